What follows belongs to an exercise in optimizing a design on an open flow for small area, a short achievable clock period and few clock cycles per item; a production flow would make more cautious choices. Where RTL was checked, it was by simulation tests only, not by an equivalence proof against the original. Runs are listed by start time; runs that overlapped did not see each other's results, and the first one shown may already differ from the original design. The series may have gaps, and a smaller design here may also do less where the tests do not look. Only the layout flow was run in runs 3, 4, 6 to 8, 10 to 12, 14, 15, 17, 18, 22 and 23; the RTL was not checked for function there. Power is estimated from default activity; no workload was simulated.

==> flow/design.v <==
module dmem_wait #(
    parameter int unsigned DEPTH_WORDS = 64,
    parameter int unsigned WAIT_STATES = 0,
    parameter logic [31:0] IO_BASE     = 32'hFFFF_0000
) (
    input  logic        clk,
    input  logic        reset,
    input  logic        req,
    input  logic        we,
    input  logic [1:0]  size,
    input  logic        signed_ld,
    input  logic [31:0] addr,
    input  logic [31:0] wdata,
    output logic [31:0] rdata,
    output logic        ready,
    output logic        err,
    output logic [31:0] io_out
);
    localparam int unsigned AW = $clog2(DEPTH_WORDS);
    typedef enum logic [1:0] {
        S_IDLE,
        S_BUSY,
        S_RESP
    } state_t;
    state_t      r_state;
    state_t      w_next;
    logic [31:0] r_addr;
    logic        r_we;
    logic [1:0]  r_size;
    logic        r_sext;
    logic [31:0] r_wdata;
    logic [3:0]  r_wait;
    logic [31:0] r_rdata;
    logic        r_err;
    logic [31:0] r_io_out;
    logic [31:0] r_cyc;
    logic [31:0] r_mem [DEPTH_WORDS];
    logic        w_in_io;
    logic        w_cap_err;
    logic        w_accept;
    logic        w_perform;
    logic        w_io;
    logic [AW-1:0] w_idx;
    logic [31:0] w_rd_word;
    logic [7:0]  w_byte;
    logic [15:0] w_half;
    logic [31:0] w_load;
    logic [3:0]  w_be;
    logic [31:0] w_wrep;
    logic        w_mem_we;
    logic        w_io_we;
    always_comb begin
        w_in_io   = (addr >= IO_BASE);
        w_cap_err = (size == 2'b11)
                  | ((size == 2'b01) & addr[0])
                  | ((size == 2'b10) & (addr[1:0] != 2'b00))
                  | (w_in_io & (size != 2'b10));
    end
    always_ff @(posedge clk) begin
        if (reset) begin
            r_state <= S_IDLE;
        end else begin
            r_state <= w_next;
        end
    end
    always_comb begin
        w_next = r_state;
        case (r_state)
            S_IDLE: begin
                if (req) begin
                    w_next = w_cap_err ? S_RESP : S_BUSY;
                end
            end
            S_BUSY: begin
                if (r_wait == 4'd0) begin
                    w_next = S_RESP;
                end
            end
            S_RESP:  w_next = S_IDLE;
            default: w_next = S_IDLE;
        endcase
    end
    always_comb begin
        ready     = (r_state == S_RESP);
        w_accept  = (r_state == S_IDLE) && req;
        w_perform = (r_state == S_BUSY) && (r_wait == 4'd0);
    end
    always_comb begin
        w_io  = (r_addr >= IO_BASE);
        w_idx = r_addr[AW+1:2];
        w_rd_word = '0;
        if (w_io) begin
            if (r_addr == IO_BASE) begin
                w_rd_word = r_io_out;
            end else if (r_addr == IO_BASE + 32'd4) begin
                w_rd_word = r_cyc;
            end
        end else begin
            w_rd_word = r_mem[w_idx];
        end
        case (r_addr[1:0])
            2'd0:    w_byte = w_rd_word[7:0];
            2'd1:    w_byte = w_rd_word[15:8];
            2'd2:    w_byte = w_rd_word[23:16];
            default: w_byte = w_rd_word[31:24];
        endcase
        w_half = r_addr[1] ? w_rd_word[31:16] : w_rd_word[15:0];
        case (r_size)
            2'b00:   w_load = {{24{r_sext & w_byte[7]}}, w_byte};
            2'b01:   w_load = {{16{r_sext & w_half[15]}}, w_half};
            default: w_load = w_rd_word;
        endcase
    end
    always_comb begin
        case (r_size)
            2'b00: begin
                w_be   = 4'b0001 << r_addr[1:0];
                w_wrep = {4{r_wdata[7:0]}};
            end
            2'b01: begin
                w_be   = r_addr[1] ? 4'b1100 : 4'b0011;
                w_wrep = {2{r_wdata[15:0]}};
            end
            default: begin
                w_be   = 4'b1111;
                w_wrep = r_wdata;
            end
        endcase
        w_mem_we = w_perform & r_we & ~w_io;
        w_io_we  = w_perform & r_we & w_io & (r_addr == IO_BASE);
    end
    always_ff @(posedge clk) begin
        if (reset) begin
            r_addr  <= '0;
            r_we    <= 1'b0;
            r_size  <= '0;
            r_sext  <= 1'b0;
            r_wdata <= '0;
            r_wait  <= '0;
            r_rdata <= '0;
            r_err   <= 1'b0;
        end else if (w_accept) begin
            r_addr  <= addr;
            r_we    <= we;
            r_size  <= size;
            r_sext  <= signed_ld;
            r_wdata <= wdata;
            r_wait  <= 4'(WAIT_STATES);
            if (w_cap_err) begin
                r_rdata <= '0;
                r_err   <= 1'b1;
            end
        end else if (r_state == S_BUSY) begin
            if (r_wait != 4'd0) begin
                r_wait <= r_wait - 4'd1;
            end else begin
                r_rdata <= r_we ? '0 : w_load;
                r_err   <= 1'b0;
            end
        end
    end
    always_ff @(posedge clk) begin
        if (!reset && w_mem_we) begin
            for (int unsigned k = 0; k < 4; k++) begin
                if (w_be[k]) begin
                    r_mem[w_idx][8*k +: 8] <= w_wrep[8*k +: 8];
                end
            end
        end
    end
    always_ff @(posedge clk) begin
        if (reset) begin
            r_io_out <= '0;
        end else if (w_io_we) begin
            r_io_out <= r_wdata;
        end
    end
    always_ff @(posedge clk) begin
        if (reset) begin
            r_cyc <= '0;
        end else begin
            r_cyc <= r_cyc + 32'd1;
        end
    end
    assign rdata  = r_rdata;
    assign err    = r_err;
    assign io_out = r_io_out;
endmodule
==> flow/run.sh <==
#!/bin/bash
# synth_recipe.tcl (not shown) runs the flow's synth.tcl, then flattens the netlist and writes it again
# the make line also repeats each setting of config.mk as NAME=value (left out here)
make -C /OpenROAD-flow-scripts/flow DESIGN_CONFIG=/design/flow/config.mk WORK_HOME=/design/flow/orfs CLKGATE_MAP_FILE= SYNTH_SCRIPT=/design/flow/synth_recipe.tcl finish
==> flow/config.mk <==
export PLATFORM = sky130hd
export DESIGN_NAME = dmem_wait
export DESIGN_NICKNAME = dmem_wait
export VERILOG_FILES = /design/flow/design.v
export SDC_FILE = /design/flow/constraint.sdc
export NUM_CORES = 4
export LEC_CHECK = 0
export CAP_MARGIN = 20
export CORE_MARGIN = 2
export CORE_UTILIZATION = 40
export SLEW_MARGIN = 20
==> flow/constraint.sdc <==
create_clock -name core_clock -period 5.0 [get_ports {clk}]
set_input_delay 1.0000 -clock core_clock [delete_from_list [all_inputs] [get_ports {clk}]]
set_output_delay 1.0000 -clock core_clock [all_outputs]
set_load 0.01 [all_outputs]
==> results of run 1 <==
## stage by stage
stage / hold slack [ps] / instance area (um^2) / setup WS (ps)
after floorplan: 425 / 87800 / 453
after global placement: 444 / 93000 / 595
after detailed placement: 450 / 93000 / 577
after CTS: 458 / 99900 / 554
after global routing: 481 / 99900 / 345
final: 458 / 99900 / 551
## power by group through the flow
stage / sequential [mW] / combinational (mW) / clock, mW
after floorplan: 21.0 / 1.54 / 0
after global placement: 21.0 / 2.57 / 0
after detailed placement: 21.0 / 2.60 / 0
after CTS: 20.6 / 2.61 / 16.2
after global routing: 20.6 / 2.73 / 16.8
final: 20.7 / 2.63 / 16.0
## state kept, by name, indices dropped and copies added, names as in the netlist, named ones only
register	flops
r_wdata	32
r_wait	4
r_we	1
r_mem	2048
r_state	2
r_err	1
r_rdata	32
r_size	2
r_sext	1
r_addr	32
r_io_out	32
r_cyc	32
## critical path, cell delays in order, from the launching register on
cell	delay (ps)
dfxtp_4	950
buf_12	440
mux4_1	600
a32o_1	290
a31oi_1	360
a31oi_1	150
a221oi_1	460
buf_4	240
a2111oi_4	70
a22oi_2	550
nand2_1	120
## final cells by class
cell class,instances,area (um^2)
Clock buffer,260,5560
Clock inverter,132,1290
Fill cell,18300,118000
Inverter,21,85.1
Tap cell,2854,3570
Multi-Input combinational cell,2100,21200
Antenna cell,6,15.0
Timing Repair Buffer,338,3090
Sequential cell,2225,65100
## logic make-up (layout without fill, tap and decap cells)
group	after synthesis	in the layout	share of synthesized area [%]
flops	2225	2225	74.1
simple gates	922	922	4.42
mux	728	728	16.0
compound gates	419	419	3.21
buf+inv	299	751	1.92
xor+xnor	29	29	0.289
fa+ha+maj	2	2	0.0285
other cells	0	6	0
## final timing paths
path                            cells after the start  slack (ps)                     from                  endpoint
worst min register to register                      2         460  r_addr[30]$_SDFFE_PP0P_   r_addr[30]$_SDFFE_PP0P_
worst max register to register                     10         550                 register  r_rdata[28]$_SDFFE_PP0P_
worst max-delay path                               10         550                 register  r_rdata[28]$_SDFFE_PP0P_
worst min-delay path                                2         460  r_addr[30]$_SDFFE_PP0P_   r_addr[30]$_SDFFE_PP0P_
## cells in the mapped netlist, drive strengths merged (7+ instances only)
master     n
dfxtp    177
o21ai     53
a221oi    33
nor3      28
a221o     11
o211ai    12
nor2b     14
buf      157
nor4       7
and3      15
a31oi     11
mux2      34
clkbuf   121
nand2b    12
o22ai     11
a22oi     55
mux2i    164
nor2     348
edfxtp  2048
xnor2     13
mux4     530
and2      15
xor2      16
nor3b      8
or3       11
a21oi    145
inv       21
a32oi      9
o221ai     7
nand4     22
nand2    398
nand3     30
a211oi    20
## metal layers
layer	GRT usage (%)	routed length, um	share of wire [%]
met4	9.57	12500	4.9
met5	0	123	0.048
met1	31.9	103000	40
met2	34.5	116000	45
met3	5.26	26300	10
## layout by cell type, fill, tap and decap left out, types with 15 or more instances in the layout
master           count
a221oi_1            31
and3_1              15
a22oi_1             54
clkbuf_1            42
xor2_1              16
clkinv_1            43
nor3_1              24
nor2_1             341
nand3_1             30
mux2_2              31
nand2_1            396
clkbuf_16          214
bufinv_16           19
mux2i_1            164
a211oi_1            19
mux4_1              23
dfxtp_1            163
inv_1               17
o21ai_0             36
buf_4              182
a21oi_1            144
clkdlybuf4s50_1    135
nand4_1             22
edfxtp_1          2048
mux4_2             507
clkinv_2            44
buf_12              17
==> results.cfg, run 1 <==
[outcome]
outcome = timing/DRC/antenna clean

[placed_design]
io_buffers = 136
dp.cells = 7535
hpwl_mm = 170
place.gp.congestion = 0.933

[cells_and_area]
instances_no_fill = 7936
nets = 4972
syn2layout_area_growth_pct = 13.9
final_util_pct = 45.9
drive_gt1_share_pct = 22.0

[yosys]
synth_top_area_share_pct = 70.1
synth_top_area_cell = edfxtp_1
netlist-cell-type-count = 78
ys_async_sr_fraction_pct = 0
synth_nets = 4697
yosys-top-cells-area = edfxtp_1, mux4_2, dfxtp_1, mux2i_1, nand2_1
synth_ff_type = edfxtp_1
synth_edf_count = 2048
syn_area_um2 = 87800
synth_warnings = 1
ys_ff_latch = 2225
ys_seq_area_share_pct = 74.1
synth_area_per_cell_um2 = 19.0
netlist_instances = 4624

[pwr]
combPwrFrac_pct = 6.7
p_seq_share_pct = 52.6
power_density_nw_per_um2 = 393
netSwitchingFraction_pct = 22.7
p_leak_nw = 29.4
design_power_total_mw = 39.3
p_switching_mw = 8.92
ir_drop_mv = 0.315
internal-power_mw = 30.3
clock_power_share_pct = 40.7

[setup_path]
arrival_ps = 5180
critPathKind = reg2reg
cp-start-kind = register
critPathCaptureType = register
critPathRequiredTime_ps = 5730
critPathMaxFanout = 51

[global_routing]
grt_pass1_vias = 45900
grt_util_all_layers_pct = 22.8
antenna_found_initial = 15
grt_max_degree = 109
grt_overflow_total = 0
grt_pass1_wl_mm = 359

[drt]
drc = 0
drt.antenna.violating_nets = 0
dr_total_vias = 47600
drt_iter0_drc = 7431
wl_per_cell_um = 32.5
vias_per_cell = 6.00
dr.pass1.iters = 10
totalWireLength_mm = 258

[floorplanning]
die_w_um = 472
row_count = 171
io_pins = 137
die_h_um = 472
dieArea_um2 = 223000
initial_core_util_pct = 40.3
coreArea_um2 = 218000

[cts]
cts_tree = done
cts-resized-gates = 0
insertion_delay_ps = 870
root_buffer = clkbuf_16
postCtsSetupRepairBufs = 0
cts-buffers-inserted = 213
hold_buffers = 0
cts_sinks = 2225
cts_max_path_buffers = 3
cts.clk_slew.worst_paths_ps = 70
h-tree-depth = 4

[run]
cap_violations = 0

[timing]
fin_crit_sh_pct = 89.0
rsz0062_at_grt = no
hold_viol = 0
setup_viol = 0
min_period_ps = 4450
setup-tns-final_ps = 0
relSlewSlack_pct = 14.0
final_max_slew_viol_count = 0
skew_ps = 34.6
tightest_slew_ps = 1280
fmax_mhz = 225

[min_path]
hp-class = reg2reg
Testbench counts, summed over its fixed seeds: cycles 36,000, items 12,000.
==> run 2, diff against run 1 <==
==> flow/design.v (replaced) <==
module dmem_wait (
    input  logic        clk,
    input  logic        reset,
    input  logic        req,
    input  logic        we,
    input  logic [1:0]  size,
    input  logic        signed_ld,
    input  logic [31:0] addr,
    input  logic [31:0] wdata,
    output logic [31:0] rdata,
    output logic        ready,
    output logic        err,
    output logic [31:0] io_out
);
    logic [63:0][31:0] r_mem;
    logic [31:0]       r_io_out;
    logic [31:0]       r_cyc;
    logic [31:0]       r_word;
    logic              r_ready;
    logic              r_err;
    logic [3:0]        r_b;     
    logic [1:0]        r_h;     
    logic              r_w;     
    logic [3:0]        r_sb;    
    logic [1:0]        r_sh;    
    logic        w_io, w_err, w_byte, w_half, w_word, w_ld, w_st;
    logic [1:0]  a;
    logic [3:0]  w_lane;
    logic [63:0] w_dec;
    logic [31:0] w_wrep;
    logic [31:0] w_cyc_next;
    always_comb begin
        a      = addr[1:0];
        w_io   = &addr[31:16];
        w_byte = (size == 2'd0);
        w_half = (size == 2'd1);
        w_word = (size == 2'd2);
        w_err  = (size == 2'd3) | (w_half & a[0]) | (w_word & (a != 2'd0)) | (w_io & ~w_word);
        w_ld   = ~we & ~w_err;
        w_st   = req & we & ~w_err;
        w_lane[0] = w_word | (w_half & ~a[1]) | (w_byte & (a == 2'd0));
        w_lane[1] = w_word | (w_half & ~a[1]) | (w_byte & (a == 2'd1));
        w_lane[2] = w_word | (w_half &  a[1]) | (w_byte & (a == 2'd2));
        w_lane[3] = w_word | (w_half &  a[1]) | (w_byte & (a == 2'd3));
        for (int i = 0; i < 64; i++) w_dec[i] = (addr[7:2] == 6'(i));
        w_wrep[7:0]   = wdata[7:0];
        w_wrep[15:8]  = w_byte ? wdata[7:0] : wdata[15:8];
        w_wrep[23:16] = w_word ? wdata[23:16] : wdata[7:0];
        w_wrep[31:24] = w_word ? wdata[31:24] : (w_half ? wdata[15:8] : wdata[7:0]);
        w_cyc_next = r_cyc + 32'd1;
    end
    always_ff @(posedge clk) begin
        for (int i = 0; i < 64; i++) begin
            for (int k = 0; k < 4; k++) begin
                if (w_st & ~w_io & w_lane[k] & w_dec[i]) begin
                    r_mem[i][8*k +: 8] <= w_wrep[8*k +: 8];
                end
            end
        end
    end
    logic [31:0] w_rd;
    always_comb begin
        w_rd = '0;
        for (int i = 0; i < 64; i++) begin
            w_rd = w_rd | ({32{w_dec[i] & ~w_io}} & r_mem[i]);
        end
        w_rd = w_rd | ({32{w_io & (addr[15:0] == 16'h0000)}} & r_io_out)
                    | ({32{w_io & (addr[15:0] == 16'h0004)}} & w_cyc_next);
    end
    always_ff @(posedge clk) begin
        r_word <= w_rd;
        r_err  <= w_err;
        r_b[0] <= w_ld & (w_word | (w_half & ~a[1]) | (w_byte & (a == 2'd0)));
        r_b[1] <= w_ld & w_byte & (a == 2'd1);
        r_b[2] <= w_ld & ((w_half & a[1]) | (w_byte & (a == 2'd2)));
        r_b[3] <= w_ld & w_byte & (a == 2'd3);
        r_h[0] <= w_ld & (w_word | (w_half & ~a[1]));
        r_h[1] <= w_ld & w_half & a[1];
        r_w    <= w_ld & w_word;
        for (int k = 0; k < 4; k++) r_sb[k] <= w_ld & signed_ld & w_byte & (a == 2'(k));
        r_sh[0] <= w_ld & signed_ld & w_half & ~a[1];
        r_sh[1] <= w_ld & signed_ld & w_half & a[1];
    end
    always_ff @(posedge clk) begin
        if (reset) r_ready <= 1'b0;
        else       r_ready <= req;
    end
    always_ff @(posedge clk) begin
        if (reset) begin
            r_io_out <= '0;
        end else if (w_st & w_io & (addr[15:0] == 16'h0000)) begin
            r_io_out <= wdata;
        end
    end
    always_ff @(posedge clk) begin
        if (reset) r_cyc <= '0;
        else       r_cyc <= w_cyc_next;
    end
    logic w_sgn_b, w_sgn_h;
    always_comb begin
        w_sgn_b = (r_sb[0] & r_word[7]) | (r_sb[1] & r_word[15])
                | (r_sb[2] & r_word[23]) | (r_sb[3] & r_word[31]);
        w_sgn_h = (r_sh[0] & r_word[15]) | (r_sh[1] & r_word[31]);
        rdata[7:0]   = ({8{r_b[0]}} & r_word[7:0])   | ({8{r_b[1]}} & r_word[15:8])
                     | ({8{r_b[2]}} & r_word[23:16]) | ({8{r_b[3]}} & r_word[31:24]);
        rdata[15:8]  = ({8{r_h[0]}} & r_word[15:8])  | ({8{r_h[1]}} & r_word[31:24])
                     | {8{w_sgn_b}};
        rdata[31:16] = ({16{r_w}} & r_word[31:16])   | {16{w_sgn_b | w_sgn_h}};
    end
    assign ready  = r_ready;
    assign err    = r_err;
    assign io_out = r_io_out;
endmodule
==> run 2 against run 1 <==
Die area fell by 3.1%. Routed wire length rose by 38%. Clock power fell by 3%. Flip-flop and latch count fell by 66. First-iteration DRC count rose by 63%. Critical path type is now in2reg. Worst setup slack improved by 180 ps. Critical endpoint is now r_word[8]$_DFF_P_. Largest power group unchanged. Final cell count rose by 19%. Still clean on timing, DRC and antenna. Non-clock buffer count rose by 331.
==> results.cfg, run 2 <==
[setup_path]
path_cells = buf_4, nor4bb_4, buf_12, buf_4, nand3_1, nand4_1, nor4_1, a41oi_1, buf_4, a2111o_1
worst_path_largest_cell_delay_ps = 920
critPathMaxFanout = 50
critPathRequiredTime_ps = 5770
worstPathBufferInverterCount = 4
critPathCaptureType = register
cpLargestDelayFamily = buffers and inverters
crit_slowest_cell = nor4_1
arrival_ps = 5050
cp-start-kind = primary input
regToRegSetupSlack_ps = 1750
critical-path-top-cell-by-count = buf_4
critPathKind = in2reg

[yosys]
ys_top_cells_by_count = edfxtp_1, nand3_1, nand4_1
muxShareOfSynthArea_pct = 0.804
netlist-cell-type-count = 64
synth_simple_gate_area_share_pct = 18.5
synth_warnings = 1
synth-adder-area-share_pct = 0.0147
synth_most_common_cell = edfxtp_1
synth_nets = 6157
synth_compound_area_share_pct = 2.90
ys_seq_area_share_pct = 75.0
syn_area_um2 = 85000
ys_async_sr_fraction_pct = 0
yosys-top-cells-area = edfxtp_1, nand3_1, nand4_1, dfxtp_1, nor2_1
synth_comb_area_leader = simple AND/OR/NAND/NOR gates
synth_top_area_cell = edfxtp_1
synth_ff_type = edfxtp_1
synth_edf_count = 2048
synth_top_area_share_pct = 72.3
netlist_instances = 6085
synth_xor_area_share_pct = 0.319
synth_area_per_cell_um2 = 14.0
ys_ff_latch = 2159

[global_routing]
antenna_found_initial = 19
grt_pass1_wl_mm = 480
grt_util_all_layers_pct = 32.0
grt_max_degree = 102
grt_pass1_vias = 57800
grt_overflow_total = 0

[cells_and_area]
layout_commonest_cell = edfxtp_1
largest_register = r_mem
largest_reg_flops = 2048
final_util_pct = 46.9
mostFrequentLayoutCells = edfxtp_1, nand3_1, buf_4
nets = 6529
drive_gt1_share_pct = 14.1
syn2layout_area_growth_pct = 16.8

[pwr]
power_density_nw_per_um2 = 379
p_leak_nw = 32.2
p_switching_mw = 8.69
clock_power_share_pct = 41.2
combPwrFrac_pct = 5.4
internal-power_mw = 29.0
netSwitchingFraction_pct = 23.1
ir_drop_mv = 0.380
p_seq_share_pct = 53.4

[timing]
fin_crit_sh_pct = 85.4
setup-tns-final_ps = 0
rsz0062_at_grt = no
fin_hold_ws_ps = 475
setup_viol = 0
fmax_mhz = 234
skew_ps = 37.2
relSlewSlack_pct = 15.6
final_max_slew_viol_count = 0
setup_ws_ps = 728
tightest_slew_ps = 1260
hold_viol = 0
min_period_ps = 4270

[drt]
vias_per_cell = 6.67
drc = 0
dr.pass1.iters = 8
drt_iter0_drc = 12100
drt.antenna.violating_nets = 0
totalWireLength_mm = 356
wl_per_cell_um = 37.6
dr_total_vias = 63100

[floorplanning]
dieArea_um2 = 216000
row_count = 169
initial_core_util_pct = 40.2
coreArea_um2 = 212000
io_pins = 137
die_w_um = 465
die_h_um = 465

[cts]
h-tree-depth = 4
cts-buffers-inserted = 210
cts_sinks = 2159
cts_tree = done
cts.clk_slew.worst_paths_ps = 60
postCtsSetupRepairBufs = 0
hold_buffers = 0
cts-resized-gates = 0
root_buffer = clkbuf_16
insertion_delay_ps = 880
cts_max_path_buffers = 3

[placed_design]
post-place-ws_ps = 205
place.gp.congestion = 0.987
io_buffers = 136
hpwl_mm = 218

[run]
cap_violations = 0

[outcome]
outcome = timing/DRC/antenna clean

[min_path]
hp-class = in2reg
run 2: cells by family after synthesis:
group / after synthesis
muxes: 63
adders and majority gates: 1
AOI/OAI and AO/OA: 311
buffers and inverters: 517
and+or+nand+nor: 3003
DFF: 2159
xor gates and xnor gates: 31
run 2: cell type report:
| type | count | area [um^2] |
|---|---|---|
| fillers | 18300 | 112000 |
| flip-flops and latches | 2159 | 63700 |
| multi-input cells | 3409 | 19500 |
| repair buffers | 669 | 5900 |
| clock buffers | 271 | 5580 |
| well taps | 2821 | 3530 |
| clock inverters | 115 | 1020 |
| inverters | 8 | 30.0 |
| diodes | 12 | 30.0 |
run 2: path summary, 6_finish.rpt:
check | end | cells after the start | from
min reg2reg | r_io_out[14]$_SDFFE_PP0P_ | 2 | r_io_out[14]$_SDFFE_PP0P_
max reg2reg | r_word[27]$_DFF_P_ | 6 | r_cyc[2]$_SDFF_PP0_
max | r_word[8]$_DFF_P_ | 10 | addr[4]
min | r_io_out[4]$_SDFFE_PP0P_ | 3 | wdata[4]
run 2: per-layer routing:
layer / vias to the layer above / global-route usage (%) / wire [um]
li1: 24700 / - / -
met1: 31700 / 42.1 / 125000
met2: 5550 / 46.5 / 152000
met3: 1169 / 10.0 / 53600
met4: 16 / 18.9 / 24800
met5: - / 0 / 115
run 2: power groups by stage:
stage / clock network (mW) / logic [mW] / registers [mW]
after CTS: 15.5 / 1.95 / 20.1
after floorplan: 0 / 0.827 / 20.4
after global routing: 16.2 / 2.06 / 20.1
final: 15.5 / 2.03 / 20.1
after global placement: 0 / 1.92 / 20.5
after detailed placement: 0 / 1.94 / 20.5
run 2: through the flow:
stage | total power, mW | cells | instance area (um^2)
2_1_floorplan | 21.2 | 6085 | 85000
3_3_place_gp | 22.4 | 9066 | 92600
3_5_place_dp | 22.4 | 9066 | 92600
4_1_cts | 37.6 | 9452 | 99200
5_1_grt | 38.3 | 9456 | 99200
6_report | 37.6 | 9464 | 99300
run 2: worst register-to-register path: cells and delay by family, from the launching register on:
family           cells  cell delay (ps)
XOR/XNOR             1              210
AO/OA/AOI/OAI        2             1250
AND/OR/NAND/NOR      3             1210
flip-flops           1              390
Testbench counts for the RTL of run 2, summed over its fixed seeds: cycles 24,000, items 12,000.
==> run 3, diff against run 2 <==
--- a/flow/design.v
+++ b/flow/design.v
@@ -16,12 +16,7 @@
     logic [31:0]       r_io_out;
     logic [31:0]       r_cyc;
-    logic [31:0]       r_word;
+    logic [31:0]       r_rdata;
     logic              r_ready;
     logic              r_err;
-    logic [3:0]        r_b;     
-    logic [1:0]        r_h;     
-    logic              r_w;     
-    logic [3:0]        r_sb;    
-    logic [1:0]        r_sh;    
     logic        w_io, w_err, w_byte, w_half, w_word, w_ld, w_st;
     logic [1:0]  a;
@@ -68,17 +63,31 @@
                     | ({32{w_io & (addr[15:0] == 16'h0004)}} & w_cyc_next);
     end
+    logic [3:0]  w_b, w_sb;
+    logic [1:0]  w_h, w_sh;
+    logic        w_w, w_sgn_b, w_sgn_h;
+    logic [31:0] w_load;
+    always_comb begin
+        w_b[0] = w_ld & (w_word | (w_half & ~a[1]) | (w_byte & (a == 2'd0)));
+        w_b[1] = w_ld & w_byte & (a == 2'd1);
+        w_b[2] = w_ld & ((w_half & a[1]) | (w_byte & (a == 2'd2)));
+        w_b[3] = w_ld & w_byte & (a == 2'd3);
+        w_h[0] = w_ld & (w_word | (w_half & ~a[1]));
+        w_h[1] = w_ld & w_half & a[1];
+        w_w    = w_ld & w_word;
+        for (int k = 0; k < 4; k++) w_sb[k] = w_ld & signed_ld & w_byte & (a == 2'(k));
+        w_sh[0] = w_ld & signed_ld & w_half & ~a[1];
+        w_sh[1] = w_ld & signed_ld & w_half & a[1];
+        w_sgn_b = (w_sb[0] & w_rd[7]) | (w_sb[1] & w_rd[15])
+                | (w_sb[2] & w_rd[23]) | (w_sb[3] & w_rd[31]);
+        w_sgn_h = (w_sh[0] & w_rd[15]) | (w_sh[1] & w_rd[31]);
+        w_load[7:0]   = ({8{w_b[0]}} & w_rd[7:0])   | ({8{w_b[1]}} & w_rd[15:8])
+                      | ({8{w_b[2]}} & w_rd[23:16]) | ({8{w_b[3]}} & w_rd[31:24]);
+        w_load[15:8]  = ({8{w_h[0]}} & w_rd[15:8])  | ({8{w_h[1]}} & w_rd[31:24])
+                      | {8{w_sgn_b}};
+        w_load[31:16] = ({16{w_w}} & w_rd[31:16])   | {16{w_sgn_b | w_sgn_h}};
+    end
     always_ff @(posedge clk) begin
-        r_word <= w_rd;
-        r_err  <= w_err;
-        r_b[0] <= w_ld & (w_word | (w_half & ~a[1]) | (w_byte & (a == 2'd0)));
-        r_b[1] <= w_ld & w_byte & (a == 2'd1);
-        r_b[2] <= w_ld & ((w_half & a[1]) | (w_byte & (a == 2'd2)));
-        r_b[3] <= w_ld & w_byte & (a == 2'd3);
-        r_h[0] <= w_ld & (w_word | (w_half & ~a[1]));
-        r_h[1] <= w_ld & w_half & a[1];
-        r_w    <= w_ld & w_word;
-        for (int k = 0; k < 4; k++) r_sb[k] <= w_ld & signed_ld & w_byte & (a == 2'(k));
-        r_sh[0] <= w_ld & signed_ld & w_half & ~a[1];
-        r_sh[1] <= w_ld & signed_ld & w_half & a[1];
+        r_rdata <= w_load;
+        r_err   <= w_err;
     end
     always_ff @(posedge clk) begin
@@ -97,15 +106,5 @@
         else       r_cyc <= w_cyc_next;
     end
-    logic w_sgn_b, w_sgn_h;
-    always_comb begin
-        w_sgn_b = (r_sb[0] & r_word[7]) | (r_sb[1] & r_word[15])
-                | (r_sb[2] & r_word[23]) | (r_sb[3] & r_word[31]);
-        w_sgn_h = (r_sh[0] & r_word[15]) | (r_sh[1] & r_word[31]);
-        rdata[7:0]   = ({8{r_b[0]}} & r_word[7:0])   | ({8{r_b[1]}} & r_word[15:8])
-                     | ({8{r_b[2]}} & r_word[23:16]) | ({8{r_b[3]}} & r_word[31:24]);
-        rdata[15:8]  = ({8{r_h[0]}} & r_word[15:8])  | ({8{r_h[1]}} & r_word[31:24])
-                     | {8{w_sgn_b}};
-        rdata[31:16] = ({16{r_w}} & r_word[31:16])   | {16{w_sgn_b | w_sgn_h}};
-    end
+    assign rdata  = r_rdata;
     assign ready  = r_ready;
     assign err    = r_err;
--- a/flow/config.mk
+++ b/flow/config.mk
@@ -9,3 +9,5 @@
 export CORE_MARGIN = 2
 export CORE_UTILIZATION = 40
+export SETUP_SLACK_MARGIN = 2.0
 export SLEW_MARGIN = 20
+export TNS_END_PERCENT = 10
==> run 3 against run 2 <==
Still clean on timing, DRC and antenna. Worst setup slack improved by 710 ps. Clock skew is 5.3 ps lower. Register-to-register slack better by 90 ps. First-iteration DRC count is 19% higher. Via count increased by 2.5%. Critical path type unchanged. Largest power group unchanged.
==> results.cfg, run 3 <==
[outcome]
outcome = timing/DRC/antenna clean

[placed_design]
hpwl_mm = 259
place.gp.congestion = 1.03
post-place-ws_ps = -309
io_buffers = 136
dp.cells = 8548
dpl_cell_area_um2 = 92500

[timing]
rsz0062_at_grt = yes
fin_crit_sh_pct = 71.2
fmax_mhz = 281
skew_ps = 31.8
setup_ws_ps = 1440
hold_viol = 0
relSlewSlack_pct = 15.3
tightest_slew_ps = 1270
fin_hold_ws_ps = 478
setup_viol = 0
min_period_ps = 3560
setup-tns-final_ps = 0
final_max_slew_viol_count = 0

[yosys]
synth_top_area_cell = edfxtp_1
synth_ff_type = edfxtp_1
netlist-cell-type-count = 72
syn_area_um2 = 82200
ys_async_sr_fraction_pct = 0
synth_edf_count = 2048
ys_top_cells_by_count = edfxtp_1, nand3_1, a22oi_1
ys_seq_area_share_pct = 77.2
synth_most_common_cell = edfxtp_1
yosys-top-cells-area = edfxtp_1, nand3_1, a22oi_1, dfxtp_1, nand4_1
synth_area_per_cell_um2 = 15.0
netlist_instances = 5476
synth_nets = 5548
synth_top_area_share_pct = 74.8
synth_warnings = 1
ys_ff_latch = 2146

[min_path]
hp-class = reg2reg

[cts]
cts_max_path_buffers = 3
insertion_delay_ps = 860
cts.clk_slew.worst_paths_ps = 60
cts_tree = done
cts_sinks = 2146
root_buffer = clkbuf_16
hold_buffers = 0
cts-buffers-inserted = 208
h-tree-depth = 4

[drt]
drt_iter0_drc = 14400
dr_total_vias = 64700
totalWireLength_mm = 415
dr.pass1.iters = 13
wl_per_cell_um = 44.8
drt.antenna.violating_nets = 0
drc = 0
vias_per_cell = 6.97

[cells_and_area]
layout_commonest_cell = edfxtp_1
mostFrequentLayoutCells = edfxtp_1, nand3_1, buf_4
final_util_pct = 51.5
largest_reg_flops = 2048
drive_gt1_share_pct = 27.1
largest_register = r_mem
final_area_um2 = 105000
nets = 6463
syn2layout_area_growth_pct = 28.1
instances_no_fill = 9282

[setup_path]
critPathRequiredTime_ps = 5720
path_cells = buf_8, nor2_4, buf_4, buf_12, nand3_1, nand4_1, nor4_4, a31oi_2, or4_4, buf_6, buf_6, a31oi_4, buf_12, buf_16, o2111ai_2
crit_slowest_cell = or4_4
worst_path_largest_cell_delay_ps = 670
critPathKind = in2reg
arrival_ps = 4280
critPathMaxFanout = 52
cp-start-kind = primary input
critPathCaptureType = register

[floorplanning]
initial_core_util_pct = 40.2
coreArea_um2 = 204000
row_count = 166
io_pins = 137
die_w_um = 457
die_h_um = 457
dieArea_um2 = 209000

[global_routing]
grt_pass1_vias = 58700
grt_pass1_wl_mm = 539
antenna_found_initial = 34
grt_util_all_layers_pct = 38.5
grt_max_degree = 69
grt_overflow_total = 0

[pwr]
design_power_total_mw = 37.8
p_leak_nw = 35.1
ir_drop_mv = 0.345
power_density_nw_per_um2 = 358

[run]
cap_violations = 0
-- run 3: cell count changes after synthesis, moves of 19 or more --
cell,before,now
buf_2,107,54
nor4_1,118,70
a22o_1,22,41
a221o_1,39,5
nand3_1,1527,763
a21oi_1,40,68
buf_1,100,49
nand2_1,191,264
nand4_1,444,265
a22oi_1,36,463
mux2_2,41,15
-- run 3: cells by family after synthesis --
logic type / after synthesis / share of synthesized area (%)
and+or+nand+nor: 2107 / 13.1
AOI/OAI and AO/OA: 781 / 7.17
buffers and inverters: 391 / 1.93
adders and majority gates: 1 / 0.0152
xor gates and xnor gates: 31 / 0.330
muxes: 19 / 0.254
DFF: 2146 / 77.2
-- run 3: what timing repair did --
| item | in CTS | in global routing |
|---|---|---|
| endpoints found under the setup margin | 2063 | 1197 |
| gates resized for setup | 458 | 93 |
| gates cloned | 41 | 2 |
| pin swaps | 112 | 53 |
| setup buffers | 236 | 41 |
-- run 3: power by group --
part | switching (mW) | leakage (nW) | internal (mW)
Sequential | 0.0211 | 19.2 | 19.8
Combinational | 1.67 | 12.7 | 0.762
Clock | 7.03 | 3.16 | 8.42
Total | 8.72 | 35.1 | 29.0
-- run 3: layout make-up --
| class | count | area [um^2] |
|---|---|---|
| inverter | 6 | 22.5 |
| timing repair buffer | 1085 | 11600 |
| multi-input combinational | 2944 | 20300 |
| sequential | 2146 | 63500 |
| tap | 2688 | 3360 |
| clock inverter | 130 | 1050 |
| clock buffer | 250 | 5430 |
| antenna | 33 | 82.6 |
| fill | 16700 | 99000 |
-- run 3: layer usage --
layer / global-route usage, % / vias to the layer above / part of all wire (%)
met5: 2.92 / - / 0.22
met4: 26.5 / 30 / 8.6
met3: 17.8 / 1647 / 17
met2: 52.6 / 6876 / 41
met1: 48.1 / 32400 / 34
li1: - / 23800 / -
-- run 3: worst paths after layout --
| kind | start | endpoint | slack [ps] | depth (start not counted) |
|---|---|---|---|---|
| hold / removal | r_io_out[17]$_SDFFE_PP0P_ | r_io_out[17]$_SDFFE_PP0P_ | 480 | 2 |
| hold reg to reg | r_io_out[17]$_SDFFE_PP0P_ | r_io_out[17]$_SDFFE_PP0P_ | 480 | 2 |
| setup reg to reg | r_mem[1743]$_DFFE_PP_ | r_rdata[23]$_DFF_P_ | 1840 | 12 |
| setup / recovery | addr[3] | r_rdata[23]$_DFF_P_ | 1440 | 15 |
-- run 3: worst max-delay path: cells and delay by family --
kind	cells	cell delay (ps)
AOI/OAI and AO/OA	3	500
and+or+nand+nor	5	1680
buffers and inverters	7	1060
==> run 4, diff against run 3 <==
--- a/flow/config.mk
+++ b/flow/config.mk
@@ -8,5 +8,5 @@
 export CAP_MARGIN = 20
 export CORE_MARGIN = 2
-export CORE_UTILIZATION = 40
+export CORE_UTILIZATION = 60
 export SETUP_SLACK_MARGIN = 2.0
 export SLEW_MARGIN = 20
==> run 4 against run 3 <==
First-iteration DRC count grew 6.2%. Synthesized cell count is the same. Combinational power shrank 4%. Final cell count shrank 12%. Die area shrank 33%. Sequential power is essentially flat. Clock power is essentially flat. Critical path type unchanged. Highest routed layer unchanged.
==> results.cfg, run 4 <==
[outcome]
outcome = timing/DRC/antenna clean

[timing]
rsz0062_at_grt = yes
fmax_mhz = 262
hold_viol = 0
min_period_ps = 3810
relSlewSlack_pct = 18.3
setup_ws_ps = 1190
setup_viol = 0
tightest_slew_ps = 1220
fin_crit_sh_pct = 76.3
skew_ps = 35.8
final_max_slew_viol_count = 0

[cts]
cts.clk_slew.worst_paths_ps = 60
cts_max_path_buffers = 3
insertion_delay_ps = 890
cts_tree = done
h-tree-depth = 4
root_buffer = clkbuf_16
cts_sinks = 2146
cts-buffers-inserted = 203

[cells_and_area]
fillers = 8373
mostFrequentLayoutCells = edfxtp_1, nand3_1, buf_4
largest_reg_flops = 2048
largest_register = r_mem
layout_commonest_cell = edfxtp_1
nets = 6229
drive_gt1_share_pct = 24.4
syn2layout_area_growth_pct = 23.4

[yosys]
netlist-cell-type-count = 72
synth_most_common_cell = edfxtp_1
synth_warnings = 1
syn_area_um2 = 82200
synth_top_area_cell = edfxtp_1
synth_ff_type = edfxtp_1
synth_top_area_share_pct = 74.8
synth_area_per_cell_um2 = 15.0
synth_nets = 5548
ys_seq_area_share_pct = 77.2
ys_top_cells_by_count = edfxtp_1, nand3_1, a22oi_1
yosys-top-cells-area = edfxtp_1, nand3_1, a22oi_1, dfxtp_1, nand4_1
synth_edf_count = 2048
netlist_instances = 5476
ys_ff_latch = 2146
ys_async_sr_fraction_pct = 0

[global_routing]
grt_pass1_vias = 58000
antenna_found_initial = 26
grt_util_all_layers_pct = 54.4
grt_max_degree = 68
grt_pass1_wl_mm = 504
grt_overflow_total = 0

[setup_path]
critical-path-top-cell-by-count = buf_12
worstPathBufferInverterCount = 5
arrival_ps = 4560
worst_path_largest_cell_delay_ps = 740
crit_slowest_cell = a211oi_4
critPathMaxFanout = 23
critPathCaptureType = register
cp-start-kind = primary input
critPathKind = in2reg
cpLargestDelayFamily = simple AND/OR/NAND/NOR gates
path_cells = buf_8, buf_12, nor4_4, buf_4, buf_12, nand3_1, nand4_1, or4_1, or4_4, a211oi_4, buf_6, o22ai_2, or3_1
critPathRequiredTime_ps = 5750

[drt]
dr_total_vias = 64200
wl_per_cell_um = 47.7
drt.antenna.violating_nets = 0
drt_iter0_drc = 15300
dr.pass1.iters = 9
drc = 0
vias_per_cell = 7.91
totalWireLength_mm = 388

[pwr]
p_seq_share_pct = 52.9
design_power_total_mw = 37.5
combPwrFrac_pct = 6.2
p_leak_nw = 33.6
p_switching_mw = 8.54
ir_drop_mv = 0.463
internal-power_mw = 29.0
netSwitchingFraction_pct = 22.7
power_density_nw_per_um2 = 370
clock_power_share_pct = 40.9

[floorplanning]
row_count = 135
dieArea_um2 = 140000
die_w_um = 374
initial_core_util_pct = 60.5
io_pins = 137
coreArea_um2 = 136000
die_h_um = 374

[placed_design]
io_buffers = 136
hpwl_mm = 246
post-place-ws_ps = -265
place.gp.congestion = 1.07

[run]
cap_violations = 0

[min_path]
hp-class = reg2reg
run 4: changes by cell type in the layout (fill, tap and decap cells not counted), moves of 13 or more:
cell	before	now
a22oi_2	23	6
dlygate4sd2_1	17	4
diode_2	33	20
nor2_4	137	154
buf_4	682	535
buf_16	33	13
a22oi_1	440	457
buf_12	151	106
run 4: kinds of logic after synthesis:
kind of cell               count (synthesis)  synth area share [%]
AOI/OAI and AO/OA                        781                  7.17
buffers and inverters                    391                  1.93
xor gates and xnor gates                  31                 0.330
adders and majority gates                  1                0.0152
and+or+nand+nor                         2107                  13.1
DFF                                     2146                  77.2
muxes                                     19                 0.254
run 4: power groups by stage:
| stage | registers [mW] | clock network (mW) | logic (mW) |
|---|---|---|---|
| 4_1_cts | 19.9 | 15.2 | 2.09 |
| 3_5_place_dp | 20.2 | 0 | 1.86 |
| 3_3_place_gp | 20.2 | 0 | 1.83 |
| 6_report | 19.9 | 15.4 | 2.33 |
| 5_1_grt | 19.9 | 15.9 | 2.28 |
| 2_1_floorplan | 20.3 | 0 | 0.701 |
run 4: layout make-up:
class                      count  area, um^2  share of cell area (%)
multi-input combinational   2941       20400                    20.1
timing repair buffer         859        8890                    8.76
inverter                       6        22.5                  0.0222
clock buffer                 250        5350                    5.27
antenna                       20        50.0                  0.0493
sequential                  2146       63500                    62.5
clock inverter               123        1140                    1.12
tap                         1781        2230                    2.20
run 4: per-stage QoR:
step	instance area [um^2]	utilization, %	instances	setup TNS [ps]	hold WS, ps
2_1_floorplan	83500	-	5476	0	450
3_3_place_gp	90500	66.6	7535	-4480	462
3_5_place_dp	90500	66.7	7537	-3880	470
4_1_cts	100000	73.7	8043	0	494
5_1_grt	101000	74.7	8107	0	505
6_report	101000	74.7	8126	0	494
run 4: layer usage:
| layer | vias to the layer above | share of wire, % | global-route usage [%] |
|---|---|---|---|
| li1 | 23300 | - | - |
| met1 | 31100 | 30 | 66.2 |
| met2 | 7835 | 39 | 73.0 |
| met3 | 1972 | 20 | 30.1 |
| met4 | 34 | 10 | 38.7 |
| met5 | - | 0.22 | 2.68 |
run 4: worst reg2reg max path, cell delays in order, from the launching register on:
cell	delay [ps]
edfxtp_1	610
mux2_2	370
nand4_1	320
and4_1	280
nand4_1	90
or4_1	500
a22oi_2	560
buf_4	230
nand3b_1	140
buf_12	140
buf_12	110
buf_16	110
nand4_1	110
run 4: worst paths after layout:
kind | to | startpoint | cells after the start | slack, ps
min reg2reg | r_io_out[14]$_SDFFE_PP0P_ | r_io_out[14]$_SDFFE_PP0P_ | 2 | 490
max reg2reg | r_rdata[21]$_DFF_P_ | r_mem[391]$_DFFE_PP_ | 12 | 1280
max | r_rdata[6]$_DFF_P_ | addr[7] | 13 | 1190
min | r_io_out[14]$_SDFFE_PP0P_ | r_io_out[14]$_SDFFE_PP0P_ | 2 | 490
run 4: what timing repair did:
item | in CTS | in global routing
pin swaps | 81 | 76
gates resized for setup | 326 | 146
gates cloned | 15 | 8
endpoints found under the setup margin | 2054 | 1899
hold buffers | 0 | 0
setup buffers | 118 | 54
==> run 5, diff against run 4 <==
--- a/flow/design.v
+++ b/flow/design.v
@@ -25,4 +25,5 @@
     logic [31:0] w_wrep;
     logic [31:0] w_cyc_next;
+    dmem_wait_dec u_dec (.a(addr[7:2]), .y(w_dec));
     always_comb begin
         a      = addr[1:0];
@@ -38,5 +39,4 @@
         w_lane[2] = w_word | (w_half &  a[1]) | (w_byte & (a == 2'd2));
         w_lane[3] = w_word | (w_half &  a[1]) | (w_byte & (a == 2'd3));
-        for (int i = 0; i < 64; i++) w_dec[i] = (addr[7:2] == 6'(i));
         w_wrep[7:0]   = wdata[7:0];
         w_wrep[15:8]  = w_byte ? wdata[7:0] : wdata[15:8];
@@ -45,8 +45,12 @@
         w_cyc_next = r_cyc + 32'd1;
     end
+    logic [3:0]       w_lane_we;
+    logic [63:0][3:0] w_we;
+    assign w_lane_we = {4{w_st & ~w_io}} & w_lane;
+    dmem_wait_wdec u_wdec (.a(addr[7:2]), .lane(w_lane_we), .y(w_we));
     always_ff @(posedge clk) begin
         for (int i = 0; i < 64; i++) begin
             for (int k = 0; k < 4; k++) begin
-                if (w_st & ~w_io & w_lane[k] & w_dec[i]) begin
+                if (w_we[i][k]) begin
                     r_mem[i][8*k +: 8] <= w_wrep[8*k +: 8];
                 end
@@ -55,12 +59,14 @@
     end
     logic [31:0] w_rd;
-    always_comb begin
-        w_rd = '0;
-        for (int i = 0; i < 64; i++) begin
-            w_rd = w_rd | ({32{w_dec[i] & ~w_io}} & r_mem[i]);
-        end
-        w_rd = w_rd | ({32{w_io & (addr[15:0] == 16'h0000)}} & r_io_out)
-                    | ({32{w_io & (addr[15:0] == 16'h0004)}} & w_cyc_next);
-    end
+    logic [63:0] w_col [32];
+    always_comb begin
+        for (int j = 0; j < 32; j++) begin
+            for (int i = 0; i < 64; i++) w_col[j][i] = r_mem[i][j];
+        end
+    end
+    for (genvar j = 0; j < 32; j++) begin : g_rd
+        dmem_wait_or64 u_or (.sel(w_dec), .d(w_col[j]), .y(w_rd[j]));
+    end
+    logic        w_mld, w_io_o, w_io_c;
     logic [3:0]  w_b, w_sb;
     logic [1:0]  w_h, w_sh;
@@ -68,14 +74,17 @@
     logic [31:0] w_load;
     always_comb begin
-        w_b[0] = w_ld & (w_word | (w_half & ~a[1]) | (w_byte & (a == 2'd0)));
-        w_b[1] = w_ld & w_byte & (a == 2'd1);
-        w_b[2] = w_ld & ((w_half & a[1]) | (w_byte & (a == 2'd2)));
-        w_b[3] = w_ld & w_byte & (a == 2'd3);
-        w_h[0] = w_ld & (w_word | (w_half & ~a[1]));
-        w_h[1] = w_ld & w_half & a[1];
-        w_w    = w_ld & w_word;
-        for (int k = 0; k < 4; k++) w_sb[k] = w_ld & signed_ld & w_byte & (a == 2'(k));
-        w_sh[0] = w_ld & signed_ld & w_half & ~a[1];
-        w_sh[1] = w_ld & signed_ld & w_half & a[1];
+        w_mld  = w_ld & ~w_io;
+        w_io_o = w_ld & w_io & (addr[15:0] == 16'h0000);
+        w_io_c = w_ld & w_io & (addr[15:0] == 16'h0004);
+        w_b[0] = w_mld & (w_word | (w_half & ~a[1]) | (w_byte & (a == 2'd0)));
+        w_b[1] = w_mld & w_byte & (a == 2'd1);
+        w_b[2] = w_mld & ((w_half & a[1]) | (w_byte & (a == 2'd2)));
+        w_b[3] = w_mld & w_byte & (a == 2'd3);
+        w_h[0] = w_mld & (w_word | (w_half & ~a[1]));
+        w_h[1] = w_mld & w_half & a[1];
+        w_w    = w_mld & w_word;
+        for (int k = 0; k < 4; k++) w_sb[k] = w_mld & signed_ld & w_byte & (a == 2'(k));
+        w_sh[0] = w_mld & signed_ld & w_half & ~a[1];
+        w_sh[1] = w_mld & signed_ld & w_half & a[1];
         w_sgn_b = (w_sb[0] & w_rd[7]) | (w_sb[1] & w_rd[15])
                 | (w_sb[2] & w_rd[23]) | (w_sb[3] & w_rd[31]);
@@ -86,4 +95,5 @@
                       | {8{w_sgn_b}};
         w_load[31:16] = ({16{w_w}} & w_rd[31:16])   | {16{w_sgn_b | w_sgn_h}};
+        w_load = w_load | ({32{w_io_o}} & r_io_out) | ({32{w_io_c}} & w_cyc_next);
     end
     always_ff @(posedge clk) begin
@@ -111,2 +121,81 @@
     assign io_out = r_io_out;
 endmodule
+module dmem_wait_dec (
+    input  logic [5:0]  a,
+    output logic [63:0] y
+);
+    always_comb begin
+        for (int i = 0; i < 64; i++) y[i] = (a == 6'(i));
+    end
+endmodule
+module dmem_wait_wdec (
+    input  logic [5:0]        a,
+    input  logic [3:0]        lane,
+    output logic [63:0][3:0]  y
+);
+    logic [7:0][3:0] hl_n;   
+    logic [7:0]      lo_n;   
+    always_comb begin
+        for (int h = 0; h < 8; h++) begin
+            for (int k = 0; k < 4; k++) hl_n[h][k] = ~((a[5:3] == 3'(h)) & lane[k]);
+        end
+        for (int l = 0; l < 8; l++) lo_n[l] = ~(a[2:0] == 3'(l));
+    end
+    for (genvar i = 0; i < 64; i++) begin : g_w
+        for (genvar k = 0; k < 4; k++) begin : g_k
+            dmem_wait_nor2 u_n (.a(hl_n[i/8][k]), .b(lo_n[i%8]), .y(y[i][k]));
+        end
+    end
+endmodule
+module dmem_wait_or64 (
+    input  logic [63:0] sel,
+    input  logic [63:0] d,
+    output logic        y
+);
+    logic [21:0] t;    
+    logic [5:0]  u;    
+    logic [1:0]  v;    
+    for (genvar g = 0; g < 21; g++) begin : g_t
+        dmem_wait_aoi222 u_t (.a0(sel[3*g]),   .b0(d[3*g]),
+                              .a1(sel[3*g+1]), .b1(d[3*g+1]),
+                              .a2(sel[3*g+2]), .b2(d[3*g+2]), .y(t[g]));
+    end
+    dmem_wait_nand2 u_t21 (.a(sel[63]), .b(d[63]), .y(t[21]));
+    for (genvar g = 0; g < 5; g++) begin : g_u
+        dmem_wait_nand4 u_u (.a(t[4*g]), .b(t[4*g+1]), .c(t[4*g+2]), .d(t[4*g+3]), .y(u[g]));
+    end
+    dmem_wait_nand2 u_u5 (.a(t[20]), .b(t[21]), .y(u[5]));
+    dmem_wait_nor3 u_v0 (.a(u[0]), .b(u[1]), .c(u[2]), .y(v[0]));
+    dmem_wait_nor3 u_v1 (.a(u[3]), .b(u[4]), .c(u[5]), .y(v[1]));
+    dmem_wait_nand2 u_y (.a(v[0]), .b(v[1]), .y(y));
+endmodule
+module dmem_wait_aoi222 (
+    input  logic a0, b0, a1, b1, a2, b2,
+    output logic y
+);
+    assign y = ~((a0 & b0) | (a1 & b1) | (a2 & b2));
+endmodule
+module dmem_wait_nand2 (
+    input  logic a, b,
+    output logic y
+);
+    assign y = ~(a & b);
+endmodule
+module dmem_wait_nand4 (
+    input  logic a, b, c, d,
+    output logic y
+);
+    assign y = ~(a & b & c & d);
+endmodule
+module dmem_wait_nor3 (
+    input  logic a, b, c,
+    output logic y
+);
+    assign y = ~(a | b | c);
+endmodule
+module dmem_wait_nor2 (
+    input  logic a, b,
+    output logic y
+);
+    assign y = ~(a | b);
+endmodule
--- a/flow/config.mk
+++ b/flow/config.mk
@@ -8,6 +8,8 @@
 export CAP_MARGIN = 20
 export CORE_MARGIN = 2
-export CORE_UTILIZATION = 60
-export SETUP_SLACK_MARGIN = 2.0
+export CORE_UTILIZATION = 50
+export SETUP_SLACK_MARGIN = 2.5
 export SLEW_MARGIN = 20
+export SYNTH_HIERARCHICAL = 1
+export SYNTH_MINIMUM_KEEP_SIZE = 0
 export TNS_END_PERCENT = 10
==> run 5 against run 4 <==
Highest routed layer unchanged. Via count is 22% lower. Synthesized area shrank 6.2%. Critical path type unchanged. Final cell count is 11% lower. Synthesized cell count fell by 26%. Clock power barely moved. Largest cell class unchanged.
==> results.cfg, run 5 <==
[global_routing]
antenna_found_initial = 13
grt_pass1_wl_mm = 358
grt_max_degree = 65
grt_pass1_vias = 46000
grt_util_all_layers_pct = 32.6
grt_overflow_total = 0

[yosys]
ys_top_cells_by_count = edfxtp_1, a222oi_1, nor2_1
netlist_instances = 4047
synth_area_per_cell_um2 = 19.1
ys_seq_area_share_pct = 82.3
netlist-cell-type-count = 61
synth_top_area_cell = edfxtp_1
ys_ff_latch = 2146
synth_ff_type = edfxtp_1
syn_area_um2 = 77100
synth_top_area_share_pct = 79.7
synth_warnings = 11
ys_async_sr_fraction_pct = 0
synth_most_common_cell = edfxtp_1
synth_edf_count = 2048
yosys-top-cells-area = edfxtp_1, a222oi_1, dfxtp_1, nor2_1, nand4_1
synth_nets = 4119

[placed_design]
io_buffers = 136
place.gp.congestion = 0.907
hpwl_mm = 158
dpl_cell_area_um2 = 84600

[timing]
tightest_slew_ps = 1390
final_max_slew_viol_count = 0
relSlewSlack_pct = 7.59
rsz0062_at_grt = yes
hold_viol = 0
fin_crit_sh_pct = 72.6
min_period_ps = 3630
fmax_mhz = 275
fin_hold_ws_ps = 521
setup_viol = 0
skew_ps = 35.7

[min_path]
hp-class = reg2reg
hp-start = r_cyc[0]$_SDFF_PP0_

[setup_path]
path_cells = buf_16, buf_12, buf_4, nand4bb_4, nor2_4, buf_4, a222oi_1, nand4_1, nor3_2, nand2_2, mux4_2, nand3_4, a2111oi_4, a211oi_2, o21ai_1
critPathMaxFanout = 8
r2r_start = r_mem[7]$_DFFE_PP_
critPathCaptureType = register
critical-path-top-cell-by-count = buf_4
critPathKind = in2reg
arrival_ps = 4300
critPathRequiredTime_ps = 5670
cp-start-kind = primary input
worstPathBufferInverterCount = 4
startpoint = addr[7]
cpLargestDelayFamily = simple AND/OR/NAND/NOR gates
worst_path_largest_cell_delay_ps = 630
crit_slowest_cell = a222oi_1

[cells_and_area]
mostFrequentLayoutCells = edfxtp_1, a222oi_1, buf_4
final_area_um2 = 95600
drive_gt1_share_pct = 26.2
fillers = 10800
final_util_pct = 62.2
layout_commonest_cell = edfxtp_1
ff_latch_area_um2 = 63500
largest_register = r_mem
syn2layout_area_growth_pct = 23.9
nets = 5058
largest_reg_flops = 2048
multi_input_area_um2 = 15600

[drt]
wl_per_cell_um = 36.1
drt_iter0_drc = 10900
vias_per_cell = 6.91
dr_total_vias = 49900
dr.pass1.iters = 12
drc = 0
drt.antenna.violating_nets = 0
totalWireLength_mm = 261

[floorplanning]
dieArea_um2 = 157000
die_w_um = 397
coreArea_um2 = 154000
io_pins = 137
initial_core_util_pct = 50.2
row_count = 144
die_h_um = 397

[outcome]
outcome = timing/DRC/antenna clean

[cts]
cts_tree = done
cts-buffers-inserted = 208
insertion_delay_ps = 860
cts_max_path_buffers = 3
cts.clk_slew.worst_paths_ps = 60
root_buffer = clkbuf_16
hold_buffers = 0
h-tree-depth = 4
cts_sinks = 2146

[pwr]
ir_drop_mv = 0.384
p_leak_nw = 30.9
power_density_nw_per_um2 = 386

[run]
cap_violations = 0
[run 5: metrics by stage]
stage | instances | worst slack, ps | setup TNS [ps] | total power [mW]
floorplan | 4047 | 1530 | 0 | 20.9
global placement | 6533 | -254 | -1150 | 21.8
detailed placement | 6533 | -183 | -638 | 21.8
CTS | 7148 | 1520 | 0 | 36.9
global route | 7209 | 1350 | 0 | 37.8
finish | 7216 | 1370 | 0 | 36.9
[run 5: modules after synthesis, one instance, submodules excluded, a selection]
module | cell area, um^2 | cells inside | flip-flops and latches
dmem_wait_dec | 465 | 95 | 0
dmem_wait_nor3 | 10.0 | 1 | 0
dmem_wait | 66500 | 2655 | 2146
dmem_wait_aoi222 | 10.0 | 1 | 0
dmem_wait_nand4 | 6.26 | 1 | 0
dmem_wait_nor2 | 3.75 | 1 | 0
[run 5: cell type report]
class,instances,area share [%]
clock buffer,264,5.73
clock inverter,125,1.13
timing repair buffer,757,7.68
antenna,7,0.0183
tap,2044,2.68
multi-input combinational,1865,16.3
inverter,8,0.0314
sequential,2146,66.5
[run 5: path summary, 6_finish.rpt]
check                        endpoint  slack [ps]  depth (start not counted)
hold reg to reg   r_cyc[0]$_SDFF_PP0_         520                          1
setup reg to reg  r_rdata[13]$_DFF_P_        1750                          9
hold / removal    r_cyc[0]$_SDFF_PP0_         520                          1
setup / recovery  r_rdata[13]$_DFF_P_        1370                         15
[run 5: power breakdown]
part / internal, mW / switching, mW
clock: 8.40 / 6.72
sequential: 19.8 / 0.0306
combinational: 0.553 / 1.36
[run 5: cells by family (layout without fill, tap and decap cells)]
logic type | after synthesis | count (layout) | share of synthesized area [%]
simple gates | 956 | 987 | 6.51
buf+inv | 67 | 1154 | 0.394
flops | 2146 | 2146 | 82.3
fa+ha+maj | 1 | 1 | 0.0162
other cells | 0 | 7 | 0
xor+xnor | 27 | 27 | 0.307
mux | 53 | 53 | 0.720
compound gates | 797 | 797 | 9.78
[run 5: per-layer routing]
layer  up-vias  global-route usage, %  wire length [um]
li1      20000                      -                 -
met1     25300                   46.6             96100
met2      4008                   47.1            114000
met3       520                   9.75             39700
met4        12                   12.9             11200
met5         -                      0                85
[run 5: timing repair]
action / 4_1_cts / 5_1_grt
setup endpoints to repair: 3641 / 3155
gates resized for setup: 299 / 225
setup buffers: 189 / 56
cloned: 37 / 4
pin swaps: 163 / 96
Testbench counts for the RTL of run 5, summed over its fixed seeds: cycles 24,000, items 12,000.
==> run 6, diff against run 5 <==
--- a/flow/design.v
+++ b/flow/design.v
@@ -71,5 +71,5 @@
     logic [3:0]  w_b, w_sb;
     logic [1:0]  w_h, w_sh;
-    logic        w_w, w_sgn_b, w_sgn_h;
+    logic        w_w;
     logic [31:0] w_load;
     always_comb begin
@@ -87,13 +87,27 @@
         w_sh[0] = w_mld & signed_ld & w_half & ~a[1];
         w_sh[1] = w_mld & signed_ld & w_half & a[1];
-        w_sgn_b = (w_sb[0] & w_rd[7]) | (w_sb[1] & w_rd[15])
-                | (w_sb[2] & w_rd[23]) | (w_sb[3] & w_rd[31]);
-        w_sgn_h = (w_sh[0] & w_rd[15]) | (w_sh[1] & w_rd[31]);
-        w_load[7:0]   = ({8{w_b[0]}} & w_rd[7:0])   | ({8{w_b[1]}} & w_rd[15:8])
-                      | ({8{w_b[2]}} & w_rd[23:16]) | ({8{w_b[3]}} & w_rd[31:24]);
-        w_load[15:8]  = ({8{w_h[0]}} & w_rd[15:8])  | ({8{w_h[1]}} & w_rd[31:24])
-                      | {8{w_sgn_b}};
-        w_load[31:16] = ({16{w_w}} & w_rd[31:16])   | {16{w_sgn_b | w_sgn_h}};
-        w_load = w_load | ({32{w_io_o}} & r_io_out) | ({32{w_io_c}} & w_cyc_next);
+    end
+    logic w_sb01_n, w_sb23_n, w_sh_n;
+    dmem_wait_aoi22 u_sb01 (.a0(w_sb[0]), .b0(w_rd[7]),  .a1(w_sb[1]), .b1(w_rd[15]), .y(w_sb01_n));
+    dmem_wait_aoi22 u_sb23 (.a0(w_sb[2]), .b0(w_rd[23]), .a1(w_sb[3]), .b1(w_rd[31]), .y(w_sb23_n));
+    dmem_wait_aoi22 u_sh   (.a0(w_sh[0]), .b0(w_rd[15]), .a1(w_sh[1]), .b1(w_rd[31]), .y(w_sh_n));
+    for (genvar i = 0; i < 8; i++) begin : g_l0
+        logic p0, p1, p2;
+        dmem_wait_aoi22 u_p0 (.a0(w_b[0]), .b0(w_rd[i]),    .a1(w_b[1]), .b1(w_rd[8+i]),  .y(p0));
+        dmem_wait_aoi22 u_p1 (.a0(w_b[2]), .b0(w_rd[16+i]), .a1(w_b[3]), .b1(w_rd[24+i]), .y(p1));
+        dmem_wait_aoi22 u_p2 (.a0(w_io_o), .b0(r_io_out[i]), .a1(w_io_c), .b1(w_cyc_next[i]), .y(p2));
+        dmem_wait_nand3 u_y (.a(p0), .b(p1), .c(p2), .y(w_load[i]));
+    end
+    for (genvar i = 8; i < 16; i++) begin : g_l1
+        logic p0, p1;
+        dmem_wait_aoi22 u_p0 (.a0(w_h[0]), .b0(w_rd[i]), .a1(w_h[1]), .b1(w_rd[16+i]), .y(p0));
+        dmem_wait_aoi22 u_p1 (.a0(w_io_o), .b0(r_io_out[i]), .a1(w_io_c), .b1(w_cyc_next[i]), .y(p1));
+        dmem_wait_nand4 u_y (.a(p0), .b(p1), .c(w_sb01_n), .d(w_sb23_n), .y(w_load[i]));
+    end
+    for (genvar i = 16; i < 32; i++) begin : g_l2
+        logic p0;
+        dmem_wait_aoi222 u_p0 (.a0(w_w), .b0(w_rd[i]), .a1(w_io_o), .b1(r_io_out[i]),
+                               .a2(w_io_c), .b2(w_cyc_next[i]), .y(p0));
+        dmem_wait_nand4 u_y (.a(p0), .b(w_sb01_n), .c(w_sb23_n), .d(w_sh_n), .y(w_load[i]));
     end
     always_ff @(posedge clk) begin
@@ -125,6 +139,11 @@
     output logic [63:0] y
 );
-    always_comb begin
-        for (int i = 0; i < 64; i++) y[i] = (a == 6'(i));
+    logic [7:0] hi_n, lo_n;
+    always_comb begin
+        for (int h = 0; h < 8; h++) hi_n[h] = ~(a[5:3] == 3'(h));
+        for (int l = 0; l < 8; l++) lo_n[l] = ~(a[2:0] == 3'(l));
+    end
+    for (genvar i = 0; i < 64; i++) begin : g_y
+        dmem_wait_nor2 u_n (.a(hi_n[i/8]), .b(lo_n[i%8]), .y(y[i]));
     end
 endmodule
@@ -153,20 +172,17 @@
     output logic        y
 );
-    logic [21:0] t;    
-    logic [5:0]  u;    
-    logic [1:0]  v;    
-    for (genvar g = 0; g < 21; g++) begin : g_t
-        dmem_wait_aoi222 u_t (.a0(sel[3*g]),   .b0(d[3*g]),
-                              .a1(sel[3*g+1]), .b1(d[3*g+1]),
-                              .a2(sel[3*g+2]), .b2(d[3*g+2]), .y(t[g]));
-    end
-    dmem_wait_nand2 u_t21 (.a(sel[63]), .b(d[63]), .y(t[21]));
-    for (genvar g = 0; g < 5; g++) begin : g_u
+    logic [31:0] t;    
+    logic [7:0]  u;    
+    logic [3:0]  v;    
+    for (genvar g = 0; g < 32; g++) begin : g_t
+        dmem_wait_aoi22 u_t (.a0(sel[2*g]), .b0(d[2*g]), .a1(sel[2*g+1]), .b1(d[2*g+1]), .y(t[g]));
+    end
+    for (genvar g = 0; g < 8; g++) begin : g_u
         dmem_wait_nand4 u_u (.a(t[4*g]), .b(t[4*g+1]), .c(t[4*g+2]), .d(t[4*g+3]), .y(u[g]));
     end
-    dmem_wait_nand2 u_u5 (.a(t[20]), .b(t[21]), .y(u[5]));
-    dmem_wait_nor3 u_v0 (.a(u[0]), .b(u[1]), .c(u[2]), .y(v[0]));
-    dmem_wait_nor3 u_v1 (.a(u[3]), .b(u[4]), .c(u[5]), .y(v[1]));
-    dmem_wait_nand2 u_y (.a(v[0]), .b(v[1]), .y(y));
+    for (genvar g = 0; g < 4; g++) begin : g_v
+        dmem_wait_nor2 u_v (.a(u[2*g]), .b(u[2*g+1]), .y(v[g]));
+    end
+    dmem_wait_nand4 u_y (.a(v[0]), .b(v[1]), .c(v[2]), .d(v[3]), .y(y));
 endmodule
 module dmem_wait_aoi222 (
@@ -188,10 +204,4 @@
     assign y = ~(a & b & c & d);
 endmodule
-module dmem_wait_nor3 (
-    input  logic a, b, c,
-    output logic y
-);
-    assign y = ~(a | b | c);
-endmodule
 module dmem_wait_nor2 (
     input  logic a, b,
@@ -200,2 +210,14 @@
     assign y = ~(a | b);
 endmodule
+module dmem_wait_aoi22 (
+    input  logic a0, b0, a1, b1,
+    output logic y
+);
+    assign y = ~((a0 & b0) | (a1 & b1));
+endmodule
+module dmem_wait_nand3 (
+    input  logic a, b, c,
+    output logic y
+);
+    assign y = ~(a & b & c);
+endmodule
--- a/flow/config.mk
+++ b/flow/config.mk
@@ -9,5 +9,5 @@
 export CORE_MARGIN = 2
 export CORE_UTILIZATION = 50
-export SETUP_SLACK_MARGIN = 2.5
+export SETUP_SLACK_MARGIN = 2.7
 export SLEW_MARGIN = 20
 export SYNTH_HIERARCHICAL = 1
==> run 6 against run 5 <==
First-iteration DRC count decreased by 32%. Worst hold slack got worse by 46 ps. Critical path depth increased by 1. Non-clock buffer count increased by 226. Combinational power increased by 8%. Largest cell class unchanged. Cell area increased by 11%. Routed wire length increased by 7.2%. Clock power increased by 7%. Sequential power about the same. Flip-flop and latch count unchanged. Largest power group unchanged. Critical path type unchanged.
==> results.cfg, run 6 <==
[pwr]
power_density_nw_per_um2 = 360
ir_drop_mv = 0.416
design_power_total_mw = 38.1
p_leak_nw = 32.7

[yosys]
synth_warnings = 11
yosys-top-cells-area = edfxtp_1, a22oi_2, nand4_1, dfxtp_1, nor2_1
ys_async_sr_fraction_pct = 0
synth_ff_type = edfxtp_1
synth_top_area_cell = edfxtp_1
synth_nets = 4473
ys_seq_area_share_pct = 76.3
synth_top_area_share_pct = 73.9
netlist-cell-type-count = 45
netlist_instances = 4401
synth_area_per_cell_um2 = 18.9
synth_most_common_cell = edfxtp_1
ys_ff_latch = 2146
ys_top_cells_by_count = edfxtp_1, a22oi_2, nor2_1
synth_edf_count = 2048
syn_area_um2 = 83200

[placed_design]
io_buffers = 136
place.gp.congestion = 0.955
dp.cells = 7042
dpl_cell_area_um2 = 90900
hpwl_mm = 172

[min_path]
hp-start = r_io_out[13]$_SDFFE_PP0P_
min_path_cells = 2
hp-class = reg2reg
hold_path_end = r_io_out[13]$_SDFFE_PP0P_

[timing]
rsz0062_at_grt = yes
final_max_slew_viol_count = 0
fmax_mhz = 343
skew_ps = 39.9
tightest_slew_ps = 1240
min_period_ps = 2920
relSlewSlack_pct = 17.6
fin_crit_sh_pct = 58.4
hold_viol = 0
setup_viol = 0
setup-tns-final_ps = 0

[cells_and_area]
instances_no_fill = 7979
largest_reg_flops = 2048
layout_commonest_cell = edfxtp_1
multi_input_area_um2 = 22400
drive_gt1_share_pct = 49.2
num_antenna_cells = 0
largest_register = r_mem
final_util_pct = 64.1
mostFrequentLayoutCells = edfxtp_1, a22oi_2, buf_4
final_area_um2 = 106000
fillers = 11400
syn2layout_area_growth_pct = 27.2
nets = 5677
ff_latch_area_um2 = 63600

[drt]
vias_per_cell = 6.46
met3WireLength_mm = 29.7
dr_total_vias = 51500
drt.antenna.violating_nets = 0
top_layer = met5
wl_per_cell_um = 35.1
met1_length_mm = 108
drt_iter0_drc = 7489
route.met2.wl_mm = 129
drc = 0
totalWireLength_mm = 280
dr.pass1.iters = 8

[setup_path]
critPathCaptureType = register
r2r_cells = 7
path_cells = buf_12, or3b_4, buf_8, nor2_4, buf_12, buf_12, a22oi_2, nand4_1, nor2_1, buf_4, nand4_1, buf_6, a22oi_2, buf_6, clkbuf_16, nand4_1
startpoint = addr[3]
critPathRequiredTime_ps = 5740
r2r_start = r_cyc[11]$_SDFF_PP0_
critPathKind = in2reg
critPathMaxFanout = 8
regToRegSetupSlack_ps = 2250
arrival_ps = 3660
reg2reg_to = r_rdata[24]$_DFF_P_
crit_slowest_cell = or3b_4
cp-start-kind = primary input
worst_path_largest_cell_delay_ps = 370

[cts]
root_buffer = clkbuf_16
cts-buffers-inserted = 214
h-tree-depth = 4
insertion_delay_ps = 870
cts_sinks = 2146
cts_tree = done
cts_max_path_buffers = 3
hold_buffers = 0
cts.clk_slew.worst_paths_ps = 70

[floorplanning]
coreArea_um2 = 165000
io_pins = 137
dieArea_um2 = 170000
initial_core_util_pct = 50.4
die_h_um = 412
die_w_um = 412
row_count = 149

[global_routing]
grt_overflow_total = 0
grt_max_degree = 65
grt_pass1_wl_mm = 382
antenna_found_initial = 14
grt_pass1_vias = 49100
grt_util_all_layers_pct = 32.5

[run]
cap_violations = 0

[outcome]
outcome = timing/DRC/antenna clean
-- run 6: cell count changes after synthesis, moves of 27 or more --
cell / change
a22oi_2: +1067
a222oi_1: -656
nand4_1: +152
nand2_1: -85
nor2_1: +65
nor3_2: -64
mux2i_1: -42
clkbuf_1: -27
-- run 6: cells by family after synthesis --
| family | share of synthesized area, % |
|---|---|
| buf+inv | 0.224 |
| mux | 0.230 |
| fa+ha+maj | 0.0150 |
| flops | 76.3 |
| compound gates | 16.6 |
| xor+xnor | 0.326 |
| simple gates | 6.33 |
-- run 6: routing by layer --
layer	vias up	GRT usage [%]
li1	21200	-
met1	26800	44.6
met2	2945	49.8
met3	555	8.32
met4	6	13.4
met5	-	0
-- run 6: final cells by class --
type	count	share of cell area, %
clock inverter	134	1.24
clock buffer	267	5.44
multi-input combinational	2255	21.2
inverter	5	0.0201
sequential	2146	60.2
timing repair buffer	983	9.37
tap	2189	2.59
-- run 6: worst max-delay path by stage --
stage                                      to  slack (ps)  depth (start not counted)
after floorplan           r_rdata[16]$_DFF_P_        1500                          8
after global placement    r_rdata[26]$_DFF_P_         130                         12
after detailed placement  r_rdata[26]$_DFF_P_          80                         12
after CTS                          io_out[28]        2160                          1
after global routing       r_rdata[7]$_DFF_P_        2090                         15
final                     r_rdata[20]$_DFF_P_        2080                         16
-- run 6: through the flow --
stage	hold slack (ps)	worst slack [ps]
2_1_floorplan	430	1500
3_3_place_gp	442	128
3_5_place_dp	457	76.7
4_1_cts	470	2160
5_1_grt	490	2090
6_report	475	2080
-- run 6: power breakdown --
part	leakage [nW]	internal [mW]	switching, mW	total, mW
registers	19.4	19.8	0.0384	19.9
logic	9.88	0.607	1.46	2.07
clock network	3.47	9.25	6.93	16.2
total	32.7	29.7	8.44	38.1
-- run 6: per-module statistics from Yosys (local to each module, per instance), excerpt --
module / cells inside / copies in the design / flops+latches / cell area, um^2
dmem_wait_nor2: 1 / 448 / 0 / 3.75
dmem_wait_aoi222: 1 / 16 / 0 / 10.0
dmem_wait_nand3: 1 / 8 / 0 / 5.00
dmem_wait_aoi22: 1 / 1067 / 0 / 12.5
dmem_wait_nand4: 1 / 312 / 0 / 6.26
dmem_wait: 2485 / 1 / 2146 / 65400
dmem_wait_wdec: 49 / 1 / 0 / 423
-- run 6: what timing repair did --
action	CTS	global route
cloned	40	9
endpoints found under the setup margin	3693	1971
gates resized for setup	703	461
pin swaps	153	129
setup buffers	358	129
-- run 6: worst max-delay path: cells and delay by family --
kind,cells,cell delay (ps)
buffers and inverters,8,1290
AND/OR/NAND/NOR,6,980
AO/OA/AOI/OAI,2,330
==> run 7, diff against run 6 <==
--- a/flow/design.v
+++ b/flow/design.v
@@ -88,8 +88,10 @@
         w_sh[1] = w_mld & signed_ld & w_half & a[1];
     end
-    logic w_sb01_n, w_sb23_n, w_sh_n;
-    dmem_wait_aoi22 u_sb01 (.a0(w_sb[0]), .b0(w_rd[7]),  .a1(w_sb[1]), .b1(w_rd[15]), .y(w_sb01_n));
-    dmem_wait_aoi22 u_sb23 (.a0(w_sb[2]), .b0(w_rd[23]), .a1(w_sb[3]), .b1(w_rd[31]), .y(w_sb23_n));
-    dmem_wait_aoi22 u_sh   (.a0(w_sh[0]), .b0(w_rd[15]), .a1(w_sh[1]), .b1(w_rd[31]), .y(w_sh_n));
+    logic [2:0] w_sb01_n, w_sb23_n, w_sh_n;
+    for (genvar c = 0; c < 3; c++) begin : g_sg
+        dmem_wait_aoi22 u_sb01 (.a0(w_sb[0]), .b0(w_rd[7]),  .a1(w_sb[1]), .b1(w_rd[15]), .y(w_sb01_n[c]));
+        dmem_wait_aoi22 u_sb23 (.a0(w_sb[2]), .b0(w_rd[23]), .a1(w_sb[3]), .b1(w_rd[31]), .y(w_sb23_n[c]));
+        dmem_wait_aoi22 u_sh   (.a0(w_sh[0]), .b0(w_rd[15]), .a1(w_sh[1]), .b1(w_rd[31]), .y(w_sh_n[c]));
+    end
     for (genvar i = 0; i < 8; i++) begin : g_l0
         logic p0, p1, p2;
@@ -103,5 +105,5 @@
         dmem_wait_aoi22 u_p0 (.a0(w_h[0]), .b0(w_rd[i]), .a1(w_h[1]), .b1(w_rd[16+i]), .y(p0));
         dmem_wait_aoi22 u_p1 (.a0(w_io_o), .b0(r_io_out[i]), .a1(w_io_c), .b1(w_cyc_next[i]), .y(p1));
-        dmem_wait_nand4 u_y (.a(p0), .b(p1), .c(w_sb01_n), .d(w_sb23_n), .y(w_load[i]));
+        dmem_wait_nand4 u_y (.a(p0), .b(p1), .c(w_sb01_n[0]), .d(w_sb23_n[0]), .y(w_load[i]));
     end
     for (genvar i = 16; i < 32; i++) begin : g_l2
@@ -109,5 +111,6 @@
         dmem_wait_aoi222 u_p0 (.a0(w_w), .b0(w_rd[i]), .a1(w_io_o), .b1(r_io_out[i]),
                                .a2(w_io_c), .b2(w_cyc_next[i]), .y(p0));
-        dmem_wait_nand4 u_y (.a(p0), .b(w_sb01_n), .c(w_sb23_n), .d(w_sh_n), .y(w_load[i]));
+        dmem_wait_nand4 u_y (.a(p0), .b(w_sb01_n[i/8-1]), .c(w_sb23_n[i/8-1]), .d(w_sh_n[i/8-1]),
+                             .y(w_load[i]));
     end
     always_ff @(posedge clk) begin
@@ -172,12 +175,8 @@
     output logic        y
 );
-    logic [31:0] t;    
     logic [7:0]  u;    
     logic [3:0]  v;    
-    for (genvar g = 0; g < 32; g++) begin : g_t
-        dmem_wait_aoi22 u_t (.a0(sel[2*g]), .b0(d[2*g]), .a1(sel[2*g+1]), .b1(d[2*g+1]), .y(t[g]));
-    end
     for (genvar g = 0; g < 8; g++) begin : g_u
-        dmem_wait_nand4 u_u (.a(t[4*g]), .b(t[4*g+1]), .c(t[4*g+2]), .d(t[4*g+3]), .y(u[g]));
+        dmem_wait_ao8 u_u (.sel(sel[8*g +: 8]), .d(d[8*g +: 8]), .y(u[g]));
     end
     for (genvar g = 0; g < 4; g++) begin : g_v
@@ -186,4 +185,15 @@
     dmem_wait_nand4 u_y (.a(v[0]), .b(v[1]), .c(v[2]), .d(v[3]), .y(y));
 endmodule
+module dmem_wait_ao8 (
+    input  logic [7:0] sel,
+    input  logic [7:0] d,
+    output logic       y
+);
+    logic [3:0] t;
+    always_comb begin
+        for (int g = 0; g < 4; g++) t[g] = ~((sel[2*g] & d[2*g]) | (sel[2*g+1] & d[2*g+1]));
+        y = ~&t;
+    end
+endmodule
 module dmem_wait_aoi222 (
     input  logic a0, b0, a1, b1, a2, b2,
--- a/flow/config.mk
+++ b/flow/config.mk
@@ -9,4 +9,6 @@
 export CORE_MARGIN = 2
 export CORE_UTILIZATION = 50
+export CTS_CLUSTER_DIAMETER = 100
+export CTS_CLUSTER_SIZE = 22
 export SETUP_SLACK_MARGIN = 2.7
 export SLEW_MARGIN = 20
==> run 7 against run 6 <==
Largest power group unchanged. Fmax is 1.2% lower. Synthesized cell count increased by 0.11%. Worst setup slack got worse by 37 ps. Clock skew rose by 2.6 ps. Synthesized area fell by 6.1%.
==> results.cfg, run 7 <==
[outcome]
outcome = timing/DRC/antenna clean

[yosys]
ys_seq_area_share_pct = 81.2
synth_nets = 4478
ys_top_cells_by_count = edfxtp_1, a22oi_1, nor2_1
synth_area_per_cell_um2 = 17.7
synth_edf_count = 2048
yosys-top-cells-area = edfxtp_1, a22oi_1, nand4_1, dfxtp_1, nor2_1
syn_area_um2 = 78100
netlist_instances = 4406
synth_warnings = 12
synth_ff_type = edfxtp_1
netlist-cell-type-count = 46
ys_ff_latch = 2146
synth_top_area_cell = edfxtp_1
synth_top_area_share_pct = 78.7
ys_async_sr_fraction_pct = 0
synth_most_common_cell = edfxtp_1

[pwr]
p_leak_nw = 29.4
design_power_total_mw = 31.3
internal-power_mw = 24.4
ir_drop_mv = 0.268
combPwrFrac_pct = 6.0
power_density_nw_per_um2 = 328
netSwitchingFraction_pct = 21.9
clock_power_share_pct = 30.6
p_seq_share_pct = 63.4
p_switching_mw = 6.85

[global_routing]
grt_util_all_layers_pct = 31.4
grt_overflow_total = 0
antenna_found_initial = 14
grt_max_degree = 65
grt_pass1_vias = 46200
grt_pass1_wl_mm = 350

[placed_design]
dp.cells = 6924
hpwl_mm = 163
io_buffers = 136
place.gp.congestion = 0.933
dpl_cell_area_um2 = 85200

[timing]
fmax_mhz = 338
skew_ps = 42.6
tightest_slew_ps = 1090
final_max_slew_viol_count = 0
hold_viol = 0
rsz0062_at_grt = yes
setup_viol = 0
relSlewSlack_pct = 26.8
fin_crit_sh_pct = 59.1
min_period_ps = 2960
fin_hold_ws_ps = 481

[drt]
totalWireLength_mm = 254
wl_per_cell_um = 34.3
drt_iter0_drc = 7642
dr.pass1.iters = 8
dr_total_vias = 49000
drt.antenna.violating_nets = 0
vias_per_cell = 6.60
drc = 0

[cts]
h-tree-depth = 3
cts-buffers-inserted = 107
cts_sinks = 2146
root_buffer = clkbuf_16
insertion_delay_ps = 780
hold_buffers = 0
cts.clk_slew.worst_paths_ps = 100
cts_tree = done
cts_max_path_buffers = 3

[setup_path]
worst_path_largest_cell_delay_ps = 300
critPathCaptureType = register
critPathKind = in2reg
crit_slowest_cell = nand4_1
path_cells = buf_8, buf_8, or3b_4, buf_12, nor2_4, buf_6, a22oi_2, nand4_1, nor2_4, nand4_1, buf_6, a22oi_2, buf_6, nand4_1
arrival_ps = 3600
critPathRequiredTime_ps = 5640
cp-start-kind = primary input
critPathMaxFanout = 7

[run]
cap_violations = 0

[floorplanning]
die_w_um = 399
io_pins = 137
die_h_um = 399
coreArea_um2 = 156000
dieArea_um2 = 159000
row_count = 145
initial_core_util_pct = 50.2

[cells_and_area]
largest_reg_flops = 2048
instances_no_fill = 7429
final_area_um2 = 95500
mostFrequentLayoutCells = edfxtp_1, a22oi_1, buf_4
layout_commonest_cell = edfxtp_1
final_util_pct = 61.4
syn2layout_area_growth_pct = 22.3
drive_gt1_share_pct = 29.4
largest_register = r_mem
nets = 5385

[min_path]
hp-class = reg2reg
-- run 7: cell types whose count changed in the layout (fill, tap and decap cells not counted), moves of 10 or more --
cell       before  now
a22oi_1         0  886
buf_6         135  145
clkinv_2       44    0
clkbuf_2        3   22
buf_4         632  473
nor2_4        259  242
a22oi_2      1067  186
bufinv_16      21    1
nor2_2        101   85
clkinv_1       47    0
clkbuf_16     227  113
buf_12        126   97
-- run 7: critical path, delay by kind of cell --
| family | cells | cell delay (ps) |
|---|---|---|
| buffers and inverters | 6 | 920 |
| AND/OR/NAND/NOR | 6 | 1330 |
| AO/OA/AOI/OAI | 2 | 330 |
-- run 7: cells by family (layout without fill, tap and decap cells) --
family / count (synthesis) / count (layout) / share of synthesized area (%)
compound gates: 1139 / 1139 / 11.2
xor+xnor: 31 / 31 / 0.348
buf+inv: 35 / 988 / 0.239
flops: 2146 / 2146 / 81.2
mux: 17 / 17 / 0.245
other cells: 0 / 5 / 0
simple gates: 1037 / 1044 / 6.74
fa+ha+maj: 1 / 1 / 0.0160
-- run 7: modules after synthesis, one instance, submodules excluded, a selection --
module	copies in the design	cells inside	flip-flops and latches	area [um^2]
dmem_wait_aoi222	16	1	0	10.0
dmem_wait_dec	1	16	0	120
dmem_wait	1	2485	2146	65400
dmem_wait_nor2	448	1	0	3.75
dmem_wait_nand4	56	1	0	6.26
dmem_wait_aoi22	48	1	0	12.5
dmem_wait_nand3	8	1	0	5.00
dmem_wait_wdec	1	49	0	423
dmem_wait_ao8	256	5	0	36.3
-- run 7: repair_timing --
item / 4_1_cts / 5_1_grt
endpoints found under the setup margin: 3714 / 2689
setup buffers: 256 / 63
pin swaps: 245 / 141
cloned: 16 / 3
gates resized for setup: 920 / 398
-- run 7: final timing paths --
| path | startpoint | end | slack, ps | depth (start not counted) |
|---|---|---|---|---|
| setup / recovery | addr[2] | r_rdata[15]$_DFF_P_ | 2040 | 14 |
| hold / removal | r_cyc[0]$_SDFF_PP0_ | r_cyc[0]$_SDFF_PP0_ | 480 | 1 |
| setup reg to reg | r_cyc[3]$_SDFF_PP0_ | r_rdata[24]$_DFF_P_ | 2380 | 7 |
| hold reg to reg | r_cyc[0]$_SDFF_PP0_ | r_cyc[0]$_SDFF_PP0_ | 480 | 1 |
-- run 7: power groups by stage --
stage	Combinational, mW	Sequential, mW	Clock [mW]
detailed placement	1.53	20.3	0
finish	1.87	19.8	9.59
CTS	1.79	19.8	9.66
global route	1.90	19.8	10.3
global placement	1.51	20.3	0
floorplan	0.524	20.2	0
-- run 7: metrics by stage --
| step | setup TNS, ps | setup slack [ps] |
|---|---|---|
| floorplan | 0 | 1570 |
| global placement | -2470 | -178 |
| detailed placement | -3630 | -226 |
| CTS | 0 | 2190 |
| global route | 0 | 2060 |
| finish | 0 | 2040 |
-- run 7: routing by layer --
layer	wire [um]	track usage, %	part of all wire [%]	vias to the layer above
met4	12200	12.8	4.8	6
met2	116000	48.2	46	3032
met3	27900	5.84	11	520
met5	48	0	0.019	-
met1	98000	44.6	39	25100
li1	-	-	-	20400
-- run 7: final cells by class --
class / count / area, um^2
repair buffers: 821 / 8330
inverters: 5 / 18.8
fillers: 11200 / 60100
well taps: 2058 / 2570
clock inverters: 6 / 91.3
clock buffers: 156 / 2930
diodes: 5 / 12.5
flip-flops and latches: 2146 / 63600
multi-input cells: 2232 / 17900
==> run 8, diff against run 7 <==
--- a/flow/config.mk
+++ b/flow/config.mk
@@ -11,5 +11,5 @@
 export CTS_CLUSTER_DIAMETER = 100
 export CTS_CLUSTER_SIZE = 22
-export SETUP_SLACK_MARGIN = 2.7
+export SETUP_SLACK_MARGIN = 2.2
 export SLEW_MARGIN = 20
 export SYNTH_HIERARCHICAL = 1
==> run 8 against run 7 <==
Synthesized area is the same. First-iteration DRC count rose by 4.5%. Flip-flop and latch count unchanged. Via count down 0.72%. Register-to-register slack lost 160 ps. Worst hold slack better by 5.8 ps. Non-clock buffer count fell by 184. Clock skew rose by 7.1 ps. Fmax is 4.9% lower. Power is 0.28% lower. Synthesized cell count stayed put. Routed wire length fell by 0.76%.
==> results.cfg, run 8 <==
[outcome]
outcome = timing/DRC/antenna clean

[drt]
dr.pass1.iters = 7
vias_per_cell = 6.73
drt_iter0_drc = 7987
totalWireLength_mm = 253
drt.antenna.violating_nets = 0
drc = 0
dr_total_vias = 48700
wl_per_cell_um = 34.9

[yosys]
netlist_instances = 4406
synth_top_area_share_pct = 78.7
synth_ff_type = edfxtp_1
yosys-top-cells-area = edfxtp_1, a22oi_1, nand4_1, dfxtp_1, nor2_1
ys_async_sr_fraction_pct = 0
synth_warnings = 12
synth_edf_count = 2048
ys_seq_area_share_pct = 81.2
syn_area_um2 = 78100
netlist-cell-type-count = 46
ys_ff_latch = 2146
ys_top_cells_by_count = edfxtp_1, a22oi_1, nor2_1
synth_nets = 4478
synth_area_per_cell_um2 = 17.7
synth_top_area_cell = edfxtp_1
synth_most_common_cell = edfxtp_1

[timing]
setup-tns-final_ps = 0
tightest_slew_ps = 1200
fin_crit_sh_pct = 62.2
setup_viol = 0
relSlewSlack_pct = 19.6
fin_hold_ws_ps = 487
skew_ps = 49.7
final_max_slew_viol_count = 0
fmax_mhz = 322
min_period_ps = 3110
hold_viol = 0
setup_ws_ps = 1890
rsz0062_at_grt = yes

[floorplanning]
coreArea_um2 = 156000
die_h_um = 399
io_pins = 137
dieArea_um2 = 159000
initial_core_util_pct = 50.2
row_count = 145
die_w_um = 399

[global_routing]
antenna_found_initial = 12
grt_util_all_layers_pct = 30.9
grt_max_degree = 65
grt_pass1_vias = 45400
grt_overflow_total = 0
grt_pass1_wl_mm = 345

[cells_and_area]
final_util_pct = 59.3
nets = 5205
drive_gt1_share_pct = 21.5
multi_input_area_um2 = 16900
instances_no_fill = 7238
final_area_um2 = 92200
layout_commonest_cell = edfxtp_1
largest_reg_flops = 2048
syn2layout_area_growth_pct = 18.1
fillers = 11500
ff_latch_area_um2 = 63500
largest_register = r_mem
mostFrequentLayoutCells = edfxtp_1, a22oi_1, buf_4

[placed_design]
dpl_cell_area_um2 = 84800
io_buffers = 136
hpwl_mm = 164
dp.cells = 6889
post-place-ws_ps = 14.6
place.gp.congestion = 0.951

[pwr]
design_power_total_mw = 31.2
ir_drop_mv = 0.376
p_leak_nw = 27.8
power_density_nw_per_um2 = 338

[setup_path]
cp-start-kind = primary input
r2r_cells = 7
arrival_ps = 3550
regToRegSetupSlack_ps = 2220
worst_path_largest_cell_delay_ps = 640
critical-path-top-cell-by-count = buf_4
r2r_start = r_cyc[3]$_SDFF_PP0_
reg2reg_to = r_rdata[24]$_DFF_P_
critPathCaptureType = register
worstPathBufferInverterCount = 4
startpoint = size[1]
critPathMaxFanout = 21
critPathKind = in2reg
path_cells = dlygate4sd2_1, buf_4, nand2b_1, buf_4, nor2_1, a21oi_1, nor3_2, buf_6, or4b_4, nor2_4
crit_slowest_cell = or4b_4
cpLargestDelayFamily = simple AND/OR/NAND/NOR gates
critPathRequiredTime_ps = 5440

[min_path]
hp-class = reg2reg
min_path_cells = 1
hold_path_end = r_cyc[0]$_SDFF_PP0_
hp-start = r_cyc[0]$_SDFF_PP0_

[cts]
cts_max_path_buffers = 3
cts_tree = done
cts.clk_slew.worst_paths_ps = 90
cts-buffers-inserted = 108
insertion_delay_ps = 770
h-tree-depth = 3
cts_sinks = 2146
root_buffer = clkbuf_16

[run]
cap_violations = 0
## run 8: cell counts after synthesis
Identical to the previous run, type by type.
## run 8: how the worst max path moves through the flow
stage                      endpoint  depth (start not counted)  slack [ps]
6_report       r_mem[213]$_DFFE_PP_                         10        1890
5_1_grt        r_mem[213]$_DFFE_PP_                         10        1930
4_1_cts                  io_out[15]                          1        1970
3_5_place_dp    r_rdata[21]$_DFF_P_                         10          10
3_3_place_gp    r_rdata[16]$_DFF_P_                         12         -60
2_1_floorplan   r_rdata[16]$_DFF_P_                          6        1570
## run 8: what timing repair did
action / 4_1_cts / 5_1_grt
pin swaps: 92 / 58
setup buffers: 120 / 52
hold buffers: 0 / 0
resized for setup: 518 / 139
cloned: 11 / 6
endpoints found under the setup margin: 3006 / 1935
## run 8: routing by layer
layer / GRT usage [%] / part of all wire [%] / wire length, um / vias up
met1: 44.6 / 38 / 97200 / 25100
met5: 0 / 0.080 / 203 / -
met2: 46.6 / 45 / 115000 / 3117
li1: - / - / - / 20000
met4: 13.2 / 4.7 / 11800 / 6
met3: 5.71 / 11 / 28700 / 427
## run 8: cell families (layout without fill, tap and decap cells)
| group | after synthesis | in the layout | share of synthesized area (%) |
|---|---|---|---|
| other | 0 | 5 | 0 |
| flip-flops | 2146 | 2146 | 81.2 |
| buffers and inverters | 35 | 794 | 0.239 |
| XOR/XNOR | 31 | 31 | 0.348 |
| AO/OA/AOI/OAI | 1139 | 1139 | 11.2 |
| multiplexers | 17 | 17 | 0.245 |
| adder cells (fa/ha/maj) | 1 | 1 | 0.0160 |
| AND/OR/NAND/NOR | 1037 | 1047 | 6.74 |
## run 8: power breakdown
group,total [mW],internal (mW),leakage [nW],switching [mW]
sequential,19.8,19.8,19.3,0.0294
clock,9.61,4.12,1.46,5.49
combinational,1.76,0.434,7.02,1.32
total,31.2,24.4,27.8,6.84
## run 8: modules after synthesis, one instance, submodules excluded, a selection
module	area, um^2	flops+latches	cells
dmem_wait_aoi222	10.0	0	1
dmem_wait_wdec	423	0	49
dmem_wait_ao8	36.3	0	5
dmem_wait_nor2	3.75	0	1
dmem_wait_nand4	6.26	0	1
dmem_wait_dec	120	0	16
dmem_wait_aoi22	12.5	0	1
## run 8: area by class of cell
cell class                 instances  share of cell area [%]
tap                             2058                    2.79
inverter                           5                  0.0203
antenna                            5                  0.0136
timing repair buffer             637                    6.73
clock buffer                     147                    3.19
sequential                      2146                    68.8
clock inverter                     5                  0.0827
multi-input combinational       2235                    18.4
==> run 9, diff against run 8 <==
--- a/flow/design.v
+++ b/flow/design.v
@@ -22,8 +22,6 @@
     logic [1:0]  a;
     logic [3:0]  w_lane;
-    logic [63:0] w_dec;
     logic [31:0] w_wrep;
     logic [31:0] w_cyc_next;
-    dmem_wait_dec u_dec (.a(addr[7:2]), .y(w_dec));
     always_comb begin
         a      = addr[1:0];
@@ -58,13 +56,22 @@
         end
     end
-    logic [31:0] w_rd;
-    logic [63:0] w_col [32];
-    always_comb begin
-        for (int j = 0; j < 32; j++) begin
-            for (int i = 0; i < 64; i++) w_col[j][i] = r_mem[i][j];
+    logic [7:0]       w_lo, w_hi;
+    logic [7:0][31:0] w_grp;      
+    logic [31:0]      w_rd;
+    dmem_wait_pdec u_plo (.a(addr[4:2]), .y(w_lo));
+    dmem_wait_pdec u_phi (.a(addr[7:5]), .y(w_hi));
+    for (genvar h = 0; h < 8; h++) begin : g_grp
+        for (genvar j = 0; j < 32; j++) begin : g_b
+            dmem_wait_ao8 u_g (.sel(w_lo),
+                               .d({r_mem[8*h+7][j], r_mem[8*h+6][j], r_mem[8*h+5][j], r_mem[8*h+4][j],
+                                   r_mem[8*h+3][j], r_mem[8*h+2][j], r_mem[8*h+1][j], r_mem[8*h][j]}),
+                               .y(w_grp[h][j]));
         end
     end
     for (genvar j = 0; j < 32; j++) begin : g_rd
-        dmem_wait_or64 u_or (.sel(w_dec), .d(w_col[j]), .y(w_rd[j]));
+        dmem_wait_ao8 u_w (.sel(w_hi),
+                           .d({w_grp[7][j], w_grp[6][j], w_grp[5][j], w_grp[4][j],
+                               w_grp[3][j], w_grp[2][j], w_grp[1][j], w_grp[0][j]}),
+                           .y(w_rd[j]));
     end
     logic        w_mld, w_io_o, w_io_c;
@@ -88,9 +95,19 @@
         w_sh[1] = w_mld & signed_ld & w_half & a[1];
     end
-    logic [2:0] w_sb01_n, w_sb23_n, w_sh_n;
-    for (genvar c = 0; c < 3; c++) begin : g_sg
-        dmem_wait_aoi22 u_sb01 (.a0(w_sb[0]), .b0(w_rd[7]),  .a1(w_sb[1]), .b1(w_rd[15]), .y(w_sb01_n[c]));
-        dmem_wait_aoi22 u_sb23 (.a0(w_sb[2]), .b0(w_rd[23]), .a1(w_sb[3]), .b1(w_rd[31]), .y(w_sb23_n[c]));
-        dmem_wait_aoi22 u_sh   (.a0(w_sh[0]), .b0(w_rd[15]), .a1(w_sh[1]), .b1(w_rd[31]), .y(w_sh_n[c]));
+    logic [7:0] w_sbg, w_shg;
+    for (genvar h = 0; h < 8; h++) begin : g_sg
+        dmem_wait_ao4 u_sb (.a0(w_sb[0]), .b0(w_grp[h][7]),  .a1(w_sb[1]), .b1(w_grp[h][15]),
+                            .a2(w_sb[2]), .b2(w_grp[h][23]), .a3(w_sb[3]), .b3(w_grp[h][31]),
+                            .y(w_sbg[h]));
+        dmem_wait_ao22 u_sh (.a0(w_sh[0]), .b0(w_grp[h][15]), .a1(w_sh[1]), .b1(w_grp[h][31]),
+                             .y(w_shg[h]));
+    end
+    logic [2:0] w_sb_n;
+    logic [1:0] w_sh_n;
+    for (genvar c = 0; c < 3; c++) begin : g_sbn
+        dmem_wait_ao8n u_s (.sel(w_hi), .d(w_sbg), .y_n(w_sb_n[c]));
+    end
+    for (genvar c = 0; c < 2; c++) begin : g_shn
+        dmem_wait_ao8n u_s (.sel(w_hi), .d(w_shg), .y_n(w_sh_n[c]));
     end
     for (genvar i = 0; i < 8; i++) begin : g_l0
@@ -105,5 +122,5 @@
         dmem_wait_aoi22 u_p0 (.a0(w_h[0]), .b0(w_rd[i]), .a1(w_h[1]), .b1(w_rd[16+i]), .y(p0));
         dmem_wait_aoi22 u_p1 (.a0(w_io_o), .b0(r_io_out[i]), .a1(w_io_c), .b1(w_cyc_next[i]), .y(p1));
-        dmem_wait_nand4 u_y (.a(p0), .b(p1), .c(w_sb01_n[0]), .d(w_sb23_n[0]), .y(w_load[i]));
+        dmem_wait_nand3 u_y (.a(p0), .b(p1), .c(w_sb_n[0]), .y(w_load[i]));
     end
     for (genvar i = 16; i < 32; i++) begin : g_l2
@@ -111,6 +128,5 @@
         dmem_wait_aoi222 u_p0 (.a0(w_w), .b0(w_rd[i]), .a1(w_io_o), .b1(r_io_out[i]),
                                .a2(w_io_c), .b2(w_cyc_next[i]), .y(p0));
-        dmem_wait_nand4 u_y (.a(p0), .b(w_sb01_n[i/8-1]), .c(w_sb23_n[i/8-1]), .d(w_sh_n[i/8-1]),
-                             .y(w_load[i]));
+        dmem_wait_nand3 u_y (.a(p0), .b(w_sb_n[i/8-1]), .c(w_sh_n[i/8-2]), .y(w_load[i]));
     end
     always_ff @(posedge clk) begin
@@ -138,15 +154,10 @@
     assign io_out = r_io_out;
 endmodule
-module dmem_wait_dec (
-    input  logic [5:0]  a,
-    output logic [63:0] y
-);
-    logic [7:0] hi_n, lo_n;
-    always_comb begin
-        for (int h = 0; h < 8; h++) hi_n[h] = ~(a[5:3] == 3'(h));
-        for (int l = 0; l < 8; l++) lo_n[l] = ~(a[2:0] == 3'(l));
-    end
-    for (genvar i = 0; i < 64; i++) begin : g_y
-        dmem_wait_nor2 u_n (.a(hi_n[i/8]), .b(lo_n[i%8]), .y(y[i]));
+module dmem_wait_pdec (
+    input  logic [2:0] a,
+    output logic [7:0] y
+);
+    always_comb begin
+        for (int l = 0; l < 8; l++) y[l] = (a == 3'(l));
     end
 endmodule
@@ -170,19 +181,4 @@
     end
 endmodule
-module dmem_wait_or64 (
-    input  logic [63:0] sel,
-    input  logic [63:0] d,
-    output logic        y
-);
-    logic [7:0]  u;    
-    logic [3:0]  v;    
-    for (genvar g = 0; g < 8; g++) begin : g_u
-        dmem_wait_ao8 u_u (.sel(sel[8*g +: 8]), .d(d[8*g +: 8]), .y(u[g]));
-    end
-    for (genvar g = 0; g < 4; g++) begin : g_v
-        dmem_wait_nor2 u_v (.a(u[2*g]), .b(u[2*g+1]), .y(v[g]));
-    end
-    dmem_wait_nand4 u_y (.a(v[0]), .b(v[1]), .c(v[2]), .d(v[3]), .y(y));
-endmodule
 module dmem_wait_ao8 (
     input  logic [7:0] sel,
@@ -196,4 +192,32 @@
     end
 endmodule
+module dmem_wait_ao8n (
+    input  logic [7:0] sel,
+    input  logic [7:0] d,
+    output logic       y_n
+);
+    logic [3:0] t;
+    always_comb begin
+        for (int g = 0; g < 4; g++) t[g] = ~((sel[2*g] & d[2*g]) | (sel[2*g+1] & d[2*g+1]));
+        y_n = &t;
+    end
+endmodule
+module dmem_wait_ao4 (
+    input  logic a0, b0, a1, b1, a2, b2, a3, b3,
+    output logic y
+);
+    logic t0, t1;
+    always_comb begin
+        t0 = ~((a0 & b0) | (a1 & b1));
+        t1 = ~((a2 & b2) | (a3 & b3));
+        y  = ~(t0 & t1);
+    end
+endmodule
+module dmem_wait_ao22 (
+    input  logic a0, b0, a1, b1,
+    output logic y
+);
+    assign y = (a0 & b0) | (a1 & b1);
+endmodule
 module dmem_wait_aoi222 (
     input  logic a0, b0, a1, b1, a2, b2,
--- a/flow/config.mk
+++ b/flow/config.mk
@@ -11,5 +11,5 @@
 export CTS_CLUSTER_DIAMETER = 100
 export CTS_CLUSTER_SIZE = 22
-export SETUP_SLACK_MARGIN = 2.2
+export SETUP_SLACK_MARGIN = 2.7
 export SLEW_MARGIN = 20
 export SYNTH_HIERARCHICAL = 1
==> run 9 against run 8 <==
Still clean on timing, DRC and antenna. Register-to-register slack improved by 100 ps. Sequential power about the same. Routed wire length is 2.2% higher. Combinational power up 45%. First-iteration DRC count up 0.96%. Synthesized cell count fell by 0.34%. Cell area is 4.7% higher. Via count grew 3.1%.
==> results.cfg, run 9 <==
[drt]
vias_per_cell = 6.83
drt.antenna.violating_nets = 0
drt_iter0_drc = 8064
drc = 0
dr.pass1.iters = 9
dr_total_vias = 50200
totalWireLength_mm = 258
wl_per_cell_um = 35.1

[yosys]
synth_top_area_cell = edfxtp_1
synth_most_common_cell = edfxtp_1
netlist_instances = 4391
ys_async_sr_fraction_pct = 0
synth_edf_count = 2048
ys_top_cells_by_count = edfxtp_1, a22oi_1, nand4_1
synth_warnings = 12
synth_area_per_cell_um2 = 17.9
synth_nets = 4463
netlist-cell-type-count = 50
yosys-top-cells-area = edfxtp_1, a22oi_1, dfxtp_1, nand4_1, nor2_1
ys_seq_area_share_pct = 80.7
synth_ff_type = edfxtp_1
syn_area_um2 = 78600
ys_ff_latch = 2146
synth_top_area_share_pct = 78.2

[setup_path]
worst_path_largest_cell_delay_ps = 400
critPathCaptureType = register
critPathMaxFanout = 8
regToRegSetupSlack_ps = 2320
r2r_cells = 7
arrival_ps = 3450
critical-path-top-cell-by-count = a22oi_2
cp-start-kind = primary input
r2r_start = r_cyc[3]$_SDFF_PP0_
crit_path_end = r_rdata[4]$_DFF_P_
path_cells = buf_16, and3b_4, buf_12, buf_8, buf_12, buf_16, a22oi_2, nand4_1, a22oi_2, nand4_1, a22oi_2, nand3_1
crit_slowest_cell = nand4_1
reg2reg_to = r_rdata[24]$_DFF_P_
startpoint = addr[3]
critPathKind = in2reg
critPathRequiredTime_ps = 5640

[cts]
cts_tree = done
cts.clk_slew.worst_paths_ps = 90
root_buffer = clkbuf_16
cts_sinks = 2146
h-tree-depth = 3
insertion_delay_ps = 780
cts-buffers-inserted = 107
cts_max_path_buffers = 3

[cells_and_area]
fillers = 11000
drive_gt1_share_pct = 28.1
syn2layout_area_growth_pct = 22.8
mostFrequentLayoutCells = edfxtp_1, a22oi_1, buf_4
layout_commonest_cell = edfxtp_1
final_util_pct = 61.8
largest_reg_flops = 2048
nets = 5305
largest_register = r_mem

[pwr]
p_seq_share_pct = 62.1
p_leak_nw = 29.8
clock_power_share_pct = 29.9
power_density_nw_per_um2 = 331
design_power_total_mw = 31.9
ir_drop_mv = 0.318
internal-power_mw = 24.7
combPwrFrac_pct = 8.0
p_switching_mw = 7.27
netSwitchingFraction_pct = 22.7

[floorplanning]
dieArea_um2 = 160000
die_h_um = 401
io_pins = 137
die_w_um = 401
initial_core_util_pct = 50.3
row_count = 145
coreArea_um2 = 156000

[global_routing]
grt_overflow_total = 0
grt_pass1_wl_mm = 354
grt_pass1_vias = 46900
antenna_found_initial = 16
grt_util_all_layers_pct = 30.8
grt_max_degree = 65

[timing]
fin_crit_sh_pct = 56.1
setup_viol = 0
fin_hold_ws_ps = 489
relSlewSlack_pct = 32.3
rsz0062_at_grt = yes
skew_ps = 42.1
min_period_ps = 2810
tightest_slew_ps = 1020
fmax_mhz = 356
setup_ws_ps = 2190
hold_viol = 0
final_max_slew_viol_count = 0

[placed_design]
post-place-ws_ps = 256
place.gp.congestion = 0.911
hpwl_mm = 148
io_buffers = 136

[min_path]
hp-class = reg2reg

[run]
cap_violations = 0

[outcome]
outcome = timing/DRC/antenna clean
==> run 9: cell types whose count changed in the layout (fill, tap and decap cells not counted), moves of 54 or more <==
cell | previous run | this run
a22oi_2 | 85 | 283
nor2_1 | 176 | 88
clkdlybuf4s50_1 | 116 | 29
nor2_2 | 94 | 29
dlygate4sd2_1 | 3 | 63
buf_6 | 52 | 106
dfxtp_1 | 98 | 44
==> run 9: layout make-up <==
type                    instances  area, um^2  share of cell area [%]
clock buffers                 154        2920                    3.02
inverters                       5        18.8                  0.0194
multi-input cells            2219       18600                    19.2
clock inverters                 5        68.8                  0.0712
diodes                          9        22.5                  0.0233
well taps                    2058        2570                    2.67
flip-flops and latches       2146       63600                    65.8
repair buffers                754        8810                    9.12
==> run 9: through the flow <==
stage               TNS, ps  std cells  instance area [um^2]
finish                    0       7350                 96600
global route              0       7341                 96600
CTS                       0       7239                 93700
detailed placement        0       6871                 85500
global placement          0       6871                 85500
floorplan            -68340       4391                 78800
==> run 9: power groups by stage <==
stage | sequential (mW) | combinational, mW | clock [mW]
floorplan | 20.2 | 0.847 | 0
global placement | 20.3 | 1.92 | 0
detailed placement | 20.3 | 1.95 | 0
CTS | 19.8 | 2.35 | 9.60
global route | 19.8 | 2.61 | 10.2
finish | 19.8 | 2.55 | 9.56
==> run 9: logic make-up (layout without fill, tap and decap cells) <==
group           count (synthesis)  count (layout)  share of synthesized area (%)
fa+ha+maj                       1               1                         0.0159
compound gates               1303            1303                           12.6
buf+inv                        35             918                          0.237
mux                            17              17                          0.243
xor+xnor                       31              31                          0.345
simple gates                  858             867                           5.84
flops                        2146            2146                           80.7
other cells                     0               9                              0
==> run 9: what timing repair did <==
action / in CTS / in global routing
hold buffers: 0 / 0
setup buffers: 169 / 83
gates resized for setup: 881 / 341
pin swaps: 163 / 232
setup endpoints to repair: 3533 / 3084
cloned: 40 / 19
endpoints found under the hold margin: 0 / 0
==> run 9: how the worst min path moves through the flow <==
stage	startpoint	slack, ps	cells after the start	end
final	r_cyc[0]$_SDFF_PP0_	490	1	r_cyc[0]$_SDFF_PP0_
after global routing	r_cyc[0]$_SDFF_PP0_	500	1	r_cyc[0]$_SDFF_PP0_
after CTS	r_cyc[0]$_SDFF_PP0_	480	1	r_cyc[0]$_SDFF_PP0_
after detailed placement	r_cyc[0]$_SDFF_PP0_	460	1	r_cyc[0]$_SDFF_PP0_
after global placement	r_cyc[0]$_SDFF_PP0_	440	1	r_cyc[0]$_SDFF_PP0_
after floorplan	r_cyc[0]$_SDFF_PP0_	430	1	r_cyc[0]$_SDFF_PP0_
==> run 9: worst max-delay path, delay by kind of cell <==
kind / cells / cell delay [ps]
AND/OR/NAND/NOR: 4 / 890
AO/OA/AOI/OAI: 3 / 810
buffers and inverters: 5 / 690
==> run 9: layer usage <==
layer	vias up	global-route usage (%)	share of wire (%)
li1	20600	-	-
met1	25900	44.6	39
met2	3235	45.5	45
met3	433	7.35	12
met4	6	11.5	3.8
met5	-	1.04	0.11
==> run 9: modules after synthesis, one instance, submodules excluded, excerpt <==
module / cells inside / copies in the design / flip-flops and latches / cell area, um^2
dmem_wait_ao4: 3 / 8 / 0 / 18.8
dmem_wait_pdec: 8 / 2 / 0 / 65.1
dmem_wait_nand3: 1 / 32 / 0 / 5.00
dmem_wait_aoi222: 1 / 16 / 0 / 10.0
dmem_wait_ao8: 5 / 288 / 0 / 36.3
dmem_wait: 2485 / 1 / 2146 / 65400
Testbench counts for the RTL of run 9, summed over its fixed seeds: cycles 24,000, items 12,000.
==> run 10, diff against run 9 <==
--- a/flow/design.v
+++ b/flow/design.v
@@ -15,4 +15,5 @@
     logic [63:0][31:0] r_mem;
     logic [31:0]       r_io_out;
+    logic [31:0]       r_io_rd_n;   
     logic [31:0]       r_cyc;
     logic [31:0]       r_rdata;
@@ -56,12 +57,14 @@
         end
     end
-    logic [7:0]       w_lo, w_hi;
+    logic [3:0][7:0]  w_lo, w_hi;
     logic [7:0][31:0] w_grp;      
     logic [31:0]      w_rd;
-    dmem_wait_pdec u_plo (.a(addr[4:2]), .y(w_lo));
-    dmem_wait_pdec u_phi (.a(addr[7:5]), .y(w_hi));
+    for (genvar c = 0; c < 4; c++) begin : g_pdec
+        dmem_wait_pdec u_plo (.a(addr[4:2]), .y(w_lo[c]));
+        dmem_wait_pdec u_phi (.a(addr[7:5]), .y(w_hi[c]));
+    end
     for (genvar h = 0; h < 8; h++) begin : g_grp
         for (genvar j = 0; j < 32; j++) begin : g_b
-            dmem_wait_ao8 u_g (.sel(w_lo),
+            dmem_wait_ao8 u_g (.sel(w_lo[j/8]),
                                .d({r_mem[8*h+7][j], r_mem[8*h+6][j], r_mem[8*h+5][j], r_mem[8*h+4][j],
                                    r_mem[8*h+3][j], r_mem[8*h+2][j], r_mem[8*h+1][j], r_mem[8*h][j]}),
@@ -70,5 +73,5 @@
     end
     for (genvar j = 0; j < 32; j++) begin : g_rd
-        dmem_wait_ao8 u_w (.sel(w_hi),
+        dmem_wait_ao8 u_w (.sel(w_hi[j/8]),
                            .d({w_grp[7][j], w_grp[6][j], w_grp[5][j], w_grp[4][j],
                                w_grp[3][j], w_grp[2][j], w_grp[1][j], w_grp[0][j]}),
@@ -106,8 +109,8 @@
     logic [1:0] w_sh_n;
     for (genvar c = 0; c < 3; c++) begin : g_sbn
-        dmem_wait_ao8n u_s (.sel(w_hi), .d(w_sbg), .y_n(w_sb_n[c]));
+        dmem_wait_ao8n u_s (.sel(w_hi[c+1]), .d(w_sbg), .y_n(w_sb_n[c]));
     end
     for (genvar c = 0; c < 2; c++) begin : g_shn
-        dmem_wait_ao8n u_s (.sel(w_hi), .d(w_shg), .y_n(w_sh_n[c]));
+        dmem_wait_ao8n u_s (.sel(w_hi[c+2]), .d(w_shg), .y_n(w_sh_n[c]));
     end
     for (genvar i = 0; i < 8; i++) begin : g_l0
@@ -115,5 +118,5 @@
         dmem_wait_aoi22 u_p0 (.a0(w_b[0]), .b0(w_rd[i]),    .a1(w_b[1]), .b1(w_rd[8+i]),  .y(p0));
         dmem_wait_aoi22 u_p1 (.a0(w_b[2]), .b0(w_rd[16+i]), .a1(w_b[3]), .b1(w_rd[24+i]), .y(p1));
-        dmem_wait_aoi22 u_p2 (.a0(w_io_o), .b0(r_io_out[i]), .a1(w_io_c), .b1(w_cyc_next[i]), .y(p2));
+        dmem_wait_aoi22 u_p2 (.a0(w_io_o), .b0(~r_io_rd_n[i]), .a1(w_io_c), .b1(w_cyc_next[i]), .y(p2));
         dmem_wait_nand3 u_y (.a(p0), .b(p1), .c(p2), .y(w_load[i]));
     end
@@ -121,10 +124,10 @@
         logic p0, p1;
         dmem_wait_aoi22 u_p0 (.a0(w_h[0]), .b0(w_rd[i]), .a1(w_h[1]), .b1(w_rd[16+i]), .y(p0));
-        dmem_wait_aoi22 u_p1 (.a0(w_io_o), .b0(r_io_out[i]), .a1(w_io_c), .b1(w_cyc_next[i]), .y(p1));
+        dmem_wait_aoi22 u_p1 (.a0(w_io_o), .b0(~r_io_rd_n[i]), .a1(w_io_c), .b1(w_cyc_next[i]), .y(p1));
         dmem_wait_nand3 u_y (.a(p0), .b(p1), .c(w_sb_n[0]), .y(w_load[i]));
     end
     for (genvar i = 16; i < 32; i++) begin : g_l2
         logic p0;
-        dmem_wait_aoi222 u_p0 (.a0(w_w), .b0(w_rd[i]), .a1(w_io_o), .b1(r_io_out[i]),
+        dmem_wait_aoi222 u_p0 (.a0(w_w), .b0(w_rd[i]), .a1(w_io_o), .b1(~r_io_rd_n[i]),
                                .a2(w_io_c), .b2(w_cyc_next[i]), .y(p0));
         dmem_wait_nand3 u_y (.a(p0), .b(w_sb_n[i/8-1]), .c(w_sh_n[i/8-2]), .y(w_load[i]));
@@ -141,6 +144,8 @@
         if (reset) begin
             r_io_out <= '0;
+            r_io_rd_n <= '1;
         end else if (w_st & w_io & (addr[15:0] == 16'h0000)) begin
             r_io_out <= wdata;
+            r_io_rd_n <= ~wdata;
         end
     end
==> flow/flow/run.sh (new file) <==
#!/bin/bash
# Own flow: the standard layout (standard.sh, with the standard flow's synthesis and the
# settings of config.mk), except that the input and output ports are buffered
# with buf_4 cells instead of the cell buffer_ports picks by default.
set -euo pipefail
export BUFFER_PORTS_ARGS="-buffer_cell sky130_fd_sc_hd__buf_4"
bash standard.sh finish > make_finish.log 2>&1
==> flow/standard.sh (new file) <==
#!/bin/bash
# synth_recipe.tcl (not shown) runs the flow's synth.tcl, then flattens the netlist and writes it again
# the make line also repeats each setting of config.mk as NAME=value (left out here)
make -C /OpenROAD-flow-scripts/flow DESIGN_CONFIG=/design/flow/config.mk WORK_HOME=/design/flow/orfs CLKGATE_MAP_FILE= SYNTH_SCRIPT=/design/flow/synth_recipe.tcl "${@:-finish}"
--- a/flow/config.mk
+++ b/flow/config.mk
@@ -8,5 +8,5 @@
 export CAP_MARGIN = 20
 export CORE_MARGIN = 2
-export CORE_UTILIZATION = 50
+export CORE_UTILIZATION = 65
 export CTS_CLUSTER_DIAMETER = 100
 export CTS_CLUSTER_SIZE = 22
removed: flow/run.sh
==> run 10 against run 9 <==
Worst setup slack got worse by 5.6 ps. Final cell count fell by 3.6%. Flip-flop and latch count rose by 32. Synthesized area rose by 2.5%. Synthesized cell count rose by 5.1%.
==> results.cfg, run 10 <==
[yosys]
ys_top_cells_by_count = edfxtp_1, a22oi_1, nand4_1
synth_ff_type = edfxtp_1
netlist-cell-type-count = 49
synth_most_common_cell = edfxtp_1
synth_edf_count = 2048
ys_seq_area_share_pct = 79.5
synth_xor_area_share_pct = 0.283
synth_top_area_cell = edfxtp_1
syn_area_um2 = 80600
synth-adder-area-share_pct = 0.0155
synth_comb_area_leader = compound AO/OA/AOI/OAI gates
synth_warnings = 12
ys_async_sr_fraction_pct = 0
synth_simple_gate_area_share_pct = 6.64
synth_top_area_share_pct = 76.3
ys_ff_latch = 2178
yosys-top-cells-area = edfxtp_1, a22oi_1, dfxtp_1, nand4_1, nor2_1
synth_compound_area_share_pct = 12.7
muxShareOfSynthArea_pct = 0.433
synth_area_per_cell_um2 = 17.5
synth_nets = 4686
netlist_instances = 4614

[floorplanning]
row_count = 129
io_pins = 137
coreArea_um2 = 123000
initial_core_util_pct = 65.4
die_w_um = 356
dieArea_um2 = 127000
die_h_um = 356

[timing]
fmax_mhz = 356
final_max_slew_viol_count = 0
setup-tns-final_ps = 0
skew_ps = 26.1
hold_viol = 0
setup_viol = 0
fin_crit_sh_pct = 56.2
relSlewSlack_pct = 25.0
rsz0062_at_grt = yes
min_period_ps = 2810
setup_ws_ps = 2190
tightest_slew_ps = 1120

[global_routing]
grt_pass1_wl_mm = 346
grt_max_degree = 69
antenna_found_initial = 12
grt_pass1_vias = 48400
grt_util_all_layers_pct = 38.6
grt_overflow_total = 0

[cells_and_area]
drive_gt1_share_pct = 25.9
largest_register = r_mem
final_util_pct = 77.5
layout_commonest_cell = edfxtp_1
syn2layout_area_growth_pct = 18.6
fillers = 6899
largest_reg_flops = 2048
final_area_um2 = 95600
mostFrequentLayoutCells = edfxtp_1, a22oi_1, buf_4
instances_no_fill = 7083
nets = 5442

[setup_path]
r2r_cells = 6
reg2reg_to = r_rdata[23]$_DFF_P_
startpoint = addr[2]
critPathCaptureType = register
r2r_start = r_cyc[2]$_SDFF_PP0_
critPathKind = in2reg
cp-start-kind = primary input
critPathRequiredTime_ps = 5630
critPathMaxFanout = 6
arrival_ps = 3450
regToRegSetupSlack_ps = 2410

[cts]
cts_sinks = 2178
cts.clk_slew.worst_paths_ps = 90
insertion_delay_ps = 760
h-tree-depth = 3
cts_tree = done
cts-buffers-inserted = 108
cts_max_path_buffers = 3
root_buffer = clkbuf_16

[min_path]
min_path_cells = 2
hp-class = reg2reg
hold_path_end = r_io_out[15]$_SDFFE_PP0P_
hp-start = r_io_out[15]$_SDFFE_PP0P_

[placed_design]
dp.cells = 6575
post-place-ws_ps = 449
place.gp.congestion = 0.940
io_buffers = 136
dpl_cell_area_um2 = 85800
hpwl_mm = 150

[outcome]
outcome = timing/DRC/antenna clean

[pwr]
p_leak_nw = 29.9
netSwitchingFraction_pct = 22.3
combPwrFrac_pct = 7.7
internal-power_mw = 25.0
ir_drop_mv = 0.386
p_switching_mw = 7.18
clock_power_share_pct = 29.7
p_seq_share_pct = 62.6
power_density_nw_per_um2 = 336

[drt]
drt_iter0_drc = 9414
wl_per_cell_um = 35.3
vias_per_cell = 7.36
dr.pass1.iters = 11
drc = 0
drt.antenna.violating_nets = 0
dr_total_vias = 52100
totalWireLength_mm = 250

[run]
cap_violations = 0
## run 10: cell count changes after synthesis, moves of 28 or more
| cell | before | now |
|---|---|---|
| inv_1 | 5 | 36 |
| dfxtp_1 | 98 | 130 |
| o21ai_0 | 4 | 32 |
| nand2_1 | 77 | 25 |
| nor2_1 | 287 | 326 |
## run 10: timing repair
action,CTS,global route
hold endpoints to repair,0,0
pin swaps,174,149
endpoints found under the setup margin,2410,2487
resized for setup,607,209
gates cloned,32,9
setup buffers,201,76
hold buffers,0,0
## run 10: logic make-up (layout without fill, tap and decap cells)
group | after synthesis | in the layout
DFF | 2178 | 2178
other | 0 | 7
adders and majority gates | 1 | 1
and+or+nand+nor | 954 | 977
muxes | 31 | 31
buffers and inverters | 84 | 886
xor gates and xnor gates | 26 | 26
AOI/OAI and AO/OA | 1340 | 1340
## run 10: per-module statistics from Yosys, one instance, submodules excluded, excerpt
module | flops+latches | cells inside | times used | area (um^2)
dmem_wait | 2178 | 2660 | 1 | 67000
dmem_wait_ao8n | 0 | 5 | 5 | 38.8
dmem_wait_ao8 | 0 | 5 | 288 | 36.3
dmem_wait_nor2 | 0 | 1 | 256 | 3.75
dmem_wait_aoi222 | 0 | 1 | 16 | 10.0
dmem_wait_nand3 | 0 | 1 | 32 | 5.00
dmem_wait_pdec | 0 | 8 | 8 | 65.1
dmem_wait_ao22 | 0 | 1 | 8 | 8.76
dmem_wait_aoi22 | 0 | 1 | 40 | 12.5
dmem_wait_ao4 | 0 | 3 | 8 | 18.8
## run 10: critical path, cell delays in order
cell and delay (ps):
buf_16 140, buf_12 150, and3b_2 300, buf_4 190
a22oi_1 200, nand4_1 220, a22oi_2 350, nand4_1 180
buf_4 200, a222oi_1 380, nand3_2 100
## run 10: worst max-delay path by stage
stage | end | slack [ps] | depth (start not counted)
5_1_grt | r_rdata[23]$_DFF_P_ | 2180 | 9
6_report | r_rdata[18]$_DFF_P_ | 2190 | 11
2_1_floorplan | r_rdata[16]$_DFF_P_ | 1590 | 8
3_5_place_dp | r_rdata[23]$_DFF_P_ | 450 | 11
4_1_cts | r_rdata[16]$_DFF_P_ | 2300 | 12
3_3_place_gp | r_rdata[16]$_DFF_P_ | 510 | 11
## run 10: layer usage
layer	up-vias	wire length (um)	GRT usage (%)
met5	-	173	0
met4	12	10000	14.5
met3	600	36800	11.5
met2	3969	113000	56.7
met1	26300	90400	55.4
li1	21200	-	-
## run 10: final cells by class
cell class	instances	area [um^2]	area share, %
clock buffer	178	3030	3.17
timing repair buffer	671	6670	6.98
inverter	36	135	0.141
antenna	7	17.5	0.0183
clock inverter	1	8.76	0.00916
tap	1637	2050	2.14
sequential	2178	64100	67.0
multi-input combinational	2375	19600	20.5
## run 10: through the flow
step,power [mW],hold WS (ps)
2_1_floorplan,21.3,430
3_3_place_gp,22.4,445
3_5_place_dp,22.4,461
4_1_cts,31.9,481
5_1_grt,32.8,505
6_report,32.1,485
## run 10: power groups by stage
stage / combinational (mW) / sequential (mW) / clock (mW)
CTS: 2.25 / 20.1 / 9.56
detailed placement: 1.91 / 20.5 / 0
global placement: 1.87 / 20.5 / 0
finish: 2.48 / 20.1 / 9.56
global route: 2.53 / 20.1 / 10.2
floorplan: 0.844 / 20.5 / 0
==> run 11, diff against run 10 <==
--- a/flow/design.v
+++ b/flow/design.v
@@ -20,5 +20,5 @@
     logic              r_ready;
     logic              r_err;
-    logic        w_io, w_err, w_byte, w_half, w_word, w_ld, w_st;
+    logic        w_io, w_err, w_err_m, w_byte, w_half, w_word, w_ld, w_st;
     logic [1:0]  a;
     logic [3:0]  w_lane;
@@ -31,6 +31,7 @@
         w_half = (size == 2'd1);
         w_word = (size == 2'd2);
-        w_err  = (size == 2'd3) | (w_half & a[0]) | (w_word & (a != 2'd0)) | (w_io & ~w_word);
-        w_ld   = ~we & ~w_err;
+        w_err_m = (size == 2'd3) | (w_half & a[0]) | (w_word & (a != 2'd0));
+        w_err  = w_err_m | (w_io & ~w_word);
+        w_ld   = ~we & ~w_err_m;
         w_st   = req & we & ~w_err;
         w_lane[0] = w_word | (w_half & ~a[1]) | (w_byte & (a == 2'd0));
@@ -46,5 +47,5 @@
     logic [3:0]       w_lane_we;
     logic [63:0][3:0] w_we;
-    assign w_lane_we = {4{w_st & ~w_io}} & w_lane;
+    assign w_lane_we = {4{req & we & ~w_err_m & ~w_io}} & w_lane;
     dmem_wait_wdec u_wdec (.a(addr[7:2]), .lane(w_lane_we), .y(w_we));
     always_ff @(posedge clk) begin
@@ -62,5 +63,5 @@
     for (genvar c = 0; c < 4; c++) begin : g_pdec
         dmem_wait_pdec u_plo (.a(addr[4:2]), .y(w_lo[c]));
-        dmem_wait_pdec u_phi (.a(addr[7:5]), .y(w_hi[c]));
+        dmem_wait_pdec_m u_phi (.a(addr[7:5]), .ahi(addr[31:16]), .y(w_hi[c]));
     end
     for (genvar h = 0; h < 8; h++) begin : g_grp
@@ -84,7 +85,7 @@
     logic [31:0] w_load;
     always_comb begin
-        w_mld  = w_ld & ~w_io;
-        w_io_o = w_ld & w_io & (addr[15:0] == 16'h0000);
-        w_io_c = w_ld & w_io & (addr[15:0] == 16'h0004);
+        w_mld  = w_ld;
+        w_io_o = ~we & w_word & w_io & (addr[15:0] == 16'h0000);
+        w_io_c = ~we & w_word & w_io & (addr[15:0] == 16'h0004);
         w_b[0] = w_mld & (w_word | (w_half & ~a[1]) | (w_byte & (a == 2'd0)));
         w_b[1] = w_mld & w_byte & (a == 2'd1);
@@ -128,8 +129,8 @@
     end
     for (genvar i = 16; i < 32; i++) begin : g_l2
-        logic p0;
-        dmem_wait_aoi222 u_p0 (.a0(w_w), .b0(w_rd[i]), .a1(w_io_o), .b1(~r_io_rd_n[i]),
-                               .a2(w_io_c), .b2(w_cyc_next[i]), .y(p0));
-        dmem_wait_nand3 u_y (.a(p0), .b(w_sb_n[i/8-1]), .c(w_sh_n[i/8-2]), .y(w_load[i]));
+        logic p0, p1;
+        dmem_wait_aoi22 u_p0 (.a0(w_w), .b0(w_rd[i]), .a1(w_io_o), .b1(~r_io_rd_n[i]), .y(p0));
+        dmem_wait_nand2 u_p1 (.a(w_io_c), .b(w_cyc_next[i]), .y(p1));
+        dmem_wait_nand4 u_y (.a(p0), .b(p1), .c(w_sb_n[i/8-1]), .d(w_sh_n[i/8-2]), .y(w_load[i]));
     end
     always_ff @(posedge clk) begin
@@ -167,4 +168,13 @@
     end
 endmodule
+module dmem_wait_pdec_m (
+    input  logic [2:0]  a,
+    input  logic [15:0] ahi,
+    output logic [7:0]  y
+);
+    always_comb begin
+        for (int l = 0; l < 8; l++) y[l] = ~&ahi & (a == 3'(l));
+    end
+endmodule
 module dmem_wait_wdec (
     input  logic [5:0]        a,
@@ -225,10 +235,4 @@
     assign y = (a0 & b0) | (a1 & b1);
 endmodule
-module dmem_wait_aoi222 (
-    input  logic a0, b0, a1, b1, a2, b2,
-    output logic y
-);
-    assign y = ~((a0 & b0) | (a1 & b1) | (a2 & b2));
-endmodule
 module dmem_wait_nand2 (
     input  logic a, b,
==> run 11 against run 10 <==
Still clean. Utilization is 0.18 points lower. Sequential power hardly changed. Routed wire length is 0.98% higher. Synthesized cell count is 0.50% higher. Critical path type unchanged. Critical endpoint is now r_rdata[6]$_DFF_P_. Largest power group unchanged. Highest routed layer unchanged.
==> results.cfg, run 11 <==
[setup_path]
critPathKind = in2reg
arrival_ps = 3520
critPathCaptureType = register
critPathRequiredTime_ps = 5660
cp-start-kind = primary input
critPathMaxFanout = 8

[global_routing]
antenna_found_initial = 17
grt_util_all_layers_pct = 39.5
grt_pass1_wl_mm = 355
grt_overflow_total = 0
grt_pass1_vias = 49000
grt_max_degree = 78

[cells_and_area]
mostFrequentLayoutCells = edfxtp_1, a22oi_1, buf_4
largest_reg_flops = 2048
nets = 5440
drive_gt1_share_pct = 24.7
layout_commonest_cell = edfxtp_1
fillers = 6914
syn2layout_area_growth_pct = 18.4
largest_register = r_mem

[drt]
drt_iter0_drc = 10000
drt.antenna.violating_nets = 0
totalWireLength_mm = 253
dr_total_vias = 52200
drc = 0
dr.pass1.iters = 6
wl_per_cell_um = 35.7
vias_per_cell = 7.39

[timing]
relSlewSlack_pct = 19.4
min_period_ps = 2860
fmax_mhz = 350
final_max_slew_viol_count = 0
setup-tns-final_ps = 0
fin_crit_sh_pct = 57.2
rsz0062_at_grt = yes
hold_viol = 0
tightest_slew_ps = 1210
skew_ps = 28.5
setup_ws_ps = 2140
setup_viol = 0

[yosys]
syn_area_um2 = 80500
yosys-top-cells-area = edfxtp_1, a22oi_1, dfxtp_1, nand4_1, nor2_1
synth_most_common_cell = edfxtp_1
synth_area_per_cell_um2 = 17.4
ys_seq_area_share_pct = 79.6
ys_top_cells_by_count = edfxtp_1, a22oi_1, nand4_1
synth_top_area_cell = edfxtp_1
ys_async_sr_fraction_pct = 0
synth_edf_count = 2048
synth_top_area_share_pct = 76.4
netlist-cell-type-count = 51
synth_ff_type = edfxtp_1
netlist_instances = 4637
ys_ff_latch = 2178
synth_warnings = 13
synth_nets = 4709

[placed_design]
post-place-ws_ps = 587
io_buffers = 136
hpwl_mm = 145
place.gp.congestion = 0.926

[cts]
cts.clk_slew.worst_paths_ps = 100
insertion_delay_ps = 780
root_buffer = clkbuf_16
cts_tree = done
cts-buffers-inserted = 108
h-tree-depth = 3
cts_max_path_buffers = 3
hold_buffers = 0
cts_sinks = 2178

[floorplanning]
io_pins = 137
die_h_um = 356
row_count = 129
coreArea_um2 = 123000
initial_core_util_pct = 65.3
dieArea_um2 = 127000
die_w_um = 356

[pwr]
design_power_total_mw = 32.2
power_density_nw_per_um2 = 338
ir_drop_mv = 0.387
p_leak_nw = 29.4

[outcome]
outcome = timing/DRC/antenna clean

[min_path]
hp-class = reg2reg

[run]
cap_violations = 0
run 11: Yosys stat by module, one instance, submodules excluded:
module,times used,area [um^2],cells inside,flops+latches
dmem_wait,1,66600,2643,2178
dmem_wait_wdec,1,423,49,0
dmem_wait_pdec_m,4,121,14,0
dmem_wait_pdec,4,65.1,8,0
dmem_wait_ao8n,5,38.8,5,0
dmem_wait_ao8,288,36.3,5,0
dmem_wait_ao4,8,18.8,3,0
dmem_wait_aoi22,56,12.5,1,0
dmem_wait_ao22,8,8.76,1,0
dmem_wait_nand4,16,6.26,1,0
dmem_wait_nand3,16,5.00,1,0
dmem_wait_nand2,16,3.75,1,0
dmem_wait_nor2,256,3.75,1,0
run 11: area by class of cell:
| cell class | count | area [um^2] | share of cell area, % |
|---|---|---|---|
| repair buffers | 626 | 6720 | 7.04 |
| multi-input cells | 2415 | 19300 | 20.3 |
| well taps | 1637 | 2050 | 2.15 |
| clock inverters | 4 | 50.0 | 0.0525 |
| inverters | 39 | 146 | 0.153 |
| clock buffers | 165 | 2980 | 3.12 |
| diodes | 3 | 7.51 | 0.00787 |
| flip-flops and latches | 2178 | 64100 | 67.2 |
run 11: logic make-up after synthesis:
kind of cell | synth area share (%)
buffers and inverters | 0.447
flip-flops | 79.6
AO/OA/AOI/OAI | 12.7
XOR/XNOR | 0.337
adder cells (fa/ha/maj) | 0.0155
multiplexers | 0.140
AND/OR/NAND/NOR | 6.78
run 11: what timing repair did:
item                                     CTS  global route
cloned                                    57             3
pin swaps                                233            20
setup buffers                            214            50
endpoints found under the setup margin  2659          3054
resized for setup                        508           260
run 11: stage by stage:
stage | cell area [um^2] | hold WS [ps] | utilization (%) | cells
floorplan | 80900 | 430 | - | 4637
global placement | 85700 | 441 | 69.5 | 6571
detailed placement | 85700 | 447 | 69.5 | 6571
CTS | 93800 | 461 | 76.1 | 7011
global route | 95400 | 478 | 77.3 | 7064
finish | 95400 | 463 | 77.4 | 7067
run 11: worst paths after layout:
| path | start | end | slack, ps | cells after the start |
|---|---|---|---|---|
| max reg2reg | r_cyc[3]$_SDFF_PP0_ | r_rdata[13]$_DFF_P_ | 2410 | 6 |
| min reg2reg | r_io_out[20]$_SDFFE_PP0P_ | r_io_out[20]$_SDFFE_PP0P_ | 460 | 2 |
| min | r_io_out[20]$_SDFFE_PP0P_ | r_io_out[20]$_SDFFE_PP0P_ | 460 | 2 |
| max | addr[25] | r_rdata[6]$_DFF_P_ | 2140 | 12 |
run 11: critical path, stage by stage:
cell and delay (ps):
buf_8 70, buf_4 120, nand4_1 160, nor4_4 330, buf_6 220, buf_6 150
nor3_1 50, buf_4 200, a22oi_2 230, nand4_1 540, a22oi_2 330, nand3_1 100
run 11: per-layer routing:
| layer | part of all wire (%) | track usage, % |
|---|---|---|
| met1 | 37 | 58.4 |
| met2 | 44 | 56.3 |
| met3 | 15 | 11.5 |
| met4 | 4.2 | 15.1 |
| met5 | 0.034 | 0 |
run 11: power by group:
group	leakage [nW]	switching [mW]	internal, mW
Combinational	8.48	1.78	0.757
Sequential	19.5	0.0411	20.1
Clock	1.45	5.49	4.12
==> run 12, diff against run 11 <==
==> flow/run.sh (new file) <==
#!/bin/bash
# synth_recipe.tcl (not shown) runs the flow's synth.tcl, then flattens the netlist and writes it again
# the make line also repeats each setting of config.mk as NAME=value (left out here)
make -C /OpenROAD-flow-scripts/flow DESIGN_CONFIG=/design/flow/config.mk WORK_HOME=/design/flow/orfs CLKGATE_MAP_FILE= SYNTH_SCRIPT=/design/flow/synth_recipe.tcl finish
removed: flow/flow/run.sh
removed: flow/standard.sh
==> run 12 against run 11 <==
Still clean on timing, DRC and antenna. Final cell count down 0.20%. Count of clock-buffer cells in the layout increased by 10. Register-to-register slack improved by 200 ps. Power is 0.16% lower. Via count fell by 0.83%. Highest routed layer unchanged.
==> results.cfg, run 12 <==
[cts]
h-tree-depth = 3
cts_tree = done
cts_max_path_buffers = 3
cts.clk_slew.worst_paths_ps = 90
cts_sinks = 2178
root_buffer = clkbuf_16
insertion_delay_ps = 760
cts-buffers-inserted = 108

[pwr]
combPwrFrac_pct = 7.7
p_leak_nw = 29.0
p_switching_mw = 7.25
power_density_nw_per_um2 = 339
design_power_total_mw = 32.2
clock_power_share_pct = 29.8
netSwitchingFraction_pct = 22.5
internal-power_mw = 24.9
p_seq_share_pct = 62.4
ir_drop_mv = 0.433

[global_routing]
grt_pass1_vias = 48400
grt_util_all_layers_pct = 37.8
antenna_found_initial = 10
grt_overflow_total = 0
grt_pass1_wl_mm = 343
grt_max_degree = 78

[timing]
setup_ws_ps = 1970
rsz0062_at_grt = yes
setup-tns-final_ps = 0
skew_ps = 31.9
min_period_ps = 3030
relSlewSlack_pct = 12.2
setup_viol = 0
hold_viol = 0
tightest_slew_ps = 1320
fin_crit_sh_pct = 60.5
fmax_mhz = 330
final_max_slew_viol_count = 0
fin_hold_ws_ps = 462

[yosys]
yosys-top-cells-area = edfxtp_1, a22oi_1, dfxtp_1, nand4_1, nor2_1
synth_ff_type = edfxtp_1
synth_top_area_share_pct = 76.4
ys_ff_latch = 2178
synth_nets = 4709
synth_edf_count = 2048
synth_warnings = 13
synth_most_common_cell = edfxtp_1
ys_seq_area_share_pct = 79.6
netlist-cell-type-count = 51
syn_area_um2 = 80500
ys_async_sr_fraction_pct = 0
ys_top_cells_by_count = edfxtp_1, a22oi_1, nand4_1
netlist_instances = 4637
synth_top_area_cell = edfxtp_1
synth_area_per_cell_um2 = 17.4

[setup_path]
worst_path_largest_cell_delay_ps = 650
critPathMaxFanout = 25
regToRegSetupSlack_ps = 2610
cp-start-kind = primary input
r2r_start = r_cyc[3]$_SDFF_PP0_
critPathCaptureType = register
critPathKind = in2reg
cpLargestDelayFamily = buffers and inverters
crit_slowest_cell = nor3_1
worstPathBufferInverterCount = 4
arrival_ps = 3700
reg2reg_to = r_rdata[17]$_DFF_P_
path_cells = buf_2, buf_6, nand2_1, nor3_1, buf_4, a22oi_1, nand4_1, buf_4, a22oi_2, nand4_1
r2r_cells = 6
critPathRequiredTime_ps = 5670

[cells_and_area]
syn2layout_area_growth_pct = 17.9
largest_register = r_mem
final_area_um2 = 95000
fillers = 6931
nets = 5412
largest_reg_flops = 2048
mostFrequentLayoutCells = edfxtp_1, a22oi_1, nand4_1
layout_commonest_cell = edfxtp_1
drive_gt1_share_pct = 22.0

[floorplanning]
initial_core_util_pct = 65.3
row_count = 129
die_w_um = 356
coreArea_um2 = 123000
die_h_um = 356
io_pins = 137
dieArea_um2 = 127000

[placed_design]
hpwl_mm = 146
place.gp.congestion = 0.908
io_buffers = 136
dpl_cell_area_um2 = 86100
post-place-ws_ps = 519

[drt]
wl_per_cell_um = 34.5
vias_per_cell = 7.34
totalWireLength_mm = 243
drc = 0
dr_total_vias = 51800
drt.antenna.violating_nets = 0
drt_iter0_drc = 9293
dr.pass1.iters = 8

[min_path]
hp-class = reg2reg
hp-start = r_io_out[20]$_SDFFE_PP0P_
hold_path_end = r_io_out[20]$_SDFFE_PP0P_
min_path_cells = 2

[run]
cap_violations = 0

[outcome]
outcome = timing/DRC/antenna clean
run 12: power groups by stage:
stage | clock (mW) | sequential, mW | combinational (mW)
finish | 9.60 | 20.1 | 2.49
global route | 10.2 | 20.1 | 2.55
CTS | 9.60 | 20.1 | 2.32
detailed placement | 0 | 20.5 | 2.00
global placement | 0 | 20.5 | 1.96
floorplan | 0 | 20.5 | 0.851
run 12: logic make-up after synthesis:
group,share of synthesized area [%]
xor gates and xnor gates,0.337
DFF,79.6
adders and majority gates,0.0155
and+or+nand+nor,6.78
muxes,0.140
AOI/OAI and AO/OA,12.7
buffers and inverters,0.447
run 12: per-module statistics from Yosys (local to each module, per instance), a selection:
module | cells | times used | cell area (um^2) | flops+latches
dmem_wait | 2643 | 1 | 66600 | 2178
dmem_wait_wdec | 49 | 1 | 423 | 0
dmem_wait_pdec | 8 | 4 | 65.1 | 0
dmem_wait_ao8n | 5 | 5 | 38.8 | 0
dmem_wait_ao4 | 3 | 8 | 18.8 | 0
dmem_wait_ao22 | 1 | 8 | 8.76 | 0
dmem_wait_nand4 | 1 | 16 | 6.26 | 0
dmem_wait_nand3 | 1 | 16 | 5.00 | 0
dmem_wait_nor2 | 1 | 256 | 3.75 | 0
dmem_wait_nand2 | 1 | 16 | 3.75 | 0
run 12: worst reg2reg max path, stage by stage (launching register included):
cell     delay (ps)
dfxtp_1         440
nand4_1         270
nor2_1          840
nand4_1         240
xnor2_1         210
nand2_1         120
nand4_1         130
run 12: what timing repair did:
action	4_1_cts	5_1_grt
endpoints found under the hold margin	0	0
gates resized for setup	531	298
pin swaps	131	36
endpoints found under the setup margin	3737	3255
setup buffers	198	53
hold buffers	0	0
gates cloned	25	2
run 12: worst max path at each step:
stage                   startpoint              endpoint  cells after the start
2_1_floorplan              addr[3]   r_rdata[16]$_DFF_P_                      8
3_5_place_dp              addr[27]  r_mem[186]$_DFFE_PP_                      8
4_1_cts        r_rdata[31]$_DFF_P_             rdata[31]                      1
5_1_grt                    addr[2]   r_rdata[22]$_DFF_P_                     16
3_3_place_gp               addr[4]    r_rdata[5]$_DFF_P_                     10
6_report                   addr[6]   r_rdata[17]$_DFF_P_                     10
run 12: layer usage:
| layer | vias up | global-route usage (%) | share of wire [%] |
|---|---|---|---|
| met5 | - | 0 | 0.026 |
| met4 | 6 | 13.1 | 3.8 |
| met3 | 497 | 10.1 | 14 |
| met2 | 4002 | 55.8 | 45 |
| met1 | 26100 | 55.4 | 37 |
| li1 | 21100 | - | - |
run 12: cell type report:
cell class                 instances  area [um^2]  share of cell area [%]
clock buffer                     175         3000                    3.16
antenna                            7         17.5                  0.0184
sequential                      2178        64100                    67.5
clock inverter                     4         53.8                  0.0567
timing repair buffer             616         6460                    6.81
tap                             1637         2050                    2.16
multi-input combinational       2397        19100                    20.1
inverter                          39          146                   0.154
run 12: metrics by stage:
stage / utilization, % / instances
after detailed placement: 69.9 / 6586
after CTS: 75.5 / 6988
after global routing: 77.0 / 7046
after floorplan: - / 4637
final: 77.0 / 7053
after global placement: 69.8 / 6585
==> run 13, diff against run 12 <==
--- a/flow/design.v
+++ b/flow/design.v
@@ -15,5 +15,4 @@
     logic [63:0][31:0] r_mem;
     logic [31:0]       r_io_out;
-    logic [31:0]       r_io_rd_n;   
     logic [31:0]       r_cyc;
     logic [31:0]       r_rdata;
@@ -119,5 +118,5 @@
         dmem_wait_aoi22 u_p0 (.a0(w_b[0]), .b0(w_rd[i]),    .a1(w_b[1]), .b1(w_rd[8+i]),  .y(p0));
         dmem_wait_aoi22 u_p1 (.a0(w_b[2]), .b0(w_rd[16+i]), .a1(w_b[3]), .b1(w_rd[24+i]), .y(p1));
-        dmem_wait_aoi22 u_p2 (.a0(w_io_o), .b0(~r_io_rd_n[i]), .a1(w_io_c), .b1(w_cyc_next[i]), .y(p2));
+        dmem_wait_aoi22 u_p2 (.a0(w_io_o), .b0(r_io_out[i]), .a1(w_io_c), .b1(w_cyc_next[i]), .y(p2));
         dmem_wait_nand3 u_y (.a(p0), .b(p1), .c(p2), .y(w_load[i]));
     end
@@ -125,10 +124,10 @@
         logic p0, p1;
         dmem_wait_aoi22 u_p0 (.a0(w_h[0]), .b0(w_rd[i]), .a1(w_h[1]), .b1(w_rd[16+i]), .y(p0));
-        dmem_wait_aoi22 u_p1 (.a0(w_io_o), .b0(~r_io_rd_n[i]), .a1(w_io_c), .b1(w_cyc_next[i]), .y(p1));
+        dmem_wait_aoi22 u_p1 (.a0(w_io_o), .b0(r_io_out[i]), .a1(w_io_c), .b1(w_cyc_next[i]), .y(p1));
         dmem_wait_nand3 u_y (.a(p0), .b(p1), .c(w_sb_n[0]), .y(w_load[i]));
     end
     for (genvar i = 16; i < 32; i++) begin : g_l2
         logic p0, p1;
-        dmem_wait_aoi22 u_p0 (.a0(w_w), .b0(w_rd[i]), .a1(w_io_o), .b1(~r_io_rd_n[i]), .y(p0));
+        dmem_wait_aoi22 u_p0 (.a0(w_w), .b0(w_rd[i]), .a1(w_io_o), .b1(r_io_out[i]), .y(p0));
         dmem_wait_nand2 u_p1 (.a(w_io_c), .b(w_cyc_next[i]), .y(p1));
         dmem_wait_nand4 u_y (.a(p0), .b(p1), .c(w_sb_n[i/8-1]), .d(w_sh_n[i/8-2]), .y(w_load[i]));
@@ -145,8 +144,6 @@
         if (reset) begin
             r_io_out <= '0;
-            r_io_rd_n <= '1;
         end else if (w_st & w_io & (addr[15:0] == 16'h0000)) begin
             r_io_out <= wdata;
-            r_io_rd_n <= ~wdata;
         end
     end
==> flow/flow/run.sh (new file) <==
#!/bin/bash
# Own flow: the standard layout (standard.sh, with the standard flow's synthesis and the
# settings of config.mk), except that the input and output ports are buffered
# with buf_4 cells instead of the cell buffer_ports picks by default.
set -euo pipefail
export BUFFER_PORTS_ARGS="-buffer_cell sky130_fd_sc_hd__buf_4"
bash standard.sh finish > make_finish.log 2>&1
==> flow/standard.sh (new file) <==
#!/bin/bash
# synth_recipe.tcl (not shown) runs the flow's synth.tcl, then flattens the netlist and writes it again
# the make line also repeats each setting of config.mk as NAME=value (left out here)
make -C /OpenROAD-flow-scripts/flow DESIGN_CONFIG=/design/flow/config.mk WORK_HOME=/design/flow/orfs CLKGATE_MAP_FILE= SYNTH_SCRIPT=/design/flow/synth_recipe.tcl "${@:-finish}"
removed: flow/run.sh
==> run 13 against run 12 <==
Sequential share of layout area decreased by 0.83 points. Synthesized area is 0.82% lower. Register-to-register slack worse by 30 ps. First-iteration DRC count grew 2.6%. Clock skew increased by 4.6 ps. Largest power group unchanged. Die area fell by 0.81%. Clock power down 2%. Non-clock buffer count is 34 higher.
==> results.cfg, run 13 <==
[floorplanning]
io_pins = 137
die_w_um = 355
die_h_um = 355
initial_core_util_pct = 65.5
dieArea_um2 = 126000
row_count = 128
coreArea_um2 = 122000

[global_routing]
grt_pass1_vias = 47700
grt_max_degree = 105
antenna_found_initial = 7
grt_pass1_wl_mm = 343
grt_util_all_layers_pct = 38.3
grt_overflow_total = 0

[cells_and_area]
instances_no_fill = 6956
drive_gt1_share_pct = 26.1
mostFrequentLayoutCells = edfxtp_1, a22oi_1, buf_4
nets = 5333
largest_reg_flops = 2048
largest_register = r_mem
syn2layout_area_growth_pct = 19.1
layout_commonest_cell = edfxtp_1

[placed_design]
dp.cells = 6479
place.gp.congestion = 0.952
post-place-ws_ps = 602
io_buffers = 136
hpwl_mm = 145

[yosys]
ys_seq_area_share_pct = 79.4
ys_ff_latch = 2146
synth_area_per_cell_um2 = 17.7
syn_area_um2 = 79900
synth_most_common_cell = edfxtp_1
synth_top_area_cell = edfxtp_1
netlist_instances = 4510
synth_top_area_share_pct = 77.0
synth_warnings = 13
synth_ff_type = edfxtp_1
ys_top_cells_by_count = edfxtp_1, a22oi_1, nand4_1
synth_edf_count = 2048
ys_async_sr_fraction_pct = 0
synth_nets = 4582
netlist-cell-type-count = 56
yosys-top-cells-area = edfxtp_1, a22oi_1, nand4_1, dfxtp_1, nor2_1

[setup_path]
cp-start-kind = primary input
cpLargestDelayFamily = simple AND/OR/NAND/NOR gates
critPathKind = in2reg
regToRegSetupSlack_ps = 2580
worst_path_largest_cell_delay_ps = 380
arrival_ps = 3380
critPathMaxFanout = 6
path_cells = buf_16, buf_12, nor3b_4, buf_12, a22oi_2, nand4_1, a22oi_2, nand4_1, buf_6, a22oi_2, nand3_1
critPathCaptureType = register
worstPathBufferInverterCount = 4
crit_slowest_cell = a22oi_2
critical-path-top-cell-by-count = a22oi_2
critPathRequiredTime_ps = 5640

[cts]
cts.clk_slew.worst_paths_ps = 100
h-tree-depth = 3
cts_max_path_buffers = 3
cts_tree = done
insertion_delay_ps = 750
root_buffer = clkbuf_16
cts-buffers-inserted = 107
cts_sinks = 2146

[timing]
min_period_ps = 2740
final_max_slew_viol_count = 0
setup_ws_ps = 2260
hold_viol = 0
rsz0062_at_grt = yes
fin_hold_ws_ps = 494
skew_ps = 36.5
setup-tns-final_ps = 0
relSlewSlack_pct = 19.5
fin_crit_sh_pct = 54.8
setup_viol = 0
tightest_slew_ps = 1200
fmax_mhz = 365

[drt]
drc = 0
vias_per_cell = 7.42
drt.antenna.violating_nets = 0
drt_iter0_drc = 9539
dr.pass1.iters = 6
wl_per_cell_um = 35.6
dr_total_vias = 51600
totalWireLength_mm = 247

[pwr]
p_leak_nw = 29.1
ir_drop_mv = 0.345
power_density_nw_per_um2 = 334

[min_path]
hp-class = reg2reg

[run]
cap_violations = 0

[outcome]
outcome = timing/DRC/antenna clean
## run 13: layout make-up
class,count,area [um^2]
Antenna cell,2,5.00
Clock buffer,174,2950
Clock inverter,3,36.3
Fill cell,6648,26700
Inverter,5,18.8
Multi-Input combinational cell,2351,19800
Sequential cell,2146,63500
Tap cell,1625,2030
Timing Repair Buffer,650,6900
## run 13: cell families after synthesis
logic type,synth area share (%)
buffers and inverters,0.246
multiplexers,0.725
adder cells (fa/ha/maj),0.0157
AND/OR/NAND/NOR,6.91
XOR/XNOR,0.230
flip-flops,79.4
AO/OA/AOI/OAI,12.4
## run 13: modules after synthesis, one instance, submodules excluded, a selection
module            cells inside  times used  flip-flops and latches  area (um^2)
dmem_wait_ao8                5         288                       0         36.3
dmem_wait_pdec               8           4                       0         65.1
dmem_wait_nand2              1          16                       0         3.75
dmem_wait_nor2               1         256                       0         3.75
dmem_wait_nand4              1          16                       0         6.26
dmem_wait_wdec              49           1                       0          423
dmem_wait_aoi22              1          56                       0         12.5
dmem_wait                 2516           1                    2146        65900
dmem_wait_pdec_m            14           4                       0          121
dmem_wait_ao8n               5           5                       0         38.8
dmem_wait_ao4                3           8                       0         18.8
## run 13: through the flow
step | power (mW) | cell area, um^2 | util [%]
2_1_floorplan | 21.1 | 80500 | -
3_3_place_gp | 22.2 | 85500 | 70.2
3_5_place_dp | 22.2 | 85600 | 70.2
4_1_cts | 31.6 | 93700 | 76.9
5_1_grt | 32.4 | 95200 | 78.1
6_report | 31.8 | 95200 | 78.1
## run 13: what timing repair did
| action | in CTS | in global routing |
|---|---|---|
| pin swaps | 165 | 96 |
| gates cloned | 42 | 12 |
| setup endpoints to repair | 3101 | 3120 |
| hold buffers | 0 | 0 |
| endpoints found under the hold margin | 0 | 0 |
| resized for setup | 608 | 169 |
| setup buffers | 194 | 48 |
## run 13: path summary, 6_finish.rpt
| check | cells past startpoint | start | end |
|---|---|---|---|
| worst max register to register | 5 | r_cyc[0]$_SDFF_PP0_ | r_cyc[30]$_SDFF_PP0_ |
| worst min register to register | 1 | r_cyc[0]$_SDFF_PP0_ | r_cyc[0]$_SDFF_PP0_ |
| worst max-delay path | 11 | addr[3] | r_rdata[5]$_DFF_P_ |
| worst min-delay path | 1 | r_cyc[0]$_SDFF_PP0_ | r_cyc[0]$_SDFF_PP0_ |
## run 13: power breakdown
part / leakage, nW / internal (mW) / total [mW] / switching (mW)
Sequential: 19.3 / 19.8 / 19.8 / 0.0346
Combinational: 8.38 / 0.781 / 2.52 / 1.74
Clock: 1.43 / 4.05 / 9.42 / 5.37
## run 13: per-layer routing
metal / part of all wire [%] / vias to the layer above / track usage (%)
met1: 37 / 26100 / 56.0
met5: 0.026 / - / 0
met2: 45 / 3882 / 57.4
met4: 4.2 / 10 / 12.1
met3: 14 / 591 / 10.2
li1: - / 21000 / -
Testbench counts for the RTL of run 13, summed over its fixed seeds: cycles 24,000, items 12,000.
==> run 14, diff against run 13 <==
--- a/flow/design.v
+++ b/flow/design.v
@@ -44,13 +44,19 @@
         w_cyc_next = r_cyc + 32'd1;
     end
-    logic [3:0]       w_lane_we;
+    logic [3:0]       r_st_lane;    
+    logic [5:0]       r_st_idx;
+    logic [31:0]      r_st_data;    
     logic [63:0][3:0] w_we;
-    assign w_lane_we = {4{req & we & ~w_err_m & ~w_io}} & w_lane;
-    dmem_wait_wdec u_wdec (.a(addr[7:2]), .lane(w_lane_we), .y(w_we));
+    always_ff @(posedge clk) begin
+        r_st_lane <= {4{req & we & ~w_err_m & ~w_io}} & w_lane;
+        r_st_idx  <= addr[7:2];
+        r_st_data <= w_wrep;
+    end
+    dmem_wait_wdec u_wdec (.a(r_st_idx), .lane(r_st_lane), .y(w_we));
     always_ff @(posedge clk) begin
         for (int i = 0; i < 64; i++) begin
             for (int k = 0; k < 4; k++) begin
                 if (w_we[i][k]) begin
-                    r_mem[i][8*k +: 8] <= w_wrep[8*k +: 8];
+                    r_mem[i][8*k +: 8] <= r_st_data[8*k +: 8];
                 end
             end
==> run 14 against run 13 <==
Sequential share of layout area increased by 1.2 points. Power increased by 2.2%. Synthesized area increased by 0.96%.
==> results.cfg, run 14 <==
[timing]
relSlewSlack_pct = 25.0
hold_viol = 0
min_period_ps = 2710
setup-tns-final_ps = 0
final_max_slew_viol_count = 0
fmax_mhz = 368
setup_viol = 0
skew_ps = 44.9
fin_crit_sh_pct = 54.3
rsz0062_at_grt = yes
tightest_slew_ps = 1120

[global_routing]
grt_max_degree = 75
grt_overflow_total = 0
grt_pass1_wl_mm = 358
antenna_found_initial = 9
grt_pass1_vias = 49500
grt_util_all_layers_pct = 40.0

[cells_and_area]
mostFrequentLayoutCells = edfxtp_1, a22oi_1, buf_4
ff_latch_area_um2 = 64400
largest_reg_flops = 2048
largest_register = r_mem
syn2layout_area_growth_pct = 17.6
fillers = 6997
instances_no_fill = 6959
drive_gt1_share_pct = 24.5
multi_input_area_um2 = 18700
nets = 5339
layout_commonest_cell = edfxtp_1

[setup_path]
critPathMaxFanout = 16
critPathKind = reg2reg
crit_slowest_cell = nand3_4
cp-start-kind = register
worst_path_largest_cell_delay_ps = 820
path_cells = nand3_4, nor2_2
critPathRequiredTime_ps = 5400
critPathCaptureType = register
arrival_ps = 3110

[yosys]
synth_most_common_cell = edfxtp_1
ys_seq_area_share_pct = 79.7
ys_ff_latch = 2188
synth_area_per_cell_um2 = 17.6
synth_edf_count = 2048
synth_ff_type = edfxtp_1
synth_top_area_cell = edfxtp_1
ys_top_cells_by_count = edfxtp_1, a22oi_1, nand4_1
yosys-top-cells-area = edfxtp_1, a22oi_1, dfxtp_1, nand4_1, nor2_1
ys_async_sr_fraction_pct = 0
synth_warnings = 13
synth_nets = 4665
netlist_instances = 4593
netlist-cell-type-count = 51
syn_area_um2 = 80600
synth_top_area_share_pct = 76.3

[cts]
cts-buffers-inserted = 109
cts_sinks = 2188
cts.clk_slew.worst_paths_ps = 90
cts_max_path_buffers = 3
h-tree-depth = 3
root_buffer = clkbuf_16
hold_buffers = 0
cts_tree = done
insertion_delay_ps = 780

[pwr]
ir_drop_mv = 0.435
p_leak_nw = 29.1
power_density_nw_per_um2 = 343

[drt]
wl_per_cell_um = 36.8
dr.pass1.iters = 8
drt_iter0_drc = 9378
drt.antenna.violating_nets = 0
dr_total_vias = 52500
totalWireLength_mm = 256
vias_per_cell = 7.54
drc = 0

[floorplanning]
row_count = 129
coreArea_um2 = 123000
dieArea_um2 = 127000
initial_core_util_pct = 65.3
io_pins = 137
die_h_um = 356
die_w_um = 356

[placed_design]
dp.cells = 6495
io_buffers = 136
place.gp.congestion = 0.991
hpwl_mm = 145

[run]
cap_violations = 0

[outcome]
outcome = timing/DRC/antenna clean

[min_path]
hp-class = in2reg
run 14: cell count changes after synthesis, sizes merged, moves of 11 or more:
cell    previous run  this run
nand2b            66         4
dfxtp             98       140
a21oi             13        47
o31ai              3        36
mux2i             32         0
nand2             50        79
nand4            342       367
clkbuf            20        37
nor2             295       306
run 14: per-layer routing:
| layer | track usage [%] | share of wire [%] |
|---|---|---|
| met5 | 0 | 0.062 |
| met4 | 16.6 | 4.4 |
| met3 | 12.9 | 15 |
| met2 | 58.1 | 44 |
| met1 | 56.7 | 36 |
run 14: timing repair:
item / in CTS / in global routing
setup buffers: 228 / 9
resized for setup: 612 / 73
setup endpoints to repair: 2134 / 1802
gates cloned: 55 / 3
pin swaps: 250 / 44
run 14: critical path, delay by kind of cell, from the launching register on:
kind	cells	cell delay [ps]
and+or+nand+nor	2	1600
DFF	1	740
run 14: final timing paths:
kind                                     startpoint               endpoint  slack (ps)  depth (start not counted)
worst max-delay path            r_st_idx[2]$_DFF_P_  r_mem[1270]$_DFFE_PP_        2290                          2
worst min-delay path                       wdata[1]   r_st_data[1]$_DFF_P_         450                          1
worst max register to register  r_st_idx[2]$_DFF_P_  r_mem[1270]$_DFFE_PP_        2290                          2
worst min register to register  r_cyc[0]$_SDFF_PP0_    r_cyc[0]$_SDFF_PP0_         490                          1
run 14: report_power, final:
part / internal, mW / switching, mW / leakage, nW
Clock: 4.15 / 5.50 / 1.47
Sequential: 20.2 / 0.0960 / 19.6
Combinational: 0.820 / 1.73 / 8.05
run 14: per-module statistics from Yosys, one instance, submodules excluded:
module,cell area (um^2),cells inside,copies in the design
dmem_wait,66700,2599,1
dmem_wait_ao22,8.76,1,8
dmem_wait_ao4,18.8,3,8
dmem_wait_ao8,36.3,5,288
dmem_wait_ao8n,38.8,5,5
dmem_wait_aoi22,12.5,1,56
dmem_wait_nand2,3.75,1,16
dmem_wait_nand3,5.00,1,16
dmem_wait_nand4,6.26,1,16
dmem_wait_nor2,3.75,1,256
dmem_wait_pdec,65.1,8,4
dmem_wait_pdec_m,121,14,4
dmem_wait_wdec,423,49,1
run 14: final cells by class:
| class | instances | share of cell area [%] |
|---|---|---|
| clock buffers | 156 | 3.15 |
| multi-input cells | 2368 | 19.7 |
| diodes | 6 | 0.0158 |
| inverters | 8 | 0.0317 |
| repair buffers | 592 | 7.02 |
| flip-flops and latches | 2188 | 67.9 |
| well taps | 1637 | 2.16 |
| clock inverters | 4 | 0.0607 |
run 14: through the flow:
| stage | area (um^2) | hold WS (ps) | utilization (%) | power (mW) | setup slack (ps) |
|---|---|---|---|---|---|
| 2_1_floorplan | 80900 | 430 | - | 21.5 | 1220 |
| 3_5_place_dp | 85400 | 454 | 69.2 | 22.6 | 578 |
| 5_1_grt | 94800 | 434 | 76.8 | 33.1 | 2300 |
| 3_3_place_gp | 85400 | 455 | 69.1 | 22.6 | 597 |
| 6_report | 94800 | 448 | 76.8 | 32.5 | 2290 |
| 4_1_cts | 94300 | 400 | 76.4 | 32.3 | 2350 |
run 14: cells by family (layout without fill, tap and decap cells):
kind of cell               count (synthesis)  in the layout  share of synthesized area [%]
DFF                                     2188           2188                           79.7
AOI/OAI and AO/OA                       1352           1352                           12.8
and+or+nand+nor                          958            978                           6.71
buffers and inverters                     57            760                          0.324
xor gates and xnor gates                  20             20                          0.217
muxes                                     17             17                          0.237
adders and majority gates                  1              1                         0.0155
other                                      0              6                              0
==> run 15, diff against run 14 <==
--- a/flow/config.mk
+++ b/flow/config.mk
@@ -8,5 +8,5 @@
 export CAP_MARGIN = 20
 export CORE_MARGIN = 2
-export CORE_UTILIZATION = 65
+export CORE_UTILIZATION = 50
 export CTS_CLUSTER_DIAMETER = 100
 export CTS_CLUSTER_SIZE = 22
==> run 15 against run 14 <==
Cell area shrank 0.19%. First-iteration DRC count shrank 15%. Synthesized area is the same. Worst hold slack lost 4.0 ps. Count of clock-buffer cells in the layout is the same. Power is essentially flat. Via count shrank 2.8%. Combinational power shrank 2%. Fmax shrank 2.0%. Die area grew 30%. Non-clock buffer count shrank 48. Highest routed layer is now met4.
==> results.cfg, run 15 <==
[setup_path]
critPathCaptureType = register
critical-path-top-cell-by-count = buf_16
critPathRequiredTime_ps = 5650
crit_slowest_cell = and4_4
path_cells = buf_16, buf_16, buf_16, nor3b_4, buf_12, buf_16, a22oi_2, nand4_1, a22oi_2, nand2_2, a22oi_1, and4_4, nand4_1
worst_path_largest_cell_delay_ps = 330
startpoint = addr[3]
arrival_ps = 3420
r2r_start = r_st_idx[5]$_DFF_P_
cp-start-kind = primary input
critPathKind = in2reg
critPathMaxFanout = 8

[yosys]
syn_area_um2 = 80600
synth_top_area_share_pct = 76.3
synth_most_common_cell = edfxtp_1
yosys-top-cells-area = edfxtp_1, a22oi_1, dfxtp_1, nand4_1, nor2_1
ys_async_sr_fraction_pct = 0
synth_warnings = 13
synth_ff_type = edfxtp_1
ys_top_cells_by_count = edfxtp_1, a22oi_1, nand4_1
ys_seq_area_share_pct = 79.7
synth_top_area_cell = edfxtp_1
synth_edf_count = 2048
synth_area_per_cell_um2 = 17.6
synth_nets = 4665
netlist_instances = 4593
netlist-cell-type-count = 51
ys_ff_latch = 2188

[min_path]
hp-class = in2reg
hp-start = wdata[4]

[drt]
vias_per_cell = 6.87
drt.antenna.violating_nets = 0
drc = 0
dr.pass1.iters = 6
totalWireLength_mm = 261
dr_total_vias = 51000
wl_per_cell_um = 35.1
drt_iter0_drc = 8016

[floorplanning]
initial_core_util_pct = 50.3
coreArea_um2 = 160000
die_w_um = 406
io_pins = 137
die_h_um = 406
row_count = 147
dieArea_um2 = 165000

[cells_and_area]
largest_reg_flops = 2048
instances_no_fill = 7429
mostFrequentLayoutCells = edfxtp_1, a22oi_1, buf_4
final_util_pct = 59.0
largest_register = r_mem
drive_gt1_share_pct = 24.0
nets = 5288
final_area_um2 = 94600
layout_commonest_cell = edfxtp_1
syn2layout_area_growth_pct = 17.3

[timing]
hold_viol = 0
fin_crit_sh_pct = 55.4
skew_ps = 49.9
setup_ws_ps = 2230
fmax_mhz = 361
relSlewSlack_pct = 15.3
tightest_slew_ps = 1270
setup-tns-final_ps = 0
min_period_ps = 2770
final_max_slew_viol_count = 0
rsz0062_at_grt = yes
setup_viol = 0

[global_routing]
grt_pass1_vias = 48100
grt_util_all_layers_pct = 31.4
antenna_found_initial = 6
grt_max_degree = 75
grt_pass1_wl_mm = 364
grt_overflow_total = 0

[placed_design]
hpwl_mm = 152
dpl_cell_area_um2 = 86000
io_buffers = 136
dp.cells = 7010
place.gp.congestion = 0.963
post-place-ws_ps = 576

[cts]
cts_tree = done
root_buffer = clkbuf_16
hold_buffers = 0
cts.clk_slew.worst_paths_ps = 100
cts_sinks = 2188
cts-buffers-inserted = 109
h-tree-depth = 3
insertion_delay_ps = 780
cts_max_path_buffers = 3

[outcome]
outcome = timing/DRC/antenna clean

[pwr]
p_leak_nw = 28.6
power_density_nw_per_um2 = 343
ir_drop_mv = 0.307

[run]
cap_violations = 0
-- run 15: routing by layer --
metal / track usage [%] / wire, um / vias up / part of all wire, %
met3: 8.64 / 33300 / 393 / 13
li1: - / - / 20900 / -
met4: 10.3 / 9320 / 0 / 3.6
met5: 0 / 0 / - / 0
met2: 46.1 / 115000 / 3240 / 44
met1: 45.5 / 103000 / 26400 / 39
-- run 15: cells by family after synthesis --
logic type	share of synthesized area, %
buffers and inverters	0.324
xor gates and xnor gates	0.217
DFF	79.7
muxes	0.237
and+or+nand+nor	6.71
adders and majority gates	0.0155
AOI/OAI and AO/OA	12.8
-- run 15: worst paths after layout --
check / to / slack [ps] / cells past startpoint
worst max-delay path: r_rdata[27]$_DFF_P_ / 2230 / 13
worst min-delay path: r_st_data[4]$_DFF_P_ / 440 / 1
worst max register to register: r_mem[1712]$_DFFE_PP_ / 2320 / 3
worst min register to register: r_cyc[0]$_SDFF_PP0_ / 490 / 1
-- run 15: power breakdown --
part	internal (mW)	total (mW)	switching [mW]	leakage, nW
sequential	20.2	20.3	0.0998	19.6
clock	4.15	9.70	5.55	1.46
combinational	0.772	2.50	1.72	7.62
-- run 15: critical path, delay by kind of cell --
kind,cells,cell delay (ps)
compound gates,3,640
simple gates,5,980
buf+inv,5,750
-- run 15: timing repair --
action / 4_1_cts / 5_1_grt
cloned: 52 / 2
endpoints found under the setup margin: 2193 / 2047
setup buffers: 180 / 18
pin swaps: 217 / 27
gates resized for setup: 538 / 90
-- run 15: stage by stage --
stage | hold slack, ps | power, mW
final | 444 | 32.5
after global routing | 424 | 33.2
after CTS | 406 | 32.5
after detailed placement | 458 | 22.7
after global placement | 445 | 22.6
after floorplan | 430 | 21.5
-- run 15: area by class of cell --
type                    count  area (um^2)
fillers                 12000        65800
flip-flops and latches   2188        64400
multi-input cells        2365        18500
repair buffers            544         5950
clock buffers             156         2950
well taps                2160         2700
clock inverters             6         88.8
inverters                   8         30.0
diodes                      2         5.00
-- run 15: modules after synthesis, one instance, submodules excluded --
module	cell area [um^2]	cells	copies in the design	flip-flops and latches
dmem_wait	66700	2599	1	2188
dmem_wait_pdec_m	121	14	4	0
dmem_wait_ao22	8.76	1	8	0
dmem_wait_nand3	5.00	1	16	0
dmem_wait_ao8n	38.8	5	5	0
dmem_wait_wdec	423	49	1	0
dmem_wait_nand2	3.75	1	16	0
dmem_wait_nand4	6.26	1	16	0
dmem_wait_aoi22	12.5	1	56	0
dmem_wait_pdec	65.1	8	4	0
dmem_wait_nor2	3.75	1	256	0
dmem_wait_ao8	36.3	5	288	0
dmem_wait_ao4	18.8	3	8	0
==> run 16, diff against run 15 <==
--- a/flow/design.v
+++ b/flow/design.v
@@ -44,19 +44,13 @@
         w_cyc_next = r_cyc + 32'd1;
     end
-    logic [3:0]       r_st_lane;    
-    logic [5:0]       r_st_idx;
-    logic [31:0]      r_st_data;    
+    logic [3:0]       w_lane_we;
     logic [63:0][3:0] w_we;
-    always_ff @(posedge clk) begin
-        r_st_lane <= {4{req & we & ~w_err_m & ~w_io}} & w_lane;
-        r_st_idx  <= addr[7:2];
-        r_st_data <= w_wrep;
-    end
-    dmem_wait_wdec u_wdec (.a(r_st_idx), .lane(r_st_lane), .y(w_we));
+    assign w_lane_we = {4{req & we & ~w_err_m & ~w_io}} & w_lane;
+    dmem_wait_wdec u_wdec (.a(addr[7:2]), .lane(w_lane_we), .y(w_we));
     always_ff @(posedge clk) begin
         for (int i = 0; i < 64; i++) begin
             for (int k = 0; k < 4; k++) begin
                 if (w_we[i][k]) begin
-                    r_mem[i][8*k +: 8] <= r_st_data[8*k +: 8];
+                    r_mem[i][8*k +: 8] <= w_wrep[8*k +: 8];
                 end
             end
==> run 16 against run 15 <==
Sequential share of layout area down 2.1 points. Sequential power fell by 2%. Clock skew down 12 ps. Power down 1.3%. Critical endpoint is now r_rdata[12]$_DFF_P_. Register-to-register slack improved by 210 ps. Die area fell by 0.94%. Via count is 0.53% higher. Combinational power grew 3%. Synthesized area shrank 0.96%.
==> results.cfg, run 16 <==
[yosys]
synth_compound_area_share_pct = 12.4
netlist_instances = 4510
synth_nets = 4582
synth-adder-area-share_pct = 0.0157
synth_ff_type = edfxtp_1
synth_warnings = 13
synth_area_per_cell_um2 = 17.7
ys_top_cells_by_count = edfxtp_1, a22oi_1, nand4_1
synth_top_area_share_pct = 77.0
yosys-top-cells-area = edfxtp_1, a22oi_1, nand4_1, dfxtp_1, nor2_1
synth_most_common_cell = edfxtp_1
muxShareOfSynthArea_pct = 0.725
ys_ff_latch = 2146
synth_comb_area_leader = compound AO/OA/AOI/OAI gates
netlist-cell-type-count = 56
synth_top_area_cell = edfxtp_1
ys_seq_area_share_pct = 79.4
synth_simple_gate_area_share_pct = 6.91
synth_edf_count = 2048
synth_xor_area_share_pct = 0.230
ys_async_sr_fraction_pct = 0
syn_area_um2 = 79900

[timing]
final_max_slew_viol_count = 0
rsz0062_at_grt = yes
fin_crit_sh_pct = 53.5
relSlewSlack_pct = 20.6
tightest_slew_ps = 1180
setup-tns-final_ps = 0
setup_ws_ps = 2330
min_period_ps = 2670
skew_ps = 37.4
fmax_mhz = 374
hold_viol = 0
setup_viol = 0

[cells_and_area]
fillers = 11600
layout_commonest_cell = edfxtp_1
largest_reg_flops = 2048
mostFrequentLayoutCells = edfxtp_1, a22oi_1, buf_4
nets = 5426
drive_gt1_share_pct = 26.6
largest_register = r_mem
instances_no_fill = 7481
final_util_pct = 60.7
syn2layout_area_growth_pct = 20.6

[drt]
dr_total_vias = 51300
drt.antenna.violating_nets = 0
vias_per_cell = 6.86
totalWireLength_mm = 260
wl_per_cell_um = 34.8
drt_iter0_drc = 8434
dr.pass1.iters = 6
drc = 0

[global_routing]
grt_pass1_wl_mm = 363
grt_overflow_total = 0
grt_util_all_layers_pct = 31.3
antenna_found_initial = 11
grt_pass1_vias = 48300
grt_max_degree = 94

[placed_design]
place.gp.congestion = 0.915
io_buffers = 136
hpwl_mm = 150
post-place-ws_ps = 636
dp.cells = 6994

[floorplanning]
initial_core_util_pct = 50.4
dieArea_um2 = 163000
coreArea_um2 = 159000
die_w_um = 404
die_h_um = 404
row_count = 146
io_pins = 137

[pwr]
power_density_nw_per_um2 = 333
p_leak_nw = 29.7
ir_drop_mv = 0.271
design_power_total_mw = 32.1

[cts]
insertion_delay_ps = 790
cts_max_path_buffers = 3
h-tree-depth = 3
cts_tree = done
hold_buffers = 0
cts.clk_slew.worst_paths_ps = 100
root_buffer = clkbuf_16
cts-buffers-inserted = 109
cts_sinks = 2146

[setup_path]
arrival_ps = 3400
r2r_cells = 5
cp-start-kind = primary input
critPathCaptureType = register
critPathKind = in2reg
critPathRequiredTime_ps = 5730
critPathMaxFanout = 40

[min_path]
min_path_cells = 2
hp-class = in2reg

[outcome]
outcome = timing/DRC/antenna clean

[run]
cap_violations = 0
==> run 16: critical path, cell delays in order <==
cell and delay [ps]:
buf_12 160, buf_4 310, nor4_2 880, buf_4 300
a22oi_1 140, nand4_1 100, buf_4 180, a22oi_2 90
nand3_2 110
==> run 16: per-module statistics from Yosys (local to each module, per instance) <==
module	cell area [um^2]	copies in the design	flops+latches	cells inside
dmem_wait_nand4	6.26	16	0	1
dmem_wait_pdec_m	121	4	0	14
dmem_wait_ao4	18.8	8	0	3
dmem_wait	65900	1	2146	2516
dmem_wait_aoi22	12.5	56	0	1
dmem_wait_nand2	3.75	16	0	1
dmem_wait_nor2	3.75	256	0	1
dmem_wait_pdec	65.1	4	0	8
dmem_wait_ao8n	38.8	5	0	5
dmem_wait_wdec	423	1	0	49
dmem_wait_ao22	8.76	8	0	1
dmem_wait_ao8	36.3	288	0	5
dmem_wait_nand3	5.00	16	0	1
==> run 16: logic make-up (layout without fill, tap and decap cells) <==
family / Yosys count / after routing
compound gates: 1288 / 1288
xor+xnor: 21 / 21
fa+ha+maj: 1 / 1
buf+inv: 39 / 905
flops: 2146 / 2146
mux: 55 / 55
other cells: 0 / 4
simple gates: 960 / 989
==> run 16: worst paths after layout <==
check / endpoint / startpoint / slack [ps]
worst max register to register: r_cyc[30]$_SDFF_PP0_ / r_cyc[0]$_SDFF_PP0_ / 2530
worst min-delay path: r_ready$_SDFF_PP0_ / req / 480
worst max-delay path: r_rdata[12]$_DFF_P_ / addr[7] / 2330
worst min register to register: r_cyc[0]$_SDFF_PP0_ / r_cyc[0]$_SDFF_PP0_ / 490
==> run 16: final cells by class <==
| cell class | count | area, um^2 | share of cell area, % |
|---|---|---|---|
| diodes | 4 | 10.0 | 0.0104 |
| clock buffers | 153 | 2910 | 3.03 |
| clock inverters | 9 | 116 | 0.121 |
| inverters | 5 | 18.8 | 0.0195 |
| multi-input cells | 2354 | 19400 | 20.1 |
| flip-flops and latches | 2146 | 63500 | 66.0 |
| well taps | 2072 | 2590 | 2.69 |
| repair buffers | 738 | 7770 | 8.07 |
==> run 16: report_power, final <==
part	total, mW	internal, mW	switching (mW)
Clock	9.64	4.09	5.56
Combinational	2.57	0.814	1.76
Sequential	19.8	19.8	0.0417
Total	32.1	24.7	7.35
==> run 16: metrics by stage <==
stage	hold slack (ps)	area, um^2
after floorplan	437	80500
after CTS	442	94900
after detailed placement	466	86700
final	480	96300
after global placement	458	86700
after global routing	475	96300
==> run 16: what timing repair did <==
item / in CTS / in global routing
pin swaps: 179 / 105
endpoints found under the setup margin: 3153 / 2544
gates resized for setup: 527 / 199
gates cloned: 56 / 4
setup buffers: 202 / 58
==> run 16: layer usage <==
layer  share of wire [%]  up-vias  global-route usage (%)
met5               0.018        -                       0
met4                 2.9        8                    8.95
met3                  12      396                    7.51
met2                  45     3279                    46.9
met1                  40    26500                    45.9
li1                    -    21100                       -
Testbench counts for the RTL of run 16, summed over its fixed seeds: cycles 24,000, items 12,000.
==> run 17, diff against run 16 <==
--- a/flow/design.v
+++ b/flow/design.v
@@ -44,13 +44,19 @@
         w_cyc_next = r_cyc + 32'd1;
     end
-    logic [3:0]       w_lane_we;
+    logic [3:0]       r_st_lane;    
+    logic [5:0]       r_st_idx;
+    logic [31:0]      r_st_data;    
     logic [63:0][3:0] w_we;
-    assign w_lane_we = {4{req & we & ~w_err_m & ~w_io}} & w_lane;
-    dmem_wait_wdec u_wdec (.a(addr[7:2]), .lane(w_lane_we), .y(w_we));
+    always_ff @(posedge clk) begin
+        r_st_lane <= {4{req & we & ~w_err_m & ~w_io}} & w_lane;
+        r_st_idx  <= addr[7:2];
+        r_st_data <= w_wrep;
+    end
+    dmem_wait_wdec u_wdec (.a(r_st_idx), .lane(r_st_lane), .y(w_we));
     always_ff @(posedge clk) begin
         for (int i = 0; i < 64; i++) begin
             for (int k = 0; k < 4; k++) begin
                 if (w_we[i][k]) begin
-                    r_mem[i][8*k +: 8] <= w_wrep[8*k +: 8];
+                    r_mem[i][8*k +: 8] <= r_st_data[8*k +: 8];
                 end
             end
--- a/flow/config.mk
+++ b/flow/config.mk
@@ -6,11 +6,11 @@
 export NUM_CORES = 4
 export LEC_CHECK = 0
-export CAP_MARGIN = 20
+export CAP_MARGIN = 0
 export CORE_MARGIN = 2
-export CORE_UTILIZATION = 50
+export CORE_UTILIZATION = 65
 export CTS_CLUSTER_DIAMETER = 100
 export CTS_CLUSTER_SIZE = 22
 export SETUP_SLACK_MARGIN = 2.7
-export SLEW_MARGIN = 20
+export SLEW_MARGIN = 0
 export SYNTH_HIERARCHICAL = 1
 export SYNTH_MINIMUM_KEEP_SIZE = 0
==> run 17 against run 16 <==
Die area fell by 22%. Global-route usage up 7.8 points. Clock power barely moved. Sequential power rose by 3%. Combinational power decreased by 6%. Utilization rose by 15 points. Flip-flop and latch count increased by 42. Count of clock-buffer cells in the layout up 3. Via count rose by 0.79%. Power is 0.82% higher. Register-to-register slack worse by 390 ps. Worst setup slack worse by 190 ps. Largest power group unchanged.
==> results.cfg, run 17 <==
[floorplanning]
die_h_um = 356
coreArea_um2 = 123000
initial_core_util_pct = 65.3
dieArea_um2 = 127000
row_count = 129
die_w_um = 356
io_pins = 137

[drt]
drt_iter0_drc = 9062
wl_per_cell_um = 36.3
drc = 0
drt.antenna.violating_nets = 0
dr.pass1.iters = 8
dr_total_vias = 51700
totalWireLength_mm = 250
vias_per_cell = 7.51

[yosys]
ys_ff_latch = 2188
synth_ff_type = edfxtp_1
netlist_instances = 4593
ys_top_cells_by_count = edfxtp_1, a22oi_1, nand4_1
synth_top_area_share_pct = 76.3
synth_most_common_cell = edfxtp_1
netlist-cell-type-count = 51
synth_nets = 4665
synth_area_per_cell_um2 = 17.6
syn_area_um2 = 80600
synth_top_area_cell = edfxtp_1
synth_edf_count = 2048
yosys-top-cells-area = edfxtp_1, a22oi_1, dfxtp_1, nand4_1, nor2_1
synth_warnings = 13
ys_async_sr_fraction_pct = 0
ys_seq_area_share_pct = 79.7

[global_routing]
grt_pass1_wl_mm = 350
grt_pass1_vias = 48300
grt_util_all_layers_pct = 39.1
grt_overflow_total = 0
grt_max_degree = 75
antenna_found_initial = 16

[timing]
fmax_mhz = 350
tightest_slew_ps = 1480
setup-tns-final_ps = 0
fin_crit_sh_pct = 57.2
rsz0062_at_grt = yes
hold_viol = 0
final_max_slew_viol_count = 0
min_period_ps = 2860
skew_ps = 26.6
setup_viol = 0
relSlewSlack_pct = 1.02

[placed_design]
dp.cells = 6494
io_buffers = 136
place.gp.congestion = 0.991
hpwl_mm = 145

[setup_path]
critPathKind = reg2reg
critPathRequiredTime_ps = 5370
critPathCaptureType = register
cp-start-kind = register
arrival_ps = 3230
critPathMaxFanout = 32

[cells_and_area]
mostFrequentLayoutCells = edfxtp_1, a22oi_1, buf_4
instances_no_fill = 6887
layout_commonest_cell = edfxtp_1
largest_reg_flops = 2048
largest_register = r_mem
fillers = 7200
final_util_pct = 75.6
syn2layout_area_growth_pct = 15.7
nets = 5271
drive_gt1_share_pct = 22.6

[pwr]
power_density_nw_per_um2 = 346
ir_drop_mv = 0.437
design_power_total_mw = 32.3
p_leak_nw = 28.5

[run]
cap_violations = 0

[cts]
h-tree-depth = 3
cts_sinks = 2188
cts_tree = done
hold_buffers = 0
insertion_delay_ps = 770
cts-buffers-inserted = 109
cts_max_path_buffers = 3
cts.clk_slew.worst_paths_ps = 90
root_buffer = clkbuf_16

[outcome]
outcome = timing/DRC/antenna clean

[min_path]
hp-class = in2reg
-- run 17: changes by cell type after synthesis, sizes merged, moves of 17 or more --
cell / change
a21oi: +34
clkbuf: +17
nand2b: -62
nand2: +29
nand4: +25
dfxtp: +42
mux2i: -32
o31ai: +33
-- run 17: critical path: stages (launching register included) --
cell     delay (ps)
dfxtp_1         630
or3b_4         1220
nor2_1          580
-- run 17: power by group --
group	internal (mW)	switching, mW	leakage (nW)	total (mW)
registers	20.2	0.0939	19.6	20.3
clock network	4.15	5.46	1.47	9.61
logic	0.740	1.68	7.44	2.42
total	25.1	7.24	28.5	32.3
-- run 17: cell type report --
type                    instances  area [um^2]  share of cell area [%]
diodes                          2         5.00                 0.00536
clock buffers                 156         2990                    3.20
multi-input cells            2367        18400                    19.7
flip-flops and latches       2188        64400                    69.0
inverters                       8         30.0                  0.0322
well taps                    1637         2050                    2.20
clock inverters                 4         57.6                  0.0617
repair buffers                525         5420                    5.81
-- run 17: final timing paths --
| check | cells after the start | to | startpoint | slack (ps) |
|---|---|---|---|---|
| max | 2 | r_mem[574]$_DFFE_PP_ | r_st_idx[1]$_DFF_P_ | 2140 |
| min | 1 | r_st_data[1]$_DFF_P_ | wdata[1] | 440 |
| max reg2reg | 2 | r_mem[574]$_DFFE_PP_ | r_st_idx[1]$_DFF_P_ | 2140 |
| min reg2reg | 1 | r_cyc[0]$_SDFF_PP0_ | r_cyc[0]$_SDFF_PP0_ | 480 |
-- run 17: through the flow --
stage	instance area, um^2	hold WS [ps]	worst slack (ps)
6_report	93300	439	2140
5_1_grt	93300	431	2190
4_1_cts	92800	404	2340
3_5_place_dp	85400	457	568
3_3_place_gp	85400	455	597
2_1_floorplan	80900	430	1220
-- run 17: layer usage --
layer  part of all wire [%]  vias to the layer above  global-route usage (%)
met5                  0.087                        -                   0.481
met4                    4.1                       24                    14.5
met3                     15                      605                    12.2
met2                     45                     4026                    57.0
met1                     37                    26100                    56.1
li1                       -                    20900                       -
-- run 17: per-module statistics from Yosys, one instance, submodules excluded --
| module | flip-flops and latches | copies in the design |
|---|---|---|
| dmem_wait_pdec | 0 | 4 |
| dmem_wait_wdec | 0 | 1 |
| dmem_wait_ao4 | 0 | 8 |
| dmem_wait_ao22 | 0 | 8 |
| dmem_wait_ao8 | 0 | 288 |
| dmem_wait_nand4 | 0 | 16 |
| dmem_wait_aoi22 | 0 | 56 |
| dmem_wait_nand2 | 0 | 16 |
| dmem_wait_nand3 | 0 | 16 |
| dmem_wait_pdec_m | 0 | 4 |
| dmem_wait_nor2 | 0 | 256 |
| dmem_wait_ao8n | 0 | 5 |
| dmem_wait | 2188 | 1 |
-- run 17: what timing repair did --
action	in CTS	in global routing
setup endpoints to repair	2127	1978
endpoints found under the hold margin	0	0
pin swaps	176	58
gates resized for setup	467	91
gates cloned	45	1
setup buffers	178	7
-- run 17: kinds of logic (layout without fill, tap and decap cells) --
kind of cell,after synthesis,after routing,share of synthesized area (%)
mux,17,17,0.237
xor+xnor,20,20,0.217
fa+ha+maj,1,1,0.0155
simple gates,958,977,6.71
compound gates,1352,1352,12.8
other cells,0,2,0
flops,2188,2188,79.7
buf+inv,57,693,0.324
==> run 18, diff against run 17 <==
--- a/flow/config.mk
+++ b/flow/config.mk
@@ -6,12 +6,12 @@
 export NUM_CORES = 4
 export LEC_CHECK = 0
-export CAP_MARGIN = 0
+export CAP_MARGIN = 20
 export CORE_MARGIN = 2
 export CORE_UTILIZATION = 65
 export CTS_CLUSTER_DIAMETER = 100
 export CTS_CLUSTER_SIZE = 22
-export SETUP_SLACK_MARGIN = 2.7
-export SLEW_MARGIN = 0
+export SETUP_SLACK_MARGIN = 3.0
+export SLEW_MARGIN = 20
 export SYNTH_HIERARCHICAL = 1
 export SYNTH_MINIMUM_KEEP_SIZE = 0
-export TNS_END_PERCENT = 10
+export TNS_END_PERCENT = 25
==> run 18 against run 17 <==
Largest power group unchanged. Highest routed layer unchanged. First-iteration DRC count increased by 6.3%. Combinational power up 5%. Register-to-register slack better by 560 ps. Largest cell class unchanged. Final cell count increased by 1.7%. Cell area increased by 3.2%.
==> results.cfg, run 18 <==
[yosys]
yosys-top-cells-area = edfxtp_1, a22oi_1, dfxtp_1, nand4_1, nor2_1
ys_top_cells_by_count = edfxtp_1, a22oi_1, nand4_1
ys_async_sr_fraction_pct = 0
netlist_instances = 4593
syn_area_um2 = 80600
synth_most_common_cell = edfxtp_1
synth_top_area_cell = edfxtp_1
synth_ff_type = edfxtp_1
synth_nets = 4665
synth_top_area_share_pct = 76.3
synth_warnings = 13
netlist-cell-type-count = 51
synth_edf_count = 2048
ys_ff_latch = 2188
synth_area_per_cell_um2 = 17.6
ys_seq_area_share_pct = 79.7

[cts]
h-tree-depth = 3
cts_tree = done
cts_sinks = 2188
insertion_delay_ps = 770
cts-buffers-inserted = 109
hold_buffers = 0
cts.clk_slew.worst_paths_ps = 110
root_buffer = clkbuf_16
cts_max_path_buffers = 3

[cells_and_area]
largest_reg_flops = 2048
layout_commonest_cell = edfxtp_1
mostFrequentLayoutCells = edfxtp_1, a22oi_1, buf_4
syn2layout_area_growth_pct = 19.4
drive_gt1_share_pct = 28.8
fillers = 6794
largest_register = r_mem
instances_no_fill = 7001
nets = 5381
final_area_um2 = 96300

[setup_path]
critPathCaptureType = register
critPathMaxFanout = 8
critPathKind = in2reg
cp-start-kind = primary input
arrival_ps = 3330
critPathRequiredTime_ps = 5660

[drt]
drt_iter0_drc = 9635
dr.pass1.iters = 10
totalWireLength_mm = 258
drt.antenna.violating_nets = 0
drc = 0
dr_total_vias = 52800
vias_per_cell = 7.53
wl_per_cell_um = 36.9

[placed_design]
post-place-ws_ps = 625
dpl_cell_area_um2 = 85400
dp.cells = 6493
hpwl_mm = 145
place.gp.congestion = 0.980
io_buffers = 136

[global_routing]
grt_overflow_total = 0
grt_pass1_vias = 48600
grt_pass1_wl_mm = 355
grt_max_degree = 75
grt_util_all_layers_pct = 39.6
antenna_found_initial = 14

[timing]
fmax_mhz = 374
min_period_ps = 2670
final_max_slew_viol_count = 0
setup_viol = 0
rsz0062_at_grt = yes
tightest_slew_ps = 1180
skew_ps = 25.7
fin_hold_ws_ps = 426
hold_viol = 0
fin_crit_sh_pct = 53.5
relSlewSlack_pct = 21.3
setup_ws_ps = 2330
setup-tns-final_ps = 0

[floorplanning]
dieArea_um2 = 127000
coreArea_um2 = 123000
io_pins = 137
die_h_um = 356
row_count = 129
die_w_um = 356
initial_core_util_pct = 65.3

[pwr]
power_density_nw_per_um2 = 336
p_leak_nw = 29.4
ir_drop_mv = 0.430

[min_path]
hp-class = in2reg

[run]
cap_violations = 0

[outcome]
outcome = timing/DRC/antenna clean
## run 18: cell types whose count changed in the layout (fill, tap and decap cells not counted), sizes merged, moves of 3 or more
cell	previous run	this run
buf	516	622
diode	2	12
clkbuf	157	152
or4	8	12
and3	12	9
## run 18: cell type report
cell class,instances,area (um^2),share of cell area [%]
Clock inverter,5,73.8,0.0767
Tap cell,1637,2050,2.13
Multi-Input combinational cell,2371,19700,20.5
Clock buffer,149,2900,3.01
Inverter,8,30.0,0.0312
Sequential cell,2188,64500,67.0
Antenna cell,12,30.0,0.0312
Timing Repair Buffer,631,6920,7.19
## run 18: cell families after synthesis
logic type,Yosys count,synth area share [%]
mux,17,0.237
fa+ha+maj,1,0.0155
xor+xnor,20,0.217
compound gates,1352,12.8
flops,2188,79.7
simple gates,958,6.71
buf+inv,57,0.324
## run 18: timing repair
action / CTS / global route
gates cloned: 42 / 10
resized for setup: 760 / 299
pin swaps: 247 / 115
setup buffers: 230 / 59
endpoints found under the setup margin: 2196 / 1419
## run 18: power by group
part	switching (mW)	internal, mW	leakage, nW
clock	5.48	4.05	1.43
combinational	1.75	0.790	8.33
sequential	0.0946	20.2	19.6
total	7.33	25.0	29.4
## run 18: per-module statistics from Yosys, one instance, submodules excluded, a selection
module	cell area (um^2)	times used	flip-flops and latches
dmem_wait	66700	1	2188
dmem_wait_pdec_m	121	4	0
dmem_wait_pdec	65.1	4	0
dmem_wait_ao8	36.3	288	0
dmem_wait_ao4	18.8	8	0
dmem_wait_ao22	8.76	8	0
dmem_wait_nand4	6.26	16	0
dmem_wait_nand3	5.00	16	0
dmem_wait_nor2	3.75	256	0
## run 18: path summary, 6_finish.rpt
check,from,end,slack (ps),depth (start not counted)
worst min register to register,r_cyc[0]$_SDFF_PP0_,r_cyc[0]$_SDFF_PP0_,480,1
worst min-delay path,wdata[1],r_st_data[1]$_DFF_P_,430,1
worst max register to register,r_cyc[5]$_SDFF_PP0_,r_rdata[15]$_DFF_P_,2700,7
worst max-delay path,addr[4],r_rdata[20]$_DFF_P_,2330,12
## run 18: routing by layer
| metal | vias up | wire length [um] | GRT usage [%] |
|---|---|---|---|
| met5 | - | 304 | 0.111 |
| li1 | 21100 | - | - |
| met2 | 4245 | 114000 | 57.2 |
| met4 | 22 | 12200 | 16.1 |
| met1 | 26700 | 93200 | 57.4 |
| met3 | 622 | 39000 | 11.8 |
## run 18: critical path, cell delays in order
cell and delay, ps:
buf_16 160, buf_12 170, and3b_4 290, buf_4 180, a22oi_2 210, nand4_1 150, buf_6 190, a22oi_1 170
nand2_1 170, a22oi_1 190, and4_4 320, nand4_1 110
## run 18: through the flow
stage / total power, mW / utilization, %
3_3_place_gp: 22.6 / 69.2
5_1_grt: 33.0 / 77.9
6_report: 32.3 / 78.0
4_1_cts: 32.2 / 76.4
3_5_place_dp: 22.6 / 69.2
2_1_floorplan: 21.5 / -
==> run 19, diff against run 18 <==
--- a/flow/design.v
+++ b/flow/design.v
@@ -44,14 +44,22 @@
         w_cyc_next = r_cyc + 32'd1;
     end
-    logic [3:0]       r_st_lane;    
-    logic [5:0]       r_st_idx;
+    logic [7:0][3:0]  r_st_hl_n;
+    logic [7:0]       r_st_lo_n;
     logic [31:0]      r_st_data;    
+    logic [3:0]       w_lane_we;
     logic [63:0][3:0] w_we;
-    always_ff @(posedge clk) begin
-        r_st_lane <= {4{req & we & ~w_err_m & ~w_io}} & w_lane;
-        r_st_idx  <= addr[7:2];
+    assign w_lane_we = {4{req & we & ~w_err_m & ~w_io}} & w_lane;
+    always_ff @(posedge clk) begin
+        for (int h = 0; h < 8; h++) begin
+            for (int k = 0; k < 4; k++) r_st_hl_n[h][k] <= ~((addr[7:5] == 3'(h)) & w_lane_we[k]);
+        end
+        for (int l = 0; l < 8; l++) r_st_lo_n[l] <= ~(addr[4:2] == 3'(l));
         r_st_data <= w_wrep;
     end
-    dmem_wait_wdec u_wdec (.a(r_st_idx), .lane(r_st_lane), .y(w_we));
+    for (genvar i = 0; i < 64; i++) begin : g_we
+        for (genvar k = 0; k < 4; k++) begin : g_k
+            dmem_wait_nor2 u_n (.a(r_st_hl_n[i/8][k]), .b(r_st_lo_n[i%8]), .y(w_we[i][k]));
+        end
+    end
     always_ff @(posedge clk) begin
         for (int i = 0; i < 64; i++) begin
@@ -85,6 +93,6 @@
     end
     logic        w_mld, w_io_o, w_io_c;
-    logic [3:0]  w_b, w_sb;
-    logic [1:0]  w_h, w_sh;
+    logic [3:0]  w_b;
+    logic [1:0]  w_h;
     logic        w_w;
     logic [31:0] w_load;
@@ -100,10 +108,10 @@
         w_h[1] = w_mld & w_half & a[1];
         w_w    = w_mld & w_word;
-        for (int k = 0; k < 4; k++) w_sb[k] = w_mld & signed_ld & w_byte & (a == 2'(k));
-        w_sh[0] = w_mld & signed_ld & w_half & ~a[1];
-        w_sh[1] = w_mld & signed_ld & w_half & a[1];
     end
     logic [7:0] w_sbg, w_shg;
     for (genvar h = 0; h < 8; h++) begin : g_sg
+        logic [3:0] w_sb;
+        logic [1:0] w_sh;
+        dmem_wait_sflags u_f (.we(we), .size(size), .a(a), .sext(signed_ld), .sb(w_sb), .sh(w_sh));
         dmem_wait_ao4 u_sb (.a0(w_sb[0]), .b0(w_grp[h][7]),  .a1(w_sb[1]), .b1(w_grp[h][15]),
                             .a2(w_sb[2]), .b2(w_grp[h][23]), .a3(w_sb[3]), .b3(w_grp[h][31]),
@@ -180,21 +188,16 @@
     end
 endmodule
-module dmem_wait_wdec (
-    input  logic [5:0]        a,
-    input  logic [3:0]        lane,
-    output logic [63:0][3:0]  y
-);
-    logic [7:0][3:0] hl_n;   
-    logic [7:0]      lo_n;   
-    always_comb begin
-        for (int h = 0; h < 8; h++) begin
-            for (int k = 0; k < 4; k++) hl_n[h][k] = ~((a[5:3] == 3'(h)) & lane[k]);
-        end
-        for (int l = 0; l < 8; l++) lo_n[l] = ~(a[2:0] == 3'(l));
-    end
-    for (genvar i = 0; i < 64; i++) begin : g_w
-        for (genvar k = 0; k < 4; k++) begin : g_k
-            dmem_wait_nor2 u_n (.a(hl_n[i/8][k]), .b(lo_n[i%8]), .y(y[i][k]));
-        end
+module dmem_wait_sflags (
+    input  logic       we,
+    input  logic [1:0] size,
+    input  logic [1:0] a,
+    input  logic       sext,
+    output logic [3:0] sb,
+    output logic [1:0] sh
+);
+    always_comb begin
+        for (int k = 0; k < 4; k++) sb[k] = ~we & sext & (size == 2'd0) & (a == 2'(k));
+        sh[0] = ~we & sext & (size == 2'd1) & (a == 2'd0);
+        sh[1] = ~we & sext & (size == 2'd1) & (a == 2'd2);
     end
 endmodule
--- a/flow/config.mk
+++ b/flow/config.mk
@@ -11,7 +11,7 @@
 export CTS_CLUSTER_DIAMETER = 100
 export CTS_CLUSTER_SIZE = 22
-export SETUP_SLACK_MARGIN = 3.0
+export SETUP_SLACK_MARGIN = 2.7
 export SLEW_MARGIN = 20
 export SYNTH_HIERARCHICAL = 1
 export SYNTH_MINIMUM_KEEP_SIZE = 0
-export TNS_END_PERCENT = 25
+export TNS_END_PERCENT = 10
==> run 19 against run 18 <==
Final cell count fell by 0.16%. Power increased by 1.4%. Via count down 1.6%. Combinational power is 8.3% lower. First-iteration DRC count fell by 0.78%. Non-clock buffer count fell by 149. Critical path type unchanged. Critical endpoint is now r_st_hl_n[24]$_DFF_P_. Largest cell class unchanged.
==> results.cfg, run 19 <==
[cells_and_area]
layout_commonest_cell = edfxtp_1
fillers = 7276
syn2layout_area_growth_pct = 14.8
largest_register = r_mem
final_util_pct = 75.4
nets = 5328
mostFrequentLayoutCells = edfxtp_1, a22oi_1, buf_4
largest_reg_flops = 2048
instances_no_fill = 6990
drive_gt1_share_pct = 19.5

[timing]
setup-tns-final_ps = 0
min_period_ps = 2660
rsz0062_at_grt = yes
setup_viol = 0
final_max_slew_viol_count = 0
relSlewSlack_pct = 23.1
fmax_mhz = 376
skew_ps = 40.7
tightest_slew_ps = 1150
hold_viol = 0
fin_crit_sh_pct = 53.1

[drt]
dr_total_vias = 51900
drc = 0
wl_per_cell_um = 35.5
drt_iter0_drc = 9560
dr.pass1.iters = 8
vias_per_cell = 7.43
drt.antenna.violating_nets = 0
totalWireLength_mm = 248

[setup_path]
reg2reg_to = r_rdata[30]$_DFF_P_
cp-start-kind = primary input
crit_path_end = r_st_hl_n[24]$_DFF_P_
critPathMaxFanout = 49
critPathRequiredTime_ps = 5640
startpoint = addr[1]
r2r_cells = 7
regToRegSetupSlack_ps = 2680
r2r_start = r_cyc[0]$_SDFF_PP0_
critPathKind = in2reg
critPathCaptureType = register
arrival_ps = 3300

[pwr]
internal-power_mw = 25.5
netSwitchingFraction_pct = 22.4
p_seq_share_pct = 62.7
design_power_total_mw = 32.8
p_leak_nw = 28.8
clock_power_share_pct = 30.2
ir_drop_mv = 0.305
p_switching_mw = 7.35
combPwrFrac_pct = 7.1
power_density_nw_per_um2 = 350

[cts]
cts.clk_slew.worst_paths_ps = 90
insertion_delay_ps = 780
h-tree-depth = 3
root_buffer = clkbuf_16
cts_sinks = 2218
cts_max_path_buffers = 3
cts_tree = done
cts-buffers-inserted = 110

[global_routing]
grt_overflow_total = 0
antenna_found_initial = 15
grt_util_all_layers_pct = 38.1
grt_pass1_wl_mm = 346
grt_pass1_vias = 47700
grt_max_degree = 82

[yosys]
synth_top_area_cell = edfxtp_1
synth_edf_count = 2048
synth_area_per_cell_um2 = 17.5
synth_warnings = 13
syn_area_um2 = 81600
ys_ff_latch = 2218
ys_async_sr_fraction_pct = 0
netlist-cell-type-count = 50
synth_most_common_cell = edfxtp_1
netlist_instances = 4665
yosys-top-cells-area = edfxtp_1, a22oi_1, dfxtp_1, nand4_1, nor2_1
ys_top_cells_by_count = edfxtp_1, a22oi_1, nand4_1
synth_top_area_share_pct = 75.4
ys_seq_area_share_pct = 79.5
synth_ff_type = edfxtp_1
synth_nets = 4737

[floorplanning]
row_count = 129
coreArea_um2 = 124000
die_w_um = 358
io_pins = 137
die_h_um = 358
dieArea_um2 = 128000
initial_core_util_pct = 65.7

[outcome]
outcome = timing/DRC/antenna clean

[placed_design]
hpwl_mm = 144
io_buffers = 136
dp.cells = 6563
place.gp.congestion = 0.940

[min_path]
hp-class = in2reg

[run]
cap_violations = 0
run 19: cell types whose count changed after synthesis, moves of 14 or more:
cell | previous run | this run
a21oi_1 | 47 | 16
clkbuf_1 | 35 | 19
dfxtp_1 | 140 | 170
mux2i_1 | 0 | 32
nand2_1 | 79 | 93
nand2b_1 | 4 | 83
nand4_1 | 361 | 329
nor4_1 | 11 | 31
o31ai_1 | 36 | 3
run 19: final cells by class:
| type | instances | area, um^2 | share of cell area [%] |
|---|---|---|---|
| Tap cell | 1637 | 2050 | 2.19 |
| Clock buffer | 200 | 3110 | 3.32 |
| Clock inverter | 7 | 116 | 0.124 |
| Inverter | 11 | 41.3 | 0.0441 |
| Antenna cell | 2 | 5.00 | 0.00535 |
| Multi-Input combinational cell | 2433 | 18300 | 19.5 |
| Timing Repair Buffer | 482 | 5080 | 5.42 |
| Sequential cell | 2218 | 65000 | 69.4 |
run 19: logic make-up (layout without fill, tap and decap cells):
kind of cell    count (synthesis)  count (layout)  synth area share (%)
mux                            56              56                 0.724
simple gates                 1045            1067                  7.16
fa+ha+maj                       1               1                0.0153
other cells                     0               2                     0
flops                        2218            2218                  79.5
compound gates               1289            1289                  12.1
xor+xnor                       20              20                 0.215
buf+inv                        36             700                 0.199
run 19: repair_timing:
action,CTS,global route
gates cloned,38,7
setup buffers,145,28
gates resized for setup,274,120
endpoints found under the setup margin,136,141
hold buffers,0,0
pin swaps,129,88
run 19: modules after synthesis (local to each module, per instance):
module | cell area (um^2) | copies in the design | flip-flops and latches | cells inside
dmem_wait | 67500 | 1 | 2218 | 2624
dmem_wait_pdec_m | 121 | 4 | 0 | 14
dmem_wait_sflags | 71.3 | 8 | 0 | 12
dmem_wait_pdec | 65.1 | 4 | 0 | 8
dmem_wait_ao8n | 38.8 | 5 | 0 | 5
dmem_wait_ao8 | 36.3 | 288 | 0 | 5
dmem_wait_ao4 | 18.8 | 8 | 0 | 3
dmem_wait_aoi22 | 12.5 | 56 | 0 | 1
dmem_wait_ao22 | 8.76 | 8 | 0 | 1
dmem_wait_nand4 | 6.26 | 16 | 0 | 1
dmem_wait_nand3 | 5.00 | 16 | 0 | 1
dmem_wait_nand2 | 3.75 | 16 | 0 | 1
dmem_wait_nor2 | 3.75 | 256 | 0 | 1
run 19: worst max-delay path, cell delays in order:
cell and delay, ps:
buf_4 250, or3_1 420, a21o_1 290, nor3_2 900
buf_4 290, nand2_1 100
run 19: worst min path at each step:
| stage | depth (start not counted) | startpoint | end | slack (ps) |
|---|---|---|---|---|
| global route | 1 | wdata[7] | r_st_data[7]$_DFF_P_ | 450 |
| finish | 2 | wdata[18] | r_st_data[18]$_DFF_P_ | 460 |
| detailed placement | 1 | r_cyc[0]$_SDFF_PP0_ | r_cyc[0]$_SDFF_PP0_ | 470 |
| CTS | 1 | wdata[7] | r_st_data[7]$_DFF_P_ | 420 |
| global placement | 1 | r_cyc[0]$_SDFF_PP0_ | r_cyc[0]$_SDFF_PP0_ | 460 |
| floorplan | 1 | r_cyc[0]$_SDFF_PP0_ | r_cyc[0]$_SDFF_PP0_ | 440 |
run 19: layer usage:
layer	share of wire (%)	track usage [%]	routed length [um]
met1	37	56.4	91100
met2	44	55.7	109000
met3	15	11.0	38300
met4	3.9	11.8	9590
met5	0.090	0	223
run 19: through the flow:
step / cell area, um^2 / hold slack (ps) / worst slack [ps]
after global routing: 93600 / 447 / 2380
after CTS: 92700 / 421 / 2460
after floorplan: 81800 / 437 / 1680
after global placement: 86300 / 465 / 634
after detailed placement: 86300 / 465 / 612
final: 93600 / 461 / 2340
run 19: power by group through the flow:
stage	sequential, mW	clock [mW]	combinational [mW]
floorplan	21.1	0	0.688
global placement	21.0	0	1.82
detailed placement	21.0	0	1.85
CTS	20.6	9.91	2.17
global route	20.6	10.5	2.38
finish	20.6	9.90	2.33
Testbench counts for the RTL of run 19, summed over its fixed seeds: cycles 24,000, items 12,000.
==> run 20, diff against run 19 <==
--- a/flow/config.mk
+++ b/flow/config.mk
@@ -11,7 +11,7 @@
 export CTS_CLUSTER_DIAMETER = 100
 export CTS_CLUSTER_SIZE = 22
-export SETUP_SLACK_MARGIN = 2.7
+export SETUP_SLACK_MARGIN = 2.4
 export SLEW_MARGIN = 20
 export SYNTH_HIERARCHICAL = 1
 export SYNTH_MINIMUM_KEEP_SIZE = 0
-export TNS_END_PERCENT = 10
+export TNS_END_PERCENT = 100
==> run 20 against run 19 <==
Still clean on timing, DRC and antenna. Final cell count shrank 0.67%. Flip-flop and latch count is the same. Synthesized cell count is the same. Global-route usage shrank 1.2 points. Highest routed layer unchanged.
==> results.cfg, run 20 <==
[cells_and_area]
largest_reg_flops = 2048
final_area_um2 = 92600
largest_register = r_mem
syn2layout_area_growth_pct = 13.5
drive_gt1_share_pct = 17.6
fillers = 7372
ff_latch_area_um2 = 65000
multi_input_area_um2 = 17900
nets = 5288
mostFrequentLayoutCells = edfxtp_1, a22oi_1, buf_4
instances_no_fill = 6943
layout_commonest_cell = edfxtp_1

[drt]
totalWireLength_mm = 243
drc = 0
dr_total_vias = 51000
wl_per_cell_um = 35.0
drt_iter0_drc = 8152
vias_per_cell = 7.34
drt.antenna.violating_nets = 0
dr.pass1.iters = 6

[yosys]
muxShareOfSynthArea_pct = 0.724
netlist_instances = 4665
ys_seq_area_share_pct = 79.5
synth_warnings = 13
synth_edf_count = 2048
synth_simple_gate_area_share_pct = 7.16
synth_top_area_share_pct = 75.4
ys_top_cells_by_count = edfxtp_1, a22oi_1, nand4_1
synth-adder-area-share_pct = 0.0153
ys_ff_latch = 2218
synth_compound_area_share_pct = 12.1
yosys-top-cells-area = edfxtp_1, a22oi_1, dfxtp_1, nand4_1, nor2_1
synth_top_area_cell = edfxtp_1
synth_xor_area_share_pct = 0.215
synth_area_per_cell_um2 = 17.5
ys_async_sr_fraction_pct = 0
netlist-cell-type-count = 50
synth_most_common_cell = edfxtp_1
synth_ff_type = edfxtp_1
synth_nets = 4737
syn_area_um2 = 81600
synth_comb_area_leader = compound AO/OA/AOI/OAI gates

[outcome]
outcome = timing/DRC/antenna clean

[pwr]
design_power_total_mw = 32.6
power_density_nw_per_um2 = 353
netSwitchingFraction_pct = 22.3
p_leak_nw = 28.4
p_switching_mw = 7.27
internal-power_mw = 25.4
p_seq_share_pct = 63.0
combPwrFrac_pct = 6.9
ir_drop_mv = 0.398
clock_power_share_pct = 30.1

[timing]
hold_viol = 0
setup-tns-final_ps = 0
fmax_mhz = 373
min_period_ps = 2680
tightest_slew_ps = 1180
setup_viol = 0
relSlewSlack_pct = 21.3
rsz0062_at_grt = yes
fin_crit_sh_pct = 53.6
fin_hold_ws_ps = 450
skew_ps = 29.9
final_max_slew_viol_count = 0

[placed_design]
hpwl_mm = 142
io_buffers = 136
place.gp.congestion = 0.896
dp.cells = 6558
dpl_cell_area_um2 = 86300

[setup_path]
cpLargestDelayFamily = buffers and inverters
crit_slowest_cell = a22oi_2
arrival_ps = 3320
worstPathBufferInverterCount = 5
path_cells = buf_16, buf_4, nor3_4, buf_4, buf_12, a22oi_1, nand4_1, a22oi_2, nand4_1, buf_6, a22oi_2, nand4_1
cp-start-kind = primary input
critPathRequiredTime_ps = 5640
worst_path_largest_cell_delay_ps = 340
critPathKind = in2reg
critPathMaxFanout = 12
critPathCaptureType = register
critical-path-top-cell-by-count = nand4_1

[cts]
cts.clk_slew.worst_paths_ps = 100
insertion_delay_ps = 770
cts_sinks = 2218
cts_tree = done
root_buffer = clkbuf_16
hold_buffers = 0
h-tree-depth = 3
cts_max_path_buffers = 3
cts-buffers-inserted = 110

[floorplanning]
initial_core_util_pct = 65.7
die_w_um = 358
row_count = 129
coreArea_um2 = 124000
io_pins = 137
die_h_um = 358
dieArea_um2 = 128000

[run]
cap_violations = 0

[global_routing]
grt_use_met3_pct = 10.1
grt_pass1_wl_mm = 337
met1_usage_pct = 54.1
grt_pass1_vias = 47400
antenna_found_initial = 12
grt_util_all_layers_pct = 36.9
top_usage_layer = met1
grt_overflow_total = 0
grt_max_degree = 68
grt_use_met2_pct = 53.9

[min_path]
hp-class = in2reg
[run 20: cell counts after synthesis]
Identical to the previous run, type by type.
[run 20: modules after synthesis (local to each module, per instance)]
module	flops+latches	cells inside
dmem_wait_ao8	0	5
dmem_wait_nand4	0	1
dmem_wait_sflags	0	12
dmem_wait_pdec_m	0	14
dmem_wait_ao22	0	1
dmem_wait_nand3	0	1
dmem_wait_nor2	0	1
dmem_wait_nand2	0	1
dmem_wait_ao4	0	3
dmem_wait_ao8n	0	5
dmem_wait_pdec	0	8
dmem_wait_aoi22	0	1
dmem_wait	2218	2624
[run 20: timing repair]
action                                  4_1_cts  5_1_grt
gates cloned                                 24       18
endpoints found under the hold margin         0        0
pin swaps                                    74       67
gates resized for setup                     108      155
setup buffers                                99       42
endpoints found under the setup margin       56       58
[run 20: metrics by stage]
stage | setup WS (ps) | util (%)
finish | 2320 | 74.6
global route | 2330 | 74.6
CTS | 2400 | 73.5
detailed placement | 664 | 69.5
global placement | 716 | 69.5
floorplan | 1680 | -
[run 20: kinds of logic after synthesis]
group | count (synthesis)
xor+xnor | 20
simple gates | 1045
buf+inv | 36
flops | 2218
fa+ha+maj | 1
compound gates | 1289
mux | 56
[run 20: path summary, 6_finish.rpt]
path	slack, ps	end	depth (start not counted)	from
setup reg to reg	2610	r_rdata[30]$_DFF_P_	7	r_cyc[0]$_SDFF_PP0_
setup / recovery	2320	r_rdata[29]$_DFF_P_	12	addr[2]
hold / removal	450	r_st_data[7]$_DFF_P_	1	wdata[7]
hold reg to reg	500	r_cyc[0]$_SDFF_PP0_	1	r_cyc[0]$_SDFF_PP0_
[run 20: cell type report]
type | count | share of cell area, %
inverters | 11 | 0.0446
flip-flops and latches | 2218 | 70.2
repair buffers | 448 | 4.83
clock buffers | 195 | 3.34
diodes | 2 | 0.00540
clock inverters | 5 | 0.0865
well taps | 1637 | 2.21
multi-input cells | 2427 | 19.3
[run 20: power by group through the flow]
| stage | clock (mW) | combinational, mW | sequential [mW] |
|---|---|---|---|
| floorplan | 0 | 0.688 | 21.1 |
| global placement | 0 | 1.80 | 21.0 |
| detailed placement | 0 | 1.84 | 21.0 |
| CTS | 9.84 | 2.05 | 20.6 |
| global route | 10.5 | 2.30 | 20.6 |
| finish | 9.84 | 2.24 | 20.6 |
[run 20: layer usage]
layer,vias to the layer above,part of all wire [%]
met4,18,4.1
met5,-,0.049
met1,25800,37
met3,553,14
li1,21000,-
met2,3622,45
==> run 21, diff against run 20 <==
--- a/flow/config.mk
+++ b/flow/config.mk
@@ -11,7 +11,7 @@
 export CTS_CLUSTER_DIAMETER = 100
 export CTS_CLUSTER_SIZE = 22
-export SETUP_SLACK_MARGIN = 2.4
+export SETUP_SLACK_MARGIN = 2.7
 export SLEW_MARGIN = 20
 export SYNTH_HIERARCHICAL = 1
 export SYNTH_MINIMUM_KEEP_SIZE = 0
-export TNS_END_PERCENT = 100
+export TNS_END_PERCENT = 30
==> run 21 against run 20 <==
Clock skew down 6.7 ps. Fmax grew 2.5%. Highest routed layer unchanged. Worst hold slack lost 23 ps. Still clean on timing, DRC and antenna. Critical path depth down 1. Synthesized area is the same. Largest power group unchanged. Cell area is 1.5% higher.
==> results.cfg, run 21 <==
[outcome]
outcome = timing/DRC/antenna clean

[setup_path]
critPathKind = in2reg
critPathCaptureType = register
r2r_cells = 4
path_cells = buf_16, buf_16, and3b_4, buf_12, buf_4, a22oi_1, nand4_1, a22oi_2, nand4_1, a22oi_2, nand3_1
arrival_ps = 3260
cp.depth = 11
regToRegSetupSlack_ps = 2590
crit_slowest_cell = nand4_1
cpLargestDelayFamily = simple AND/OR/NAND/NOR gates
r2r_start = r_cyc[5]$_SDFF_PP0_
reg2reg_to = r_cyc[31]$_SDFF_PP0_
worstPathBufferInverterCount = 4
critPathRequiredTime_ps = 5640
worst_path_largest_cell_delay_ps = 310
critPathMaxFanout = 7
cp-start-kind = primary input

[cells_and_area]
syn2layout_area_growth_pct = 15.2
largest_register = r_mem
largest_reg_flops = 2048
instances_no_fill = 7016
nets = 5349
mostFrequentLayoutCells = edfxtp_1, a22oi_1, buf_4
layout_commonest_cell = edfxtp_1
drive_gt1_share_pct = 20.5

[cts]
hold_buffers = 0
cts.clk_slew.worst_paths_ps = 100
cts_sinks = 2218
cts_max_path_buffers = 3
cts_tree = done
h-tree-depth = 3
insertion_delay_ps = 770
cts-buffers-inserted = 110
root_buffer = clkbuf_16

[drt]
top_layer = met5
drt_iter0_drc = 9567
dr.pass1.iters = 7
met3WireLength_mm = 38.1
wl_per_cell_um = 35.9
route.met2.wl_mm = 110
drt.antenna.violating_nets = 0
dr_total_vias = 51800
totalWireLength_mm = 252
drc = 0
vias_per_cell = 7.38
met1_length_mm = 92.0

[yosys]
synth_warnings = 13
ys_ff_latch = 2218
netlist-cell-type-count = 50
synth_ff_type = edfxtp_1
syn_area_um2 = 81600
ys_seq_area_share_pct = 79.5
ys_async_sr_fraction_pct = 0
netlist_instances = 4665
synth_top_area_share_pct = 75.4
synth_area_per_cell_um2 = 17.5
yosys-top-cells-area = edfxtp_1, a22oi_1, dfxtp_1, nand4_1, nor2_1
synth_top_area_cell = edfxtp_1
synth_most_common_cell = edfxtp_1
ys_top_cells_by_count = edfxtp_1, a22oi_1, nand4_1
synth_nets = 4737
synth_edf_count = 2048

[timing]
relSlewSlack_pct = 19.9
setup-tns-final_ps = 0
setup_viol = 0
final_max_slew_viol_count = 0
rsz0062_at_grt = yes
fmax_mhz = 382
fin_crit_sh_pct = 52.4
tightest_slew_ps = 1200
skew_ps = 23.1
hold_viol = 0
min_period_ps = 2620

[min_path]
hold_path_end = r_st_data[7]$_DFF_P_
hp-start = wdata[7]
min_path_cells = 1
hp-class = in2reg

[global_routing]
grt_util_all_layers_pct = 38.7
grt_pass1_wl_mm = 349
grt_overflow_total = 0
antenna_found_initial = 14
grt_pass1_vias = 48100
grt_max_degree = 106

[floorplanning]
die_h_um = 358
coreArea_um2 = 124000
dieArea_um2 = 128000
io_pins = 137
row_count = 129
die_w_um = 358
initial_core_util_pct = 65.7

[placed_design]
place.gp.congestion = 0.978
hpwl_mm = 145
io_buffers = 136
dp.cells = 6564

[pwr]
ir_drop_mv = 0.366
p_leak_nw = 29.0
power_density_nw_per_um2 = 349

[run]
cap_violations = 0
-- run 21: worst reg2reg max path: stages (launching register included) --
cell,delay (ps)
dfxtp_1,450
and4_1,370
nand4_2,430
nor4b_2,660
mux2_2,390
-- run 21: where the power goes --
part | leakage, nW | switching, mW | internal [mW]
logic | 7.53 | 1.67 | 0.754
registers | 19.9 | 0.117 | 20.4
clock network | 1.51 | 5.57 | 4.27
-- run 21: worst max path at each step --
stage / start / to / slack (ps)
2_1_floorplan: addr[3] / r_rdata[16]$_DFF_P_ / 1680
3_5_place_dp: addr[3] / r_rdata[16]$_DFF_P_ / 540
4_1_cts: addr[3] / r_rdata[16]$_DFF_P_ / 2490
3_3_place_gp: addr[3] / r_rdata[10]$_DFF_P_ / 620
6_report: addr[3] / r_rdata[3]$_DFF_P_ / 2380
5_1_grt: addr[3] / r_rdata[16]$_DFF_P_ / 2370
-- run 21: layout make-up --
type                       instances  area [um^2]
sequential                      2218        65000
fill                            7219        30100
multi-input combinational       2435        18400
timing repair buffer             501         5280
clock buffer                     196         3100
tap                             1637         2050
clock inverter                     5         80.1
inverter                          11         41.3
antenna                           13         32.5
-- run 21: metal layers --
layer  GRT usage (%)  vias up
met2            56.1     4015
met3            12.0      622
met4            14.3       20
li1                -    21100
met5               0        -
met1            55.9    26000
-- run 21: cell families (layout without fill, tap and decap cells) --
| logic type | count (synthesis) | count (layout) | synth area share (%) |
|---|---|---|---|
| flip-flops | 2218 | 2218 | 79.5 |
| AO/OA/AOI/OAI | 1289 | 1289 | 12.1 |
| AND/OR/NAND/NOR | 1045 | 1069 | 7.16 |
| multiplexers | 56 | 56 | 0.724 |
| buffers and inverters | 36 | 713 | 0.199 |
| XOR/XNOR | 20 | 20 | 0.215 |
| adder cells (fa/ha/maj) | 1 | 1 | 0.0153 |
| other | 0 | 13 | 0 |
-- run 21: through the flow --
stage	utilization, %	setup WS, ps	instance area (um^2)	hold slack (ps)	power [mW]
finish	75.7	2380	94000	427	32.8
global route	75.7	2370	94000	407	33.5
global placement	69.5	619	86300	459	22.8
floorplan	-	1680	81800	437	21.8
detailed placement	69.5	542	86300	465	22.8
CTS	74.9	2490	93000	378	32.7
-- run 21: what timing repair did --
item / CTS / global route
endpoints found under the setup margin: 126 / 100
gates resized for setup: 301 / 107
pin swaps: 173 / 105
setup buffers: 154 / 29
cloned: 46 / 9
-- run 21: modules after synthesis, one instance, submodules excluded, a selection --
module | copies in the design | flops+latches | cell area [um^2]
dmem_wait | 1 | 2218 | 67500
dmem_wait_nand4 | 16 | 0 | 6.26
dmem_wait_ao8 | 288 | 0 | 36.3
dmem_wait_ao22 | 8 | 0 | 8.76
dmem_wait_ao4 | 8 | 0 | 18.8
dmem_wait_aoi22 | 56 | 0 | 12.5
dmem_wait_ao8n | 5 | 0 | 38.8
dmem_wait_nand2 | 16 | 0 | 3.75
==> run 22, diff against run 21 <==
--- a/flow/design.v
+++ b/flow/design.v
@@ -71,14 +71,17 @@
         end
     end
-    logic [3:0][7:0]  w_lo, w_hi;
+    logic [7:0][7:0]  w_lo;
+    logic [3:0][7:0]  w_hi;
     logic [7:0][31:0] w_grp;      
     logic [31:0]      w_rd;
-    for (genvar c = 0; c < 4; c++) begin : g_pdec
+    for (genvar c = 0; c < 8; c++) begin : g_pdec
         dmem_wait_pdec u_plo (.a(addr[4:2]), .y(w_lo[c]));
+    end
+    for (genvar c = 0; c < 4; c++) begin : g_pdec_m
         dmem_wait_pdec_m u_phi (.a(addr[7:5]), .ahi(addr[31:16]), .y(w_hi[c]));
     end
     for (genvar h = 0; h < 8; h++) begin : g_grp
         for (genvar j = 0; j < 32; j++) begin : g_b
-            dmem_wait_ao8 u_g (.sel(w_lo[j/8]),
+            dmem_wait_ao8 u_g (.sel(w_lo[j/4]),
                                .d({r_mem[8*h+7][j], r_mem[8*h+6][j], r_mem[8*h+5][j], r_mem[8*h+4][j],
                                    r_mem[8*h+3][j], r_mem[8*h+2][j], r_mem[8*h+1][j], r_mem[8*h][j]}),
@@ -87,8 +90,10 @@
     end
     for (genvar j = 0; j < 32; j++) begin : g_rd
-        dmem_wait_ao8 u_w (.sel(w_hi[j/8]),
-                           .d({w_grp[7][j], w_grp[6][j], w_grp[5][j], w_grp[4][j],
-                               w_grp[3][j], w_grp[2][j], w_grp[1][j], w_grp[0][j]}),
-                           .y(w_rd[j]));
+        logic [3:0] t;
+        for (genvar g = 0; g < 4; g++) begin : g_t
+            dmem_wait_aoi22 u_t (.a0(w_hi[j/8][2*g]),   .b0(w_grp[2*g][j]),
+                                 .a1(w_hi[j/8][2*g+1]), .b1(w_grp[2*g+1][j]), .y(t[g]));
+        end
+        dmem_wait_nand4 u_w (.a(t[0]), .b(t[1]), .c(t[2]), .d(t[3]), .y(w_rd[j]));
     end
     logic        w_mld, w_io_o, w_io_c;
--- a/flow/config.mk
+++ b/flow/config.mk
@@ -11,7 +11,7 @@
 export CTS_CLUSTER_DIAMETER = 100
 export CTS_CLUSTER_SIZE = 22
-export SETUP_SLACK_MARGIN = 2.7
+export SETUP_SLACK_MARGIN = 2.4
 export SLEW_MARGIN = 20
 export SYNTH_HIERARCHICAL = 1
 export SYNTH_MINIMUM_KEEP_SIZE = 0
-export TNS_END_PERCENT = 30
+export TNS_END_PERCENT = 100
==> run 22 against run 21 <==
Sequential power barely moved. Fmax decreased by 1.4%. Cell area decreased by 0.75%. Critical path type unchanged. Combinational power decreased by 9.5%. Worst hold slack better by 50 ps. Clock power rose by 0.5%. Power hardly changed. Critical path depth shrank 1. Worst setup slack worse by 37 ps. Highest routed layer unchanged. Routed wire length up 1.3%. First-iteration DRC count fell by 6.8%.
==> results.cfg, run 22 <==
[outcome]
outcome = timing/DRC/antenna clean

[setup_path]
critPathKind = in2reg
path_cells = buf_16, buf_16, nor3b_4, buf_6, a22oi_2, nand4_1, a22oi_2, nand4_1, a22oi_2, nand3_1
critPathMaxFanout = 32
cp-start-kind = primary input
crit_slowest_cell = a22oi_2
critPathCaptureType = register
worst_path_largest_cell_delay_ps = 340
reg2reg_to = r_cyc[31]$_SDFF_PP0_
critical-path-top-cell-by-count = a22oi_2
r2r_start = r_cyc[5]$_SDFF_PP0_
regToRegSetupSlack_ps = 2590
critPathRequiredTime_ps = 5630
r2r_cells = 4
arrival_ps = 3280

[global_routing]
grt_overflow_total = 0
antenna_found_initial = 20
grt_pass1_vias = 47600
grt_max_degree = 73
grt_util_all_layers_pct = 37.4
grt_pass1_wl_mm = 345

[yosys]
netlist-cell-type-count = 50
synth_area_per_cell_um2 = 17.6
synth_ff_type = edfxtp_1
synth_warnings = 13
ys_seq_area_share_pct = 78.7
ys_top_cells_by_count = edfxtp_1, a22oi_1, nand4_1
netlist_instances = 4697
syn_area_um2 = 82500
ys_ff_latch = 2218
yosys-top-cells-area = edfxtp_1, a22oi_1, dfxtp_1, a22oi_2, nand4_1
synth_most_common_cell = edfxtp_1
synth_nets = 4769
ys_async_sr_fraction_pct = 0
synth_top_area_share_pct = 74.6
synth_top_area_cell = edfxtp_1
synth_edf_count = 2048

[cells_and_area]
nets = 5334
layout_commonest_cell = edfxtp_1
instances_no_fill = 7012
syn2layout_area_growth_pct = 13.1
largest_reg_flops = 2048
fillers = 7742
largest_register = r_mem
final_area_um2 = 93300
mostFrequentLayoutCells = edfxtp_1, a22oi_1, buf_4
drive_gt1_share_pct = 19.5

[drt]
drc = 0
totalWireLength_mm = 255
vias_per_cell = 7.36
dr.pass1.iters = 6
drt.antenna.violating_nets = 0
dr_total_vias = 51600
drt_iter0_drc = 8913
wl_per_cell_um = 36.3

[timing]
skew_ps = 22.5
fmax_mhz = 377
rsz0062_at_grt = yes
fin_crit_sh_pct = 53.1
relSlewSlack_pct = 21.3
tightest_slew_ps = 1180
final_max_slew_viol_count = 0
min_period_ps = 2650
fin_hold_ws_ps = 477
setup_viol = 0
setup-tns-final_ps = 0
hold_viol = 0

[placed_design]
place.gp.congestion = 0.957
hpwl_mm = 152
io_buffers = 136
dpl_cell_area_um2 = 87300
dp.cells = 6602

[cts]
cts_sinks = 2218
cts-buffers-inserted = 110
cts_tree = done
h-tree-depth = 3
insertion_delay_ps = 770
hold_buffers = 0
root_buffer = clkbuf_16
cts.clk_slew.worst_paths_ps = 100
cts_max_path_buffers = 3

[pwr]
power_density_nw_per_um2 = 351
p_leak_nw = 28.6
ir_drop_mv = 0.420
design_power_total_mw = 32.8

[floorplanning]
row_count = 130
io_pins = 137
coreArea_um2 = 126000
initial_core_util_pct = 65.6
die_h_um = 360
dieArea_um2 = 130000
die_w_um = 360

[min_path]
hp-start = wdata[5]
min_path_cells = 1
hold_path_end = r_st_data[5]$_DFF_P_
hp-class = in2reg

[run]
cap_violations = 0
## run 22: per-layer routing
metal | global-route usage, % | vias to the layer above | share of wire [%] | routed length (um)
li1 | - | 21200 | - | -
met1 | 54.9 | 26000 | 37 | 94500
met2 | 54.2 | 3824 | 44 | 112000
met3 | 10.9 | 558 | 15 | 37800
met4 | 13.2 | 20 | 4.2 | 10700
met5 | 0 | - | 0.050 | 128
## run 22: Yosys stat by module (local to each module, per instance)
module	cell area [um^2]	flip-flops and latches
dmem_wait_pdec	65.1	0
dmem_wait_ao8n	38.8	0
dmem_wait_sflags	71.3	0
dmem_wait	67500	2218
dmem_wait_nand4	6.26	0
dmem_wait_nor2	3.75	0
dmem_wait_aoi22	12.5	0
dmem_wait_ao8	36.3	0
dmem_wait_nand3	5.00	0
dmem_wait_ao22	8.76	0
dmem_wait_pdec_m	121	0
dmem_wait_ao4	18.8	0
dmem_wait_nand2	3.75	0
## run 22: what timing repair did
action,4_1_cts,5_1_grt
resized for setup,88,140
setup buffers,98,60
gates cloned,10,29
pin swaps,69,67
setup endpoints to repair,62,51
hold endpoints to repair,0,0
## run 22: kinds of logic after synthesis
family                     Yosys count  synth area share [%]
AOI/OAI and AO/OA                 1289                  12.8
muxes                               56                 0.716
and+or+nand+nor                   1077                  7.40
adders and majority gates            1                0.0152
xor gates and xnor gates            20                 0.212
DFF                               2218                  78.7
buffers and inverters               36                 0.197
## run 22: cell type report
| type | count | area (um^2) | share of cell area [%] |
|---|---|---|---|
| clock inverters | 5 | 72.6 | 0.0778 |
| clock buffers | 204 | 3150 | 3.37 |
| repair buffers | 447 | 4080 | 4.37 |
| inverters | 11 | 41.3 | 0.0443 |
| well taps | 1650 | 2060 | 2.21 |
| multi-input cells | 2474 | 18900 | 20.2 |
| flip-flops and latches | 2218 | 65000 | 69.7 |
| diodes | 3 | 7.51 | 0.00805 |
## run 22: stage by stage
step           utilization (%)  worst slack [ps]
2_1_floorplan                -              1720
3_3_place_gp              69.4               556
3_5_place_dp              69.4               466
4_1_cts                   73.0              2380
5_1_grt                   74.2              2350
6_report                  74.2              2350
## run 22: worst max-delay path by stage
stage	from	slack, ps	end	cells past startpoint
after floorplan	addr[23]	1720	r_rdata[0]$_DFF_P_	6
after global placement	addr[4]	560	r_rdata[11]$_DFF_P_	11
after detailed placement	addr[4]	470	r_rdata[12]$_DFF_P_	11
after CTS	addr[4]	2380	r_rdata[20]$_DFF_P_	10
after global routing	addr[2]	2350	r_rdata[16]$_DFF_P_	10
final	addr[2]	2350	r_rdata[2]$_DFF_P_	10
## run 22: power breakdown
part | switching (mW) | internal, mW
clock network | 5.57 | 4.32
registers | 0.274 | 20.4
logic | 1.50 | 0.695
## run 22: worst max-delay path: cells and delay by family
kind | cells | cell delay [ps]
buf+inv | 3 | 590
simple gates | 4 | 820
compound gates | 3 | 810
==> run 23, diff against run 22 <==
--- a/flow/design.v
+++ b/flow/design.v
@@ -15,4 +15,5 @@
     logic [63:0][31:0] r_mem;
     logic [31:0]       r_io_out;
+    logic [31:0]       r_io_rd_n;   
     logic [31:0]       r_cyc;
     logic [31:0]       r_rdata;
@@ -137,5 +138,5 @@
         dmem_wait_aoi22 u_p0 (.a0(w_b[0]), .b0(w_rd[i]),    .a1(w_b[1]), .b1(w_rd[8+i]),  .y(p0));
         dmem_wait_aoi22 u_p1 (.a0(w_b[2]), .b0(w_rd[16+i]), .a1(w_b[3]), .b1(w_rd[24+i]), .y(p1));
-        dmem_wait_aoi22 u_p2 (.a0(w_io_o), .b0(r_io_out[i]), .a1(w_io_c), .b1(w_cyc_next[i]), .y(p2));
+        dmem_wait_aoi22 u_p2 (.a0(w_io_o), .b0(~r_io_rd_n[i]), .a1(w_io_c), .b1(w_cyc_next[i]), .y(p2));
         dmem_wait_nand3 u_y (.a(p0), .b(p1), .c(p2), .y(w_load[i]));
     end
@@ -143,10 +144,10 @@
         logic p0, p1;
         dmem_wait_aoi22 u_p0 (.a0(w_h[0]), .b0(w_rd[i]), .a1(w_h[1]), .b1(w_rd[16+i]), .y(p0));
-        dmem_wait_aoi22 u_p1 (.a0(w_io_o), .b0(r_io_out[i]), .a1(w_io_c), .b1(w_cyc_next[i]), .y(p1));
+        dmem_wait_aoi22 u_p1 (.a0(w_io_o), .b0(~r_io_rd_n[i]), .a1(w_io_c), .b1(w_cyc_next[i]), .y(p1));
         dmem_wait_nand3 u_y (.a(p0), .b(p1), .c(w_sb_n[0]), .y(w_load[i]));
     end
     for (genvar i = 16; i < 32; i++) begin : g_l2
         logic p0, p1;
-        dmem_wait_aoi22 u_p0 (.a0(w_w), .b0(w_rd[i]), .a1(w_io_o), .b1(r_io_out[i]), .y(p0));
+        dmem_wait_aoi22 u_p0 (.a0(w_w), .b0(w_rd[i]), .a1(w_io_o), .b1(~r_io_rd_n[i]), .y(p0));
         dmem_wait_nand2 u_p1 (.a(w_io_c), .b(w_cyc_next[i]), .y(p1));
         dmem_wait_nand4 u_y (.a(p0), .b(p1), .c(w_sb_n[i/8-1]), .d(w_sh_n[i/8-2]), .y(w_load[i]));
@@ -162,7 +163,9 @@
     always_ff @(posedge clk) begin
         if (reset) begin
-            r_io_out <= '0;
+            r_io_out  <= '0;
+            r_io_rd_n <= '1;
         end else if (w_st & w_io & (addr[15:0] == 16'h0000)) begin
-            r_io_out <= wdata;
+            r_io_out  <= wdata;
+            r_io_rd_n <= ~wdata;
         end
     end
==> run 23 against run 22 <==
Clock skew increased by 6.1 ps. Count of clock-buffer cells in the layout increased by 1. Register-to-register slack about the same. Power increased by 0.90%. Utilization decreased by 0.42 points. Sequential power about the same. Global-route usage about the same. Worst hold slack improved by 3.8 ps. Non-clock buffer count decreased by 2.
==> results.cfg, run 23 <==
[yosys]
ys_ff_latch = 2250
yosys-top-cells-area = edfxtp_1, a22oi_1, dfxtp_1, a22oi_2, nand4_1
netlist-cell-type-count = 51
synth_top_area_share_pct = 73.5
synth_top_area_cell = edfxtp_1
synth_area_per_cell_um2 = 17.3
synth_warnings = 13
synth_most_common_cell = edfxtp_1
syn_area_um2 = 83700
ys_top_cells_by_count = edfxtp_1, a22oi_1, nand4_1
synth_edf_count = 2048
netlist_instances = 4842
synth_ff_type = edfxtp_1
synth_nets = 4914
ys_async_sr_fraction_pct = 0
ys_seq_area_share_pct = 78.3

[setup_path]
critPathMaxFanout = 23
regToRegSetupSlack_ps = 2590
cp-start-kind = primary input
r2r_cells = 5
path_cells = buf_16, buf_12, and3_4, a22oi_1, nand4_1, buf_4, a22oi_1, nand2_1, a22oi_1, and4_4, nand4_1
r2r_start = r_cyc[5]$_SDFF_PP0_
critical-path-top-cell-by-count = a22oi_1
startpoint = addr[2]
critPathRequiredTime_ps = 5640
worst_path_largest_cell_delay_ps = 330
arrival_ps = 3370
critPathCaptureType = register
cp.depth = 11
reg2reg_to = r_cyc[31]$_SDFF_PP0_
worstPathBufferInverterCount = 3
critPathKind = in2reg
cpLargestDelayFamily = simple AND/OR/NAND/NOR gates
crit_slowest_cell = and4_4
crit_path_end = r_rdata[27]$_DFF_P_

[timing]
min_period_ps = 2730
setup_viol = 0
fmax_mhz = 366
relSlewSlack_pct = 21.7
hold_viol = 0
rsz0062_at_grt = yes
fin_crit_sh_pct = 54.7
tightest_slew_ps = 1170
final_max_slew_viol_count = 0
skew_ps = 28.5
setup-tns-final_ps = 0

[placed_design]
dp.cells = 6767
place.gp.congestion = 0.981
io_buffers = 136
dpl_cell_area_um2 = 88600
hpwl_mm = 154

[floorplanning]
row_count = 131
initial_core_util_pct = 65.5
dieArea_um2 = 132000
die_h_um = 363
coreArea_um2 = 128000
die_w_um = 363
io_pins = 137

[drt]
dr_total_vias = 52700
drt.antenna.violating_nets = 0
dr.pass1.iters = 6
wl_per_cell_um = 35.5
totalWireLength_mm = 254
drt_iter0_drc = 9256
drc = 0
vias_per_cell = 7.37

[cts]
cts-buffers-inserted = 112
insertion_delay_ps = 770
cts_sinks = 2250
cts_max_path_buffers = 3
cts.clk_slew.worst_paths_ps = 100
cts_tree = done
hold_buffers = 0
root_buffer = clkbuf_16
h-tree-depth = 3

[cells_and_area]
final_area_um2 = 94200
instances_no_fill = 7143
drive_gt1_share_pct = 18.8
syn2layout_area_growth_pct = 12.6
final_util_pct = 73.8
nets = 5456
largest_reg_flops = 2048
mostFrequentLayoutCells = edfxtp_1, a22oi_1, buf_4
largest_register = r_mem
fillers = 7882
multi_input_area_um2 = 19100
layout_commonest_cell = edfxtp_1
ff_latch_area_um2 = 65600

[min_path]
hp-class = in2reg
min_path_cells = 1

[global_routing]
grt_overflow_total = 0
antenna_found_initial = 18
grt_pass1_vias = 48500
grt_util_all_layers_pct = 37.5
grt_pass1_wl_mm = 350
grt_max_degree = 77

[pwr]
design_power_total_mw = 33.1
ir_drop_mv = 0.359
p_leak_nw = 29.2
power_density_nw_per_um2 = 351

[outcome]
outcome = timing/DRC/antenna clean

[run]
cap_violations = 0
-- run 23: cell count changes after synthesis, moves of 31 or more --
cell / previous run / this run
nor2b_1: 21 / 54
nand4_1: 329 / 360
dfxtp_1: 170 / 202
nand2b_1: 83 / 48
mux2i_1: 32 / 0
inv_1: 11 / 43
-- run 23: repair_timing --
item / CTS / global route
setup buffers: 80 / 48
gates resized for setup: 90 / 102
setup endpoints to repair: 90 / 90
gates cloned: 18 / 18
pin swaps: 74 / 41
-- run 23: kinds of logic (layout without fill, tap and decap cells) --
logic type | Yosys count | in the layout | synth area share [%]
other cells | 0 | 2 | 0
simple gates | 1102 | 1128 | 7.47
compound gates | 1351 | 1351 | 13.1
xor+xnor | 24 | 24 | 0.251
fa+ha+maj | 1 | 1 | 0.0150
mux | 28 | 28 | 0.377
buf+inv | 86 | 697 | 0.419
flops | 2250 | 2250 | 78.3
-- run 23: how the worst min path moves through the flow --
| stage | to | startpoint | slack, ps |
|---|---|---|---|
| after floorplan | r_cyc[0]$_SDFF_PP0_ | r_cyc[0]$_SDFF_PP0_ | 440 |
| after global placement | r_cyc[0]$_SDFF_PP0_ | r_cyc[0]$_SDFF_PP0_ | 460 |
| after detailed placement | r_cyc[0]$_SDFF_PP0_ | r_cyc[0]$_SDFF_PP0_ | 460 |
| after CTS | r_st_data[4]$_DFF_P_ | wdata[4] | 440 |
| after global routing | r_st_data[4]$_DFF_P_ | wdata[4] | 470 |
| final | r_st_data[5]$_DFF_P_ | wdata[5] | 480 |
-- run 23: report_power, final --
| part | switching, mW | internal (mW) |
|---|---|---|
| sequential | 0.194 | 20.7 |
| clock | 5.65 | 4.31 |
| combinational | 1.57 | 0.678 |
| total | 7.41 | 25.7 |
-- run 23: modules after synthesis (local to each module, per instance), excerpt --
module | area (um^2) | times used | flops+latches
dmem_wait_ao4 | 18.8 | 8 | 0
dmem_wait_nand4 | 6.26 | 48 | 0
dmem_wait_ao8 | 36.3 | 256 | 0
dmem_wait_nor2 | 3.75 | 256 | 0
dmem_wait_sflags | 71.3 | 8 | 0
dmem_wait_ao8n | 38.8 | 5 | 0
-- run 23: cell type report --
class	count	share of cell area [%]
Clock inverter	4	0.0611
Timing Repair Buffer	445	4.24
Inverter	43	0.171
Clock buffer	205	3.37
Multi-Input combinational cell	2532	20.3
Tap cell	1662	2.21
Sequential cell	2250	69.7
Antenna cell	2	0.00531
-- run 23: per-layer routing --
metal	up-vias	global-route usage, %	part of all wire, %
li1	21600	-	-
met2	3944	53.7	43
met5	-	1.96	0.20
met3	548	10.5	15
met1	26500	55.5	38
met4	26	13.4	4.1
-- run 23: worst reg2reg max path, cell delays in order (launching register included) --
cell,delay [ps]
dfxtp_1,410
and4_1,370
nand4_1,140
buf_4,220
nor4b_1,770
mux2_2,410
-- run 23: per-stage QoR --
| step | setup slack [ps] | hold slack, ps |
|---|---|---|
| floorplan | 1200 | 437 |
| global placement | 558 | 456 |
| detailed placement | 537 | 464 |
| CTS | 2390 | 443 |
| global route | 2290 | 465 |
| finish | 2270 | 481 |
==> run 24, diff against run 23 <==
--- a/flow/design.v
+++ b/flow/design.v
@@ -15,5 +15,4 @@
     logic [63:0][31:0] r_mem;
     logic [31:0]       r_io_out;
-    logic [31:0]       r_io_rd_n;   
     logic [31:0]       r_cyc;
     logic [31:0]       r_rdata;
@@ -72,17 +71,14 @@
         end
     end
-    logic [7:0][7:0]  w_lo;
-    logic [3:0][7:0]  w_hi;
+    logic [3:0][7:0]  w_lo, w_hi;
     logic [7:0][31:0] w_grp;      
     logic [31:0]      w_rd;
-    for (genvar c = 0; c < 8; c++) begin : g_pdec
+    for (genvar c = 0; c < 4; c++) begin : g_pdec
         dmem_wait_pdec u_plo (.a(addr[4:2]), .y(w_lo[c]));
-    end
-    for (genvar c = 0; c < 4; c++) begin : g_pdec_m
         dmem_wait_pdec_m u_phi (.a(addr[7:5]), .ahi(addr[31:16]), .y(w_hi[c]));
     end
     for (genvar h = 0; h < 8; h++) begin : g_grp
         for (genvar j = 0; j < 32; j++) begin : g_b
-            dmem_wait_ao8 u_g (.sel(w_lo[j/4]),
+            dmem_wait_ao8 u_g (.sel(w_lo[j/8]),
                                .d({r_mem[8*h+7][j], r_mem[8*h+6][j], r_mem[8*h+5][j], r_mem[8*h+4][j],
                                    r_mem[8*h+3][j], r_mem[8*h+2][j], r_mem[8*h+1][j], r_mem[8*h][j]}),
@@ -138,5 +134,5 @@
         dmem_wait_aoi22 u_p0 (.a0(w_b[0]), .b0(w_rd[i]),    .a1(w_b[1]), .b1(w_rd[8+i]),  .y(p0));
         dmem_wait_aoi22 u_p1 (.a0(w_b[2]), .b0(w_rd[16+i]), .a1(w_b[3]), .b1(w_rd[24+i]), .y(p1));
-        dmem_wait_aoi22 u_p2 (.a0(w_io_o), .b0(~r_io_rd_n[i]), .a1(w_io_c), .b1(w_cyc_next[i]), .y(p2));
+        dmem_wait_aoi22 u_p2 (.a0(w_io_o), .b0(r_io_out[i]), .a1(w_io_c), .b1(w_cyc_next[i]), .y(p2));
         dmem_wait_nand3 u_y (.a(p0), .b(p1), .c(p2), .y(w_load[i]));
     end
@@ -144,10 +140,10 @@
         logic p0, p1;
         dmem_wait_aoi22 u_p0 (.a0(w_h[0]), .b0(w_rd[i]), .a1(w_h[1]), .b1(w_rd[16+i]), .y(p0));
-        dmem_wait_aoi22 u_p1 (.a0(w_io_o), .b0(~r_io_rd_n[i]), .a1(w_io_c), .b1(w_cyc_next[i]), .y(p1));
+        dmem_wait_aoi22 u_p1 (.a0(w_io_o), .b0(r_io_out[i]), .a1(w_io_c), .b1(w_cyc_next[i]), .y(p1));
         dmem_wait_nand3 u_y (.a(p0), .b(p1), .c(w_sb_n[0]), .y(w_load[i]));
     end
     for (genvar i = 16; i < 32; i++) begin : g_l2
         logic p0, p1;
-        dmem_wait_aoi22 u_p0 (.a0(w_w), .b0(w_rd[i]), .a1(w_io_o), .b1(~r_io_rd_n[i]), .y(p0));
+        dmem_wait_aoi22 u_p0 (.a0(w_w), .b0(w_rd[i]), .a1(w_io_o), .b1(r_io_out[i]), .y(p0));
         dmem_wait_nand2 u_p1 (.a(w_io_c), .b(w_cyc_next[i]), .y(p1));
         dmem_wait_nand4 u_y (.a(p0), .b(p1), .c(w_sb_n[i/8-1]), .d(w_sh_n[i/8-2]), .y(w_load[i]));
@@ -163,9 +159,7 @@
     always_ff @(posedge clk) begin
         if (reset) begin
-            r_io_out  <= '0;
-            r_io_rd_n <= '1;
+            r_io_out <= '0;
         end else if (w_st & w_io & (addr[15:0] == 16'h0000)) begin
-            r_io_out  <= wdata;
-            r_io_rd_n <= ~wdata;
+            r_io_out <= wdata;
         end
     end
==> run 24 against run 23 <==
Utilization grew 0.13 points. Clock skew shrank 4.9 ps. Via count shrank 4.1%. Flip-flop and latch count shrank 32. Routed wire length shrank 5.3%. Power shrank 1.1%. Non-clock buffer count grew 4. Cell area shrank 1.5%. Fmax grew 4.6%. Critical path type unchanged. Critical endpoint is now r_rdata[18]$_DFF_P_. Largest cell class unchanged. Highest routed layer unchanged.
==> results.cfg, run 24 <==
[yosys]
ys_async_sr_fraction_pct = 0
muxShareOfSynthArea_pct = 0.718
synth_comb_area_leader = compound AO/OA/AOI/OAI gates
synth_simple_gate_area_share_pct = 7.11
synth_warnings = 13
synth_edf_count = 2048
ys_seq_area_share_pct = 78.9
ys_ff_latch = 2218
synth_top_area_share_pct = 74.8
synth_nets = 4737
synth-adder-area-share_pct = 0.0152
syn_area_um2 = 82200
synth_ff_type = edfxtp_1
synth_compound_area_share_pct = 12.8
synth_xor_area_share_pct = 0.213
synth_most_common_cell = edfxtp_1
synth_top_area_cell = edfxtp_1
netlist_instances = 4665
synth_area_per_cell_um2 = 17.6
yosys-top-cells-area = edfxtp_1, a22oi_1, dfxtp_1, a22oi_2, nand4_1
netlist-cell-type-count = 50
ys_top_cells_by_count = edfxtp_1, a22oi_1, nand4_1

[global_routing]
grt_overflow_total = 0
grt_max_degree = 106
grt_pass1_vias = 46700
grt_util_all_layers_pct = 35.5
antenna_found_initial = 13
grt_pass1_wl_mm = 331

[timing]
min_period_ps = 2620
fin_crit_sh_pct = 52.3
hold_viol = 0
final_max_slew_viol_count = 0
setup-tns-final_ps = 0
relSlewSlack_pct = 20.2
fmax_mhz = 382
rsz0062_at_grt = yes
tightest_slew_ps = 1200
setup_viol = 0
skew_ps = 23.7

[cells_and_area]
final_area_um2 = 92800
final_util_pct = 73.9
nets = 5287
largest_reg_flops = 2048
mostFrequentLayoutCells = edfxtp_1, a22oi_1, buf_4
drive_gt1_share_pct = 19.1
multi_input_area_um2 = 18300
fillers = 7608
syn2layout_area_growth_pct = 12.8
largest_register = r_mem
ff_latch_area_um2 = 65000
instances_no_fill = 6960
layout_commonest_cell = edfxtp_1

[setup_path]
critPathRequiredTime_ps = 5640
path_cells = clkbuf_16, and3b_1, a22oi_1, nand4_1, a22oi_2, nand4_1, a22oi_2, nand4_1
critPathMaxFanout = 16
critPathCaptureType = register
arrival_ps = 3260
crit_slowest_cell = and3b_1
worst_path_largest_cell_delay_ps = 560
critical-path-top-cell-by-count = nand4_1
critPathKind = in2reg
cp-start-kind = primary input

[placed_design]
dp.cells = 6583
dpl_cell_area_um2 = 87200
hpwl_mm = 141
io_buffers = 136
place.gp.congestion = 0.915

[pwr]
ir_drop_mv = 0.392
p_leak_nw = 28.4
power_density_nw_per_um2 = 353

[floorplanning]
die_w_um = 360
io_pins = 137
dieArea_um2 = 129000
coreArea_um2 = 126000
initial_core_util_pct = 65.5
die_h_um = 360
row_count = 130

[drt]
met1_length_mm = 92.1
drc = 0
dr.pass1.iters = 6
drt_iter0_drc = 8922
totalWireLength_mm = 240
drt.antenna.violating_nets = 0
vias_per_cell = 7.26
met3WireLength_mm = 32.5
wl_per_cell_um = 34.5
route.met2.wl_mm = 107
top_layer = met5
dr_total_vias = 50500

[cts]
cts_sinks = 2218
cts_max_path_buffers = 3
cts.clk_slew.worst_paths_ps = 100
cts_tree = done
hold_buffers = 0
h-tree-depth = 3
root_buffer = clkbuf_16
insertion_delay_ps = 770
cts-buffers-inserted = 110

[min_path]
hp-class = in2reg

[outcome]
outcome = timing/DRC/antenna clean

[run]
cap_violations = 0
==> run 24: cell count changes after synthesis, moves of 6 or more <==
| cell | change |
|---|---|
| mux2i_1 | +32 |
| and3b_2 | -12 |
| clkbuf_1 | -16 |
| nor3_1 | -8 |
| nor2b_1 | -33 |
| o21ai_1 | -6 |
| inv_1 | -32 |
| nor3b_1 | -12 |
| dfxtp_1 | -32 |
| o31a_1 | -29 |
| o21ai_0 | -20 |
| nand4_1 | -31 |
| nand2b_1 | +35 |
==> run 24: per-stage QoR <==
step	power [mW]	hold slack [ps]	worst slack [ps]
after floorplan	21.8	437	1630
after global placement	22.9	464	743
after detailed placement	22.9	476	703
after CTS	32.6	420	2380
after global routing	33.4	447	2350
final	32.7	454	2380
==> run 24: what timing repair did <==
action	4_1_cts	5_1_grt
setup endpoints to repair	65	66
resized for setup	60	110
setup buffers	97	43
pin swaps	59	65
cloned	10	20
==> run 24: modules after synthesis (local to each module, per instance) <==
| module | copies in the design | cells inside |
|---|---|---|
| dmem_wait_nand4 | 48 | 1 |
| dmem_wait_nor2 | 256 | 1 |
| dmem_wait_nand2 | 16 | 1 |
| dmem_wait_aoi22 | 184 | 1 |
| dmem_wait_ao8n | 5 | 5 |
| dmem_wait | 1 | 2624 |
| dmem_wait_pdec | 4 | 8 |
| dmem_wait_sflags | 8 | 12 |
| dmem_wait_nand3 | 16 | 1 |
| dmem_wait_pdec_m | 4 | 14 |
| dmem_wait_ao8 | 256 | 5 |
| dmem_wait_ao4 | 8 | 3 |
| dmem_wait_ao22 | 8 | 1 |
==> run 24: layout make-up <==
cell class                 instances  share of cell area [%]
inverter                          11                  0.0445
multi-input combinational       2425                    19.7
tap                             1650                    2.22
antenna                            3                 0.00809
clock inverter                     4                  0.0850
timing repair buffer             449                    4.56
sequential                      2218                    70.0
clock buffer                     200                    3.38
==> run 24: metal layers <==
| metal | vias to the layer above | global-route usage [%] |
|---|---|---|
| met5 | - | 0 |
| met4 | 12 | 11.0 |
| met3 | 443 | 7.44 |
| met2 | 3557 | 52.2 |
| met1 | 25600 | 54.2 |
| li1 | 20900 | - |
==> run 24: cell families after synthesis <==
kind of cell | count (synthesis)
AOI/OAI and AO/OA | 1289
xor gates and xnor gates | 20
adders and majority gates | 1
buffers and inverters | 36
DFF | 2218
muxes | 56
and+or+nand+nor | 1045
==> run 24: power by group <==
group | internal, mW | switching, mW | total [mW]
combinational | 0.685 | 1.63 | 2.31
clock | 4.31 | 5.57 | 9.88
sequential | 20.4 | 0.0915 | 20.5
==> run 24: worst paths after layout <==
kind	start	endpoint	slack, ps	depth (start not counted)
setup / recovery	addr[2]	r_rdata[18]$_DFF_P_	2380	8
hold / removal	wdata[1]	r_st_data[1]$_DFF_P_	450	1
setup reg to reg	r_cyc[5]$_SDFF_PP0_	r_cyc[31]$_SDFF_PP0_	2690	4
hold reg to reg	r_cyc[0]$_SDFF_PP0_	r_cyc[0]$_SDFF_PP0_	510	1
==> run 24: critical path, delay by kind of cell <==
kind / cells / cell delay [ps]
compound gates: 3 / 880
buf+inv: 1 / 200
simple gates: 4 / 1160
Testbench counts for the RTL of run 24, summed over its fixed seeds: cycles 24,000, items 12,000.
==> run 25, diff against run 24 <==
--- a/flow/config.mk
+++ b/flow/config.mk
@@ -11,5 +11,5 @@
 export CTS_CLUSTER_DIAMETER = 100
 export CTS_CLUSTER_SIZE = 22
-export SETUP_SLACK_MARGIN = 2.4
+export SETUP_SLACK_MARGIN = 2.6
 export SLEW_MARGIN = 20
 export SYNTH_HIERARCHICAL = 1
==> run 25 against run 24 <==
Clock power is essentially flat. Highest routed layer unchanged. Count of clock-buffer cells in the layout is 3 higher. Non-clock buffer count up 64. Synthesized cell count unchanged. Still clean on timing, DRC and antenna. Sequential share of layout area is 1.6 points lower. Worst hold slack improved by 27 ps. Global-route usage up 2.9 points. Clock skew about the same. Register-to-register slack improved by 40 ps. Utilization up 1.9 points. Largest power group unchanged. Largest cell class unchanged. Fmax fell by 2.7%.
==> results.cfg, run 25 <==
[cts]
cts.clk_slew.worst_paths_ps = 90
cts_max_path_buffers = 3
cts_sinks = 2218
cts-buffers-inserted = 110
root_buffer = clkbuf_16
cts_tree = done
h-tree-depth = 3
insertion_delay_ps = 760
hold_buffers = 0

[placed_design]
dp.cells = 6576
hpwl_mm = 140
io_buffers = 136
post-place-ws_ps = 707
dpl_cell_area_um2 = 87100
place.gp.congestion = 0.925

[cells_and_area]
instances_no_fill = 7037
largest_reg_flops = 2048
largest_register = r_mem
multi_input_area_um2 = 18900
fillers = 7344
ff_latch_area_um2 = 65000
layout_commonest_cell = edfxtp_1
drive_gt1_share_pct = 22.8
mostFrequentLayoutCells = edfxtp_1, a22oi_1, a22oi_2
final_area_um2 = 95100
final_util_pct = 75.8
nets = 5357
syn2layout_area_growth_pct = 15.7

[drt]
vias_per_cell = 7.38
drc = 0
totalWireLength_mm = 252
dr.pass1.iters = 6
dr_total_vias = 51900
drt_iter0_drc = 10200
drt.antenna.violating_nets = 0
wl_per_cell_um = 35.8

[floorplanning]
die_h_um = 360
die_w_um = 360
row_count = 130
initial_core_util_pct = 65.5
coreArea_um2 = 126000
io_pins = 137
dieArea_um2 = 129000

[pwr]
internal-power_mw = 25.6
p_seq_share_pct = 62.3
combPwrFrac_pct = 7.6
clock_power_share_pct = 30.1
p_leak_nw = 29.2
design_power_total_mw = 32.9
power_density_nw_per_um2 = 346
p_switching_mw = 7.36
ir_drop_mv = 0.387
netSwitchingFraction_pct = 22.3

[global_routing]
grt_util_all_layers_pct = 38.4
grt_pass1_vias = 48700
grt_pass1_wl_mm = 354
grt_overflow_total = 0
grt_max_degree = 106
antenna_found_initial = 14

[yosys]
synth_most_common_cell = edfxtp_1
netlist_instances = 4665
ys_ff_latch = 2218
ys_top_cells_by_count = edfxtp_1, a22oi_1, nand4_1
syn_area_um2 = 82200
synth_edf_count = 2048
synth_top_area_share_pct = 74.8
synth_top_area_cell = edfxtp_1
synth_nets = 4737
ys_seq_area_share_pct = 78.9
synth_ff_type = edfxtp_1
synth_warnings = 13
yosys-top-cells-area = edfxtp_1, a22oi_1, dfxtp_1, a22oi_2, nand4_1
synth_area_per_cell_um2 = 17.6
netlist-cell-type-count = 50
ys_async_sr_fraction_pct = 0

[setup_path]
crit_slowest_cell = a22oi_2
critPathKind = in2reg
arrival_ps = 3320
critPathMaxFanout = 8
critPathCaptureType = register
cp-start-kind = primary input
worst_path_largest_cell_delay_ps = 330
path_cells = buf_16, buf_12, nor3b_4, buf_12, buf_12, buf_4, a22oi_2, nand4_1, a22oi_2, nand4_1, buf_6, a22oi_2, nand3_1
critPathRequiredTime_ps = 5640

[timing]
skew_ps = 24.1
hold_viol = 0
setup-tns-final_ps = 0
rsz0062_at_grt = yes
setup_viol = 0
min_period_ps = 2690
final_max_slew_viol_count = 0
fmax_mhz = 372
setup_ws_ps = 2310
tightest_slew_ps = 1230
fin_crit_sh_pct = 53.8
fin_hold_ws_ps = 481
relSlewSlack_pct = 17.7

[min_path]
hp-class = in2reg

[run]
cap_violations = 0

[outcome]
outcome = timing/DRC/antenna clean
## run 25: modules after synthesis, one instance, submodules excluded, a selection
module	cells	flip-flops and latches
dmem_wait_pdec	8	0
dmem_wait_aoi22	1	0
dmem_wait_nor2	1	0
dmem_wait	2624	2218
dmem_wait_sflags	12	0
dmem_wait_nand2	1	0
dmem_wait_pdec_m	14	0
dmem_wait_nand3	1	0
## run 25: layout make-up
cell class                 count  share of cell area (%)
inverter                      11                  0.0434
antenna                        7                  0.0184
clock inverter                 4                  0.0750
sequential                  2218                    68.4
timing repair buffer         513                    6.14
clock buffer                 203                    3.33
tap                         1650                    2.17
multi-input combinational   2431                    19.9
## run 25: power groups by stage
stage                     registers, mW  clock network (mW)  logic, mW
after CTS                          20.5                9.92       2.39
after detailed placement           21.0                   0       1.94
final                              20.5                9.91       2.49
after floorplan                    21.1                   0      0.760
after global routing               20.5                10.5       2.54
after global placement             21.0                   0       1.90
## run 25: layer usage
layer	part of all wire (%)	track usage, %
met5	0.037	0
met4	4.4	15.4
met1	37	57.3
met3	15	10.3
met2	44	54.5
## run 25: repair_timing
item / in CTS / in global routing
gates resized for setup: 378 / 43
setup buffers: 175 / 8
endpoints found under the setup margin: 96 / 42
cloned: 63 / 1
pin swaps: 244 / 83
## run 25: critical path: cells and delay by family
kind                   cells  cell delay (ps)
buffers and inverters      6              940
AOI/OAI and AO/OA          3              680
and+or+nand+nor            4              670
## run 25: cells by family after synthesis
| group | synth area share, % |
|---|---|
| AOI/OAI and AO/OA | 12.8 |
| xor gates and xnor gates | 0.213 |
| adders and majority gates | 0.0152 |
| buffers and inverters | 0.198 |
| DFF | 78.9 |
| muxes | 0.718 |
| and+or+nand+nor | 7.11 |
## run 25: final timing paths
| kind | cells past startpoint | to | slack, ps | start |
|---|---|---|---|---|
| min reg2reg | 1 | r_cyc[0]$_SDFF_PP0_ | 500 | r_cyc[0]$_SDFF_PP0_ |
| max | 13 | r_rdata[3]$_DFF_P_ | 2310 | addr[3] |
| max reg2reg | 6 | r_rdata[31]$_DFF_P_ | 2730 | r_cyc[5]$_SDFF_PP0_ |
| min | 1 | r_st_data[0]$_DFF_P_ | 480 | wdata[0] |
==> run 26, diff against run 25 <==
--- a/flow/config.mk
+++ b/flow/config.mk
@@ -11,5 +11,6 @@
 export CTS_CLUSTER_DIAMETER = 100
 export CTS_CLUSTER_SIZE = 22
-export SETUP_SLACK_MARGIN = 2.6
+export GPL_ROUTABILITY_DRIVEN = 0
+export SETUP_SLACK_MARGIN = 2.4
 export SLEW_MARGIN = 20
 export SYNTH_HIERARCHICAL = 1
==> run 26 against run 25 <==
Count of clock-buffer cells in the layout down 4. Non-clock buffer count is 70 lower. Critical path depth fell by 2. Cell area is 2.4% lower. First-iteration DRC count is 13% lower. Fmax increased by 0.20%. Die area unchanged. Combinational power fell by 8.4%. Final cell count down 1.2%. Flip-flop and latch count stayed put. Largest power group unchanged. Highest routed layer unchanged.
==> results.cfg, run 26 <==
[cells_and_area]
final_util_pct = 73.9
largest_register = r_mem
final_area_um2 = 92800
nets = 5280
largest_reg_flops = 2048
syn2layout_area_growth_pct = 12.9
drive_gt1_share_pct = 19.4
instances_no_fill = 6955
layout_commonest_cell = edfxtp_1
mostFrequentLayoutCells = edfxtp_1, a22oi_1, buf_4

[cts]
cts_max_path_buffers = 3
cts_sinks = 2218
root_buffer = clkbuf_16
insertion_delay_ps = 780
cts.clk_slew.worst_paths_ps = 90
cts-buffers-inserted = 110
cts_tree = done
h-tree-depth = 3
hold_buffers = 0

[floorplanning]
row_count = 130
die_h_um = 360
io_pins = 137
die_w_um = 360
coreArea_um2 = 126000
dieArea_um2 = 129000
initial_core_util_pct = 65.5

[yosys]
synth_ff_type = edfxtp_1
synth_area_per_cell_um2 = 17.6
netlist_instances = 4665
synth_nets = 4737
yosys-top-cells-area = edfxtp_1, a22oi_1, dfxtp_1, a22oi_2, nand4_1
syn_area_um2 = 82200
synth_warnings = 13
ys_ff_latch = 2218
ys_top_cells_by_count = edfxtp_1, a22oi_1, nand4_1
synth_top_area_cell = edfxtp_1
ys_seq_area_share_pct = 78.9
synth_edf_count = 2048
synth_most_common_cell = edfxtp_1
netlist-cell-type-count = 50
synth_top_area_share_pct = 74.8
ys_async_sr_fraction_pct = 0

[drt]
wl_per_cell_um = 34.4
drc = 0
dr_total_vias = 50700
totalWireLength_mm = 240
vias_per_cell = 7.30
drt_iter0_drc = 8831
drt.antenna.violating_nets = 0
dr.pass1.iters = 6

[min_path]
hp-start = wdata[1]
hp-class = in2reg

[pwr]
p_leak_nw = 28.4
design_power_total_mw = 32.7
power_density_nw_per_um2 = 352
ir_drop_mv = 0.362

[setup_path]
critPathRequiredTime_ps = 5620
cpLargestDelayFamily = simple AND/OR/NAND/NOR gates
regToRegSetupSlack_ps = 2670
arrival_ps = 3300
startpoint = addr[2]
worstPathBufferInverterCount = 4
crit_slowest_cell = a22oi_2
worst_path_largest_cell_delay_ps = 410
cp-start-kind = primary input
path_cells = buf_16, nor3b_4, buf_12, buf_12, buf_6, a22oi_2, nand4_1, a22oi_2, nand4_1, a22oi_2, nand4_1
r2r_start = r_cyc[5]$_SDFF_PP0_
critPathKind = in2reg
critPathMaxFanout = 18
critPathCaptureType = register

[global_routing]
antenna_found_initial = 14
grt_max_degree = 106
grt_pass1_vias = 46700
grt_overflow_total = 0
grt_util_all_layers_pct = 35.9
grt_pass1_wl_mm = 334

[timing]
setup_viol = 0
rsz0062_at_grt = yes
relSlewSlack_pct = 22.2
hold_viol = 0
tightest_slew_ps = 1160
setup-tns-final_ps = 0
min_period_ps = 2680
fmax_mhz = 373
final_max_slew_viol_count = 0
fin_crit_sh_pct = 53.7
fin_hold_ws_ps = 457
skew_ps = 39.4
setup_ws_ps = 2320

[placed_design]
hpwl_mm = 143
dpl_cell_area_um2 = 87200
dp.cells = 6586
post-place-ws_ps = 652
io_buffers = 136

[run]
cap_violations = 0

[outcome]
outcome = timing/DRC/antenna clean
==> run 26: cell count changes in the layout (fill, tap and decap cells not counted), moves of 4 or more <==
cell / before / now
a22oi_1: 882 / 969
a22oi_2: 362 / 275
buf_6: 72 / 29
dfxtp_1: 95 / 126
buf_16: 35 / 6
buf_4: 338 / 359
dfxtp_2: 58 / 41
bufbuf_16: 15 / 0
dfxtp_4: 17 / 3
buf_12: 47 / 38
and3b_4: 16 / 12
clkbuf_16: 114 / 118
==> run 26: logic make-up after synthesis <==
group / after synthesis / synth area share (%)
buf+inv: 36 / 0.198
fa+ha+maj: 1 / 0.0152
mux: 56 / 0.718
simple gates: 1045 / 7.11
flops: 2218 / 78.9
xor+xnor: 20 / 0.213
compound gates: 1289 / 12.8
==> run 26: metal layers <==
layer | track usage (%) | up-vias | wire [um]
met5 | 0 | - | 58
met4 | 10.7 | 10 | 8550
met3 | 8.12 | 474 | 31900
met2 | 52.9 | 3586 | 107000
met1 | 54.4 | 25700 | 92300
li1 | - | 21000 | -
==> run 26: final timing paths <==
| check | to | cells past startpoint |
|---|---|---|
| setup / recovery | r_rdata[16]$_DFF_P_ | 11 |
| hold / removal | r_st_data[1]$_DFF_P_ | 1 |
| setup reg to reg | r_cyc[31]$_SDFF_PP0_ | 4 |
| hold reg to reg | r_cyc[0]$_SDFF_PP0_ | 1 |
==> run 26: report_power, final <==
group | internal [mW] | leakage, nW | switching [mW]
sequential | 20.4 | 19.9 | 0.108
clock | 4.31 | 1.52 | 5.54
combinational | 0.675 | 6.95 | 1.60
==> run 26: modules after synthesis (local to each module, per instance) <==
module            cells  area [um^2]  flops+latches  times used
dmem_wait_nand4       1         6.26              0          48
dmem_wait          2624        67500           2218           1
dmem_wait_ao8         5         36.3              0         256
dmem_wait_nor2        1         3.75              0         256
dmem_wait_pdec        8         65.1              0           4
dmem_wait_aoi22       1         12.5              0         184
dmem_wait_ao8n        5         38.8              0           5
dmem_wait_ao4         3         18.8              0           8
dmem_wait_sflags     12         71.3              0           8
dmem_wait_ao22        1         8.76              0           8
dmem_wait_nand2       1         3.75              0          16
dmem_wait_pdec_m     14          121              0           4
dmem_wait_nand3       1         5.00              0          16
==> run 26: cell type report <==
| cell class | instances | area [um^2] |
|---|---|---|
| tap | 1650 | 2060 |
| timing repair buffer | 443 | 4170 |
| multi-input combinational | 2424 | 18400 |
| inverter | 11 | 41.3 |
| fill | 7640 | 32700 |
| antenna | 5 | 12.5 |
| clock buffer | 199 | 3130 |
| sequential | 2218 | 65000 |
| clock inverter | 5 | 72.6 |
==> run 26: repair_timing <==
action / CTS / global route
setup buffers: 104 / 29
setup endpoints to repair: 59 / 60
gates cloned: 13 / 13
pin swaps: 74 / 67
resized for setup: 59 / 121
==> run 27, diff against run 26 <==
--- a/flow/config.mk
+++ b/flow/config.mk
@@ -11,6 +11,5 @@
 export CTS_CLUSTER_DIAMETER = 100
 export CTS_CLUSTER_SIZE = 22
-export GPL_ROUTABILITY_DRIVEN = 0
-export SETUP_SLACK_MARGIN = 2.4
+export SETUP_SLACK_MARGIN = 2.2
 export SLEW_MARGIN = 20
 export SYNTH_HIERARCHICAL = 1
==> run 27 against run 26 <==
Still clean. Clock power hardly changed. Cell area fell by 1.4%. First-iteration DRC count shrank 6.6%. Via count down 2.1%. Count of clock-buffer cells in the layout up 1. Combinational power shrank 4%. Sequential share of layout area grew 0.97 points. Highest routed layer unchanged.
==> results.cfg, run 27 <==
[timing]
fin_hold_ws_ps = 467
relSlewSlack_pct = 21.6
skew_ps = 34.1
fin_crit_sh_pct = 56.7
hold_viol = 0
setup-tns-final_ps = 0
setup_viol = 0
setup_ws_ps = 2170
final_max_slew_viol_count = 0
min_period_ps = 2830
fmax_mhz = 353
tightest_slew_ps = 1170
rsz0062_at_grt = yes

[yosys]
ys_async_sr_fraction_pct = 0
ys_ff_latch = 2218
netlist-cell-type-count = 50
synth_area_per_cell_um2 = 17.6
ys_top_cells_by_count = edfxtp_1, a22oi_1, nand4_1
synth_top_area_cell = edfxtp_1
synth_nets = 4737
syn_area_um2 = 82200
synth_ff_type = edfxtp_1
netlist_instances = 4665
synth_edf_count = 2048
yosys-top-cells-area = edfxtp_1, a22oi_1, dfxtp_1, a22oi_2, nand4_1
synth_most_common_cell = edfxtp_1
synth_top_area_share_pct = 74.8
synth_warnings = 13
ys_seq_area_share_pct = 78.9

[pwr]
ir_drop_mv = 0.395
power_density_nw_per_um2 = 355
design_power_total_mw = 32.5
p_leak_nw = 27.9

[drt]
vias_per_cell = 7.21
drc = 0
dr_total_vias = 49700
dr.pass1.iters = 10
totalWireLength_mm = 232
wl_per_cell_um = 33.6
drt.antenna.violating_nets = 0
drt_iter0_drc = 8245

[placed_design]
io_buffers = 136
dpl_cell_area_um2 = 87200
hpwl_mm = 141
dp.cells = 6583
post-place-ws_ps = 703
place.gp.congestion = 0.915

[cts]
hold_buffers = 0
h-tree-depth = 3
cts-buffers-inserted = 110
cts_max_path_buffers = 3
insertion_delay_ps = 760
cts.clk_slew.worst_paths_ps = 100
root_buffer = clkbuf_16
cts_tree = done
cts_sinks = 2218

[floorplanning]
die_h_um = 360
dieArea_um2 = 129000
initial_core_util_pct = 65.5
die_w_um = 360
coreArea_um2 = 126000
io_pins = 137
row_count = 130

[setup_path]
critPathCaptureType = register
cp-start-kind = primary input
critPathMaxFanout = 30
critPathRequiredTime_ps = 5620
critPathKind = in2reg
arrival_ps = 3460

[cells_and_area]
nets = 5217
largest_reg_flops = 2048
fillers = 7742
layout_commonest_cell = edfxtp_1
drive_gt1_share_pct = 16.6
instances_no_fill = 6892
final_area_um2 = 91500
syn2layout_area_growth_pct = 11.3
multi_input_area_um2 = 17900
ff_latch_area_um2 = 65000
mostFrequentLayoutCells = edfxtp_1, a22oi_1, buf_4
largest_register = r_mem
final_util_pct = 72.9

[global_routing]
antenna_found_initial = 10
met1_usage_pct = 53.5
grt_max_degree = 106
grt_overflow_total = 0
grt_use_met2_pct = 51.8
grt_util_all_layers_pct = 35.1
grt_use_met3_pct = 7.82
grt_pass1_vias = 46300
grt_pass1_wl_mm = 328
top_usage_layer = met1

[outcome]
outcome = timing/DRC/antenna clean

[run]
cap_violations = 0

[min_path]
hp-class = in2reg
## run 27: cell counts after synthesis
No cell type changed its count.
## run 27: logic make-up after synthesis
logic type | Yosys count | synth area share, %
multiplexers | 56 | 0.718
buffers and inverters | 36 | 0.198
AO/OA/AOI/OAI | 1289 | 12.8
flip-flops | 2218 | 78.9
XOR/XNOR | 20 | 0.213
AND/OR/NAND/NOR | 1045 | 7.11
adder cells (fa/ha/maj) | 1 | 0.0152
## run 27: area by class of cell
class | count | area share [%]
Sequential cell | 2218 | 71.0
Multi-Input combinational cell | 2419 | 19.5
Timing Repair Buffer | 385 | 3.72
Clock buffer | 200 | 3.42
Tap cell | 1650 | 2.26
Clock inverter | 4 | 0.0861
Inverter | 11 | 0.0451
Antenna cell | 5 | 0.0137
## run 27: modules after synthesis (local to each module, per instance)
module,times used,cell area [um^2],cells inside
dmem_wait_sflags,8,71.3,12
dmem_wait_ao4,8,18.8,3
dmem_wait,1,67500,2624
dmem_wait_nand3,16,5.00,1
dmem_wait_pdec,4,65.1,8
dmem_wait_ao8n,5,38.8,5
dmem_wait_aoi22,184,12.5,1
dmem_wait_nand4,48,6.26,1
dmem_wait_pdec_m,4,121,14
dmem_wait_ao22,8,8.76,1
dmem_wait_nand2,16,3.75,1
dmem_wait_nor2,256,3.75,1
dmem_wait_ao8,256,36.3,5
## run 27: critical path, cell delays in order
cell and delay [ps]:
buf_12 220, and3b_4 310, buf_12 160, buf_4 200
a22oi_1 230, nand4_1 240, a22oi_2 320, nand4_1 330
a22oi_2 260, nand4_1 110
## run 27: worst paths after layout
path	cells after the start	endpoint	start	slack, ps
setup reg to reg	4	r_cyc[31]$_SDFF_PP0_	r_cyc[5]$_SDFF_PP0_	2510
hold reg to reg	1	r_cyc[0]$_SDFF_PP0_	r_cyc[0]$_SDFF_PP0_	500
setup / recovery	10	r_rdata[22]$_DFF_P_	addr[4]	2170
hold / removal	1	r_st_data[1]$_DFF_P_	wdata[1]	470
## run 27: timing repair
action                     4_1_cts  5_1_grt
setup endpoints to repair       32       32
gates resized for setup         29       22
pin swaps                       41       15
setup buffers                   57       33
cloned                           5        5
## run 27: power breakdown
| group | internal (mW) | switching (mW) | leakage, nW |
|---|---|---|---|
| sequential | 20.4 | 0.0906 | 19.9 |
| clock | 4.31 | 5.54 | 1.52 |
| combinational | 0.613 | 1.56 | 6.46 |
| total | 25.3 | 7.19 | 27.9 |
## run 27: layer usage
metal | vias up | part of all wire (%)
met3 | 349 | 13
met5 | - | 0.040
li1 | 20800 | -
met4 | 14 | 2.9
met1 | 25300 | 40
met2 | 3227 | 45
==> run 28, diff against run 27 <==
--- a/flow/config.mk
+++ b/flow/config.mk
@@ -8,8 +8,8 @@
 export CAP_MARGIN = 20
 export CORE_MARGIN = 2
-export CORE_UTILIZATION = 65
+export CORE_UTILIZATION = 58
 export CTS_CLUSTER_DIAMETER = 100
 export CTS_CLUSTER_SIZE = 22
-export SETUP_SLACK_MARGIN = 2.2
+export SETUP_SLACK_MARGIN = 2.4
 export SLEW_MARGIN = 20
 export SYNTH_HIERARCHICAL = 1
==> run 28 against run 27 <==
Via count increased by 1.6%. Sequential power about the same. Synthesized area unchanged. Fmax increased by 6.2%. Clock skew decreased by 3.8 ps. Critical path depth increased by 1. Register-to-register slack improved by 40 ps. Combinational power increased by 9%.
==> results.cfg, run 28 <==
[global_routing]
grt_pass1_vias = 47000
grt_pass1_wl_mm = 353
antenna_found_initial = 22
grt_util_all_layers_pct = 34.2
grt_overflow_total = 0
grt_max_degree = 106

[yosys]
yosys-top-cells-area = edfxtp_1, a22oi_1, dfxtp_1, a22oi_2, nand4_1
ys_async_sr_fraction_pct = 0
ys_ff_latch = 2218
synth_nets = 4737
synth_top_area_share_pct = 74.8
netlist-cell-type-count = 50
synth_top_area_cell = edfxtp_1
synth_edf_count = 2048
ys_seq_area_share_pct = 78.9
netlist_instances = 4665
synth_warnings = 13
synth_ff_type = edfxtp_1
ys_top_cells_by_count = edfxtp_1, a22oi_1, nand4_1
syn_area_um2 = 82200
synth_most_common_cell = edfxtp_1
synth_area_per_cell_um2 = 17.6

[setup_path]
regToRegSetupSlack_ps = 2550
worst_path_largest_cell_delay_ps = 350
crit_slowest_cell = and4_4
cp-start-kind = primary input
reg2reg_to = r_rdata[30]$_DFF_P_
startpoint = addr[3]
path_cells = bufbuf_16, nor3b_4, buf_12, a22oi_2, nand4_1, buf_4, a22oi_1, nand2_2, a22oi_2, and4_4, nand3_1
critPathCaptureType = register
arrival_ps = 3310
critical-path-top-cell-by-count = a22oi_2
critPathKind = in2reg
critPathRequiredTime_ps = 5640
r2r_start = r_cyc[0]$_SDFF_PP0_
critPathMaxFanout = 64
r2r_cells = 7
crit_path_end = r_rdata[13]$_DFF_P_

[pwr]
power_density_nw_per_um2 = 352
ir_drop_mv = 0.385
p_leak_nw = 28.7

[cts]
cts-buffers-inserted = 111
cts_sinks = 2218
cts.clk_slew.worst_paths_ps = 90
cts_max_path_buffers = 3
insertion_delay_ps = 780
h-tree-depth = 3
root_buffer = clkbuf_16
cts_tree = done

[timing]
final_max_slew_viol_count = 0
fmax_mhz = 375
tightest_slew_ps = 1140
setup-tns-final_ps = 0
setup_viol = 0
relSlewSlack_pct = 24.2
rsz0062_at_grt = yes
fin_hold_ws_ps = 419
fin_crit_sh_pct = 53.4
hold_viol = 0
min_period_ps = 2670
skew_ps = 30.3

[cells_and_area]
layout_commonest_cell = edfxtp_1
largest_reg_flops = 2048
drive_gt1_share_pct = 19.9
nets = 5322
largest_register = r_mem
mostFrequentLayoutCells = edfxtp_1, a22oi_1, buf_4
final_util_pct = 66.3
syn2layout_area_growth_pct = 13.8
fillers = 9776

[placed_design]
hpwl_mm = 151
io_buffers = 136
place.gp.congestion = 0.928

[drt]
drt_iter0_drc = 7680
dr_total_vias = 50500
dr.pass1.iters = 6
vias_per_cell = 6.98
totalWireLength_mm = 253
drt.antenna.violating_nets = 0
wl_per_cell_um = 35.0
drc = 0

[outcome]
outcome = timing/DRC/antenna clean

[floorplanning]
coreArea_um2 = 141000
dieArea_um2 = 145000
row_count = 138
initial_core_util_pct = 58.3
io_pins = 137
die_w_um = 381
die_h_um = 381

[run]
cap_violations = 0

[min_path]
hp-class = in2reg
## run 28: critical path, delay by kind of cell
| kind | cells | cell delay (ps) |
|---|---|---|
| and+or+nand+nor | 5 | 770 |
| buffers and inverters | 3 | 720 |
| AOI/OAI and AO/OA | 3 | 690 |
## run 28: worst min path at each step
| stage | startpoint | end | slack [ps] | cells after the start |
|---|---|---|---|---|
| after floorplan | r_cyc[0]$_SDFF_PP0_ | r_cyc[0]$_SDFF_PP0_ | 440 | 1 |
| after global placement | r_cyc[0]$_SDFF_PP0_ | r_cyc[0]$_SDFF_PP0_ | 460 | 1 |
| after detailed placement | r_cyc[0]$_SDFF_PP0_ | r_cyc[0]$_SDFF_PP0_ | 460 | 1 |
| after CTS | wdata[7] | r_st_data[7]$_DFF_P_ | 380 | 1 |
| after global routing | wdata[7] | r_st_data[7]$_DFF_P_ | 390 | 1 |
| final | wdata[7] | r_st_data[7]$_DFF_P_ | 420 | 1 |
## run 28: area by class of cell
class / instances / area, um^2 / area share, %
inverters: 11 / 41.3 / 0.0441
flip-flops and latches: 2218 / 65000 / 69.4
multi-input cells: 2425 / 18300 / 19.5
diodes: 3 / 7.51 / 0.00802
repair buffers: 483 / 4670 / 4.99
clock inverters: 8 / 111 / 0.119
clock buffers: 201 / 3140 / 3.35
well taps: 1890 / 2360 / 2.53
## run 28: metrics by stage
step | instances | worst slack, ps | power (mW) | area, um^2
3_3_place_gp | 6838 | 585 | 23.0 | 87600
6_report | 7239 | 2330 | 32.9 | 93600
5_1_grt | 7236 | 2350 | 33.7 | 93600
3_5_place_dp | 6838 | 550 | 23.0 | 87600
4_1_cts | 7182 | 2400 | 32.9 | 92500
2_1_floorplan | 4665 | 1630 | 21.8 | 82500
## run 28: layer usage
metal	up-vias	part of all wire [%]	GRT usage [%]
met5	-	0.040	0
met4	16	3.4	10.5
met3	422	11	7.86
met2	2938	44	49.6
met1	26100	41	52.0
li1	21000	-	-
## run 28: what timing repair did
item | in CTS | in global routing
setup buffers | 112 | 49
gates resized for setup | 84 | 113
gates cloned | 23 | 5
setup endpoints to repair | 58 | 36
hold buffers | 0 | 0
pin swaps | 68 | 72
## run 28: where the power goes
group	switching (mW)	leakage [nW]	internal [mW]	total (mW)
registers	0.0974	19.9	20.4	20.5
clock network	5.71	1.54	4.30	10.0
logic	1.66	7.22	0.704	2.37
total	7.47	28.7	25.4	32.9
## run 28: logic make-up (layout without fill, tap and decap cells)
logic type	count (synthesis)	after routing	share of synthesized area, %
muxes	56	56	0.718
and+or+nand+nor	1045	1059	7.11
xor gates and xnor gates	20	20	0.213
AOI/OAI and AO/OA	1289	1289	12.8
DFF	2218	2218	78.9
other	0	3	0
adders and majority gates	1	1	0.0152
buffers and inverters	36	703	0.198
## run 28: per-module statistics from Yosys (local to each module, per instance), a selection
module	flip-flops and latches	copies in the design
dmem_wait	2218	1
dmem_wait_ao22	0	8
dmem_wait_nor2	0	256
dmem_wait_pdec	0	4
dmem_wait_sflags	0	8
dmem_wait_aoi22	0	184
dmem_wait_ao8	0	256
==> run 29, diff against run 28 <==
--- a/flow/config.mk
+++ b/flow/config.mk
@@ -8,5 +8,5 @@
 export CAP_MARGIN = 20
 export CORE_MARGIN = 2
-export CORE_UTILIZATION = 58
+export CORE_UTILIZATION = 72
 export CTS_CLUSTER_DIAMETER = 100
 export CTS_CLUSTER_SIZE = 22
==> run 29 against run 28 <==
Clock skew fell by 6.4 ps. Register-to-register slack barely moved. Global-route usage grew 7.0 points. Worst hold slack better by 72 ps. Sequential share of layout area grew 0.91 points. Routed wire length is 3.5% lower. Cell area down 1.3%. Die area down 19%. Synthesized area did not move. Sequential power barely moved. Final cell count fell by 5.8%.
==> results.cfg, run 29 <==
[drt]
dr.pass1.iters = 8
totalWireLength_mm = 244
drt_iter0_drc = 9123
wl_per_cell_um = 35.8
drc = 0
vias_per_cell = 7.64
drt.antenna.violating_nets = 0
dr_total_vias = 52100

[yosys]
synth_area_per_cell_um2 = 17.6
synth_warnings = 13
ys_top_cells_by_count = edfxtp_1, a22oi_1, nand4_1
synth_ff_type = edfxtp_1
yosys-top-cells-area = edfxtp_1, a22oi_1, dfxtp_1, a22oi_2, nand4_1
synth_top_area_cell = edfxtp_1
synth_most_common_cell = edfxtp_1
synth_nets = 4737
ys_ff_latch = 2218
netlist_instances = 4665
synth_edf_count = 2048
syn_area_um2 = 82200
ys_seq_area_share_pct = 78.9
ys_async_sr_fraction_pct = 0
netlist-cell-type-count = 50
synth_top_area_share_pct = 74.8

[floorplanning]
die_w_um = 342
die_h_um = 342
dieArea_um2 = 117000
row_count = 123
initial_core_util_pct = 72.8
io_pins = 137
coreArea_um2 = 113000

[cts]
h-tree-depth = 3
cts.clk_slew.worst_paths_ps = 90
cts_max_path_buffers = 3
insertion_delay_ps = 750
cts_sinks = 2218
hold_buffers = 0
root_buffer = clkbuf_16
cts_tree = done
cts-buffers-inserted = 110

[setup_path]
regToRegSetupSlack_ps = 2560
worst_path_largest_cell_delay_ps = 1040
critPathKind = in2reg
arrival_ps = 3480
path_cells = buf_16, nor3b_2, a22oi_1, nand4_1, a22oi_2, nand4_1, buf_4, a22oi_2, nand4_1
worstPathBufferInverterCount = 2
critPathRequiredTime_ps = 5690
cp-start-kind = primary input
cpLargestDelayFamily = simple AND/OR/NAND/NOR gates
critPathCaptureType = register
critPathMaxFanout = 25
crit_slowest_cell = nor3b_2
critical-path-top-cell-by-count = nand4_1

[placed_design]
hpwl_mm = 144
io_buffers = 136
place.gp.congestion = 0.960

[min_path]
hp-class = reg2reg

[timing]
relSlewSlack_pct = 15.4
fmax_mhz = 358
rsz0062_at_grt = yes
hold_viol = 0
skew_ps = 23.8
tightest_slew_ps = 1260
setup_viol = 0
fin_crit_sh_pct = 55.9
min_period_ps = 2790
final_max_slew_viol_count = 0
setup-tns-final_ps = 0

[pwr]
design_power_total_mw = 32.6
combPwrFrac_pct = 6.6
ir_drop_mv = 0.438
p_seq_share_pct = 63.4
clock_power_share_pct = 30.0
internal-power_mw = 25.4
p_switching_mw = 7.22
p_leak_nw = 28.4
power_density_nw_per_um2 = 353
netSwitchingFraction_pct = 22.2

[cells_and_area]
ff_latch_area_um2 = 65000
nets = 5295
syn2layout_area_growth_pct = 12.4
largest_register = r_mem
largest_reg_flops = 2048
mostFrequentLayoutCells = edfxtp_1, a22oi_1, buf_4
drive_gt1_share_pct = 18.7
multi_input_area_um2 = 18100
fillers = 5680
layout_commonest_cell = edfxtp_1

[global_routing]
grt_overflow_total = 0
grt_pass1_vias = 48800
grt_pass1_wl_mm = 342
antenna_found_initial = 13
grt_util_all_layers_pct = 41.2
grt_max_degree = 75

[run]
cap_violations = 0

[outcome]
outcome = timing/DRC/antenna clean
[run 29: cell counts after synthesis]
Identical to the previous run, type by type.
[run 29: per-layer routing]
layer / GRT usage [%] / part of all wire (%) / vias up / wire, um
li1: - / - / 21000 / -
met1: 57.5 / 34 / 25700 / 83300
met2: 60.8 / 44 / 4680 / 108000
met3: 13.8 / 16 / 749 / 39600
met4: 17.0 / 5.1 / 20 / 12500
met5: 0.940 / 0.14 / - / 348
[run 29: final cells by class]
class                   count  share of cell area (%)
flip-flops and latches   2218                    70.3
diodes                      6                  0.0162
multi-input cells        2429                    19.6
repair buffers            453                    4.50
clock buffers             196                    3.35
clock inverters             5                  0.0867
well taps                1500                    2.03
inverters                  11                  0.0447
[run 29: per-module statistics from Yosys (local to each module, per instance)]
module | cell area (um^2) | cells
dmem_wait_aoi22 | 12.5 | 1
dmem_wait_ao8 | 36.3 | 5
dmem_wait_pdec_m | 121 | 14
dmem_wait_ao4 | 18.8 | 3
dmem_wait_nand2 | 3.75 | 1
dmem_wait_pdec | 65.1 | 8
dmem_wait | 67500 | 2624
dmem_wait_nor2 | 3.75 | 1
dmem_wait_nand4 | 6.26 | 1
dmem_wait_ao8n | 38.8 | 5
dmem_wait_nand3 | 5.00 | 1
dmem_wait_sflags | 71.3 | 12
dmem_wait_ao22 | 8.76 | 1
[run 29: worst paths after layout]
path	startpoint	to	cells past startpoint
max	addr[3]	r_rdata[25]$_DFF_P_	9
min	r_cyc[0]$_SDFF_PP0_	r_cyc[0]$_SDFF_PP0_	1
max reg2reg	r_cyc[5]$_SDFF_PP0_	r_cyc[31]$_SDFF_PP0_	4
min reg2reg	r_cyc[0]$_SDFF_PP0_	r_cyc[0]$_SDFF_PP0_	1
[run 29: power groups by stage]
stage | sequential [mW] | clock [mW] | combinational (mW)
3_5_place_dp | 21.1 | 0 | 1.79
4_1_cts | 20.7 | 9.74 | 2.00
3_3_place_gp | 21.1 | 0 | 1.76
2_1_floorplan | 21.1 | 0 | 0.760
6_report | 20.7 | 9.77 | 2.15
5_1_grt | 20.7 | 10.4 | 2.19
[run 29: logic make-up after synthesis]
kind of cell    synth area share, %
mux                           0.718
compound gates                 12.8
simple gates                   7.11
xor+xnor                      0.213
flops                          78.9
buf+inv                       0.198
fa+ha+maj                    0.0152
[run 29: what timing repair did]
action,in CTS,in global routing
setup endpoints to repair,58,50
pin swaps,75,52
gates resized for setup,74,81
setup buffers,120,23
cloned,23,10
[run 29: worst register-to-register path, cell delays in order, from the launching register on]
cell,delay (ps)
dfxtp_1,470
and4_1,390
nand4_2,430
nor4b_1,650
mux2_2,390
[run 29: metrics by stage]
step                utilization [%]  setup slack (ps)  cells  hold WS [ps]  instance area, um^2
global route                   81.8              2320   6813           473                92400
finish                         81.8              2210   6818           491                92400
floorplan                         -              1630   4665           437                82500
CTS                            81.1              2400   6778           457                91700
global placement               76.9               736   6434           456                86800
detailed placement             76.9               653   6434           465                86900
==> run 30, diff against run 29 <==
--- a/flow/config.mk
+++ b/flow/config.mk
@@ -8,8 +8,8 @@
 export CAP_MARGIN = 20
 export CORE_MARGIN = 2
-export CORE_UTILIZATION = 72
+export CORE_UTILIZATION = 65
 export CTS_CLUSTER_DIAMETER = 100
 export CTS_CLUSTER_SIZE = 22
-export SETUP_SLACK_MARGIN = 2.4
+export SETUP_SLACK_MARGIN = 2.5
 export SLEW_MARGIN = 20
 export SYNTH_HIERARCHICAL = 1
==> run 30 against run 29 <==
Clock power grew 1%. Highest routed layer unchanged. Largest power group unchanged. Routed wire length shrank 0.80%. Cell area grew 0.90%. First-iteration DRC count fell by 6.2%. Critical endpoint is now r_rdata[13]$_DFF_P_. Critical path depth increased by 4.
==> results.cfg, run 30 <==
[setup_path]
critPathMaxFanout = 16
r2r_start = r_cyc[5]$_SDFF_PP0_
reg2reg_to = r_cyc[31]$_SDFF_PP0_
arrival_ps = 3320
worst_path_largest_cell_delay_ps = 500
r2r_cells = 4
critPathRequiredTime_ps = 5690
crit_slowest_cell = nor3b_4
critPathCaptureType = register
cp-start-kind = primary input
critPathKind = in2reg
regToRegSetupSlack_ps = 2680
path_cells = buf_16, buf_12, buf_4, nor3b_4, buf_12, a22oi_1, nand4_1, buf_4, a22oi_1, nand2_2, a22oi_2, and4_4, nand3_1

[global_routing]
grt_overflow_total = 0
grt_pass1_wl_mm = 343
grt_max_degree = 106
grt_pass1_vias = 47500
antenna_found_initial = 12
grt_util_all_layers_pct = 37.0

[yosys]
ys_async_sr_fraction_pct = 0
synth_nets = 4737
synth_edf_count = 2048
synth_area_per_cell_um2 = 17.6
synth_ff_type = edfxtp_1
synth_compound_area_share_pct = 12.8
netlist_instances = 4665
synth_comb_area_leader = compound AO/OA/AOI/OAI gates
yosys-top-cells-area = edfxtp_1, a22oi_1, dfxtp_1, a22oi_2, nand4_1
synth_warnings = 13
ys_ff_latch = 2218
syn_area_um2 = 82200
netlist-cell-type-count = 50
ys_top_cells_by_count = edfxtp_1, a22oi_1, nand4_1
synth_simple_gate_area_share_pct = 7.11
synth_top_area_share_pct = 74.8
muxShareOfSynthArea_pct = 0.718
synth_top_area_cell = edfxtp_1
synth_most_common_cell = edfxtp_1
ys_seq_area_share_pct = 78.9
synth_xor_area_share_pct = 0.213
synth-adder-area-share_pct = 0.0152

[floorplanning]
dieArea_um2 = 129000
io_pins = 137
row_count = 130
die_w_um = 360
die_h_um = 360
coreArea_um2 = 126000
initial_core_util_pct = 65.5

[pwr]
power_density_nw_per_um2 = 351
p_seq_share_pct = 62.7
p_switching_mw = 7.30
p_leak_nw = 28.5
clock_power_share_pct = 30.1
combPwrFrac_pct = 7.2
internal-power_mw = 25.5
netSwitchingFraction_pct = 22.3
ir_drop_mv = 0.394

[min_path]
hold_path_end = r_st_data[1]$_DFF_P_
hp-start = wdata[1]
min_path_cells = 1
hp-class = in2reg

[timing]
fin_hold_ws_ps = 466
fmax_mhz = 380
min_period_ps = 2630
skew_ps = 31.3
fin_crit_sh_pct = 52.6
rsz0062_at_grt = yes
setup_viol = 0
setup-tns-final_ps = 0
tightest_slew_ps = 1120
relSlewSlack_pct = 25.1
final_max_slew_viol_count = 0
hold_viol = 0

[cells_and_area]
largest_register = r_mem
final_util_pct = 74.3
nets = 5288
layout_commonest_cell = edfxtp_1
mostFrequentLayoutCells = edfxtp_1, a22oi_1, buf_4
drive_gt1_share_pct = 19.6
largest_reg_flops = 2048
fillers = 7522
syn2layout_area_growth_pct = 13.4

[cts]
cts_max_path_buffers = 3
insertion_delay_ps = 760
cts.clk_slew.worst_paths_ps = 100
cts_tree = done
root_buffer = clkbuf_16
cts_sinks = 2218
cts-buffers-inserted = 110
hold_buffers = 0
h-tree-depth = 3

[drt]
dr.pass1.iters = 8
totalWireLength_mm = 242
drt_iter0_drc = 8555
wl_per_cell_um = 34.8
drc = 0
vias_per_cell = 7.28
drt.antenna.violating_nets = 0
dr_total_vias = 50700

[placed_design]
hpwl_mm = 141
place.gp.congestion = 0.915
io_buffers = 136

[run]
cap_violations = 0

[outcome]
outcome = timing/DRC/antenna clean
==> run 30: cell types whose count changed in the layout (fill, tap and decap cells not counted), moves of 4 or more <==
cell       previous run  this run
buf_6                27        44
buf_4               383       336
a22oi_2             234       278
dfxtp_4              13         2
dfxtp_2              31        44
bufbuf_16             2        11
a22oi_1            1010       966
buf_12               22        43
clkbuf_16           117       113
==> run 30: metrics by stage <==
step / instance area [um^2] / setup WS, ps / cells / power [mW]
after floorplan: 82500 / 1630 / 4665 / 21.8
after global placement: 87200 / 743 / 6583 / 22.9
after detailed placement: 87200 / 703 / 6583 / 22.9
after CTS: 92800 / 2470 / 6947 / 32.7
after global routing: 93200 / 2350 / 6959 / 33.5
final: 93200 / 2370 / 6963 / 32.8
==> run 30: how the worst max path moves through the flow <==
stage                 start                  end  slack (ps)  cells past startpoint
global placement    addr[3]  r_rdata[27]$_DFF_P_         740                     10
global route        addr[4]   r_rdata[9]$_DFF_P_        2350                     12
detailed placement  addr[3]  r_rdata[11]$_DFF_P_         700                      9
floorplan           addr[3]  r_rdata[16]$_DFF_P_        1630                      8
finish              addr[4]  r_rdata[13]$_DFF_P_        2370                     13
CTS                 addr[4]  r_rdata[13]$_DFF_P_        2470                     13
==> run 30: cells by family (layout without fill, tap and decap cells) <==
family          Yosys count  count (layout)
compound gates         1289            1289
xor+xnor                 20              20
fa+ha+maj                 1               1
buf+inv                  36             663
flops                  2218            2218
mux                      56              56
other cells               0               5
simple gates           1045            1061
==> run 30: power by group through the flow <==
stage / registers, mW / clock network [mW] / logic (mW)
6_report: 20.5 / 9.87 / 2.36
5_1_grt: 20.5 / 10.6 / 2.42
4_1_cts: 20.5 / 9.92 / 2.26
3_5_place_dp: 20.9 / 0 / 1.99
3_3_place_gp: 20.9 / 0 / 1.95
2_1_floorplan: 21.1 / 0 / 0.760
==> run 30: Yosys stat by module (local to each module, per instance) <==
module | flops+latches | area, um^2 | copies in the design | cells inside
dmem_wait_ao4 | 0 | 18.8 | 8 | 3
dmem_wait_aoi22 | 0 | 12.5 | 184 | 1
dmem_wait_pdec | 0 | 65.1 | 4 | 8
dmem_wait_ao8n | 0 | 38.8 | 5 | 5
dmem_wait_pdec_m | 0 | 121 | 4 | 14
dmem_wait_nand2 | 0 | 3.75 | 16 | 1
dmem_wait_nand3 | 0 | 5.00 | 16 | 1
dmem_wait_sflags | 0 | 71.3 | 8 | 12
dmem_wait | 2218 | 67500 | 1 | 2624
dmem_wait_ao8 | 0 | 36.3 | 256 | 5
dmem_wait_nand4 | 0 | 6.26 | 48 | 1
dmem_wait_nor2 | 0 | 3.75 | 256 | 1
dmem_wait_ao22 | 0 | 8.76 | 8 | 1
==> run 30: critical path, delay by kind of cell <==
kind / cells / cell delay (ps)
buf+inv: 5 / 870
compound gates: 3 / 290
simple gates: 5 / 1110
==> run 30: metal layers <==
metal,track usage [%],routed length (um),vias to the layer above
met2,54.5,108000,3477
li1,-,-,21000
met5,0,90,-
met1,55.8,92600,25800
met4,12.0,8780,14
met3,8.12,32600,455
==> run 30: cell type report <==
cell class	count	area (um^2)	share of cell area, %
flip-flops and latches	2218	65000	69.7
repair buffers	448	4540	4.87
clock inverters	4	78.8	0.0845
multi-input cells	2427	18400	19.7
clock buffers	200	3130	3.36
inverters	11	41.3	0.0443
well taps	1650	2060	2.21
diodes	5	12.5	0.0134
==> run 30: what timing repair did <==
item	4_1_cts	5_1_grt
setup buffers	129	10
gates resized for setup	148	80
gates cloned	31	1
setup endpoints to repair	70	35
pin swaps	97	62
==> run 31, diff against run 30 <==
--- a/flow/config.mk
+++ b/flow/config.mk
@@ -10,6 +10,6 @@
 export CORE_UTILIZATION = 65
 export CTS_CLUSTER_DIAMETER = 100
-export CTS_CLUSTER_SIZE = 22
-export SETUP_SLACK_MARGIN = 2.5
+export CTS_CLUSTER_SIZE = 18
+export SETUP_SLACK_MARGIN = 2.4
 export SLEW_MARGIN = 20
 export SYNTH_HIERARCHICAL = 1
==> run 31 against run 30 <==
Still clean. Worst hold slack got worse by 50 ps. Combinational power fell by 4%. Fmax is 0.99% lower. Routed wire length is 1.6% lower. Synthesized cell count is the same. Sequential share of layout area is 0.096 points higher. Clock power is 16% higher. Final cell count barely moved. Worst setup slack got worse by 26 ps. Register-to-register slack about the same. Sequential power barely moved. Flip-flop and latch count unchanged. Largest cell class unchanged.
==> results.cfg, run 31 <==
[timing]
fmax_mhz = 376
relSlewSlack_pct = 17.2
setup_viol = 0
hold_viol = 0
setup-tns-final_ps = 0
min_period_ps = 2660
rsz0062_at_grt = yes
final_max_slew_viol_count = 0
tightest_slew_ps = 1240
fin_hold_ws_ps = 416
skew_ps = 29.6
fin_crit_sh_pct = 53.2

[pwr]
netSwitchingFraction_pct = 22.1
p_leak_nw = 28.6
ir_drop_mv = 0.457
power_density_nw_per_um2 = 367
p_seq_share_pct = 60.1
clock_power_share_pct = 33.3
p_switching_mw = 7.55
combPwrFrac_pct = 6.6
internal-power_mw = 26.6
design_power_total_mw = 34.2

[cts]
hold_buffers = 0
cts.clk_slew.worst_paths_ps = 80
cts_tree = done
root_buffer = clkbuf_16
insertion_delay_ps = 820
cts-buffers-inserted = 141
cts_sinks = 2218
h-tree-depth = 4
cts_max_path_buffers = 3

[outcome]
outcome = timing/DRC/antenna clean

[setup_path]
critPathMaxFanout = 48
critPathRequiredTime_ps = 5670
cp-start-kind = primary input
regToRegSetupSlack_ps = 2690
r2r_cells = 4
critPathCaptureType = register
arrival_ps = 3330
critPathKind = in2reg

[drt]
top_layer = met5
wl_per_cell_um = 34.2
dr_total_vias = 50500
met1_length_mm = 92.4
drt.antenna.violating_nets = 0
dr.pass1.iters = 8
vias_per_cell = 7.25
drt_iter0_drc = 8772
totalWireLength_mm = 238
drc = 0
route.met2.wl_mm = 106
met3WireLength_mm = 31.1

[floorplanning]
io_pins = 137
row_count = 130
coreArea_um2 = 126000
die_w_um = 360
dieArea_um2 = 129000
initial_core_util_pct = 65.5
die_h_um = 360

[min_path]
min_path_cells = 1
hp-class = in2reg

[yosys]
ys_top_cells_by_count = edfxtp_1, a22oi_1, nand4_1
syn_area_um2 = 82200
synth_area_per_cell_um2 = 17.6
synth_top_area_share_pct = 74.8
synth_warnings = 13
synth_top_area_cell = edfxtp_1
netlist_instances = 4665
synth_most_common_cell = edfxtp_1
synth_edf_count = 2048
yosys-top-cells-area = edfxtp_1, a22oi_1, dfxtp_1, a22oi_2, nand4_1
ys_seq_area_share_pct = 78.9
ys_async_sr_fraction_pct = 0
netlist-cell-type-count = 50
synth_ff_type = edfxtp_1
ys_ff_latch = 2218
synth_nets = 4737

[global_routing]
antenna_found_initial = 11
grt_max_degree = 106
grt_pass1_vias = 46800
grt_util_all_layers_pct = 35.7
grt_pass1_wl_mm = 332
grt_overflow_total = 0

[cells_and_area]
drive_gt1_share_pct = 18.4
syn2layout_area_growth_pct = 13.2
largest_reg_flops = 2048
mostFrequentLayoutCells = edfxtp_1, a22oi_1, buf_4
instances_no_fill = 6967
layout_commonest_cell = edfxtp_1
nets = 5281
largest_register = r_mem

[placed_design]
place.gp.congestion = 0.915
hpwl_mm = 141
io_buffers = 136
dp.cells = 6583

[run]
cap_violations = 0
run 31: cell types whose count changed in the layout (fill, tap and decap cells not counted), moves of 3 or more:
cell	previous run	this run
bufbuf_16	11	1
buf_8	5	0
buf_4	336	349
clkbuf_1	88	95
clkbuf_16	113	154
a22oi_2	278	228
buf_12	43	37
diode_2	5	2
nand2_2	7	2
a22oi_1	966	1016
buf_6	44	15
nand2_1	86	91
inv_6	0	4
buf_16	7	3
run 31: repair_timing:
| action | in CTS | in global routing |
|---|---|---|
| setup endpoints to repair | 60 | 37 |
| gates resized for setup | 49 | 62 |
| hold endpoints to repair | 0 | 0 |
| pin swaps | 59 | 30 |
| setup buffers | 78 | 31 |
| gates cloned | 9 | 15 |
run 31: metal layers:
metal,up-vias,track usage (%)
met4,18,11.9
li1,21000,-
met2,3440,52.0
met5,-,0
met3,449,8.23
met1,25600,53.9
run 31: modules after synthesis (local to each module, per instance), a selection:
module            flops+latches  cells inside
dmem_wait_nand3               0             1
dmem_wait_nor2                0             1
dmem_wait_nand2               0             1
dmem_wait_ao8                 0             5
dmem_wait_pdec_m              0            14
dmem_wait_pdec                0             8
dmem_wait_ao4                 0             3
dmem_wait_ao22                0             1
dmem_wait_aoi22               0             1
dmem_wait_sflags              0            12
dmem_wait_nand4               0             1
run 31: final timing paths:
kind	to	startpoint
worst min register to register	r_cyc[0]$_SDFF_PP0_	r_cyc[0]$_SDFF_PP0_
worst max-delay path	r_rdata[22]$_DFF_P_	addr[3]
worst max register to register	r_cyc[31]$_SDFF_PP0_	r_cyc[5]$_SDFF_PP0_
worst min-delay path	r_st_data[1]$_DFF_P_	wdata[1]
run 31: final cells by class:
cell class | instances | area (um^2)
clock buffers | 242 | 4040
flip-flops and latches | 2218 | 65000
well taps | 1650 | 2060
inverters | 11 | 41.3
diodes | 2 | 5.00
clock inverters | 7 | 83.8
repair buffers | 412 | 3820
fillers | 7607 | 32500
multi-input cells | 2425 | 18100
run 31: power by group through the flow:
stage	combinational, mW	clock [mW]	sequential (mW)
4_1_cts	2.12	11.4	20.5
2_1_floorplan	0.760	0	21.1
3_5_place_dp	1.99	0	20.9
6_report	2.26	11.4	20.5
5_1_grt	2.32	12.1	20.5
3_3_place_gp	1.95	0	20.9
run 31: cells by family (layout without fill, tap and decap cells):
family,Yosys count,in the layout,synth area share [%]
other,0,2,0
xor gates and xnor gates,20,20,0.213
DFF,2218,2218,78.9
buffers and inverters,36,672,0.198
and+or+nand+nor,1045,1059,7.11
adders and majority gates,1,1,0.0152
AOI/OAI and AO/OA,1289,1289,12.8
muxes,56,56,0.718
run 31: stage by stage:
step                      util (%)  instance area [um^2]  worst slack [ps]
final                         74.1                 93100              2340
after global routing          74.1                 93100              2330
after CTS                     73.5                 92300              2370
after detailed placement      69.4                 87200               703
after global placement        69.4                 87200               743
after floorplan                  -                 82500              1630
run 31: critical path, cell delays in order:
cell and delay, ps:
bufbuf_16 310, nor3b_4 190, buf_12 170, a22oi_2 260, nand4_1 250, a22oi_2 230, nand2_1 150, a22oi_1 220
and4_4 320, nand4_1 120

re-timing with driven ports:
No port has a modelled driver above. Below, the same layouts with a new extraction and two added sets of constraints. Step 1, drivers: a clkbuf_16 drives clk and a buf_2 each remaining input, both assumed. Step 2 also shifts input and output timing later by t, the mid clock arrival at the registers, as if the neighbouring blocks saw the same clock. a / b / c = ideal / step 1 / step 2; a / b = the first two.
run	t, ns	setup slack, ns	worst slew at a driven data input, ns	cell pins on the clock port's net
run 1	0.939	0.551 / 0.551 / 0.551	0.08	1
run 2	0.963	0.728 / 0.797 / -0.165	0.21	1
run 3	0.950	1.440 / 1.463 / 0.513	0.20	1
run 4	0.948	1.185 / 1.196 / 0.249	0.09	1
run 5	0.925	1.369 / 1.289 / 0.363	0.21	1
run 6	0.943	2.081 / 1.960 / 1.017	0.27	1
run 7	0.852	2.044 / 2.015 / 1.163	0.21	1
run 8	0.842	1.892 / 1.807 / 0.965	0.33	1
run 9	0.843	2.193 / 2.063 / 1.220	0.25	1
run 10	0.834	2.188 / 1.791 / 0.957	0.50	1
run 11	0.849	2.141 / 1.884 / 1.035	0.43	1
run 12	0.823	1.973 / 1.944 / 1.121	0.30	1
run 13	0.820	2.261 / 1.903 / 1.083	0.53	1
run 14	0.838	2.285 / 2.047 / 1.209	0.46	1
run 15	0.838	2.229 / 2.034 / 1.196	0.44	1
run 16	0.841	2.327 / 2.039 / 1.198	0.56	1
run 17	0.841	2.141 / 1.996 / 1.155	0.45	1
run 18	0.839	2.327 / 2.066 / 1.227	0.40	1
run 19	0.848	2.343 / 2.060 / 1.212	0.53	1
run 20	0.837	2.318 / 2.049 / 1.212	0.39	1
run 21	0.837	2.382 / 2.084 / 1.246	0.54	1
run 22	0.837	2.346 / 2.048 / 1.210	0.43	1
run 23	0.838	2.265 / 1.995 / 1.157	0.45	1
run 24	0.837	2.385 / 2.169 / 1.332	0.38	1
run 25	0.835	2.312 / 2.137 / 1.302	0.40	1
run 26	0.841	2.317 / 2.079 / 1.239	0.39	1
run 27	0.822	2.167 / 2.075 / 1.253	0.27	1
run 28	0.847	2.332 / 2.028 / 1.180	0.41	1
run 29	0.819	2.206 / 1.842 / 1.023	0.49	1
run 30	0.831	2.368 / 2.164 / 1.334	0.39	1
run 31	0.885	2.342 / 2.167 / 1.282	0.36	1
Met with ideal ports but missed after step 2: setup timing in run 2. The setup slack of run 10, which loses most, moves by -0.397 ns with the drivers and by -1.231 ns with both steps.
